From an optimization exercise on the open Yosys and OpenROAD flow, aimed at small area, a short achievable clock period and few clock cycles per item; shortcuts taken in it are not production practice. RTL that was checked went through simulation tests only; none was proved equivalent to the original. Runs are listed by start time; runs that overlapped did not see each other's results, and the first one shown may already differ from the original design. Not every run is shown, and edits may drop behaviour that the tests do not exercise. Only the layout flow was run in runs 3 to 8, 10, 11, 37, 44 to 47, 50, 63, 65 and 66; the RTL was not checked for function there.

<file path="flow/config.mk">
export PLATFORM = sky130hd
export DESIGN_NAME = frame_sync_period_tracker
export DESIGN_NICKNAME = frame_sync_period_tracker
export VERILOG_FILES = /design/flow/design.v
export SDC_FILE = /design/flow/constraint.sdc
export NUM_CORES = 4
export LEC_CHECK = 0
export CAP_MARGIN = 20
export CORE_MARGIN = 2
export CORE_UTILIZATION = 40
export SLEW_MARGIN = 20
</file>
<file path="flow/constraint.sdc">
create_clock -name core_clock -period 8.0 [get_ports {clk}]
set_input_delay 1.6000 -clock core_clock [delete_from_list [all_inputs] [get_ports {clk}]]
set_output_delay 1.6000 -clock core_clock [all_outputs]
set_load 0.01 [all_outputs]
</file>
<file path="flow/design.v">
package fspt_pkg;
	localparam int unsigned TICK_W  = 32;
	localparam int unsigned FRAME_W = 16;
	localparam int unsigned LOSS_W  = 8;
	localparam int unsigned LIMIT_W = TICK_W + LOSS_W;
	localparam logic [LOSS_W-1:0] LOSS_FRAMES_RESET = LOSS_W'(3);
	localparam logic REQ_CAPTURE = 1'b0;
	localparam logic REQ_POLL    = 1'b1;
	typedef struct packed {
		logic              req_type;
		logic [TICK_W-1:0] tick_value;
	} fspt_in_t;
	typedef struct packed {
		logic [FRAME_W-1:0] frame_count;
		logic [TICK_W-1:0]  last_capture;
		logic [TICK_W-1:0]  period_estimate;
		logic               in_sync;
		logic               sync_dropped;
	} fspt_out_t;
endpackage
module frame_sync_period_tracker (
	input  logic                                  clk,
	input  logic                                  arst_n,
	input  logic                                  cfg_we,
	input  logic [fspt_pkg::LOSS_W-1:0]           cfg_wdata,
	input  logic                                  in_valid,
	output logic                                  in_ready,
	input  fspt_pkg::fspt_in_t                    in_item,
	output logic                                  out_valid,
	input  logic                                  out_ready,
	output fspt_pkg::fspt_out_t                   out_item
);
	fspt_pkg::fspt_in_t              item_s1;
	logic                            valid_s1;
	fspt_pkg::fspt_out_t             out_item_q;
	logic                            out_valid_q;
	logic [fspt_pkg::LOSS_W-1:0]     loss_q;
	logic [fspt_pkg::FRAME_W-1:0]    frame_q;
	logic [fspt_pkg::TICK_W-1:0]     prev_q;
	logic [fspt_pkg::TICK_W-1:0]     period_q;
	logic                            locked_q;
	logic                            base_q;
	logic                            advance;
	logic [fspt_pkg::TICK_W-1:0]     interval;
	logic [fspt_pkg::TICK_W-1:0]     ema;
	logic [fspt_pkg::LIMIT_W-1:0]    limit;
	logic [fspt_pkg::FRAME_W-1:0]    frame_d;
	logic [fspt_pkg::TICK_W-1:0]     prev_d;
	logic [fspt_pkg::TICK_W-1:0]     period_d;
	logic                            locked_d;
	logic                            base_d;
	logic                            dropped_d;
	assign advance   = valid_s1 && (!out_valid_q || out_ready);
	assign in_ready  = !valid_s1 || advance;
	assign out_valid = out_valid_q;
	assign out_item  = out_item_q;
	assign interval = item_s1.tick_value - prev_q;
	assign ema      = (period_q - (period_q >> 2)) + (interval >> 2);
	assign limit    = fspt_pkg::LIMIT_W'(loss_q) * fspt_pkg::LIMIT_W'(period_q);
	always_comb begin
		frame_d   = frame_q;
		prev_d    = prev_q;
		period_d  = period_q;
		locked_d  = locked_q;
		base_d    = base_q;
		dropped_d = 1'b0;
		case (item_s1.req_type)
			fspt_pkg::REQ_CAPTURE: begin
				frame_d = frame_q + fspt_pkg::FRAME_W'(1);
				if (base_q) begin
					period_d = locked_q ? ema : interval;
					locked_d = 1'b1;
				end
				base_d = 1'b1;
				prev_d = item_s1.tick_value;
			end
			fspt_pkg::REQ_POLL: begin
				if (locked_q && (period_q != '0)
						&& (fspt_pkg::LIMIT_W'(interval) >= limit)) begin
					locked_d  = 1'b0;
					base_d    = 1'b0;
					dropped_d = 1'b1;
				end
			end
			default: begin
				dropped_d = 1'b0;
			end
		endcase
	end
	always_ff @(posedge clk or negedge arst_n) begin
		if (!arst_n) begin
			valid_s1 <= 1'b0;
		end else if (in_ready) begin
			valid_s1 <= in_valid;
		end
	end
	always_ff @(posedge clk) begin
		if (in_valid && in_ready) begin
			item_s1 <= in_item;
		end
	end
	always_ff @(posedge clk or negedge arst_n) begin
		if (!arst_n) begin
			out_valid_q <= 1'b0;
		end else if (advance) begin
			out_valid_q <= 1'b1;
		end else if (out_ready) begin
			out_valid_q <= 1'b0;
		end
	end
	always_ff @(posedge clk) begin
		if (advance) begin
			out_item_q.frame_count     <= frame_d;
			out_item_q.last_capture    <= prev_d;
			out_item_q.period_estimate <= period_d;
			out_item_q.in_sync         <= locked_d;
			out_item_q.sync_dropped    <= dropped_d;
		end
	end
	always_ff @(posedge clk or negedge arst_n) begin
		if (!arst_n) begin
			loss_q   <= fspt_pkg::LOSS_FRAMES_RESET;
			frame_q  <= '0;
			prev_q   <= '0;
			period_q <= '0;
			locked_q <= 1'b0;
			base_q   <= 1'b0;
		end else begin
			if (cfg_we) begin
				loss_q <= cfg_wdata;
			end
			if (advance) begin
				frame_q  <= frame_d;
				prev_q   <= prev_d;
				period_q <= period_d;
				locked_q <= locked_d;
				base_q   <= base_d;
			end
		end
	end
endmodule
</file>
<file path="flow/run.sh">
#!/bin/bash
# synth_recipe.tcl (not shown) runs the flow's synth.tcl, then flattens the netlist and writes it again
# the make line also repeats each setting of config.mk as NAME=value (left out here)
make -C /OpenROAD-flow-scripts/flow DESIGN_CONFIG=/design/flow/config.mk WORK_HOME=/design/flow/orfs CLKGATE_MAP_FILE= SYNTH_SCRIPT=/design/flow/synth_recipe.tcl finish
</file>
==> run notes, run 1 <==
CTS Buf Count - 24
Yosys reg bits - 207
H-tree levels - 1
Initial Util - 0.404
total grt overflow - 0
global-route wire length before repair - 90.2 mm
core area - 0.0526 sq mm
Core Util, Final - 0.459
fmax - 0.134 GHz
slowest stage delay, CP - 0.56 ns
Die Width - 234 microns
CP dominant cell by count - fa_1
Max stage delay cell, worst path - fa_1
CTS sink cnt - 207
Hold Vio Cnt, Final - 0
Mapped Area - 0.0212 sq mm
Crit Path Class - reg2reg
status - complete, no violations
clock-pin slew on the worst setup and hold paths - 0.08 ns
Ports - 130
critical path arrival - 7.78 ns
detailed placer's ending HPWL - 44.7 mm
Die Y - 234 microns
max_cap viols - 0
Final Worst Setup Slack - 0.517 ns
hold_sp - valid_s1
largest net degree at the start of global routing - 82
depth of the most critical reg-to-reg path - 26
Routed Antenna Nets - 0
root buf cell - clkbuf_16
fin crit share - 0.935
Hold Buf Count CTS - 0
All-Layer GR Usage - 0.210
Critical Path RT - 8.30 ns
Hold Path Sink - out_valid_q
fill count - 5027
Max Transition Viols Final - 0
ratio of cells with drive above 1 in the final layout - 0.0717
first-pass iteration count of the detailed router - 5
Slew @ Worst Pin - 0.946 ns
Area contributors post-synth - fa_1, edfxtp_1, dfrtp_1, ha_1, and2_1
Slew HR - 0.367
Tmin final - 7.48 ns
pre-CTS WS - 0.128 ns
Min-Delay Path Class - reg2reg
wire per inst - 18.5 microns
Worst Clk Skew - 0.0157 ns
total vias in the final route - 16100
ys async rst share - 0.444
EDFF count, synth - 115
initial antenna violation count - 1
Critical Path Start Type - register
Synthesized Nets - 2645
Syn Inst Count - 2231
Yosys cell types - 76
DRC violations left - 0
initial drt markers - 897
clk buf depth - 3
Buffers on Ports - 129
nets@finish - 2739
num rows - 84
TritonCTS clock tree - done
Seq/Total Area, Yosys - 0.271
full die area - 0.0549 sq mm
Synth-to-Final Area Change - 13.8%
Main synth FF type - edfxtp_1
CP Capture Type - register
register-to-register setup slack - 0.52 ns
vias per inst - 5.31
YS warnings - 1
area leader, netlist - fa_1
reg-to-reg endpoint - out_item_q[1]
share of the synthesized area in the top cell type - 0.199
worst-path fanout max - 21
Routed WL - 56.1 mm
Hold Crit Depth - 1
ant diodes - 0
Clock Latency Late Sink - 0.54 ns
GP Congestion - 0.941
vias in the first global route - 16600
Total Neg Setup Slack - 0 ns
Avg Inst Size Synth - 9.51 sq um
Final setup violation count - 0
RSZ-0062 raised after global routing - false
worst r2r src - loss_q[4]
critical path, delay by kind of cell (launching register included):
family | cells | cell delay, ns
AOI/OAI and AO/OA | 11 | 2.40
xor gates and xnor gates | 1 | 0.10
adders and majority gates | 6 | 2.74
buffers and inverters | 3 | 0.31
DFF | 1 | 0.43
and+or+nand+nor | 5 | 1.24
through the flow:
step | hold WS, ns | area, sq um | std cells
after floorplan | 0.457 | 21200 | 2231
after detailed placement | 0.480 | 23300 | 2984
after CTS | 0.499 | 24100 | 3028
after global routing | 0.516 | 24100 | 3031
final | 0.507 | 24100 | 3031
after global placement | 0.473 | 23300 | 2984
area by class of cell:
cell class	count	area [sq um]	area share
Inverter	293	1100	0.0458
Sequential cell	207	5770	0.239
Tap cell	688	861	0.0357
Clock buffer	31	668	0.0277
Timing Repair Buffer	176	1640	0.0680
Clock inverter	13	123	0.00508
Multi-Input combinational cell	1623	14000	0.579
cell usage after synthesis, drive strengths merged (6+ instances only):
cell type / count
and2: 201
o21bai: 15
a21o: 56
and3: 27
a21oi: 104
a31oi: 19
mux2: 47
nand2b: 12
xor2: 42
ha: 157
dfrtp: 90
nor2: 52
inv: 292
a211oi: 14
nand4: 21
fa: 211
xnor2: 64
o21a: 26
nand2: 221
mux2i: 14
nor2b: 15
clkbuf: 98
or3: 8
o211ai: 7
o221ai: 6
o21ai: 141
buf: 10
nor4: 14
nand3: 25
nor3: 27
edfxtp: 115
registers in the layout (all words and copies together) (netlist names):
signal / cells
valid_s1: 1
base_q: 1
locked_q: 1
item_s1: 33
frame_q: 16
period_q: 32
out_item_q: 82
out_valid_q: 1
prev_q: 32
loss_q: 8
how the worst max path moves through the flow:
stage / endpoint / slack (ns) / cells after the start / start
after floorplan: out_item_q[1] / 0.84 / 28 / loss_q[7]
after global placement: out_item_q[1] / 0.35 / 26 / loss_q[2]
after detailed placement: out_item_q[1] / 0.13 / 26 / loss_q[2]
after CTS: out_item_q[1] / 0.06 / 26 / loss_q[2]
after global routing: out_item_q[1] / 0.1 / 26 / loss_q[4]
final: out_item_q[1] / 0.52 / 26 / loss_q[4]
kinds of logic after synthesis:
| family | count (synthesis) | share of synthesized area |
|---|---|---|
| buf+inv | 401 | 0.0712 |
| compound gates | 442 | 0.133 |
| fa+ha+maj | 368 | 0.292 |
| mux | 61 | 0.0315 |
| simple gates | 646 | 0.157 |
| flops | 207 | 0.271 |
| xor+xnor | 106 | 0.0438 |
placed cells by master (no fill, tap or decap), drive strengths merged, types with 21 or more instances in the layout:
| master | n |
|---|---|
| inv | 293 |
| nand2 | 221 |
| fa | 211 |
| and2 | 201 |
| ha | 157 |
| o21ai | 141 |
| clkdlybuf4s50 | 128 |
| edfxtp | 115 |
| a21oi | 104 |
| dfrtp | 90 |
| xnor2 | 64 |
| a21o | 56 |
| nor2 | 52 |
| buf | 48 |
| mux2 | 47 |
| xor2 | 42 |
| clkbuf | 31 |
| and3 | 27 |
| nor3 | 27 |
| o21a | 26 |
| nand3 | 25 |
| nand4 | 21 |
what timing repair did:
item                                    CTS  global route
endpoints found under the setup margin    0             4
setup buffers                             0             3
hold endpoints to repair                  0             0
resized for setup                         0            11
metal layers:
layer / vias to the layer above / global-route usage / share of wire
met3: 96 / 0.0202 / 0.036
met4: 0 / 0.0713 / 0.038
met5: - / 0 / 0
met1: 7976 / 0.281 / 0.44
met2: 362 / 0.357 / 0.48
li1: 7667 / - / -
Testbench counts, summed over its fixed seeds: cycles 24,016, items 24,000.
Power of run 1 is not shown: default switching activity piles up to over one toggle a cycle in this logic, so the estimate is an artifact.
==> inputs of run 2 (changes only) <==
==> flow/design.v (replaced) <==
package fspt_pkg;
	localparam int unsigned TICK_W  = 32;
	localparam int unsigned FRAME_W = 16;
	localparam int unsigned LOSS_W  = 8;
	localparam int unsigned LIMIT_W = TICK_W + LOSS_W;
	localparam logic [LOSS_W-1:0] LOSS_FRAMES_RESET = LOSS_W'(3);
	localparam logic REQ_CAPTURE = 1'b0;
	localparam logic REQ_POLL    = 1'b1;
	typedef struct packed {
		logic              req_type;
		logic [TICK_W-1:0] tick_value;
	} fspt_in_t;
	typedef struct packed {
		logic [FRAME_W-1:0] frame_count;
		logic [TICK_W-1:0]  last_capture;
		logic [TICK_W-1:0]  period_estimate;
		logic               in_sync;
		logic               sync_dropped;
	} fspt_out_t;
endpackage
module frame_sync_period_tracker (
	input  logic                                  clk,
	input  logic                                  arst_n,
	input  logic                                  cfg_we,
	input  logic [fspt_pkg::LOSS_W-1:0]           cfg_wdata,
	input  logic                                  in_valid,
	output logic                                  in_ready,
	input  fspt_pkg::fspt_in_t                    in_item,
	output logic                                  out_valid,
	input  logic                                  out_ready,
	output fspt_pkg::fspt_out_t                   out_item
);
	logic                            out_valid_q;
	logic                            dropped_q;
	logic [fspt_pkg::LOSS_W-1:0]     loss_q;
	logic [fspt_pkg::FRAME_W-1:0]    frame_q;
	logic [fspt_pkg::TICK_W-1:0]     prev_q;
	logic [fspt_pkg::TICK_W-1:0]     period_q;
	logic                            locked_q;
	logic                            base_q;
	logic                            accept;
	logic [fspt_pkg::TICK_W-1:0]     interval;
	logic [fspt_pkg::TICK_W-1:0]     ema;
	logic [fspt_pkg::LIMIT_W-1:0]    limit;
	logic                            drop;
	assign in_ready  = !out_valid_q || out_ready;
	assign accept    = in_valid && in_ready;
	assign out_valid = out_valid_q;
	assign out_item.frame_count     = frame_q;
	assign out_item.last_capture    = prev_q;
	assign out_item.period_estimate = period_q;
	assign out_item.in_sync         = locked_q;
	assign out_item.sync_dropped    = dropped_q;
	assign interval = in_item.tick_value - prev_q;
	assign ema      = (period_q - (period_q >> 2)) + (interval >> 2);
	assign limit    = fspt_pkg::LIMIT_W'(loss_q) * fspt_pkg::LIMIT_W'(period_q);
	assign drop     = in_item.req_type && locked_q && (period_q != '0)
	                  && (fspt_pkg::LIMIT_W'(interval) >= limit);
	always_ff @(posedge clk or negedge arst_n) begin
		if (!arst_n) begin
			out_valid_q <= 1'b0;
		end else if (accept) begin
			out_valid_q <= 1'b1;
		end else if (out_ready) begin
			out_valid_q <= 1'b0;
		end
	end
	always_ff @(posedge clk) begin
		if (accept) begin
			dropped_q <= drop;
		end
	end
	always_ff @(posedge clk or negedge arst_n) begin
		if (!arst_n) begin
			loss_q   <= fspt_pkg::LOSS_FRAMES_RESET;
			frame_q  <= '0;
			prev_q   <= '0;
			period_q <= '0;
			locked_q <= 1'b0;
			base_q   <= 1'b0;
		end else begin
			if (cfg_we) begin
				loss_q <= cfg_wdata;
			end
			if (accept) begin
				if (in_item.req_type == fspt_pkg::REQ_CAPTURE) begin
					frame_q <= frame_q + fspt_pkg::FRAME_W'(1);
					if (base_q) begin
						period_q <= locked_q ? ema : interval;
						locked_q <= 1'b1;
					end
					base_q <= 1'b1;
					prev_q <= in_item.tick_value;
				end else if (drop) begin
					locked_q <= 1'b0;
					base_q   <= 1'b0;
				end
			end
		end
	end
endmodule
==> run 2 against run 1 <==
Still clean. Count of clock-buffer cells in the layout fell by 22. Area after synthesis fell by 21%. Non-clock buffer count fell by 18. First-iteration DRC count fell by 18%. Critical path depth did not move. Die area fell by 21%. Clock skew rose by 0.0018 ns. Critical path type unchanged. Largest cell class unchanged. Highest routed layer unchanged.
==> run notes, run 2 <==
status - complete, no violations
Final setup violation count - 0
Max stage delay cell, worst path - dfrtp_1
total grt overflow - 0
Main synth FF type - dfrtp_1
DRC violations left - 0
Hold Vio Cnt, Final - 0
worst-path fanout max - 13
Syn Inst Count - 1954
Avg Inst Size Synth - 8.56 sq um
Initial Util - 0.408
top-count cell post-synth - inv_1
core area - 0.0410 sq mm
Core Util, Final - 0.459
TritonCTS clock tree - done
nets@finish - 2445
final hold slack - 0.488 ns
Synthesized Nets - 2368
Seq/Total Area, Yosys - 0.138
Slew @ Worst Pin - 0.723 ns
EDFF count, synth - 1
Die Width - 209 microns
area leader, netlist - fa_1
CP Capture Type - register
Clock Latency Late Sink - 0.38 ns
root buf cell - clkbuf_16
clock-pin slew on the worst setup and hold paths - 0.08 ns
wire per inst - 17.7 microns
vias in the first global route - 14200
fill count - 4068
CP dominant cell by count - fa_1
Worst Clk Skew - 0.0175 ns
Slew HR - 0.518
full die area - 0.0435 sq mm
fmax - 0.132 GHz
critical path arrival - 7.83 ns
Tmin final - 7.55 ns
Buffers on Ports - 129
ys async rst share - 0.989
Critical Path RT - 8.28 ns
fin crit share - 0.944
initial drt markers - 735
Synth-to-Final Area Change - 12.6%
CTS sink cnt - 92
clk buf depth - 2
Largest regs - period_q (32), prev_q (32), frame_q (16)
ratio of cells with drive above 1 in the final layout - 0.0442
Crit Path Class - reg2reg
global-route wire length before repair - 76.8 mm
first-pass iteration count of the detailed router - 5
All-Layer GR Usage - 0.220
Yosys cell types - 84
CTS resizes - 0
synth cell count leaders - inv_1, fa_1, and2_1, nand2_1, ha_1
Critical Path Start Type - register
Top delay family on crit path - compound AO/OA/AOI/OAI gates
CTS Buf Count - 9
Hold Buf Count CTS - 0
Min-Delay Path Class - reg2reg
ant diodes - 0
share of the synthesized area in the top cell type - 0.252
initial antenna violation count - 0
max_cap viols - 0
Ports - 130
num rows - 74
Total Neg Setup Slack - 0 ns
Routed WL - 45.3 mm
most frequent cells in the layout - inv_1, fa_1, and2_1
vias per inst - 5.31
H-tree levels - 3
RSZ-0062 raised after global routing - false
setup bufs post-CTS - 0
largest net degree at the start of global routing - 52
Area contributors post-synth - fa_1, dfrtp_1, ha_1, and2_1, inv_1
Die Y - 209 microns
leading cell type in the layout, fill and taps excluded - inv_1
Max Transition Viols Final - 0
total vias in the final route - 13600
CP bufs+invs - 2
Yosys reg bits - 92
Mapped Area - 0.0167 sq mm
Routed Antenna Nets - 0
YS warnings - 1
slowest stage delay, CP - 0.73 ns
detailed placer's ending HPWL - 36.8 mm
GP Congestion - 0.966
==> run 2: metrics by stage <==
stage               setup WS, ns  instances  area (sq um)
floorplan                   1.17       1954         16700
global placement           0.477       2552         18500
detailed placement         0.380       2552         18500
CTS                        0.301       2567         18800
global route            0.000525       2567         18800
finish                     0.452       2567         18800
==> run 2: final cells by class <==
type,instances,area [sq um],share of cell area
Clock buffer,9,225,0.0120
Clock inverter,6,55.1,0.00292
Inverter,288,1080,0.0574
Multi-Input combinational cell,1482,13000,0.689
Sequential cell,92,2320,0.123
Tap cell,532,666,0.0353
Timing Repair Buffer,158,1510,0.0800
==> run 2: path summary, 6_finish.rpt <==
kind,start,depth (start not counted),slack (ns),end
max in group asynchronous,arst_n,2,5.56,period_q[1]
max,period_q[6],26,0.45,locked_q
min in group asynchronous,arst_n,1,1.25,prev_q[31]
min reg2reg,frame_q[15],1,0.49,frame_q[15]
max reg2reg,period_q[6],26,0.45,locked_q
min,frame_q[15],1,0.49,frame_q[15]
==> run 2: kinds of logic (layout without fill, tap and decap cells) <==
logic type	Yosys count	count (layout)	share of synthesized area
mux	20	20	0.0128
compound gates	389	389	0.155
fa+ha+maj	368	368	0.370
buf+inv	380	461	0.0867
flops	92	92	0.138
xor+xnor	94	94	0.0492
simple gates	611	611	0.188
==> run 2: per-layer routing <==
| metal | GRT usage | vias up | wire length [microns] | part of all wire |
|---|---|---|---|---|
| met5 | 0 | - | 0 | 0 |
| met2 | 0.347 | 321 | 20300 | 0.45 |
| met3 | 0.0312 | 30 | 2130 | 0.047 |
| met1 | 0.322 | 6695 | 22300 | 0.49 |
| met4 | 0.0449 | 0 | 593 | 0.013 |
| li1 | - | 6574 | - | - |
Testbench counts for the RTL of run 2, summed over its fixed seeds: cycles 24,008, items 24,000.
Power of run 2 is left out for the same reason.
==> inputs of run 3 (changes only) <==
--- a/flow/design.v
+++ b/flow/design.v
@@ -39,9 +39,14 @@
 	logic                            locked_q;
 	logic                            base_q;
 	logic                            accept;
+	logic [fspt_pkg::TICK_W-1:0]     tick;
 	logic [fspt_pkg::TICK_W-1:0]     interval;
 	logic [fspt_pkg::TICK_W-1:0]     ema;
-	logic [fspt_pkg::LIMIT_W-1:0]    limit;
+	logic [fspt_pkg::TICK_W-1:0]     ema_base;
+	logic [fspt_pkg::TICK_W-1:0]     ema_sum;
+	logic [40:0]                     deadline;
+	logic                            wrap;
+	logic                            borrow;
 	logic                            drop;
 	assign in_ready  = !out_valid_q || out_ready;
 	assign accept    = in_valid && in_ready;
@@ -51,11 +56,48 @@
 	assign out_item.period_estimate = period_q;
 	assign out_item.in_sync         = locked_q;
 	assign out_item.sync_dropped    = dropped_q;
-	assign interval = in_item.tick_value - prev_q;
-	assign ema      = (period_q - (period_q >> 2)) + (interval >> 2);
-	assign limit    = fspt_pkg::LIMIT_W'(loss_q) * fspt_pkg::LIMIT_W'(period_q);
+	assign tick     = in_item.tick_value;
+	assign interval = tick - prev_q;
+	assign wrap     = tick < prev_q;
+	assign borrow   = tick[1:0] < prev_q[1:0];
+	assign ema_base = period_q - (period_q >> 2) - (prev_q >> 2) - fspt_pkg::TICK_W'(1);
+	assign ema_sum  = ema_base + (tick >> 2) + fspt_pkg::TICK_W'(!borrow);
+	assign ema      = ema_sum + {wrap, 30'd0};
+	localparam logic [40:0] SIGN_FIX = 41'h0 - 41'h00aa_0000_0000;
+	logic [8:0]  lb;
+	logic [3:0]  b_one, b_two, b_neg;
+	logic [32:0] b_mag [4];
+	logic [40:0] d_row [6];
+	assign lb = {loss_q, 1'b0};
+	always_comb begin
+		for (int i = 0; i < 4; i++) begin
+			b_one[i] = lb[2*i+1] ^ lb[2*i];
+			b_two[i] = (lb[2*i+2] & ~lb[2*i+1] & ~lb[2*i]) | (~lb[2*i+2] & lb[2*i+1] & lb[2*i]);
+			b_neg[i] = lb[2*i+2] & ~(lb[2*i+1] & lb[2*i]);
+			b_mag[i] = ({1'b0, period_q} & {33{b_one[i]}}) | ({period_q, 1'b0} & {33{b_two[i]}});
+			b_mag[i] = b_mag[i] ^ {33{b_neg[i]}};
+		end
+		d_row[0] = {1'b0, ~b_neg[3], 1'b0, ~b_neg[2], 1'b0, ~b_neg[1], 1'b0, ~b_neg[0], b_mag[0]};
+		d_row[1] = {6'd0, b_mag[1], 1'b0, b_neg[0]};
+		d_row[2] = {4'd0, b_mag[2], 1'b0, b_neg[1], 2'd0};
+		d_row[3] = {2'd0, b_mag[3], 1'b0, b_neg[2], 4'd0};
+		d_row[4] = {1'b0, period_q & {32{loss_q[7]}}, 1'b0, b_neg[3], 6'd0};
+		d_row[5] = {9'h0, prev_q} + SIGN_FIX;
+	end
+	logic [40:0] c_s0, c_c0, c_s1, c_c1, c_s2, c_c2, c_s3, c_c3;
+	assign c_s0 = d_row[0] ^ d_row[1] ^ d_row[2];
+	assign c_c0 = ((d_row[0] & d_row[1]) | (d_row[0] & d_row[2]) | (d_row[1] & d_row[2])) << 1;
+	assign c_s1 = d_row[3] ^ d_row[4] ^ d_row[5];
+	assign c_c1 = ((d_row[3] & d_row[4]) | (d_row[3] & d_row[5]) | (d_row[4] & d_row[5])) << 1;
+	assign c_s2 = c_s0 ^ c_c0 ^ c_s1;
+	assign c_c2 = ((c_s0 & c_c0) | (c_s0 & c_s1) | (c_c0 & c_s1)) << 1;
+	assign c_s3 = c_s2 ^ c_c2 ^ c_c1;
+	assign c_c3 = ((c_s2 & c_c2) | (c_s2 & c_c1) | (c_c2 & c_c1)) << 1;
+	assign deadline = c_s3 + c_c3;
 	assign drop     = in_item.req_type && locked_q && (period_q != '0)
-	                  && (fspt_pkg::LIMIT_W'(interval) >= limit);
+	                  && (deadline[40:33] == '0)
+	                  && (deadline[32] ? (wrap && (tick >= deadline[31:0]))
+	                                   : (wrap || (tick >= deadline[31:0])));
 	always_ff @(posedge clk or negedge arst_n) begin
 		if (!arst_n) begin
 			out_valid_q <= 1'b0;
--- a/flow/config.mk
+++ b/flow/config.mk
@@ -8,4 +8,5 @@
 export CAP_MARGIN = 20
 export CORE_MARGIN = 2
 export CORE_UTILIZATION = 40
+export SETUP_SLACK_MARGIN = 4.0
 export SLEW_MARGIN = 20
==> run 3 against run 2 <==
Cell count is 3.9% higher. Sequential share of layout area is 1.3 points lower. First-iteration DRC count is 62% higher. Die area is 2.3% higher. Non-clock buffer count is 64 higher. Clock skew is 0.0018 ns higher. Setup slack better by 0.60 ns. Design area is 11% higher. Still clean.
==> run notes, run 3 <==
Die Width - 211 microns
initial antenna violation count - 1
RSZ-0062 raised after global routing - true
complex-gate fraction of the synthesized area - 0.215
reg-to-reg endpoint - locked_q
Min-Delay Path Class - reg2reg
clock-pin slew on the worst setup and hold paths - 0.08 ns
Signal buf overhead - 0.101
DRC violations left - 0
Routed Antenna Nets - 0
nets@finish - 2513
Hold Buf Count CTS - 0
ant diodes - 1
multi-input gate share of total cell area - 0.691
Hold Crit Depth - 1
Hold Path Sink - frame_q[3]
Total Neg Setup Slack - 0 ns
hold_sp - frame_q[3]
initial drt markers - 1189
number of non-clock buffers - 222
detailed placer's ending HPWL - 42.9 mm
core area - 0.0421 sq mm
inverters - 275
most frequent cells in the layout - inv_1, fa_1, nand2_1
Tmin final - 6.95 ns
worst r2r src - loss_q[1]
Critical Path RT - 8.26 ns
CTS Buf Count - 9
fmax - 0.144 GHz
num rows - 75
H-tree levels - 3
post-synthesis mux area share - 0.0118
status - complete, no violations
CP dominant cell by count - ha_1
CP bufs+invs - 4
max_cap viols - 0
global-route wire length before repair - 91.2 mm
CP Capture Type - register
EDFF count, synth - 1
clk buf depth - 2
Clock Latency Late Sink - 0.42 ns
area leader, netlist - fa_1
vias in the first global route - 15900
Critical Path Start Type - register
Crit Path Class - reg2reg
Area contributors post-synth - fa_1, dfrtp_1, ha_1, xnor2_1, inv_1
Seq/Total Area, Yosys - 0.135
Max Transition Viols Final - 0
Slew @ Worst Pin - 1.02 ns
Storage cell area - 0.00231 sq mm
Levels on crit path - 32
Tapcells - 539
Mapped Area - 0.0171 sq mm
post-synthesis adder-cell area fraction - 0.334
Buffers on Ports - 129
Syn Inst Count - 1997
post-synthesis simple-gate area fraction - 0.106
Biggest Area Class - multi-input gates
slowest stage delay, CP - 0.59 ns
fin crit share - 0.868
Routed WL - 57.6 mm
GP Congestion - 0.985
CTS sink cnt - 92
Final setup violation count - 0
xor and xnor area share after synthesis - 0.113
largest net degree at the start of global routing - 64
top-count cell post-synth - inv_1
depth of the most critical reg-to-reg path - 32
largest family of logic cells by synthesized area - adder cells
Ports - 130
CLK BUF - 9
Yosys reg bits - 92
full die area - 0.0445 sq mm
synth cell count leaders - inv_1, fa_1, ha_1, nand2_1, xnor2_1
register-to-register setup slack - 1.05 ns
Largest regs - period_q (32), prev_q (32), frame_q (16)
Main synth FF type - dfrtp_1
root buf cell - clkbuf_16
multi-input gates - 1522
critical path arrival - 7.21 ns
All-Layer GR Usage - 0.266
FFs & Latches - 92
fill count - 3964
Hold Vio Cnt, Final - 0
Die Y - 211 microns
ys async rst share - 0.989
Synthesized Nets - 2388
share of the synthesized area in the top cell type - 0.217
leading cell type in the layout, fill and taps excluded - inv_1
total grt overflow - 0
YS warnings - 3
Synth-to-Final Area Change - 22.6%
Clock-cell share - 0.0151
first-pass iteration count of the detailed router - 5
vias per inst - 5.77
Slew HR - 0.323
Avg Inst Size Synth - 8.58 sq um
ratio of cells with drive above 1 in the final layout - 0.148
Initial Util - 0.406
Yosys cell types - 79
area of the multi-input gates - 0.0145 sq mm
TritonCTS clock tree - done
## run 3: cell types whose count changed in the layout (fill, tap and decap cells not counted), sizes merged, moves of 15 or more
cell           previous run  this run
fa                      211       186
nand2                   190       147
buf                      30        96
o22ai                     1        32
clkdlybuf4s50           128       101
and2                    200        10
xnor2                    60       123
xor2                     34        98
dlygate4sd2               0        15
a22oi                    11        98
## run 3: how the worst max path moves through the flow
stage	slack, ns	endpoint	from
global route	0.77	dropped_q	loss_q[1]
CTS	1.15	locked_q	loss_q[1]
detailed placement	0.52	locked_q	loss_q[5]
floorplan	1.61	locked_q	loss_q[1]
finish	1.05	locked_q	loss_q[1]
global placement	0.59	locked_q	loss_q[5]
## run 3: per-stage QoR
step / worst slack (ns) / area (sq um) / cells / utilization / hold WS, ns
2_1_floorplan: 1.61 / 17500 / 1997 / - / 0.495
3_3_place_gp: 0.589 / 19200 / 2585 / 0.457 / 0.472
3_5_place_dp: 0.524 / 19200 / 2585 / 0.457 / 0.475
4_1_cts: 1.15 / 20600 / 2648 / 0.490 / 0.495
5_1_grt: 0.767 / 21000 / 2666 / 0.498 / 0.513
6_report: 1.05 / 21000 / 2667 / 0.498 / 0.495
## run 3: timing repair
item | 4_1_cts | 5_1_grt
pin swaps | 85 | 54
endpoints found under the setup margin | 35 | 32
resized for setup | 172 | 66
setup buffers | 44 | 18
cloned | 3 | 0
## run 3: per-layer routing
metal,GRT usage,share of wire,vias up
met4,0.0998,0.030,0
met3,0.0397,0.065,92
met2,0.436,0.47,497
met5,0,0,-
met1,0.356,0.43,7729
li1,-,-,7071
Power of run 3 is left out for the same reason.
==> inputs of run 4 (changes only) <==
==> flow/design.v (replaced) <==
package fspt_pkg;
	localparam int unsigned TICK_W  = 32;
	localparam int unsigned FRAME_W = 16;
	localparam int unsigned LOSS_W  = 8;
	localparam int unsigned LIMIT_W = TICK_W + LOSS_W;
	localparam logic [LOSS_W-1:0] LOSS_FRAMES_RESET = LOSS_W'(3);
	localparam logic REQ_CAPTURE = 1'b0;
	localparam logic REQ_POLL    = 1'b1;
	typedef struct packed {
		logic              req_type;
		logic [TICK_W-1:0] tick_value;
	} fspt_in_t;
	typedef struct packed {
		logic [FRAME_W-1:0] frame_count;
		logic [TICK_W-1:0]  last_capture;
		logic [TICK_W-1:0]  period_estimate;
		logic               in_sync;
		logic               sync_dropped;
	} fspt_out_t;
endpackage
module frame_sync_period_tracker (
	input  logic                                  clk,
	input  logic                                  arst_n,
	input  logic                                  cfg_we,
	input  logic [fspt_pkg::LOSS_W-1:0]           cfg_wdata,
	input  logic                                  in_valid,
	output logic                                  in_ready,
	input  fspt_pkg::fspt_in_t                    in_item,
	output logic                                  out_valid,
	input  logic                                  out_ready,
	output fspt_pkg::fspt_out_t                   out_item
);
	localparam int unsigned TW = fspt_pkg::TICK_W;
	logic                            h_valid;
	logic                            h_poll;
	logic [TW-1:0]                   h_tick;
	logic                            k_valid;
	logic                            k_poll;
	logic [TW-1:0]                   k_tick;
	logic                            out_valid_q;
	logic                            dropped_q;
	logic [fspt_pkg::LOSS_W-1:0]     loss_q;
	logic [fspt_pkg::FRAME_W-1:0]    frame_q;
	logic [TW-1:0]                   prev_q;
	logic [TW-1:0]                   period_q;
	logic                            locked_q;
	logic                            base_q;
	logic [TW:0]                     acc_q;      
	logic [2:0]                      idx_q;      
	logic                            lbound_q;   
	logic                            exact_q;    
	logic                            init_q;     
	logic                            accept;
	logic                            wait_poll;
	logic                            advance;
	logic                            is_cap;
	logic                            is_poll;
	logic                            restart;
	logic [2:0]                      top;
	logic [2:0]                      top_new;
	assign in_ready  = !k_valid;
	assign accept    = in_valid && !k_valid;
	assign advance   = h_valid && !wait_poll && (!out_valid_q || out_ready);
	assign out_valid = out_valid_q;
	assign is_cap    = advance && !h_poll;
	assign is_poll   = advance && h_poll;
	assign out_item.frame_count     = frame_q;
	assign out_item.last_capture    = prev_q;
	assign out_item.period_estimate = period_q;
	assign out_item.in_sync         = locked_q;
	assign out_item.sync_dropped    = dropped_q;
	logic [TW-1:0]                   interval;
	logic                            no_wrap;    
	assign {no_wrap, interval} = {1'b0, h_tick} + {1'b0, ~prev_q} + (TW+1)'(1);
	logic                            borrow;
	logic [TW-1:0]                   e_a, e_b, e_c, e_d;
	logic [TW-1:0]                   e_s1, e_c1, e_s2, e_c2;
	logic [TW-1:0]                   ema;
	assign borrow = h_tick[1:0] < prev_q[1:0];
	assign e_a  = period_q;
	assign e_b  = ~(period_q >> 2);
	assign e_c  = h_tick >> 2;
	assign e_d  = ~(prev_q >> 2);
	assign e_s1 = e_a ^ e_b ^ e_c;
	assign e_c1 = {((e_a & e_b) | (e_a & e_c) | (e_b & e_c)), 1'b0};
	assign e_s2 = e_s1 ^ e_c1 ^ e_d;
	assign e_c2 = {((e_s1 & e_c1) | (e_s1 & e_d) | (e_c1 & e_d)), !borrow};
	assign ema  = e_s2 + e_c2 + TW'(1) + {!no_wrap, 30'd0};
	logic [TW-1:0]                   th;
	logic                            th_inf;
	logic [TW+1:0]                   w_s, w_c, w;
	logic                            ge;
	logic                            loss_zero;
	logic                            loss_one;
	logic                            exact;
	assign th     = lbound_q ? acc_q[TW-1:0] : period_q;
	assign th_inf = lbound_q && acc_q[TW];
	assign w_s    = {2'b00, h_tick ^ ~prev_q ^ ~th};
	assign w_c    = {1'b0, ((h_tick & ~prev_q) | (h_tick & ~th) | (~prev_q & ~th)), 1'b0};
	assign w      = w_s + w_c + (TW+2)'(2);
	assign ge     = !th_inf && (no_wrap ? w[TW+1] : (w[TW+1] || w[TW]));
	assign loss_zero = loss_q == '0;
	assign loss_one  = loss_q == fspt_pkg::LOSS_W'(1);
	assign exact     = exact_q || loss_one;
	logic                            can_drop;
	logic                            drop_now;
	assign can_drop  = locked_q && (period_q != '0);
	assign drop_now  = can_drop && (loss_zero || (ge && exact));
	assign wait_poll = h_poll && can_drop && !loss_zero && ge && !exact;
	logic                            lbit;
	logic [TW-1:0]                   pm;
	logic [TW+1:0]                   u_s;
	logic                            ovf;
	always_comb begin
		top = 3'd0;
		for (int i = 1; i < 8; i++)
			if (loss_q[i]) top = 3'(i);
		top_new = 3'd0;
		for (int i = 1; i < 8; i++)
			if (cfg_wdata[i]) top_new = 3'(i);
	end
	assign lbit = loss_q[idx_q];
	assign pm   = period_q & {TW{lbit}};
	assign u_s  = {1'b0, acc_q[TW-1:0], 1'b0} + {2'b00, pm};
	assign ovf  = acc_q[TW] || u_s[TW+1] || u_s[TW];
	assign restart = (is_cap && base_q) || cfg_we || init_q;
	always_ff @(posedge clk or negedge arst_n) begin
		if (!arst_n) begin
			idx_q    <= 3'd1;
			lbound_q <= 1'b0;
			exact_q  <= 1'b0;
			init_q   <= 1'b1;
		end else begin
			init_q <= 1'b0;
			if (restart) begin
				lbound_q <= 1'b0;
				exact_q  <= 1'b0;
				idx_q    <= cfg_we ? top_new : top;
			end else if (!exact_q) begin
				lbound_q <= 1'b1;
				if (idx_q == 3'd0)
					exact_q <= 1'b1;
				else
					idx_q <= idx_q - 3'd1;
			end
		end
	end
	always_ff @(posedge clk) begin
		if (restart) begin
			acc_q <= '0;
		end else if (!exact_q) begin
			acc_q <= {ovf, u_s[TW-1:0]};
		end
	end
	always_ff @(posedge clk or negedge arst_n) begin
		if (!arst_n) begin
			h_valid <= 1'b0;
			k_valid <= 1'b0;
		end else begin
			if (advance || !h_valid)
				h_valid <= k_valid || accept;
			if (advance)
				k_valid <= 1'b0;
			else if (h_valid && accept)
				k_valid <= 1'b1;
		end
	end
	always_ff @(posedge clk) begin
		if (advance || !h_valid) begin
			if (k_valid) begin
				h_poll <= k_poll;
				h_tick <= k_tick;
			end else if (accept) begin
				h_poll <= in_item.req_type;
				h_tick <= in_item.tick_value;
			end
		end
		if (accept && h_valid && !advance) begin
			k_poll <= in_item.req_type;
			k_tick <= in_item.tick_value;
		end
	end
	always_ff @(posedge clk or negedge arst_n) begin
		if (!arst_n) begin
			out_valid_q <= 1'b0;
		end else if (advance) begin
			out_valid_q <= 1'b1;
		end else if (out_ready) begin
			out_valid_q <= 1'b0;
		end
	end
	always_ff @(posedge clk) begin
		if (advance) begin
			dropped_q <= h_poll && drop_now;
		end
	end
	always_ff @(posedge clk or negedge arst_n) begin
		if (!arst_n) begin
			loss_q   <= fspt_pkg::LOSS_FRAMES_RESET;
			frame_q  <= '0;
			prev_q   <= '0;
			period_q <= '0;
			locked_q <= 1'b0;
			base_q   <= 1'b0;
		end else begin
			if (cfg_we) begin
				loss_q <= cfg_wdata;
			end
			if (is_cap) begin
				frame_q <= frame_q + fspt_pkg::FRAME_W'(1);
				if (base_q) begin
					period_q <= locked_q ? ema : interval;
					locked_q <= 1'b1;
				end
				base_q <= 1'b1;
				prev_q <= h_tick;
			end else if (is_poll && drop_now) begin
				locked_q <= 1'b0;
				base_q   <= 1'b0;
			end
		end
	end
endmodule
--- a/flow/config.mk
+++ b/flow/config.mk
@@ -8,5 +8,4 @@
 export CAP_MARGIN = 20
 export CORE_MARGIN = 2
 export CORE_UTILIZATION = 40
-export SETUP_SLACK_MARGIN = 4.0
 export SLEW_MARGIN = 20
==> run 4 against run 3 <==
Register-to-register slack improved by 1.8 ns. Design area fell by 7.4%. Die area shrank 1.1%. Via count decreased by 14%. Critical path type unchanged. Highest routed layer unchanged.
==> run notes, run 4 <==
Levels on crit path - 13
fill count - 3988
max FFs per register - 33
leading cell type in the layout, fill and taps excluded - inv_1
Tmin final - 5.18 ns
Final setup violation count - 0
most frequent cells in the layout - inv_1, ha_1, nor2_1
global-route wire length before repair - 72.3 mm
Hold Crit Depth - 1
Storage cell area - 0.00516 sq mm
wire per inst - 18.3 microns
synth cell count leaders - inv_1, ha_1, nor2_1, nand2_1, o21ai_0
Top reg by flops - acc_q
register-to-register setup slack - 2.82 ns
vias in the first global route - 13300
nets@finish - 2245
fmax - 0.193 GHz
Avg Inst Size Synth - 9.35 sq um
Total Neg Setup Slack - 0 ns
hold_sp - frame_q[15]
Ports - 130
CP Capture Type - register
Main synth FF type - dfrtp_1
CP dominant cell by count - ha_1
Die Y - 210 microns
total grt overflow - 0
All-Layer GR Usage - 0.211
area leader, netlist - dfrtp_1
CTS sink cnt - 199
depth of the most critical reg-to-reg path - 13
slowest stage delay, CP - 1.01 ns
ys async rst share - 0.497
Slew @ Worst Pin - 0.969 ns
TritonCTS clock tree - done
Max Transition Viols Final - 0
Slew HR - 0.354
Hold Vio Cnt, Final - 0
GP Congestion - 0.937
CTS resizes - 0
Hold Buf Count CTS - 0
root buf cell - clkbuf_16
Syn Inst Count - 1810
worst-path fanout max - 58
Synthesized Nets - 2140
Top delay family on crit path - compound AO/OA/AOI/OAI gates
clock-pin slew on the worst setup and hold paths - 0.07 ns
total vias in the final route - 13300
RSZ-0062 raised after global routing - false
H-tree levels - 4
Min-Delay Path Class - reg2reg
Seq/Total Area, Yosys - 0.305
initial antenna violation count - 0
detailed placer's ending HPWL - 36.4 mm
area of the multi-input gates - 0.0107 sq mm
DRC violations left - 0
Mapped Area - 0.0169 sq mm
Buffers on Ports - 129
max_cap viols - 0
Crit Path Class - reg2reg
share of the synthesized area in the top cell type - 0.140
Initial Util - 0.404
fin crit share - 0.647
Synth-to-Final Area Change - 14.8%
worst path cell trace - o21ai_0 -> fa_1 -> inv_1 -> ha_1 -> ha_1 -> and4_1 -> and2_1 -> a311oi_1 -> o211ai_1 -> a31o_1 -> maj3_2 -> o211ai_4 -> o2bb2ai_4
full die area - 0.0440 sq mm
ant diodes - 0
Routed Antenna Nets - 0
largest net degree at the start of global routing - 64
worst r2r src - lbound_q
Hold Path Sink - frame_q[15]
reg-to-reg endpoint - h_tick[7]
CP bufs+invs - 1
Yosys cell types - 84
setup bufs post-CTS - 0
Critical Path RT - 8.09 ns
initial drt markers - 827
vias per inst - 5.38
Area contributors post-synth - dfrtp_1, ha_1, edfxtp_1, fa_1, inv_1
clk buf depth - 2
Clock Latency Late Sink - 0.46 ns
Max stage delay cell, worst path - dfrtp_2
first-pass iteration count of the detailed router - 5
Routed WL - 45.2 mm
final hold slack - 0.465 ns
status - complete, no violations
EDFF count, synth - 67
CTS Buf Count - 17
Die Width - 210 microns
Yosys reg bits - 199
ratio of cells with drive above 1 in the final layout - 0.0576
critical path arrival - 5.27 ns
top-count cell post-synth - inv_1
YS warnings - 1
Critical Path Start Type - register
num rows - 75
Worst Clk Skew - 0.0116 ns
core area - 0.0419 sq mm
[run 4: changes by cell type after synthesis, sizes merged, moves of 56 or more]
cell,change
xor2,-64
xnor2,-71
nor2,+61
fa,-92
a22oi,-92
edfxtp,+66
clkbuf,-56
[run 4: through the flow]
stage                     setup WS (ns)  instance area, sq um  cells   util
after floorplan                    2.70                 16900   1810      -
after global placement             2.79                 18800   2435  0.450
after detailed placement           2.78                 18800   2435  0.450
after CTS                          2.76                 19400   2467  0.464
after global routing               2.49                 19400   2467  0.464
final                              2.82                 19400   2467  0.464
[run 4: routing by layer]
layer | global-route usage | up-vias | wire (microns)
met5 | 0 | - | 0
met4 | 0.0792 | 0 | 1320
met3 | 0.0305 | 54 | 2080
met2 | 0.310 | 309 | 19200
met1 | 0.313 | 6384 | 22600
li1 | - | 6517 | -
[run 4: layout make-up]
type / count / share of cell area
inverters: 234 / 0.0452
clock buffers: 17 / 0.0219
multi-input cells: 1323 / 0.552
clock inverters: 15 / 0.0101
repair buffers: 140 / 0.0706
flip-flops and latches: 199 / 0.265
well taps: 539 / 0.0347
[run 4: cell families after synthesis]
kind of cell	share of synthesized area
xor+xnor	0.0445
flops	0.305
other cells	0.000222
buf+inv	0.0643
mux	0.0466
fa+ha+maj	0.252
compound gates	0.168
simple gates	0.119
[run 4: worst max-delay path by stage]
stage                       to  slack, ns  startpoint
floorplan               k_poll       2.70    lbound_q
global placement     h_tick[2]       2.79    lbound_q
detailed placement   h_tick[1]       2.78    lbound_q
CTS                 h_tick[13]       2.76    lbound_q
global route         h_tick[7]       2.49    lbound_q
finish               h_tick[7]       2.82    lbound_q
Power of run 4 is left out for the same reason.
==> inputs of run 5 (changes only) <==
==> flow/design.v (replaced) <==
package fspt_pkg;
	localparam int unsigned TICK_W  = 32;
	localparam int unsigned FRAME_W = 16;
	localparam int unsigned LOSS_W  = 8;
	localparam int unsigned LIMIT_W = TICK_W + LOSS_W;
	localparam logic [LOSS_W-1:0] LOSS_FRAMES_RESET = LOSS_W'(3);
	localparam logic REQ_CAPTURE = 1'b0;
	localparam logic REQ_POLL    = 1'b1;
	typedef struct packed {
		logic              req_type;
		logic [TICK_W-1:0] tick_value;
	} fspt_in_t;
	typedef struct packed {
		logic [FRAME_W-1:0] frame_count;
		logic [TICK_W-1:0]  last_capture;
		logic [TICK_W-1:0]  period_estimate;
		logic               in_sync;
		logic               sync_dropped;
	} fspt_out_t;
endpackage
module frame_sync_period_tracker (
	input  logic                                  clk,
	input  logic                                  arst_n,
	input  logic                                  cfg_we,
	input  logic [fspt_pkg::LOSS_W-1:0]           cfg_wdata,
	input  logic                                  in_valid,
	output logic                                  in_ready,
	input  fspt_pkg::fspt_in_t                    in_item,
	output logic                                  out_valid,
	input  logic                                  out_ready,
	output fspt_pkg::fspt_out_t                   out_item
);
	localparam int unsigned TW = fspt_pkg::TICK_W;
	logic [1:0]                      q_valid;
	logic [1:0]                      q_poll;
	logic [TW-1:0]                   q_tick [2];
	logic                            q_wr;       
	logic                            q_rd;       
	logic                            out_valid_q;
	logic                            dropped_q;
	logic [fspt_pkg::LOSS_W-1:0]     loss_q;
	logic [fspt_pkg::FRAME_W-1:0]    frame_q;
	logic [TW-1:0]                   prev_q;
	logic [TW-1:0]                   period_q;
	logic                            locked_q;
	logic                            base_q;
	logic [TW:0]                     acc_q;      
	logic [2:0]                      idx_q;      
	logic                            exact_q;
	logic                            accept;
	logic                            h_valid;
	logic                            h_poll;
	logic [TW-1:0]                   h_tick;
	logic                            slot_free;
	logic                            wait_poll;
	logic                            advance;
	logic                            is_cap;
	logic                            is_poll;
	assign in_ready  = !q_valid[q_wr];
	assign accept    = in_valid && !q_valid[q_wr];
	assign h_valid   = q_valid[q_rd];
	assign h_poll    = q_poll[q_rd];
	assign h_tick    = q_tick[q_rd];
	assign slot_free = !out_valid_q || out_ready;
	assign is_cap    = h_valid && !h_poll && slot_free;
	assign is_poll   = h_valid && h_poll && slot_free && !wait_poll;
	assign advance   = is_cap || is_poll;
	assign out_valid = out_valid_q;
	assign out_item.frame_count     = frame_q;
	assign out_item.last_capture    = prev_q;
	assign out_item.period_estimate = period_q;
	assign out_item.in_sync         = locked_q;
	assign out_item.sync_dropped    = dropped_q;
	always_ff @(posedge clk or negedge arst_n) begin
		if (!arst_n) begin
			q_valid <= 2'b00;
			q_wr    <= 1'b0;
			q_rd    <= 1'b0;
		end else begin
			if (accept) begin
				q_valid[q_wr] <= 1'b1;
				q_wr          <= !q_wr;
			end
			if (advance) begin
				q_valid[q_rd] <= 1'b0;
				q_rd          <= !q_rd;
			end
		end
	end
	always_ff @(posedge clk) begin
		for (int i = 0; i < 2; i++) begin
			if (accept && q_wr == 1'(i)) begin
				q_poll[i] <= in_item.req_type;
				q_tick[i] <= in_item.tick_value;
			end
		end
	end
	logic [TW-1:0]                   interval;
	logic                            no_wrap;    
	assign {no_wrap, interval} = {1'b0, h_tick} + {1'b0, ~prev_q} + (TW+1)'(1);
	logic                            borrow;
	logic [TW-1:0]                   e_a, e_b, e_c, e_d;
	logic [TW-1:0]                   e_s1, e_c1, e_s2, e_c2;
	logic [TW-1:0]                   ema;
	assign borrow = h_tick[1:0] < prev_q[1:0];
	assign e_a  = period_q;
	assign e_b  = ~(period_q >> 2);
	assign e_c  = h_tick >> 2;
	assign e_d  = ~(prev_q >> 2);
	assign e_s1 = e_a ^ e_b ^ e_c;
	assign e_c1 = {((e_a & e_b) | (e_a & e_c) | (e_b & e_c)), 1'b0};
	assign e_s2 = e_s1 ^ e_c1 ^ e_d;
	assign e_c2 = {((e_s1 & e_c1) | (e_s1 & e_d) | (e_c1 & e_d)), !borrow};
	assign ema  = e_s2 + e_c2 + TW'(1) + {!no_wrap, 30'd0};
	logic [TW-1:0]                   th;
	logic [TW+1:0]                   w_s, w_c, w;
	logic                            ge;
	logic                            loss_zero;
	logic                            can_drop;
	logic                            drop_now;
	assign th     = acc_q[TW-1:0];
	assign w_s    = {2'b00, h_tick ^ ~prev_q ^ ~th};
	assign w_c    = {1'b0, ((h_tick & ~prev_q) | (h_tick & ~th) | (~prev_q & ~th)), 1'b0};
	assign w      = w_s + w_c + (TW+2)'(2);
	assign ge     = !acc_q[TW] && (no_wrap ? w[TW+1] : (w[TW+1] || w[TW]));
	assign loss_zero = loss_q == '0;
	assign can_drop  = locked_q && (period_q != '0);
	assign drop_now  = can_drop && (loss_zero || (ge && exact_q));
	assign wait_poll = h_poll && can_drop && !loss_zero && ge && !exact_q;
	logic [TW-1:0]                   period_d;
	assign period_d = (is_cap && base_q) ? (locked_q ? ema : interval) : period_q;
	logic [2:0]                      top;
	logic [2:0]                      top_new;
	logic [2:0]                      top_rs;
	logic                            restart;
	logic [TW-1:0]                   pm;
	logic [TW+1:0]                   u_s;
	logic                            ovf;
	always_comb begin
		top = 3'd0;
		for (int i = 1; i < 8; i++)
			if (loss_q[i]) top = 3'(i);
		top_new = 3'd0;
		for (int i = 1; i < 8; i++)
			if (cfg_wdata[i]) top_new = 3'(i);
	end
	assign restart = (is_cap && base_q) || cfg_we;
	assign top_rs  = cfg_we ? top_new : top;
	assign pm      = period_q & {TW{loss_q[idx_q]}};
	assign u_s     = {1'b0, acc_q[TW-1:0], 1'b0} + {2'b00, pm};
	assign ovf     = acc_q[TW] || u_s[TW+1] || u_s[TW];
	always_ff @(posedge clk or negedge arst_n) begin
		if (!arst_n) begin
			idx_q   <= 3'd0;
			exact_q <= 1'b0;
		end else if (restart) begin
			idx_q   <= top_rs - 3'd1;
			exact_q <= top_rs == 3'd0;
		end else if (!exact_q) begin
			idx_q   <= idx_q - 3'd1;
			exact_q <= idx_q == 3'd0;
		end
	end
	always_ff @(posedge clk) begin
		if (restart) begin
			acc_q <= {1'b0, period_d};
		end else if (!exact_q) begin
			acc_q <= {ovf, u_s[TW-1:0]};
		end
	end
	always_ff @(posedge clk or negedge arst_n) begin
		if (!arst_n) begin
			out_valid_q <= 1'b0;
		end else if (advance) begin
			out_valid_q <= 1'b1;
		end else if (out_ready) begin
			out_valid_q <= 1'b0;
		end
	end
	always_ff @(posedge clk) begin
		if (advance) begin
			dropped_q <= h_poll && drop_now;
		end
	end
	always_ff @(posedge clk or negedge arst_n) begin
		if (!arst_n) begin
			loss_q   <= fspt_pkg::LOSS_FRAMES_RESET;
			frame_q  <= '0;
			prev_q   <= '0;
			period_q <= '0;
			locked_q <= 1'b0;
			base_q   <= 1'b0;
		end else begin
			if (cfg_we) begin
				loss_q <= cfg_wdata;
			end
			period_q <= period_d;
			if (is_cap) begin
				frame_q  <= frame_q + fspt_pkg::FRAME_W'(1);
				prev_q   <= h_tick;
				locked_q <= locked_q || base_q;
				base_q   <= 1'b1;
			end else if (is_poll && drop_now) begin
				locked_q <= 1'b0;
				base_q   <= 1'b0;
			end
		end
	end
endmodule
==> run 5 against run 4 <==
Critical path depth grew 4. Setup slack lost 0.59 ns. Sequential cell count is the same. Sequential share of layout area grew 0.96 points. Die area grew 2.1%. First-iteration DRC count grew 76%. Area after synthesis grew 2.2%. Hold slack gained 0.013 ns. Global-route usage grew 2.8 points. Design area grew 2.4%. Via count grew 4.6%. Routed wire length grew 15%.
==> run notes, run 5 <==
total grt overflow - 0
hold_sp - frame_q[15]
Initial Util - 0.403
depth of the most critical reg-to-reg path - 17
All-Layer GR Usage - 0.238
Final setup violation count - 0
fill count - 4083
initial drt markers - 1458
Hold Crit Depth - 1
fmax - 0.173 GHz
Largest regs - q_tick (64), acc_q (33)
Die Width - 212 microns
Top delay family on crit path - adder cells
Slew HR - 0.358
max_cap viols - 0
WL met2 - 22.6 mm
Yosys cell types - 93
max FFs per register - 64
Ports - 130
Clock Latency Late Sink - 0.49 ns
area of the multi-input gates - 0.0107 sq mm
critical path arrival - 6.00 ns
GP Congestion - 0.936
Core Util, Final - 0.464
CTS resizes - 0
reg-to-reg endpoint - acc_q[29]
YS warnings - 2
CP Capture Type - register
M1 WL - 24.6 mm
Avg Inst Size Synth - 9.61 sq um
Inst Count DP - 2477
share of the synthesized area in the top cell type - 0.172
largest net degree at the start of global routing - 72
Seq/Total Area, Yosys - 0.316
status - complete, no violations
DRC violations left - 0
Synth-to-Final Area Change - 15.1%
Total Neg Setup Slack - 0 ns
RSZ-0062 raised after global routing - false
final hold slack - 0.479 ns
worst path cell trace - mux2i_1 -> fa_1 -> inv_1 -> fa_1 -> ha_1 -> ha_1 -> inv_1 -> fa_1 -> nand2b_1 -> a21oi_1 -> o21ai_1 -> a311oi_1 -> o2111ai_1 -> a21o_1 -> o211a_1 -> nor3_1 -> a22oi_1
Hold Buf Count CTS - 0
H-tree levels - 4
Area contributors post-synth - edfxtp_1, dfrtp_1, ha_1, fa_1, inv_1
Worst Clk Skew - 0.0241 ns
worst r2r src - q_rd
Main synth FF type - edfxtp_1
Final Worst Setup Slack - 2.23 ns
leading cell type in the layout, fill and taps excluded - inv_1
Storage cell area - 0.00548 sq mm
DP Area - 0.0192 sq mm
most frequent cells in the layout - inv_1, ha_1, nor2_1
non-filler cells, final - 2510
Tmin final - 5.77 ns
Hold Path Sink - frame_q[15]
detailed placer's ending HPWL - 41.3 mm
Min-Delay Path Class - reg2reg
CP bufs+invs - 2
TritonCTS clock tree - done
pre-CTS WS - 2.25 ns
Routed WL - 52.0 mm
CTS Buf Count - 17
synth cell count leaders - inv_1, ha_1, nor2_1, a21oi_1, edfxtp_1
ys async rst share - 0.497
setup bufs post-CTS - 0
nets@finish - 2241
Syn Inst Count - 1799
Buffers on Ports - 129
vias per inst - 5.53
fin crit share - 0.722
num rows - 76
-- run 5: cell count changes after synthesis, sizes merged, moves of 11 or more --
cell,before,now
mux2i,27,49
dfxtp,33,1
nor3,25,36
inv,234,256
buf,9,21
mux2,42,19
clkbuf,45,28
a21oi,104,136
nand2,132,92
nor2,142,159
o21ai,131,76
edfxtp,67,99
-- run 5: area by class of cell --
cell class                 instances  share of cell area
timing repair buffer             143              0.0710
clock buffer                      17              0.0214
clock inverter                    15              0.0111
tap                              585              0.0368
inverter                         256              0.0483
multi-input combinational       1295               0.537
sequential                       199               0.275
-- run 5: worst max-delay path by stage --
stage | startpoint | end | slack, ns | depth (start not counted)
floorplan | q_rd | acc_q[29] | 2.99 | 19
global placement | q_rd | acc_q[29] | 2.34 | 17
detailed placement | q_rd | acc_q[29] | 2.25 | 17
CTS | q_rd | acc_q[29] | 2.23 | 17
global route | q_rd | acc_q[29] | 1.90 | 17
finish | q_rd | acc_q[29] | 2.23 | 17
-- run 5: cell families after synthesis --
| family | Yosys count | synth area share |
|---|---|---|
| compound gates | 435 | 0.171 |
| simple gates | 426 | 0.115 |
| buf+inv | 305 | 0.0674 |
| fa+ha+maj | 284 | 0.246 |
| flops | 199 | 0.316 |
| xor+xnor | 80 | 0.0405 |
| mux | 70 | 0.0433 |
-- run 5: worst reg2reg max path, delay by kind of cell, from the launching register on --
family                     cells  cell delay (ns)
adders and majority gates      5             1.79
DFF                            1             0.77
buffers and inverters          2             0.15
muxes                          1             0.62
AOI/OAI and AO/OA              7             1.71
and+or+nand+nor                2             0.48
-- run 5: layer usage --
layer	GRT usage	vias to the layer above
met5	0	-
met4	0.0641	0
met3	0.0429	56
met2	0.357	521
met1	0.353	6774
li1	-	6529
Power of run 5 is left out for the same reason.
==> inputs of run 6 (changes only) <==
==> flow/design.v: back to that of run 4 <==
--- a/flow/config.mk
+++ b/flow/config.mk
@@ -8,4 +8,5 @@
 export CAP_MARGIN = 20
 export CORE_MARGIN = 2
 export CORE_UTILIZATION = 40
+export SETUP_SLACK_MARGIN = 4.0
 export SLEW_MARGIN = 20
==> run 6 against run 5 <==
Die area fell by 2.1%. Design area up 6.6%. Area after synthesis is 2.1% lower. Sequential share of layout area shrank 3.1 points. Highest routed layer unchanged.
==> run notes, run 6 <==
status - complete, no violations
Signal buf overhead - 0.112
Storage cell area - 0.00519 sq mm
Routed Antenna Nets - 0
Ports - 130
GR peak layer - met2
CP Capture Type - register
top-count cell post-synth - inv_1
Max Transition Viols Final - 0
Area contributors post-synth - dfrtp_1, ha_1, edfxtp_1, fa_1, inv_1
non-filler cells, final - 2559
worst-path fanout max - 3
met1 track demand over resource - 0.335
Yosys reg bits - 199
Clock-cell share - 0.0271
CLK BUF - 18
Avg Inst Size Synth - 9.35 sq um
detailed placer's ending HPWL - 37.0 mm
Critical Path RT - 8.39 ns
multi-input gate share of total cell area - 0.543
multi-input gates - 1325
Final Worst Setup Slack - 3.48 ns
Slew @ Worst Pin - 0.830 ns
ratio of cells with drive above 1 in the final layout - 0.169
synth cell count leaders - inv_1, ha_1, nor2_1, nand2_1, o21ai_0
area leader, netlist - dfrtp_1
sequential cell area share - 0.244
RSZ-0062 raised after global routing - true
Core Util, Final - 0.507
critical path arrival - 4.91 ns
full die area - 0.0440 sq mm
YS warnings - 1
inverters - 234
num rows - 75
met2 Track Usage GR - 0.355
fin crit share - 0.565
Mapped Area - 0.0169 sq mm
global-route wire length before repair - 78.0 mm
Crit Path Class - reg2reg
first-pass iteration count of the detailed router - 5
most frequent cells in the layout - inv_1, ha_1, nor2_1
CP startpoint - period_q[1]
nets@finish - 2337
Seq/Total Area, Yosys - 0.305
pre-CTS WS - 2.82 ns
DRC violations left - 0
Initial Util - 0.404
Hold Crit Depth - 1
register-to-register setup slack - 3.48 ns
Worst Clk Skew - 0.0136 ns
Die Width - 210 microns
Slew HR - 0.447
crit path capture - period_q[25]
Top reg by flops - acc_q
EDFF count, synth - 67
max_cap viols - 0
vias in the first global route - 13800
met3 Usage GRT - 0.0411
clk buf depth - 2
TritonCTS clock tree - done
Final setup violation count - 0
post-route cell area - 0.0212 sq mm
GP Congestion - 0.959
Critical Path Start Type - register
ant diodes - 0
Die Y - 210 microns
Hold Path Sink - frame_q[15]
Hold Buf Count CTS - 0
depth of the most critical reg-to-reg path - 17
Yosys cell types - 84
Inst Count DP - 2435
fmax - 0.221 GHz
Min-Delay Path Class - reg2reg
number of non-clock buffers - 230
Total Neg Setup Slack - 0 ns
reg-to-reg endpoint - period_q[25]
total vias in the final route - 13900
Buffers on Ports - 129
wire per inst - 19.6 microns
All-Layer GR Usage - 0.232
initial antenna violation count - 0
FFs & Latches - 199
area of the multi-input gates - 0.0115 sq mm
final hold slack - 0.472 ns
core area - 0.0419 sq mm
Hold Vio Cnt, Final - 0
fill count - 3868
CTS Buf Count - 17
DP Area - 0.0189 sq mm
Tmin final - 4.52 ns
root buf cell - clkbuf_16
Biggest Area Class - multi-input gates
worst r2r src - period_q[1]
Tapcells - 539
CTS sink cnt - 199
Clock Latency Late Sink - 0.50 ns
hold_sp - frame_q[15]
Main synth FF type - dfrtp_1
H-tree levels - 4
Synthesized Nets - 2140
Synth-to-Final Area Change - 25.4%
share of the synthesized area in the top cell type - 0.140
clock-pin slew on the worst setup and hold paths - 0.08 ns
Syn Inst Count - 1810
Routed WL - 50.2 mm
max FFs per register - 33
leading cell type in the layout, fill and taps excluded - inv_1
ys async rst share - 0.497
total grt overflow - 0
initial drt markers - 937
vias per inst - 5.43
largest net degree at the start of global routing - 71
[run 6: cell count changes after synthesis, sizes merged, moves of 12 or more]
cell	change
edfxtp	-32
mux2i	-22
mux2	+23
dfxtp	+32
nor2	-17
nand2	+40
inv	-22
clkbuf	+17
buf	-12
a21oi	-32
o21ai	+55
[run 6: layer usage]
| layer | part of all wire | wire, microns | vias up |
|---|---|---|---|
| met5 | 0 | 0 | - |
| met4 | 0.023 | 1170 | 0 |
| met3 | 0.065 | 3270 | 53 |
| met2 | 0.45 | 22300 | 381 |
| met1 | 0.47 | 23400 | 6764 |
| li1 | - | - | 6707 |
[run 6: cells by family (layout without fill, tap and decap cells)]
kind of cell	after synthesis	count (layout)	synth area share
xor+xnor	86	86	0.0445
other cells	1	1	0.000222
mux	71	71	0.0466
flops	199	199	0.305
compound gates	443	445	0.168
buf+inv	288	496	0.0643
simple gates	437	437	0.119
fa+ha+maj	285	285	0.252
[run 6: critical path: stages, from the launching register on]
cell	delay, ns
dfrtp_1	0.37
inv_2	0.06
fa_1	0.56
inv_2	0.04
fa_1	0.55
ha_4	0.22
ha_4	0.16
fa_2	0.36
a211oi_2	0.28
nor2_2	0.08
o41a_1	0.40
o41ai_4	0.32
buf_4	0.18
a41oi_2	0.11
a31oi_1	0.22
xor2_1	0.20
a221oi_2	0.10
a21o_1	0.18
[run 6: what timing repair did]
| item | 4_1_cts | 5_1_grt |
|---|---|---|
| setup buffers | 57 | 27 |
| pin swaps | 65 | 48 |
| resized for setup | 114 | 82 |
| cloned | 7 | 1 |
| endpoints found under the setup margin | 97 | 108 |
Power of run 6 is left out for the same reason.
==> inputs of run 7 (changes only) <==
--- a/flow/config.mk
+++ b/flow/config.mk
@@ -8,5 +8,5 @@
 export CAP_MARGIN = 20
 export CORE_MARGIN = 2
 export CORE_UTILIZATION = 40
-export SETUP_SLACK_MARGIN = 4.0
+export SETUP_SLACK_MARGIN = 4.5
 export SLEW_MARGIN = 20
==> run 7 against run 6 <==
Fmax increased by 2.3%. Area after synthesis unchanged. Via count increased by 1.5%. Critical endpoint is now h_tick[6].
==> run notes, run 7 <==
nets@finish - 2368
critical path arrival - 4.64 ns
CTS Buf Count - 17
slowest stage delay, CP - 0.55 ns
total grt overflow - 0
Syn Inst Count - 1810
H-tree levels - 4
Die Width - 210 microns
Synth-to-Final Area Change - 31.8%
global-route wire length before repair - 80.2 mm
first-pass iteration count of the detailed router - 6
Area contributors post-synth - dfrtp_1, ha_1, edfxtp_1, fa_1, inv_1
vias per inst - 5.45
Ports - 130
ratio of cells with drive above 1 in the final layout - 0.224
post-route cell area - 0.0223 sq mm
Routed WL - 53.1 mm
largest net degree at the start of global routing - 64
worst path cell trace - buf_8 -> buf_6 -> nand2_4 -> o21ai_4 -> fa_2 -> inv_2 -> ha_4 -> ha_4 -> and4_1 -> buf_4 -> a311oi_2 -> o211ai_1 -> a31o_1 -> maj3_2 -> o211ai_4 -> buf_12 -> o2bb2ai_4 -> clkbuf_16
root buf cell - clkbuf_16
Main synth FF type - dfrtp_1
worst r2r src - lbound_q
EDFF count, synth - 67
TritonCTS clock tree - done
max FFs per register - 33
met1 track demand over resource - 0.347
Slew HR - 0.439
Yosys reg bits - 199
Max stage delay cell, worst path - dfrtp_4
top-count cell post-synth - inv_1
RSZ-0062 raised after global routing - true
Routed Antenna Nets - 0
met3 Usage GRT - 0.0434
detailed placer's ending HPWL - 38.4 mm
Tmin final - 4.42 ns
area leader, netlist - dfrtp_1
Initial Util - 0.404
Clock Latency Late Sink - 0.50 ns
wire per inst - 20.5 microns
Mapped Area - 0.0169 sq mm
hold_sp - frame_q[15]
Max Transition Viols Final - 0
Top delay family on crit path - compound AO/OA/AOI/OAI gates
ant diodes - 0
YS warnings - 1
clock-pin slew on the worst setup and hold paths - 0.07 ns
Yosys cell types - 84
ys async rst share - 0.497
register-to-register setup slack - 3.58 ns
DRC violations left - 0
Top reg by flops - acc_q
share of the synthesized area in the top cell type - 0.140
GP Congestion - 0.927
initial antenna violation count - 0
total vias in the final route - 14100
synth cell count leaders - inv_1, ha_1, nor2_1, nand2_1, o21ai_0
Inst Count DP - 2435
Critical Path Start Type - register
CP startpoint - lbound_q
most frequent cells in the layout - inv_1, ha_1, nor2_1
GR peak layer - met2
CP Capture Type - register
max_cap viols - 0
full die area - 0.0440 sq mm
initial drt markers - 977
Total Neg Setup Slack - 0 ns
Final setup violation count - 0
Buffers on Ports - 129
CP bufs+invs - 6
fmax - 0.226 GHz
Min-Delay Path Class - reg2reg
Worst Clk Skew - 0.0144 ns
vias in the first global route - 13900
Hold Vio Cnt, Final - 0
CTS sink cnt - 199
core area - 0.0419 sq mm
All-Layer GR Usage - 0.241
worst-path fanout max - 7
DP Area - 0.0193 sq mm
Slew @ Worst Pin - 0.841 ns
fin crit share - 0.552
Critical Path RT - 8.22 ns
Seq/Total Area, Yosys - 0.305
CP dominant cell by count - ha_4
Synthesized Nets - 2140
Avg Inst Size Synth - 9.35 sq um
leading cell type in the layout, fill and taps excluded - inv_1
Die Y - 210 microns
status - complete, no violations
num rows - 75
non-filler cells, final - 2590
clk buf depth - 2
met2 Track Usage GR - 0.361
Crit Path Class - reg2reg
run 7: repair_timing:
action	in CTS	in global routing
pin swaps	60	109
setup buffers	59	52
hold buffers	0	0
setup endpoints to repair	143	123
cloned	6	6
resized for setup	123	160
run 7: worst paths after layout:
kind	endpoint	cells past startpoint
max	h_tick[6]	18
min	frame_q[15]	1
max reg2reg	h_tick[6]	18
min reg2reg	frame_q[15]	1
max in group asynchronous	period_q[7]	2
min in group asynchronous	period_q[0]	1
run 7: cell families (layout without fill, tap and decap cells):
logic type,after synthesis,in the layout,share of synthesized area
AOI/OAI and AO/OA,443,445,0.168
DFF,199,199,0.305
and+or+nand+nor,437,437,0.119
muxes,71,71,0.0466
adders and majority gates,285,285,0.252
buffers and inverters,288,527,0.0643
other,1,1,0.000222
xor gates and xnor gates,86,86,0.0445
run 7: through the flow:
stage                     hold slack (ns)   util  setup slack (ns)
after detailed placement            0.469  0.460              2.76
after floorplan                     0.459      -              3.58
after global placement              0.461  0.460              2.86
after global routing                0.510  0.533              3.44
final                               0.469  0.533              3.58
after CTS                           0.480  0.502              3.63
run 7: area by class of cell:
cell class,count,area [sq um]
tap,539,674
fill,3687,19500
clock inverter,13,148
multi-input combinational,1325,12200
inverter,234,878
sequential,199,5180
clock buffer,19,433
timing repair buffer,261,2760
run 7: metal layers:
| metal | part of all wire | up-vias | routed length, microns |
|---|---|---|---|
| li1 | - | 6777 | - |
| met1 | 0.47 | 6896 | 25100 |
| met2 | 0.45 | 383 | 23900 |
| met3 | 0.054 | 62 | 2860 |
| met4 | 0.024 | 0 | 1250 |
| met5 | 0 | - | 0 |
Power of run 7 is left out for the same reason.
==> inputs of run 8 (changes only) <==
==> flow/design.v (replaced) <==
package fspt_pkg;
	localparam int unsigned TICK_W  = 32;
	localparam int unsigned FRAME_W = 16;
	localparam int unsigned LOSS_W  = 8;
	localparam int unsigned LIMIT_W = TICK_W + LOSS_W;
	localparam logic [LOSS_W-1:0] LOSS_FRAMES_RESET = LOSS_W'(3);
	localparam logic REQ_CAPTURE = 1'b0;
	localparam logic REQ_POLL    = 1'b1;
	typedef struct packed {
		logic              req_type;
		logic [TICK_W-1:0] tick_value;
	} fspt_in_t;
	typedef struct packed {
		logic [FRAME_W-1:0] frame_count;
		logic [TICK_W-1:0]  last_capture;
		logic [TICK_W-1:0]  period_estimate;
		logic               in_sync;
		logic               sync_dropped;
	} fspt_out_t;
endpackage
module frame_sync_period_tracker (
	input  logic                                  clk,
	input  logic                                  arst_n,
	input  logic                                  cfg_we,
	input  logic [fspt_pkg::LOSS_W-1:0]           cfg_wdata,
	input  logic                                  in_valid,
	output logic                                  in_ready,
	input  fspt_pkg::fspt_in_t                    in_item,
	output logic                                  out_valid,
	input  logic                                  out_ready,
	output fspt_pkg::fspt_out_t                   out_item
);
	localparam int unsigned TW = fspt_pkg::TICK_W;
	logic                            h_valid;
	logic                            h_poll;
	logic [TW-1:0]                   h_tick;
	logic                            k_valid;
	logic                            k_poll;
	logic [TW-1:0]                   k_tick;
	logic                            out_valid_q;
	logic                            dropped_q;
	logic [fspt_pkg::LOSS_W-1:0]     loss_q;
	logic [fspt_pkg::FRAME_W-1:0]    frame_q;
	logic [TW-1:0]                   prev_q;
	logic [TW-1:0]                   period_q;
	logic                            locked_q;
	logic                            base_q;
	logic [TW:0]                     acc_q;      
	logic [2:0]                      idx_q;      
	logic                            exact_q;
	logic                            accept;
	logic                            slot_free;
	logic                            wait_poll;
	logic                            advance;
	logic                            is_cap;
	logic                            is_poll;
	assign in_ready  = !k_valid;
	assign accept    = in_valid && !k_valid;
	assign slot_free = !out_valid_q || out_ready;
	assign is_cap    = h_valid && !h_poll && slot_free;
	assign is_poll   = h_valid && h_poll && slot_free && !wait_poll;
	assign advance   = is_cap || is_poll;
	assign out_valid = out_valid_q;
	assign out_item.frame_count     = frame_q;
	assign out_item.last_capture    = prev_q;
	assign out_item.period_estimate = period_q;
	assign out_item.in_sync         = locked_q;
	assign out_item.sync_dropped    = dropped_q;
	always_ff @(posedge clk or negedge arst_n) begin
		if (!arst_n) begin
			h_valid <= 1'b0;
			k_valid <= 1'b0;
		end else begin
			if (advance || !h_valid)
				h_valid <= k_valid || accept;
			if (advance)
				k_valid <= 1'b0;
			else if (h_valid && accept)
				k_valid <= 1'b1;
		end
	end
	always_ff @(posedge clk) begin
		if (advance || !h_valid) begin
			if (k_valid) begin
				h_poll <= k_poll;
				h_tick <= k_tick;
			end else begin
				h_poll <= in_item.req_type;
				h_tick <= in_item.tick_value;
			end
		end
		if (!k_valid) begin
			k_poll <= in_item.req_type;
			k_tick <= in_item.tick_value;
		end
	end
	logic [TW-1:0]                   interval;
	logic                            no_wrap;    
	assign {no_wrap, interval} = {1'b0, h_tick} + {1'b0, ~prev_q} + (TW+1)'(1);
	logic                            borrow;
	logic [TW-1:0]                   e_a, e_b, e_c, e_d;
	logic [TW-1:0]                   e_s1, e_c1, e_s2, e_c2;
	logic [TW-1:0]                   ema;
	assign borrow = h_tick[1:0] < prev_q[1:0];
	assign e_a  = period_q;
	assign e_b  = ~(period_q >> 2);
	assign e_c  = ~(prev_q >> 2);
	assign e_d  = h_tick >> 2;
	assign e_s1 = e_a ^ e_b ^ e_c;
	assign e_c1 = {((e_a & e_b) | (e_a & e_c) | (e_b & e_c)), 1'b0};
	assign e_s2 = e_s1 ^ e_c1 ^ e_d;
	assign e_c2 = {((e_s1 & e_c1) | (e_s1 & e_d) | (e_c1 & e_d)), !borrow};
	assign ema  = e_s2 + e_c2 + TW'(1) + {!no_wrap, 30'd0};
	logic [TW-1:0]                   th;
	logic [TW+1:0]                   w_s, w_c, w;
	logic                            ge;
	logic                            loss_zero;
	logic                            can_drop;
	logic                            drop_now;
	assign th     = acc_q[TW-1:0];
	assign w_s    = {2'b00, h_tick ^ ~prev_q ^ ~th};
	assign w_c    = {1'b0, ((h_tick & ~prev_q) | (h_tick & ~th) | (~prev_q & ~th)), 1'b0};
	assign w      = w_s + w_c + (TW+2)'(2);
	assign ge     = !acc_q[TW] && (no_wrap ? w[TW+1] : (w[TW+1] || w[TW]));
	assign loss_zero = loss_q == '0;
	assign can_drop  = locked_q && (period_q != '0);
	assign drop_now  = can_drop && (loss_zero || (ge && exact_q));
	assign wait_poll = h_poll && can_drop && !loss_zero && ge && !exact_q;
	logic [TW-1:0]                   period_d;
	assign period_d = (is_cap && base_q) ? (locked_q ? ema : interval) : period_q;
	logic [2:0]                      top;
	logic [2:0]                      top_new;
	logic [2:0]                      top_rs;
	logic                            restart;
	logic [TW-1:0]                   pm;
	logic [TW+1:0]                   u_s;
	logic                            ovf;
	always_comb begin
		top = 3'd0;
		for (int i = 1; i < 8; i++)
			if (loss_q[i]) top = 3'(i);
		top_new = 3'd0;
		for (int i = 1; i < 8; i++)
			if (cfg_wdata[i]) top_new = 3'(i);
	end
	assign restart = (is_cap && base_q) || cfg_we;
	assign top_rs  = cfg_we ? top_new : top;
	assign pm      = period_q & {TW{loss_q[idx_q]}};
	assign u_s     = {1'b0, acc_q[TW-1:0], 1'b0} + {2'b00, pm};
	assign ovf     = acc_q[TW] || u_s[TW+1] || u_s[TW];
	always_ff @(posedge clk or negedge arst_n) begin
		if (!arst_n) begin
			idx_q   <= 3'd0;
			exact_q <= 1'b0;
		end else if (restart) begin
			idx_q   <= top_rs - 3'd1;
			exact_q <= top_rs == 3'd0;
		end else if (!exact_q) begin
			idx_q   <= idx_q - 3'd1;
			exact_q <= idx_q == 3'd0;
		end
	end
	always_ff @(posedge clk) begin
		if (restart) begin
			acc_q <= {1'b0, period_d};
		end else if (!exact_q) begin
			acc_q <= {ovf, u_s[TW-1:0]};
		end
	end
	always_ff @(posedge clk or negedge arst_n) begin
		if (!arst_n) begin
			out_valid_q <= 1'b0;
		end else if (advance) begin
			out_valid_q <= 1'b1;
		end else if (out_ready) begin
			out_valid_q <= 1'b0;
		end
	end
	always_ff @(posedge clk) begin
		if (advance) begin
			dropped_q <= h_poll && drop_now;
		end
	end
	always_ff @(posedge clk or negedge arst_n) begin
		if (!arst_n) begin
			loss_q   <= fspt_pkg::LOSS_FRAMES_RESET;
			frame_q  <= '0;
			prev_q   <= '0;
			period_q <= '0;
			locked_q <= 1'b0;
			base_q   <= 1'b0;
		end else begin
			if (cfg_we) begin
				loss_q <= cfg_wdata;
			end
			period_q <= period_d;
			if (is_cap) begin
				frame_q  <= frame_q + fspt_pkg::FRAME_W'(1);
				prev_q   <= h_tick;
				locked_q <= locked_q || base_q;
				base_q   <= 1'b1;
			end else if (is_poll && drop_now) begin
				locked_q <= 1'b0;
				base_q   <= 1'b0;
			end
		end
	end
endmodule
--- a/flow/config.mk
+++ b/flow/config.mk
@@ -8,5 +8,4 @@
 export CAP_MARGIN = 20
 export CORE_MARGIN = 2
 export CORE_UTILIZATION = 40
-export SETUP_SLACK_MARGIN = 4.5
 export SLEW_MARGIN = 20
==> run 8 against run 7 <==
Highest routed layer unchanged. Register-to-register slack lost 0.74 ns. Critical endpoint is now h_tick[17]. Die area grew 0.75%. Design area fell by 12%. Largest cell class unchanged.
==> run notes, run 8 <==
wire per inst - 20.4 microns
GP Congestion - 0.963
initial drt markers - 837
Synthesized Nets - 2181
RSZ-0062 raised after global routing - false
initial antenna violation count - 1
Main synth FF type - dfrtp_1
Total Neg Setup Slack - 0 ns
max FFs per register - 33
vias in the first global route - 14100
CTS resizes - 0
clk buf depth - 2
Inst Count DP - 2477
CP Capture Type - register
Area contributors post-synth - dfrtp_1, ha_1, edfxtp_1, fa_1, inv_1
Crit Path Class - reg2reg
Critical Path RT - 8.15 ns
Critical Path Start Type - register
Hold Buf Count CTS - 0
Max stage delay cell, worst path - nand2_1
Mapped Area - 0.0171 sq mm
fill count - 4058
Top reg by flops - acc_q
core area - 0.0420 sq mm
share of the synthesized area in the top cell type - 0.139
ratio of cells with drive above 1 in the final layout - 0.0619
detailed placer's ending HPWL - 40.1 mm
Buffers on Ports - 129
Routed Antenna Nets - 0
register-to-register setup slack - 2.84 ns
Initial Util - 0.406
global-route wire length before repair - 80.2 mm
full die area - 0.0443 sq mm
M1 WL - 22.6 mm
worst-path fanout max - 19
Yosys reg bits - 197
first-pass iteration count of the detailed router - 5
pre-CTS WS - 2.79 ns
most frequent cells in the layout - inv_1, ha_1, a21oi_1
Ports - 130
hold_sp - k_tick[2]
Yosys cell types - 81
leading cell type in the layout, fill and taps excluded - inv_1
met2 Track Usage GR - 0.398
CP bufs+invs - 3
setup bufs post-CTS - 0
slowest stage delay, CP - 0.79 ns
Core Util, Final - 0.465
max_cap viols - 0
CTS Buf Count - 17
largest net degree at the start of global routing - 63
Clock Latency Late Sink - 0.50 ns
fmax - 0.194 GHz
top-count cell post-synth - inv_1
total vias in the final route - 13800
root buf cell - clkbuf_16
Die Y - 211 microns
Worst Clk Skew - 0.0211 ns
TritonCTS clock tree - done
nets@finish - 2287
WL met2 - 24.2 mm
YS warnings - 1
Die Width - 211 microns
DRC violations left - 0
met3 wire length - 2.69 mm
CP startpoint - h_tick[26]
met1 track demand over resource - 0.310
total grt overflow - 0
Top delay family on crit path - compound AO/OA/AOI/OAI gates
Hold Vio Cnt, Final - 0
fin crit share - 0.645
Final Worst Setup Slack - 2.84 ns
uppermost routed layer - met4
num rows - 75
synth cell count leaders - inv_1, ha_1, a21oi_1, nand2_1, o21ai_0
non-filler cells, final - 2512
GR peak layer - met2
H-tree levels - 4
Routed WL - 51.2 mm
vias per inst - 5.49
Seq/Total Area, Yosys - 0.299
Syn Inst Count - 1853
EDFF count, synth - 66
Slew HR - 0.290
CTS sink cnt - 197
status - complete, no violations
worst path cell trace - inv_1 -> fa_1 -> inv_1 -> ha_1 -> ha_1 -> a21o_1 -> a21o_1 -> a21oi_1 -> o2111ai_1 -> o21ai_0 -> nand2_1 -> nor2_1 -> o21ai_2 -> nand2_1 -> buf_4
Tmin final - 5.16 ns
critical path arrival - 5.31 ns
Final setup violation count - 0
area leader, netlist - dfrtp_1
ys async rst share - 0.492
worst r2r src - h_tick[26]
met3 Usage GRT - 0.0392
All-Layer GR Usage - 0.240
Max Transition Viols Final - 0
Min-Delay Path Class - reg2reg
clock-pin slew on the worst setup and hold paths - 0.08 ns
Slew @ Worst Pin - 1.06 ns
Synth-to-Final Area Change - 14.5%
Avg Inst Size Synth - 9.21 sq um
run 8: changes by cell type after synthesis, sizes merged, moves of 6 or more:
cell    delta
a21boi     +6
a21o       -7
a21oi     +32
inv       +49
mux2       +7
mux2i     -12
nand2b    -10
nand3     +15
nand4      -7
nor2      -32
nor2b      +7
o21ai     -11
run 8: worst paths after layout:
| check | end | cells past startpoint |
|---|---|---|
| worst max-delay path | h_tick[17] | 15 |
| worst min-delay path | k_tick[2] | 1 |
| worst max register to register | h_tick[17] | 15 |
| worst min register to register | k_tick[2] | 1 |
| max in group asynchronous | k_valid | 3 |
| min in group asynchronous | prev_q[10] | 1 |
run 8: cells by family after synthesis:
| kind of cell | synth area share |
|---|---|
| AO/OA/AOI/OAI | 0.177 |
| AND/OR/NAND/NOR | 0.113 |
| buffers and inverters | 0.0747 |
| adder cells (fa/ha/maj) | 0.248 |
| flip-flops | 0.299 |
| XOR/XNOR | 0.0447 |
| multiplexers | 0.0438 |
run 8: area by class of cell:
cell class | instances | area, sq um | area share
diodes | 1 | 2.50 | 0.000128
clock buffers | 18 | 429 | 0.0220
clock inverters | 14 | 153 | 0.00781
inverters | 283 | 1060 | 0.0544
multi-input cells | 1319 | 10700 | 0.548
flip-flops and latches | 197 | 5090 | 0.261
well taps | 539 | 674 | 0.0345
repair buffers | 141 | 1410 | 0.0720
run 8: through the flow:
stage / instance area, sq um / hold slack (ns)
6_report: 19500 / 0.473
5_1_grt: 19500 / 0.489
4_1_cts: 19500 / 0.478
3_5_place_dp: 18900 / 0.456
3_3_place_gp: 18900 / 0.452
2_1_floorplan: 17100 / 0.446
Power of run 8 is left out for the same reason.
==> inputs of run 9 (changes only) <==
--- a/flow/design.v
+++ b/flow/design.v
@@ -96,7 +96,7 @@
 	end
 	logic [TW-1:0]                   interval;
 	logic                            no_wrap;    
-	assign {no_wrap, interval} = {1'b0, h_tick} + {1'b0, ~prev_q} + (TW+1)'(1);
+	fspt_add #(.W(TW)) u_interval (.a(h_tick), .b(~prev_q), .cin(1'b1), .sum(interval), .cout(no_wrap));
 	logic                            borrow;
 	logic [TW-1:0]                   e_a, e_b, e_c, e_d;
 	logic [TW-1:0]                   e_s1, e_c1, e_s2, e_c2;
@@ -105,12 +105,13 @@
 	assign e_a  = period_q;
 	assign e_b  = ~(period_q >> 2);
 	assign e_c  = ~(prev_q >> 2);
-	assign e_d  = h_tick >> 2;
+	assign e_d  = {1'b0, !no_wrap, h_tick[TW-1:2]};   
 	assign e_s1 = e_a ^ e_b ^ e_c;
 	assign e_c1 = {((e_a & e_b) | (e_a & e_c) | (e_b & e_c)), 1'b0};
 	assign e_s2 = e_s1 ^ e_c1 ^ e_d;
 	assign e_c2 = {((e_s1 & e_c1) | (e_s1 & e_d) | (e_c1 & e_d)), !borrow};
-	assign ema  = e_s2 + e_c2 + TW'(1) + {!no_wrap, 30'd0};
+	logic                            ema_co;
+	fspt_add #(.W(TW)) u_ema (.a(e_s2), .b(e_c2), .cin(1'b1), .sum(ema), .cout(ema_co));
 	logic [TW-1:0]                   th;
 	logic [TW+1:0]                   w_s, w_c, w;
 	logic                            ge;
@@ -120,7 +121,10 @@
 	assign th     = acc_q[TW-1:0];
 	assign w_s    = {2'b00, h_tick ^ ~prev_q ^ ~th};
 	assign w_c    = {1'b0, ((h_tick & ~prev_q) | (h_tick & ~th) | (~prev_q & ~th)), 1'b0};
-	assign w      = w_s + w_c + (TW+2)'(2);
+	logic [TW-2:0]                   w_lo;
+	logic                            w_co;
+	fspt_add #(.W(TW-1)) u_w (.a(w_s[TW-1:1]), .b(w_c[TW-1:1]), .cin(1'b1), .sum(w_lo), .cout(w_co));
+	assign w      = {w_c[TW] & w_co, w_c[TW] ^ w_co, w_lo, w_s[0]};
 	assign ge     = !acc_q[TW] && (no_wrap ? w[TW+1] : (w[TW+1] || w[TW]));
 	assign loss_zero = loss_q == '0;
 	assign can_drop  = locked_q && (period_q != '0);
@@ -146,7 +150,10 @@
 	assign restart = (is_cap && base_q) || cfg_we;
 	assign top_rs  = cfg_we ? top_new : top;
 	assign pm      = period_q & {TW{loss_q[idx_q]}};
-	assign u_s     = {1'b0, acc_q[TW-1:0], 1'b0} + {2'b00, pm};
+	logic [TW:0]                     u_lo;
+	logic                            u_co;
+	fspt_add #(.W(TW+1)) u_horner (.a({acc_q[TW-1:0], 1'b0}), .b({1'b0, pm}), .cin(1'b0), .sum(u_lo), .cout(u_co));
+	assign u_s     = {u_co, u_lo};
 	assign ovf     = acc_q[TW] || u_s[TW+1] || u_s[TW];
 	always_ff @(posedge clk or negedge arst_n) begin
 		if (!arst_n) begin
@@ -206,3 +213,31 @@
 		end
 	end
 endmodule
+module fspt_add #(
+	parameter int unsigned W = 32
+) (
+	input  logic [W-1:0] a,
+	input  logic [W-1:0] b,
+	input  logic         cin,
+	output logic [W-1:0] sum,
+	output logic         cout
+);
+	logic [W-1:0] p0, g0, g, p;
+	assign p0 = a ^ b;
+	assign g0 = a & b;
+	always_comb begin
+		g = g0;
+		p = p0;
+		g[0] = g0[0] | (p0[0] & cin);
+		for (int l = 0; (1 << l) < W; l++) begin
+			for (int j = 0; j < W; j++) begin
+				if (((j >> l) & 1) != 0) begin
+					g[j] = g[j] | (p[j] & g[((j >> l) << l) - 1]);
+					p[j] = p[j] & p[((j >> l) << l) - 1];
+				end
+			end
+		end
+	end
+	assign sum  = p0 ^ {g[W-2:0], cin};
+	assign cout = g[W-1];
+endmodule
==> run 9 against run 8 <==
Still clean on timing, DRC and antenna. Setup slack got worse by 0.13 ns. First-iteration DRC count decreased by 26%. Global-route usage decreased by 2.9 points. Design area decreased by 14%. Clock skew decreased by 0.0015 ns. Critical endpoint is now acc_q[31]. Highest routed layer unchanged.
==> run notes, run 9 <==
Routed WL - 38.0 mm
num rows - 69
met1 track demand over resource - 0.282
Routed Antenna Nets - 0
area of the multi-input gates - 0.00859 sq mm
CTS sink cnt - 197
EDFF count, synth - 66
clk buf depth - 2
Top delay family on crit path - compound AO/OA/AOI/OAI gates
ys async rst share - 0.492
global-route wire length before repair - 61.6 mm
Synthesized Nets - 1690
detailed placer's ending HPWL - 29.3 mm
Yosys cell types - 58
RSZ-0062 raised after global routing - false
Clock Latency Late Sink - 0.47 ns
fmax - 0.189 GHz
vias per inst - 5.33
worst path cell trace - inv_1 -> fa_1 -> inv_1 -> fa_1 -> inv_1 -> fa_1 -> a211oi_1 -> o211ai_1 -> a21oi_1 -> o21bai_1 -> a31oi_1 -> o21ai_0 -> a21oi_1 -> xor2_1 -> mux2i_1 -> o32ai_1
worst-path fanout max - 5
Buffers on Ports - 129
CTS Buf Count - 17
share of the synthesized area in the top cell type - 0.165
worst r2r src - period_q[3]
met3 Usage GRT - 0.0320
H-tree levels - 4
top-count cell post-synth - inv_1
total grt overflow - 0
total vias in the final route - 10700
crit path capture - acc_q[31]
Max stage delay cell, worst path - a31oi_1
full die area - 0.0375 sq mm
Final Worst Setup Slack - 2.71 ns
initial drt markers - 617
Ports - 130
initial antenna violation count - 0
Mapped Area - 0.0144 sq mm
Hold Path Sink - k_tick[31]
ant diodes - 0
Syn Inst Count - 1412
CTS resizes - 0
first-pass iteration count of the detailed router - 5
fin crit share - 0.662
core area - 0.0355 sq mm
Slew HR - 0.428
GR peak layer - met2
Hold Buf Count CTS - 0
met2 Track Usage GR - 0.354
Die Width - 194 microns
pre-CTS WS - 2.74 ns
reg-to-reg endpoint - acc_q[31]
Final setup violation count - 0
max_cap viols - 0
Hold Vio Cnt, Final - 0
most frequent cells in the layout - inv_1, clkdlybuf4s50_1, ha_1
fill count - 3349
slowest stage delay, CP - 0.60 ns
root buf cell - clkbuf_16
Critical Path RT - 8.18 ns
ratio of cells with drive above 1 in the final layout - 0.0712
Levels on crit path - 16
Top reg by flops - acc_q
largest net degree at the start of global routing - 71
clock-pin slew on the worst setup and hold paths - 0.09 ns
YS warnings - 4
Main synth FF type - dfrtp_1
Storage cell area - 0.00509 sq mm
nets@finish - 1811
status - complete, no violations
critical path arrival - 5.48 ns
area leader, netlist - dfrtp_1
Yosys reg bits - 197
Critical Path Start Type - register
Worst Clk Skew - 0.0196 ns
Max Transition Viols Final - 0
Slew @ Worst Pin - 0.857 ns
register-to-register setup slack - 2.71 ns
max FFs per register - 33
vias in the first global route - 11100
Seq/Total Area, Yosys - 0.354
Min-Delay Path Class - reg2reg
Initial Util - 0.406
wire per inst - 18.9 microns
Hold Crit Depth - 1
leading cell type in the layout, fill and taps excluded - inv_1
Crit Path Class - reg2reg
DRC violations left - 0
TritonCTS clock tree - done
Avg Inst Size Synth - 10.2 sq um
Die Y - 194 microns
All-Layer GR Usage - 0.211
Total Neg Setup Slack - 0 ns
hold_sp - k_tick[31]
Synth-to-Final Area Change - 16.7%
CP Capture Type - register
synth cell count leaders - inv_1, ha_1, nand2_1, fa_1
Area contributors post-synth - dfrtp_1, fa_1, edfxtp_1, ha_1, dfxtp_1
CP bufs+invs - 3
depth of the most critical reg-to-reg path - 16
GP Congestion - 0.906
setup bufs post-CTS - 0
Tmin final - 5.29 ns
CP startpoint - period_q[3]
[run 9: cell count changes after synthesis, sizes merged, moves of 10 or more]
cell and delta:
nor2 -10, fa +11, a211oi -13, and3 -13, inv -129, ha -61
nand2 -26, clkbuf -12, o21ai -19, nand3 -17, a21oi -44
[run 9: final cells by class]
cell class	instances	share of cell area
flip-flops and latches	197	0.303
well taps	461	0.0343
clock inverters	14	0.00945
repair buffers	140	0.0816
multi-input cells	1022	0.511
inverters	155	0.0346
clock buffers	18	0.0255
[run 9: layer usage]
layer / vias up / wire [microns]
li1: 5146 / -
met1: 5245 / 16900
met2: 250 / 18500
met3: 49 / 1670
met4: 0 / 923
met5: - / 0
[run 9: cells by family after synthesis]
group	Yosys count	synth area share
buffers and inverters	193	0.0508
AOI/OAI and AO/OA	337	0.145
xor gates and xnor gates	84	0.0511
and+or+nand+nor	308	0.0948
adders and majority gates	233	0.257
muxes	60	0.0478
DFF	197	0.354
[run 9: through the flow]
| step | hold slack [ns] | area [sq um] | util | std cells |
|---|---|---|---|---|
| final | 0.473 | 16800 | 0.474 | 2007 |
| after global routing | 0.492 | 16800 | 0.474 | 2007 |
| after CTS | 0.477 | 16800 | 0.474 | 2007 |
| after detailed placement | 0.458 | 16200 | 0.457 | 1975 |
| after global placement | 0.456 | 16200 | 0.457 | 1975 |
| after floorplan | 0.446 | 14400 | - | 1412 |
Testbench counts for the RTL of run 9, summed over its fixed seeds: cycles 24,139, items 24,000.
Power of run 9 is left out for the same reason.
==> inputs of run 10 (changes only) <==
--- a/flow/design.v
+++ b/flow/design.v
@@ -105,13 +105,15 @@
 	assign e_a  = period_q;
 	assign e_b  = ~(period_q >> 2);
 	assign e_c  = ~(prev_q >> 2);
-	assign e_d  = {1'b0, !no_wrap, h_tick[TW-1:2]};   
+	assign e_d  = h_tick >> 2;
 	assign e_s1 = e_a ^ e_b ^ e_c;
 	assign e_c1 = {((e_a & e_b) | (e_a & e_c) | (e_b & e_c)), 1'b0};
 	assign e_s2 = e_s1 ^ e_c1 ^ e_d;
 	assign e_c2 = {((e_s1 & e_c1) | (e_s1 & e_d) | (e_c1 & e_d)), !borrow};
+	logic [TW-1:0]                   ema_s;
 	logic                            ema_co;
-	fspt_add #(.W(TW)) u_ema (.a(e_s2), .b(e_c2), .cin(1'b1), .sum(ema), .cout(ema_co));
+	fspt_add #(.W(TW)) u_ema (.a(e_s2), .b(e_c2), .cin(1'b1), .sum(ema_s), .cout(ema_co));
+	assign ema = {ema_s[TW-1] ^ (ema_s[TW-2] & !no_wrap), ema_s[TW-2] ^ !no_wrap, ema_s[TW-3:0]};
 	logic [TW-1:0]                   th;
 	logic [TW+1:0]                   w_s, w_c, w;
 	logic                            ge;
--- a/flow/config.mk
+++ b/flow/config.mk
@@ -8,4 +8,5 @@
 export CAP_MARGIN = 20
 export CORE_MARGIN = 2
 export CORE_UTILIZATION = 40
+export SETUP_SLACK_MARGIN = 3.5
 export SLEW_MARGIN = 20
==> run 10 against run 9 <==
Still clean on timing, DRC and antenna. Highest routed layer unchanged. Setup slack improved by 0.44 ns. Core utilization increased by 1.8 points. Largest cell class unchanged. Clock skew increased by 0.0064 ns. Die area increased by 2.9%. Area after synthesis increased by 3.0%. Critical path depth increased by 3. Cell count increased by 5.8%. Via count increased by 6.6%.
==> run notes, run 10 <==
YS warnings - 4
Max Transition Viols Final - 0
most frequent cells in the layout - inv_1, clkdlybuf4s50_1, ha_1
Avg Inst Size Synth - 10.1 sq um
clock-pin slew on the worst setup and hold paths - 0.08 ns
Total Neg Setup Slack - 0 ns
FFs & Latches - 197
Yosys cell types - 74
full die area - 0.0386 sq mm
CLK BUF - 17
Tmin final - 4.85 ns
area leader, netlist - dfrtp_1
Yosys reg bits - 197
critical path arrival - 5.07 ns
Routed WL - 41.2 mm
total vias in the final route - 11400
Hold Buf Count CTS - 0
fin crit share - 0.607
root buf cell - clkbuf_16
Hold Path Sink - frame_q[15]
met2 Track Usage GR - 0.355
RSZ-0062 raised after global routing - true
Min-Delay Path Class - reg2reg
max FFs per register - 33
All-Layer GR Usage - 0.218
Buffers on Ports - 129
DP Area - 0.0166 sq mm
worst-path fanout max - 4
Critical Path Start Type - register
fmax - 0.206 GHz
post-route cell area - 0.0179 sq mm
Area contributors post-synth - dfrtp_1, fa_1, edfxtp_1, ha_1, inv_1
Seq/Total Area, Yosys - 0.344
wire per inst - 19.4 microns
initial drt markers - 698
reg-to-reg endpoint - acc_q[31]
Worst Clk Skew - 0.0260 ns
status - complete, no violations
inverters - 186
M1 WL - 19.5 mm
Hold Crit Depth - 1
core area - 0.0365 sq mm
depth of the most critical reg-to-reg path - 19
CP Capture Type - register
Biggest Area Class - multi-input gates
GR peak layer - met2
ratio of cells with drive above 1 in the final layout - 0.147
ys async rst share - 0.492
Tapcells - 468
max_cap viols - 0
initial antenna violation count - 0
multi-input gate share of total cell area - 0.507
largest net degree at the start of global routing - 73
Final setup violation count - 0
Clock-cell share - 0.0355
Top reg by flops - acc_q
Routed Antenna Nets - 0
fill count - 3353
Storage cell area - 0.00513 sq mm
top-count cell post-synth - inv_1
met3 wire length - 1.83 mm
register-to-register setup slack - 3.15 ns
ant diodes - 0
Clock Latency Late Sink - 0.47 ns
uppermost routed layer - met4
sequential cell area share - 0.286
met3 Usage GRT - 0.0337
hold_sp - frame_q[15]
leading cell type in the layout, fill and taps excluded - inv_1
worst r2r src - period_q[5]
vias per inst - 5.36
Synthesized Nets - 1751
Crit Path Class - reg2reg
number of non-clock buffers - 191
TritonCTS clock tree - done
detailed placer's ending HPWL - 30.7 mm
area of the multi-input gates - 0.00909 sq mm
total grt overflow - 0
EDFF count, synth - 66
Hold Vio Cnt, Final - 0
DRC violations left - 0
num rows - 70
Die Y - 197 microns
Initial Util - 0.406
Slew HR - 0.557
multi-input gates - 1050
CTS Buf Count - 17
vias in the first global route - 11700
Die Width - 197 microns
Main synth FF type - dfrtp_1
first-pass iteration count of the detailed router - 5
nets@finish - 1922
Slew @ Worst Pin - 0.658 ns
Syn Inst Count - 1472
CTS resizes - 24
GP Congestion - 0.867
met1 track demand over resource - 0.305
clk buf depth - 2
global-route wire length before repair - 64.9 mm
setup bufs post-CTS - 25
CTS sink cnt - 197
synth cell count leaders - inv_1, ha_1, nor2_1, fa_1, o21ai_0
==> run 10: worst max-delay path: stages, from the launching register on <==
cell and delay, ns:
dfrtp_2 0.45, inv_2 0.08, fa_1 0.44, fa_1 0.55
ha_4 0.29, o211ai_1 0.10, o211a_1 0.28, o31a_1 0.31
a211o_4 0.37, o21ai_4 0.21, a31oi_4 0.12, xnor2_1 0.15
ha_2 0.19, xnor2_2 0.15, xnor2_2 0.15, or3_1 0.37
a21oi_2 0.14, a211oi_2 0.07, o21ai_2 0.11, nand3_1 0.09
==> run 10: logic make-up after synthesis <==
logic type	after synthesis	synth area share
AO/OA/AOI/OAI	346	0.149
XOR/XNOR	75	0.0443
adder cells (fa/ha/maj)	233	0.249
buffers and inverters	226	0.0598
flip-flops	197	0.344
multiplexers	65	0.0501
AND/OR/NAND/NOR	330	0.104
==> run 10: how the worst max path moves through the flow <==
stage | slack (ns) | start | to
after floorplan | 3.37 | period_q[4] | acc_q[31]
after detailed placement | 2.63 | period_q[5] | acc_q[31]
after global placement | 2.74 | period_q[5] | acc_q[31]
after global routing | 2.98 | period_q[6] | acc_q[31]
final | 3.15 | period_q[5] | acc_q[31]
after CTS | 3.04 | period_q[4] | acc_q[31]
==> run 10: stage by stage <==
| stage | worst slack [ns] | hold WS [ns] | util | std cells |
|---|---|---|---|---|
| 3_5_place_dp | 2.63 | 0.455 | 0.456 | 2040 |
| 3_3_place_gp | 2.74 | 0.453 | 0.456 | 2040 |
| 5_1_grt | 2.98 | 0.491 | 0.491 | 2124 |
| 4_1_cts | 3.04 | 0.472 | 0.481 | 2097 |
| 2_1_floorplan | 3.37 | 0.441 | - | 1472 |
| 6_report | 3.15 | 0.465 | 0.491 | 2124 |
Power of run 10 is left out for the same reason.
==> inputs of run 11 (changes only) <==
--- a/flow/config.mk
+++ b/flow/config.mk
@@ -8,5 +8,5 @@
 export CAP_MARGIN = 20
 export CORE_MARGIN = 2
 export CORE_UTILIZATION = 40
-export SETUP_SLACK_MARGIN = 3.5
+export SETUP_SLACK_MARGIN = 4.0
 export SLEW_MARGIN = 20
==> run 11 against run 10 <==
Still clean on timing, DRC and antenna. Core utilization up 0.82 points. Critical path depth unchanged. Via count up 1.4%. Global-route usage up 1.1 points. Setup slack worse by 0.041 ns. Synthesized cell count unchanged. Critical path type unchanged.
==> run notes, run 11 <==
Inst Count DP - 2040
total grt overflow - 0
crit path capture - acc_q[31]
uppermost routed layer - met4
CTS sink cnt - 197
CTS Buf Count - 17
complex-gate fraction of the synthesized area - 0.149
Main synth FF type - dfrtp_1
Hold Crit Depth - 1
Hold Path Sink - frame_q[15]
worst-path fanout max - 3
Avg Inst Size Synth - 10.1 sq um
Worst Clk Skew - 0.0214 ns
depth of the most critical reg-to-reg path - 19
pre-CTS WS - 2.85 ns
Critical Path RT - 8.21 ns
WL met2 - 19.6 mm
Final setup violation count - 0
Slew @ Worst Pin - 0.951 ns
total vias in the final route - 11600
post-synthesis adder-cell area fraction - 0.249
Max Transition Viols Final - 0
Yosys cell types - 74
most frequent cells in the layout - inv_1, clkdlybuf4s50_1, ha_1
vias in the first global route - 11700
clock-pin slew on the worst setup and hold paths - 0.08 ns
final hold slack - 0.476 ns
ratio of cells with drive above 1 in the final layout - 0.162
Tmin final - 4.89 ns
Routed WL - 43.3 mm
Seq/Total Area, Yosys - 0.344
Hold Vio Cnt, Final - 0
Mapped Area - 0.0148 sq mm
Final Worst Setup Slack - 3.11 ns
Syn Inst Count - 1472
initial antenna violation count - 1
area leader, netlist - dfrtp_1
first-pass iteration count of the detailed router - 5
GP Congestion - 0.887
All-Layer GR Usage - 0.229
wire per inst - 20.2 microns
max_cap viols - 0
ys async rst share - 0.492
global-route wire length before repair - 67.0 mm
Core Util, Final - 0.500
Area contributors post-synth - dfrtp_1, fa_1, edfxtp_1, ha_1, inv_1
initial drt markers - 694
post-route cell area - 0.0182 sq mm
DRC violations left - 0
Hold Buf Count CTS - 0
Critical Path Start Type - register
share of the synthesized area in the top cell type - 0.160
Buffers on Ports - 129
YS warnings - 4
CP Capture Type - register
Synth-to-Final Area Change - 23.1%
EDFF count, synth - 66
full die area - 0.0386 sq mm
register-to-register setup slack - 3.11 ns
hold_sp - frame_q[15]
fmax - 0.204 GHz
Total Neg Setup Slack - 0 ns
CP startpoint - prev_q[5]
root buf cell - clkbuf_16
Min-Delay Path Class - reg2reg
Top reg by flops - acc_q
Die Y - 197 microns
H-tree levels - 4
Slew HR - 0.366
non-filler cells, final - 2139
num rows - 70
worst r2r src - prev_q[5]
detailed placer's ending HPWL - 31.9 mm
status - complete, no violations
top-count cell post-synth - inv_1
Crit Path Class - reg2reg
post-synthesis simple-gate area fraction - 0.104
vias per inst - 5.40
M1 WL - 20.2 mm
Synthesized Nets - 1751
largest family of logic cells by synthesized area - adder cells
DP Area - 0.0167 sq mm
Clock Latency Late Sink - 0.47 ns
nets@finish - 1936
xor and xnor area share after synthesis - 0.0443
reg-to-reg endpoint - acc_q[31]
synth cell count leaders - inv_1, ha_1, nor2_1, fa_1, o21ai_0
core area - 0.0365 sq mm
leading cell type in the layout, fill and taps excluded - inv_1
Die Width - 197 microns
RSZ-0062 raised after global routing - true
met3 wire length - 2.20 mm
critical path arrival - 5.11 ns
Initial Util - 0.406
max FFs per register - 33
clk buf depth - 2
post-synthesis mux area share - 0.0501
TritonCTS clock tree - done
Yosys reg bits - 197
largest net degree at the start of global routing - 73
Routed Antenna Nets - 0
Ports - 130
fin crit share - 0.612
## run 11: cell counts after synthesis
Identical to the previous run, type by type.
## run 11: repair_timing
item / CTS / global route
setup buffers: 37 / 28
gates cloned: 1 / 0
pin swaps: 38 / 39
resized for setup: 60 / 60
hold endpoints to repair: 0 / 0
endpoints found under the setup margin: 106 / 75
## run 11: final cells by class
| class | instances | area [sq um] |
|---|---|---|
| Inverter | 186 | 698 |
| Clock buffer | 17 | 425 |
| Antenna cell | 1 | 2.50 |
| Fill cell | 3361 | 18300 |
| Sequential cell | 197 | 5120 |
| Tap cell | 468 | 586 |
| Timing Repair Buffer | 205 | 1960 |
| Clock inverter | 15 | 196 |
| Multi-Input combinational cell | 1050 | 9260 |
## run 11: worst max-delay path, stage by stage (launching register included)
cell and delay (ns):
dfrtp_1 0.42, inv_1 0.16, fa_1 0.46, fa_1 0.51, ha_4 0.30, o211ai_1 0.11, o211a_1 0.27, o31a_1 0.31
a211o_4 0.39, o21ai_4 0.23, a31oi_4 0.13, xnor2_2 0.17, ha_4 0.16, xnor2_2 0.14, xnor2_2 0.14, or3_1 0.31
a21oi_1 0.13, a211oi_1 0.06, o21ai_1 0.15, nand3_1 0.09
## run 11: kinds of logic after synthesis
kind of cell	after synthesis
adders and majority gates	233
AOI/OAI and AO/OA	346
muxes	65
xor gates and xnor gates	75
and+or+nand+nor	330
buffers and inverters	226
DFF	197
## run 11: routing by layer
layer,vias up,global-route usage
li1,5490,-
met1,5728,0.317
met2,273,0.365
met3,60,0.0435
met4,0,0.0713
met5,-,0
Power of run 11 is left out for the same reason.
==> inputs of run 12 (changes only) <==
--- a/flow/design.v
+++ b/flow/design.v
@@ -105,15 +105,13 @@
 	assign e_a  = period_q;
 	assign e_b  = ~(period_q >> 2);
 	assign e_c  = ~(prev_q >> 2);
-	assign e_d  = h_tick >> 2;
+	assign e_d  = {1'b0, !no_wrap, h_tick[TW-1:2]};   
 	assign e_s1 = e_a ^ e_b ^ e_c;
 	assign e_c1 = {((e_a & e_b) | (e_a & e_c) | (e_b & e_c)), 1'b0};
 	assign e_s2 = e_s1 ^ e_c1 ^ e_d;
 	assign e_c2 = {((e_s1 & e_c1) | (e_s1 & e_d) | (e_c1 & e_d)), !borrow};
-	logic [TW-1:0]                   ema_s;
 	logic                            ema_co;
-	fspt_add #(.W(TW)) u_ema (.a(e_s2), .b(e_c2), .cin(1'b1), .sum(ema_s), .cout(ema_co));
-	assign ema = {ema_s[TW-1] ^ (ema_s[TW-2] & !no_wrap), ema_s[TW-2] ^ !no_wrap, ema_s[TW-3:0]};
+	fspt_add #(.W(TW)) u_ema (.a(e_s2), .b(e_c2), .cin(1'b1), .sum(ema), .cout(ema_co));
 	logic [TW-1:0]                   th;
 	logic [TW+1:0]                   w_s, w_c, w;
 	logic                            ge;
--- a/flow/config.mk
+++ b/flow/config.mk
@@ -8,5 +8,5 @@
 export CAP_MARGIN = 20
 export CORE_MARGIN = 2
 export CORE_UTILIZATION = 40
-export SETUP_SLACK_MARGIN = 4.0
+export SETUP_SLACK_MARGIN = 3.5
 export SLEW_MARGIN = 20
==> run 12 against run 11 <==
Clock skew decreased by 0.0043 ns. Non-clock buffer count decreased by 29. Critical path depth decreased by 2. Core utilization decreased by 0.99 points. Via count decreased by 4.4%. Fmax increased by 7.6%. Synthesized cell count decreased by 4.1%. Design area decreased by 4.8%. Register-to-register slack improved by 0.35 ns. Sequential share of layout area increased by 1.3 points.
==> run notes, run 12 <==
status - complete, no violations
Crit Path Class - reg2reg
final hold slack - 0.476 ns
num rows - 69
CP Capture Type - register
Final setup violation count - 0
complex-gate fraction of the synthesized area - 0.145
Buffers on Ports - 129
Main synth FF type - dfrtp_1
WL met2 - 19.3 mm
full die area - 0.0375 sq mm
post-synthesis simple-gate area fraction - 0.0948
All-Layer GR Usage - 0.218
H-tree levels - 4
met1 track demand over resource - 0.284
M1 WL - 17.4 mm
xor and xnor area share after synthesis - 0.0511
post-synthesis adder-cell area fraction - 0.257
largest family of logic cells by synthesized area - adder cells
detailed placer's ending HPWL - 29.6 mm
ratio of cells with drive above 1 in the final layout - 0.119
EDFF count, synth - 66
first-pass iteration count of the detailed router - 5
ant diodes - 0
Seq/Total Area, Yosys - 0.354
depth of the most critical reg-to-reg path - 17
synth cell count leaders - inv_1, ha_1, nand2_1, fa_1
Final Worst Setup Slack - 3.45 ns
Area contributors post-synth - dfrtp_1, fa_1, edfxtp_1, ha_1, dfxtp_1
Critical Path Start Type - register
wire per inst - 19.5 microns
initial drt markers - 585
vias in the first global route - 11600
CTS Buf Count - 17
area leader, netlist - dfrtp_1
crit path capture - acc_q[31]
top-count cell post-synth - inv_1
post-synthesis mux area share - 0.0478
Hold Vio Cnt, Final - 0
Tmin final - 4.55 ns
met2 Track Usage GR - 0.366
core area - 0.0355 sq mm
share of the synthesized area in the top cell type - 0.165
Yosys reg bits - 197
Slew @ Worst Pin - 0.936 ns
most frequent cells in the layout - inv_1, clkdlybuf4s50_1, ha_1
Syn Inst Count - 1412
clk buf depth - 2
Critical Path RT - 8.18 ns
Max Transition Viols Final - 0
reg-to-reg endpoint - acc_q[31]
Ports - 130
Yosys cell types - 58
fill count - 3303
Worst Clk Skew - 0.0171 ns
vias per inst - 5.41
TritonCTS clock tree - done
YS warnings - 4
Top reg by flops - acc_q
DP Area - 0.0162 sq mm
pre-CTS WS - 2.72 ns
Slew HR - 0.376
leading cell type in the layout, fill and taps excluded - inv_1
ys async rst share - 0.492
CTS sink cnt - 197
total grt overflow - 0
non-filler cells, final - 2043
Mapped Area - 0.0144 sq mm
initial antenna violation count - 1
met3 Usage GRT - 0.0414
Clock Latency Late Sink - 0.47 ns
Synthesized Nets - 1690
Routed WL - 39.8 mm
worst r2r src - prev_q[4]
DRC violations left - 0
Avg Inst Size Synth - 10.2 sq um
uppermost routed layer - met5
largest net degree at the start of global routing - 72
post-route cell area - 0.0174 sq mm
root buf cell - clkbuf_16
fin crit share - 0.568
worst-path fanout max - 4
max_cap viols - 0
register-to-register setup slack - 3.45 ns
GP Congestion - 0.848
Synth-to-Final Area Change - 20.7%
Hold Buf Count CTS - 0
global-route wire length before repair - 63.4 mm
RSZ-0062 raised after global routing - true
Initial Util - 0.406
Min-Delay Path Class - reg2reg
fmax - 0.220 GHz
critical path arrival - 4.73 ns
Core Util, Final - 0.490
met3 wire length - 1.91 mm
Die Y - 194 microns
clock-pin slew on the worst setup and hold paths - 0.08 ns
CP startpoint - prev_q[4]
Die Width - 194 microns
nets@finish - 1847
Routed Antenna Nets - 0
Inst Count DP - 1975
-- run 12: changes by cell type in the layout (fill, tap and decap cells not counted), sizes merged, moves of 9 or more --
cell	change
a21oi	+9
buf	-30
inv	-34
nand2	+11
xor2	+11
-- run 12: worst min path at each step --
stage,startpoint,end,slack (ns),cells after the start
6_report,k_tick[17],k_tick[17],0.48,1
5_1_grt,k_tick[18],k_tick[18],0.49,1
4_1_cts,k_tick[16],k_tick[16],0.48,1
3_5_place_dp,k_tick[2],k_tick[2],0.46,1
3_3_place_gp,k_tick[27],k_tick[27],0.46,1
2_1_floorplan,k_tick[0],k_tick[0],0.45,1
-- run 12: what timing repair did --
| item | 4_1_cts | 5_1_grt |
|---|---|---|
| endpoints found under the setup margin | 55 | 46 |
| setup buffers | 15 | 20 |
| pin swaps | 15 | 18 |
| cloned | 1 | 0 |
| gates resized for setup | 31 | 33 |
-- run 12: final cells by class --
cell class	instances	area (sq um)	share of cell area
Multi-Input combinational cell	1022	8810	0.507
Sequential cell	197	5110	0.294
Clock inverter	14	159	0.00915
Timing Repair Buffer	176	1680	0.0969
Inverter	155	582	0.0335
Tap cell	461	577	0.0332
Clock buffer	18	450	0.0259
-- run 12: critical path: stages (launching register included) --
cell and delay (ns):
dfrtp_1 0.42, inv_2 0.14, ha_4 0.23, a21o_1 0.21, a21oi_4 0.20, nand3_2 0.14, a2111o_1 0.50, a31o_4 0.29
a221o_1 0.34, a21o_1 0.20, inv_2 0.06, fa_1 0.39, ha_1 0.30, o21a_1 0.13, a21oi_2 0.14, xor2_1 0.19
mux2i_1 0.28, o32ai_1 0.11
Testbench counts for the RTL of run 12, summed over its fixed seeds: cycles 24,139, items 24,000.
Power of run 12 is left out for the same reason.
==> inputs of run 13 (changes only) <==
--- a/flow/config.mk
+++ b/flow/config.mk
@@ -8,5 +8,5 @@
 export CAP_MARGIN = 20
 export CORE_MARGIN = 2
 export CORE_UTILIZATION = 40
-export SETUP_SLACK_MARGIN = 3.5
+export SETUP_SLACK_MARGIN = 3.0
 export SLEW_MARGIN = 20
==> run 13 against run 12 <==
Core utilization down 1.2 points. Synthesized cell count unchanged. Area after synthesis unchanged. Register-to-register slack worse by 0.32 ns. Global-route usage down 0.21 points. Design area down 2.5%. Setup slack worse by 0.32 ns. Critical path depth up 1. Routed wire length down 1.6%. Via count down 2.1%. Critical endpoint unchanged.
==> run notes, run 13 <==
status - complete, no violations
total grt overflow - 0
Slew @ Worst Pin - 0.950 ns
ant diodes - 0
Synthesized Nets - 1690
met1 track demand over resource - 0.283
GP Congestion - 0.848
Routed Antenna Nets - 0
leading cell type in the layout, fill and taps excluded - inv_1
Avg Inst Size Synth - 10.2 sq um
clk buf depth - 2
Ports - 130
CTS Buf Count - 17
Top reg by flops - acc_q
ratio of cells with drive above 1 in the final layout - 0.0799
met3 wire length - 1.62 mm
fmax - 0.205 GHz
largest net degree at the start of global routing - 72
nets@finish - 1816
CP Capture Type - register
Buffers on Ports - 129
met2 Track Usage GR - 0.361
full die area - 0.0375 sq mm
Slew HR - 0.366
top-count cell post-synth - inv_1
Area contributors post-synth - dfrtp_1, fa_1, edfxtp_1, ha_1, dfxtp_1
global-route wire length before repair - 62.8 mm
DRC violations left - 0
first-pass iteration count of the detailed router - 5
setup bufs post-CTS - 1
worst path cell trace - inv_1 -> ha_1 -> fa_2 -> nor2b_1 -> o2111ai_2 -> nand3_2 -> a2111o_1 -> a31o_4 -> a221o_1 -> a21o_1 -> inv_1 -> fa_1 -> ha_1 -> o21a_1 -> a21oi_1 -> xor2_1 -> mux2i_1 -> o32ai_1
Mapped Area - 0.0144 sq mm
Die Y - 194 microns
Main synth FF type - dfrtp_1
Synth-to-Final Area Change - 17.6%
wire per inst - 19.5 microns
Max stage delay cell, worst path - a2111o_1
Final setup violation count - 0
non-filler cells, final - 2012
final hold slack - 0.476 ns
root buf cell - clkbuf_16
area leader, netlist - dfrtp_1
initial antenna violation count - 0
worst-path fanout max - 5
met3 Usage GRT - 0.0411
Min-Delay Path Class - reg2reg
Tmin final - 4.87 ns
num rows - 69
Critical Path RT - 8.18 ns
CTS sink cnt - 197
Max Transition Viols Final - 0
Hold Buf Count CTS - 0
Worst Clk Skew - 0.0157 ns
fin crit share - 0.609
All-Layer GR Usage - 0.216
Clock Latency Late Sink - 0.47 ns
EDFF count, synth - 66
Routed WL - 39.2 mm
fill count - 3334
Hold Vio Cnt, Final - 0
CTS resizes - 4
depth of the most critical reg-to-reg path - 18
Critical Path Start Type - register
clock-pin slew on the worst setup and hold paths - 0.09 ns
Total Neg Setup Slack - 0 ns
synth cell count leaders - inv_1, ha_1, nand2_1, fa_1
Final Worst Setup Slack - 3.13 ns
H-tree levels - 4
max_cap viols - 0
Syn Inst Count - 1412
Crit Path Class - reg2reg
-- run 13: cell families (layout without fill, tap and decap cells) --
kind of cell / after synthesis / in the layout / synth area share
compound gates: 337 / 337 / 0.145
flops: 197 / 197 / 0.354
mux: 60 / 60 / 0.0478
buf+inv: 193 / 332 / 0.0508
fa+ha+maj: 233 / 233 / 0.257
xor+xnor: 84 / 84 / 0.0511
simple gates: 308 / 308 / 0.0948
-- run 13: area by class of cell --
type                       instances  area, sq um  share of cell area
timing repair buffer             145         1420              0.0839
tap                              461          577              0.0341
multi-input combinational       1022         8650               0.511
inverter                         155          582              0.0344
clock buffer                      18          450              0.0266
clock inverter                    14          159             0.00938
sequential                       197         5090               0.301
-- run 13: path summary, 6_finish.rpt --
| check | startpoint | to | slack, ns |
|---|---|---|---|
| hold reg to reg | k_tick[17] | k_tick[17] | 0.48 |
| setup / recovery | h_tick[0] | acc_q[31] | 3.13 |
| max in group asynchronous | arst_n | k_valid | 5.52 |
| hold / removal | k_tick[17] | k_tick[17] | 0.48 |
| setup reg to reg | h_tick[0] | acc_q[31] | 3.13 |
| min in group asynchronous | arst_n | prev_q[27] | 1.12 |
-- run 13: critical path: cells and delay by family, from the launching register on --
family,cells,cell delay [ns]
AO/OA/AOI/OAI,8,2.10
XOR/XNOR,1,0.19
adder cells (fa/ha/maj),4,1.13
buffers and inverters,2,0.17
flip-flops,1,0.44
multiplexers,1,0.28
AND/OR/NAND/NOR,2,0.24
-- run 13: through the flow --
stage          cell area [sq um]  utilization
4_1_cts                    16900        0.475
3_5_place_dp               16200        0.457
5_1_grt                    16900        0.477
6_report                   16900        0.477
3_3_place_gp               16200        0.457
2_1_floorplan              14400            -
Power of run 13 is left out for the same reason.
==> inputs of run 14 (changes only) <==
--- a/flow/config.mk
+++ b/flow/config.mk
@@ -5,8 +5,9 @@
 export SDC_FILE = /design/flow/constraint.sdc
 export NUM_CORES = 4
 export LEC_CHECK = 0
+export ABC_AREA = 1
 export CAP_MARGIN = 20
 export CORE_MARGIN = 2
 export CORE_UTILIZATION = 40
-export SETUP_SLACK_MARGIN = 3.0
+export SETUP_SLACK_MARGIN = 3.5
 export SLEW_MARGIN = 20
==> run 14 against run 13 <==
Critical path depth grew 3. Count of clock-buffer cells in the layout is the same. Design area grew 6.4%. Critical path type unchanged. Largest cell class unchanged.
==> run notes, run 14 <==
status - complete, no violations
Buffers on Ports - 129
Biggest Area Class - multi-input gates
fill count - 3707
initial drt markers - 811
num rows - 71
Clock-cell share - 0.0325
Min-Delay Path Class - reg2reg
root buf cell - clkbuf_16
Max stage delay cell, worst path - fa_1
largest net degree at the start of global routing - 71
total vias in the final route - 12500
Critical Path Start Type - register
Final Worst Setup Slack - 3.74 ns
detailed placer's ending HPWL - 30.6 mm
CP Capture Type - register
Core Util, Final - 0.476
Synth-to-Final Area Change - 16.6%
area of the multi-input gates - 0.00922 sq mm
Inst Count DP - 2441
ys async rst share - 0.492
vias in the first global route - 12700
GP Congestion - 0.844
CTS sink cnt - 197
Tmin final - 4.26 ns
worst path cell trace - inv_2 -> fa_1 -> inv_1 -> fa_1 -> inv_1 -> fa_1 -> inv_1 -> nor2_2 -> a211oi_2 -> o21ai_2 -> nand2_2 -> nand2_4 -> nand2_4 -> nand2_8 -> fa_2 -> xnor2_1 -> a21oi_1 -> o21ai_0 -> o21ai_1 -> nand2_1 -> o21ai_1
nets@finish - 2241
Hold Vio Cnt, Final - 0
DRC violations left - 0
Worst Clk Skew - 0.0210 ns
critical path arrival - 4.46 ns
slowest stage delay, CP - 0.52 ns
Total Neg Setup Slack - 0 ns
worst-path fanout max - 15
EDFF count, synth - 66
Storage cell area - 0.00509 sq mm
multi-input gate share of total cell area - 0.511
Hold Buf Count CTS - 0
ratio of cells with drive above 1 in the final layout - 0.0703
wire per inst - 16.3 microns
leading cell type in the layout, fill and taps excluded - nand2_1
H-tree levels - 4
Critical Path RT - 8.20 ns
number of non-clock buffers - 149
max FFs per register - 33
Slew @ Worst Pin - 1.03 ns
GR peak layer - met2
final hold slack - 0.448 ns
Die Y - 201 microns
post-route cell area - 0.0180 sq mm
Synthesized Nets - 2113
met1 track demand over resource - 0.281
sequential cell area share - 0.283
max_cap viols - 0
global-route wire length before repair - 65.6 mm
Routed Antenna Nets - 0
Die Width - 201 microns
register-to-register setup slack - 3.74 ns
Avg Inst Size Synth - 8.42 sq um
DP Area - 0.0172 sq mm
share of the synthesized area in the top cell type - 0.154
CTS Buf Count - 17
clk buf depth - 2
Area contributors post-synth - dfrtp_1, fa_1, edfxtp_1, ha_1, nand2_1
Final setup violation count - 0
setup bufs post-CTS - 1
Crit Path Class - reg2reg
most frequent cells in the layout - nand2_1, inv_1, nand3_1
multi-input gates - 1330
Slew HR - 0.316
vias per inst - 5.02
run 14: cell types whose count changed in the layout (fill, tap and decap cells not counted), moves of 15 or more:
cell and delta:
nand3_1 +128, mux2_2 -50, a21o_1 -22, inv_1 +104
o211ai_1 -15, nand2_1 +314, xnor2_1 -34, nand2_2 +18
run 14: kinds of logic (layout without fill, tap and decap cells):
| logic type | after synthesis | after routing | synth area share |
|---|---|---|---|
| adders and majority gates | 232 | 232 | 0.239 |
| AOI/OAI and AO/OA | 257 | 257 | 0.0955 |
| muxes | 2 | 2 | 0.00130 |
| buffers and inverters | 310 | 449 | 0.0790 |
| DFF | 197 | 197 | 0.330 |
| and+or+nand+nor | 797 | 799 | 0.233 |
| xor gates and xnor gates | 40 | 40 | 0.0227 |
run 14: worst paths after layout:
kind / to / start / cells after the start
worst max-delay path: acc_q[17] / period_q[3] / 21
worst min-delay path: k_tick[10] / k_tick[10] / 2
worst max register to register: acc_q[17] / period_q[3] / 21
worst min register to register: k_tick[10] / k_tick[10] / 2
max in group asynchronous: period_q[3] / arst_n / 2
min in group asynchronous: prev_q[19] / arst_n / 1
run 14: routing by layer:
layer / part of all wire / vias up / wire length (microns)
met2: 0.47 / 240 / 19100
li1: - / 6214 / -
met3: 0.044 / 28 / 1800
met4: 0.013 / 0 / 538
met5: 0 / - / 0
met1: 0.47 / 5999 / 19200
run 14: worst max-delay path: cells and delay by family, from the launching register on:
kind	cells	cell delay [ns]
xor+xnor	1	0.14
simple gates	6	0.55
buf+inv	4	0.33
flops	1	0.42
compound gates	6	0.74
fa+ha+maj	4	1.83
Power of run 14 is left out for the same reason.
==> inputs of run 15 (changes only) <==
--- a/flow/config.mk
+++ b/flow/config.mk
@@ -5,9 +5,8 @@
 export SDC_FILE = /design/flow/constraint.sdc
 export NUM_CORES = 4
 export LEC_CHECK = 0
-export ABC_AREA = 1
 export CAP_MARGIN = 20
 export CORE_MARGIN = 2
-export CORE_UTILIZATION = 40
+export CORE_UTILIZATION = 60
 export SETUP_SLACK_MARGIN = 3.5
 export SLEW_MARGIN = 20
==> run 15 against run 14 <==
Critical path depth shrank 3. Hold slack improved by 0.027 ns. Core utilization is 25 points higher. Clock skew decreased by 0.0074 ns. First-iteration DRC count fell by 7.0%. Sequential share of layout area is 1.6 points higher. Fmax decreased by 7.0%. Critical endpoint is now acc_q[31]. Largest cell class unchanged.
==> run notes, run 15 <==
nets@finish - 1846
post-route cell area - 0.0171 sq mm
worst r2r src - h_tick[0]
EDFF count, synth - 66
ratio of cells with drive above 1 in the final layout - 0.114
RSZ-0062 raised after global routing - true
initial drt markers - 754
Routed Antenna Nets - 0
Syn Inst Count - 1412
H-tree levels - 4
first-pass iteration count of the detailed router - 5
vias per inst - 5.87
All-Layer GR Usage - 0.302
fill count - 1803
largest net degree at the start of global routing - 72
root buf cell - clkbuf_16
crit path capture - acc_q[31]
Die Width - 159 microns
max_cap viols - 0
top-count cell post-synth - inv_1
Synthesized Nets - 1690
total vias in the final route - 11200
Area contributors post-synth - dfrtp_1, fa_1, edfxtp_1, ha_1, dfxtp_1
reg-to-reg endpoint - acc_q[31]
core area - 0.0235 sq mm
hold_sp - k_poll
GR peak layer - met2
worst-path fanout max - 2
clock-pin slew on the worst setup and hold paths - 0.07 ns
Worst Clk Skew - 0.0137 ns
met3 Usage GRT - 0.0431
most frequent cells in the layout - inv_1, clkdlybuf4s50_1, ha_1
synth cell count leaders - inv_1, ha_1, nand2_1, fa_1
Buffers on Ports - 129
WL met2 - 18.4 mm
Critical Path Start Type - register
Avg Inst Size Synth - 10.2 sq um
Synth-to-Final Area Change - 18.8%
vias in the first global route - 11300
Routed WL - 37.1 mm
register-to-register setup slack - 3.42 ns
full die area - 0.0252 sq mm
DRC violations left - 0
Mapped Area - 0.0144 sq mm
total grt overflow - 0
Initial Util - 0.612
Ports - 130
clk buf depth - 2
status - complete, no violations
Yosys cell types - 58
ant diodes - 0
depth of the most critical reg-to-reg path - 18
max FFs per register - 33
Core Util, Final - 0.727
YS warnings - 4
CP startpoint - h_tick[0]
uppermost routed layer - met4
CTS sink cnt - 197
met2 Track Usage GR - 0.522
Crit Path Class - reg2reg
met3 wire length - 1.91 mm
Top reg by flops - acc_q
fmax - 0.218 GHz
global-route wire length before repair - 60.2 mm
critical path arrival - 4.74 ns
Min-Delay Path Class - reg2reg
leading cell type in the layout, fill and taps excluded - inv_1
fin crit share - 0.573
Hold Vio Cnt, Final - 0
Tmin final - 4.58 ns
GP Congestion - 0.893
Die Y - 159 microns
ys async rst share - 0.492
Slew HR - 0.356
share of the synthesized area in the top cell type - 0.165
initial antenna violation count - 0
wire per inst - 19.5 microns
M1 WL - 15.7 mm
CP Capture Type - register
CTS Buf Count - 17
detailed placer's ending HPWL - 27.6 mm
DP Area - 0.0160 sq mm
Yosys reg bits - 197
Hold Crit Depth - 1
Clock Latency Late Sink - 0.44 ns
Seq/Total Area, Yosys - 0.354
Main synth FF type - dfrtp_1
Final setup violation count - 0
met1 track demand over resource - 0.399
TritonCTS clock tree - done
Max Transition Viols Final - 0
Slew @ Worst Pin - 0.966 ns
area leader, netlist - dfrtp_1
Critical Path RT - 8.16 ns
num rows - 56
Hold Buf Count CTS - 0
Total Neg Setup Slack - 0 ns
Hold Path Sink - k_poll
## run 15: critical path, stage by stage (launching register included)
cell,delay [ns]
edfxtp_1,0.41
inv_2,0.09
ha_4,0.13
fa_2,0.22
nor2b_2,0.06
o2111ai_4,0.24
nand3_2,0.13
a2111o_1,0.48
a31o_4,0.29
a221o_1,0.33
a21o_1,0.21
inv_2,0.06
fa_1,0.42
ha_1,0.32
o21a_1,0.13
a21oi_2,0.15
xor2_1,0.19
mux2i_1,0.31
o32ai_2,0.11
## run 15: layout make-up
class,count,area (sq um),area share
clock buffer,20,437,0.0255
timing repair buffer,175,1640,0.0960
sequential,197,5100,0.298
clock inverter,12,131,0.00768
multi-input combinational,1022,8820,0.515
inverter,155,582,0.0340
tap,319,399,0.0233
## run 15: timing repair
action	CTS	global route
setup buffers	18	18
pin swaps	13	20
endpoints found under the hold margin	0	0
gates resized for setup	21	38
endpoints found under the setup margin	43	71
gates cloned	0	0
## run 15: cell families (layout without fill, tap and decap cells)
group	after synthesis	after routing	synth area share
AND/OR/NAND/NOR	308	308	0.0948
AO/OA/AOI/OAI	337	337	0.145
adder cells (fa/ha/maj)	233	233	0.257
flip-flops	197	197	0.354
XOR/XNOR	84	84	0.0511
multiplexers	60	60	0.0478
buffers and inverters	193	362	0.0508
## run 15: metrics by stage
step | setup slack (ns) | hold slack, ns | cells
6_report | 3.42 | 0.474 | 1900
5_1_grt | 3.26 | 0.489 | 1900
4_1_cts | 3.43 | 0.477 | 1882
3_5_place_dp | 2.69 | 0.460 | 1832
3_3_place_gp | 2.85 | 0.451 | 1832
2_1_floorplan | 3.51 | 0.446 | 1412
Power of run 15 is left out for the same reason.
==> inputs of run 16 (changes only) <==
--- a/flow/config.mk
+++ b/flow/config.mk
@@ -5,8 +5,9 @@
 export SDC_FILE = /design/flow/constraint.sdc
 export NUM_CORES = 4
 export LEC_CHECK = 0
+export ABC_AREA = 1
 export CAP_MARGIN = 20
 export CORE_MARGIN = 2
 export CORE_UTILIZATION = 60
-export SETUP_SLACK_MARGIN = 3.5
+export SETUP_SLACK_MARGIN = 4.0
 export SLEW_MARGIN = 20
==> run 16 against run 15 <==
Clock skew grew 0.0057 ns. Critical path depth grew 3. Highest routed layer unchanged. Non-clock buffer count shrank 5. Core utilization shrank 0.52 points. Still clean on timing, DRC and antenna. Critical path type unchanged.
==> run notes, run 16 <==
status - complete, no violations
Synthesized Nets - 2113
full die area - 0.0271 sq mm
Min-Delay Path Class - reg2reg
ant diodes - 0
Die Y - 164 microns
Critical Path RT - 8.21 ns
top-count cell post-synth - nand2_1
Critical Path Start Type - register
Hold Buf Count CTS - 0
largest net degree at the start of global routing - 55
Routed WL - 40.6 mm
CTS resizes - 31
Final setup violation count - 0
EDFF count, synth - 66
Slew @ Worst Pin - 0.708 ns
Levels on crit path - 21
CP bufs+invs - 4
Total Neg Setup Slack - 0 ns
max_cap viols - 0
ratio of cells with drive above 1 in the final layout - 0.101
setup bufs post-CTS - 13
initial antenna violation count - 0
Final Worst Setup Slack - 4.02 ns
Yosys cell types - 60
Routed Antenna Nets - 0
Clock Latency Late Sink - 0.46 ns
Main synth FF type - dfrtp_1
detailed placer's ending HPWL - 28.9 mm
Die Width - 164 microns
share of the synthesized area in the top cell type - 0.154
Max stage delay cell, worst path - fa_1
Hold Crit Depth - 2
wire per inst - 17.5 microns
H-tree levels - 4
leading cell type in the layout, fill and taps excluded - nand2_1
Synth-to-Final Area Change - 17.9%
Slew HR - 0.528
Tmin final - 3.98 ns
depth of the most critical reg-to-reg path - 21
Core Util, Final - 0.722
most frequent cells in the layout - nand2_1, inv_1, nand3_1
fin crit share - 0.498
total vias in the final route - 12900
vias per inst - 5.56
YS warnings - 4
GP Congestion - 0.854
max FFs per register - 33
clk buf depth - 2
worst-path fanout max - 3
critical path arrival - 4.19 ns
Area contributors post-synth - dfrtp_1, fa_1, edfxtp_1, ha_1, nand2_1
Seq/Total Area, Yosys - 0.330
All-Layer GR Usage - 0.308
Syn Inst Count - 1835
Mapped Area - 0.0155 sq mm
Inst Count DP - 2263
RSZ-0062 raised after global routing - true
initial drt markers - 899
CTS sink cnt - 197
global-route wire length before repair - 64.7 mm
worst path cell trace - inv_4 -> fa_1 -> inv_2 -> fa_1 -> inv_2 -> fa_2 -> inv_2 -> nor2_4 -> a211oi_4 -> o21ai_2 -> nand2_2 -> nand2_4 -> nand2_4 -> nand2_8 -> fa_2 -> xnor2_2 -> a21oi_1 -> o21ai_1 -> o21ai_1 -> nand2_1 -> o21ai_1
Top delay family on crit path - adder cells
Crit Path Class - reg2reg
root buf cell - clkbuf_16
CP Capture Type - register
Max Transition Viols Final - 0
DRC violations left - 0
Hold Vio Cnt, Final - 0
Ports - 130
Worst Clk Skew - 0.0194 ns
total grt overflow - 0
Yosys reg bits - 197
pre-CTS WS - 2.20 ns
first-pass iteration count of the detailed router - 5
CTS Buf Count - 17
Avg Inst Size Synth - 8.42 sq um
slowest stage delay, CP - 0.55 ns
Buffers on Ports - 129
post-route cell area - 0.0182 sq mm
synth cell count leaders - nand2_1, inv_1, nand3_1, ha_1, nor2_1
core area - 0.0253 sq mm
nets@finish - 2260
DP Area - 0.0170 sq mm
fmax - 0.251 GHz
clock-pin slew on the worst setup and hold paths - 0.08 ns
non-filler cells, final - 2325
area leader, netlist - dfrtp_1
final hold slack - 0.451 ns
Top reg by flops - acc_q
ys async rst share - 0.492
num rows - 58
Initial Util - 0.612
vias in the first global route - 12800
TritonCTS clock tree - done
-- run 16: cell count changes in the layout (fill, tap and decap cells not counted), moves of 14 or more --
cell / change
nand2_2: +19
inv_1: +91
a21o_1: -22
nand2_1: +313
xnor2_1: -35
buf_4: -14
inv_2: +16
nand3_1: +125
mux2_2: -50
o211ai_1: -15
-- run 16: tightest hold or removal path, delay by kind of cell, from the launching register on --
family / cells / cell delay (ns)
and+or+nand+nor: 2 / 0.10
DFF: 1 / 0.30
-- run 16: cell type report --
cell class              instances  area [sq um]
clock buffers                  19           475
clock inverters                13           151
fillers                      2005          7030
inverters                     268          1020
multi-input cells            1328          9300
flip-flops and latches        197          5100
well taps                     330           413
repair buffers                170          1760
-- run 16: path summary, 6_finish.rpt --
path,from,endpoint,slack [ns]
min in group asynchronous,arst_n,prev_q[27],1.17
setup / recovery,period_q[3],acc_q[17],4.02
hold reg to reg,k_tick[0],k_tick[0],0.45
hold / removal,k_tick[0],k_tick[0],0.45
max in group asynchronous,arst_n,period_q[1],5.60
setup reg to reg,period_q[3],acc_q[17],4.02
-- run 16: kinds of logic (layout without fill, tap and decap cells) --
family	Yosys count	in the layout	share of synthesized area
adder cells (fa/ha/maj)	232	232	0.239
multiplexers	2	2	0.00130
XOR/XNOR	40	40	0.0227
AND/OR/NAND/NOR	797	797	0.233
AO/OA/AOI/OAI	257	257	0.0955
buffers and inverters	310	470	0.0790
flip-flops	197	197	0.330
-- run 16: layer usage --
metal / GRT usage / part of all wire / vias up
met3: 0.0379 / 0.054 / 66
met2: 0.528 / 0.49 / 412
li1: - / - / 6242
met1: 0.413 / 0.43 / 6217
met5: 0 / 0 / -
met4: 0.0909 / 0.021 / 0
Power of run 16 is left out for the same reason.
==> inputs of run 17 (changes only) <==
--- a/flow/design.v
+++ b/flow/design.v
@@ -34,6 +34,7 @@
 	logic                            h_valid;
 	logic                            h_poll;
 	logic [TW-1:0]                   h_tick;
+	logic [TW-1:0]                   h_iv;       
 	logic                            k_valid;
 	logic                            k_poll;
 	logic [TW-1:0]                   k_tick;
@@ -54,24 +55,35 @@
 	logic                            advance;
 	logic                            is_cap;
 	logic                            is_poll;
+	logic                            h_load;
 	assign in_ready  = !k_valid;
 	assign accept    = in_valid && !k_valid;
 	assign slot_free = !out_valid_q || out_ready;
 	assign is_cap    = h_valid && !h_poll && slot_free;
 	assign is_poll   = h_valid && h_poll && slot_free && !wait_poll;
 	assign advance   = is_cap || is_poll;
+	assign h_load    = advance || !h_valid;
 	assign out_valid = out_valid_q;
 	assign out_item.frame_count     = frame_q;
 	assign out_item.last_capture    = prev_q;
 	assign out_item.period_estimate = period_q;
 	assign out_item.in_sync         = locked_q;
 	assign out_item.sync_dropped    = dropped_q;
+	logic                            n_poll;
+	logic [TW-1:0]                   n_tick;
+	logic [TW-1:0]                   n_base;
+	logic [TW-1:0]                   n_iv;
+	logic                            n_co;
+	assign n_poll = k_valid ? k_poll : in_item.req_type;
+	assign n_tick = k_valid ? k_tick : in_item.tick_value;
+	assign n_base = (h_valid && !h_poll) ? h_tick : prev_q;
+	fspt_add #(.W(TW)) u_interval (.a(n_tick), .b(~n_base), .cin(1'b1), .sum(n_iv), .cout(n_co));
 	always_ff @(posedge clk or negedge arst_n) begin
 		if (!arst_n) begin
 			h_valid <= 1'b0;
 			k_valid <= 1'b0;
 		end else begin
-			if (advance || !h_valid)
+			if (h_load)
 				h_valid <= k_valid || accept;
 			if (advance)
 				k_valid <= 1'b0;
@@ -80,64 +92,46 @@
 		end
 	end
 	always_ff @(posedge clk) begin
-		if (advance || !h_valid) begin
-			if (k_valid) begin
-				h_poll <= k_poll;
-				h_tick <= k_tick;
-			end else begin
-				h_poll <= in_item.req_type;
-				h_tick <= in_item.tick_value;
-			end
+		if (h_load) begin
+			h_poll <= n_poll;
+			h_tick <= n_tick;
+			h_iv   <= n_iv;
 		end
 		if (!k_valid) begin
 			k_poll <= in_item.req_type;
 			k_tick <= in_item.tick_value;
 		end
 	end
-	logic [TW-1:0]                   interval;
-	logic                            no_wrap;    
-	fspt_add #(.W(TW)) u_interval (.a(h_tick), .b(~prev_q), .cin(1'b1), .sum(interval), .cout(no_wrap));
-	logic                            borrow;
-	logic [TW-1:0]                   e_a, e_b, e_c, e_d;
-	logic [TW-1:0]                   e_s1, e_c1, e_s2, e_c2;
+	logic [TW-1:0]                   e_a, e_b, e_c, e_s, e_k;
 	logic [TW-1:0]                   ema;
-	assign borrow = h_tick[1:0] < prev_q[1:0];
-	assign e_a  = period_q;
-	assign e_b  = ~(period_q >> 2);
-	assign e_c  = ~(prev_q >> 2);
-	assign e_d  = {1'b0, !no_wrap, h_tick[TW-1:2]};   
-	assign e_s1 = e_a ^ e_b ^ e_c;
-	assign e_c1 = {((e_a & e_b) | (e_a & e_c) | (e_b & e_c)), 1'b0};
-	assign e_s2 = e_s1 ^ e_c1 ^ e_d;
-	assign e_c2 = {((e_s1 & e_c1) | (e_s1 & e_d) | (e_c1 & e_d)), !borrow};
 	logic                            ema_co;
-	fspt_add #(.W(TW)) u_ema (.a(e_s2), .b(e_c2), .cin(1'b1), .sum(ema), .cout(ema_co));
-	logic [TW-1:0]                   th;
-	logic [TW+1:0]                   w_s, w_c, w;
+	assign e_a = period_q;
+	assign e_b = ~(period_q >> 2);
+	assign e_c = h_iv >> 2;
+	assign e_s = e_a ^ e_b ^ e_c;
+	assign e_k = {((e_a & e_b) | (e_a & e_c) | (e_b & e_c)), 1'b0};
+	fspt_add #(.W(TW)) u_ema (.a(e_s), .b(e_k), .cin(1'b1), .sum(ema), .cout(ema_co));
+	logic [TW-1:0]                   ge_d;
+	logic                            ge_co;
 	logic                            ge;
 	logic                            loss_zero;
 	logic                            can_drop;
 	logic                            drop_now;
-	assign th     = acc_q[TW-1:0];
-	assign w_s    = {2'b00, h_tick ^ ~prev_q ^ ~th};
-	assign w_c    = {1'b0, ((h_tick & ~prev_q) | (h_tick & ~th) | (~prev_q & ~th)), 1'b0};
-	logic [TW-2:0]                   w_lo;
-	logic                            w_co;
-	fspt_add #(.W(TW-1)) u_w (.a(w_s[TW-1:1]), .b(w_c[TW-1:1]), .cin(1'b1), .sum(w_lo), .cout(w_co));
-	assign w      = {w_c[TW] & w_co, w_c[TW] ^ w_co, w_lo, w_s[0]};
-	assign ge     = !acc_q[TW] && (no_wrap ? w[TW+1] : (w[TW+1] || w[TW]));
+	fspt_add #(.W(TW)) u_ge (.a(h_iv), .b(~acc_q[TW-1:0]), .cin(1'b1), .sum(ge_d), .cout(ge_co));
+	assign ge = !acc_q[TW] && ge_co;
 	assign loss_zero = loss_q == '0;
 	assign can_drop  = locked_q && (period_q != '0);
 	assign drop_now  = can_drop && (loss_zero || (ge && exact_q));
 	assign wait_poll = h_poll && can_drop && !loss_zero && ge && !exact_q;
 	logic [TW-1:0]                   period_d;
-	assign period_d = (is_cap && base_q) ? (locked_q ? ema : interval) : period_q;
+	assign period_d = (is_cap && base_q) ? (locked_q ? ema : h_iv) : period_q;
 	logic [2:0]                      top;
 	logic [2:0]                      top_new;
 	logic [2:0]                      top_rs;
 	logic                            restart;
 	logic [TW-1:0]                   pm;
-	logic [TW+1:0]                   u_s;
+	logic [TW:0]                     u_lo;
+	logic                            u_co;
 	logic                            ovf;
 	always_comb begin
 		top = 3'd0;
@@ -150,11 +144,8 @@
 	assign restart = (is_cap && base_q) || cfg_we;
 	assign top_rs  = cfg_we ? top_new : top;
 	assign pm      = period_q & {TW{loss_q[idx_q]}};
-	logic [TW:0]                     u_lo;
-	logic                            u_co;
 	fspt_add #(.W(TW+1)) u_horner (.a({acc_q[TW-1:0], 1'b0}), .b({1'b0, pm}), .cin(1'b0), .sum(u_lo), .cout(u_co));
-	assign u_s     = {u_co, u_lo};
-	assign ovf     = acc_q[TW] || u_s[TW+1] || u_s[TW];
+	assign ovf     = acc_q[TW] || u_co || u_lo[TW];
 	always_ff @(posedge clk or negedge arst_n) begin
 		if (!arst_n) begin
 			idx_q   <= 3'd0;
@@ -171,7 +162,7 @@
 		if (restart) begin
 			acc_q <= {1'b0, period_d};
 		end else if (!exact_q) begin
-			acc_q <= {ovf, u_s[TW-1:0]};
+			acc_q <= {ovf, u_lo[TW-1:0]};
 		end
 	end
 	always_ff @(posedge clk or negedge arst_n) begin
==> run 17 against run 16 <==
Sequential cell count rose by 32. Still clean on timing, DRC and antenna. Cell count rose by 5.9%. Sequential share of layout area grew 5.4 points. Fmax up 2.8%. Highest routed layer unchanged. Critical path type is now in2reg.
==> run notes, run 17 <==
status - complete, no violations
slowest stage delay, CP - 0.43 ns
Levels on crit path - 15
Hold Vio Cnt, Final - 0
fin crit share - 0.484
Buffers on Ports - 129
Routed Antenna Nets - 0
Mapped Area - 0.0156 sq mm
fill count - 2167
CP bufs+invs - 3
total grt overflow - 0
Avg Inst Size Synth - 7.86 sq um
Synth-to-Final Area Change - 15.9%
worst r2r src - k_valid
TritonCTS clock tree - done
xor and xnor area share after synthesis - 0.0252
Critical Path RT - 8.28 ns
global-route wire length before repair - 61.5 mm
ant diodes - 0
Seq/Total Area, Yosys - 0.388
Slew @ Worst Pin - 0.966 ns
GP Congestion - 0.889
Total Neg Setup Slack - 0 ns
CTS sink cnt - 229
most frequent cells in the layout - nand2_1, inv_1, a21oi_1
DRC violations left - 0
post-synthesis simple-gate area fraction - 0.229
Syn Inst Count - 1987
top-count cell post-synth - nand2_1
YS warnings - 3
CTS Buf Count - 26
Yosys cell types - 55
vias per inst - 5.30
CP dominant cell by count - o21ai_2
Max stage delay cell, worst path - clkdlybuf4s50_1
largest net degree at the start of global routing - 67
Hold Buf Count CTS - 0
worst path cell trace - clkdlybuf4s50_1 -> o21ai_2 -> ha_1 -> inv_1 -> fa_1 -> inv_2 -> nor2_2 -> a211oi_2 -> o21ai_2 -> nand2_2 -> nand2_4 -> nand3_4 -> nand2_8 -> fa_2 -> xor2_1
met3 wire length - 2.64 mm
share of the synthesized area in the top cell type - 0.188
RSZ-0062 raised after global routing - false
M1 WL - 18.0 mm
Ports - 130
Max Transition Viols Final - 0
met3 Usage GRT - 0.0430
post-synthesis mux area share - 0.000641
met2 Track Usage GR - 0.442
pre-CTS WS - 3.25 ns
met1 track demand over resource - 0.414
CP startpoint - in_item[0]
H-tree levels - 1
EDFF count, synth - 98
wire per inst - 15.2 microns
GR peak layer - met2
Crit Path Class - in2reg
CP Capture Type - register
Top delay family on crit path - adder cells
Final setup violation count - 0
Die Width - 165 microns
Yosys reg bits - 229
DP Area - 0.0172 sq mm
Area contributors post-synth - edfxtp_1, dfrtp_1, nand2_1, ha_1, inv_1
Main synth FF type - edfxtp_1
hold_sp - k_poll
Min-Delay Path Class - reg2reg
fmax - 0.258 GHz
vias in the first global route - 12600
complex-gate fraction of the synthesized area - 0.105
Top reg by flops - acc_q
max_cap viols - 0
ratio of cells with drive above 1 in the final layout - 0.0536
==> run 17: cell types whose count changed in the layout (fill, tap and decap cells not counted), moves of 17 or more <==
cell and change:
a21oi_1 +52, and2_1 -17, buf_4 -20, edfxtp_1 +32, fa_1 -59, inv_1 +89
inv_2 -18, nand2_1 +106, nand3_1 -49, nor2_1 +39
==> run 17: final timing paths <==
| path | end | slack (ns) |
|---|---|---|
| setup / recovery | h_iv[17] | 4.13 |
| hold / removal | k_poll | 0.45 |
| setup reg to reg | h_iv[17] | 4.29 |
| hold reg to reg | k_poll | 0.45 |
| max in group asynchronous | prev_q[27] | 5.69 |
| min in group asynchronous | prev_q[6] | 1.09 |
==> run 17: metrics by stage <==
step | std cells | hold WS (ns)
floorplan | 1987 | 0.418
detailed placement | 2411 | 0.448
global placement | 2411 | 0.437
global route | 2463 | 0.490
CTS | 2459 | 0.460
finish | 2463 | 0.454
==> run 17: cells by family (layout without fill, tap and decap cells) <==
family / after synthesis / in the layout
xor+xnor: 44 / 44
fa+ha+maj: 169 / 169
flops: 229 / 229
buf+inv: 385 / 526
simple gates: 852 / 852
mux: 1 / 1
compound gates: 307 / 307
==> run 17: layout make-up <==
type	instances	area (sq um)	share of cell area
clock buffer	39	762	0.0421
clock inverter	9	51.3	0.00283
inverter	335	1260	0.0695
multi-input combinational	1373	8150	0.450
sequential	229	6050	0.334
tap	335	419	0.0232
timing repair buffer	143	1410	0.0780
==> run 17: repair_timing <==
item,CTS,global route
pin swaps,0,2
gates resized for setup,3,10
setup endpoints to repair,25,29
setup buffers,0,3
==> run 17: tightest hold or removal path: cells and delay by family (launching register included) <==
family           cells  cell delay, ns
and+or+nand+nor      2            0.12
DFF                  1            0.30
Testbench counts for the RTL of run 17, summed over its fixed seeds: cycles 24,139, items 24,000.
Power of run 17 is left out for the same reason.
==> inputs of run 18 (changes only) <==
--- a/flow/config.mk
+++ b/flow/config.mk
@@ -5,7 +5,6 @@
 export SDC_FILE = /design/flow/constraint.sdc
 export NUM_CORES = 4
 export LEC_CHECK = 0
-export ABC_AREA = 1
 export CAP_MARGIN = 20
 export CORE_MARGIN = 2
 export CORE_UTILIZATION = 60
==> run 18 against run 17 <==
First-iteration DRC count down 13%. Design area up 2.0%. Setup slack got worse by 0.071 ns. Core utilization increased by 5.8 points. Hold slack improved by 0.011 ns. Fmax shrank 1.8%. Critical path depth is 3 lower. Count of clock-buffer cells in the layout shrank 4. Area after synthesis down 4.9%. Via count decreased by 9.6%. Highest routed layer unchanged. Synthesized cell count decreased by 24%. Sequential share of layout area down 0.58 points.
==> run notes, run 18 <==
max_cap viols - 0
H-tree levels - 1
Storage cell area - 0.00607 sq mm
most frequent cells in the layout - inv_1, nand2_1, clkdlybuf4s50_1
wire per inst - 18.8 microns
fmax - 0.254 GHz
clk buf depth - 3
Initial Util - 0.611
CLK BUF - 35
vias per inst - 5.74
post-synthesis simple-gate area fraction - 0.124
CP Capture Type - register
Mapped Area - 0.0148 sq mm
Biggest Area Class - multi-input gates
top-count cell post-synth - inv_1
clock-pin slew on the worst setup and hold paths - 0.06 ns
Critical Path Start Type - input pin
Inst Count DP - 1924
Tapcells - 324
Main synth FF type - edfxtp_1
Synthesized Nets - 1717
WL met2 - 17.9 mm
All-Layer GR Usage - 0.289
multi-input gate share of total cell area - 0.453
sequential cell area share - 0.329
Max Transition Viols Final - 0
Die Width - 161 microns
Signal buf overhead - 0.115
Yosys cell types - 72
Tmin final - 3.94 ns
inverters - 185
FFs & Latches - 229
largest family of logic cells by synthesized area - adder cells
Ports - 130
ant diodes - 0
RSZ-0062 raised after global routing - true
met3 wire length - 2.66 mm
initial antenna violation count - 1
Worst Clk Skew - 0.0143 ns
complex-gate fraction of the synthesized area - 0.125
non-filler cells, final - 2056
multi-input gates - 1044
Die Y - 161 microns
Yosys reg bits - 229
Total Neg Setup Slack - 0 ns
GP Congestion - 0.904
post-synthesis adder-cell area fraction - 0.165
total grt overflow - 0
uppermost routed layer - met4
final hold slack - 0.465 ns
ys async rst share - 0.424
Critical Path RT - 8.27 ns
Syn Inst Count - 1502
post-synthesis mux area share - 0.0760
leading cell type in the layout, fill and taps excluded - inv_1
status - complete, no violations
fin crit share - 0.493
Area contributors post-synth - edfxtp_1, dfrtp_1, ha_1, fa_1, inv_1
Synth-to-Final Area Change - 24.4%
number of non-clock buffers - 228
Hold Vio Cnt, Final - 0
ratio of cells with drive above 1 in the final layout - 0.174
full die area - 0.0260 sq mm
initial drt markers - 938
Seq/Total Area, Yosys - 0.408
Final setup violation count - 0
Slew @ Worst Pin - 1.10 ns
xor and xnor area share after synthesis - 0.0437
Clock Latency Late Sink - 0.53 ns
EDFF count, synth - 98
total vias in the final route - 11800
Clock-cell share - 0.0440
max FFs per register - 33
Core Util, Final - 0.759
area of the multi-input gates - 0.00836 sq mm
CTS sink cnt - 229
post-route cell area - 0.0185 sq mm
synth cell count leaders - inv_1, nand2_1, ha_1, nor2_1, edfxtp_1
global-route wire length before repair - 59.5 mm
M1 WL - 17.1 mm
Routed Antenna Nets - 0
Min-Delay Path Class - reg2reg
YS warnings - 3
num rows - 57
worst-path fanout max - 3
Avg Inst Size Synth - 9.89 sq um
Crit Path Class - in2reg
Buffers on Ports - 129
core area - 0.0243 sq mm
DRC violations left - 0
Final Worst Setup Slack - 4.06 ns
nets@finish - 1928
Top reg by flops - acc_q
fill count - 1728
CTS Buf Count - 25
root buf cell - clkbuf_16
Routed WL - 38.6 mm
largest net degree at the start of global routing - 66
share of the synthesized area in the top cell type - 0.198
area leader, netlist - edfxtp_1
critical path arrival - 4.21 ns
vias in the first global route - 11400
## run 18: cell types whose count changed after synthesis, moves of 12 or more
cell	before	now
a21o_1	7	42
nand2_1	528	170
mux2i_1	1	52
nand2_2	17	0
mux2_2	0	50
a211oi_1	0	12
xnor2_1	16	53
nand3_1	98	24
inv_1	331	185
nor2_1	145	116
o21ai_0	110	66
a21oi_1	149	72
## run 18: worst max-delay path, cell delays in order
cell and delay (ns):
dlygate4sd2_1 0.23, mux2_4 0.29, ha_4 0.22, a21o_1 0.17
or3_4 0.39, o211a_1 0.26, o31a_1 0.28, o21a_1 0.19
o21a_1 0.21, o21a_1 0.20, nor2_2 0.09, xnor2_1 0.08
## run 18: path summary, 6_finish.rpt
| check | startpoint | slack (ns) | endpoint | cells past startpoint |
|---|---|---|---|---|
| max | in_item[5] | 4.06 | h_iv[15] | 12 |
| min | h_tick[23] | 0.46 | prev_q[23] | 2 |
| max reg2reg | loss_q[3] | 4.07 | acc_q[17] | 15 |
| min reg2reg | h_tick[23] | 0.46 | prev_q[23] | 2 |
| max in group asynchronous | arst_n | 5.64 | idx_q[1] | 2 |
| min in group asynchronous | arst_n | 1.11 | prev_q[9] | 1 |
## run 18: what timing repair did
action,CTS,global route
setup endpoints to repair,54,46
setup buffers,46,38
hold buffers,0,0
pin swaps,22,45
cloned,1,1
gates resized for setup,44,87
## run 18: metal layers
metal / global-route usage / up-vias
met5: 0 / -
met3: 0.0370 / 61
met4: 0.0771 / 0
li1: - / 5595
met2: 0.470 / 424
met1: 0.413 / 5714
Power of run 18 is left out for the same reason.
==> inputs of run 19 (changes only) <==
--- a/flow/config.mk
+++ b/flow/config.mk
@@ -5,8 +5,9 @@
 export SDC_FILE = /design/flow/constraint.sdc
 export NUM_CORES = 4
 export LEC_CHECK = 0
+export ABC_AREA = 1
 export CAP_MARGIN = 20
 export CORE_MARGIN = 2
 export CORE_UTILIZATION = 60
-export SETUP_SLACK_MARGIN = 4.0
+export SETUP_SLACK_MARGIN = 4.5
 export SLEW_MARGIN = 20
==> run 19 against run 18 <==
Still clean on timing, DRC and antenna. Via count increased by 13%. Die area increased by 5.1%. Routed wire length increased by 1.6%. Synthesized cell count increased by 32%. Clock skew increased by 0.0025 ns. Global-route usage decreased by 0.74 points. First-iteration DRC count increased by 0.85%. Critical endpoint is now h_iv[17]. Largest cell class unchanged.
==> run notes, run 19 <==
status - complete, no violations
largest net degree at the start of global routing - 66
Slew @ Worst Pin - 0.767 ns
global-route wire length before repair - 61.2 mm
GP Congestion - 0.877
Avg Inst Size Synth - 7.86 sq um
Initial Util - 0.605
Yosys cell types - 55
Clock Latency Late Sink - 0.53 ns
total vias in the final route - 13300
met1 track demand over resource - 0.418
fill count - 2059
ys async rst share - 0.424
Main synth FF type - edfxtp_1
synth cell count leaders - nand2_1, inv_1, a21oi_1, nor2_1, ha_1
nets@finish - 2360
initial drt markers - 946
fmax - 0.286 GHz
Inst Count DP - 2411
TritonCTS clock tree - done
fin crit share - 0.437
full die area - 0.0273 sq mm
CP dominant cell by count - nand2_1
DP Area - 0.0172 sq mm
Total Neg Setup Slack - 0 ns
Ports - 130
Synthesized Nets - 2202
WL met2 - 17.4 mm
clk buf depth - 3
most frequent cells in the layout - nand2_1, inv_1, nor2_1
Core Util, Final - 0.731
leading cell type in the layout, fill and taps excluded - nand2_1
YS warnings - 3
uppermost routed layer - met4
met2 Track Usage GR - 0.443
max FFs per register - 33
H-tree levels - 1
wire per inst - 15.7 microns
num rows - 59
area of the multi-input gates - 0.00845 sq mm
pre-CTS WS - 2.57 ns
Routed WL - 39.2 mm
ant diodes - 0
Area contributors post-synth - edfxtp_1, dfrtp_1, nand2_1, ha_1, inv_1
Mapped Area - 0.0156 sq mm
CTS Buf Count - 25
DRC violations left - 0
GR peak layer - met2
CP bufs+invs - 1
slowest stage delay, CP - 0.45 ns
vias per inst - 5.33
detailed placer's ending HPWL - 27.3 mm
Synth-to-Final Area Change - 20.9%
area leader, netlist - edfxtp_1
Max stage delay cell, worst path - clkdlybuf4s50_1
non-filler cells, final - 2499
initial antenna violation count - 0
Final setup violation count - 0
Top delay family on crit path - compound AO/OA/AOI/OAI gates
Worst Clk Skew - 0.0168 ns
Buffers on Ports - 129
vias in the first global route - 12200
critical path arrival - 3.77 ns
Routed Antenna Nets - 0
Syn Inst Count - 1987
first-pass iteration count of the detailed router - 5
clock-pin slew on the worst setup and hold paths - 0.06 ns
RSZ-0062 raised after global routing - true
max_cap viols - 0
met3 Usage GRT - 0.0427
Hold Buf Count CTS - 0
[run 19: worst paths after layout]
| kind | from | endpoint | slack (ns) | cells after the start |
|---|---|---|---|---|
| min reg2reg | k_poll | k_poll | 0.46 | 2 |
| max in group asynchronous | arst_n | locked_q | 5.65 | 2 |
| max | in_item[11] | h_iv[17] | 4.50 | 10 |
| min | k_poll | k_poll | 0.46 | 2 |
| min in group asynchronous | arst_n | prev_q[7] | 1.09 | 1 |
| max reg2reg | h_valid | h_iv[17] | 4.64 | 17 |
[run 19: worst register-to-register path, cell delays in order, from the launching register on]
cell,delay (ns)
dfrtp_1,0.47
nand2_2,0.12
buf_8,0.34
nand2_1,0.12
o21ai_0,0.13
ha_2,0.23
inv_2,0.04
fa_2,0.37
inv_2,0.10
nor2_4,0.04
a211oi_4,0.20
o21ai_2,0.12
nand2_2,0.08
nand2_4,0.07
nand3_4,0.10
nand2_8,0.06
fa_2,0.35
xor2_1,0.16
[run 19: area by class of cell]
cell class | instances | area share
multi-input cells | 1374 | 0.448
flip-flops and latches | 229 | 0.321
repair buffers | 180 | 0.0980
inverters | 335 | 0.0676
clock buffers | 31 | 0.0365
well taps | 335 | 0.0222
clock inverters | 15 | 0.00709
[run 19: logic make-up after synthesis]
logic type,Yosys count,share of synthesized area
and+or+nand+nor,852,0.229
buffers and inverters,385,0.0955
AOI/OAI and AO/OA,307,0.105
DFF,229,0.388
adders and majority gates,169,0.157
xor gates and xnor gates,44,0.0252
muxes,1,0.000641
[run 19: repair_timing]
item | in CTS | in global routing
setup buffers | 8 | 28
gates resized for setup | 56 | 77
endpoints found under the hold margin | 0 | 0
pin swaps | 10 | 31
endpoints found under the setup margin | 165 | 95
cloned | 1 | 4
Power of run 19 is left out for the same reason.
==> inputs of run 20 (changes only) <==
--- a/flow/config.mk
+++ b/flow/config.mk
@@ -9,5 +9,5 @@
 export CAP_MARGIN = 20
 export CORE_MARGIN = 2
 export CORE_UTILIZATION = 60
-export SETUP_SLACK_MARGIN = 4.5
+export SETUP_SLACK_MARGIN = 3.5
 export SLEW_MARGIN = 20
==> run 20 against run 19 <==
Sequential share of layout area up 1.3 points. Critical endpoint unchanged. Hold slack worse by 0.0031 ns. Sequential cell count unchanged. Clock skew down 0.0051 ns.
==> run notes, run 20 <==
Hold Vio Cnt, Final - 0
clock-pin slew on the worst setup and hold paths - 0.06 ns
CTS sink cnt - 229
M1 WL - 17.9 mm
most frequent cells in the layout - nand2_1, inv_1, a21oi_1
Final setup violation count - 0
initial antenna violation count - 0
Routed Antenna Nets - 0
CP Capture Type - register
EDFF count, synth - 98
Slew @ Worst Pin - 0.984 ns
area of the multi-input gates - 0.00809 sq mm
Min-Delay Path Class - reg2reg
max_cap viols - 0
met1 track demand over resource - 0.417
Top reg by flops - acc_q
initial drt markers - 1040
fill count - 2104
first-pass iteration count of the detailed router - 5
Inst Count DP - 2412
GR peak layer - met2
critical path arrival - 4.50 ns
H-tree levels - 1
Synthesized Nets - 2202
RSZ-0062 raised after global routing - false
largest net degree at the start of global routing - 67
DP Area - 0.0172 sq mm
Die Width - 165 microns
Buffers on Ports - 129
setup bufs post-CTS - 0
Main synth FF type - edfxtp_1
synth cell count leaders - nand2_1, inv_1, a21oi_1, nor2_1, ha_1
total vias in the final route - 13100
Max Transition Viols Final - 0
Total Neg Setup Slack - 0 ns
Crit Path Class - in2reg
vias in the first global route - 12500
Yosys cell types - 55
Worst Clk Skew - 0.0118 ns
Critical Path RT - 8.28 ns
Critical Path Start Type - input pin
met3 Usage GRT - 0.0517
pre-CTS WS - 3.22 ns
core area - 0.0258 sq mm
Ports - 130
All-Layer GR Usage - 0.280
global-route wire length before repair - 61.2 mm
Yosys reg bits - 229
Mapped Area - 0.0156 sq mm
Syn Inst Count - 1987
wire per inst - 15.2 microns
status - complete, no violations
CTS Buf Count - 25
DRC violations left - 0
Avg Inst Size Synth - 7.86 sq um
detailed placer's ending HPWL - 27.4 mm
Tmin final - 4.22 ns
Storage cell area - 0.00605 sq mm
root buf cell - clkbuf_16
uppermost routed layer - met4
leading cell type in the layout, fill and taps excluded - nand2_1
max FFs per register - 33
CTS resizes - 0
Seq/Total Area, Yosys - 0.388
top-count cell post-synth - nand2_1
GP Congestion - 0.912
nets@finish - 2319
full die area - 0.0273 sq mm
ratio of cells with drive above 1 in the final layout - 0.0513
Final Worst Setup Slack - 3.78 ns
fin crit share - 0.528
Core Util, Final - 0.702
Initial Util - 0.605
clk buf depth - 3
worst-path fanout max - 15
Hold Buf Count CTS - 0
ys async rst share - 0.424
final hold slack - 0.458 ns
Area contributors post-synth - edfxtp_1, dfrtp_1, nand2_1, ha_1, inv_1
Clock Latency Late Sink - 0.54 ns
WL met2 - 16.0 mm
total grt overflow - 0
non-filler cells, final - 2458
area leader, netlist - edfxtp_1
met2 Track Usage GR - 0.429
fmax - 0.237 GHz
TritonCTS clock tree - done
YS warnings - 3
Synth-to-Final Area Change - 16.0%
met3 wire length - 2.74 mm
ant diodes - 0
Die Y - 165 microns
post-route cell area - 0.0181 sq mm
Routed WL - 37.3 mm
vias per inst - 5.31
num rows - 59
share of the synthesized area in the top cell type - 0.188
Slew HR - 0.344
[run 20: cell count changes in the layout (fill, tap and decap cells not counted), sizes merged, moves of 4 or more]
cell,delta
buf,-37
clkdlybuf4s50,+7
clkinvlp,-5
bufinv,+4
dlymetal6s2s,-4
[run 20: final cells by class]
type                    instances  share of cell area
multi-input cells            1373               0.446
flip-flops and latches        229               0.334
repair buffers                140              0.0757
inverters                     335              0.0694
clock buffers                  32              0.0400
well taps                     335              0.0231
clock inverters                14              0.0116
[run 20: critical path, stage by stage]
cell and delay [ns]:
clkdlybuf4s50_1 0.42, o21ai_0 0.23, ha_1 0.19, inv_1 0.05, fa_1 0.35, inv_1 0.11, nor2_2 0.06, a211oi_2 0.22
o21ai_2 0.11, nand2_2 0.08, nand2_4 0.07, nand3_1 0.10, nand2_2 0.26, fa_1 0.48, xor2_1 0.16
[run 20: kinds of logic after synthesis]
logic type | Yosys count | synth area share
XOR/XNOR | 44 | 0.0252
adder cells (fa/ha/maj) | 169 | 0.157
buffers and inverters | 385 | 0.0955
AO/OA/AOI/OAI | 307 | 0.105
multiplexers | 1 | 0.000641
AND/OR/NAND/NOR | 852 | 0.229
flip-flops | 229 | 0.388
[run 20: path summary, 6_finish.rpt]
kind | start | to | slack (ns) | cells past startpoint
setup / recovery | in_item[0] | h_iv[17] | 3.78 | 15
hold / removal | k_poll | k_poll | 0.46 | 2
setup reg to reg | k_valid | h_iv[17] | 3.97 | 17
hold reg to reg | k_poll | k_poll | 0.46 | 2
max in group asynchronous | arst_n | period_q[24] | 5.69 | 2
min in group asynchronous | arst_n | prev_q[3] | 1.07 | 1
Power of run 20 is left out for the same reason.
==> inputs of run 21 (changes only) <==
--- a/flow/config.mk
+++ b/flow/config.mk
@@ -9,5 +9,5 @@
 export CAP_MARGIN = 20
 export CORE_MARGIN = 2
 export CORE_UTILIZATION = 60
-export SETUP_SLACK_MARGIN = 3.5
+export SETUP_SLACK_MARGIN = 5.0
 export SLEW_MARGIN = 20
==> run 21 against run 20 <==
Critical path depth rose by 1. Sequential cell count unchanged. Still clean on timing, DRC and antenna. Largest cell class unchanged. Count of clock-buffer cells in the layout up 6. Highest routed layer unchanged.
==> run notes, run 21 <==
status - complete, no violations
Die Y - 165 microns
pre-CTS WS - 2.66 ns
Slew @ Worst Pin - 0.986 ns
DP Area - 0.0173 sq mm
hold_sp - frame_q[15]
full die area - 0.0273 sq mm
vias per inst - 5.79
Ports - 130
Synthesized Nets - 2202
Yosys cell types - 55
EDFF count, synth - 98
Clock Latency Late Sink - 0.56 ns
YS warnings - 3
register-to-register setup slack - 4.52 ns
first-pass iteration count of the detailed router - 7
Core Util, Final - 0.822
detailed placer's ending HPWL - 28.2 mm
Min-Delay Path Class - reg2reg
total grt overflow - 0
depth of the most critical reg-to-reg path - 22
post-route cell area - 0.0212 sq mm
Crit Path Class - in2reg
worst-path fanout max - 6
Syn Inst Count - 1987
Critical Path Start Type - input pin
synth cell count leaders - nand2_1, inv_1, a21oi_1, nor2_1, ha_1
ratio of cells with drive above 1 in the final layout - 0.258
clk buf depth - 3
CTS sink cnt - 229
most frequent cells in the layout - nand2_1, inv_1, buf_4
max_cap viols - 0
largest net degree at the start of global routing - 67
initial antenna violation count - 0
clock-pin slew on the worst setup and hold paths - 0.06 ns
Final Worst Setup Slack - 4.48 ns
fmax - 0.284 GHz
vias in the first global route - 14200
TritonCTS clock tree - done
core area - 0.0258 sq mm
post-synthesis simple-gate area fraction - 0.229
RSZ-0062 raised after global routing - true
max FFs per register - 33
reg-to-reg endpoint - acc_q[23]
post-synthesis mux area share - 0.000641
CP Capture Type - register
met3 Usage GRT - 0.0512
total vias in the final route - 15200
global-route wire length before repair - 71.9 mm
Final setup violation count - 0
Top reg by flops - acc_q
Main synth FF type - edfxtp_1
final hold slack - 0.480 ns
GP Congestion - 0.859
leading cell type in the layout, fill and taps excluded - nand2_1
Synth-to-Final Area Change - 36.0%
post-synthesis adder-cell area fraction - 0.157
Max Transition Viols Final - 0
largest family of logic cells by synthesized area - simple AND/OR/NAND/NOR gates
CTS Buf Count - 26
uppermost routed layer - met4
All-Layer GR Usage - 0.337
Hold Vio Cnt, Final - 0
root buf cell - clkbuf_16
initial drt markers - 1392
xor and xnor area share after synthesis - 0.0252
ant diodes - 0
Seq/Total Area, Yosys - 0.388
num rows - 59
share of the synthesized area in the top cell type - 0.188
Routed Antenna Nets - 0
Initial Util - 0.605
top-count cell post-synth - nand2_1
M1 WL - 19.5 mm
Critical Path RT - 8.28 ns
non-filler cells, final - 2633
Area contributors post-synth - edfxtp_1, dfrtp_1, nand2_1, ha_1, inv_1
Avg Inst Size Synth - 7.86 sq um
complex-gate fraction of the synthesized area - 0.105
worst r2r src - idx_q[0]
Tmin final - 3.52 ns
WL met2 - 23.7 mm
Inst Count DP - 2408
Total Neg Setup Slack - 0 ns
DRC violations left - 0
critical path arrival - 3.80 ns
Slew HR - 0.343
wire per inst - 19.2 microns
fin crit share - 0.440
met1 track demand over resource - 0.445
H-tree levels - 1
met2 Track Usage GR - 0.563
Buffers on Ports - 129
nets@finish - 2493
area leader, netlist - edfxtp_1
Mapped Area - 0.0156 sq mm
Routed WL - 50.5 mm
Die Width - 165 microns
ys async rst share - 0.424
met3 wire length - 4.80 mm
Hold Crit Depth - 1
Worst Clk Skew - 0.0244 ns
Yosys reg bits - 229
Hold Path Sink - frame_q[15]
GR peak layer - met2
## run 21: logic make-up after synthesis
kind of cell,Yosys count
xor gates and xnor gates,44
adders and majority gates,169
muxes,1
DFF,229
and+or+nand+nor,852
buffers and inverters,385
AOI/OAI and AO/OA,307
## run 21: final cells by class
cell class | count | area [sq um]
multi-input combinational | 1382 | 9700
sequential | 229 | 6080
fill | 1597 | 4590
timing repair buffer | 303 | 2860
inverter | 335 | 1300
clock buffer | 38 | 800
tap | 335 | 419
clock inverter | 10 | 76.3
timing repair inverter | 1 | 7.51
## run 21: how the worst max path moves through the flow
stage / slack [ns] / start / endpoint / cells past startpoint
after floorplan: 4.06 / in_item[0] / h_iv[17] / 15
after global placement: 2.66 / out_ready / idx_q[2] / 13
after detailed placement: 2.66 / out_ready / idx_q[2] / 13
after CTS: 4.63 / in_item[0] / h_iv[17] / 15
after global routing: 4.44 / in_item[0] / h_iv[13] / 16
final: 4.48 / in_item[0] / h_iv[13] / 16
## run 21: critical path, cell delays in order
cell and delay, ns:
buf_6 0.10, o21ai_4 0.13, ha_2 0.20, inv_2 0.05, fa_2 0.35, inv_2 0.09
nor2_2 0.04, a211oi_2 0.25, o21ai_2 0.12, nand2_2 0.09, nand2_4 0.08, buf_6 0.14
buf_6 0.14, nand3_1 0.13, nand2_2 0.09, xor2_1 0.16
## run 21: what timing repair did
action                                 in CTS  in global routing
endpoints found under the hold margin       0                  0
cloned                                     10                  4
resized for setup                         303                220
setup endpoints to repair                 297                140
hold buffers                                0                  0
setup buffers                             108                 55
pin swaps                                  77                120
Power of run 21 is left out for the same reason.
==> inputs of run 22 (changes only) <==
--- a/flow/config.mk
+++ b/flow/config.mk
@@ -9,5 +9,5 @@
 export CAP_MARGIN = 20
 export CORE_MARGIN = 2
 export CORE_UTILIZATION = 60
-export SETUP_SLACK_MARGIN = 5.0
+export SETUP_SLACK_MARGIN = 4.75
 export SLEW_MARGIN = 20
==> run 22 against run 21 <==
Sequential cell count is the same. Largest cell class unchanged. Die area is the same. First-iteration DRC count shrank 4.7%. Critical endpoint is now h_iv[17]. Non-clock buffer count shrank 35. Clock skew shrank 0.0036 ns. Core utilization shrank 2.9 points. Hold slack lost 0.030 ns.
==> run notes, run 22 <==
Inst Count DP - 2410
largest net degree at the start of global routing - 63
fill count - 1722
total vias in the final route - 14300
CTS resizes - 145
depth of the most critical reg-to-reg path - 15
vias in the first global route - 13100
root buf cell - clkbuf_16
ant diodes - 0
max FFs per register - 33
worst-path fanout max - 3
Routed Antenna Nets - 0
ratio of cells with drive above 1 in the final layout - 0.193
Hold Path Sink - k_poll
Die Y - 165 microns
Mapped Area - 0.0156 sq mm
Synthesized Nets - 2202
core area - 0.0258 sq mm
DP Area - 0.0172 sq mm
most frequent cells in the layout - nand2_1, inv_1, nor2_1
Clock Latency Late Sink - 0.53 ns
H-tree levels - 1
WL met2 - 20.5 mm
hold_sp - k_poll
uppermost routed layer - met4
post-route cell area - 0.0205 sq mm
detailed placer's ending HPWL - 27.7 mm
register-to-register setup slack - 4.62 ns
final hold slack - 0.450 ns
vias per inst - 5.53
Hold Crit Depth - 2
max_cap viols - 0
Total Neg Setup Slack - 0 ns
clk buf depth - 3
Max stage delay cell, worst path - fa_2
Max Transition Viols Final - 0
Area contributors post-synth - edfxtp_1, dfrtp_1, nand2_1, ha_1, inv_1
fmax - 0.287 GHz
Critical Path RT - 8.27 ns
GP Congestion - 0.879
leading cell type in the layout, fill and taps excluded - nand2_1
YS warnings - 3
RSZ-0062 raised after global routing - true
CTS sink cnt - 229
Routed WL - 44.8 mm
met3 wire length - 3.80 mm
Buffers on Ports - 129
Final setup violation count - 0
Main synth FF type - edfxtp_1
worst path cell trace - buf_8 -> o21ai_4 -> ha_2 -> inv_2 -> fa_2 -> inv_2 -> nor2_2 -> a211oi_2 -> o21ai_2 -> nand2_2 -> nand2_4 -> nand3_4 -> nand2_8 -> fa_2 -> xor2_2
TritonCTS clock tree - done
Seq/Total Area, Yosys - 0.388
Hold Vio Cnt, Final - 0
non-filler cells, final - 2591
full die area - 0.0273 sq mm
Avg Inst Size Synth - 7.86 sq um
initial antenna violation count - 0
Synth-to-Final Area Change - 31.2%
Tmin final - 3.49 ns
Critical Path Start Type - input pin
Worst Clk Skew - 0.0208 ns
status - complete, no violations
All-Layer GR Usage - 0.304
share of the synthesized area in the top cell type - 0.188
total grt overflow - 0
global-route wire length before repair - 65.9 mm
first-pass iteration count of the detailed router - 6
Ports - 130
reg-to-reg endpoint - h_iv[17]
Hold Buf Count CTS - 0
synth cell count leaders - nand2_1, inv_1, a21oi_1, nor2_1, ha_1
run 22: worst max-delay path, delay by kind of cell:
kind / cells / cell delay (ns)
fa+ha+maj: 3 / 0.88
compound gates: 3 / 0.50
simple gates: 5 / 0.37
buf+inv: 3 / 0.22
xor+xnor: 1 / 0.18
run 22: layer usage:
layer | global-route usage | vias up
li1 | - | 6877
met1 | 0.441 | 6708
met2 | 0.476 | 657
met3 | 0.0529 | 87
met4 | 0.0752 | 0
met5 | 0 | -
run 22: metrics by stage:
| step | util | setup slack [ns] |
|---|---|---|
| after floorplan | - | 4.06 |
| after global placement | 0.666 | 3.08 |
| after detailed placement | 0.666 | 2.98 |
| after CTS | 0.742 | 4.62 |
| after global routing | 0.793 | 4.41 |
| final | 0.793 | 4.51 |
run 22: logic make-up after synthesis:
kind of cell             synth area share
multiplexers                     0.000641
AO/OA/AOI/OAI                       0.105
flip-flops                          0.388
buffers and inverters              0.0955
AND/OR/NAND/NOR                     0.229
XOR/XNOR                           0.0252
adder cells (fa/ha/maj)             0.157
run 22: final cells by class:
type	instances	area (sq um)	share of cell area
repair inverters	1	7.51	0.000366
repair buffers	268	2690	0.131
multi-input cells	1377	9200	0.449
clock buffers	29	641	0.0312
flip-flops and latches	229	6070	0.296
well taps	335	419	0.0204
inverters	335	1280	0.0626
clock inverters	17	201	0.00983
run 22: worst max path at each step:
stage / start / endpoint / depth (start not counted)
after global routing: in_item[0] / h_iv[17] / 15
after floorplan: in_item[0] / h_iv[17] / 15
final: in_item[0] / h_iv[17] / 15
after detailed placement: out_ready / idx_q[2] / 14
after global placement: out_ready / idx_q[2] / 15
after CTS: in_item[0] / h_iv[17] / 15
Power of run 22 is left out for the same reason.
==> inputs of run 23 (changes only) <==
--- a/flow/config.mk
+++ b/flow/config.mk
@@ -8,6 +8,6 @@
 export ABC_AREA = 1
 export CAP_MARGIN = 20
 export CORE_MARGIN = 2
-export CORE_UTILIZATION = 60
-export SETUP_SLACK_MARGIN = 4.75
+export CORE_UTILIZATION = 70
+export SETUP_SLACK_MARGIN = 4.5
 export SLEW_MARGIN = 20
==> run 23 against run 22 <==
Still clean on timing, DRC and antenna. Cell count decreased by 4.9%. Routed wire length increased by 2.0%. Synthesized cell count unchanged. Register-to-register slack got worse by 0.13 ns. Die area decreased by 14%. Critical path type unchanged.
==> run notes, run 23 <==
Slew HR - 0.522
CP startpoint - in_item[3]
worst-path fanout max - 3
share of the synthesized area in the top cell type - 0.188
Worst Clk Skew - 0.0345 ns
GP Congestion - 0.890
core area - 0.0219 sq mm
Syn Inst Count - 1987
vias per inst - 5.93
Tmin final - 3.67 ns
post-synthesis adder-cell area fraction - 0.157
H-tree levels - 1
CTS Buf Count - 25
RSZ-0062 raised after global routing - true
Synthesized Nets - 2202
EDFF count, synth - 98
met1 track demand over resource - 0.479
xor and xnor area share after synthesis - 0.0252
CP bufs+invs - 3
initial antenna violation count - 1
Die Y - 153 microns
nets@finish - 2378
CP Capture Type - register
synth cell count leaders - nand2_1, inv_1, a21oi_1, nor2_1, ha_1
Critical Path RT - 8.34 ns
top-count cell post-synth - nand2_1
worst r2r src - k_valid
status - complete, no violations
Hold Vio Cnt, Final - 0
largest net degree at the start of global routing - 66
ys async rst share - 0.424
DRC violations left - 0
fill count - 1180
total grt overflow - 0
vias in the first global route - 13800
Die Width - 153 microns
CTS sink cnt - 229
worst path cell trace - clkdlybuf4s50_1 -> nand2_1 -> nand2_2 -> ha_4 -> nand2_4 -> nor2_4 -> a211oi_2 -> o21ai_2 -> nand2_2 -> nand2_4 -> buf_6 -> inv_1 -> fa_1 -> xnor2_1
Clock Latency Late Sink - 0.56 ns
TritonCTS clock tree - done
largest family of logic cells by synthesized area - simple AND/OR/NAND/NOR gates
Top delay family on crit path - adder cells
Critical Path Start Type - input pin
fin crit share - 0.458
YS warnings - 3
critical path arrival - 4.00 ns
Storage cell area - 0.00606 sq mm
full die area - 0.0235 sq mm
post-synthesis mux area share - 0.000641
area of the multi-input gates - 0.00860 sq mm
ratio of cells with drive above 1 in the final layout - 0.120
Initial Util - 0.714
global-route wire length before repair - 67.0 mm
Min-Delay Path Class - reg2reg
Yosys cell types - 55
complex-gate fraction of the synthesized area - 0.105
Main synth FF type - edfxtp_1
Yosys reg bits - 229
hold_sp - acc_q[32]
met2 Track Usage GR - 0.567
GR peak layer - met2
most frequent cells in the layout - nand2_1, inv_1, nor2_1
num rows - 54
Buffers on Ports - 129
max_cap viols - 0
Synth-to-Final Area Change - 22.0%
fmax - 0.273 GHz
first-pass iteration count of the detailed router - 6
wire per inst - 18.6 microns
Crit Path Class - in2reg
Max Transition Viols Final - 0
run 23: logic make-up (layout without fill, tap and decap cells):
kind of cell | Yosys count | after routing
AO/OA/AOI/OAI | 307 | 307
XOR/XNOR | 44 | 44
adder cells (fa/ha/maj) | 169 | 169
buffers and inverters | 385 | 579
flip-flops | 229 | 229
multiplexers | 1 | 1
other | 0 | 1
AND/OR/NAND/NOR | 852 | 853
run 23: final cells by class:
type                       instances  area share
tap                              280      0.0184
antenna                            1    0.000131
multi-input combinational       1374       0.452
clock inverter                    12     0.00913
timing repair buffer             198       0.101
sequential                       229       0.318
inverter                         335      0.0662
clock buffer                      34      0.0357
run 23: timing repair:
action / CTS / global route
resized for setup: 45 / 107
hold endpoints to repair: 0 / 0
hold buffers: 0 / 0
setup endpoints to repair: 122 / 72
cloned: 1 / 1
setup buffers: 17 / 40
pin swaps: 13 / 46
run 23: per-stage QoR:
stage,setup WS [ns],cells,hold WS (ns),utilization,instance area (sq um)
2_1_floorplan,4.06,1987,0.418,-,15600
3_3_place_gp,3.51,2357,0.433,0.783,17100
3_5_place_dp,3.45,2357,0.468,0.783,17100
4_1_cts,4.50,2421,0.487,0.837,18300
5_1_grt,4.28,2463,0.516,0.870,19100
6_report,4.33,2463,0.490,0.870,19100
run 23: final timing paths:
check	end	slack, ns	cells after the start
worst max-delay path	h_iv[9]	4.33	14
worst min-delay path	acc_q[32]	0.49	2
worst max register to register	h_iv[31]	4.49	21
worst min register to register	acc_q[32]	0.49	2
max in group asynchronous	k_valid	5.72	2
min in group asynchronous	prev_q[3]	1.07	1
run 23: metal layers:
metal	wire [microns]	part of all wire
met5	0	0
met4	1810	0.040
met3	4800	0.10
met2	21600	0.47
met1	17500	0.38
Power of run 23 is left out for the same reason.
==> inputs of run 24 (changes only) <==
==> flow/flow/run.sh (new file) <==
#!/bin/bash
# The standard layout (standard.sh: ORFS synthesis through finish), with
# one change: the buffers that ORFS puts on every input and output port are
# made from the plain sky130_fd_sc_hd__buf_1 cell instead of the delay-buffer
# cell buffer_ports picks by default. Timing repair may still resize them.
# ORFS's own per-step logs are kept under orfs/logs; the make output goes to
# standard.log in this folder.
set -euo pipefail
export BUFFER_PORTS_ARGS="-buffer_cell sky130_fd_sc_hd__buf_1"
bash standard.sh > standard.log 2>&1
==> flow/standard.sh (new file) <==
#!/bin/bash
# synth_recipe.tcl (not shown) runs the flow's synth.tcl, then flattens the netlist and writes it again
# the make line also repeats each setting of config.mk as NAME=value (left out here)
make -C /OpenROAD-flow-scripts/flow DESIGN_CONFIG=/design/flow/config.mk WORK_HOME=/design/flow/orfs CLKGATE_MAP_FILE= SYNTH_SCRIPT=/design/flow/synth_recipe.tcl "${@:-finish}"
--- a/flow/config.mk
+++ b/flow/config.mk
@@ -8,6 +8,6 @@
 export ABC_AREA = 1
 export CAP_MARGIN = 20
 export CORE_MARGIN = 2
-export CORE_UTILIZATION = 70
+export CORE_UTILIZATION = 60
 export SETUP_SLACK_MARGIN = 4.5
 export SLEW_MARGIN = 20
removed: flow/run.sh
==> run 24 against run 23 <==
Non-clock buffer count shrank 26. Hold slack lost 0.023 ns. Critical path type unchanged. Largest cell class unchanged. Synthesized cell count is the same. Cell count grew 1.2%. Still clean on timing, DRC and antenna. Critical endpoint is now h_iv[17]. Critical path depth grew 1. Count of clock-buffer cells in the layout shrank 2.
==> run notes, run 24 <==
All-Layer GR Usage - 0.279
Min-Delay Path Class - reg2reg
Critical Path RT - 8.27 ns
root buf cell - clkbuf_16
max_cap viols - 0
status - complete, no violations
synth cell count leaders - nand2_1, inv_1, a21oi_1, nor2_1, ha_1
max FFs per register - 33
top-count cell post-synth - nand2_1
Area contributors post-synth - edfxtp_1, dfrtp_1, nand2_1, ha_1, inv_1
Slew HR - 0.463
CP Capture Type - register
Worst Clk Skew - 0.0212 ns
worst-path fanout max - 6
CTS sink cnt - 229
Initial Util - 0.605
Hold Crit Depth - 2
first-pass iteration count of the detailed router - 7
Buffers on Ports - 129
ant diodes - 0
pre-CTS WS - 2.78 ns
xor and xnor area share after synthesis - 0.0252
post-synthesis simple-gate area fraction - 0.229
DRC violations left - 0
total grt overflow - 0
clock-pin slew on the worst setup and hold paths - 0.06 ns
post-route cell area - 0.0178 sq mm
EDFF count, synth - 98
largest family of logic cells by synthesized area - simple AND/OR/NAND/NOR gates
Routed Antenna Nets - 0
Die Y - 165 microns
vias per inst - 5.35
TritonCTS clock tree - done
global-route wire length before repair - 60.7 mm
largest net degree at the start of global routing - 67
Routed WL - 39.1 mm
RSZ-0062 raised after global routing - true
post-synthesis mux area share - 0.000641
Synthesized Nets - 2202
H-tree levels - 1
Top reg by flops - acc_q
most frequent cells in the layout - nand2_1, inv_1, a21oi_1
num rows - 59
Final setup violation count - 0
Total Neg Setup Slack - 0 ns
critical path arrival - 3.70 ns
ys async rst share - 0.424
full die area - 0.0273 sq mm
Syn Inst Count - 1987
wire per inst - 15.7 microns
Seq/Total Area, Yosys - 0.388
Avg Inst Size Synth - 7.86 sq um
Hold Vio Cnt, Final - 0
Synth-to-Final Area Change - 14.1%
fmax - 0.292 GHz
detailed placer's ending HPWL - 27.8 mm
clk buf depth - 3
nets@finish - 2353
final hold slack - 0.467 ns
area leader, netlist - edfxtp_1
GP Congestion - 0.878
initial antenna violation count - 0
Hold Buf Count CTS - 0
initial drt markers - 854
Final Worst Setup Slack - 4.57 ns
Yosys reg bits - 229
non-filler cells, final - 2493
fill count - 2274
CTS Buf Count - 26
DP Area - 0.0164 sq mm
Die Width - 165 microns
Mapped Area - 0.0156 sq mm
vias in the first global route - 12300
Main synth FF type - edfxtp_1
Ports - 130
Critical Path Start Type - input pin
ratio of cells with drive above 1 in the final layout - 0.0867
total vias in the final route - 13300
fin crit share - 0.428
leading cell type in the layout, fill and taps excluded - nand2_1
Clock Latency Late Sink - 0.54 ns
Max Transition Viols Final - 0
Core Util, Final - 0.690
post-synthesis adder-cell area fraction - 0.157
Slew @ Worst Pin - 0.806 ns
share of the synthesized area in the top cell type - 0.188
complex-gate fraction of the synthesized area - 0.105
Tmin final - 3.43 ns
depth of the most critical reg-to-reg path - 21
Crit Path Class - in2reg
YS warnings - 3
Inst Count DP - 2410
core area - 0.0258 sq mm
Yosys cell types - 55
[run 24: cell families after synthesis]
family / after synthesis
compound gates: 307
xor+xnor: 44
fa+ha+maj: 169
buf+inv: 385
flops: 229
mux: 1
simple gates: 852
[run 24: final timing paths]
check / slack, ns / endpoint / start
max: 4.57 / h_iv[17] / in_item[0]
min: 0.47 / k_poll / k_poll
max reg2reg: 4.60 / acc_q[32] / loss_q[1]
min reg2reg: 0.47 / k_poll / k_poll
max in group asynchronous: 5.63 / frame_q[5] / arst_n
min in group asynchronous: 1.16 / prev_q[5] / arst_n
[run 24: metal layers]
metal | track usage | vias to the layer above | wire, microns | part of all wire
met5 | 0 | - | 0 | 0
met3 | 0.0442 | 47 | 2840 | 0.073
met2 | 0.447 | 422 | 17400 | 0.45
met1 | 0.403 | 6210 | 18200 | 0.47
met4 | 0.0572 | 0 | 633 | 0.016
li1 | - | 6668 | - | -
[run 24: worst max-delay path: stages]
cell      delay [ns]
buf_1           0.08
o21ai_2         0.12
ha_1            0.16
inv_1           0.05
fa_2            0.33
inv_2           0.08
nor2_2          0.04
a211oi_2        0.25
o21ai_2         0.10
nand2_2         0.09
nand2_4         0.08
nand3_4         0.10
nand2_8         0.07
fa_2            0.37
xor2_1          0.16
[run 24: cell type report]
class	instances	area, sq um	area share
clock inverters	16	138	0.00772
multi-input cells	1374	8320	0.467
flip-flops and latches	229	6060	0.340
clock buffers	32	694	0.0390
repair buffers	172	928	0.0521
well taps	335	419	0.0235
inverters	335	1260	0.0707
[run 24: repair_timing]
item	4_1_cts	5_1_grt
cloned	1	3
pin swaps	4	16
setup endpoints to repair	89	87
setup buffers	4	26
gates resized for setup	25	50
Power of run 24 is left out for the same reason.
==> inputs of run 25 (changes only) <==
--- a/flow/config.mk
+++ b/flow/config.mk
@@ -9,5 +9,6 @@
 export CAP_MARGIN = 20
 export CORE_MARGIN = 2
 export CORE_UTILIZATION = 60
+export CTS_CLUSTER_SIZE = 30
 export SETUP_SLACK_MARGIN = 4.5
 export SLEW_MARGIN = 20
==> run 25 against run 24 <==
Largest cell class unchanged. Sequential cell count unchanged. Via count unchanged. Critical endpoint unchanged. Non-clock buffer count stayed put. Fmax unchanged.
==> run notes, run 25 <==
status - complete, no violations
Inst Count DP - 2410
Tmin final - 3.43 ns
final hold slack - 0.467 ns
Crit Path Class - in2reg
top-count cell post-synth - nand2_1
Avg Inst Size Synth - 7.86 sq um
Syn Inst Count - 1987
Total Neg Setup Slack - 0 ns
share of the synthesized area in the top cell type - 0.188
Min-Delay Path Class - reg2reg
CP bufs+invs - 3
Slew HR - 0.463
non-filler cells, final - 2493
Slew @ Worst Pin - 0.806 ns
largest net degree at the start of global routing - 67
initial antenna violation count - 0
Ports - 130
total grt overflow - 0
ratio of cells with drive above 1 in the final layout - 0.0867
xor and xnor area share after synthesis - 0.0252
most frequent cells in the layout - nand2_1, inv_1, a21oi_1
num rows - 59
Seq/Total Area, Yosys - 0.388
register-to-register setup slack - 4.60 ns
critical path arrival - 3.70 ns
Area contributors post-synth - edfxtp_1, dfrtp_1, nand2_1, ha_1, inv_1
detailed placer's ending HPWL - 27.8 mm
wire per inst - 15.7 microns
Top delay family on crit path - adder cells
Max stage delay cell, worst path - fa_2
complex-gate fraction of the synthesized area - 0.105
RSZ-0062 raised after global routing - true
Critical Path Start Type - input pin
Clock Latency Late Sink - 0.54 ns
post-synthesis adder-cell area fraction - 0.157
Max Transition Viols Final - 0
Yosys cell types - 55
Main synth FF type - edfxtp_1
reg-to-reg endpoint - acc_q[32]
root buf cell - clkbuf_16
largest family of logic cells by synthesized area - simple AND/OR/NAND/NOR gates
Routed WL - 39.1 mm
DP Area - 0.0164 sq mm
GR peak layer - met2
Hold Path Sink - k_poll
Buffers on Ports - 129
ant diodes - 0
post-route cell area - 0.0178 sq mm
Final Worst Setup Slack - 4.57 ns
max FFs per register - 33
leading cell type in the layout, fill and taps excluded - nand2_1
met2 Track Usage GR - 0.447
Routed Antenna Nets - 0
H-tree levels - 1
post-synthesis mux area share - 0.000641
Worst Clk Skew - 0.0212 ns
pre-CTS WS - 2.78 ns
GP Congestion - 0.878
YS warnings - 3
worst r2r src - loss_q[1]
All-Layer GR Usage - 0.279
depth of the most critical reg-to-reg path - 21
met3 Usage GRT - 0.0442
Yosys reg bits - 229
slowest stage delay, CP - 0.37 ns
Initial Util - 0.605
first-pass iteration count of the detailed router - 7
synth cell count leaders - nand2_1, inv_1, a21oi_1, nor2_1, ha_1
met1 track demand over resource - 0.403
Critical Path RT - 8.27 ns
[run 25: worst min-delay path: stages (launching register included)]
cell and delay [ns]:
dfxtp_1 0.31, nand2_1 0.05, nand2_1 0.08
[run 25: layer usage]
metal / wire [microns] / up-vias
met5: 0 / -
met4: 633 / 0
met3: 2840 / 47
met2: 17400 / 422
met1: 18200 / 6210
li1: - / 6668
[run 25: kinds of logic (layout without fill, tap and decap cells)]
logic type / count (synthesis) / count (layout)
buf+inv: 385 / 555
xor+xnor: 44 / 44
fa+ha+maj: 169 / 169
simple gates: 852 / 853
mux: 1 / 1
flops: 229 / 229
compound gates: 307 / 307
[run 25: worst max-delay path by stage]
stage / start / to / slack [ns] / depth (start not counted)
floorplan: in_item[0] / h_iv[17] / 4.06 / 15
CTS: period_q[1] / acc_q[16] / 4.50 / 17
finish: in_item[0] / h_iv[17] / 4.57 / 15
detailed placement: out_ready / idx_q[2] / 2.78 / 12
global route: loss_q[1] / acc_q[32] / 4.36 / 21
global placement: out_ready / idx_q[2] / 2.82 / 12
[run 25: repair_timing]
action,in CTS,in global routing
setup endpoints to repair,89,87
pin swaps,4,16
hold buffers,0,0
gates resized for setup,25,50
setup buffers,4,26
hold endpoints to repair,0,0
gates cloned,1,3
[run 25: final cells by class]
| type | instances | area (sq um) |
|---|---|---|
| Sequential cell | 229 | 6060 |
| Fill cell | 2274 | 8020 |
| Timing Repair Buffer | 172 | 928 |
| Clock inverter | 16 | 138 |
| Inverter | 335 | 1260 |
| Tap cell | 335 | 419 |
| Multi-Input combinational cell | 1374 | 8320 |
| Clock buffer | 32 | 694 |
Power of run 25 is left out for the same reason.
==> inputs of run 26 (changes only) <==
--- a/flow/config.mk
+++ b/flow/config.mk
@@ -9,6 +9,6 @@
 export CAP_MARGIN = 20
 export CORE_MARGIN = 2
 export CORE_UTILIZATION = 60
-export CTS_CLUSTER_SIZE = 30
+export CTS_CLUSTER_DIAMETER = 100
 export SETUP_SLACK_MARGIN = 4.5
 export SLEW_MARGIN = 20
==> run 26 against run 25 <==
Critical path depth did not move. Sequential share of layout area did not move. Count of clock-buffer cells in the layout did not move. Hold slack did not move. Die area did not move. Still clean. Core utilization did not move. Cell count did not move. Critical path type unchanged.
==> run notes, run 26 <==
status - complete, no violations
Clock Latency Late Sink - 0.54 ns
hold_sp - k_poll
GP Congestion - 0.878
DRC violations left - 0
Crit Path Class - in2reg
clk buf depth - 3
Area contributors post-synth - edfxtp_1, dfrtp_1, nand2_1, ha_1, inv_1
Total Neg Setup Slack - 0 ns
synth cell count leaders - nand2_1, inv_1, a21oi_1, nor2_1, ha_1
share of the synthesized area in the top cell type - 0.188
Worst Clk Skew - 0.0212 ns
met2 Track Usage GR - 0.447
vias in the first global route - 12300
root buf cell - clkbuf_16
Routed Antenna Nets - 0
Max Transition Viols Final - 0
pre-CTS WS - 2.78 ns
ant diodes - 0
critical path arrival - 3.70 ns
Main synth FF type - edfxtp_1
Avg Inst Size Synth - 7.86 sq um
Slew HR - 0.463
most frequent cells in the layout - nand2_1, inv_1, a21oi_1
Final setup violation count - 0
Final Worst Setup Slack - 4.57 ns
clock-pin slew on the worst setup and hold paths - 0.06 ns
worst-path fanout max - 6
Mapped Area - 0.0156 sq mm
GR peak layer - met2
Seq/Total Area, Yosys - 0.388
YS warnings - 3
Synth-to-Final Area Change - 14.1%
ratio of cells with drive above 1 in the final layout - 0.0867
register-to-register setup slack - 4.60 ns
Inst Count DP - 2410
Synthesized Nets - 2202
full die area - 0.0273 sq mm
depth of the most critical reg-to-reg path - 21
RSZ-0062 raised after global routing - true
H-tree levels - 1
Yosys reg bits - 229
Top reg by flops - acc_q
Core Util, Final - 0.690
top-count cell post-synth - nand2_1
Buffers on Ports - 129
Critical Path Start Type - input pin
met3 Usage GRT - 0.0442
num rows - 59
DP Area - 0.0164 sq mm
CP Capture Type - register
leading cell type in the layout, fill and taps excluded - nand2_1
CTS sink cnt - 229
All-Layer GR Usage - 0.279
initial drt markers - 854
max FFs per register - 33
TritonCTS clock tree - done
Yosys cell types - 55
met1 track demand over resource - 0.403
first-pass iteration count of the detailed router - 7
Hold Path Sink - k_poll
total grt overflow - 0
wire per inst - 15.7 microns
max_cap viols - 0
Syn Inst Count - 1987
Initial Util - 0.605
area leader, netlist - edfxtp_1
worst r2r src - loss_q[1]
Ports - 130
Hold Vio Cnt, Final - 0
post-route cell area - 0.0178 sq mm
total vias in the final route - 13300
Critical Path RT - 8.27 ns
reg-to-reg endpoint - acc_q[32]
Slew @ Worst Pin - 0.806 ns
detailed placer's ending HPWL - 27.8 mm
vias per inst - 5.35
Routed WL - 39.1 mm
ys async rst share - 0.424
Die Width - 165 microns
Tmin final - 3.43 ns
Die Y - 165 microns
initial antenna violation count - 0
final hold slack - 0.467 ns
largest net degree at the start of global routing - 67
Min-Delay Path Class - reg2reg
nets@finish - 2353
CTS Buf Count - 26
non-filler cells, final - 2493
global-route wire length before repair - 60.7 mm
core area - 0.0258 sq mm
fin crit share - 0.428
Hold Crit Depth - 2
EDFF count, synth - 98
fmax - 0.292 GHz
run 26: cell families after synthesis:
kind of cell / Yosys count / share of synthesized area
simple gates: 852 / 0.229
buf+inv: 385 / 0.0955
compound gates: 307 / 0.105
flops: 229 / 0.388
fa+ha+maj: 169 / 0.157
xor+xnor: 44 / 0.0252
mux: 1 / 0.000641
run 26: area by class of cell:
cell class	instances	area (sq um)
multi-input cells	1374	8320
flip-flops and latches	229	6060
clock inverters	16	138
repair buffers	172	928
fillers	2274	8020
inverters	335	1260
clock buffers	32	694
well taps	335	419
run 26: worst max-delay path by stage:
stage | depth (start not counted) | from | to
floorplan | 15 | in_item[0] | h_iv[17]
global placement | 12 | out_ready | idx_q[2]
detailed placement | 12 | out_ready | idx_q[2]
CTS | 17 | period_q[1] | acc_q[16]
global route | 21 | loss_q[1] | acc_q[32]
finish | 15 | in_item[0] | h_iv[17]
run 26: critical path, cell delays in order:
cell,delay (ns)
buf_1,0.08
o21ai_2,0.12
ha_1,0.16
inv_1,0.05
fa_2,0.33
inv_2,0.08
nor2_2,0.04
a211oi_2,0.25
o21ai_2,0.10
nand2_2,0.09
nand2_4,0.08
nand3_4,0.10
nand2_8,0.07
fa_2,0.37
xor2_1,0.16
run 26: metal layers:
layer / part of all wire / vias to the layer above
met3: 0.073 / 47
met2: 0.45 / 422
met4: 0.016 / 0
li1: - / 6668
met1: 0.47 / 6210
met5: 0 / -
run 26: timing repair:
action / in CTS / in global routing
pin swaps: 4 / 16
gates cloned: 1 / 3
setup endpoints to repair: 89 / 87
setup buffers: 4 / 26
resized for setup: 25 / 50
hold buffers: 0 / 0
Power of run 26 is left out for the same reason.
==> inputs of run 27 (changes only) <==
--- a/flow/config.mk
+++ b/flow/config.mk
@@ -9,6 +9,6 @@
 export CAP_MARGIN = 20
 export CORE_MARGIN = 2
 export CORE_UTILIZATION = 60
-export CTS_CLUSTER_DIAMETER = 100
+export CTS_BUF_LIST = sky130_fd_sc_hd__clkbuf_8 sky130_fd_sc_hd__clkbuf_16
 export SETUP_SLACK_MARGIN = 4.5
 export SLEW_MARGIN = 20
==> run 27 against run 26 <==
Sequential share of layout area did not move. Clock skew barely moved. Count of clock-buffer cells in the layout fell by 5. Still clean on timing, DRC and antenna. Cell count did not move. Critical endpoint unchanged. Hold slack barely moved. Die area did not move.
==> run notes, run 27 <==
Critical Path RT - 8.27 ns
max_cap viols - 0
slowest stage delay, CP - 0.37 ns
Area contributors post-synth - edfxtp_1, dfrtp_1, nand2_1, ha_1, inv_1
Syn Inst Count - 1987
WL met2 - 17.4 mm
vias per inst - 5.35
H-tree levels - 1
Die Width - 165 microns
Synth-to-Final Area Change - 14.1%
Worst Clk Skew - 0.0210 ns
critical path arrival - 3.70 ns
Total Neg Setup Slack - 0 ns
Mapped Area - 0.0156 sq mm
fmax - 0.292 GHz
Min-Delay Path Class - reg2reg
met2 Track Usage GR - 0.447
Routed WL - 39.2 mm
Die Y - 165 microns
CTS Buf Count - 26
Final setup violation count - 0
worst path cell trace - buf_1 -> o21ai_2 -> ha_1 -> inv_1 -> fa_2 -> inv_2 -> nor2_2 -> a211oi_2 -> o21ai_2 -> nand2_2 -> nand2_4 -> nand3_4 -> nand2_8 -> fa_2 -> xor2_1
Top reg by flops - acc_q
fill count - 2274
Slew @ Worst Pin - 0.808 ns
met1 track demand over resource - 0.403
CTS resizes - 25
total vias in the final route - 13300
status - complete, no violations
clk buf depth - 3
clock-pin slew on the worst setup and hold paths - 0.06 ns
Hold Vio Cnt, Final - 0
CP Capture Type - register
complex-gate fraction of the synthesized area - 0.105
post-synthesis mux area share - 0.000641
Slew HR - 0.462
Critical Path Start Type - input pin
synth cell count leaders - nand2_1, inv_1, a21oi_1, nor2_1, ha_1
initial antenna violation count - 0
vias in the first global route - 12300
CP bufs+invs - 3
DRC violations left - 0
root buf cell - clkbuf_16
area leader, netlist - edfxtp_1
GP Congestion - 0.878
first-pass iteration count of the detailed router - 8
Avg Inst Size Synth - 7.86 sq um
Tmin final - 3.43 ns
uppermost routed layer - met4
Crit Path Class - in2reg
num rows - 59
max FFs per register - 33
wire per inst - 15.7 microns
post-synthesis adder-cell area fraction - 0.157
EDFF count, synth - 98
met3 wire length - 2.84 mm
TritonCTS clock tree - done
top-count cell post-synth - nand2_1
detailed placer's ending HPWL - 27.8 mm
final hold slack - 0.467 ns
Yosys reg bits - 229
GR peak layer - met2
post-synthesis simple-gate area fraction - 0.229
M1 WL - 18.3 mm
Max stage delay cell, worst path - fa_2
share of the synthesized area in the top cell type - 0.188
CTS sink cnt - 229
All-Layer GR Usage - 0.279
setup bufs post-CTS - 4
leading cell type in the layout, fill and taps excluded - nand2_1
Routed Antenna Nets - 0
total grt overflow - 0
global-route wire length before repair - 60.7 mm
Initial Util - 0.605
Clock Latency Late Sink - 0.54 ns
Ports - 130
Synthesized Nets - 2202
Seq/Total Area, Yosys - 0.388
Max Transition Viols Final - 0
core area - 0.0258 sq mm
worst-path fanout max - 6
RSZ-0062 raised after global routing - true
Yosys cell types - 55
Buffers on Ports - 129
YS warnings - 3
Top delay family on crit path - adder cells
nets@finish - 2353
xor and xnor area share after synthesis - 0.0252
largest family of logic cells by synthesized area - simple AND/OR/NAND/NOR gates
ratio of cells with drive above 1 in the final layout - 0.0867
most frequent cells in the layout - nand2_1, inv_1, a21oi_1
full die area - 0.0273 sq mm
Main synth FF type - edfxtp_1
ys async rst share - 0.424
initial drt markers - 860
fin crit share - 0.428
met3 Usage GRT - 0.0442
ant diodes - 0
Hold Buf Count CTS - 0
largest net degree at the start of global routing - 67
run 27: changes by cell type in the layout (fill, tap and decap cells not counted), sizes merged:
cell | previous run | this run
inv | 333 | 338
clkbuf | 35 | 30
run 27: worst paths after layout:
kind	startpoint	endpoint	slack, ns	depth (start not counted)
max reg2reg	loss_q[1]	acc_q[32]	4.60	21
min in group asynchronous	arst_n	prev_q[5]	1.16	1
max in group asynchronous	arst_n	frame_q[5]	5.63	2
min reg2reg	k_poll	k_poll	0.47	2
min	k_poll	k_poll	0.47	2
max	in_item[0]	h_iv[17]	4.57	15
run 27: through the flow:
step / instances / setup slack (ns) / area (sq um) / utilization
6_report: 2493 / 4.57 / 17800 / 0.690
2_1_floorplan: 1987 / 4.06 / 15600 / -
3_5_place_dp: 2410 / 2.78 / 16400 / 0.635
5_1_grt: 2493 / 4.36 / 17800 / 0.690
3_3_place_gp: 2410 / 2.82 / 16400 / 0.635
4_1_cts: 2463 / 4.50 / 17400 / 0.673
run 27: kinds of logic after synthesis:
group | Yosys count
AO/OA/AOI/OAI | 307
XOR/XNOR | 44
adder cells (fa/ha/maj) | 169
buffers and inverters | 385
flip-flops | 229
multiplexers | 1
AND/OR/NAND/NOR | 852
run 27: final cells by class:
type / instances / area (sq um) / share of cell area
repair buffers: 172 / 928 / 0.0521
clock buffers: 27 / 676 / 0.0379
well taps: 335 / 419 / 0.0235
flip-flops and latches: 229 / 6060 / 0.340
multi-input cells: 1374 / 8320 / 0.467
inverters: 335 / 1260 / 0.0707
clock inverters: 21 / 156 / 0.00878
Power of run 27 is left out for the same reason.
==> inputs of run 28 (changes only) <==
--- a/flow/config.mk
+++ b/flow/config.mk
@@ -8,7 +8,6 @@
 export ABC_AREA = 1
 export CAP_MARGIN = 20
 export CORE_MARGIN = 2
-export CORE_UTILIZATION = 60
-export CTS_BUF_LIST = sky130_fd_sc_hd__clkbuf_8 sky130_fd_sc_hd__clkbuf_16
+export CORE_UTILIZATION = 50
 export SETUP_SLACK_MARGIN = 4.5
 export SLEW_MARGIN = 20
==> run 28 against run 27 <==
Routed wire length increased by 1.8%. First-iteration DRC count fell by 3.7%. Sequential share of layout area decreased by 0.47 points. Sequential cell count unchanged. Cell count increased by 2.7%. Highest routed layer unchanged. Still clean. Synthesized cell count unchanged. Fmax fell by 1.2%. Register-to-register slack worse by 0.03 ns. Hold slack worse by 0.0036 ns. Clock skew about the same.
==> run notes, run 28 <==
Yosys reg bits - 229
fill count - 2895
pre-CTS WS - 3.36 ns
top-count cell post-synth - nand2_1
Routed Antenna Nets - 0
Die Width - 181 microns
Tmin final - 3.47 ns
initial antenna violation count - 0
ratio of cells with drive above 1 in the final layout - 0.0952
Synth-to-Final Area Change - 15.7%
GP Congestion - 0.894
clock-pin slew on the worst setup and hold paths - 0.06 ns
Hold Path Sink - k_poll
CP Capture Type - register
total vias in the final route - 13200
Main synth FF type - edfxtp_1
core area - 0.0307 sq mm
wire per inst - 15.6 microns
Area contributors post-synth - edfxtp_1, dfrtp_1, nand2_1, ha_1, inv_1
Synthesized Nets - 2202
max_cap viols - 0
area leader, netlist - edfxtp_1
Critical Path RT - 8.30 ns
critical path arrival - 3.77 ns
slowest stage delay, CP - 0.37 ns
Crit Path Class - in2reg
Hold Buf Count CTS - 0
largest net degree at the start of global routing - 67
reg-to-reg endpoint - h_iv[17]
fmax - 0.288 GHz
ys async rst share - 0.424
Inst Count DP - 2473
RSZ-0062 raised after global routing - true
Total Neg Setup Slack - 0 ns
TritonCTS clock tree - done
first-pass iteration count of the detailed router - 5
Clock Latency Late Sink - 0.56 ns
Die Y - 181 microns
CP startpoint - in_item[0]
Yosys cell types - 55
Initial Util - 0.509
max FFs per register - 33
Buffers on Ports - 129
clk buf depth - 3
DRC violations left - 0
global-route wire length before repair - 64.3 mm
vias in the first global route - 12500
ant diodes - 0
Max stage delay cell, worst path - fa_2
Syn Inst Count - 1987
Critical Path Start Type - input pin
Min-Delay Path Class - reg2reg
H-tree levels - 1
Hold Vio Cnt, Final - 0
Avg Inst Size Synth - 7.86 sq um
crit path capture - h_iv[17]
non-filler cells, final - 2561
Seq/Total Area, Yosys - 0.388
synth cell count leaders - nand2_1, inv_1, a21oi_1, nor2_1, ha_1
YS warnings - 3
hold_sp - k_poll
register-to-register setup slack - 4.57 ns
EDFF count, synth - 98
Final setup violation count - 0
CTS Buf Count - 26
nets@finish - 2360
Routed WL - 39.8 mm
total grt overflow - 0
full die area - 0.0327 sq mm
CTS sink cnt - 229
leading cell type in the layout, fill and taps excluded - nand2_1
most frequent cells in the layout - nand2_1, inv_1, a21oi_1
Hold Crit Depth - 2
vias per inst - 5.14
depth of the most critical reg-to-reg path - 17
Top reg by flops - acc_q
num rows - 64
worst-path fanout max - 6
root buf cell - clkbuf_16
All-Layer GR Usage - 0.239
detailed placer's ending HPWL - 28.4 mm
initial drt markers - 828
worst r2r src - k_valid
Core Util, Final - 0.590
Slew HR - 0.356
status - complete, no violations
Slew @ Worst Pin - 0.966 ns
fin crit share - 0.434
share of the synthesized area in the top cell type - 0.188
Mapped Area - 0.0156 sq mm
Worst Clk Skew - 0.0205 ns
Final Worst Setup Slack - 4.53 ns
Ports - 130
Max Transition Viols Final - 0
worst path cell trace - buf_6 -> o21ai_4 -> ha_2 -> inv_2 -> fa_2 -> inv_2 -> nor2_4 -> a211oi_2 -> o21ai_2 -> nand2_2 -> nand2_4 -> nand3_4 -> nand2_8 -> fa_2 -> xor2_1
-- run 28: per-stage QoR --
step | hold slack (ns) | area, sq um
after floorplan | 0.418 | 15600
after global placement | 0.448 | 16500
after detailed placement | 0.451 | 16500
after CTS | 0.469 | 17500
after global routing | 0.485 | 18100
final | 0.464 | 18100
-- run 28: cells by family (layout without fill, tap and decap cells) --
kind of cell	count (synthesis)	in the layout	synth area share
xor+xnor	44	44	0.0252
simple gates	852	853	0.229
buf+inv	385	562	0.0955
compound gates	307	307	0.105
flops	229	229	0.388
mux	1	1	0.000641
fa+ha+maj	169	169	0.157
-- run 28: area by class of cell --
| cell class | instances | area [sq um] | area share |
|---|---|---|---|
| Clock buffer | 34 | 711 | 0.0393 |
| Inverter | 335 | 1270 | 0.0700 |
| Sequential cell | 229 | 6070 | 0.336 |
| Clock inverter | 14 | 200 | 0.0111 |
| Tap cell | 396 | 495 | 0.0274 |
| Timing Repair Buffer | 179 | 991 | 0.0548 |
| Multi-Input combinational cell | 1374 | 8350 | 0.462 |
-- run 28: timing repair --
action,in CTS,in global routing
cloned,0,4
pin swaps,5,21
resized for setup,26,69
setup buffers,4,32
endpoints found under the setup margin,83,131
-- run 28: per-layer routing --
metal,vias up,global-route usage,routed length (microns)
met5,-,0,0
met4,0,0.0513,811
met3,49,0.0369,2070
met2,326,0.372,17200
met1,6110,0.353,19800
li1,6684,-,-
-- run 28: critical path, delay by kind of cell --
family                     cells  cell delay [ns]
buffers and inverters          3             0.23
and+or+nand+nor                5             0.37
AOI/OAI and AO/OA              3             0.50
xor gates and xnor gates       1             0.14
adders and majority gates      3             0.92
Power of run 28 is left out for the same reason.
==> inputs of run 29 (changes only) <==
--- a/flow/config.mk
+++ b/flow/config.mk
@@ -8,6 +8,8 @@
 export ABC_AREA = 1
 export CAP_MARGIN = 20
 export CORE_MARGIN = 2
-export CORE_UTILIZATION = 50
+export CORE_UTILIZATION = 60
+export CTS_BUF_LIST = sky130_fd_sc_hd__clkbuf_8
+export CTS_CLUSTER_SIZE = 10
 export SETUP_SLACK_MARGIN = 4.5
 export SLEW_MARGIN = 20
==> run 29 against run 28 <==
Still clean on timing, DRC and antenna. Register-to-register slack got worse by 0.04 ns. Design area decreased by 1.5%. Global-route usage increased by 4.0 points. Count of clock-buffer cells in the layout increased by 15. Setup slack improved by 0.0041 ns. Sequential share of layout area increased by 0.51 points. Routed wire length decreased by 2.6%. Core utilization increased by 9.9 points. Clock skew increased by 0.0044 ns. Cell count decreased by 1.7%. Critical path type is now reg2reg.
==> run notes, run 29 <==
status - complete, no violations
Yosys reg bits - 229
total vias in the final route - 13400
Hold Buf Count CTS - 0
Synth-to-Final Area Change - 14.0%
worst-path fanout max - 5
Crit Path Class - reg2reg
Worst Clk Skew - 0.0249 ns
Mapped Area - 0.0156 sq mm
worst path cell trace - inv_1 -> fa_1 -> inv_1 -> ha_1 -> nand2_1 -> o21ai_0 -> a21oi_2 -> nand2_8 -> inv_1 -> fa_1 -> xor2_1 -> o21ai_0 -> nand2_1 -> o21ai_1 -> nand2_1 -> o21ai_0
top-count cell post-synth - nand2_1
Slew @ Worst Pin - 0.805 ns
Top reg by flops - acc_q
Clock Latency Late Sink - 0.55 ns
CTS resizes - 23
GR peak layer - met2
Max Transition Viols Final - 0
reg-to-reg endpoint - acc_q[17]
area of the multi-input gates - 0.00832 sq mm
met2 Track Usage GR - 0.442
slowest stage delay, CP - 0.55 ns
YS warnings - 3
Routed WL - 38.8 mm
CP startpoint - period_q[14]
leading cell type in the layout, fill and taps excluded - nand2_1
core area - 0.0258 sq mm
ys async rst share - 0.424
worst r2r src - period_q[14]
fill count - 2270
CP bufs+invs - 3
CP Capture Type - register
vias per inst - 5.31
All-Layer GR Usage - 0.279
vias in the first global route - 12300
Syn Inst Count - 1987
GP Congestion - 0.878
Hold Vio Cnt, Final - 0
uppermost routed layer - met4
share of the synthesized area in the top cell type - 0.188
area leader, netlist - edfxtp_1
Tmin final - 3.47 ns
ratio of cells with drive above 1 in the final layout - 0.0916
Avg Inst Size Synth - 7.86 sq um
max FFs per register - 33
Seq/Total Area, Yosys - 0.388
Die Width - 165 microns
depth of the most critical reg-to-reg path - 16
max_cap viols - 0
Levels on crit path - 16
wire per inst - 15.4 microns
Slew HR - 0.463
clock-pin slew on the worst setup and hold paths - 0.06 ns
Total Neg Setup Slack - 0 ns
Buffers on Ports - 129
fmax - 0.289 GHz
synth cell count leaders - nand2_1, inv_1, a21oi_1, nor2_1, ha_1
EDFF count, synth - 98
initial drt markers - 812
num rows - 59
Routed Antenna Nets - 0
met1 track demand over resource - 0.402
clk buf depth - 3
Critical Path Start Type - register
RSZ-0062 raised after global routing - true
Top delay family on crit path - adder cells
first-pass iteration count of the detailed router - 6
WL met2 - 17.1 mm
Max stage delay cell, worst path - fa_1
full die area - 0.0273 sq mm
TritonCTS clock tree - done
Area contributors post-synth - edfxtp_1, dfrtp_1, nand2_1, ha_1, inv_1
==> run 29: changes by cell type in the layout (fill, tap and decap cells not counted), sizes merged <==
cell,previous run,this run
clkbuf,39,52
buf,174,167
bufinv,4,1
inv,333,351
bufbuf,0,1
clkinvlp,2,3
clkinv,10,5
==> run 29: final cells by class <==
class / instances / share of cell area
clock buffer: 49 / 0.0379
clock inverter: 25 / 0.00808
inverter: 335 / 0.0711
multi-input combinational: 1374 / 0.467
sequential: 229 / 0.341
tap: 335 / 0.0235
timing repair buffer: 171 / 0.0512
==> run 29: how the worst min path moves through the flow <==
stage,from,to,slack [ns]
2_1_floorplan,k_poll,k_poll,0.42
3_3_place_gp,k_poll,k_poll,0.43
3_5_place_dp,k_poll,k_poll,0.44
4_1_cts,k_poll,k_poll,0.46
5_1_grt,k_poll,k_poll,0.50
6_report,k_poll,k_poll,0.46
==> run 29: kinds of logic (layout without fill, tap and decap cells) <==
kind of cell    after synthesis  in the layout  share of synthesized area
simple gates                852            853                      0.229
fa+ha+maj                   169            169                      0.157
compound gates              307            307                      0.105
xor+xnor                     44             44                     0.0252
flops                       229            229                      0.388
buf+inv                     385            580                     0.0955
mux                           1              1                   0.000641
==> run 29: metrics by stage <==
step | cells | utilization | hold WS (ns) | cell area, sq um | setup WS (ns)
finish | 2518 | 0.689 | 0.455 | 17800 | 4.53
global placement | 2410 | 0.635 | 0.430 | 16400 | 2.82
CTS | 2489 | 0.672 | 0.460 | 17400 | 4.50
floorplan | 1987 | - | 0.418 | 15600 | 4.06
global route | 2518 | 0.689 | 0.497 | 17800 | 4.40
detailed placement | 2410 | 0.635 | 0.444 | 16400 | 2.78
Power of run 29 is left out for the same reason.
==> inputs of run 30 (changes only) <==
--- a/flow/config.mk
+++ b/flow/config.mk
@@ -10,6 +10,7 @@
 export CORE_MARGIN = 2
 export CORE_UTILIZATION = 60
 export CTS_BUF_LIST = sky130_fd_sc_hd__clkbuf_8
-export CTS_CLUSTER_SIZE = 10
+export CTS_CLUSTER_DIAMETER = 50
+export CTS_CLUSTER_SIZE = 15
 export SETUP_SLACK_MARGIN = 4.5
 export SLEW_MARGIN = 20
==> run 30 against run 29 <==
Critical path type unchanged. Critical path depth is the same. Critical endpoint unchanged. Non-clock buffer count fell by 2. Hold slack gained 0.011 ns. Area after synthesis stayed put. Setup slack improved by 0.024 ns. Routed wire length up 0.34%.
==> run notes, run 30 <==
Buffers on Ports - 129
fin crit share - 0.430
worst path cell trace - inv_1 -> fa_1 -> inv_1 -> ha_1 -> nand2_1 -> o21ai_0 -> a21oi_2 -> nand2_8 -> inv_1 -> fa_1 -> xor2_1 -> o21ai_0 -> nand2_1 -> o21ai_0 -> nand2_1 -> o21ai_0
largest net degree at the start of global routing - 67
num rows - 59
CP dominant cell by count - o21ai_0
GP Congestion - 0.878
Ports - 130
fmax - 0.291 GHz
Min-Delay Path Class - reg2reg
register-to-register setup slack - 4.56 ns
top-count cell post-synth - nand2_1
critical path arrival - 3.78 ns
Area contributors post-synth - edfxtp_1, dfrtp_1, nand2_1, ha_1, inv_1
depth of the most critical reg-to-reg path - 16
Total Neg Setup Slack - 0 ns
clk buf depth - 3
Critical Path RT - 8.34 ns
Max stage delay cell, worst path - fa_1
Slew HR - 0.352
first-pass iteration count of the detailed router - 5
Levels on crit path - 16
Worst Clk Skew - 0.0234 ns
RSZ-0062 raised after global routing - true
total vias in the final route - 13300
CP bufs+invs - 3
post-synthesis mux area share - 0.000641
worst r2r src - period_q[14]
Mapped Area - 0.0156 sq mm
max FFs per register - 33
status - complete, no violations
vias in the first global route - 12300
root buf cell - clkbuf_8
synth cell count leaders - nand2_1, inv_1, a21oi_1, nor2_1, ha_1
Synthesized Nets - 2202
leading cell type in the layout, fill and taps excluded - nand2_1
vias per inst - 5.32
ant diodes - 0
Routed Antenna Nets - 0
DRC violations left - 0
complex-gate fraction of the synthesized area - 0.105
Die Width - 165 microns
Syn Inst Count - 1987
Avg Inst Size Synth - 7.86 sq um
ys async rst share - 0.424
full die area - 0.0273 sq mm
share of the synthesized area in the top cell type - 0.188
All-Layer GR Usage - 0.279
setup bufs post-CTS - 4
Tmin final - 3.44 ns
Seq/Total Area, Yosys - 0.388
EDFF count, synth - 98
total grt overflow - 0
Max Transition Viols Final - 0
Initial Util - 0.605
ratio of cells with drive above 1 in the final layout - 0.0888
Final setup violation count - 0
most frequent cells in the layout - nand2_1, inv_1, a21oi_1
global-route wire length before repair - 60.5 mm
Top reg by flops - acc_q
clock-pin slew on the worst setup and hold paths - 0.09 ns
TritonCTS clock tree - done
post-synthesis simple-gate area fraction - 0.229
Main synth FF type - edfxtp_1
Yosys reg bits - 229
CP startpoint - period_q[14]
area leader, netlist - edfxtp_1
initial antenna violation count - 0
largest family of logic cells by synthesized area - simple AND/OR/NAND/NOR gates
H-tree levels - 1
CTS sink cnt - 229
==> run 30: cell count changes in the layout (fill, tap and decap cells not counted), sizes merged <==
cell / before / now
clkinv: 5 / 8
bufinv: 1 / 4
inv: 351 / 343
buf: 167 / 165
clkbuf: 52 / 34
==> run 30: layer usage <==
metal,vias to the layer above,wire [microns],track usage
met5,-,0,0
li1,6665,-,-
met1,6171,18200,0.402
met2,390,17200,0.447
met3,52,2870,0.0475
met4,0,675,0.0564
==> run 30: logic make-up (layout without fill, tap and decap cells) <==
logic type,after synthesis,count (layout)
AND/OR/NAND/NOR,852,853
adder cells (fa/ha/maj),169,169
XOR/XNOR,44,44
flip-flops,229,229
multiplexers,1,1
AO/OA/AOI/OAI,307,307
buffers and inverters,385,558
==> run 30: how the worst min path moves through the flow <==
stage,from,endpoint,slack [ns],cells past startpoint
2_1_floorplan,k_poll,k_poll,0.42,2
3_3_place_gp,k_poll,k_poll,0.43,2
3_5_place_dp,k_poll,k_poll,0.44,2
4_1_cts,k_poll,k_poll,0.47,2
5_1_grt,k_poll,k_poll,0.50,2
6_report,k_poll,k_poll,0.47,2
==> run 30: cell type report <==
class	count	area, sq um
multi-input cells	1374	8310
inverters	335	1260
repair buffers	169	897
clock inverters	23	309
flip-flops and latches	229	6060
well taps	335	419
fillers	2286	8150
clock buffers	31	427
==> run 30: through the flow <==
stage                     instance area (sq um)  cells  setup WS [ns]  hold WS (ns)   util
after CTS                                 17300   2469           4.50         0.468  0.668
after global placement                    16400   2410           2.82         0.430  0.635
after floorplan                           15600   1987           4.06         0.418      -
after global routing                      17700   2496           4.38         0.505  0.685
after detailed placement                  16400   2410           2.78         0.444  0.635
final                                     17700   2496           4.56         0.466  0.685
Power of run 30 is left out for the same reason.
==> inputs of run 31 (changes only) <==
--- a/flow/config.mk
+++ b/flow/config.mk
@@ -9,8 +9,7 @@
 export CAP_MARGIN = 20
 export CORE_MARGIN = 2
 export CORE_UTILIZATION = 60
-export CTS_BUF_LIST = sky130_fd_sc_hd__clkbuf_8
-export CTS_CLUSTER_DIAMETER = 50
-export CTS_CLUSTER_SIZE = 15
+export CTS_BUF_LIST = sky130_fd_sc_hd__clkbuf_4
+export CTS_CLUSTER_SIZE = 8
 export SETUP_SLACK_MARGIN = 4.5
 export SLEW_MARGIN = 20
==> run 31 against run 30 <==
Still clean. Highest routed layer unchanged. First-iteration DRC count shrank 9.5%. Synthesized cell count did not move. Critical path type unchanged. Critical path depth is 5 higher. Sequential share of layout area shrank 0.18 points.
==> run notes, run 31 <==
RSZ-0062 raised after global routing - true
Hold Crit Depth - 2
detailed placer's ending HPWL - 27.8 mm
Syn Inst Count - 1987
complex-gate fraction of the synthesized area - 0.105
vias per inst - 5.28
Buffers on Ports - 129
Hold Vio Cnt, Final - 0
worst path cell trace - inv_1 -> a21oi_1 -> o21ai_0 -> nand3_1 -> nand2_4 -> buf_12 -> nor2_2 -> ha_1 -> a21oi_2 -> nor2_1 -> nor2_2 -> o21bai_4 -> nand2_2 -> nand3_4 -> a21oi_4 -> nand2_1 -> nand2_1 -> nand2_1 -> ha_1 -> o21ai_1 -> a21oi_1
CP dominant cell by count - nand2_1
Top delay family on crit path - simple AND/OR/NAND/NOR gates
core area - 0.0258 sq mm
EDFF count, synth - 98
root buf cell - clkbuf_4
total grt overflow - 0
most frequent cells in the layout - nand2_1, inv_1, a21oi_1
Yosys reg bits - 229
Routed WL - 39.2 mm
first-pass iteration count of the detailed router - 6
Yosys cell types - 55
reg-to-reg endpoint - acc_q[32]
post-synthesis mux area share - 0.000641
post-synthesis adder-cell area fraction - 0.157
Tmin final - 3.37 ns
post-synthesis simple-gate area fraction - 0.229
largest family of logic cells by synthesized area - simple AND/OR/NAND/NOR gates
num rows - 59
vias in the first global route - 12500
critical path arrival - 3.94 ns
All-Layer GR Usage - 0.282
Max stage delay cell, worst path - dfstp_2
Mapped Area - 0.0156 sq mm
Crit Path Class - reg2reg
CTS sink cnt - 229
ys async rst share - 0.424
worst r2r src - loss_q[1]
Main synth FF type - edfxtp_1
xor and xnor area share after synthesis - 0.0252
Area contributors post-synth - edfxtp_1, dfrtp_1, nand2_1, ha_1, inv_1
area leader, netlist - edfxtp_1
nets@finish - 2386
Critical Path RT - 8.57 ns
CP bufs+invs - 2
CTS Buf Count - 60
Hold Path Sink - k_poll
Slew HR - 0.354
status - complete, no violations
H-tree levels - 2
Top reg by flops - acc_q
full die area - 0.0273 sq mm
Critical Path Start Type - register
post-route cell area - 0.0178 sq mm
ratio of cells with drive above 1 in the final layout - 0.106
Clock Latency Late Sink - 0.71 ns
clk buf depth - 3
share of the synthesized area in the top cell type - 0.188
Hold Buf Count CTS - 0
fmax - 0.297 GHz
wire per inst - 15.3 microns
Ports - 130
largest net degree at the start of global routing - 67
depth of the most critical reg-to-reg path - 21
Avg Inst Size Synth - 7.86 sq um
CP Capture Type - register
Total Neg Setup Slack - 0 ns
Slew @ Worst Pin - 0.969 ns
initial antenna violation count - 1
Final setup violation count - 0
total vias in the final route - 13500
slowest stage delay, CP - 0.53 ns
Min-Delay Path Class - reg2reg
run 31: stage by stage:
| step | instances | setup WS, ns | hold slack (ns) | utilization |
|---|---|---|---|---|
| 5_1_grt | 2558 | 4.41 | 0.500 | 0.688 |
| 4_1_cts | 2527 | 4.50 | 0.460 | 0.671 |
| 3_5_place_dp | 2410 | 2.78 | 0.444 | 0.635 |
| 2_1_floorplan | 1987 | 4.06 | 0.418 | - |
| 3_3_place_gp | 2410 | 2.82 | 0.430 | 0.635 |
| 6_report | 2558 | 4.63 | 0.467 | 0.688 |
run 31: logic make-up after synthesis:
family          count (synthesis)
compound gates                307
mux                             1
simple gates                  852
buf+inv                       385
xor+xnor                       44
fa+ha+maj                     169
flops                         229
run 31: area by class of cell:
cell class	instances	area, sq um	area share
Clock buffer	93	698	0.0393
Antenna cell	1	2.50	0.000141
Sequential cell	229	6060	0.341
Multi-Input combinational cell	1373	8310	0.467
Tap cell	335	419	0.0236
Clock inverter	20	91.3	0.00514
Timing Repair Buffer	172	937	0.0527
Inverter	335	1260	0.0711
run 31: worst min-delay path, cell delays in order (launching register included):
cell and delay, ns:
dfxtp_1 0.31, nand2_1 0.05, nand2_1 0.08
run 31: timing repair:
action / in CTS / in global routing
pin swaps: 2 / 18
setup buffers: 3 / 26
resized for setup: 26 / 42
endpoints found under the setup margin: 88 / 54
cloned: 1 / 3
run 31: layer usage:
layer / share of wire / GRT usage / vias to the layer above
met4: 0.015 / 0.0603 / 0
li1: - / - / 6768
met2: 0.45 / 0.450 / 413
met5: 0 / 0 / -
met3: 0.070 / 0.0534 / 55
met1: 0.47 / 0.402 / 6264
Power of run 31 is left out for the same reason.
==> inputs of run 32 (changes only) <==
--- a/flow/flow/run.sh
+++ b/flow/flow/run.sh
@@ -7,4 +7,5 @@
 # standard.log in this folder.
 set -euo pipefail
 export BUFFER_PORTS_ARGS="-buffer_cell sky130_fd_sc_hd__buf_1"
+export RECOVER_POWER=100
 bash standard.sh > standard.log 2>&1
--- a/flow/config.mk
+++ b/flow/config.mk
@@ -9,7 +9,5 @@
 export CAP_MARGIN = 20
 export CORE_MARGIN = 2
 export CORE_UTILIZATION = 60
-export CTS_BUF_LIST = sky130_fd_sc_hd__clkbuf_4
-export CTS_CLUSTER_SIZE = 8
 export SETUP_SLACK_MARGIN = 4.5
 export SLEW_MARGIN = 20
==> run 32 against run 31 <==
Now fails the layout checks on max-capacitance violations, max-slew violations. Design area decreased by 0.73%. Sequential cell count unchanged. Routed wire length decreased by 0.28%. Hold slack got worse by 0.0092 ns. Synthesized cell count unchanged. Non-clock buffer count unchanged. First-iteration DRC count increased by 16%.
==> run notes, run 32 <==
status - failed layout checks
layout check faults - max-capacitance violations, max-slew violations
TritonCTS clock tree - done
Buffers on Ports - 129
Worst Clk Skew - 0.0223 ns
EDFF count, synth - 98
Top reg by flops - acc_q
leading cell type in the layout, fill and taps excluded - nand2_1
Die Y - 165 microns
Initial Util - 0.605
vias per inst - 5.34
reg-to-reg endpoint - h_iv[17]
CP startpoint - out_ready
CP Capture Type - register
Crit Path Class - in2reg
global-route wire length before repair - 60.7 mm
Routed Antenna Nets - 0
full die area - 0.0273 sq mm
clk buf depth - 3
All-Layer GR Usage - 0.279
non-filler cells, final - 2493
root buf cell - clkbuf_16
Syn Inst Count - 1987
clock-pin slew on the worst setup and hold paths - 0.06 ns
depth of the most critical reg-to-reg path - 18
CTS sink cnt - 229
detailed placer's ending HPWL - 27.8 mm
initial drt markers - 901
worst r2r src - k_valid
Yosys cell types - 55
Ports - 130
Die Width - 165 microns
Total Neg Setup Slack - 0 ns
crit path capture - idx_q[2]
Hold Buf Count CTS - 0
Final setup violation count - 0
core area - 0.0258 sq mm
CTS Buf Count - 26
max FFs per register - 33
Slew HR - -1.08
Seq/Total Area, Yosys - 0.388
Yosys reg bits - 229
Synthesized Nets - 2202
GP Congestion - 0.878
top-count cell post-synth - nand2_1
worst path cell trace - buf_1 -> clkinv_1 -> nand2_1 -> nand3_1 -> nor2_1 -> clkinvlp_2 -> nand2_4 -> inv_2 -> o21ai_0 -> xor2_1 -> nand2_1 -> o21ai_1
fin crit share - 0.657
Tmin final - 5.26 ns
share of the synthesized area in the top cell type - 0.188
hold_sp - k_poll
area leader, netlist - edfxtp_1
ratio of cells with drive above 1 in the final layout - 0.0690
RSZ-0062 raised after global routing - true
Avg Inst Size Synth - 7.86 sq um
nets@finish - 2353
Min-Delay Path Class - reg2reg
Routed WL - 39.1 mm
pre-CTS WS - 2.78 ns
Hold Vio Cnt, Final - 0
ant diodes - 0
Inst Count DP - 2410
worst-path fanout max - 50
slowest stage delay, CP - 1.51 ns
Area contributors post-synth - edfxtp_1, dfrtp_1, nand2_1, ha_1, inv_1
largest net degree at the start of global routing - 67
Slew @ Worst Pin - 3.11 ns
max_cap viols - 5
critical path arrival - 5.71 ns
initial antenna violation count - 0
Max Transition Viols Final - 203
Clock Latency Late Sink - 0.53 ns
total vias in the final route - 13300
H-tree levels - 1
Max stage delay cell, worst path - clkinvlp_2
Final Worst Setup Slack - 2.74 ns
first-pass iteration count of the detailed router - 5
wire per inst - 15.7 microns
Main synth FF type - edfxtp_1
synth cell count leaders - nand2_1, inv_1, a21oi_1, nor2_1, ha_1
Hold Path Sink - k_poll
num rows - 59
fmax - 0.190 GHz
Mapped Area - 0.0156 sq mm
Synth-to-Final Area Change - 13.0%
Hold Crit Depth - 2
ys async rst share - 0.424
register-to-register setup slack - 2.78 ns
most frequent cells in the layout - nand2_1, inv_1, nor2_1
CP dominant cell by count - nand2_1
total grt overflow - 0
YS warnings - 3
vias in the first global route - 12300
DRC violations left - 0
Critical Path RT - 8.45 ns
Critical Path Start Type - input pin
run 32: cell counts after synthesis:
No cell type changed its count.
run 32: timing repair:
| action | in CTS | in global routing |
|---|---|---|
| setup buffers | 4 | 26 |
| gates resized for setup | 25 | 50 |
| endpoints found under the setup margin | 89 | 87 |
| endpoints found under the hold margin | 0 | 0 |
| pin swaps | 4 | 16 |
| cloned | 1 | 3 |
run 32: worst max-delay path: cells and delay by family:
kind / cells / cell delay [ns]
AO/OA/AOI/OAI: 2 / 0.40
AND/OR/NAND/NOR: 5 / 1.45
XOR/XNOR: 1 / 0.16
buffers and inverters: 4 / 2.09
run 32: logic make-up after synthesis:
group | after synthesis | share of synthesized area
and+or+nand+nor | 852 | 0.229
buffers and inverters | 385 | 0.0955
muxes | 1 | 0.000641
AOI/OAI and AO/OA | 307 | 0.105
xor gates and xnor gates | 44 | 0.0252
DFF | 229 | 0.388
adders and majority gates | 169 | 0.157
run 32: per-stage QoR:
stage               cell area [sq um]  utilization  hold WS (ns)
CTS                             17400        0.673         0.461
global route                    17600        0.683         0.499
floorplan                       15600            -         0.418
detailed placement              16400        0.635         0.444
finish                          17600        0.683         0.458
global placement                16400        0.635         0.430
run 32: routing by layer:
metal / wire length (microns) / track usage / up-vias
met1: 18400 / 0.403 / 6225
met2: 17300 / 0.447 / 378
met5: 0 / 0 / -
met3: 2760 / 0.0442 / 51
li1: - / - / 6659
met4: 621 / 0.0572 / 0
run 32: final cells by class:
type / count / area [sq um]
inverter: 335 / 1260
sequential: 229 / 6060
timing repair buffer: 172 / 877
tap: 335 / 419
fill: 2312 / 8190
multi-input combinational: 1374 / 8200
clock inverter: 16 / 138
clock buffer: 32 / 694
Power of run 32 is left out for the same reason.
==> inputs of run 33 (changes only) <==
--- a/flow/flow/run.sh
+++ b/flow/flow/run.sh
@@ -7,5 +7,4 @@
 # standard.log in this folder.
 set -euo pipefail
 export BUFFER_PORTS_ARGS="-buffer_cell sky130_fd_sc_hd__buf_1"
-export RECOVER_POWER=100
 bash standard.sh > standard.log 2>&1
--- a/flow/config.mk
+++ b/flow/config.mk
@@ -9,5 +9,7 @@
 export CAP_MARGIN = 20
 export CORE_MARGIN = 2
 export CORE_UTILIZATION = 60
+export CTS_CLUSTER_DIAMETER = 150
+export CTS_CLUSTER_SIZE = 20
 export SETUP_SLACK_MARGIN = 4.5
 export SLEW_MARGIN = 20
==> run 33 against run 32 <==
Now clean on timing, DRC and antenna. Non-clock buffer count increased by 4. Core utilization decreased by 0.76 points. Critical path depth increased by 9. Area after synthesis unchanged. First-iteration DRC count decreased by 7.0%. Hold slack improved by 0.024 ns. Clock skew increased by 0.0086 ns.
==> run notes, run 33 <==
share of the synthesized area in the top cell type - 0.188
M1 WL - 18.0 mm
setup bufs post-CTS - 3
global-route wire length before repair - 60.0 mm
GR peak layer - met2
TritonCTS clock tree - done
ys async rst share - 0.424
CP Capture Type - register
Avg Inst Size Synth - 7.86 sq um
worst-path fanout max - 8
GP Congestion - 0.878
All-Layer GR Usage - 0.276
fin crit share - 0.428
core area - 0.0258 sq mm
Hold Crit Depth - 2
met3 wire length - 2.84 mm
worst path cell trace - inv_1 -> a21oi_1 -> o21ai_0 -> nand3_1 -> nand2_4 -> buf_12 -> nor2_1 -> ha_1 -> a21oi_2 -> nor2_1 -> nor2_2 -> o21bai_2 -> nand2_1 -> nand3_4 -> a21oi_4 -> nand2_1 -> nand2_1 -> nand2_1 -> ha_1 -> o21ai_0 -> a21oi_1
Yosys reg bits - 229
CTS sink cnt - 229
fmax - 0.292 GHz
ant diodes - 0
area of the multi-input gates - 0.00833 sq mm
clock-pin slew on the worst setup and hold paths - 0.09 ns
YS warnings - 3
first-pass iteration count of the detailed router - 6
largest net degree at the start of global routing - 67
met1 track demand over resource - 0.406
Area contributors post-synth - edfxtp_1, dfrtp_1, nand2_1, ha_1, inv_1
num rows - 59
WL met2 - 17.1 mm
Mapped Area - 0.0156 sq mm
Final setup violation count - 0
CTS Buf Count - 15
critical path arrival - 3.81 ns
vias in the first global route - 12100
CP dominant cell by count - nand2_1
status - complete, no violations
Storage cell area - 0.00606 sq mm
Min-Delay Path Class - reg2reg
vias per inst - 5.35
Yosys cell types - 55
Top reg by flops - acc_q
Ports - 130
Critical Path RT - 8.38 ns
Main synth FF type - edfxtp_1
max FFs per register - 33
Max stage delay cell, worst path - dfstp_2
DRC violations left - 0
Initial Util - 0.605
full die area - 0.0273 sq mm
Clock Latency Late Sink - 0.51 ns
Synth-to-Final Area Change - 11.7%
root buf cell - clkbuf_16
leading cell type in the layout, fill and taps excluded - nand2_1
H-tree levels - 1
RSZ-0062 raised after global routing - true
Syn Inst Count - 1987
slowest stage delay, CP - 0.54 ns
Die Width - 165 microns
nets@finish - 2346
wire per inst - 15.6 microns
Max Transition Viols Final - 0
Hold Vio Cnt, Final - 0
Synthesized Nets - 2202
CTS resizes - 26
fill count - 2302
most frequent cells in the layout - nand2_1, inv_1, nor2_1, a21oi_1, buf_1
ratio of cells with drive above 1 in the final layout - 0.0780
depth of the most critical reg-to-reg path - 21
Routed WL - 38.7 mm
Worst Clk Skew - 0.0309 ns
## run 33: path summary, 6_finish.rpt
kind	startpoint	endpoint	slack (ns)
max	loss_q[1]	acc_q[32]	4.57
min	h_tick[31]	prev_q[31]	0.48
max reg2reg	loss_q[1]	acc_q[32]	4.57
min reg2reg	h_tick[31]	prev_q[31]	0.48
max in group asynchronous	arst_n	frame_q[9]	5.61
min in group asynchronous	arst_n	prev_q[6]	1.19
## run 33: cells by family after synthesis
group / after synthesis / share of synthesized area
buffers and inverters: 385 / 0.0955
xor gates and xnor gates: 44 / 0.0252
DFF: 229 / 0.388
AOI/OAI and AO/OA: 307 / 0.105
and+or+nand+nor: 852 / 0.229
adders and majority gates: 169 / 0.157
muxes: 1 / 0.000641
## run 33: final cells by class
class	count	area share
Timing Repair Buffer	176	0.0541
Multi-Input combinational cell	1374	0.477
Tap cell	335	0.0240
Sequential cell	229	0.347
Clock buffer	24	0.0234
Clock inverter	2	0.00143
Inverter	335	0.0723
## run 33: metrics by stage
step / setup WS (ns) / instance area, sq um / hold WS (ns) / cells / util
2_1_floorplan: 4.06 / 15600 / 0.418 / 1987 / -
3_3_place_gp: 2.82 / 16400 / 0.430 / 2410 / 0.635
3_5_place_dp: 2.78 / 16400 / 0.444 / 2410 / 0.635
4_1_cts: 4.52 / 17000 / 0.467 / 2440 / 0.657
5_1_grt: 4.36 / 17500 / 0.508 / 2475 / 0.676
6_report: 4.57 / 17500 / 0.482 / 2475 / 0.676
## run 33: critical path: cells and delay by family, from the launching register on
kind | cells | cell delay [ns]
compound gates | 7 | 0.92
flops | 1 | 0.54
buf+inv | 2 | 0.22
fa+ha+maj | 2 | 0.56
simple gates | 10 | 1.06
Power of run 33 is left out for the same reason.
==> inputs of run 34 (changes only) <==
--- a/flow/config.mk
+++ b/flow/config.mk
@@ -10,6 +10,6 @@
 export CORE_MARGIN = 2
 export CORE_UTILIZATION = 60
 export CTS_CLUSTER_DIAMETER = 150
-export CTS_CLUSTER_SIZE = 20
+export CTS_CLUSTER_SIZE = 25
 export SETUP_SLACK_MARGIN = 4.5
 export SLEW_MARGIN = 20
==> run 34 against run 33 <==
Register-to-register slack worse by 0.04 ns. Design area fell by 0.54%. First-iteration DRC count fell by 5.6%. Sequential cell count stayed put. Count of clock-buffer cells in the layout fell by 4. Fmax decreased by 1.2%. Setup slack got worse by 0.042 ns. Synthesized cell count unchanged. Clock skew up 0.0087 ns. Area after synthesis did not move. Critical path depth is the same. Highest routed layer unchanged.
==> run notes, run 34 <==
Area contributors post-synth - edfxtp_1, dfrtp_1, nand2_1, ha_1, inv_1
met1 track demand over resource - 0.403
status - complete, no violations
Routed WL - 38.4 mm
Main synth FF type - edfxtp_1
max_cap viols - 0
Clock Latency Late Sink - 0.49 ns
clk buf depth - 3
ant diodes - 0
largest net degree at the start of global routing - 67
Crit Path Class - reg2reg
num rows - 59
GR peak layer - met2
Clock-cell share - 0.0220
root buf cell - clkbuf_16
initial antenna violation count - 0
Avg Inst Size Synth - 7.86 sq um
depth of the most critical reg-to-reg path - 21
Slew HR - 0.468
fill count - 2318
Inst Count DP - 2410
Initial Util - 0.605
Final Worst Setup Slack - 4.53 ns
share of the synthesized area in the top cell type - 0.188
most frequent cells in the layout - nand2_1, inv_1, nor2_1, a21oi_1, buf_1
sequential cell area share - 0.349
vias per inst - 5.36
Die Width - 165 microns
Max Transition Viols Final - 0
DRC violations left - 0
Buffers on Ports - 129
EDFF count, synth - 98
wire per inst - 15.5 microns
critical path arrival - 3.84 ns
All-Layer GR Usage - 0.275
ratio of cells with drive above 1 in the final layout - 0.0746
Hold Vio Cnt, Final - 0
post-route cell area - 0.0174 sq mm
total vias in the final route - 13200
leading cell type in the layout, fill and taps excluded - nand2_1
DP Area - 0.0164 sq mm
Routed Antenna Nets - 0
area of the multi-input gates - 0.00831 sq mm
Critical Path Start Type - register
Ports - 130
vias in the first global route - 12100
setup bufs post-CTS - 3
Seq/Total Area, Yosys - 0.388
RSZ-0062 raised after global routing - true
CLK BUF - 20
GP Congestion - 0.878
FFs & Latches - 229
uppermost routed layer - met4
synth cell count leaders - nand2_1, inv_1, a21oi_1, nor2_1, ha_1
Yosys reg bits - 229
Critical Path RT - 8.37 ns
Hold Crit Depth - 2
total grt overflow - 0
detailed placer's ending HPWL - 27.8 mm
Die Y - 165 microns
Worst Clk Skew - 0.0397 ns
Total Neg Setup Slack - 0 ns
Slew @ Worst Pin - 0.798 ns
Top reg by flops - acc_q
M1 WL - 17.9 mm
Syn Inst Count - 1987
fin crit share - 0.434
full die area - 0.0273 sq mm
CP Capture Type - register
top-count cell post-synth - nand2_1
global-route wire length before repair - 59.7 mm
initial drt markers - 791
Yosys cell types - 55
multi-input gate share of total cell area - 0.479
multi-input gates - 1374
Storage cell area - 0.00606 sq mm
Synthesized Nets - 2202
Mapped Area - 0.0156 sq mm
CTS Buf Count - 13
Biggest Area Class - multi-input gates
core area - 0.0258 sq mm
Tmin final - 3.47 ns
clock-pin slew on the worst setup and hold paths - 0.10 ns
inverters - 335
Final setup violation count - 0
TritonCTS clock tree - done
met2 Track Usage GR - 0.442
number of non-clock buffers - 173
Core Util, Final - 0.672
Hold Buf Count CTS - 0
Min-Delay Path Class - reg2reg
CTS sink cnt - 229
non-filler cells, final - 2467
Signal buf overhead - 0.0531
WL met2 - 17.1 mm
first-pass iteration count of the detailed router - 5
met3 wire length - 2.67 mm
final hold slack - 0.466 ns
met3 Usage GRT - 0.0347
nets@finish - 2341
area leader, netlist - edfxtp_1
CTS resizes - 25
[run 34: changes by cell type in the layout (fill, tap and decap cells not counted), moves of 2 or more]
| cell | before | now |
|---|---|---|
| clkbuf_1 | 9 | 7 |
| o21ai_2 | 6 | 4 |
| clkbuf_16 | 17 | 15 |
| buf_4 | 38 | 35 |
| o21ai_1 | 11 | 13 |
[run 34: cells by family after synthesis]
| family | synth area share |
|---|---|
| and+or+nand+nor | 0.229 |
| buffers and inverters | 0.0955 |
| AOI/OAI and AO/OA | 0.105 |
| DFF | 0.388 |
| adders and majority gates | 0.157 |
| xor gates and xnor gates | 0.0252 |
| muxes | 0.000641 |
[run 34: worst max-delay path, stage by stage (launching register included)]
cell      delay (ns)
dfstp_2         0.54
inv_1           0.06
a21oi_1         0.10
o21ai_0         0.09
nand3_1         0.14
nand2_4         0.11
buf_12          0.16
nor2_1          0.11
ha_1            0.30
a21oi_2         0.21
nor2_1          0.07
nor2_2          0.14
o21bai_2        0.12
nand2_1         0.13
nand3_4         0.16
a21oi_4         0.17
nand2_1         0.06
nand2_1         0.07
nand2_1         0.10
ha_1            0.27
o21ai_0         0.16
a21oi_1         0.09
[run 34: final timing paths]
check	slack (ns)	to	start
hold / removal	0.47	k_poll	k_poll
hold reg to reg	0.47	k_poll	k_poll
setup / recovery	4.53	acc_q[32]	loss_q[1]
max in group asynchronous	5.59	prev_q[9]	arst_n
setup reg to reg	4.53	acc_q[32]	loss_q[1]
min in group asynchronous	1.21	prev_q[6]	arst_n
Power of run 34 is left out for the same reason.
==> inputs of run 35 (changes only) <==
--- a/flow/config.mk
+++ b/flow/config.mk
@@ -10,6 +10,6 @@
 export CORE_MARGIN = 2
 export CORE_UTILIZATION = 60
 export CTS_CLUSTER_DIAMETER = 150
-export CTS_CLUSTER_SIZE = 25
+export CTS_CLUSTER_SIZE = 15
 export SETUP_SLACK_MARGIN = 4.5
 export SLEW_MARGIN = 20
==> run 35 against run 34 <==
Still clean on timing, DRC and antenna. Routed wire length up 0.33%. Non-clock buffer count is the same. Via count up 0.16%. Global-route usage grew 0.20 points. Cell count increased by 0.49%. Hold slack worse by 0.0031 ns. Setup slack better by 0.041 ns. Synthesized cell count unchanged. Count of clock-buffer cells in the layout up 12. Design area up 0.93%.
==> run notes, run 35 <==
Routed WL - 38.5 mm
Worst Clk Skew - 0.0296 ns
worst r2r src - period_q[15]
most frequent cells in the layout - nand2_1, inv_1, a21oi_1
Mapped Area - 0.0156 sq mm
Min-Delay Path Class - reg2reg
area leader, netlist - edfxtp_1
met2 Track Usage GR - 0.446
Critical Path RT - 8.25 ns
CTS resizes - 26
initial drt markers - 912
total vias in the final route - 13200
share of the synthesized area in the top cell type - 0.188
met3 Usage GRT - 0.0395
Synth-to-Final Area Change - 12.2%
leading cell type in the layout, fill and taps excluded - nand2_1
vias per inst - 5.34
met1 track demand over resource - 0.407
YS warnings - 3
top-count cell post-synth - nand2_1
Tmin final - 3.43 ns
setup bufs post-CTS - 3
Main synth FF type - edfxtp_1
Max stage delay cell, worst path - fa_2
H-tree levels - 1
Die Y - 165 microns
Clock Latency Late Sink - 0.51 ns
first-pass iteration count of the detailed router - 5
GR peak layer - met2
Max Transition Viols Final - 0
clock-pin slew on the worst setup and hold paths - 0.07 ns
Syn Inst Count - 1987
Top reg by flops - acc_q
M1 WL - 18.2 mm
worst path cell trace - buf_1 -> o21ai_2 -> ha_1 -> inv_1 -> fa_2 -> inv_2 -> nor2_2 -> a211oi_2 -> o21ai_2 -> nand2_2 -> nand2_4 -> nand3_4 -> nand2_8 -> fa_2 -> xor2_1
Buffers on Ports - 129
status - complete, no violations
final hold slack - 0.462 ns
EDFF count, synth - 98
Levels on crit path - 15
Synthesized Nets - 2202
max FFs per register - 33
CP Capture Type - register
wire per inst - 15.5 microns
area of the multi-input gates - 0.00831 sq mm
Hold Vio Cnt, Final - 0
Final setup violation count - 0
Top delay family on crit path - adder cells
clk buf depth - 3
Core Util, Final - 0.678
synth cell count leaders - nand2_1, inv_1, a21oi_1, nor2_1, ha_1
uppermost routed layer - met4
num rows - 59
depth of the most critical reg-to-reg path - 16
crit path capture - h_iv[17]
core area - 0.0258 sq mm
WL met2 - 17.0 mm
All-Layer GR Usage - 0.277
Avg Inst Size Synth - 7.86 sq um
fmax - 0.292 GHz
CP startpoint - in_item[0]
met3 wire length - 2.78 mm
Routed Antenna Nets - 0
nets@finish - 2347
Crit Path Class - in2reg
TritonCTS clock tree - done
global-route wire length before repair - 60.1 mm
CP bufs+invs - 3
Hold Buf Count CTS - 0
vias in the first global route - 12100
initial antenna violation count - 0
GP Congestion - 0.878
register-to-register setup slack - 4.60 ns
Die Width - 165 microns
RSZ-0062 raised after global routing - true
ratio of cells with drive above 1 in the final layout - 0.0779
Initial Util - 0.605
fin crit share - 0.428
worst-path fanout max - 6
Yosys cell types - 55
total grt overflow - 0
critical path arrival - 3.68 ns
Slew HR - 0.467
CTS sink cnt - 229
post-route cell area - 0.0175 sq mm
full die area - 0.0273 sq mm
Yosys reg bits - 229
largest net degree at the start of global routing - 67
root buf cell - clkbuf_16
fill count - 2308
max_cap viols - 0
ant diodes - 0
Critical Path Start Type - input pin
Slew @ Worst Pin - 0.799 ns
DP Area - 0.0164 sq mm
Ports - 130
ys async rst share - 0.424
DRC violations left - 0
slowest stage delay, CP - 0.36 ns
Seq/Total Area, Yosys - 0.388
detailed placer's ending HPWL - 27.8 mm
Total Neg Setup Slack - 0 ns
run 35: logic make-up (layout without fill, tap and decap cells):
family                     Yosys count  in the layout  share of synthesized area
and+or+nand+nor                    852            853                      0.229
xor gates and xnor gates            44             44                     0.0252
adders and majority gates          169            169                      0.157
buffers and inverters              385            541                     0.0955
AOI/OAI and AO/OA                  307            307                      0.105
DFF                                229            229                      0.388
muxes                                1              1                   0.000641
run 35: worst register-to-register path, stage by stage (launching register included):
cell and delay [ns]:
dfrtp_1 0.41, inv_1 0.13, fa_1 0.55, inv_1 0.04, ha_1 0.33, nand2_2 0.10
o21ai_0 0.30, a21oi_2 0.12, nand2_8 0.10, inv_1 0.05, fa_1 0.36, xor2_1 0.16
o21ai_0 0.09, nand2_1 0.08, o21ai_0 0.14, nand2_1 0.09, o21ai_0 0.09
run 35: cell type report:
class | count | area share
Inverter | 335 | 0.0719
Sequential cell | 229 | 0.346
Clock inverter | 1 | 0.000928
Clock buffer | 32 | 0.0299
Tap cell | 335 | 0.0239
Multi-Input combinational cell | 1374 | 0.474
Timing Repair Buffer | 173 | 0.0528
run 35: metrics by stage:
step,setup slack (ns),instances
floorplan,4.06,1987
finish,4.57,2479
detailed placement,2.78,2410
global route,4.38,2479
global placement,2.82,2410
CTS,4.51,2447
run 35: worst min-delay path by stage:
stage                        end  cells after the start    from
after floorplan           k_poll                      2  k_poll
after global placement    k_poll                      2  k_poll
after detailed placement  k_poll                      2  k_poll
after CTS                 k_poll                      2  k_poll
after global routing      k_poll                      2  k_poll
final                     k_poll                      2  k_poll
Power of run 35 is left out for the same reason.
==> inputs of run 36 (changes only) <==
==> flow/run.sh (new file) <==
#!/bin/bash
# synth_recipe.tcl (not shown) runs the flow's synth.tcl, then flattens the netlist and writes it again
# the make line also repeats each setting of config.mk as NAME=value (left out here)
make -C /OpenROAD-flow-scripts/flow DESIGN_CONFIG=/design/flow/config.mk WORK_HOME=/design/flow/orfs CLKGATE_MAP_FILE= SYNTH_SCRIPT=/design/flow/synth_recipe.tcl finish
--- a/flow/config.mk
+++ b/flow/config.mk
@@ -8,8 +8,6 @@
 export ABC_AREA = 1
 export CAP_MARGIN = 20
 export CORE_MARGIN = 2
-export CORE_UTILIZATION = 60
-export CTS_CLUSTER_DIAMETER = 150
-export CTS_CLUSTER_SIZE = 15
+export CORE_UTILIZATION = 50
 export SETUP_SLACK_MARGIN = 4.5
 export SLEW_MARGIN = 20
removed: flow/flow/run.sh
removed: flow/standard.sh
==> run 36 against run 35 <==
Still clean. Sequential cell count stayed put. Sequential share of layout area decreased by 2.9 points. Synthesized cell count unchanged. Cell count increased by 3.7%. Core utilization decreased by 5.5 points. Global-route usage is 3.4 points lower. Design area rose by 9.1%. Hold slack got worse by 0.0034 ns. Die area grew 19%. Clock skew down 0.013 ns. Routed wire length grew 5.5%. Critical path type unchanged.
==> run notes, run 36 <==
status - complete, no violations
Storage cell area - 0.00607 sq mm
Clock Latency Late Sink - 0.53 ns
full die area - 0.0327 sq mm
Clock-cell share - 0.0462
total grt overflow - 0
met3 wire length - 2.46 mm
Signal buf overhead - 0.0989
Max stage delay cell, worst path - clkdlybuf4s50_1
EDFF count, synth - 98
sequential cell area share - 0.317
share of the synthesized area in the top cell type - 0.188
Buffers on Ports - 129
multi-input gates - 1374
initial antenna violation count - 0
GR peak layer - met2
ratio of cells with drive above 1 in the final layout - 0.111
ant diodes - 0
Avg Inst Size Synth - 7.86 sq um
met2 Track Usage GR - 0.385
Seq/Total Area, Yosys - 0.388
CTS sink cnt - 229
global-route wire length before repair - 64.7 mm
total vias in the final route - 13200
Die Width - 181 microns
Top delay family on crit path - compound AO/OA/AOI/OAI gates
Area contributors post-synth - edfxtp_1, dfrtp_1, nand2_1, ha_1, inv_1
critical path arrival - 3.75 ns
met3 Usage GRT - 0.0403
RSZ-0062 raised after global routing - true
nets@finish - 2370
Initial Util - 0.509
inverters - 335
Slew @ Worst Pin - 0.880 ns
fill count - 2689
WL met2 - 18.0 mm
Yosys reg bits - 229
Synthesized Nets - 2202
Syn Inst Count - 1987
GP Congestion - 0.867
leading cell type in the layout, fill and taps excluded - nand2_1
M1 WL - 19.6 mm
DRC violations left - 0
clk buf depth - 3
Synth-to-Final Area Change - 22.4%
Worst Clk Skew - 0.0167 ns
H-tree levels - 1
CP Capture Type - register
core area - 0.0307 sq mm
Slew HR - 0.413
wire per inst - 15.8 microns
Tmin final - 3.47 ns
met1 track demand over resource - 0.357
top-count cell post-synth - nand2_1
Biggest Area Class - multi-input gates
area leader, netlist - edfxtp_1
Die Y - 181 microns
synth cell count leaders - nand2_1, inv_1, a21oi_1, nor2_1, ha_1
YS warnings - 3
Total Neg Setup Slack - 0 ns
ys async rst share - 0.424
num rows - 64
fin crit share - 0.434
FFs & Latches - 229
largest net degree at the start of global routing - 65
uppermost routed layer - met4
fmax - 0.288 GHz
Min-Delay Path Class - reg2reg
worst-path fanout max - 3
TritonCTS clock tree - done
most frequent cells in the layout - nand2_1, inv_1, nor2_1
[run 36: worst paths after layout]
path | from | end | slack, ns | cells past startpoint
max reg2reg | h_poll | h_iv[17] | 4.59 | 17
max in group asynchronous | arst_n | locked_q | 5.60 | 2
min in group asynchronous | arst_n | loss_q[4] | 1.05 | 1
min | k_poll | k_poll | 0.46 | 2
max | in_item[12] | h_iv[17] | 4.53 | 12
min reg2reg | k_poll | k_poll | 0.46 | 2
[run 36: worst reg2reg max path: stages (launching register included)]
cell and delay [ns]:
edfxtp_1 0.38, inv_2 0.16, nand2_8 0.16, buf_8 0.23, o21ai_0 0.27, ha_2 0.23, inv_2 0.04, fa_2 0.37
inv_2 0.09, nor2_4 0.03, a211oi_2 0.26, o21ai_2 0.11, nand2_2 0.08, nand2_4 0.07, nand3_4 0.09, nand2_8 0.07
fa_2 0.37, xor2_1 0.14
[run 36: kinds of logic after synthesis]
kind of cell,after synthesis,share of synthesized area
and+or+nand+nor,852,0.229
AOI/OAI and AO/OA,307,0.105
adders and majority gates,169,0.157
DFF,229,0.388
xor gates and xnor gates,44,0.0252
muxes,1,0.000641
buffers and inverters,385,0.0955
[run 36: metrics by stage]
step	cell area (sq um)	setup slack, ns	hold slack, ns	cells	utilization
detailed placement	17300	3.26	0.444	2473	0.564
finish	19100	4.53	0.459	2571	0.623
CTS	18500	4.46	0.458	2537	0.602
global route	19100	4.43	0.476	2571	0.623
global placement	17300	3.29	0.446	2473	0.564
floorplan	15600	4.06	0.418	1987	-
[run 36: what timing repair did]
action,CTS,global route
gates cloned,2,2
setup buffers,14,32
pin swaps,8,45
endpoints found under the hold margin,0,0
resized for setup,37,102
endpoints found under the setup margin,157,99
hold buffers,0,0
Power of run 36 is left out for the same reason.
==> inputs of run 37 (changes only) <==
--- a/flow/design.v
+++ b/flow/design.v
@@ -48,6 +48,7 @@
 	logic                            base_q;
 	logic [TW:0]                     acc_q;      
 	logic [2:0]                      idx_q;      
+	logic                            lbit_q;     
 	logic                            exact_q;
 	logic                            accept;
 	logic                            slot_free;
@@ -77,7 +78,7 @@
 	assign n_poll = k_valid ? k_poll : in_item.req_type;
 	assign n_tick = k_valid ? k_tick : in_item.tick_value;
 	assign n_base = (h_valid && !h_poll) ? h_tick : prev_q;
-	fspt_add #(.W(TW)) u_interval (.a(n_tick), .b(~n_base), .cin(1'b1), .sum(n_iv), .cout(n_co));
+	assign {n_co, n_iv} = {1'b0, n_tick} + {1'b0, ~n_base} + (TW+1)'(1);
 	always_ff @(posedge clk or negedge arst_n) begin
 		if (!arst_n) begin
 			h_valid <= 1'b0;
@@ -143,19 +144,25 @@
 	end
 	assign restart = (is_cap && base_q) || cfg_we;
 	assign top_rs  = cfg_we ? top_new : top;
-	assign pm      = period_q & {TW{loss_q[idx_q]}};
+	assign pm      = period_q & {TW{lbit_q}};
 	fspt_add #(.W(TW+1)) u_horner (.a({acc_q[TW-1:0], 1'b0}), .b({1'b0, pm}), .cin(1'b0), .sum(u_lo), .cout(u_co));
 	assign ovf     = acc_q[TW] || u_co || u_lo[TW];
+	logic [2:0]                      idx_d;
+	logic [fspt_pkg::LOSS_W-1:0]     loss_d;
+	assign loss_d = cfg_we ? cfg_wdata : loss_q;
+	assign idx_d  = restart ? (top_rs - 3'd1) : (!exact_q ? (idx_q - 3'd1) : idx_q);
 	always_ff @(posedge clk or negedge arst_n) begin
 		if (!arst_n) begin
 			idx_q   <= 3'd0;
+			lbit_q  <= 1'b0;
 			exact_q <= 1'b0;
-		end else if (restart) begin
-			idx_q   <= top_rs - 3'd1;
-			exact_q <= top_rs == 3'd0;
-		end else if (!exact_q) begin
-			idx_q   <= idx_q - 3'd1;
-			exact_q <= idx_q == 3'd0;
+		end else begin
+			idx_q  <= idx_d;
+			lbit_q <= loss_d[idx_d];
+			if (restart)
+				exact_q <= top_rs == 3'd0;
+			else if (!exact_q)
+				exact_q <= idx_q == 3'd0;
 		end
 	end
 	always_ff @(posedge clk) begin
==> flow/flow/run.sh (new file) <==
#!/bin/bash
# The standard layout (standard.sh: ORFS synthesis through finish), with
# one change: the buffers that ORFS puts on every input and output port are
# made from the plain sky130_fd_sc_hd__buf_1 cell instead of the delay-buffer
# cell buffer_ports picks by default. Timing repair may still resize them.
# ORFS's own per-step logs are kept under orfs/logs; the make output goes to
# standard.log in this folder.
set -euo pipefail
export BUFFER_PORTS_ARGS="-buffer_cell sky130_fd_sc_hd__buf_1"
bash standard.sh > standard.log 2>&1
==> flow/standard.sh (new file) <==
#!/bin/bash
# synth_recipe.tcl (not shown) runs the flow's synth.tcl, then flattens the netlist and writes it again
# the make line also repeats each setting of config.mk as NAME=value (left out here)
make -C /OpenROAD-flow-scripts/flow DESIGN_CONFIG=/design/flow/config.mk WORK_HOME=/design/flow/orfs CLKGATE_MAP_FILE= SYNTH_SCRIPT=/design/flow/synth_recipe.tcl "${@:-finish}"
--- a/flow/config.mk
+++ b/flow/config.mk
@@ -8,6 +8,8 @@
 export ABC_AREA = 1
 export CAP_MARGIN = 20
 export CORE_MARGIN = 2
-export CORE_UTILIZATION = 50
+export CORE_UTILIZATION = 60
+export CTS_CLUSTER_DIAMETER = 150
+export CTS_CLUSTER_SIZE = 15
 export SETUP_SLACK_MARGIN = 4.5
 export SLEW_MARGIN = 20
removed: flow/run.sh
==> run 37 against run 36 <==
Still clean. Via count is 3.9% higher. Setup slack better by 0.12 ns. Die area shrank 15%. Fmax grew 3.5%. Sequential share of layout area increased by 2.7 points. Area after synthesis increased by 2.2%. Synthesized cell count increased by 4.1%. Count of clock-buffer cells in the layout shrank 10. Cell count down 0.86%. Clock skew up 0.0070 ns. Core utilization up 5.5 points. Register-to-register slack improved by 0.06 ns. Critical path type unchanged. Highest routed layer unchanged.
==> run notes, run 37 <==
Final Worst Setup Slack - 4.65 ns
largest net degree at the start of global routing - 67
status - complete, no violations
Top reg by flops - acc_q
met3 wire length - 2.34 mm
met1 track demand over resource - 0.407
fill count - 2292
leading cell type in the layout, fill and taps excluded - nand2_1
Critical Path RT - 8.23 ns
RSZ-0062 raised after global routing - true
CP startpoint - in_item[3]
Synth-to-Final Area Change - 10.7%
initial drt markers - 1010
Yosys reg bits - 230
Tmin final - 3.35 ns
clock-pin slew on the worst setup and hold paths - 0.07 ns
Avg Inst Size Synth - 7.72 sq um
worst r2r src - period_q[3]
Routed Antenna Nets - 0
Area contributors post-synth - edfxtp_1, dfrtp_1, nand2_1, ha_1, inv_1
Hold Buf Count CTS - 0
total grt overflow - 0
Hold Crit Depth - 1
H-tree levels - 1
All-Layer GR Usage - 0.291
Critical Path Start Type - input pin
Main synth FF type - edfxtp_1
Max stage delay cell, worst path - ha_1
wire per inst - 15.8 microns
worst-path fanout max - 4
detailed placer's ending HPWL - 29.4 mm
fmax - 0.298 GHz
Mapped Area - 0.0160 sq mm
CTS sink cnt - 230
Total Neg Setup Slack - 0 ns
Die Y - 167 microns
ratio of cells with drive above 1 in the final layout - 0.0483
DRC violations left - 0
crit path capture - h_iv[20]
Syn Inst Count - 2068
share of the synthesized area in the top cell type - 0.184
slowest stage delay, CP - 0.38 ns
Buffers on Ports - 129
initial antenna violation count - 0
uppermost routed layer - met4
GR peak layer - met2
Final setup violation count - 0
CTS Buf Count - 19
most frequent cells in the layout - nand2_1, inv_1, o21ai_0
GP Congestion - 0.908
Routed WL - 40.4 mm
critical path arrival - 3.59 ns
area leader, netlist - edfxtp_1
depth of the most critical reg-to-reg path - 18
Ports - 130
Initial Util - 0.612
synth cell count leaders - nand2_1, inv_1, o21ai_0, ha_1, a21oi_1
vias per inst - 5.39
top-count cell post-synth - nand2_1
Max Transition Viols Final - 0
max_cap viols - 0
root buf cell - clkbuf_16
Clock Latency Late Sink - 0.51 ns
YS warnings - 3
WL met2 - 19.1 mm
Crit Path Class - in2reg
CP dominant cell by count - nand2_1
Min-Delay Path Class - reg2reg
nets@finish - 2417
total vias in the final route - 13700
num rows - 59
[run 37: cell types whose count changed after synthesis, moves of 10 or more]
cell     before  now
a21oi_1     149  120
inv_1       331  357
nand2_1     528  608
nand2_2      17    0
nand3_1      98   88
nor2_1      145  109
o21ai_0     110  139
[run 37: cell type report]
class	count	area [sq um]	area share
timing repair buffer	155	692	0.0392
multi-input combinational	1435	8540	0.484
tap	335	419	0.0237
clock buffer	32	524	0.0297
timing repair inverter	1	7.51	0.000425
clock inverter	1	11.3	0.000637
sequential	230	6090	0.345
inverter	360	1380	0.0781
[run 37: repair_timing]
action,4_1_cts,5_1_grt
setup endpoints to repair,97,36
cloned,4,2
pin swaps,4,9
resized for setup,21,31
setup buffers,5,16
[run 37: cell families after synthesis]
group	Yosys count	share of synthesized area
compound gates	335	0.115
xor+xnor	54	0.0296
fa+ha+maj	169	0.151
buf+inv	408	0.0972
flops	230	0.381
mux	5	0.00329
simple gates	867	0.222
[run 37: critical path, delay by kind of cell]
kind                     cells  cell delay, ns
AO/OA/AOI/OAI                6            1.11
adder cells (fa/ha/maj)      1            0.38
buffers and inverters        2            0.22
XOR/XNOR                     1            0.15
AND/OR/NAND/NOR              2            0.12
[run 37: metrics by stage]
stage	hold slack [ns]	cells	instance area, sq um	utilization
after floorplan	0.418	2068	16000	-
after global placement	0.457	2489	16700	0.642
after detailed placement	0.465	2489	16700	0.642
after CTS	0.475	2531	17400	0.668
after global routing	0.504	2549	17700	0.678
final	0.472	2549	17700	0.678
Power of run 37 is left out for the same reason.
==> inputs of run 38 (changes only) <==
--- a/flow/design.v
+++ b/flow/design.v
@@ -78,7 +78,7 @@
 	assign n_poll = k_valid ? k_poll : in_item.req_type;
 	assign n_tick = k_valid ? k_tick : in_item.tick_value;
 	assign n_base = (h_valid && !h_poll) ? h_tick : prev_q;
-	assign {n_co, n_iv} = {1'b0, n_tick} + {1'b0, ~n_base} + (TW+1)'(1);
+	fspt_add #(.W(TW)) u_interval (.a(n_tick), .b(~n_base), .cin(1'b1), .sum(n_iv), .cout(n_co));
 	always_ff @(posedge clk or negedge arst_n) begin
 		if (!arst_n) begin
 			h_valid <= 1'b0;
--- a/flow/config.mk
+++ b/flow/config.mk
@@ -11,5 +11,5 @@
 export CORE_UTILIZATION = 60
 export CTS_CLUSTER_DIAMETER = 150
 export CTS_CLUSTER_SIZE = 15
-export SETUP_SLACK_MARGIN = 4.5
+export SETUP_SLACK_MARGIN = 4.6
 export SLEW_MARGIN = 20
==> run 38 against run 37 <==
Cell count fell by 1.1%. Setup slack worse by 0.062 ns. Sequential cell count stayed put. Still clean.
==> run notes, run 38 <==
ys async rst share - 0.426
WL met2 - 16.9 mm
max FFs per register - 33
met3 wire length - 2.44 mm
initial drt markers - 754
Clock Latency Late Sink - 0.50 ns
Worst Clk Skew - 0.0189 ns
GP Congestion - 0.874
global-route wire length before repair - 62.4 mm
Initial Util - 0.606
Top reg by flops - acc_q
register-to-register setup slack - 4.68 ns
detailed placer's ending HPWL - 27.7 mm
Crit Path Class - in2reg
Final setup violation count - 0
met3 Usage GRT - 0.0341
root buf cell - clkbuf_16
status - complete, no violations
fill count - 2277
pre-CTS WS - 2.70 ns
wire per inst - 15.0 microns
leading cell type in the layout, fill and taps excluded - nand2_1
total vias in the final route - 13300
met1 track demand over resource - 0.406
Ports - 130
vias in the first global route - 12800
slowest stage delay, CP - 0.38 ns
Die Y - 166 microns
Max stage delay cell, worst path - fa_2
Syn Inst Count - 2034
final hold slack - 0.450 ns
Min-Delay Path Class - reg2reg
Top delay family on crit path - adder cells
clock-pin slew on the worst setup and hold paths - 0.07 ns
CTS sink cnt - 230
Total Neg Setup Slack - 0 ns
GR peak layer - met2
DRC violations left - 0
Main synth FF type - edfxtp_1
Critical Path Start Type - input pin
total grt overflow - 0
CTS Buf Count - 19
M1 WL - 17.9 mm
Buffers on Ports - 129
Hold Buf Count CTS - 0
CP Capture Type - register
Yosys reg bits - 230
initial antenna violation count - 0
RSZ-0062 raised after global routing - true
top-count cell post-synth - nand2_1
EDFF count, synth - 98
ant diodes - 0
Yosys cell types - 45
YS warnings - 3
fmax - 0.293 GHz
share of the synthesized area in the top cell type - 0.187
Routed WL - 37.9 mm
clk buf depth - 3
worst-path fanout max - 3
H-tree levels - 1
Avg Inst Size Synth - 7.72 sq um
Seq/Total Area, Yosys - 0.387
Mapped Area - 0.0157 sq mm
worst path cell trace - buf_6 -> o21ai_4 -> ha_2 -> inv_2 -> fa_2 -> inv_2 -> nor2_2 -> a211oi_2 -> o21ai_2 -> nand2_1 -> nand2_4 -> nand3_4 -> nand2_4 -> fa_2 -> xor2_1
met2 Track Usage GR - 0.434
core area - 0.0259 sq mm
Area contributors post-synth - edfxtp_1, dfrtp_1, nand2_1, ha_1, inv_1
nets@finish - 2390
area leader, netlist - edfxtp_1
max_cap viols - 0
Final Worst Setup Slack - 4.58 ns
num rows - 59
vias per inst - 5.29
critical path arrival - 3.66 ns
Hold Vio Cnt, Final - 0
TritonCTS clock tree - done
Slew HR - 0.342
synth cell count leaders - nand2_1, inv_1, o21ai_0, ha_1, a21oi_1
Synthesized Nets - 2252
largest net degree at the start of global routing - 67
Die Width - 166 microns
Routed Antenna Nets - 0
full die area - 0.0275 sq mm
ratio of cells with drive above 1 in the final layout - 0.0709
All-Layer GR Usage - 0.274
CP bufs+invs - 3
most frequent cells in the layout - nand2_1, inv_1, buf_1
Slew @ Worst Pin - 0.987 ns
Max Transition Viols Final - 0
Synth-to-Final Area Change - 12.0%
Tmin final - 3.42 ns
uppermost routed layer - met4
first-pass iteration count of the detailed router - 5
Critical Path RT - 8.24 ns
fin crit share - 0.427
[run 38: worst paths after layout]
check                      startpoint    endpoint  cells past startpoint
setup / recovery           in_item[0]    h_iv[17]                     15
hold / removal                 k_poll      k_poll                      2
setup reg to reg               h_poll    h_iv[17]                     16
hold reg to reg                k_poll      k_poll                      2
max in group asynchronous      arst_n  prev_q[26]                      2
min in group asynchronous      arst_n   prev_q[3]                      1
[run 38: final cells by class]
type,count,area [sq um],area share
clock buffer,32,524,0.0298
clock inverter,2,20.0,0.00114
inverter,366,1390,0.0791
multi-input combinational,1393,8360,0.475
sequential,230,6090,0.346
tap,335,419,0.0238
timing repair buffer,162,786,0.0447
[run 38: metrics by stage]
step                      utilization  instance area, sq um  std cells
after floorplan                     -                 15800       2034
final                           0.679                 17600       2520
after global placement          0.637                 16500       2456
after detailed placement        0.637                 16500       2456
after CTS                       0.664                 17200       2500
after global routing            0.679                 17600       2520
[run 38: cells by family (layout without fill, tap and decap cells)]
family / Yosys count / in the layout / share of synthesized area
and+or+nand+nor: 872 / 876 / 0.226
buffers and inverters: 415 / 562 / 0.101
AOI/OAI and AO/OA: 294 / 294 / 0.0996
DFF: 230 / 230 / 0.387
adders and majority gates: 172 / 172 / 0.158
xor gates and xnor gates: 47 / 47 / 0.0262
muxes: 4 / 4 / 0.00255
[run 38: tightest hold or removal path, stage by stage, from the launching register on]
cell and delay [ns]:
dfxtp_1 0.31, nand2_1 0.05, nand2_1 0.07
[run 38: repair_timing]
action,in CTS,in global routing
pin swaps,7,11
hold endpoints to repair,0,0
resized for setup,27,66
setup buffers,8,17
cloned,2,3
endpoints found under the setup margin,93,102
Testbench counts for the RTL of run 38, summed over its fixed seeds: cycles 24,139, items 24,000.
Power of run 38 is left out for the same reason.
==> inputs of run 39 (changes only) <==
--- a/flow/config.mk
+++ b/flow/config.mk
@@ -11,5 +11,5 @@
 export CORE_UTILIZATION = 60
 export CTS_CLUSTER_DIAMETER = 150
 export CTS_CLUSTER_SIZE = 15
-export SETUP_SLACK_MARGIN = 4.6
+export SETUP_SLACK_MARGIN = 4.8
 export SLEW_MARGIN = 20
==> run 39 against run 38 <==
Still clean on timing, DRC and antenna. Register-to-register slack about the same. Count of clock-buffer cells in the layout did not move. Global-route usage increased by 1.2 points. Die area is the same. Critical path depth stayed put. First-iteration DRC count increased by 21%. Sequential cell count did not move. Fmax shrank 1.2%. Via count is 2.1% higher. Design area is 5.4% higher.
==> run notes, run 39 <==
M1 WL - 18.9 mm
num rows - 59
max FFs per register - 33
ys async rst share - 0.426
CP startpoint - in_item[0]
critical path arrival - 3.70 ns
synth cell count leaders - nand2_1, inv_1, o21ai_0, ha_1, a21oi_1
Area contributors post-synth - edfxtp_1, dfrtp_1, nand2_1, ha_1, inv_1
met3 Usage GRT - 0.0379
Synth-to-Final Area Change - 18.1%
WL met2 - 18.0 mm
Yosys reg bits - 230
Synthesized Nets - 2252
max_cap viols - 0
CTS sink cnt - 230
largest net degree at the start of global routing - 66
Total Neg Setup Slack - 0 ns
ant diodes - 0
Tmin final - 3.46 ns
initial antenna violation count - 0
CP Capture Type - register
Yosys cell types - 45
Min-Delay Path Class - reg2reg
EDFF count, synth - 98
DRC violations left - 0
Clock Latency Late Sink - 0.51 ns
ratio of cells with drive above 1 in the final layout - 0.139
total vias in the final route - 13600
core area - 0.0259 sq mm
Buffers on Ports - 129
uppermost routed layer - met4
GP Congestion - 0.898
CTS resizes - 87
Slew HR - 0.506
global-route wire length before repair - 64.5 mm
initial drt markers - 913
Seq/Total Area, Yosys - 0.387
Max Transition Viols Final - 0
fin crit share - 0.432
detailed placer's ending HPWL - 27.6 mm
share of the synthesized area in the top cell type - 0.187
Initial Util - 0.606
root buf cell - clkbuf_16
total grt overflow - 0
Ports - 130
full die area - 0.0275 sq mm
wire per inst - 15.7 microns
Critical Path RT - 8.24 ns
final hold slack - 0.471 ns
most frequent cells in the layout - nand2_1, inv_1, buf_1
clk buf depth - 3
top-count cell post-synth - nand2_1
nets@finish - 2437
vias per inst - 5.30
CTS Buf Count - 19
Top delay family on crit path - adder cells
met3 wire length - 2.62 mm
Die Y - 166 microns
Routed Antenna Nets - 0
Syn Inst Count - 2034
met1 track demand over resource - 0.423
Slew @ Worst Pin - 0.742 ns
H-tree levels - 1
clock-pin slew on the worst setup and hold paths - 0.07 ns
YS warnings - 3
fmax - 0.289 GHz
Crit Path Class - in2reg
worst path cell trace - buf_6 -> o21ai_4 -> ha_2 -> inv_2 -> fa_2 -> inv_2 -> nor2_2 -> a211oi_2 -> o21ai_2 -> nand2_2 -> nand2_4 -> nand3_4 -> nand2_8 -> fa_2 -> xor2_1
setup bufs post-CTS - 33
CP bufs+invs - 3
Avg Inst Size Synth - 7.72 sq um
Max stage delay cell, worst path - fa_2
Die Width - 166 microns
hold_sp - k_poll
leading cell type in the layout, fill and taps excluded - nand2_1
Top reg by flops - acc_q
RSZ-0062 raised after global routing - true
Final setup violation count - 0
worst r2r src - k_valid
vias in the first global route - 12800
Hold Buf Count CTS - 0
worst-path fanout max - 3
Hold Vio Cnt, Final - 0
Mapped Area - 0.0157 sq mm
TritonCTS clock tree - done
Routed WL - 40.4 mm
All-Layer GR Usage - 0.285
met2 Track Usage GR - 0.447
Worst Clk Skew - 0.0237 ns
GR peak layer - met2
status - complete, no violations
Core Util, Final - 0.716
slowest stage delay, CP - 0.36 ns
area leader, netlist - edfxtp_1
first-pass iteration count of the detailed router - 5
register-to-register setup slack - 4.67 ns
Critical Path Start Type - input pin
Main synth FF type - edfxtp_1
[run 39: cell counts after synthesis]
Identical to the previous run, type by type.
[run 39: logic make-up (layout without fill, tap and decap cells)]
| kind of cell | count (synthesis) | in the layout | share of synthesized area |
|---|---|---|---|
| simple gates | 872 | 878 | 0.226 |
| buf+inv | 415 | 607 | 0.101 |
| compound gates | 294 | 294 | 0.0996 |
| flops | 230 | 230 | 0.387 |
| fa+ha+maj | 172 | 172 | 0.158 |
| xor+xnor | 47 | 47 | 0.0262 |
| mux | 4 | 4 | 0.00255 |
[run 39: worst paths after layout]
path	endpoint	cells past startpoint
hold reg to reg	k_poll	2
min in group asynchronous	prev_q[6]	1
setup / recovery	h_iv[17]	15
hold / removal	k_poll	2
setup reg to reg	h_iv[17]	18
max in group asynchronous	period_q[21]	2
[run 39: stage by stage]
stage | worst slack [ns] | instance area (sq um) | cells
finish | 4.54 | 18600 | 2567
global route | 4.44 | 18600 | 2567
CTS | 4.58 | 17700 | 2528
detailed placement | 3.58 | 16500 | 2455
global placement | 3.64 | 16500 | 2455
floorplan | 4.04 | 15800 | 2034
[run 39: final cells by class]
class | instances | area, sq um
clock buffer | 32 | 524
fill | 2142 | 7360
clock inverter | 2 | 20.0
inverter | 366 | 1390
tap | 335 | 419
multi-input combinational | 1395 | 8830
sequential | 230 | 6110
timing repair buffer | 207 | 1260
[run 39: worst reg2reg max path, delay by kind of cell, from the launching register on]
kind | cells | cell delay (ns)
adders and majority gates | 3 | 0.88
xor gates and xnor gates | 1 | 0.17
and+or+nand+nor | 6 | 0.68
DFF | 1 | 0.39
AOI/OAI and AO/OA | 3 | 0.43
buffers and inverters | 5 | 0.52
Power of run 39 is left out for the same reason.
==> inputs of run 40 (changes only) <==
--- a/flow/config.mk
+++ b/flow/config.mk
@@ -11,5 +11,5 @@
 export CORE_UTILIZATION = 60
 export CTS_CLUSTER_DIAMETER = 150
 export CTS_CLUSTER_SIZE = 15
-export SETUP_SLACK_MARGIN = 4.8
+export SETUP_SLACK_MARGIN = 4.5
 export SLEW_MARGIN = 20
==> run 40 against run 39 <==
Global-route usage decreased by 0.93 points. Critical path depth unchanged. Hold slack got worse by 0.015 ns. Core utilization decreased by 4.1 points. Die area unchanged. Critical endpoint unchanged. Area after synthesis unchanged. Register-to-register slack about the same. Synthesized cell count unchanged. Sequential cell count unchanged. Fmax increased by 1.6%. Still clean on timing, DRC and antenna. Critical path type unchanged. Count of clock-buffer cells in the layout unchanged.
==> run notes, run 40 <==
pre-CTS WS - 2.68 ns
worst path cell trace - buf_2 -> o21ai_4 -> ha_2 -> inv_2 -> fa_2 -> inv_2 -> nor2_1 -> a211oi_2 -> o21ai_2 -> nand2_2 -> nand2_4 -> nand3_4 -> nand2_4 -> fa_2 -> xor2_1
share of the synthesized area in the top cell type - 0.187
status - complete, no violations
ys async rst share - 0.426
Tmin final - 3.40 ns
Die Y - 166 microns
Synthesized Nets - 2252
Min-Delay Path Class - reg2reg
Core Util, Final - 0.675
num rows - 59
Clock Latency Late Sink - 0.51 ns
wire per inst - 15.0 microns
Yosys cell types - 45
ant diodes - 0
Critical Path Start Type - input pin
synth cell count leaders - nand2_1, inv_1, o21ai_0, ha_1, a21oi_1
root buf cell - clkbuf_16
Area contributors post-synth - edfxtp_1, dfrtp_1, nand2_1, ha_1, inv_1
worst-path fanout max - 6
TritonCTS clock tree - done
Inst Count DP - 2457
area leader, netlist - edfxtp_1
Top reg by flops - acc_q
Buffers on Ports - 129
clk buf depth - 3
largest net degree at the start of global routing - 67
post-route cell area - 0.0175 sq mm
clock-pin slew on the worst setup and hold paths - 0.07 ns
max FFs per register - 33
All-Layer GR Usage - 0.276
ratio of cells with drive above 1 in the final layout - 0.0608
CP Capture Type - register
Slew HR - 0.345
CTS sink cnt - 230
Avg Inst Size Synth - 7.72 sq um
YS warnings - 3
Synth-to-Final Area Change - 11.3%
fill count - 2237
Max stage delay cell, worst path - fa_2
GP Congestion - 0.856
CP bufs+invs - 3
CTS Buf Count - 19
global-route wire length before repair - 62.9 mm
DRC violations left - 0
final hold slack - 0.456 ns
Crit Path Class - in2reg
Top delay family on crit path - adder cells
Worst Clk Skew - 0.0180 ns
Yosys reg bits - 230
vias per inst - 5.22
Hold Vio Cnt, Final - 0
critical path arrival - 3.65 ns
core area - 0.0259 sq mm
slowest stage delay, CP - 0.34 ns
Slew @ Worst Pin - 0.982 ns
Final setup violation count - 0
top-count cell post-synth - nand2_1
Initial Util - 0.606
EDFF count, synth - 98
RSZ-0062 raised after global routing - true
Hold Buf Count CTS - 0
Die Width - 166 microns
most frequent cells in the layout - nand2_1, inv_1, buf_1
Main synth FF type - edfxtp_1
Syn Inst Count - 2034
fmax - 0.294 GHz
Routed WL - 37.9 mm
total grt overflow - 0
Ports - 130
Max Transition Viols Final - 0
Mapped Area - 0.0157 sq mm
total vias in the final route - 13200
Final Worst Setup Slack - 4.60 ns
fin crit share - 0.425
Critical Path RT - 8.25 ns
nets@finish - 2393
initial antenna violation count - 0
full die area - 0.0275 sq mm
non-filler cells, final - 2523
DP Area - 0.0165 sq mm
max_cap viols - 0
vias in the first global route - 12700
leading cell type in the layout, fill and taps excluded - nand2_1
Seq/Total Area, Yosys - 0.387
Routed Antenna Nets - 0
initial drt markers - 857
H-tree levels - 1
detailed placer's ending HPWL - 27.9 mm
first-pass iteration count of the detailed router - 5
Total Neg Setup Slack - 0 ns
-- run 40: kinds of logic (layout without fill, tap and decap cells) --
logic type,count (synthesis),after routing,synth area share
AO/OA/AOI/OAI,294,294,0.0996
XOR/XNOR,47,47,0.0262
adder cells (fa/ha/maj),172,172,0.158
buffers and inverters,415,566,0.101
flip-flops,230,230,0.387
multiplexers,4,4,0.00255
AND/OR/NAND/NOR,872,875,0.226
-- run 40: path summary, 6_finish.rpt --
kind / to / slack (ns) / startpoint / cells after the start
worst max-delay path: h_iv[17] / 4.60 / in_item[0] / 15
worst min-delay path: k_poll / 0.46 / k_poll / 2
worst max register to register: acc_q[16] / 4.66 / period_q[2] / 17
worst min register to register: k_poll / 0.46 / k_poll / 2
max in group asynchronous: prev_q[25] / 5.64 / arst_n / 2
min in group asynchronous: prev_q[3] / 1.14 / arst_n / 1
-- run 40: repair_timing --
item | in CTS | in global routing
gates resized for setup | 21 | 39
cloned | 1 | 2
setup buffers | 6 | 23
setup endpoints to repair | 86 | 61
pin swaps | 4 | 11
-- run 40: area by class of cell --
cell class	count	area, sq um	share of cell area
inverters	366	1390	0.0793
clock buffers	32	524	0.0300
clock inverters	2	20.0	0.00114
multi-input cells	1392	8260	0.472
repair buffers	166	788	0.0451
flip-flops and latches	230	6090	0.348
well taps	335	419	0.0240
-- run 40: per-layer routing --
| layer | track usage | up-vias | wire length (microns) |
|---|---|---|---|
| met4 | 0.0544 | 0 | 709 |
| met2 | 0.438 | 327 | 16700 |
| met3 | 0.0408 | 41 | 2230 |
| met1 | 0.408 | 6079 | 18300 |
| met5 | 0 | - | 0 |
| li1 | - | 6732 | - |
Power of run 40 is left out for the same reason.
==> inputs of run 41 (changes only) <==
--- a/flow/config.mk
+++ b/flow/config.mk
@@ -8,7 +8,7 @@
 export ABC_AREA = 1
 export CAP_MARGIN = 20
 export CORE_MARGIN = 2
-export CORE_UTILIZATION = 60
+export CORE_UTILIZATION = 55
 export CTS_CLUSTER_DIAMETER = 150
 export CTS_CLUSTER_SIZE = 15
 export SETUP_SLACK_MARGIN = 4.5
==> run 41 against run 40 <==
Still clean on timing, DRC and antenna. Core utilization down 4.7 points. Count of clock-buffer cells in the layout is the same. Global-route usage down 1.5 points. Non-clock buffer count shrank 3. Synthesized cell count stayed put. Design area is 0.33% higher. Hold slack improved by 0.0087 ns. Fmax down 2.7%. Die area is 8.9% higher. First-iteration DRC count decreased by 1.1%. Critical endpoint unchanged. Highest routed layer unchanged.
==> run notes, run 41 <==
CP Capture Type - register
Buffers on Ports - 129
root buf cell - clkbuf_16
Routed WL - 39.3 mm
core area - 0.0279 sq mm
DRC violations left - 0
setup bufs post-CTS - 4
Max stage delay cell, worst path - fa_2
critical path arrival - 3.74 ns
clock-pin slew on the worst setup and hold paths - 0.08 ns
CTS resizes - 24
Synthesized Nets - 2252
num rows - 61
Min-Delay Path Class - reg2reg
total grt overflow - 0
max FFs per register - 33
synth cell count leaders - nand2_1, inv_1, o21ai_0, ha_1, a21oi_1
Hold Vio Cnt, Final - 0
Storage cell area - 0.00610 sq mm
Max Transition Viols Final - 0
Inst Count DP - 2499
Critical Path RT - 8.25 ns
Total Neg Setup Slack - 0 ns
RSZ-0062 raised after global routing - true
Top reg by flops - acc_q
Yosys cell types - 45
non-filler cells, final - 2564
Slew HR - 0.352
Final Worst Setup Slack - 4.50 ns
Top delay family on crit path - adder cells
YS warnings - 3
area of the multi-input gates - 0.00827 sq mm
post-route cell area - 0.0175 sq mm
Yosys reg bits - 230
Die Y - 173 microns
Slew @ Worst Pin - 0.972 ns
ant diodes - 0
Worst Clk Skew - 0.0398 ns
All-Layer GR Usage - 0.261
Synth-to-Final Area Change - 11.7%
pre-CTS WS - 2.59 ns
worst-path fanout max - 7
vias per inst - 5.15
status - complete, no violations
Hold Buf Count CTS - 0
fin crit share - 0.437
final hold slack - 0.465 ns
detailed placer's ending HPWL - 28.2 mm
nets@finish - 2391
CTS sink cnt - 230
slowest stage delay, CP - 0.37 ns
EDFF count, synth - 98
global-route wire length before repair - 64.1 mm
CTS Buf Count - 19
area leader, netlist - edfxtp_1
Main synth FF type - edfxtp_1
Avg Inst Size Synth - 7.72 sq um
leading cell type in the layout, fill and taps excluded - nand2_1
largest net degree at the start of global routing - 68
first-pass iteration count of the detailed router - 6
clk buf depth - 3
Initial Util - 0.562
Tmin final - 3.50 ns
ys async rst share - 0.426
worst path cell trace - buf_6 -> o21ai_4 -> ha_2 -> inv_2 -> fa_2 -> inv_2 -> nor2_2 -> a211oi_2 -> o21ai_2 -> nand2_2 -> nand2_4 -> nand3_4 -> nand2_8 -> fa_2 -> xor2_1
TritonCTS clock tree - done
share of the synthesized area in the top cell type - 0.187
Seq/Total Area, Yosys - 0.387
wire per inst - 15.3 microns
Ports - 130
H-tree levels - 1
Crit Path Class - in2reg
top-count cell post-synth - nand2_1
Syn Inst Count - 2034
Core Util, Final - 0.628
most frequent cells in the layout - nand2_1, inv_1, ha_1
Die Width - 173 microns
DP Area - 0.0166 sq mm
Clock Latency Late Sink - 0.52 ns
Routed Antenna Nets - 0
full die area - 0.0299 sq mm
GP Congestion - 0.864
Mapped Area - 0.0157 sq mm
ratio of cells with drive above 1 in the final layout - 0.0604
total vias in the final route - 13200
vias in the first global route - 12600
initial drt markers - 848
Critical Path Start Type - input pin
fmax - 0.286 GHz
CP bufs+invs - 3
initial antenna violation count - 0
Area contributors post-synth - edfxtp_1, dfrtp_1, nand2_1, ha_1, inv_1
fill count - 2615
max_cap viols - 0
Final setup violation count - 0
[run 41: cell types whose count changed in the layout (fill, tap and decap cells not counted), sizes merged]
cell   before  now
nand3      99  100
buf       164  161
[run 41: cells by family (layout without fill, tap and decap cells)]
logic type	count (synthesis)	after routing	synth area share
AOI/OAI and AO/OA	294	294	0.0996
xor gates and xnor gates	47	47	0.0262
adders and majority gates	172	172	0.158
buffers and inverters	415	563	0.101
DFF	230	230	0.387
muxes	4	4	0.00255
and+or+nand+nor	872	876	0.226
[run 41: tightest hold or removal path, cell delays in order (launching register included)]
cell and delay, ns:
dfxtp_1 0.32, nand2_1 0.05, nand2_1 0.07
[run 41: routing by layer]
metal	global-route usage	wire (microns)
met1	0.370	18800
met2	0.424	17600
met3	0.0453	2200
met4	0.0523	663
met5	0	0
[run 41: path summary, 6_finish.rpt]
path	start	to	slack, ns	depth (start not counted)
worst max-delay path	in_item[0]	h_iv[17]	4.50	15
worst min-delay path	k_poll	k_poll	0.46	2
worst max register to register	h_valid	h_iv[17]	4.56	17
worst min register to register	k_poll	k_poll	0.46	2
max in group asynchronous	arst_n	period_q[13]	5.47	2
min in group asynchronous	arst_n	loss_q[5]	1.09	1
[run 41: area by class of cell]
| type | instances | share of cell area |
|---|---|---|
| Sequential cell | 230 | 0.348 |
| Clock inverter | 2 | 0.00114 |
| Timing Repair Buffer | 163 | 0.0440 |
| Multi-Input combinational cell | 1393 | 0.471 |
| Clock buffer | 32 | 0.0299 |
| Inverter | 366 | 0.0792 |
| Tap cell | 378 | 0.0270 |
Power of run 41 is left out for the same reason.
==> inputs of run 42 (changes only) <==
--- a/flow/config.mk
+++ b/flow/config.mk
@@ -8,8 +8,9 @@
 export ABC_AREA = 1
 export CAP_MARGIN = 20
 export CORE_MARGIN = 2
-export CORE_UTILIZATION = 55
+export CORE_UTILIZATION = 60
 export CTS_CLUSTER_DIAMETER = 150
 export CTS_CLUSTER_SIZE = 15
+export PLACE_DENSITY = 0.75
 export SETUP_SLACK_MARGIN = 4.5
 export SLEW_MARGIN = 20
==> run 42 against run 41 <==
Still clean on timing, DRC and antenna. Design area decreased by 1.2%. Global-route usage increased by 1.7 points. Sequential share of layout area increased by 0.38 points. Count of clock-buffer cells in the layout unchanged. First-iteration DRC count increased by 7.8%. Fmax increased by 0.76%. Area after synthesis unchanged. Non-clock buffer count decreased by 14. Critical path depth unchanged. Setup slack improved by 0.026 ns.
==> run notes, run 42 <==
status - complete, no violations
Min-Delay Path Class - reg2reg
leading cell type in the layout, fill and taps excluded - nand2_1
Mapped Area - 0.0157 sq mm
Routed WL - 38.3 mm
Top reg by flops - acc_q
wire per inst - 15.3 microns
EDFF count, synth - 98
num rows - 59
Slew @ Worst Pin - 0.974 ns
Tmin final - 3.47 ns
Avg Inst Size Synth - 7.72 sq um
Hold Buf Count CTS - 0
top-count cell post-synth - nand2_1
global-route wire length before repair - 63.3 mm
largest net degree at the start of global routing - 70
ant diodes - 0
Slew HR - 0.351
max_cap viols - 0
share of the synthesized area in the top cell type - 0.187
H-tree levels - 1
Worst Clk Skew - 0.0208 ns
CTS Buf Count - 19
full die area - 0.0275 sq mm
met3 Usage GRT - 0.0477
vias in the first global route - 12900
Yosys cell types - 45
Critical Path Start Type - input pin
met3 wire length - 2.67 mm
detailed placer's ending HPWL - 27.8 mm
Hold Vio Cnt, Final - 0
Buffers on Ports - 129
DRC violations left - 0
Seq/Total Area, Yosys - 0.387
Critical Path RT - 8.26 ns
core area - 0.0259 sq mm
Initial Util - 0.606
WL met2 - 17.2 mm
initial antenna violation count - 0
Die Y - 166 microns
post-synthesis simple-gate area fraction - 0.226
first-pass iteration count of the detailed router - 6
vias per inst - 5.33
GR peak layer - met2
total grt overflow - 0
critical path arrival - 3.73 ns
Synthesized Nets - 2252
max FFs per register - 33
Final setup violation count - 0
synth cell count leaders - nand2_1, inv_1, o21ai_0, ha_1, a21oi_1
Synth-to-Final Area Change - 10.4%
TritonCTS clock tree - done
depth of the most critical reg-to-reg path - 18
Ports - 130
GP Congestion - 0.951
Die Width - 166 microns
fin crit share - 0.434
Max Transition Viols Final - 0
uppermost routed layer - met4
Main synth FF type - edfxtp_1
All-Layer GR Usage - 0.279
Max stage delay cell, worst path - fa_2
worst path cell trace - clkbuf_2 -> o21ai_4 -> ha_2 -> inv_1 -> fa_2 -> inv_2 -> nor2_1 -> a211oi_2 -> o21ai_2 -> nand2_2 -> nand2_4 -> nand3_4 -> nand2_4 -> fa_2 -> xor2_1
CTS sink cnt - 230
Crit Path Class - in2reg
Clock Latency Late Sink - 0.51 ns
complex-gate fraction of the synthesized area - 0.0996
Area contributors post-synth - edfxtp_1, dfrtp_1, nand2_1, ha_1, inv_1
post-synthesis mux area share - 0.00255
xor and xnor area share after synthesis - 0.0262
nets@finish - 2376
run 42: what timing repair did:
| action | 4_1_cts | 5_1_grt |
|---|---|---|
| setup buffers | 8 | 6 |
| gates cloned | 3 | 0 |
| endpoints found under the setup margin | 151 | 97 |
| resized for setup | 25 | 21 |
| pin swaps | 5 | 5 |
run 42: cell type report:
class / instances / area (sq um)
multi-input combinational: 1392 / 8220
timing repair buffer: 149 / 677
inverter: 366 / 1380
sequential: 230 / 6090
clock inverter: 2 / 20.0
tap: 335 / 419
clock buffer: 32 / 524
fill: 2221 / 8570
run 42: per-stage QoR:
stage	cell area [sq um]	hold WS, ns	worst slack (ns)	cells	utilization
after floorplan	15800	0.418	4.04	2034	-
after global placement	16500	0.443	2.84	2454	0.637
after detailed placement	16500	0.451	2.82	2454	0.637
after CTS	17200	0.469	4.50	2499	0.664
after global routing	17300	0.506	4.33	2506	0.669
final	17300	0.464	4.53	2506	0.669
run 42: critical path, delay by kind of cell:
family | cells | cell delay [ns]
buffers and inverters | 3 | 0.21
AND/OR/NAND/NOR | 5 | 0.35
XOR/XNOR | 1 | 0.16
AO/OA/AOI/OAI | 3 | 0.54
adder cells (fa/ha/maj) | 3 | 0.86
run 42: final timing paths:
check	startpoint	end	slack [ns]
max in group asynchronous	arst_n	lbit_q	5.49
worst max register to register	period_q[8]	acc_q[17]	4.59
min in group asynchronous	arst_n	prev_q[3]	1.06
worst min-delay path	k_poll	k_poll	0.46
worst min register to register	k_poll	k_poll	0.46
worst max-delay path	in_item[0]	h_iv[17]	4.53
Power of run 42 is left out for the same reason.
==> inputs of run 43 (changes only) <==
--- a/flow/config.mk
+++ b/flow/config.mk
@@ -11,6 +11,5 @@
 export CORE_UTILIZATION = 60
 export CTS_CLUSTER_DIAMETER = 150
 export CTS_CLUSTER_SIZE = 15
-export PLACE_DENSITY = 0.75
-export SETUP_SLACK_MARGIN = 4.5
+export SETUP_SLACK_MARGIN = 4.4
 export SLEW_MARGIN = 20
==> run 43 against run 42 <==
Design area shrank 0.35%. Setup slack lost 0.092 ns. Fmax shrank 2.6%. Critical path type unchanged. Highest routed layer unchanged.
==> run notes, run 43 <==
Synthesized Nets - 2252
full die area - 0.0275 sq mm
Yosys reg bits - 230
total grt overflow - 0
Max Transition Viols Final - 0
depth of the most critical reg-to-reg path - 18
CTS sink cnt - 230
Total Neg Setup Slack - 0 ns
Hold Crit Depth - 2
CTS Buf Count - 19
register-to-register setup slack - 4.50 ns
Die Width - 166 microns
Main synth FF type - edfxtp_1
Core Util, Final - 0.667
clk buf depth - 3
status - complete, no violations
Critical Path RT - 8.24 ns
final hold slack - 0.465 ns
GP Congestion - 0.891
Max stage delay cell, worst path - fa_2
max FFs per register - 33
vias in the first global route - 12800
first-pass iteration count of the detailed router - 5
Ports - 130
share of the synthesized area in the top cell type - 0.187
ys async rst share - 0.426
CP dominant cell by count - fa_2
YS warnings - 3
worst path cell trace - buf_1 -> o21ai_4 -> ha_2 -> inv_1 -> fa_2 -> inv_2 -> nor2_1 -> a211oi_2 -> o21ai_2 -> nand2_2 -> nand2_4 -> nand3_4 -> nand2_8 -> fa_2 -> xor2_1
slowest stage delay, CP - 0.39 ns
ratio of cells with drive above 1 in the final layout - 0.0439
Seq/Total Area, Yosys - 0.387
Synth-to-Final Area Change - 10.0%
fmax - 0.281 GHz
hold_sp - k_poll
CP Capture Type - register
reg-to-reg endpoint - h_iv[17]
Min-Delay Path Class - reg2reg
global-route wire length before repair - 62.9 mm
top-count cell post-synth - nand2_1
DP Area - 0.0165 sq mm
Slew HR - 0.500
Hold Buf Count CTS - 0
Routed Antenna Nets - 0
most frequent cells in the layout - nand2_1, inv_1, buf_1
EDFF count, synth - 98
Hold Path Sink - k_poll
initial drt markers - 976
RSZ-0062 raised after global routing - true
Hold Vio Cnt, Final - 0
num rows - 59
Buffers on Ports - 129
All-Layer GR Usage - 0.277
non-filler cells, final - 2498
Crit Path Class - in2reg
pre-CTS WS - 3.53 ns
detailed placer's ending HPWL - 27.7 mm
initial antenna violation count - 0
root buf cell - clkbuf_16
Area contributors post-synth - edfxtp_1, dfrtp_1, nand2_1, ha_1, inv_1
critical path arrival - 3.80 ns
Inst Count DP - 2456
Top reg by flops - acc_q
TritonCTS clock tree - done
Mapped Area - 0.0157 sq mm
core area - 0.0259 sq mm
worst-path fanout max - 15
DRC violations left - 0
area leader, netlist - edfxtp_1
H-tree levels - 1
Avg Inst Size Synth - 7.72 sq um
wire per inst - 15.2 microns
nets@finish - 2368
largest net degree at the start of global routing - 66
vias per inst - 5.26
fin crit share - 0.445
post-route cell area - 0.0173 sq mm
Critical Path Start Type - input pin
synth cell count leaders - nand2_1, inv_1, o21ai_0, ha_1, a21oi_1
CP startpoint - in_item[0]
ant diodes - 0
worst r2r src - k_valid
Final Worst Setup Slack - 4.44 ns
Yosys cell types - 45
total vias in the final route - 13100
Clock Latency Late Sink - 0.51 ns
Syn Inst Count - 2034
Initial Util - 0.606
Routed WL - 37.9 mm
max_cap viols - 0
leading cell type in the layout, fill and taps excluded - nand2_1
Final setup violation count - 0
clock-pin slew on the worst setup and hold paths - 0.07 ns
Slew @ Worst Pin - 0.751 ns
Die Y - 166 microns
Worst Clk Skew - 0.0283 ns
Tmin final - 3.56 ns
[run 43: cell families (layout without fill, tap and decap cells)]
group	count (synthesis)	count (layout)	share of synthesized area
AO/OA/AOI/OAI	294	294	0.0996
XOR/XNOR	47	47	0.0262
adder cells (fa/ha/maj)	172	172	0.158
buffers and inverters	415	540	0.101
flip-flops	230	230	0.387
multiplexers	4	4	0.00255
AND/OR/NAND/NOR	872	876	0.226
[run 43: worst max path at each step]
stage | to | slack, ns | cells after the start
floorplan | h_iv[17] | 4.04 | 15
global placement | acc_q[8] | 3.60 | 8
detailed placement | acc_q[8] | 3.53 | 8
CTS | h_iv[17] | 4.32 | 17
global route | h_iv[17] | 4.33 | 15
finish | h_iv[17] | 4.44 | 15
[run 43: metal layers]
| layer | track usage | wire length [microns] |
|---|---|---|
| met5 | 0 | 0 |
| met2 | 0.451 | 16800 |
| met4 | 0.0488 | 667 |
| met1 | 0.406 | 18000 |
| met3 | 0.0343 | 2440 |
[run 43: repair_timing]
| action | CTS | global route |
|---|---|---|
| endpoints found under the setup margin | 119 | 80 |
| setup buffers | 0 | 3 |
| cloned | 4 | 1 |
| pin swaps | 2 | 4 |
| resized for setup | 16 | 26 |
[run 43: critical path, delay by kind of cell]
family | cells | cell delay [ns]
fa+ha+maj | 3 | 0.90
compound gates | 3 | 0.49
xor+xnor | 1 | 0.16
buf+inv | 3 | 0.21
simple gates | 5 | 0.43
[run 43: final cells by class]
cell class                      instances  area (sq um)
Clock buffer                           32           524
Sequential cell                       230          6090
Multi-Input combinational cell       1393          8210
Tap cell                              335           419
Inverter                              366          1380
Timing Repair Buffer                  140           629
Clock inverter                          2          20.0
Fill cell                            2231          8630
Power of run 43 is left out for the same reason.
==> inputs of run 44 (changes only) <==
--- a/flow/design.v
+++ b/flow/design.v
@@ -118,7 +118,8 @@
 	logic                            loss_zero;
 	logic                            can_drop;
 	logic                            drop_now;
-	fspt_add #(.W(TW)) u_ge (.a(h_iv), .b(~acc_q[TW-1:0]), .cin(1'b1), .sum(ge_d), .cout(ge_co));
+	assign ge_d  = '0;
+	fspt_geq #(.W(TW)) u_ge (.a(h_iv), .b(acc_q[TW-1:0]), .ge(ge_co));
 	assign ge = !acc_q[TW] && ge_co;
 	assign loss_zero = loss_q == '0;
 	assign can_drop  = locked_q && (period_q != '0);
@@ -229,9 +230,17 @@
 		g[0] = g0[0] | (p0[0] & cin);
 		for (int l = 0; (1 << l) < W; l++) begin
 			for (int j = 0; j < W; j++) begin
-				if (((j >> l) & 1) != 0) begin
-					g[j] = g[j] | (p[j] & g[((j >> l) << l) - 1]);
-					p[j] = p[j] & p[((j >> l) << l) - 1];
+				if (((j + 1) % (2 << l)) == 0) begin
+					g[j] = g[j] | (p[j] & g[j - (1 << l)]);
+					p[j] = p[j] & p[j - (1 << l)];
+				end
+			end
+		end
+		for (int l = 5; l >= 0; l--) begin
+			for (int j = 0; j < W; j++) begin
+				if ((1 << l) < W && ((j + 1) % (2 << l)) == (1 << l) && j >= (2 << l) - 1 + 1 - 1 && j > (1 << l)) begin
+					g[j] = g[j] | (p[j] & g[j - (1 << l)]);
+					p[j] = p[j] & p[j - (1 << l)];
 				end
 			end
 		end
@@ -239,3 +248,25 @@
 	assign sum  = p0 ^ {g[W-2:0], cin};
 	assign cout = g[W-1];
 endmodule
+module fspt_geq #(
+	parameter int unsigned W = 32
+) (
+	input  logic [W-1:0] a,
+	input  logic [W-1:0] b,
+	output logic         ge
+);
+	logic [W-1:0] g, t;
+	always_comb begin
+		g = a & ~b;
+		t = a | ~b;
+		for (int l = 0; (1 << l) < W; l++) begin
+			for (int j = W - 1; j >= 0; j--) begin
+				if (((j + 1) % (2 << l)) == 0) begin
+					g[j] = g[j] | (t[j] & g[j - (1 << l)]);
+					t[j] = t[j] & t[j - (1 << l)];
+				end
+			end
+		end
+	end
+	assign ge = g[W-1] | t[W-1];
+endmodule
--- a/flow/config.mk
+++ b/flow/config.mk
@@ -11,5 +11,5 @@
 export CORE_UTILIZATION = 60
 export CTS_CLUSTER_DIAMETER = 150
 export CTS_CLUSTER_SIZE = 15
-export SETUP_SLACK_MARGIN = 4.4
+export SETUP_SLACK_MARGIN = 4.5
 export SLEW_MARGIN = 20
==> run 44 against run 43 <==
Still clean on timing, DRC and antenna. Hold slack improved by 0.0044 ns. Routed wire length increased by 3.3%. Register-to-register slack got worse by 0.21 ns. Count of clock-buffer cells in the layout unchanged. Via count decreased by 7.3%. Setup slack got worse by 0.22 ns. Critical path depth increased by 4. Critical path type unchanged.
==> run notes, run 44 <==
status - complete, no violations
Yosys cell types - 49
WL met2 - 19.2 mm
register-to-register setup slack - 4.29 ns
All-Layer GR Usage - 0.298
detailed placer's ending HPWL - 25.9 mm
ratio of cells with drive above 1 in the final layout - 0.173
Synth-to-Final Area Change - 18.8%
complex-gate fraction of the synthesized area - 0.103
post-synthesis adder-cell area fraction - 0.184
uppermost routed layer - met4
number of non-clock buffers - 224
multi-input gates - 1140
Critical Path RT - 8.26 ns
Routed Antenna Nets - 0
global-route wire length before repair - 61.3 mm
Worst Clk Skew - 0.0308 ns
most frequent cells in the layout - nand2_1, inv_1, buf_1
ys async rst share - 0.426
H-tree levels - 1
sequential cell area share - 0.346
fin crit share - 0.474
total vias in the final route - 12200
num rows - 57
largest family of logic cells by synthesized area - adder cells
Clock-cell share - 0.0309
Top delay family on crit path - adder cells
initial antenna violation count - 0
Min-Delay Path Class - reg2reg
slowest stage delay, CP - 0.37 ns
area of the multi-input gates - 0.00805 sq mm
Buffers on Ports - 129
xor and xnor area share after synthesis - 0.0343
Die Width - 161 microns
Total Neg Setup Slack - 0 ns
area leader, netlist - edfxtp_1
post-synthesis simple-gate area fraction - 0.178
Initial Util - 0.611
FFs & Latches - 230
first-pass iteration count of the detailed router - 5
Clock Latency Late Sink - 0.51 ns
wire per inst - 17.3 microns
vias in the first global route - 12000
inverters - 307
total grt overflow - 0
CTS resizes - 150
Tmin final - 3.79 ns
RSZ-0062 raised after global routing - true
Slew HR - 0.250
worst-path fanout max - 3
GP Congestion - 0.852
met1 track demand over resource - 0.413
Die Y - 161 microns
share of the synthesized area in the top cell type - 0.199
Yosys reg bits - 230
vias per inst - 5.39
Routed WL - 39.1 mm
initial drt markers - 842
Mapped Area - 0.0148 sq mm
max_cap viols - 0
TritonCTS clock tree - done
Slew @ Worst Pin - 1.12 ns
Max Transition Viols Final - 0
post-synthesis mux area share - 0
critical path arrival - 4.04 ns
Syn Inst Count - 1718
hold_sp - frame_q[15]
nets@finish - 2140
CTS Buf Count - 19
clk buf depth - 3
top-count cell post-synth - nand2_1
reg-to-reg endpoint - acc_q[30]
largest net degree at the start of global routing - 57
Critical Path Start Type - input pin
Synthesized Nets - 1936
Hold Buf Count CTS - 0
met3 Usage GRT - 0.0354
DRC violations left - 0
Ports - 130
Top reg by flops - acc_q
Hold Crit Depth - 1
met3 wire length - 2.36 mm
setup bufs post-CTS - 52
fill count - 1915
leading cell type in the layout, fill and taps excluded - nand2_1
max FFs per register - 33
Area contributors post-synth - edfxtp_1, dfrtp_1, nand2_1, fa_1, ha_1
Seq/Total Area, Yosys - 0.410
Hold Vio Cnt, Final - 0
Main synth FF type - edfxtp_1
Max stage delay cell, worst path - fa_2
multi-input gate share of total cell area - 0.457
Avg Inst Size Synth - 8.62 sq um
Hold Path Sink - frame_q[15]
CLK BUF - 32
root buf cell - clkbuf_16
full die area - 0.0260 sq mm
M1 WL - 16.9 mm
ant diodes - 0
met2 Track Usage GR - 0.509
CTS sink cnt - 230
YS warnings - 4
==> run 44: changes by cell type in the layout (fill, tap and decap cells not counted), sizes merged, moves of 36 or more <==
cell	delta
nand3	-57
nor2	-36
inv	-63
buf	+84
o21ai	+55
nand2	-180
a21oi	-67
==> run 44: worst reg2reg max path: stages (launching register included) <==
cell and delay, ns:
dfrtp_2 0.44, fa_1 0.59, inv_1 0.06, ha_1 0.28, nand2_2 0.06, nor2_2 0.10, a211oi_2 0.05, buf_4 0.15
o21ai_4 0.14, nand3b_1 0.11, nand2_2 0.13, nand2_4 0.08, a21oi_4 0.20, nand2_2 0.10, nand2_4 0.08, nand2_2 0.05
nand2_2 0.06, fa_2 0.44, o21ai_2 0.16, o21ai_1 0.10, nand2_1 0.07, nand2_1 0.05
==> run 44: how the worst max path moves through the flow <==
| stage | slack (ns) | from | endpoint | cells past startpoint |
|---|---|---|---|---|
| after floorplan | 4.03 | in_item[0] | h_iv[31] | 18 |
| after global placement | 2.58 | out_ready | acc_q[21] | 10 |
| after detailed placement | 2.52 | out_ready | acc_q[18] | 10 |
| after CTS | 4.21 | period_q[1] | acc_q[31] | 24 |
| after global routing | 4.08 | period_q[2] | acc_q[31] | 23 |
| final | 4.21 | in_item[0] | h_iv[31] | 19 |
==> run 44: per-stage QoR <==
step,worst slack [ns],instances,area [sq um],hold slack [ns],util
after floorplan,4.03,1718,14900,0.418,-
after global placement,2.58,2132,15700,0.443,0.648
after detailed placement,2.52,2132,15700,0.446,0.648
after CTS,4.21,2222,17000,0.463,0.703
after global routing,4.08,2259,17600,0.482,0.726
final,4.21,2259,17600,0.469,0.726
Power of run 44 is left out for the same reason.
==> inputs of run 45 (changes only) <==
--- a/flow/config.mk
+++ b/flow/config.mk
@@ -11,5 +11,5 @@
 export CORE_UTILIZATION = 60
 export CTS_CLUSTER_DIAMETER = 150
 export CTS_CLUSTER_SIZE = 15
-export SETUP_SLACK_MARGIN = 4.5
+export SETUP_SLACK_MARGIN = 4.6
 export SLEW_MARGIN = 20
==> run 45 against run 44 <==
Sequential share of layout area about the same. Critical path type unchanged. Synthesized cell count stayed put. Core utilization is 0.077 points lower. Still clean on timing, DRC and antenna. Count of clock-buffer cells in the layout is the same. Highest routed layer unchanged. Hold slack got worse by 0.0097 ns. Cell count shrank 0.71%. Critical endpoint unchanged. Non-clock buffer count down 17. First-iteration DRC count is 26% higher.
==> run notes, run 45 <==
status - complete, no violations
initial antenna violation count - 0
ys async rst share - 0.426
post-synthesis simple-gate area fraction - 0.178
final hold slack - 0.460 ns
largest family of logic cells by synthesized area - adder cells
share of the synthesized area in the top cell type - 0.199
RSZ-0062 raised after global routing - true
Final Worst Setup Slack - 4.03 ns
xor and xnor area share after synthesis - 0.0343
YS warnings - 4
clk buf depth - 3
CTS sink cnt - 230
nets@finish - 2125
num rows - 57
Die Y - 161 microns
total vias in the final route - 12100
vias in the first global route - 11800
Total Neg Setup Slack - 0 ns
worst-path fanout max - 4
fmax - 0.252 GHz
root buf cell - clkbuf_16
critical path arrival - 4.22 ns
wire per inst - 17.3 microns
Min-Delay Path Class - reg2reg
synth cell count leaders - nand2_1, inv_1, o21ai_0, edfxtp_1, dfrtp_1
max_cap viols - 0
ant diodes - 0
post-synthesis adder-cell area fraction - 0.184
Die Width - 161 microns
worst r2r src - h_valid
ratio of cells with drive above 1 in the final layout - 0.172
TritonCTS clock tree - done
total grt overflow - 0
Slew @ Worst Pin - 1.13 ns
depth of the most critical reg-to-reg path - 18
Crit Path Class - in2reg
Ports - 130
CTS Buf Count - 19
Mapped Area - 0.0148 sq mm
fin crit share - 0.497
CP startpoint - in_item[9]
Hold Crit Depth - 2
Routed Antenna Nets - 0
register-to-register setup slack - 4.12 ns
Worst Clk Skew - 0.0252 ns
Final setup violation count - 0
Core Util, Final - 0.725
Inst Count DP - 2131
All-Layer GR Usage - 0.296
area leader, netlist - edfxtp_1
Routed WL - 38.7 mm
DRC violations left - 0
Critical Path Start Type - input pin
post-synthesis mux area share - 0
post-route cell area - 0.0176 sq mm
Slew HR - 0.248
Yosys reg bits - 230
vias per inst - 5.41
Main synth FF type - edfxtp_1
largest net degree at the start of global routing - 67
max FFs per register - 33
CP Capture Type - register
DP Area - 0.0157 sq mm
first-pass iteration count of the detailed router - 5
H-tree levels - 1
Buffers on Ports - 129
initial drt markers - 1062
detailed placer's ending HPWL - 25.7 mm
top-count cell post-synth - nand2_1
hold_sp - k_poll
pre-CTS WS - 2.21 ns
core area - 0.0242 sq mm
Hold Vio Cnt, Final - 0
Syn Inst Count - 1718
clock-pin slew on the worst setup and hold paths - 0.07 ns
leading cell type in the layout, fill and taps excluded - nand2_1
Synth-to-Final Area Change - 18.7%
Hold Buf Count CTS - 0
Initial Util - 0.611
Yosys cell types - 49
Synthesized Nets - 1936
Clock Latency Late Sink - 0.50 ns
most frequent cells in the layout - nand2_1, inv_1, buf_1
Max Transition Viols Final - 0
EDFF count, synth - 98
full die area - 0.0260 sq mm
Area contributors post-synth - edfxtp_1, dfrtp_1, nand2_1, fa_1, ha_1
Top reg by flops - acc_q
Avg Inst Size Synth - 8.62 sq um
Critical Path RT - 8.25 ns
Tmin final - 3.97 ns
non-filler cells, final - 2243
Seq/Total Area, Yosys - 0.410
complex-gate fraction of the synthesized area - 0.103
global-route wire length before repair - 60.9 mm
GP Congestion - 0.847
-- run 45: cells by family (layout without fill, tap and decap cells) --
| group | count (synthesis) | in the layout |
|---|---|---|
| adders and majority gates | 172 | 172 |
| DFF | 230 | 230 |
| buffers and inverters | 353 | 548 |
| AOI/OAI and AO/OA | 286 | 286 |
| and+or+nand+nor | 619 | 625 |
| xor gates and xnor gates | 58 | 58 |
-- run 45: final timing paths --
path / end
max: h_iv[31]
min: k_poll
max reg2reg: h_iv[31]
min reg2reg: k_poll
max in group asynchronous: frame_q[0]
min in group asynchronous: prev_q[3]
-- run 45: final cells by class --
| type | count | area [sq um] |
|---|---|---|
| repair inverters | 2 | 17.5 |
| clock buffers | 32 | 524 |
| multi-input cells | 1141 | 8140 |
| fillers | 1901 | 6660 |
| well taps | 324 | 405 |
| inverters | 306 | 1210 |
| repair buffers | 207 | 1190 |
| flip-flops and latches | 230 | 6090 |
| clock inverters | 1 | 11.3 |
-- run 45: critical path, stage by stage --
cell	delay (ns)
buf_1	0.07
nand2_1	0.05
nand2_1	0.10
ha_1	0.40
a21o_1	0.24
nand3_1	0.08
nand2_1	0.10
a21oi_1	0.32
nand2_4	0.11
nand2_2	0.07
nand2_2	0.08
nand3_2	0.10
nand2_2	0.08
a21boi_2	0.18
fa_2	0.23
xnor2_2	0.11
xor2_1	0.23
inv_1	0.06
-- run 45: per-layer routing --
metal	wire length [microns]	GRT usage
met5	0	0
met2	18800	0.509
met3	2520	0.0306
met1	16700	0.418
met4	612	0.0503
-- run 45: timing repair --
action                                  4_1_cts  5_1_grt
setup buffers                                39       31
pin swaps                                    57       60
gates resized for setup                     149      106
endpoints found under the setup margin      196      136
cloned                                        6        3
Power of run 45 is left out for the same reason.
==> inputs of run 46 (changes only) <==
--- a/flow/design.v
+++ b/flow/design.v
@@ -230,17 +230,9 @@
 		g[0] = g0[0] | (p0[0] & cin);
 		for (int l = 0; (1 << l) < W; l++) begin
 			for (int j = 0; j < W; j++) begin
-				if (((j + 1) % (2 << l)) == 0) begin
-					g[j] = g[j] | (p[j] & g[j - (1 << l)]);
-					p[j] = p[j] & p[j - (1 << l)];
-				end
-			end
-		end
-		for (int l = 5; l >= 0; l--) begin
-			for (int j = 0; j < W; j++) begin
-				if ((1 << l) < W && ((j + 1) % (2 << l)) == (1 << l) && j >= (2 << l) - 1 + 1 - 1 && j > (1 << l)) begin
-					g[j] = g[j] | (p[j] & g[j - (1 << l)]);
-					p[j] = p[j] & p[j - (1 << l)];
+				if (((j >> l) & 1) != 0) begin
+					g[j] = g[j] | (p[j] & g[((j >> l) << l) - 1]);
+					p[j] = p[j] & p[((j >> l) << l) - 1];
 				end
 			end
 		end
--- a/flow/config.mk
+++ b/flow/config.mk
@@ -11,5 +11,5 @@
 export CORE_UTILIZATION = 60
 export CTS_CLUSTER_DIAMETER = 150
 export CTS_CLUSTER_SIZE = 15
-export SETUP_SLACK_MARGIN = 4.6
+export SETUP_SLACK_MARGIN = 4.5
 export SLEW_MARGIN = 20
==> run 46 against run 45 <==
Still clean on timing, DRC and antenna. Die area up 3.2%. Core utilization down 4.9 points. Register-to-register slack better by 0.49 ns. Fmax up 13%. Hold slack better by 0.0071 ns.
==> run notes, run 46 <==
largest net degree at the start of global routing - 71
Slew HR - 0.368
core area - 0.0251 sq mm
GR peak layer - met2
crit path capture - h_iv[17]
All-Layer GR Usage - 0.282
Critical Path RT - 8.26 ns
depth of the most critical reg-to-reg path - 16
Crit Path Class - in2reg
CP dominant cell by count - nand3_2
DRC violations left - 0
Worst Clk Skew - 0.0309 ns
met1 track demand over resource - 0.401
Initial Util - 0.609
most frequent cells in the layout - nand2_1, inv_1, o21ai_0
met3 Usage GRT - 0.0307
area leader, netlist - edfxtp_1
nets@finish - 2284
Hold Buf Count CTS - 0
RSZ-0062 raised after global routing - true
Avg Inst Size Synth - 7.76 sq um
max FFs per register - 33
max_cap viols - 0
total grt overflow - 0
full die area - 0.0268 sq mm
EDFF count, synth - 98
Die Width - 164 microns
share of the synthesized area in the top cell type - 0.192
detailed placer's ending HPWL - 27.2 mm
Min-Delay Path Class - reg2reg
hold_sp - k_poll
CP startpoint - in_item[0]
register-to-register setup slack - 4.61 ns
Top reg by flops - acc_q
Hold Vio Cnt, Final - 0
fin crit share - 0.438
Ports - 130
Buffers on Ports - 129
clock-pin slew on the worst setup and hold paths - 0.07 ns
worst-path fanout max - 3
status - complete, no violations
Total Neg Setup Slack - 0 ns
Slew @ Worst Pin - 0.948 ns
Routed WL - 37.5 mm
slowest stage delay, CP - 0.38 ns
Syn Inst Count - 1972
met2 Track Usage GR - 0.457
clk buf depth - 3
Final setup violation count - 0
Critical Path Start Type - input pin
TritonCTS clock tree - done
num rows - 58
Routed Antenna Nets - 0
worst r2r src - h_poll
Max stage delay cell, worst path - fa_2
ys async rst share - 0.426
YS warnings - 4
Tmin final - 3.50 ns
Synthesized Nets - 2159
reg-to-reg endpoint - h_iv[17]
Mapped Area - 0.0153 sq mm
GP Congestion - 0.890
ant diodes - 0
Synth-to-Final Area Change - 11.0%
vias per inst - 5.31
ratio of cells with drive above 1 in the final layout - 0.0588
fmax - 0.285 GHz
DP Area - 0.0161 sq mm
Area contributors post-synth - edfxtp_1, dfrtp_1, nand2_1, inv_1, ha_1
total vias in the final route - 13000
CP Capture Type - register
leading cell type in the layout, fill and taps excluded - nand2_1
Clock Latency Late Sink - 0.51 ns
Max Transition Viols Final - 0
CTS sink cnt - 230
synth cell count leaders - nand2_1, inv_1, o21ai_0, nand3_1, nor2_1
Yosys reg bits - 230
vias in the first global route - 12400
first-pass iteration count of the detailed router - 7
root buf cell - clkbuf_16
Seq/Total Area, Yosys - 0.397
H-tree levels - 1
global-route wire length before repair - 60.4 mm
top-count cell post-synth - nand2_1
Hold Path Sink - k_poll
worst path cell trace - buf_6 -> o21ai_4 -> ha_4 -> inv_2 -> fa_2 -> nand3_2 -> nand3_2 -> nand3_2 -> nand2_2 -> nand3_2 -> nand2_4 -> a21oi_4 -> o21ai_4 -> fa_2 -> xor2_1
post-route cell area - 0.0170 sq mm
initial antenna violation count - 0
Die Y - 164 microns
Main synth FF type - edfxtp_1
Yosys cell types - 49
wire per inst - 15.4 microns
initial drt markers - 891
CTS Buf Count - 19
critical path arrival - 3.77 ns
Hold Crit Depth - 2
==> run 46: per-layer routing <==
| layer | vias to the layer above | share of wire |
|---|---|---|
| met1 | 6008 | 0.47 |
| met3 | 61 | 0.056 |
| met2 | 358 | 0.45 |
| met5 | - | 0 |
| met4 | 0 | 0.027 |
| li1 | 6533 | - |
==> run 46: layout make-up <==
| type | instances | area (sq um) |
|---|---|---|
| tap | 330 | 413 |
| clock inverter | 2 | 20.0 |
| clock buffer | 32 | 524 |
| inverter | 331 | 1250 |
| fill | 2200 | 8120 |
| timing repair buffer | 151 | 708 |
| multi-input combinational | 1364 | 7980 |
| sequential | 230 | 6090 |
==> run 46: cells by family after synthesis <==
family / share of synthesized area
mux: 0.00262
buf+inv: 0.0952
compound gates: 0.105
fa+ha+maj: 0.137
xor+xnor: 0.0263
flops: 0.397
simple gates: 0.236
==> run 46: worst max-delay path, delay by kind of cell <==
kind | cells | cell delay [ns]
AND/OR/NAND/NOR | 6 | 0.47
XOR/XNOR | 1 | 0.14
buffers and inverters | 2 | 0.13
AO/OA/AOI/OAI | 3 | 0.51
adder cells (fa/ha/maj) | 3 | 0.91
==> run 46: metrics by stage <==
stage / util / cells / hold WS, ns / setup slack, ns
2_1_floorplan: - / 1972 / 0.418 / 4.09
3_3_place_gp: 0.641 / 2389 / 0.434 / 2.79
3_5_place_dp: 0.641 / 2389 / 0.449 / 2.76
4_1_cts: 0.669 / 2432 / 0.470 / 4.51
5_1_grt: 0.677 / 2440 / 0.523 / 4.43
6_report: 0.677 / 2440 / 0.467 / 4.50
==> run 46: timing repair <==
item	in CTS	in global routing
gates cloned	3	1
gates resized for setup	17	48
endpoints found under the setup margin	157	50
setup buffers	6	7
pin swaps	5	10
Power of run 46 is left out for the same reason.
==> inputs of run 47 (changes only) <==
--- a/flow/config.mk
+++ b/flow/config.mk
@@ -11,5 +11,5 @@
 export CORE_UTILIZATION = 60
 export CTS_CLUSTER_DIAMETER = 150
 export CTS_CLUSTER_SIZE = 15
-export SETUP_SLACK_MARGIN = 4.5
+export SETUP_SLACK_MARGIN = 4.7
 export SLEW_MARGIN = 20
==> run 47 against run 46 <==
Synthesized cell count is the same. Sequential cell count unchanged. Cell count is 0.94% higher.
==> run notes, run 47 <==
ant diodes - 0
Crit Path Class - in2reg
CTS sink cnt - 230
All-Layer GR Usage - 0.288
Tmin final - 3.46 ns
Seq/Total Area, Yosys - 0.397
initial antenna violation count - 0
Worst Clk Skew - 0.0216 ns
Max Transition Viols Final - 0
fin crit share - 0.433
depth of the most critical reg-to-reg path - 19
Mapped Area - 0.0153 sq mm
non-filler cells, final - 2463
Final Worst Setup Slack - 4.54 ns
full die area - 0.0268 sq mm
largest family of logic cells by synthesized area - simple AND/OR/NAND/NOR gates
Synth-to-Final Area Change - 14.6%
Area contributors post-synth - edfxtp_1, dfrtp_1, nand2_1, inv_1, ha_1
Routed Antenna Nets - 0
pre-CTS WS - 2.77 ns
crit path capture - h_iv[24]
ratio of cells with drive above 1 in the final layout - 0.107
clk buf depth - 3
largest net degree at the start of global routing - 72
Top reg by flops - acc_q
Avg Inst Size Synth - 7.76 sq um
hold_sp - k_poll
synth cell count leaders - nand2_1, inv_1, o21ai_0, nand3_1, nor2_1
Hold Crit Depth - 2
YS warnings - 4
Hold Vio Cnt, Final - 0
total vias in the final route - 13200
max_cap viols - 0
complex-gate fraction of the synthesized area - 0.105
root buf cell - clkbuf_16
area leader, netlist - edfxtp_1
worst r2r src - h_poll
xor and xnor area share after synthesis - 0.0263
Ports - 130
final hold slack - 0.455 ns
num rows - 58
Core Util, Final - 0.698
DP Area - 0.0161 sq mm
most frequent cells in the layout - nand2_1, inv_1, o21ai_0
Die Width - 164 microns
post-synthesis mux area share - 0.00262
Initial Util - 0.609
GP Congestion - 0.887
top-count cell post-synth - nand2_1
total grt overflow - 0
CP Capture Type - register
global-route wire length before repair - 62.0 mm
EDFF count, synth - 98
Yosys reg bits - 230
reg-to-reg endpoint - h_iv[24]
Synthesized Nets - 2159
worst-path fanout max - 7
leading cell type in the layout, fill and taps excluded - nand2_1
initial drt markers - 1032
Min-Delay Path Class - reg2reg
post-synthesis adder-cell area fraction - 0.137
share of the synthesized area in the top cell type - 0.192
core area - 0.0251 sq mm
Routed WL - 38.8 mm
Total Neg Setup Slack - 0 ns
Syn Inst Count - 1972
post-route cell area - 0.0175 sq mm
RSZ-0062 raised after global routing - true
nets@finish - 2307
vias in the first global route - 12500
Slew @ Worst Pin - 0.982 ns
H-tree levels - 1
Final setup violation count - 0
vias per inst - 5.36
Buffers on Ports - 129
DRC violations left - 0
ys async rst share - 0.426
Die Y - 164 microns
wire per inst - 15.7 microns
TritonCTS clock tree - done
post-synthesis simple-gate area fraction - 0.236
first-pass iteration count of the detailed router - 5
max FFs per register - 33
Clock Latency Late Sink - 0.50 ns
detailed placer's ending HPWL - 27.0 mm
Inst Count DP - 2388
register-to-register setup slack - 4.65 ns
Critical Path Start Type - input pin
CTS Buf Count - 19
fmax - 0.289 GHz
Slew HR - 0.345
Hold Path Sink - k_poll
clock-pin slew on the worst setup and hold paths - 0.07 ns
Yosys cell types - 49
Main synth FF type - edfxtp_1
Critical Path RT - 8.24 ns
status - complete, no violations
critical path arrival - 3.71 ns
CP startpoint - in_item[0]
[run 47: cell counts after synthesis]
No cell type changed its count.
[run 47: worst max-delay path, stage by stage]
cell and delay [ns]:
buf_6 0.09, o21ai_4 0.14, ha_2 0.19, inv_2 0.04, fa_2 0.34, nand3_2 0.09, nand3_2 0.08, nand3_2 0.08
nand2_2 0.06, nand3_2 0.06, nand2_2 0.07, a21oi_4 0.21, o21ai_4 0.11, buf_12 0.15, buf_12 0.14, nand2_2 0.05
nand2_2 0.06, xor2_1 0.13
[run 47: cells by family (layout without fill, tap and decap cells)]
| group | Yosys count | in the layout |
|---|---|---|
| xor gates and xnor gates | 46 | 46 |
| muxes | 4 | 4 |
| adders and majority gates | 141 | 141 |
| buffers and inverters | 381 | 537 |
| DFF | 230 | 230 |
| and+or+nand+nor | 869 | 874 |
| AOI/OAI and AO/OA | 301 | 301 |
[run 47: area by class of cell]
class	count	area (sq um)
clock buffers	32	524
clock inverters	2	20.0
fillers	2083	7580
inverters	331	1260
multi-input cells	1366	8290
flip-flops and latches	230	6100
well taps	330	413
repair buffers	172	921
[run 47: timing repair]
item                                    4_1_cts  5_1_grt
setup buffers                                12       22
endpoints found under the setup margin      178       46
pin swaps                                    19       40
resized for setup                            66      111
hold buffers                                  0        0
cloned                                        4        3
[run 47: routing by layer]
metal / share of wire / vias to the layer above / global-route usage
met1: 0.46 / 6131 / 0.420
met3: 0.057 / 53 / 0.0295
met5: 0 / - / 0
li1: - / 6602 / -
met4: 0.019 / 0 / 0.0650
met2: 0.46 / 405 / 0.467
Power of run 47 is left out for the same reason.
==> inputs of run 48 (changes only) <==
--- a/flow/design.v
+++ b/flow/design.v
@@ -78,7 +78,7 @@
 	assign n_poll = k_valid ? k_poll : in_item.req_type;
 	assign n_tick = k_valid ? k_tick : in_item.tick_value;
 	assign n_base = (h_valid && !h_poll) ? h_tick : prev_q;
-	fspt_add #(.W(TW)) u_interval (.a(n_tick), .b(~n_base), .cin(1'b1), .sum(n_iv), .cout(n_co));
+	assign {n_co, n_iv} = {1'b0, n_tick} + {1'b0, ~n_base} + (TW+1)'(1);
 	always_ff @(posedge clk or negedge arst_n) begin
 		if (!arst_n) begin
 			h_valid <= 1'b0;
--- a/flow/config.mk
+++ b/flow/config.mk
@@ -11,5 +11,5 @@
 export CORE_UTILIZATION = 60
 export CTS_CLUSTER_DIAMETER = 150
 export CTS_CLUSTER_SIZE = 15
-export SETUP_SLACK_MARGIN = 4.7
+export SETUP_SLACK_MARGIN = 4.6
 export SLEW_MARGIN = 20
==> run 48 against run 47 <==
Area after synthesis grew 2.2%. Critical path depth shrank 7. Register-to-register slack is essentially flat. Fmax grew 2.0%. Die area grew 2.2%. Design area shrank 0.10%. Non-clock buffer count shrank 10. Routed wire length grew 4.1%. Sequential cell count is the same. Setup slack gained 0.069 ns. Clock skew is essentially flat. Largest cell class unchanged.
==> run notes, run 48 <==
status - complete, no violations
Yosys reg bits - 230
wire per inst - 15.8 microns
Synth-to-Final Area Change - 12.0%
detailed placer's ending HPWL - 29.0 mm
top-count cell post-synth - nand2_1
TritonCTS clock tree - done
Tmin final - 3.40 ns
Total Neg Setup Slack - 0 ns
All-Layer GR Usage - 0.286
synth cell count leaders - nand2_1, inv_1, o21ai_0, nor2_1, a21oi_1
Hold Path Sink - k_poll
number of non-clock buffers - 162
clk buf depth - 3
Critical Path RT - 8.22 ns
fin crit share - 0.424
Crit Path Class - in2reg
Buffers on Ports - 129
CP Capture Type - register
first-pass iteration count of the detailed router - 7
ratio of cells with drive above 1 in the final layout - 0.0673
Routed Antenna Nets - 0
fill count - 2254
Routed WL - 40.4 mm
Die Width - 165 microns
most frequent cells in the layout - nand2_1, inv_1, o21ai_0
inverters - 337
Hold Buf Count CTS - 0
Die Y - 165 microns
DP Area - 0.0165 sq mm
FFs & Latches - 230
clock-pin slew on the worst setup and hold paths - 0.07 ns
core area - 0.0258 sq mm
post-route cell area - 0.0175 sq mm
GP Congestion - 0.940
hold_sp - k_poll
CTS sink cnt - 230
Seq/Total Area, Yosys - 0.389
slowest stage delay, CP - 0.39 ns
Slew HR - 0.379
Hold Crit Depth - 2
max_cap viols - 0
Top reg by flops - acc_q
CTS Buf Count - 19
vias in the first global route - 12800
Area contributors post-synth - edfxtp_1, dfrtp_1, nand2_1, inv_1, ha_1
Min-Delay Path Class - reg2reg
max FFs per register - 33
critical path arrival - 3.61 ns
depth of the most critical reg-to-reg path - 18
CLK BUF - 32
worst-path fanout max - 5
global-route wire length before repair - 62.5 mm
EDFF count, synth - 98
Avg Inst Size Synth - 7.59 sq um
Critical Path Start Type - input pin
total grt overflow - 0
area leader, netlist - edfxtp_1
YS warnings - 4
sequential cell area share - 0.348
Hold Vio Cnt, Final - 0
area of the multi-input gates - 0.00840 sq mm
total vias in the final route - 13800
Max Transition Viols Final - 0
DRC violations left - 0
vias per inst - 5.40
ant diodes - 0
multi-input gate share of total cell area - 0.479
Worst Clk Skew - 0.0218 ns
RSZ-0062 raised after global routing - true
ys async rst share - 0.426
largest net degree at the start of global routing - 76
share of the synthesized area in the top cell type - 0.188
CP startpoint - in_item[10]
Storage cell area - 0.00610 sq mm
H-tree levels - 1
Core Util, Final - 0.678
Signal buf overhead - 0.0439
register-to-register setup slack - 4.66 ns
worst r2r src - period_q[2]
root buf cell - clkbuf_16
Max stage delay cell, worst path - ha_1
fmax - 0.295 GHz
Ports - 130
Slew @ Worst Pin - 0.932 ns
Yosys cell types - 50
Initial Util - 0.605
worst path cell trace - buf_1 -> nand2_1 -> nand2_1 -> ha_1 -> a21oi_1 -> inv_1 -> a21oi_1 -> o21ai_0 -> a211oi_1 -> o21ai_0 -> xor2_1
Syn Inst Count - 2061
initial antenna violation count - 0
nets@finish - 2386
Biggest Area Class - multi-input gates
reg-to-reg endpoint - acc_q[16]
Main synth FF type - edfxtp_1
full die area - 0.0274 sq mm
Mapped Area - 0.0156 sq mm
num rows - 59
Tapcells - 335
leading cell type in the layout, fill and taps excluded - nand2_1
Synthesized Nets - 2245
multi-input gates - 1452
Final setup violation count - 0
[run 48: how the worst max path moves through the flow]
stage	endpoint	cells past startpoint	slack (ns)
2_1_floorplan	h_iv[20]	12	4.52
3_3_place_gp	acc_q[11]	8	2.43
3_5_place_dp	acc_q[12]	8	2.37
4_1_cts	acc_q[9]	16	4.60
5_1_grt	acc_q[17]	16	4.52
6_report	h_iv[25]	11	4.60
[run 48: critical path: cells and delay by family]
| family | cells | cell delay, ns |
|---|---|---|
| compound gates | 5 | 1.13 |
| xor+xnor | 1 | 0.19 |
| fa+ha+maj | 1 | 0.39 |
| buf+inv | 2 | 0.15 |
| simple gates | 2 | 0.15 |
[run 48: what timing repair did]
action	in CTS	in global routing
setup endpoints to repair	79	25
cloned	2	4
pin swaps	8	23
endpoints found under the hold margin	0	0
setup buffers	13	13
gates resized for setup	39	44
[run 48: through the flow]
stage	setup WS (ns)	hold WS [ns]	instances
floorplan	4.52	0.418	2061
global placement	2.43	0.445	2484
detailed placement	2.37	0.450	2484
CTS	4.60	0.470	2532
global route	4.52	0.493	2549
finish	4.60	0.475	2549
[run 48: logic make-up after synthesis]
logic type                 synth area share
adders and majority gates             0.130
xor gates and xnor gates             0.0347
and+or+nand+nor                       0.241
buffers and inverters                0.0930
DFF                                   0.389
muxes                               0.00128
AOI/OAI and AO/OA                     0.112
[run 48: metal layers]
metal	GRT usage	up-vias	part of all wire
li1	-	6892	-
met3	0.0282	94	0.052
met5	0	-	0
met2	0.474	424	0.47
met4	0.0925	0	0.031
met1	0.398	6367	0.45
Testbench counts for the RTL of run 48, summed over its fixed seeds: cycles 24,139, items 24,000.
Power of run 48 is left out for the same reason.
==> inputs of run 49 (changes only) <==
--- a/flow/config.mk
+++ b/flow/config.mk
@@ -11,5 +11,5 @@
 export CORE_UTILIZATION = 60
 export CTS_CLUSTER_DIAMETER = 150
 export CTS_CLUSTER_SIZE = 15
-export SETUP_SLACK_MARGIN = 4.6
+export SETUP_SLACK_MARGIN = 4.5
 export SLEW_MARGIN = 20
==> run 49 against run 48 <==
Still clean on timing, DRC and antenna. Count of clock-buffer cells in the layout unchanged. Clock skew is 0.016 ns higher. Via count down 1.4%. First-iteration DRC count up 3.3%. Critical path type unchanged. Critical endpoint is now h_iv[20]. Largest cell class unchanged. Highest routed layer unchanged.
==> run notes, run 49 <==
initial antenna violation count - 0
Top delay family on crit path - adder cells
wire per inst - 15.6 microns
multi-input gate share of total cell area - 0.478
reg-to-reg endpoint - acc_q[9]
root buf cell - clkbuf_16
WL met2 - 18.7 mm
global-route wire length before repair - 63.0 mm
clock-pin slew on the worst setup and hold paths - 0.08 ns
total vias in the final route - 13600
Signal buf overhead - 0.0416
detailed placer's ending HPWL - 29.1 mm
status - complete, no violations
Syn Inst Count - 2061
Total Neg Setup Slack - 0 ns
Yosys reg bits - 230
Routed Antenna Nets - 0
Hold Path Sink - k_poll
Yosys cell types - 50
CP Capture Type - register
first-pass iteration count of the detailed router - 5
leading cell type in the layout, fill and taps excluded - nand2_1
Slew HR - 0.347
register-to-register setup slack - 4.67 ns
vias in the first global route - 12700
Synthesized Nets - 2245
EDFF count, synth - 98
Mapped Area - 0.0156 sq mm
Area contributors post-synth - edfxtp_1, dfrtp_1, nand2_1, inv_1, ha_1
Final setup violation count - 0
YS warnings - 4
RSZ-0062 raised after global routing - true
full die area - 0.0274 sq mm
Top reg by flops - acc_q
Slew @ Worst Pin - 0.980 ns
Hold Crit Depth - 2
max FFs per register - 33
Hold Buf Count CTS - 0
M1 WL - 18.1 mm
Die Y - 165 microns
num rows - 59
worst r2r src - period_q[5]
total grt overflow - 0
max_cap viols - 0
multi-input gates - 1452
fin crit share - 0.421
Clock-cell share - 0.0313
area leader, netlist - edfxtp_1
most frequent cells in the layout - nand2_1, inv_1, o21ai_0
TritonCTS clock tree - done
GR peak layer - met2
uppermost routed layer - met4
CP bufs+invs - 1
Crit Path Class - in2reg
nets@finish - 2380
CTS sink cnt - 230
GP Congestion - 0.950
Min-Delay Path Class - reg2reg
synth cell count leaders - nand2_1, inv_1, o21ai_0, nor2_1, a21oi_1
Critical Path Start Type - input pin
Max stage delay cell, worst path - fa_2
initial drt markers - 883
clk buf depth - 3
Max Transition Viols Final - 0
Ports - 130
number of non-clock buffers - 157
fmax - 0.297 GHz
met1 track demand over resource - 0.402
critical path arrival - 3.62 ns
hold_sp - k_poll
Synth-to-Final Area Change - 11.1%
## run 49: through the flow
stage / setup WS, ns / hold slack, ns / instances / util / instance area (sq um)
6_report: 4.64 / 0.469 / 2544 / 0.673 / 17400
5_1_grt: 4.42 / 0.475 / 2544 / 0.673 / 17400
4_1_cts: 4.49 / 0.465 / 2528 / 0.663 / 17100
3_5_place_dp: 2.40 / 0.446 / 2484 / 0.636 / 16400
3_3_place_gp: 2.51 / 0.432 / 2484 / 0.636 / 16400
2_1_floorplan: 4.43 / 0.418 / 2061 / - / 15700
## run 49: worst max path at each step
| stage | startpoint | endpoint | slack [ns] | cells after the start |
|---|---|---|---|---|
| 2_1_floorplan | in_item[0] | h_iv[20] | 4.43 | 12 |
| 3_3_place_gp | out_ready | acc_q[11] | 2.51 | 9 |
| 3_5_place_dp | out_ready | acc_q[11] | 2.40 | 9 |
| 4_1_cts | out_ready | lbit_q | 4.49 | 13 |
| 5_1_grt | period_q[3] | acc_q[16] | 4.42 | 18 |
| 6_report | in_item[0] | h_iv[20] | 4.64 | 13 |
## run 49: logic make-up (layout without fill, tap and decap cells)
logic type	count (synthesis)	count (layout)	share of synthesized area
DFF	230	230	0.389
buffers and inverters	384	527	0.0930
AOI/OAI and AO/OA	324	324	0.112
and+or+nand+nor	921	926	0.241
adders and majority gates	138	138	0.130
xor gates and xnor gates	62	62	0.0347
muxes	2	2	0.00128
## run 49: what timing repair did
| item | 4_1_cts | 5_1_grt |
|---|---|---|
| setup buffers | 9 | 11 |
| gates resized for setup | 24 | 34 |
| endpoints found under the setup margin | 76 | 46 |
| gates cloned | 1 | 4 |
| pin swaps | 4 | 9 |
| endpoints found under the hold margin | 0 | 0 |
Power of run 49 is left out for the same reason.
==> inputs of run 50 (changes only) <==
--- a/flow/design.v
+++ b/flow/design.v
@@ -111,7 +111,7 @@
 	assign e_c = h_iv >> 2;
 	assign e_s = e_a ^ e_b ^ e_c;
 	assign e_k = {((e_a & e_b) | (e_a & e_c) | (e_b & e_c)), 1'b0};
-	fspt_add #(.W(TW)) u_ema (.a(e_s), .b(e_k), .cin(1'b1), .sum(ema), .cout(ema_co));
+	fspt_add_bk #(.W(TW)) u_ema (.a(e_s), .b(e_k), .cin(1'b1), .sum(ema), .cout(ema_co));
 	logic [TW-1:0]                   ge_d;
 	logic                            ge_co;
 	logic                            ge;
@@ -146,7 +146,7 @@
 	assign restart = (is_cap && base_q) || cfg_we;
 	assign top_rs  = cfg_we ? top_new : top;
 	assign pm      = period_q & {TW{lbit_q}};
-	fspt_add #(.W(TW+1)) u_horner (.a({acc_q[TW-1:0], 1'b0}), .b({1'b0, pm}), .cin(1'b0), .sum(u_lo), .cout(u_co));
+	fspt_add_bk #(.W(TW+1)) u_horner (.a({acc_q[TW-1:0], 1'b0}), .b({1'b0, pm}), .cin(1'b0), .sum(u_lo), .cout(u_co));
 	assign ovf     = acc_q[TW] || u_co || u_lo[TW];
 	logic [2:0]                      idx_d;
 	logic [fspt_pkg::LOSS_W-1:0]     loss_d;
@@ -240,6 +240,42 @@
 	assign sum  = p0 ^ {g[W-2:0], cin};
 	assign cout = g[W-1];
 endmodule
+module fspt_add_bk #(
+	parameter int unsigned W = 32
+) (
+	input  logic [W-1:0] a,
+	input  logic [W-1:0] b,
+	input  logic         cin,
+	output logic [W-1:0] sum,
+	output logic         cout
+);
+	logic [W-1:0] p0, g0, g, p;
+	assign p0 = a ^ b;
+	assign g0 = a & b;
+	always_comb begin
+		g = g0;
+		p = p0;
+		g[0] = g0[0] | (p0[0] & cin);
+		for (int l = 0; (1 << l) < W; l++) begin
+			for (int j = 0; j < W; j++) begin
+				if (((j + 1) % (2 << l)) == 0) begin
+					g[j] = g[j] | (p[j] & g[j - (1 << l)]);
+					p[j] = p[j] & p[j - (1 << l)];
+				end
+			end
+		end
+		for (int l = 5; l >= 0; l--) begin
+			for (int j = 0; j < W; j++) begin
+				if ((1 << l) < W && ((j + 1) % (2 << l)) == (1 << l) && j >= (2 << l) - 1 + 1 - 1 && j > (1 << l)) begin
+					g[j] = g[j] | (p[j] & g[j - (1 << l)]);
+					p[j] = p[j] & p[j - (1 << l)];
+				end
+			end
+		end
+	end
+	assign sum  = p0 ^ {g[W-2:0], cin};
+	assign cout = g[W-1];
+endmodule
 module fspt_geq #(
 	parameter int unsigned W = 32
 ) (
==> run 50 against run 49 <==
Count of clock-buffer cells in the layout stayed put. Register-to-register slack worse by 0.42 ns. Synthesized cell count decreased by 11%. Setup slack worse by 0.39 ns. Hold slack got worse by 0.0030 ns. Sequential share of layout area up 0.45 points. Clock skew shrank 0.011 ns. Area after synthesis decreased by 3.3%. Core utilization is 1.4 points higher. First-iteration DRC count is 1.0% higher. Global-route usage fell by 0.70 points.
==> run notes, run 50 <==
status - complete, no violations
GP Congestion - 0.912
sequential cell area share - 0.355
Slew @ Worst Pin - 0.978 ns
CTS sink cnt - 230
TritonCTS clock tree - done
worst-path fanout max - 4
largest net degree at the start of global routing - 67
Signal buf overhead - 0.0502
DRC violations left - 0
Routed Antenna Nets - 0
Worst Clk Skew - 0.0269 ns
worst path cell trace - fa_1 -> inv_2 -> fa_2 -> inv_2 -> nor2_2 -> a211oi_2 -> o21ai_2 -> nand3b_1 -> nand2_4 -> nand3_4 -> nand2_4 -> nand2_4 -> nand2_4 -> nand3_2 -> nand2_2 -> fa_2 -> xor2_1 -> nand2_1 -> o21ai_1 -> o21ai_1 -> nand2_1 -> o21ai_1
slowest stage delay, CP - 0.58 ns
H-tree levels - 1
EDFF count, synth - 98
top-count cell post-synth - nand2_1
Top delay family on crit path - adder cells
Die Width - 163 microns
Die Y - 163 microns
Min-Delay Path Class - reg2reg
clock-pin slew on the worst setup and hold paths - 0.08 ns
nets@finish - 2182
num rows - 58
share of the synthesized area in the top cell type - 0.194
Top reg by flops - acc_q
multi-input gate share of total cell area - 0.475
ratio of cells with drive above 1 in the final layout - 0.0950
Yosys cell types - 51
Critical Path RT - 8.26 ns
clk buf depth - 3
fin crit share - 0.469
CP dominant cell by count - nand2_4
max_cap viols - 0
All-Layer GR Usage - 0.281
CLK BUF - 32
CP bufs+invs - 2
area of the multi-input gates - 0.00815 sq mm
ant diodes - 0
area leader, netlist - edfxtp_1
most frequent cells in the layout - nand2_1, inv_1, o21ai_0
fill count - 2163
vias per inst - 5.40
synth cell count leaders - nand2_1, inv_1, o21ai_0, edfxtp_1, ha_1
initial drt markers - 892
Routed WL - 37.6 mm
leading cell type in the layout, fill and taps excluded - nand2_1
Mapped Area - 0.0151 sq mm
max FFs per register - 33
detailed placer's ending HPWL - 26.8 mm
total grt overflow - 0
Ports - 130
FFs & Latches - 230
Tmin final - 3.75 ns
Storage cell area - 0.00609 sq mm
Avg Inst Size Synth - 8.28 sq um
Final setup violation count - 0
global-route wire length before repair - 59.7 mm
complex-gate fraction of the synthesized area - 0.117
initial antenna violation count - 0
critical path arrival - 4.01 ns
first-pass iteration count of the detailed router - 5
number of non-clock buffers - 170
YS warnings - 4
Area contributors post-synth - edfxtp_1, dfrtp_1, nand2_1, fa_1, ha_1
Clock Latency Late Sink - 0.52 ns
total vias in the final route - 12500
Hold Buf Count CTS - 0
post-synthesis adder-cell area fraction - 0.162
CP Capture Type - register
post-synthesis simple-gate area fraction - 0.193
==> run 50: cell count changes after synthesis, sizes merged, moves of 22 or more <==
cell,before,now
a21oi,113,80
fa,40,62
inv,336,289
nand2,633,516
nand3,110,47
nor2,120,83
o21ai,162,205
==> run 50: worst paths after layout <==
kind	start	to	slack (ns)	cells past startpoint
worst max-delay path	period_q[2]	acc_q[31]	4.25	22
worst max register to register	period_q[2]	acc_q[31]	4.25	22
worst min register to register	k_poll	k_poll	0.47	2
worst min-delay path	k_poll	k_poll	0.47	2
min in group asynchronous	arst_n	loss_q[5]	1.15	1
max in group asynchronous	arst_n	prev_q[17]	5.62	2
==> run 50: what timing repair did <==
item / CTS / global route
gates cloned: 1 / 2
gates resized for setup: 49 / 67
pin swaps: 20 / 27
endpoints found under the setup margin: 84 / 52
setup buffers: 16 / 18
==> run 50: through the flow <==
stage | worst slack (ns) | hold slack (ns) | util | instances
5_1_grt | 4.10 | 0.486 | 0.687 | 2320
3_3_place_gp | 3.41 | 0.432 | 0.639 | 2249
6_report | 4.25 | 0.466 | 0.687 | 2320
4_1_cts | 4.19 | 0.466 | 0.672 | 2300
2_1_floorplan | 4.36 | 0.418 | - | 1828
3_5_place_dp | 3.36 | 0.437 | 0.639 | 2249
==> run 50: layer usage <==
metal / GRT usage / wire, microns / vias to the layer above
li1: - / - / 6190
met1: 0.382 / 16400 / 5935
met2: 0.482 / 18200 / 342
met3: 0.0285 / 1870 / 62
met4: 0.0805 / 1100 / 0
met5: 0 / 0 / -
Power of run 50 is left out for the same reason.
==> inputs of run 51 (changes only) <==
--- a/flow/design.v
+++ b/flow/design.v
@@ -111,7 +111,7 @@
 	assign e_c = h_iv >> 2;
 	assign e_s = e_a ^ e_b ^ e_c;
 	assign e_k = {((e_a & e_b) | (e_a & e_c) | (e_b & e_c)), 1'b0};
-	fspt_add_bk #(.W(TW)) u_ema (.a(e_s), .b(e_k), .cin(1'b1), .sum(ema), .cout(ema_co));
+	fspt_add #(.W(TW)) u_ema (.a(e_s), .b(e_k), .cin(1'b1), .sum(ema), .cout(ema_co));
 	logic [TW-1:0]                   ge_d;
 	logic                            ge_co;
 	logic                            ge;
==> run 51 against run 50 <==
First-iteration DRC count down 2.5%. Via count up 3.7%. Register-to-register slack better by 0.37 ns. Die area up 2.1%. Sequential cell count unchanged. Fmax up 9.4%. Area after synthesis up 2.2%. Non-clock buffer count down 19. Critical path depth down 8. Setup slack better by 0.32 ns. Still clean on timing, DRC and antenna.
==> run notes, run 51 <==
met2 Track Usage GR - 0.501
Top reg by flops - acc_q
worst path cell trace - buf_1 -> nand2_1 -> nand2_1 -> ha_1 -> nand2_1 -> nand2_1 -> a21oi_1 -> nand3_2 -> a21oi_2 -> inv_1 -> nand2_1 -> nand2_1 -> a21oi_1 -> xnor2_1
Top delay family on crit path - simple AND/OR/NAND/NOR gates
post-route cell area - 0.0171 sq mm
num rows - 58
met3 wire length - 2.19 mm
Final setup violation count - 0
vias per inst - 5.38
initial drt markers - 870
top-count cell post-synth - nand2_1
status - complete, no violations
first-pass iteration count of the detailed router - 7
Routed WL - 38.8 mm
Final Worst Setup Slack - 4.57 ns
global-route wire length before repair - 62.1 mm
fmax - 0.292 GHz
Avg Inst Size Synth - 7.94 sq um
TritonCTS clock tree - done
post-synthesis mux area share - 0.00154
Yosys cell types - 57
detailed placer's ending HPWL - 28.5 mm
area of the multi-input gates - 0.00819 sq mm
Clock Latency Late Sink - 0.50 ns
Total Neg Setup Slack - 0 ns
Seq/Total Area, Yosys - 0.393
clock-pin slew on the worst setup and hold paths - 0.08 ns
Die Width - 165 microns
met3 Usage GRT - 0.0334
Worst Clk Skew - 0.0243 ns
pre-CTS WS - 3.12 ns
CTS sink cnt - 230
largest family of logic cells by synthesized area - simple AND/OR/NAND/NOR gates
Slew @ Worst Pin - 0.968 ns
Critical Path Start Type - input pin
Tmin final - 3.43 ns
synth cell count leaders - nand2_1, inv_1, o21ai_0, a21oi_1
slowest stage delay, CP - 0.42 ns
largest net degree at the start of global routing - 73
Area contributors post-synth - edfxtp_1, dfrtp_1, nand2_1, ha_1, inv_1
initial antenna violation count - 0
register-to-register setup slack - 4.62 ns
DP Area - 0.0162 sq mm
full die area - 0.0271 sq mm
nets@finish - 2271
Max Transition Viols Final - 0
GR peak layer - met2
Die Y - 165 microns
Hold Buf Count CTS - 0
Initial Util - 0.612
total vias in the final route - 13000
worst-path fanout max - 4
max FFs per register - 33
root buf cell - clkbuf_16
xor and xnor area share after synthesis - 0.0374
area leader, netlist - edfxtp_1
post-synthesis adder-cell area fraction - 0.145
Yosys reg bits - 230
critical path arrival - 3.68 ns
ys async rst share - 0.426
H-tree levels - 1
EDFF count, synth - 98
CTS Buf Count - 19
CP dominant cell by count - nand2_1
post-synthesis simple-gate area fraction - 0.213
Critical Path RT - 8.25 ns
CP bufs+invs - 2
complex-gate fraction of the synthesized area - 0.118
Max stage delay cell, worst path - ha_1
Syn Inst Count - 1946
Min-Delay Path Class - reg2reg
==> run 51: cell types whose count changed in the layout (fill, tap and decap cells not counted), moves of 10 or more <==
cell / previous run / this run
fa_2: 12 / 2
inv_1: 270 / 312
nand2_1: 506 / 570
buf_4: 32 / 18
nand3_1: 42 / 70
o21ai_2: 19 / 6
a21oi_1: 72 / 102
nor2_1: 75 / 85
o21ai_1: 26 / 8
==> run 51: layout make-up <==
type	instances	area share
clock inverter	1	0.000657
multi-input combinational	1351	0.477
inverter	323	0.0716
sequential	230	0.355
tap	330	0.0241
clock buffer	32	0.0306
timing repair buffer	151	0.0405
==> run 51: worst paths after layout <==
kind	startpoint	depth (start not counted)	to
max in group asynchronous	arst_n	2	frame_q[4]
worst min-delay path	h_tick[31]	2	prev_q[31]
min in group asynchronous	arst_n	1	prev_q[7]
worst max register to register	period_q[4]	14	acc_q[8]
worst min register to register	h_tick[31]	2	prev_q[31]
worst max-delay path	in_item[7]	14	h_iv[22]
==> run 51: cells by family (layout without fill, tap and decap cells) <==
| family | after synthesis | count (layout) |
|---|---|---|
| AND/OR/NAND/NOR | 797 | 801 |
| adder cells (fa/ha/maj) | 149 | 149 |
| multiplexers | 2 | 2 |
| buffers and inverters | 369 | 507 |
| AO/OA/AOI/OAI | 333 | 333 |
| flip-flops | 230 | 230 |
| XOR/XNOR | 66 | 66 |
==> run 51: what timing repair did <==
| item | 4_1_cts | 5_1_grt |
|---|---|---|
| setup buffers | 9 | 7 |
| gates cloned | 2 | 2 |
| endpoints found under the setup margin | 74 | 66 |
| pin swaps | 5 | 5 |
| gates resized for setup | 20 | 43 |
Testbench counts for the RTL of run 51, summed over its fixed seeds: cycles 24,139, items 24,000.
Power of run 51 is left out for the same reason.
==> inputs of run 52 (changes only) <==
--- a/flow/flow/run.sh
+++ b/flow/flow/run.sh
@@ -7,4 +7,5 @@
 # standard.log in this folder.
 set -euo pipefail
 export BUFFER_PORTS_ARGS="-buffer_cell sky130_fd_sc_hd__buf_1"
+export ADDER_MAP_FILE=
 bash standard.sh > standard.log 2>&1
==> run 52 against run 51 <==
Still clean on timing, DRC and antenna. Synthesized cell count up 22%. Setup slack worse by 0.0030 ns. Non-clock buffer count down 3. Register-to-register slack worse by 0.04 ns. Sequential share of layout area down 0.36 points. Area after synthesis up 2.4%. Core utilization down 1.3 points. Clock skew down 0.0060 ns. Routed wire length up 9.3%. First-iteration DRC count up 12%. Critical path type unchanged. Critical endpoint is now lbit_q.
==> run notes, run 52 <==
Max Transition Viols Final - 0
top-count cell post-synth - nand2_1
crit path capture - lbit_q
Min-Delay Path Class - reg2reg
H-tree levels - 1
Top reg by flops - acc_q
total vias in the final route - 15500
leading cell type in the layout, fill and taps excluded - nand2_1
fin crit share - 0.429
max FFs per register - 33
share of the synthesized area in the top cell type - 0.208
Main synth FF type - edfxtp_1
CP dominant cell by count - nor2_4
final hold slack - 0.469 ns
worst-path fanout max - 44
Tmin final - 3.43 ns
Syn Inst Count - 2366
non-filler cells, final - 2835
initial drt markers - 976
CTS Buf Count - 19
Final Worst Setup Slack - 4.57 ns
ratio of cells with drive above 1 in the final layout - 0.0472
Mapped Area - 0.0158 sq mm
Routed Antenna Nets - 0
Routed WL - 42.4 mm
Storage cell area - 0.00608 sq mm
synth cell count leaders - nand2_1, inv_1, nand3_1, nor2_1, o21ai_0
Area contributors post-synth - nand2_1, edfxtp_1, dfrtp_1, inv_1, nand3_1
Levels on crit path - 12
Hold Vio Cnt, Final - 0
most frequent cells in the layout - nand2_1, inv_1, nand3_1
Hold Buf Count CTS - 0
TritonCTS clock tree - done
ant diodes - 0
GP Congestion - 0.877
Die Width - 166 microns
Final setup violation count - 0
Clock Latency Late Sink - 0.51 ns
DRC violations left - 0
wire per inst - 15.0 microns
pre-CTS WS - 2.81 ns
post-route cell area - 0.0173 sq mm
Die Y - 166 microns
CP Capture Type - register
first-pass iteration count of the detailed router - 6
vias in the first global route - 14300
CP bufs+invs - 4
status - complete, no violations
depth of the most critical reg-to-reg path - 10
Avg Inst Size Synth - 6.69 sq um
num rows - 59
Ports - 130
root buf cell - clkbuf_16
Yosys reg bits - 230
Critical Path Start Type - input pin
Seq/Total Area, Yosys - 0.384
reg-to-reg endpoint - h_iv[8]
clk buf depth - 3
worst path cell trace - buf_1 -> nor2_4 -> nor2_8 -> inv_8 -> nor2_4 -> inv_2 -> nand2_8 -> clkinvlp_4 -> o21ai_4 -> mux2_2 -> a21oi_1 -> o21ai_1
YS warnings - 4
nets@finish - 2534
largest net degree at the start of global routing - 52
critical path arrival - 3.81 ns
CP startpoint - out_ready
Critical Path RT - 8.38 ns
area leader, netlist - nand2_1
Slew @ Worst Pin - 0.772 ns
EDFF count, synth - 98
fill count - 2348
Synthesized Nets - 2412
initial antenna violation count - 0
run 52: worst register-to-register path: stages (launching register included):
cell and delay (ns):
dfrtp_1 0.50, nor4_1 0.52, nand4_1 0.31, nor4_1 0.43
nor2_1 0.12, nand3_1 0.09, o21ai_0 0.12, nand2_1 0.21
inv_1 0.13, nand2_4 0.31, buf_12 0.32
run 52: worst min-delay path by stage:
stage,from,endpoint
finish,k_poll,k_poll
global route,h_tick[8],prev_q[8]
floorplan,k_poll,k_poll
detailed placement,k_poll,k_poll
CTS,k_poll,k_poll
global placement,k_poll,k_poll
run 52: repair_timing:
action,in CTS,in global routing
gates cloned,0,1
gates resized for setup,7,18
pin swaps,1,3
setup buffers,1,10
setup endpoints to repair,117,112
run 52: layout make-up:
| class | count | share of cell area |
|---|---|---|
| inverter | 311 | 0.0685 |
| multi-input combinational | 1778 | 0.488 |
| timing repair buffer | 148 | 0.0372 |
| clock inverter | 1 | 0.000651 |
| clock buffer | 32 | 0.0303 |
| sequential | 230 | 0.351 |
| tap | 335 | 0.0242 |
run 52: per-layer routing:
metal,share of wire,up-vias,global-route usage
li1,-,7826,-
met1,0.46,7067,0.430
met2,0.46,524,0.500
met3,0.068,58,0.0372
met4,0.018,0,0.0663
met5,0,-,0
run 52: kinds of logic (layout without fill, tap and decap cells):
kind of cell	count (synthesis)	in the layout	share of synthesized area
muxes	13	13	0.00830
and+or+nand+nor	1322	1323	0.349
DFF	230	230	0.384
xor gates and xnor gates	78	78	0.0436
AOI/OAI and AO/OA	364	364	0.126
buffers and inverters	359	492	0.0892
Power of run 52 is left out for the same reason.
==> inputs of run 53 (changes only) <==
--- a/flow/flow/run.sh
+++ b/flow/flow/run.sh
@@ -7,5 +7,4 @@
 # standard.log in this folder.
 set -euo pipefail
 export BUFFER_PORTS_ARGS="-buffer_cell sky130_fd_sc_hd__buf_1"
-export ADDER_MAP_FILE=
 bash standard.sh > standard.log 2>&1
--- a/flow/config.mk
+++ b/flow/config.mk
@@ -11,5 +11,5 @@
 export CORE_UTILIZATION = 60
 export CTS_CLUSTER_DIAMETER = 150
 export CTS_CLUSTER_SIZE = 15
-export SETUP_SLACK_MARGIN = 4.5
+export SETUP_SLACK_MARGIN = 4.55
 export SLEW_MARGIN = 20
==> run 53 against run 52 <==
Count of clock-buffer cells in the layout decreased by 1. Setup slack better by 0.074 ns. Clock skew is 0.0070 ns higher. Core utilization rose by 1.1 points. Routed wire length shrank 10%. Critical path depth up 1. Global-route usage shrank 1.9 points. Via count fell by 17%. Die area is 2.3% lower. First-iteration DRC count decreased by 11%.
==> run notes, run 53 <==
status - complete, no violations
Hold Crit Depth - 2
TritonCTS clock tree - done
Top reg by flops - acc_q
EDFF count, synth - 98
Slew HR - 0.381
vias in the first global route - 12500
Slew @ Worst Pin - 0.929 ns
worst r2r src - period_q[7]
initial drt markers - 866
Buffers on Ports - 129
Clock Latency Late Sink - 0.51 ns
global-route wire length before repair - 60.9 mm
CP dominant cell by count - nand2_1
Critical Path RT - 8.24 ns
Ports - 130
vias per inst - 5.31
Area contributors post-synth - edfxtp_1, dfrtp_1, nand2_1, ha_1, inv_1
fmax - 0.298 GHz
H-tree levels - 1
Yosys cell types - 57
wire per inst - 15.8 microns
max FFs per register - 33
Synth-to-Final Area Change - 10.5%
Synthesized Nets - 2141
Core Util, Final - 0.677
depth of the most critical reg-to-reg path - 16
Syn Inst Count - 1946
core area - 0.0253 sq mm
Seq/Total Area, Yosys - 0.393
num rows - 58
detailed placer's ending HPWL - 28.2 mm
DRC violations left - 0
Initial Util - 0.612
largest net degree at the start of global routing - 73
Avg Inst Size Synth - 7.94 sq um
initial antenna violation count - 0
Total Neg Setup Slack - 0 ns
final hold slack - 0.484 ns
Main synth FF type - edfxtp_1
clock-pin slew on the worst setup and hold paths - 0.07 ns
RSZ-0062 raised after global routing - true
ys async rst share - 0.426
Final Worst Setup Slack - 4.64 ns
most frequent cells in the layout - nand2_1, inv_1, o21ai_0
hold_sp - h_tick[1]
root buf cell - clkbuf_16
worst path cell trace - buf_1 -> o21ai_0 -> ha_1 -> fa_2 -> o31ai_2 -> nand3_1 -> nand2_1 -> nand2_1 -> nand3_2 -> nand2_1 -> nand2_1 -> a21oi_1 -> xnor2_1
Max Transition Viols Final - 0
critical path arrival - 3.60 ns
Routed WL - 38.1 mm
max_cap viols - 0
Mapped Area - 0.0155 sq mm
DP Area - 0.0162 sq mm
Critical Path Start Type - input pin
Worst Clk Skew - 0.0253 ns
Inst Count DP - 2365
Hold Vio Cnt, Final - 0
CP bufs+invs - 1
register-to-register setup slack - 4.65 ns
post-route cell area - 0.0171 sq mm
clk buf depth - 3
leading cell type in the layout, fill and taps excluded - nand2_1
first-pass iteration count of the detailed router - 5
Yosys reg bits - 230
Hold Path Sink - prev_q[1]
full die area - 0.0271 sq mm
top-count cell post-synth - nand2_1
All-Layer GR Usage - 0.283
synth cell count leaders - nand2_1, inv_1, o21ai_0, a21oi_1
pre-CTS WS - 3.13 ns
==> run 53: changes by cell type after synthesis, sizes merged, moves of 23 or more <==
cell,change
fa,+51
ha,+98
nand2,-311
nand3,-102
nor2,-79
or2,-23
==> run 53: worst max-delay path by stage <==
stage / from / to / slack (ns) / cells past startpoint
2_1_floorplan: in_item[0] / h_iv[20] / 4.52 / 12
3_3_place_gp: out_ready / acc_q[11] / 3.17 / 8
3_5_place_dp: out_ready / acc_q[10] / 3.13 / 8
4_1_cts: period_q[8] / acc_q[17] / 4.55 / 15
5_1_grt: period_q[0] / acc_q[17] / 4.47 / 19
6_report: in_item[0] / h_iv[20] / 4.64 / 13
==> run 53: kinds of logic (layout without fill, tap and decap cells) <==
logic type	count (synthesis)	after routing	synth area share
simple gates	797	801	0.213
fa+ha+maj	149	149	0.145
buf+inv	369	502	0.0911
mux	2	2	0.00154
flops	230	230	0.393
xor+xnor	66	66	0.0374
compound gates	333	333	0.118
==> run 53: metal layers <==
layer | vias up | track usage | wire, microns
li1 | 6487 | - | -
met4 | 0 | 0.0747 | 858
met5 | - | 0 | 0
met1 | 5912 | 0.389 | 17200
met3 | 62 | 0.0289 | 1980
met2 | 346 | 0.484 | 18100
==> run 53: what timing repair did <==
action	in CTS	in global routing
cloned	2	2
pin swaps	5	7
setup buffers	8	3
resized for setup	22	37
setup endpoints to repair	75	31
==> run 53: layout make-up <==
| cell class | count | area (sq um) |
|---|---|---|
| fill | 2137 | 8170 |
| multi-input combinational | 1351 | 8150 |
| sequential | 230 | 6090 |
| inverter | 323 | 1230 |
| timing repair buffer | 146 | 661 |
| clock buffer | 31 | 520 |
| tap | 330 | 413 |
| clock inverter | 2 | 20.0 |
Power of run 53 is left out for the same reason.
==> inputs of run 54 (changes only) <==
--- a/flow/config.mk
+++ b/flow/config.mk
@@ -11,5 +11,5 @@
 export CORE_UTILIZATION = 60
 export CTS_CLUSTER_DIAMETER = 150
 export CTS_CLUSTER_SIZE = 15
-export SETUP_SLACK_MARGIN = 4.55
+export SETUP_SLACK_MARGIN = 4.45
 export SLEW_MARGIN = 20
==> run 54 against run 53 <==
Still clean on timing, DRC and antenna. Critical path depth shrank 1. Sequential share of layout area up 0.078 points. Via count is 0.73% higher.
==> run notes, run 54 <==
status - complete, no violations
Critical Path RT - 8.34 ns
CTS resizes - 19
vias in the first global route - 12400
CP dominant cell by count - nand3_1
Max Transition Viols Final - 0
Syn Inst Count - 1946
Synth-to-Final Area Change - 10.3%
max FFs per register - 33
area of the multi-input gates - 0.00811 sq mm
first-pass iteration count of the detailed router - 7
Die Y - 165 microns
Slew HR - 0.358
Routed WL - 37.6 mm
total grt overflow - 0
Hold Vio Cnt, Final - 0
H-tree levels - 1
worst path cell trace - buf_1 -> o21ai_0 -> ha_1 -> fa_1 -> o31ai_4 -> nand3_1 -> nand2_1 -> nand2_1 -> nand3_1 -> nand3_1 -> o211ai_1 -> xor2_1
GP Congestion - 0.940
register-to-register setup slack - 4.59 ns
Routed Antenna Nets - 0
detailed placer's ending HPWL - 27.8 mm
share of the synthesized area in the top cell type - 0.190
Hold Buf Count CTS - 0
Avg Inst Size Synth - 7.94 sq um
All-Layer GR Usage - 0.280
Hold Path Sink - prev_q[31]
area leader, netlist - edfxtp_1
max_cap viols - 0
CP Capture Type - register
clk buf depth - 3
Top delay family on crit path - adder cells
critical path arrival - 3.80 ns
clock-pin slew on the worst setup and hold paths - 0.08 ns
depth of the most critical reg-to-reg path - 9
global-route wire length before repair - 60.7 mm
Yosys reg bits - 230
nets@finish - 2267
Yosys cell types - 57
DRC violations left - 0
CP bufs+invs - 1
Min-Delay Path Class - reg2reg
top-count cell post-synth - nand2_1
EDFF count, synth - 98
Main synth FF type - edfxtp_1
full die area - 0.0271 sq mm
CTS sink cnt - 230
Buffers on Ports - 129
hold_sp - h_tick[31]
fmax - 0.289 GHz
YS warnings - 4
initial drt markers - 817
largest net degree at the start of global routing - 73
RSZ-0062 raised after global routing - true
ys async rst share - 0.426
Clock Latency Late Sink - 0.51 ns
worst r2r src - h_poll
Crit Path Class - in2reg
Critical Path Start Type - input pin
root buf cell - clkbuf_16
Tmin final - 3.46 ns
Final setup violation count - 0
Total Neg Setup Slack - 0 ns
reg-to-reg endpoint - h_iv[28]
Top reg by flops - acc_q
fin crit share - 0.433
ant diodes - 0
Initial Util - 0.612
most frequent cells in the layout - nand2_1, inv_1, o21ai_0
ratio of cells with drive above 1 in the final layout - 0.0556
Slew @ Worst Pin - 0.962 ns
slowest stage delay, CP - 0.50 ns
vias per inst - 5.34
TritonCTS clock tree - done
num rows - 58
Hold Crit Depth - 2
Die Width - 165 microns
Ports - 130
core area - 0.0253 sq mm
Seq/Total Area, Yosys - 0.393
Worst Clk Skew - 0.0296 ns
wire per inst - 15.6 microns
synth cell count leaders - nand2_1, inv_1, o21ai_0, a21oi_1
Area contributors post-synth - edfxtp_1, dfrtp_1, nand2_1, ha_1, inv_1
worst-path fanout max - 4
CTS Buf Count - 19
Max stage delay cell, worst path - fa_1
post-route cell area - 0.0171 sq mm
initial antenna violation count - 0
Storage cell area - 0.00609 sq mm
total vias in the final route - 12900
Mapped Area - 0.0155 sq mm
Synthesized Nets - 2141
fill count - 2188
DP Area - 0.0162 sq mm
leading cell type in the layout, fill and taps excluded - nand2_1
setup bufs post-CTS - 8
run 54: cell counts after synthesis:
No cell type changed its count.
run 54: metal layers:
metal / vias up / track usage / share of wire
li1: 6492 / - / -
met1: 6002 / 0.391 / 0.45
met2: 341 / 0.472 / 0.47
met3: 66 / 0.0279 / 0.052
met4: 0 / 0.0743 / 0.026
met5: - / 0 / 0
run 54: metrics by stage:
step	hold slack, ns	util	cells	worst slack, ns
4_1_cts	0.479	0.669	2409	4.45
3_3_place_gp	0.466	0.643	2366	3.22
6_report	0.474	0.675	2415	4.54
3_5_place_dp	0.461	0.643	2366	3.13
2_1_floorplan	0.418	-	1946	4.46
5_1_grt	0.498	0.675	2415	4.39
run 54: worst max path at each step:
stage	slack, ns	from	endpoint	cells after the start
after floorplan	4.46	in_item[0]	h_iv[20]	12
after global placement	3.22	out_ready	acc_q[28]	9
after detailed placement	3.13	out_ready	acc_q[30]	9
after CTS	4.45	out_ready	acc_q[12]	9
after global routing	4.39	in_item[0]	h_iv[20]	13
final	4.54	in_item[0]	h_iv[24]	12
run 54: cell families after synthesis:
logic type               after synthesis  synth area share
buffers and inverters                369            0.0911
AO/OA/AOI/OAI                        333             0.118
flip-flops                           230             0.393
AND/OR/NAND/NOR                      797             0.213
multiplexers                           2           0.00154
adder cells (fa/ha/maj)              149             0.145
XOR/XNOR                              66            0.0374
run 54: cell type report:
type	instances	area share
Clock inverter	2	0.00117
Inverter	323	0.0720
Clock buffer	32	0.0307
Multi-Input combinational cell	1350	0.475
Tap cell	330	0.0242
Timing Repair Buffer	148	0.0393
Sequential cell	230	0.357
Power of run 54 is left out for the same reason.
==> inputs of run 55 (changes only) <==
--- a/flow/config.mk
+++ b/flow/config.mk
@@ -10,6 +10,6 @@
 export CORE_MARGIN = 2
 export CORE_UTILIZATION = 60
 export CTS_CLUSTER_DIAMETER = 150
-export CTS_CLUSTER_SIZE = 15
-export SETUP_SLACK_MARGIN = 4.45
+export CTS_CLUSTER_SIZE = 12
+export SETUP_SLACK_MARGIN = 4.5
 export SLEW_MARGIN = 20
==> run 55 against run 54 <==
First-iteration DRC count rose by 3.2%. Synthesized cell count did not move. Area after synthesis did not move. Global-route usage rose by 0.99 points. Highest routed layer unchanged. Critical path type unchanged. Routed wire length rose by 3.3%. Hold slack improved by 0.011 ns. Non-clock buffer count rose by 6. Count of clock-buffer cells in the layout rose by 8. Setup slack improved by 0.083 ns. Clock skew rose by 0.0035 ns. Cell count rose by 0.62%. Still clean on timing, DRC and antenna. Via count rose by 0.89%.
==> run notes, run 55 <==
Inst Count DP - 2365
Area contributors post-synth - edfxtp_1, dfrtp_1, nand2_1, ha_1, inv_1
num rows - 58
Ports - 130
ys async rst share - 0.426
Yosys reg bits - 230
Min-Delay Path Class - reg2reg
clk buf depth - 3
Hold Vio Cnt, Final - 0
total grt overflow - 0
largest net degree at the start of global routing - 73
fin crit share - 0.422
initial antenna violation count - 0
Total Neg Setup Slack - 0 ns
Clock Latency Late Sink - 0.53 ns
max FFs per register - 33
Routed Antenna Nets - 0
RSZ-0062 raised after global routing - true
Yosys cell types - 57
critical path arrival - 3.64 ns
CTS sink cnt - 230
Mapped Area - 0.0155 sq mm
ratio of cells with drive above 1 in the final layout - 0.0643
Top reg by flops - acc_q
CP dominant cell by count - nand2_1
ant diodes - 0
DP Area - 0.0162 sq mm
core area - 0.0253 sq mm
GP Congestion - 0.930
Buffers on Ports - 129
clock-pin slew on the worst setup and hold paths - 0.06 ns
Die Y - 165 microns
Slew HR - 0.342
first-pass iteration count of the detailed router - 5
YS warnings - 4
Core Util, Final - 0.684
Storage cell area - 0.00609 sq mm
met1 track demand over resource - 0.397
Worst Clk Skew - 0.0332 ns
synth cell count leaders - nand2_1, inv_1, o21ai_0, a21oi_1
Seq/Total Area, Yosys - 0.393
Avg Inst Size Synth - 7.94 sq um
Synthesized Nets - 2141
Die Width - 165 microns
Initial Util - 0.612
full die area - 0.0271 sq mm
CP Capture Type - register
Top delay family on crit path - compound AO/OA/AOI/OAI gates
Synth-to-Final Area Change - 11.8%
register-to-register setup slack - 4.66 ns
top-count cell post-synth - nand2_1
total vias in the final route - 13000
CP bufs+invs - 3
worst path cell trace - buf_1 -> nand2_1 -> nand2_1 -> ha_1 -> nand2_1 -> inv_1 -> a21oi_1 -> nand3_2 -> a21oi_2 -> inv_1 -> nand2_1 -> nand2_1 -> a21oi_1 -> xnor2_1
All-Layer GR Usage - 0.290
Max Transition Viols Final - 0
wire per inst - 16.0 microns
global-route wire length before repair - 62.7 mm
vias per inst - 5.36
Slew @ Worst Pin - 0.988 ns
Routed WL - 38.8 mm
Main synth FF type - edfxtp_1
status - complete, no violations
root buf cell - clkbuf_16
Tmin final - 3.38 ns
EDFF count, synth - 98
fmax - 0.296 GHz
hold_sp - h_tick[31]
GR peak layer - met2
TritonCTS clock tree - done
non-filler cells, final - 2430
## run 55: per-layer routing
layer | part of all wire | up-vias
met5 | 0 | -
met4 | 0.017 | 0
met3 | 0.050 | 45
met2 | 0.49 | 349
met1 | 0.44 | 6093
li1 | - | 6529
## run 55: cell type report
cell class,count,share of cell area
inverters,323,0.0710
multi-input cells,1351,0.472
clock buffers,40,0.0370
flip-flops and latches,230,0.352
repair buffers,154,0.0428
clock inverters,2,0.00116
well taps,330,0.0239
## run 55: stage by stage
stage | setup WS, ns | hold slack [ns]
after floorplan | 4.46 | 0.418
after global placement | 3.15 | 0.463
after detailed placement | 3.12 | 0.468
after CTS | 4.50 | 0.485
after global routing | 4.45 | 0.497
final | 4.62 | 0.485
## run 55: path summary, 6_finish.rpt
kind,to,depth (start not counted)
worst min register to register,prev_q[31],2
worst min-delay path,prev_q[31],2
min in group asynchronous,prev_q[7],1
max in group asynchronous,idx_q[2],2
worst max register to register,acc_q[8],14
worst max-delay path,h_iv[22],14
## run 55: worst min-delay path, cell delays in order, from the launching register on
cell,delay [ns]
edfxtp_1,0.35
nand2_1,0.06
nand2_1,0.05
## run 55: timing repair
action | in CTS | in global routing
cloned | 2 | 2
pin swaps | 5 | 5
gates resized for setup | 20 | 43
setup buffers | 7 | 12
endpoints found under the setup margin | 72 | 67
## run 55: cells by family (layout without fill, tap and decap cells)
kind of cell    Yosys count  after routing  synth area share
flops                   230            230             0.393
buf+inv                 369            519            0.0911
fa+ha+maj               149            149             0.145
compound gates          333            333             0.118
simple gates            797            801             0.213
xor+xnor                 66             66            0.0374
mux                       2              2           0.00154
Power of run 55 is left out for the same reason.
==> inputs of run 56 (changes only) <==
--- a/flow/config.mk
+++ b/flow/config.mk
@@ -8,8 +8,8 @@
 export ABC_AREA = 1
 export CAP_MARGIN = 20
 export CORE_MARGIN = 2
-export CORE_UTILIZATION = 60
+export CORE_UTILIZATION = 62
 export CTS_CLUSTER_DIAMETER = 150
-export CTS_CLUSTER_SIZE = 12
+export CTS_CLUSTER_SIZE = 15
 export SETUP_SLACK_MARGIN = 4.5
 export SLEW_MARGIN = 20
==> run 56 against run 55 <==
Via count decreased by 0.48%. Design area shrank 1.5%. Cell count down 0.99%. Count of clock-buffer cells in the layout is 9 lower. Sequential share of layout area rose by 0.52 points. Routed wire length decreased by 1.7%. Non-clock buffer count down 10. Largest cell class unchanged. Fmax decreased by 1.9%. Die area decreased by 3.1%. Critical path type is now reg2reg. Synthesized cell count is the same.
==> run notes, run 56 <==
CP Capture Type - register
Inst Count DP - 2359
Hold Vio Cnt, Final - 0
total vias in the final route - 13000
Mapped Area - 0.0155 sq mm
Tmin final - 3.44 ns
Avg Inst Size Synth - 7.94 sq um
total grt overflow - 0
share of the synthesized area in the top cell type - 0.190
Worst Clk Skew - 0.0218 ns
core area - 0.0244 sq mm
slowest stage delay, CP - 0.54 ns
initial antenna violation count - 0
Syn Inst Count - 1946
leading cell type in the layout, fill and taps excluded - nand2_1
vias per inst - 5.38
Slew HR - 0.456
Hold Crit Depth - 2
Die Width - 162 microns
worst r2r src - period_q[1]
full die area - 0.0262 sq mm
global-route wire length before repair - 61.6 mm
Max stage delay cell, worst path - fa_1
CTS resizes - 13
Top delay family on crit path - adder cells
non-filler cells, final - 2406
depth of the most critical reg-to-reg path - 19
EDFF count, synth - 98
Area contributors post-synth - edfxtp_1, dfrtp_1, nand2_1, ha_1, inv_1
ys async rst share - 0.426
clk buf depth - 3
Synth-to-Final Area Change - 10.1%
status - complete, no violations
Buffers on Ports - 129
Levels on crit path - 19
CTS sink cnt - 230
Top reg by flops - acc_q
ant diodes - 0
fill count - 2025
num rows - 57
most frequent cells in the layout - nand2_1, inv_1, o21ai_0
TritonCTS clock tree - done
worst path cell trace - inv_1 -> fa_1 -> inv_1 -> fa_1 -> nand2_1 -> nand2_1 -> o21a_1 -> nand3_1 -> nand2_2 -> nand2_1 -> nand2_4 -> fa_1 -> a21oi_1 -> o21ai_0 -> o21ai_0 -> nand2_1 -> o21ai_1 -> nand2_1 -> o21ai_0
YS warnings - 4
worst-path fanout max - 3
H-tree levels - 1
synth cell count leaders - nand2_1, inv_1, o21ai_0, a21oi_1
crit path capture - acc_q[17]
Final setup violation count - 0
fin crit share - 0.430
CP dominant cell by count - nand2_1
CP startpoint - period_q[1]
Routed Antenna Nets - 0
Seq/Total Area, Yosys - 0.393
top-count cell post-synth - nand2_1
max FFs per register - 33
All-Layer GR Usage - 0.290
clock-pin slew on the worst setup and hold paths - 0.08 ns
Main synth FF type - edfxtp_1
Min-Delay Path Class - reg2reg
Initial Util - 0.634
first-pass iteration count of the detailed router - 5
ratio of cells with drive above 1 in the final layout - 0.0557
GP Congestion - 0.969
root buf cell - clkbuf_16
Synthesized Nets - 2141
fmax - 0.290 GHz
Critical Path Start Type - register
Crit Path Class - reg2reg
wire per inst - 15.8 microns
Die Y - 162 microns
[run 56: cell counts after synthesis]
No cell type changed its count.
[run 56: cells by family (layout without fill, tap and decap cells)]
| logic type | after synthesis | count (layout) | synth area share |
|---|---|---|---|
| muxes | 2 | 2 | 0.00154 |
| adders and majority gates | 149 | 149 | 0.145 |
| buffers and inverters | 369 | 500 | 0.0911 |
| xor gates and xnor gates | 66 | 66 | 0.0374 |
| AOI/OAI and AO/OA | 333 | 333 | 0.118 |
| DFF | 230 | 230 | 0.393 |
| and+or+nand+nor | 797 | 802 | 0.213 |
[run 56: layout make-up]
| cell class | count | area (sq um) | share of cell area |
|---|---|---|---|
| Tap cell | 324 | 405 | 0.0238 |
| Sequential cell | 230 | 6090 | 0.358 |
| Multi-Input combinational cell | 1352 | 8140 | 0.478 |
| Inverter | 323 | 1220 | 0.0717 |
| Clock buffer | 31 | 520 | 0.0306 |
| Timing Repair Buffer | 144 | 629 | 0.0370 |
| Clock inverter | 2 | 20.0 | 0.00118 |
[run 56: stage by stage]
stage          cell area (sq um)  hold slack [ns]   util  setup WS [ns]
6_report                   17000            0.461  0.698           4.56
5_1_grt                    17000            0.492  0.698           4.32
4_1_cts                    16800            0.465  0.691           4.47
3_5_place_dp               16200            0.441  0.665           3.57
3_3_place_gp               16200            0.438  0.665           3.65
2_1_floorplan              15500            0.418      -           4.46
[run 56: metal layers]
metal | GRT usage | vias to the layer above | share of wire | wire length (microns)
met1 | 0.399 | 6000 | 0.45 | 17100
met4 | 0.0800 | 0 | 0.026 | 985
met3 | 0.0319 | 77 | 0.054 | 2050
li1 | - | 6498 | - | -
met5 | 0 | - | 0 | 0
met2 | 0.491 | 379 | 0.47 | 18000
Power of run 56 is left out for the same reason.
==> inputs of run 57 (changes only) <==
--- a/flow/config.mk
+++ b/flow/config.mk
@@ -8,8 +8,8 @@
 export ABC_AREA = 1
 export CAP_MARGIN = 20
 export CORE_MARGIN = 2
-export CORE_UTILIZATION = 62
+export CORE_UTILIZATION = 60
 export CTS_CLUSTER_DIAMETER = 150
 export CTS_CLUSTER_SIZE = 15
-export SETUP_SLACK_MARGIN = 4.5
+export SETUP_SLACK_MARGIN = 4.6
 export SLEW_MARGIN = 20
==> run 57 against run 56 <==
Still clean. Core utilization down 1.3 points. Synthesized cell count unchanged. Count of clock-buffer cells in the layout up 1. Non-clock buffer count up 10. Hold slack better by 0.0082 ns. Fmax up 4.9%.
==> run notes, run 57 <==
Synthesized Nets - 2141
area leader, netlist - edfxtp_1
Worst Clk Skew - 0.0249 ns
nets@finish - 2275
clock-pin slew on the worst setup and hold paths - 0.07 ns
CP Capture Type - register
Signal buf overhead - 0.0442
Slew @ Worst Pin - 0.949 ns
GP Congestion - 0.922
Routed WL - 39.0 mm
detailed placer's ending HPWL - 28.1 mm
Yosys cell types - 57
top-count cell post-synth - nand2_1
FFs & Latches - 230
Biggest Area Class - multi-input gates
wire per inst - 16.1 microns
Buffers on Ports - 129
setup bufs post-CTS - 9
Top reg by flops - acc_q
number of non-clock buffers - 154
global-route wire length before repair - 61.2 mm
Clock Latency Late Sink - 0.51 ns
Critical Path RT - 8.26 ns
DRC violations left - 0
Routed Antenna Nets - 0
CP dominant cell by count - nand2_1
root buf cell - clkbuf_16
fmax - 0.305 GHz
non-filler cells, final - 2423
Mapped Area - 0.0155 sq mm
CTS Buf Count - 19
Die Width - 165 microns
RSZ-0062 raised after global routing - true
sequential cell area share - 0.352
slowest stage delay, CP - 0.40 ns
Total Neg Setup Slack - 0 ns
ant diodes - 0
Min-Delay Path Class - reg2reg
H-tree levels - 1
most frequent cells in the layout - nand2_1, inv_1, o21ai_0
Initial Util - 0.612
EDFF count, synth - 98
vias in the first global route - 12500
Slew HR - 0.367
Storage cell area - 0.00609 sq mm
Seq/Total Area, Yosys - 0.393
vias per inst - 5.37
worst-path fanout max - 5
num rows - 58
share of the synthesized area in the top cell type - 0.190
All-Layer GR Usage - 0.284
status - complete, no violations
Main synth FF type - edfxtp_1
ys async rst share - 0.426
initial drt markers - 904
Avg Inst Size Synth - 7.94 sq um
largest net degree at the start of global routing - 73
fill count - 2153
initial antenna violation count - 0
Final setup violation count - 0
CTS resizes - 29
Inst Count DP - 2365
full die area - 0.0271 sq mm
inverters - 323
synth cell count leaders - nand2_1, inv_1, o21ai_0, a21oi_1
Syn Inst Count - 1946
area of the multi-input gates - 0.00825 sq mm
YS warnings - 4
first-pass iteration count of the detailed router - 5
Crit Path Class - in2reg
Yosys reg bits - 230
Max stage delay cell, worst path - ha_1
max FFs per register - 33
multi-input gates - 1352
Clock-cell share - 0.0315
CLK BUF - 32
clk buf depth - 3
Ports - 130
Synth-to-Final Area Change - 11.9%
total grt overflow - 0
Hold Buf Count CTS - 0
Tapcells - 330
leading cell type in the layout, fill and taps excluded - nand2_1
max_cap viols - 0
ratio of cells with drive above 1 in the final layout - 0.0721
Area contributors post-synth - edfxtp_1, dfrtp_1, nand2_1, ha_1, inv_1
Critical Path Start Type - input pin
Die Y - 165 microns
TritonCTS clock tree - done
CTS sink cnt - 230
worst path cell trace - buf_1 -> nand2_1 -> nand2_1 -> ha_1 -> nand2_1 -> inv_1 -> a21oi_2 -> nand3_2 -> a21oi_2 -> inv_1 -> nand2_1 -> nand2_1 -> a21oi_1 -> xnor2_1
Core Util, Final - 0.685
total vias in the final route - 13000
critical path arrival - 3.54 ns
Tmin final - 3.28 ns
Hold Vio Cnt, Final - 0
core area - 0.0253 sq mm
fin crit share - 0.410
multi-input gate share of total cell area - 0.477
Max Transition Viols Final - 0
run 57: final timing paths:
kind	start	slack, ns	end	cells past startpoint
worst max-delay path	in_item[9]	4.72	h_iv[22]	14
worst min-delay path	h_tick[31]	0.47	prev_q[31]	2
worst max register to register	period_q[2]	4.74	acc_q[8]	15
worst min register to register	h_tick[31]	0.47	prev_q[31]	2
max in group asynchronous	arst_n	5.60	prev_q[19]	2
min in group asynchronous	arst_n	1.10	period_q[29]	1
run 57: layer usage:
metal | share of wire | wire [microns] | GRT usage | up-vias
li1 | - | - | - | 6506
met1 | 0.44 | 17300 | 0.393 | 6058
met2 | 0.47 | 18500 | 0.478 | 381
met3 | 0.057 | 2220 | 0.0301 | 71
met4 | 0.026 | 998 | 0.0818 | 0
met5 | 0 | 0 | 0 | -
run 57: through the flow:
stage	hold WS, ns	instance area, sq um	setup WS (ns)
after floorplan	0.418	15500	4.55
after CTS	0.475	17000	4.60
after global routing	0.510	17300	4.57
final	0.469	17300	4.72
after global placement	0.460	16300	3.16
after detailed placement	0.461	16300	3.15
run 57: cells by family (layout without fill, tap and decap cells):
kind of cell    Yosys count  count (layout)  share of synthesized area
buf+inv                 369             511                     0.0911
fa+ha+maj               149             149                      0.145
mux                       2               2                    0.00154
simple gates            797             802                      0.213
flops                   230             230                      0.393
compound gates          333             333                      0.118
xor+xnor                 66              66                     0.0374
run 57: critical path: cells and delay by family:
kind                     cells  cell delay, ns
AO/OA/AOI/OAI                3            0.60
buffers and inverters        3            0.21
AND/OR/NAND/NOR              6            0.63
XOR/XNOR                     1            0.10
adder cells (fa/ha/maj)      1            0.40
Power of run 57 is left out for the same reason.
==> inputs of run 58 (changes only) <==
--- a/flow/config.mk
+++ b/flow/config.mk
@@ -11,5 +11,5 @@
 export CORE_UTILIZATION = 60
 export CTS_CLUSTER_DIAMETER = 150
 export CTS_CLUSTER_SIZE = 15
-export SETUP_SLACK_MARGIN = 4.6
+export SETUP_SLACK_MARGIN = 4.57
 export SLEW_MARGIN = 20
==> run 58 against run 57 <==
Still clean on timing, DRC and antenna. Area after synthesis stayed put. Clock skew grew 0.0028 ns. Critical path depth is 3 higher. Synthesized cell count stayed put. First-iteration DRC count decreased by 9.6%. Critical endpoint is now acc_q[9]. Design area fell by 0.88%. Count of clock-buffer cells in the layout is 1 lower. Setup slack worse by 0.062 ns. Core utilization is 0.60 points lower. Largest cell class unchanged.
==> run notes, run 58 <==
Final setup violation count - 0
Synthesized Nets - 2141
first-pass iteration count of the detailed router - 6
Seq/Total Area, Yosys - 0.393
Hold Buf Count CTS - 0
Clock Latency Late Sink - 0.51 ns
initial antenna violation count - 0
CP startpoint - period_q[0]
vias in the first global route - 12500
worst r2r src - period_q[0]
DRC violations left - 0
DP Area - 0.0162 sq mm
largest net degree at the start of global routing - 73
Main synth FF type - edfxtp_1
top-count cell post-synth - nand2_1
met3 wire length - 2.10 mm
Hold Vio Cnt, Final - 0
Max Transition Viols Final - 0
Buffers on Ports - 129
CP dominant cell by count - nand2_1
area leader, netlist - edfxtp_1
clock-pin slew on the worst setup and hold paths - 0.07 ns
most frequent cells in the layout - nand2_1, inv_1, o21ai_0
Inst Count DP - 2365
reg-to-reg endpoint - acc_q[9]
status - complete, no violations
worst path cell trace - inv_1 -> fa_1 -> inv_1 -> fa_2 -> nand2_1 -> nand2_1 -> o21a_1 -> nand3_1 -> nand2_4 -> buf_4 -> fa_1 -> o21ai_0 -> o21ai_0 -> nand2_1 -> o21ai_2 -> nand2_1 -> o21ai_0
WL met2 - 18.2 mm
crit path capture - acc_q[9]
Critical Path Start Type - register
Worst Clk Skew - 0.0278 ns
ratio of cells with drive above 1 in the final layout - 0.0628
Yosys reg bits - 230
ys async rst share - 0.426
Total Neg Setup Slack - 0 ns
M1 WL - 17.0 mm
RSZ-0062 raised after global routing - true
detailed placer's ending HPWL - 28.2 mm
Avg Inst Size Synth - 7.94 sq um
Yosys cell types - 57
critical path arrival - 3.58 ns
post-route cell area - 0.0171 sq mm
ant diodes - 0
Max stage delay cell, worst path - fa_1
Initial Util - 0.612
depth of the most critical reg-to-reg path - 17
Top delay family on crit path - adder cells
share of the synthesized area in the top cell type - 0.190
global-route wire length before repair - 61.0 mm
CTS Buf Count - 19
YS warnings - 4
Final Worst Setup Slack - 4.66 ns
final hold slack - 0.484 ns
Hold Crit Depth - 2
Levels on crit path - 17
TritonCTS clock tree - done
CP Capture Type - register
Die Y - 165 microns
Area contributors post-synth - edfxtp_1, dfrtp_1, nand2_1, ha_1, inv_1
Critical Path RT - 8.23 ns
Slew @ Worst Pin - 0.925 ns
worst-path fanout max - 4
max_cap viols - 0
total vias in the final route - 12900
Hold Path Sink - prev_q[1]
fmax - 0.299 GHz
vias per inst - 5.34
Min-Delay Path Class - reg2reg
root buf cell - clkbuf_16
pre-CTS WS - 3.13 ns
Routed WL - 38.3 mm
-- run 58: worst reg2reg max path, cell delays in order (launching register included) --
cell	delay [ns]
dfrtp_1	0.35
inv_1	0.10
fa_1	0.59
inv_1	0.07
fa_2	0.35
nand2_1	0.07
nand2_1	0.05
o21a_1	0.13
nand3_1	0.13
nand2_4	0.10
buf_4	0.18
fa_1	0.37
o21ai_0	0.19
o21ai_0	0.11
nand2_1	0.09
o21ai_2	0.07
nand2_1	0.06
o21ai_0	0.08
-- run 58: cell families (layout without fill, tap and decap cells) --
kind of cell             count (synthesis)  after routing  share of synthesized area
flip-flops                             230            230                      0.393
XOR/XNOR                                66             66                     0.0374
adder cells (fa/ha/maj)                149            149                      0.145
buffers and inverters                  369            504                     0.0911
AND/OR/NAND/NOR                        797            802                      0.213
AO/OA/AOI/OAI                          333            333                      0.118
multiplexers                             2              2                    0.00154
-- run 58: layer usage --
layer	track usage	vias to the layer above
met5	0	-
met4	0.0751	0
met3	0.0289	69
met2	0.485	363
met1	0.389	5987
li1	-	6493
-- run 58: area by class of cell --
class                      instances  area (sq um)
clock inverter                     2          20.0
fill                            2135          8110
sequential                       230          6090
clock buffer                      31           520
multi-input combinational       1352          8190
timing repair buffer             148           676
inverter                         323          1230
tap                              330           413
-- run 58: repair_timing --
action	4_1_cts	5_1_grt
gates resized for setup	26	39
setup buffers	10	3
setup endpoints to repair	75	34
pin swaps	5	7
cloned	2	3
Power of run 58 is left out for the same reason.
==> inputs of run 59 (changes only) <==
--- a/flow/config.mk
+++ b/flow/config.mk
@@ -11,5 +11,5 @@
 export CORE_UTILIZATION = 60
 export CTS_CLUSTER_DIAMETER = 150
 export CTS_CLUSTER_SIZE = 15
-export SETUP_SLACK_MARGIN = 4.57
+export SETUP_SLACK_MARGIN = 4.65
 export SLEW_MARGIN = 20
==> run 59 against run 58 <==
Global-route usage decreased by 0.13 points. Die area did not move. Critical path depth decreased by 3. Design area up 2.1%. Count of clock-buffer cells in the layout up 1. Clock skew shrank 0.0051 ns. Routed wire length rose by 3.4%. Fmax rose by 3.6%.
==> run notes, run 59 <==
Top reg by flops - acc_q
Mapped Area - 0.0155 sq mm
clock-pin slew on the worst setup and hold paths - 0.07 ns
initial antenna violation count - 0
total grt overflow - 0
YS warnings - 4
Min-Delay Path Class - reg2reg
area of the multi-input gates - 0.00837 sq mm
Hold Vio Cnt, Final - 0
Ports - 130
total vias in the final route - 13100
Slew HR - 0.444
leading cell type in the layout, fill and taps excluded - nand2_1
nets@finish - 2288
fill count - 2176
vias in the first global route - 12400
DRC violations left - 0
largest net degree at the start of global routing - 73
Clock Latency Late Sink - 0.50 ns
Inst Count DP - 2365
synth cell count leaders - nand2_1, inv_1, o21ai_0, a21oi_1
Synth-to-Final Area Change - 13.2%
most frequent cells in the layout - nand2_1, inv_1, o21ai_0
full die area - 0.0271 sq mm
EDFF count, synth - 98
WL met2 - 19.0 mm
Hold Buf Count CTS - 0
DP Area - 0.0163 sq mm
fin crit share - 0.403
RSZ-0062 raised after global routing - true
core area - 0.0253 sq mm
CTS resizes - 35
TritonCTS clock tree - done
fmax - 0.310 GHz
Storage cell area - 0.00609 sq mm
root buf cell - clkbuf_16
final hold slack - 0.472 ns
Syn Inst Count - 1946
Main synth FF type - edfxtp_1
Slew @ Worst Pin - 0.833 ns
Critical Path Start Type - input pin
Hold Crit Depth - 2
num rows - 58
Routed Antenna Nets - 0
Crit Path Class - in2reg
Total Neg Setup Slack - 0 ns
Worst Clk Skew - 0.0226 ns
H-tree levels - 1
Initial Util - 0.612
Die Y - 165 microns
met3 wire length - 2.25 mm
CTS sink cnt - 230
Yosys reg bits - 230
uppermost routed layer - met4
global-route wire length before repair - 60.8 mm
Area contributors post-synth - edfxtp_1, dfrtp_1, nand2_1, ha_1, inv_1
GP Congestion - 0.900
Seq/Total Area, Yosys - 0.393
Yosys cell types - 57
Final setup violation count - 0
clk buf depth - 3
non-filler cells, final - 2436
vias per inst - 5.39
Max Transition Viols Final - 0
top-count cell post-synth - nand2_1
depth of the most critical reg-to-reg path - 12
M1 WL - 17.7 mm
worst-path fanout max - 4
ratio of cells with drive above 1 in the final layout - 0.0826
ant diodes - 0
pre-CTS WS - 3.09 ns
initial drt markers - 979
CP Capture Type - register
share of the synthesized area in the top cell type - 0.190
Final Worst Setup Slack - 4.77 ns
area leader, netlist - edfxtp_1
max_cap viols - 0
detailed placer's ending HPWL - 27.8 mm
max FFs per register - 33
critical path arrival - 3.48 ns
setup bufs post-CTS - 7
Synthesized Nets - 2141
wire per inst - 16.2 microns
Core Util, Final - 0.693
first-pass iteration count of the detailed router - 5
post-route cell area - 0.0175 sq mm
Die Width - 165 microns
Routed WL - 39.6 mm
Critical Path RT - 8.26 ns
All-Layer GR Usage - 0.282
Avg Inst Size Synth - 7.94 sq um
Buffers on Ports - 129
ys async rst share - 0.426
Tmin final - 3.23 ns
status - complete, no violations
CTS Buf Count - 19
## run 59: cell counts after synthesis
No cell type changed its count.
## run 59: critical path, stage by stage
cell and delay, ns:
buf_1 0.07, nand2_1 0.06, nand2_1 0.11, ha_1 0.39, nand2_1 0.14, inv_1 0.08
a21oi_2 0.20, nand3_2 0.16, a21oi_2 0.20, inv_1 0.05, nand2_1 0.05, nand2_1 0.08
a21oi_1 0.19, xnor2_1 0.09
## run 59: cell type report
class,instances,area share
multi-input cells,1354,0.478
flip-flops and latches,230,0.348
inverters,323,0.0709
repair buffers,164,0.0476
clock buffers,32,0.0300
well taps,330,0.0236
clock inverters,2,0.00114
repair inverters,1,0.000501
## run 59: worst paths after layout
path | from | endpoint | slack [ns]
max in group asynchronous | arst_n | prev_q[14] | 5.60
min in group asynchronous | arst_n | prev_q[6] | 1.20
min reg2reg | h_tick[31] | prev_q[31] | 0.47
max | in_item[8] | h_iv[22] | 4.77
min | h_tick[31] | prev_q[31] | 0.47
max reg2reg | h_valid | h_iv[21] | 4.79
## run 59: per-layer routing
| layer | vias up | track usage |
|---|---|---|
| met3 | 50 | 0.0294 |
| met5 | - | 0 |
| met4 | 0 | 0.0652 |
| li1 | 6537 | - |
| met2 | 399 | 0.480 |
| met1 | 6146 | 0.393 |
## run 59: cell families (layout without fill, tap and decap cells)
group	Yosys count	after routing	share of synthesized area
AND/OR/NAND/NOR	797	804	0.213
flip-flops	230	230	0.393
buffers and inverters	369	522	0.0911
adder cells (fa/ha/maj)	149	149	0.145
XOR/XNOR	66	66	0.0374
multiplexers	2	2	0.00154
AO/OA/AOI/OAI	333	333	0.118
Power of run 59 is left out for the same reason.
==> inputs of run 60 (changes only) <==
--- a/flow/config.mk
+++ b/flow/config.mk
@@ -11,5 +11,5 @@
 export CORE_UTILIZATION = 60
 export CTS_CLUSTER_DIAMETER = 150
 export CTS_CLUSTER_SIZE = 15
-export SETUP_SLACK_MARGIN = 4.65
+export SETUP_SLACK_MARGIN = 4.8
 export SLEW_MARGIN = 20
==> run 60 against run 59 <==
Global-route usage up 1.6 points. Setup slack worse by 0.11 ns. Non-clock buffer count is 26 higher. Sequential share of layout area is 1.4 points lower. Clock skew increased by 0.012 ns. Sequential cell count did not move. Hold slack worse by 0.0092 ns. Design area grew 4.2%. Area after synthesis is the same. Critical endpoint is now acc_q[18]. Still clean on timing, DRC and antenna. Routed wire length increased by 3.6%. Synthesized cell count stayed put.
==> run notes, run 60 <==
status - complete, no violations
DP Area - 0.0165 sq mm
WL met2 - 20.1 mm
full die area - 0.0271 sq mm
Syn Inst Count - 1946
All-Layer GR Usage - 0.298
initial antenna violation count - 0
largest family of logic cells by synthesized area - simple AND/OR/NAND/NOR gates
Critical Path RT - 8.26 ns
GP Congestion - 0.913
wire per inst - 16.7 microns
Synthesized Nets - 2141
clk buf depth - 3
worst path cell trace - inv_2 -> fa_1 -> inv_2 -> fa_2 -> nand2_1 -> nand2_1 -> o21a_1 -> nand3_2 -> nand2_4 -> buf_12 -> nand2_8 -> nand2_8 -> buf_12 -> clkbuf_16 -> nand2_4 -> nand2_2 -> nand2_1 -> nand2_1 -> o21ai_1 -> nand2_1 -> nand2_1 -> nand2_1
nets@finish - 2312
Initial Util - 0.612
Mapped Area - 0.0155 sq mm
CTS Buf Count - 19
Routed WL - 41.0 mm
area of the multi-input gates - 0.00882 sq mm
Min-Delay Path Class - reg2reg
Max stage delay cell, worst path - fa_1
Inst Count DP - 2365
area leader, netlist - edfxtp_1
share of the synthesized area in the top cell type - 0.190
post-synthesis simple-gate area fraction - 0.213
max FFs per register - 33
largest net degree at the start of global routing - 72
Hold Vio Cnt, Final - 0
Final setup violation count - 0
Hold Buf Count CTS - 0
CTS sink cnt - 230
fill count - 2028
first-pass iteration count of the detailed router - 7
RSZ-0062 raised after global routing - true
final hold slack - 0.463 ns
ys async rst share - 0.426
met3 Usage GRT - 0.0269
Worst Clk Skew - 0.0346 ns
Total Neg Setup Slack - 0 ns
xor and xnor area share after synthesis - 0.0374
core area - 0.0253 sq mm
total vias in the final route - 13300
met3 wire length - 2.31 mm
met2 Track Usage GR - 0.525
YS warnings - 4
synth cell count leaders - nand2_1, inv_1, o21ai_0, a21oi_1
ant diodes - 0
M1 WL - 17.9 mm
fmax - 0.300 GHz
worst-path fanout max - 7
complex-gate fraction of the synthesized area - 0.118
vias in the first global route - 12700
Slew HR - 0.433
Routed Antenna Nets - 0
Hold Crit Depth - 2
reg-to-reg endpoint - acc_q[18]
Crit Path Class - reg2reg
Area contributors post-synth - edfxtp_1, dfrtp_1, nand2_1, ha_1, inv_1
Yosys cell types - 57
num rows - 58
CP Capture Type - register
Storage cell area - 0.00610 sq mm
Main synth FF type - edfxtp_1
Yosys reg bits - 230
ratio of cells with drive above 1 in the final layout - 0.131
TritonCTS clock tree - done
root buf cell - clkbuf_16
hold_sp - k_poll
Top reg by flops - acc_q
global-route wire length before repair - 63.6 mm
==> run 60: cell types whose count changed in the layout (fill, tap and decap cells not counted), sizes merged <==
cell	change
nand2	-1
clkinvlp	+1
bufbuf	+2
buf	+24
inv	-1
clkinv	-1
==> run 60: worst max path at each step <==
stage	start	to	slack, ns	cells past startpoint
2_1_floorplan	in_item[1]	h_iv[29]	4.67	12
3_3_place_gp	out_ready	acc_q[11]	3.88	7
3_5_place_dp	out_ready	acc_q[11]	3.87	7
4_1_cts	h_valid	h_iv[20]	4.70	15
5_1_grt	period_q[0]	acc_q[17]	4.54	20
6_report	period_q[0]	acc_q[18]	4.66	22
==> run 60: layout make-up <==
class,count,share of cell area
clock buffers,32,0.0288
clock inverters,2,0.00110
inverters,323,0.0681
multi-input cells,1353,0.484
flip-flops and latches,230,0.334
well taps,330,0.0226
repair buffers,190,0.0610
==> run 60: stage by stage <==
stage,setup WS (ns),utilization
after floorplan,4.67,-
after global placement,3.88,0.653
after detailed placement,3.87,0.653
after CTS,4.70,0.696
after global routing,4.54,0.722
final,4.66,0.722
==> run 60: tightest hold or removal path, delay by kind of cell (launching register included) <==
family	cells	cell delay, ns
DFF	1	0.31
and+or+nand+nor	2	0.12
==> run 60: cells by family (layout without fill, tap and decap cells) <==
kind of cell,after synthesis,after routing
AO/OA/AOI/OAI,333,333
multiplexers,2,2
buffers and inverters,369,547
flip-flops,230,230
AND/OR/NAND/NOR,797,803
adder cells (fa/ha/maj),149,149
XOR/XNOR,66,66
==> run 60: what timing repair did <==
item	CTS	global route
pin swaps	24	40
setup buffers	26	26
resized for setup	69	105
gates cloned	7	2
endpoints found under the setup margin	149	113
Power of run 60 is left out for the same reason.
==> inputs of run 61 (changes only) <==
--- a/flow/config.mk
+++ b/flow/config.mk
@@ -11,5 +11,5 @@
 export CORE_UTILIZATION = 60
 export CTS_CLUSTER_DIAMETER = 150
 export CTS_CLUSTER_SIZE = 15
-export SETUP_SLACK_MARGIN = 4.8
+export SETUP_SLACK_MARGIN = 4.9
 export SLEW_MARGIN = 20
==> run 61 against run 60 <==
First-iteration DRC count is 6.5% lower. Routed wire length up 2.4%. Core utilization is 1.4 points higher. Design area increased by 1.9%. Register-to-register slack improved by 0.20 ns. Non-clock buffer count is 12 higher. Global-route usage up 0.71 points. Still clean on timing, DRC and antenna. Die area unchanged. Clock skew is 0.014 ns lower.
==> run notes, run 61 <==
CP Capture Type - register
critical path arrival - 3.40 ns
status - complete, no violations
Routed WL - 42.0 mm
max FFs per register - 33
vias per inst - 5.45
core area - 0.0253 sq mm
full die area - 0.0271 sq mm
share of the synthesized area in the top cell type - 0.190
Synthesized Nets - 2141
EDFF count, synth - 98
met1 track demand over resource - 0.409
CTS sink cnt - 230
leading cell type in the layout, fill and taps excluded - nand2_1
worst r2r src - period_q[1]
fin crit share - 0.392
wire per inst - 17.0 microns
Final setup violation count - 0
Max Transition Viols Final - 0
ys async rst share - 0.426
reg-to-reg endpoint - acc_q[17]
clk buf depth - 3
Core Util, Final - 0.736
CTS Buf Count - 19
global-route wire length before repair - 65.5 mm
largest net degree at the start of global routing - 73
met2 Track Usage GR - 0.537
CP startpoint - period_q[1]
Hold Buf Count CTS - 0
total vias in the final route - 13500
RSZ-0062 raised after global routing - true
Buffers on Ports - 129
Syn Inst Count - 1946
uppermost routed layer - met4
Area contributors post-synth - edfxtp_1, dfrtp_1, nand2_1, ha_1, inv_1
clock-pin slew on the worst setup and hold paths - 0.08 ns
TritonCTS clock tree - done
GP Congestion - 0.921
Max stage delay cell, worst path - fa_1
ant diodes - 0
Tmin final - 3.14 ns
Worst Clk Skew - 0.0205 ns
CP dominant cell by count - nand2_1
Slew HR - 0.363
Total Neg Setup Slack - 0 ns
Main synth FF type - edfxtp_1
Yosys reg bits - 230
CP bufs+invs - 2
root buf cell - clkbuf_16
Top delay family on crit path - adder cells
fmax - 0.319 GHz
Clock Latency Late Sink - 0.50 ns
Synth-to-Final Area Change - 20.3%
depth of the most critical reg-to-reg path - 18
Crit Path Class - reg2reg
initial drt markers - 867
Min-Delay Path Class - reg2reg
Slew @ Worst Pin - 0.956 ns
Routed Antenna Nets - 0
worst-path fanout max - 3
Levels on crit path - 18
worst path cell trace - inv_2 -> fa_1 -> inv_2 -> fa_2 -> nand2_1 -> nand2_1 -> o21a_1 -> nand3_2 -> nand2_4 -> nand2_4 -> nand2_4 -> fa_2 -> o21ai_1 -> o21ai_1 -> nand2_1 -> o21ai_2 -> nand2_1 -> o21ai_1
Die Y - 165 microns
nets@finish - 2327
synth cell count leaders - nand2_1, inv_1, o21ai_0, a21oi_1
All-Layer GR Usage - 0.305
Avg Inst Size Synth - 7.94 sq um
total grt overflow - 0
hold_sp - k_poll
slowest stage delay, CP - 0.55 ns
max_cap viols - 0
[run 61: how the worst min path moves through the flow]
stage                  to  slack, ns  cells past startpoint
2_1_floorplan      k_poll       0.42                      2
3_5_place_dp       k_poll       0.46                      2
5_1_grt        prev_q[31]       0.50                      2
6_report           k_poll       0.47                      2
3_3_place_gp       k_poll       0.45                      2
4_1_cts            k_poll       0.48                      2
[run 61: logic make-up after synthesis]
group                    Yosys count  synth area share
AO/OA/AOI/OAI                    333             0.118
multiplexers                       2           0.00154
buffers and inverters            369            0.0911
XOR/XNOR                          66            0.0374
adder cells (fa/ha/maj)          149             0.145
flip-flops                       230             0.393
AND/OR/NAND/NOR                  797             0.213
[run 61: stage by stage]
step | hold slack (ns) | worst slack, ns | area (sq um) | cells
floorplan | 0.418 | 4.67 | 15800 | 1946
global placement | 0.446 | 3.87 | 16500 | 2365
detailed placement | 0.458 | 3.85 | 16500 | 2365
CTS | 0.477 | 4.84 | 17700 | 2433
global route | 0.503 | 4.70 | 18600 | 2474
finish | 0.474 | 4.86 | 18600 | 2474
[run 61: timing repair]
| item | 4_1_cts | 5_1_grt |
|---|---|---|
| setup buffers | 27 | 37 |
| endpoints found under the setup margin | 164 | 112 |
| pin swaps | 22 | 57 |
| cloned | 8 | 4 |
| resized for setup | 75 | 130 |
[run 61: area by class of cell]
type,count,area (sq um),share of cell area
clock buffers,32,524,0.0282
clock inverters,1,11.3,0.000606
inverters,323,1240,0.0668
multi-input cells,1356,9080,0.488
flip-flops and latches,230,6110,0.329
well taps,330,413,0.0222
repair buffers,202,1210,0.0652
Power of run 61 is left out for the same reason.
==> inputs of run 62 (changes only) <==
--- a/flow/config.mk
+++ b/flow/config.mk
@@ -11,5 +11,5 @@
 export CORE_UTILIZATION = 60
 export CTS_CLUSTER_DIAMETER = 150
 export CTS_CLUSTER_SIZE = 15
-export SETUP_SLACK_MARGIN = 4.9
+export SETUP_SLACK_MARGIN = 4.7
 export SLEW_MARGIN = 20
==> run 62 against run 61 <==
Area after synthesis stayed put. Still clean on timing, DRC and antenna. Critical path depth is 14 lower. Critical endpoint is now in_ready. Cell count is 1.5% lower. Design area is 5.0% lower. Register-to-register slack worse by 0.02 ns. Non-clock buffer count is 33 lower. Global-route usage is 1.5 points lower. Sequential cell count stayed put. First-iteration DRC count is 5.1% higher. Synthesized cell count stayed put.
==> run notes, run 62 <==
Critical Path RT - 6.40 ns
most frequent cells in the layout - nand2_1, inv_1, o21ai_0
worst r2r src - h_valid
reg-to-reg endpoint - h_iv[19]
leading cell type in the layout, fill and taps excluded - nand2_1
Worst Clk Skew - 0.0398 ns
share of the synthesized area in the top cell type - 0.190
max_cap viols - 0
Max Transition Viols Final - 0
All-Layer GR Usage - 0.290
GP Congestion - 0.943
initial drt markers - 911
Syn Inst Count - 1946
CTS resizes - 50
ys async rst share - 0.426
ant diodes - 0
Hold Crit Depth - 1
Area contributors post-synth - edfxtp_1, dfrtp_1, nand2_1, ha_1, inv_1
status - complete, no violations
Initial Util - 0.612
final hold slack - 0.490 ns
EDFF count, synth - 98
Slew @ Worst Pin - 0.746 ns
Hold Buf Count CTS - 0
CTS Buf Count - 19
full die area - 0.0271 sq mm
Mapped Area - 0.0155 sq mm
clk buf depth - 3
Buffers on Ports - 129
Hold Vio Cnt, Final - 0
TritonCTS clock tree - done
total grt overflow - 0
RSZ-0062 raised after global routing - true
Total Neg Setup Slack - 0 ns
root buf cell - clkbuf_16
Synthesized Nets - 2141
max FFs per register - 33
nets@finish - 2290
hold_sp - frame_q[15]
Routed WL - 39.2 mm
Yosys reg bits - 230
synth cell count leaders - nand2_1, inv_1, o21ai_0, a21oi_1
Die Y - 165 microns
register-to-register setup slack - 4.84 ns
Seq/Total Area, Yosys - 0.393
initial antenna violation count - 0
Hold Path Sink - frame_q[15]
depth of the most critical reg-to-reg path - 14
Die Width - 165 microns
Top reg by flops - acc_q
Final setup violation count - 0
total vias in the final route - 13100
CP startpoint - k_valid
crit path capture - in_ready
Synth-to-Final Area Change - 14.2%
H-tree levels - 1
wire per inst - 16.1 microns
YS warnings - 4
CTS sink cnt - 230
area leader, netlist - edfxtp_1
ratio of cells with drive above 1 in the final layout - 0.0925
top-count cell post-synth - nand2_1
CP Capture Type - output port
clock-pin slew on the worst setup and hold paths - 0.07 ns
Min-Delay Path Class - reg2reg
Yosys cell types - 57
largest net degree at the start of global routing - 72
Avg Inst Size Synth - 7.94 sq um
detailed placer's ending HPWL - 28.1 mm
Routed Antenna Nets - 0
Main synth FF type - edfxtp_1
fmax - 0.311 GHz
fin crit share - 0.402
critical path arrival - 1.61 ns
Crit Path Class - reg2out
Critical Path Start Type - register
DRC violations left - 0
worst-path fanout max - 36
num rows - 58
Ports - 130
vias in the first global route - 12500
vias per inst - 5.37
Clock Latency Late Sink - 0.52 ns
first-pass iteration count of the detailed router - 6
Slew HR - 0.503
global-route wire length before repair - 62.1 mm
core area - 0.0253 sq mm
setup bufs post-CTS - 21
Tmin final - 3.21 ns
-- run 62: cell counts after synthesis --
No cell type changed its count.
-- run 62: cells by family (layout without fill, tap and decap cells) --
| group | count (synthesis) | count (layout) | synth area share |
|---|---|---|---|
| AO/OA/AOI/OAI | 333 | 333 | 0.118 |
| XOR/XNOR | 66 | 66 | 0.0374 |
| adder cells (fa/ha/maj) | 149 | 149 | 0.145 |
| buffers and inverters | 369 | 526 | 0.0911 |
| flip-flops | 230 | 230 | 0.393 |
| multiplexers | 2 | 2 | 0.00154 |
| AND/OR/NAND/NOR | 797 | 802 | 0.213 |
-- run 62: critical path, stage by stage, from the launching register on --
cell and delay, ns:
dfrtp_1 0.40, buf_12 0.18, inv_1 0.11, buf_12 0.20
buf_1 0.17
-- run 62: final cells by class --
type / count / area, sq um
clock buffer: 32 / 524
clock inverter: 2 / 20.0
fill: 2110 / 7600
inverter: 323 / 1220
multi-input combinational: 1352 / 8510
sequential: 230 / 6090
tap: 330 / 413
timing repair buffer: 169 / 873
-- run 62: metal layers --
metal  track usage  share of wire  up-vias
met5             0              0        -
met4        0.0787          0.026        0
met3        0.0399          0.059       59
met2         0.497           0.48      360
met1         0.390           0.44     6116
li1              -              -     6548
-- run 62: stage by stage --
stage	setup slack, ns	instance area, sq um	util	cells
after floorplan	4.64	15600	-	1946
after global placement	3.65	16400	0.648	2365
after detailed placement	3.61	16400	0.648	2365
after CTS	4.69	17300	0.685	2425
after global routing	4.62	17700	0.699	2438
final	4.79	17700	0.699	2438
Power of run 62 is left out for the same reason.
==> inputs of run 63 (changes only) <==
--- a/flow/design.v
+++ b/flow/design.v
@@ -149,9 +149,15 @@
 	fspt_add_bk #(.W(TW+1)) u_horner (.a({acc_q[TW-1:0], 1'b0}), .b({1'b0, pm}), .cin(1'b0), .sum(u_lo), .cout(u_co));
 	assign ovf     = acc_q[TW] || u_co || u_lo[TW];
 	logic [2:0]                      idx_d;
-	logic [fspt_pkg::LOSS_W-1:0]     loss_d;
-	assign loss_d = cfg_we ? cfg_wdata : loss_q;
+	logic                            lbit_d;
+	logic                            lbit_cap;
+	logic                            lbit_cfg;
+	logic                            lbit_step;
+	assign lbit_cap  = loss_q[top - 3'd1];
+	assign lbit_cfg  = cfg_wdata[top_new - 3'd1];
+	assign lbit_step = loss_q[idx_q - 3'd1];
 	assign idx_d  = restart ? (top_rs - 3'd1) : (!exact_q ? (idx_q - 3'd1) : idx_q);
+	assign lbit_d = cfg_we ? lbit_cfg : (restart ? lbit_cap : (!exact_q ? lbit_step : lbit_q));
 	always_ff @(posedge clk or negedge arst_n) begin
 		if (!arst_n) begin
 			idx_q   <= 3'd0;
@@ -159,7 +165,7 @@
 			exact_q <= 1'b0;
 		end else begin
 			idx_q  <= idx_d;
-			lbit_q <= loss_d[idx_d];
+			lbit_q <= lbit_d;
 			if (restart)
 				exact_q <= top_rs == 3'd0;
 			else if (!exact_q)
==> run 63 against run 62 <==
Still clean on timing, DRC and antenna. Sequential share of layout area is essentially flat. Global-route usage shrank 1.4 points. Clock skew shrank 0.017 ns. Area after synthesis grew 1.3%.
==> run notes, run 63 <==
fin crit share - 0.410
CTS sink cnt - 230
Min-Delay Path Class - reg2reg
max FFs per register - 33
Hold Buf Count CTS - 0
initial antenna violation count - 0
GP Congestion - 0.888
reg-to-reg endpoint - acc_q[17]
Final setup violation count - 0
nets@finish - 2323
H-tree levels - 1
EDFF count, synth - 98
Yosys reg bits - 230
Storage cell area - 0.00610 sq mm
vias in the first global route - 12300
setup bufs post-CTS - 17
largest net degree at the start of global routing - 69
global-route wire length before repair - 60.3 mm
Core Util, Final - 0.683
clk buf depth - 3
Worst Clk Skew - 0.0225 ns
status - complete, no violations
Hold Vio Cnt, Final - 0
depth of the most critical reg-to-reg path - 15
max_cap viols - 0
root buf cell - clkbuf_16
Main synth FF type - edfxtp_1
vias per inst - 5.32
Avg Inst Size Synth - 7.90 sq um
Clock Latency Late Sink - 0.50 ns
total grt overflow - 0
Yosys cell types - 57
Synth-to-Final Area Change - 12.7%
area leader, netlist - edfxtp_1
register-to-register setup slack - 4.83 ns
wire per inst - 15.6 microns
fmax - 0.305 GHz
CTS Buf Count - 19
Slew HR - 0.389
Synthesized Nets - 2180
ant diodes - 0
worst r2r src - period_q[7]
Slew @ Worst Pin - 0.917 ns
Buffers on Ports - 129
Die Width - 166 microns
detailed placer's ending HPWL - 28.2 mm
leading cell type in the layout, fill and taps excluded - nand2_1
Seq/Total Area, Yosys - 0.388
critical path arrival - 3.52 ns
synth cell count leaders - nand2_1, inv_1, o21ai_0, a21oi_1, ha_1
initial drt markers - 796
Hold Path Sink - k_poll
ratio of cells with drive above 1 in the final layout - 0.0945
Critical Path Start Type - input pin
Hold Crit Depth - 2
top-count cell post-synth - nand2_1
Critical Path RT - 8.24 ns
YS warnings - 4
Top reg by flops - acc_q
Routed Antenna Nets - 0
hold_sp - k_poll
ys async rst share - 0.426
DRC violations left - 0
Area contributors post-synth - edfxtp_1, dfrtp_1, nand2_1, ha_1, inv_1
num rows - 59
Max Transition Viols Final - 0
fill count - 2234
Tmin final - 3.28 ns
CTS resizes - 28
Crit Path Class - in2reg
crit path capture - h_iv[26]
worst-path fanout max - 3
most frequent cells in the layout - nand2_1, inv_1, o21ai_0
Die Y - 166 microns
first-pass iteration count of the detailed router - 5
Routed WL - 38.7 mm
CP startpoint - in_item[0]
clock-pin slew on the worst setup and hold paths - 0.07 ns
All-Layer GR Usage - 0.277
Total Neg Setup Slack - 0 ns
area of the multi-input gates - 0.00855 sq mm
RSZ-0062 raised after global routing - true
Ports - 130
share of the synthesized area in the top cell type - 0.188
Mapped Area - 0.0157 sq mm
TritonCTS clock tree - done
total vias in the final route - 13200
Syn Inst Count - 1983
CP Capture Type - register
Initial Util - 0.606
full die area - 0.0274 sq mm
core area - 0.0258 sq mm
==> run 63: critical path, stage by stage <==
cell,delay [ns]
clkbuf_2,0.12
o21ai_4,0.07
ha_4,0.18
fa_2,0.38
o21ai_4,0.19
nand2_1,0.08
nand2_2,0.08
a21oi_2,0.08
o21ai_2,0.25
nand2_1,0.12
o21bai_2,0.16
nand2_1,0.09
nand3_1,0.07
nand2_1,0.05
==> run 63: kinds of logic (layout without fill, tap and decap cells) <==
family | count (synthesis) | after routing | synth area share
flops | 230 | 230 | 0.388
fa+ha+maj | 151 | 151 | 0.145
mux | 1 | 1 | 0.000639
simple gates | 841 | 845 | 0.223
compound gates | 324 | 324 | 0.115
xor+xnor | 68 | 68 | 0.0380
buf+inv | 368 | 519 | 0.0898
==> run 63: routing by layer <==
layer  routed length (microns)  up-vias  GRT usage
li1                          -     6648          -
met2                     18000      325      0.460
met4                       765        0     0.0670
met1                     18100     6124      0.395
met5                         0        -          0
met3                      1840       56     0.0240
==> run 63: cell type report <==
cell class | count | share of cell area
clock buffers | 32 | 0.0297
clock inverters | 1 | 0.000638
inverters | 318 | 0.0686
multi-input cells | 1389 | 0.485
flip-flops and latches | 230 | 0.346
well taps | 335 | 0.0238
repair buffers | 167 | 0.0465
repair inverters | 1 | 0.000426
==> run 63: through the flow <==
stage	setup WS [ns]	cells	hold slack [ns]	cell area, sq um
floorplan	4.56	1983	0.418	15700
global placement	3.79	2405	0.435	16500
detailed placement	3.74	2405	0.434	16500
CTS	4.59	2457	0.458	17300
global route	4.63	2473	0.487	17600
finish	4.72	2473	0.459	17600
Power of run 63 is left out for the same reason.
==> inputs of run 64 (changes only) <==
--- a/flow/design.v
+++ b/flow/design.v
@@ -149,15 +149,9 @@
 	fspt_add_bk #(.W(TW+1)) u_horner (.a({acc_q[TW-1:0], 1'b0}), .b({1'b0, pm}), .cin(1'b0), .sum(u_lo), .cout(u_co));
 	assign ovf     = acc_q[TW] || u_co || u_lo[TW];
 	logic [2:0]                      idx_d;
-	logic                            lbit_d;
-	logic                            lbit_cap;
-	logic                            lbit_cfg;
-	logic                            lbit_step;
-	assign lbit_cap  = loss_q[top - 3'd1];
-	assign lbit_cfg  = cfg_wdata[top_new - 3'd1];
-	assign lbit_step = loss_q[idx_q - 3'd1];
+	logic [fspt_pkg::LOSS_W-1:0]     loss_d;
+	assign loss_d = cfg_we ? cfg_wdata : loss_q;
 	assign idx_d  = restart ? (top_rs - 3'd1) : (!exact_q ? (idx_q - 3'd1) : idx_q);
-	assign lbit_d = cfg_we ? lbit_cfg : (restart ? lbit_cap : (!exact_q ? lbit_step : lbit_q));
 	always_ff @(posedge clk or negedge arst_n) begin
 		if (!arst_n) begin
 			idx_q   <= 3'd0;
@@ -165,7 +159,7 @@
 			exact_q <= 1'b0;
 		end else begin
 			idx_q  <= idx_d;
-			lbit_q <= lbit_d;
+			lbit_q <= loss_d[idx_d];
 			if (restart)
 				exact_q <= top_rs == 3'd0;
 			else if (!exact_q)
--- a/flow/config.mk
+++ b/flow/config.mk
@@ -10,6 +10,6 @@
 export CORE_MARGIN = 2
 export CORE_UTILIZATION = 60
 export CTS_CLUSTER_DIAMETER = 150
-export CTS_CLUSTER_SIZE = 15
+export CTS_CLUSTER_SIZE = 12
 export SETUP_SLACK_MARGIN = 4.7
 export SLEW_MARGIN = 20
==> run 64 against run 63 <==
Fmax up 1.1%. Design area is 0.67% higher. Global-route usage up 1.2 points. Cell count down 1.1%. Sequential cell count unchanged. Critical path type unchanged.
==> run notes, run 64 <==
CTS resizes - 48
area of the multi-input gates - 0.00850 sq mm
fin crit share - 0.406
Storage cell area - 0.00609 sq mm
Max stage delay cell, worst path - ha_1
multi-input gates - 1352
share of the synthesized area in the top cell type - 0.190
worst-path fanout max - 4
num rows - 58
Seq/Total Area, Yosys - 0.393
Crit Path Class - in2reg
Hold Path Sink - frame_q[15]
Yosys cell types - 57
global-route wire length before repair - 61.9 mm
number of non-clock buffers - 171
Clock-cell share - 0.0369
All-Layer GR Usage - 0.289
Slew HR - 0.496
nets@finish - 2296
final hold slack - 0.487 ns
Routed Antenna Nets - 0
Synth-to-Final Area Change - 14.9%
Critical Path RT - 8.27 ns
Main synth FF type - edfxtp_1
inverters - 323
register-to-register setup slack - 4.86 ns
total vias in the final route - 13200
leading cell type in the layout, fill and taps excluded - nand2_1
vias in the first global route - 12600
depth of the most critical reg-to-reg path - 16
Tmin final - 3.24 ns
Final setup violation count - 0
pre-CTS WS - 3.61 ns
post-route cell area - 0.0178 sq mm
Top delay family on crit path - simple AND/OR/NAND/NOR gates
wire per inst - 16.1 microns
initial antenna violation count - 0
status - complete, no violations
clk buf depth - 3
fill count - 2087
Slew @ Worst Pin - 0.755 ns
YS warnings - 4
Max Transition Viols Final - 0
CLK BUF - 39
GP Congestion - 0.943
ys async rst share - 0.426
post-synthesis adder-cell area fraction - 0.145
Die Y - 165 microns
Ports - 130
Avg Inst Size Synth - 7.94 sq um
first-pass iteration count of the detailed router - 7
CTS Buf Count - 23
Min-Delay Path Class - reg2reg
Syn Inst Count - 1946
ratio of cells with drive above 1 in the final layout - 0.0945
Final Worst Setup Slack - 4.76 ns
DP Area - 0.0164 sq mm
Worst Clk Skew - 0.0281 ns
complex-gate fraction of the synthesized area - 0.118
Initial Util - 0.612
Hold Vio Cnt, Final - 0
RSZ-0062 raised after global routing - true
largest net degree at the start of global routing - 72
worst path cell trace - buf_1 -> nand2_1 -> nand2_1 -> ha_1 -> nand2_1 -> inv_1 -> nand2_1 -> o21ai_0 -> nand2_1 -> nand3_1 -> a31oi_2 -> xor2_1
synth cell count leaders - nand2_1, inv_1, o21ai_0, a21oi_1
hold_sp - frame_q[15]
clock-pin slew on the worst setup and hold paths - 0.06 ns
max FFs per register - 33
vias per inst - 5.39
Core Util, Final - 0.703
Signal buf overhead - 0.0490
Synthesized Nets - 2141
root buf cell - clkbuf_16
Hold Crit Depth - 1
Top reg by flops - acc_q
Die Width - 165 microns
post-synthesis mux area share - 0.00154
Biggest Area Class - multi-input gates
sequential cell area share - 0.343
initial drt markers - 1042
critical path arrival - 3.51 ns
fmax - 0.308 GHz
EDFF count, synth - 98
largest family of logic cells by synthesized area - simple AND/OR/NAND/NOR gates
CTS sink cnt - 230
non-filler cells, final - 2447
H-tree levels - 1
Buffers on Ports - 129
multi-input gate share of total cell area - 0.479
Inst Count DP - 2365
top-count cell post-synth - nand2_1
Mapped Area - 0.0155 sq mm
total grt overflow - 0
detailed placer's ending HPWL - 28.1 mm
Tapcells - 330
FFs & Latches - 230
Area contributors post-synth - edfxtp_1, dfrtp_1, nand2_1, ha_1, inv_1
TritonCTS clock tree - done
Critical Path Start Type - input pin
worst r2r src - period_q[2]
post-synthesis simple-gate area fraction - 0.213
Yosys reg bits - 230
-- run 64: cell count changes in the layout (fill, tap and decap cells not counted), sizes merged, moves of 5 or more --
| cell | delta |
|---|---|
| nand2 | -42 |
| o21ai | +7 |
| clkbuf | +7 |
| or2 | +6 |
| inv | +8 |
| nand3 | -5 |
-- run 64: worst max-delay path by stage --
stage / from / end / slack (ns) / depth (start not counted)
4_1_cts: h_valid / h_iv[17] / 4.63 / 14
2_1_floorplan: in_item[0] / h_iv[20] / 4.64 / 12
3_3_place_gp: out_ready / acc_q[10] / 3.65 / 7
5_1_grt: in_item[14] / h_iv[31] / 4.66 / 12
3_5_place_dp: out_ready / acc_q[11] / 3.61 / 7
6_report: in_item[14] / h_iv[31] / 4.76 / 12
-- run 64: kinds of logic (layout without fill, tap and decap cells) --
group,Yosys count,after routing
multiplexers,2,2
adder cells (fa/ha/maj),149,149
XOR/XNOR,66,66
buffers and inverters,369,535
flip-flops,230,230
AND/OR/NAND/NOR,797,802
AO/OA/AOI/OAI,333,333
-- run 64: layer usage --
metal	track usage	share of wire	up-vias
met3	0.0387	0.060	73
li1	-	-	6554
met2	0.496	0.48	394
met4	0.0787	0.024	0
met1	0.387	0.44	6167
met5	0	0	-
-- run 64: worst register-to-register path, stage by stage, from the launching register on --
cell     delay (ns)
dfrtp_2        0.43
inv_2          0.07
fa_1           0.57
inv_1          0.06
ha_1           0.27
nand2_1        0.04
nand2_1        0.06
o21a_1         0.18
nand3_2        0.10
nand2_4        0.13
nand2_4        0.08
nand2_8        0.09
fa_2           0.43
o21ai_1        0.15
o21ai_1        0.12
nand2_1        0.08
nand2_1        0.05
Testbench counts for the RTL of run 64, summed over its fixed seeds: cycles 24,139, items 24,000.
Power of run 64 is left out for the same reason.
==> inputs of run 65 (changes only) <==
--- a/flow/design.v
+++ b/flow/design.v
@@ -36,6 +36,7 @@
 	logic [TW-1:0]                   h_tick;
 	logic [TW-1:0]                   h_iv;       
 	logic                            k_valid;
+	logic                            in_ready_q;  
 	logic                            k_poll;
 	logic [TW-1:0]                   k_tick;
 	logic                            out_valid_q;
@@ -45,6 +46,7 @@
 	logic [TW-1:0]                   prev_q;
 	logic [TW-1:0]                   period_q;
 	logic                            locked_q;
+	logic                            unlocked_q;  
 	logic                            base_q;
 	logic [TW:0]                     acc_q;      
 	logic [2:0]                      idx_q;      
@@ -57,7 +59,7 @@
 	logic                            is_cap;
 	logic                            is_poll;
 	logic                            h_load;
-	assign in_ready  = !k_valid;
+	assign in_ready  = in_ready_q;
 	assign accept    = in_valid && !k_valid;
 	assign slot_free = !out_valid_q || out_ready;
 	assign is_cap    = h_valid && !h_poll && slot_free;
@@ -81,15 +83,19 @@
 	assign {n_co, n_iv} = {1'b0, n_tick} + {1'b0, ~n_base} + (TW+1)'(1);
 	always_ff @(posedge clk or negedge arst_n) begin
 		if (!arst_n) begin
-			h_valid <= 1'b0;
-			k_valid <= 1'b0;
+			h_valid    <= 1'b0;
+			k_valid    <= 1'b0;
+			in_ready_q <= 1'b1;
 		end else begin
 			if (h_load)
 				h_valid <= k_valid || accept;
-			if (advance)
-				k_valid <= 1'b0;
-			else if (h_valid && accept)
-				k_valid <= 1'b1;
+			if (advance) begin
+				k_valid    <= 1'b0;
+				in_ready_q <= 1'b1;
+			end else if (h_valid && accept) begin
+				k_valid    <= 1'b1;
+				in_ready_q <= 1'b0;
+			end
 		end
 	end
 	always_ff @(posedge clk) begin
@@ -122,11 +128,11 @@
 	fspt_geq #(.W(TW)) u_ge (.a(h_iv), .b(acc_q[TW-1:0]), .ge(ge_co));
 	assign ge = !acc_q[TW] && ge_co;
 	assign loss_zero = loss_q == '0;
-	assign can_drop  = locked_q && (period_q != '0);
+	assign can_drop  = !unlocked_q && (period_q != '0);
 	assign drop_now  = can_drop && (loss_zero || (ge && exact_q));
 	assign wait_poll = h_poll && can_drop && !loss_zero && ge && !exact_q;
 	logic [TW-1:0]                   period_d;
-	assign period_d = (is_cap && base_q) ? (locked_q ? ema : h_iv) : period_q;
+	assign period_d = (is_cap && base_q) ? (!unlocked_q ? ema : h_iv) : period_q;
 	logic [2:0]                      top;
 	logic [2:0]                      top_new;
 	logic [2:0]                      top_rs;
@@ -193,8 +199,9 @@
 			frame_q  <= '0;
 			prev_q   <= '0;
 			period_q <= '0;
-			locked_q <= 1'b0;
-			base_q   <= 1'b0;
+			locked_q   <= 1'b0;
+			unlocked_q <= 1'b1;
+			base_q     <= 1'b0;
 		end else begin
 			if (cfg_we) begin
 				loss_q <= cfg_wdata;
@@ -203,10 +210,12 @@
 			if (is_cap) begin
 				frame_q  <= frame_q + fspt_pkg::FRAME_W'(1);
 				prev_q   <= h_tick;
-				locked_q <= locked_q || base_q;
+				locked_q   <= !unlocked_q || base_q;
+				unlocked_q <= unlocked_q && !base_q;
 				base_q   <= 1'b1;
 			end else if (is_poll && drop_now) begin
-				locked_q <= 1'b0;
+				locked_q   <= 1'b0;
+				unlocked_q <= 1'b1;
 				base_q   <= 1'b0;
 			end
 		end
--- a/flow/config.mk
+++ b/flow/config.mk
@@ -10,6 +10,6 @@
 export CORE_MARGIN = 2
 export CORE_UTILIZATION = 60
 export CTS_CLUSTER_DIAMETER = 150
-export CTS_CLUSTER_SIZE = 12
+export CTS_CLUSTER_SIZE = 15
 export SETUP_SLACK_MARGIN = 4.7
 export SLEW_MARGIN = 20
==> run 65 against run 64 <==
Cell count is 0.12% higher. Core utilization is 0.079 points higher. Area after synthesis is 0.13% higher. Die area is 0.13% higher. Count of clock-buffer cells in the layout is 7 lower. Global-route usage is 0.30 points higher. Design area is 0.11% higher. Fmax hardly changed. Setup slack hardly changed. Non-clock buffer count is 5 higher. Synthesized cell count is 0.46% higher. Critical path type unchanged. Highest routed layer unchanged.
==> run notes, run 65 <==
fill count - 2094
Final setup violation count - 0
CP Capture Type - register
CP startpoint - in_item[0]
Max stage delay cell, worst path - fa_2
worst-path fanout max - 3
Total Neg Setup Slack - 0 ns
Initial Util - 0.613
DP Area - 0.0165 sq mm
All-Layer GR Usage - 0.292
GP Congestion - 0.926
final hold slack - 0.482 ns
share of the synthesized area in the top cell type - 0.190
Max Transition Viols Final - 0
CP dominant cell by count - nand2_1
vias in the first global route - 12700
CTS sink cnt - 232
Die Width - 165 microns
leading cell type in the layout, fill and taps excluded - nand2_1
Hold Path Sink - k_poll
detailed placer's ending HPWL - 28.4 mm
Main synth FF type - edfxtp_1
first-pass iteration count of the detailed router - 5
Critical Path Start Type - input pin
global-route wire length before repair - 62.8 mm
Critical Path RT - 8.34 ns
Crit Path Class - in2reg
Hold Crit Depth - 2
clk buf depth - 3
core area - 0.0253 sq mm
Min-Delay Path Class - reg2reg
DRC violations left - 0
total grt overflow - 0
worst path cell trace - clkbuf_2 -> o21ai_1 -> ha_2 -> fa_2 -> o31ai_4 -> buf_4 -> nand4_1 -> nand3_2 -> nand2_1 -> nand2_2 -> nand2_1 -> nand2_1 -> xor2_1
Synthesized Nets - 2150
CP bufs+invs - 2
Worst Clk Skew - 0.0238 ns
max_cap viols - 0
most frequent cells in the layout - nand2_1, inv_1, o21ai_0
ant diodes - 0
wire per inst - 16.3 microns
reg-to-reg endpoint - acc_q[31]
Core Util, Final - 0.704
slowest stage delay, CP - 0.42 ns
critical path arrival - 3.58 ns
initial antenna violation count - 0
Inst Count DP - 2375
max FFs per register - 33
Clock Latency Late Sink - 0.51 ns
Synth-to-Final Area Change - 14.9%
hold_sp - k_poll
clock-pin slew on the worst setup and hold paths - 0.07 ns
Yosys reg bits - 232
Slew @ Worst Pin - 0.898 ns
EDFF count, synth - 98
Ports - 130
YS warnings - 4
TritonCTS clock tree - done
synth cell count leaders - nand2_1, inv_1, o21ai_0, edfxtp_1, ha_1
Yosys cell types - 52
Avg Inst Size Synth - 7.92 sq um
Routed WL - 40.0 mm
Hold Buf Count CTS - 0
RSZ-0062 raised after global routing - true
worst r2r src - lbit_q
Slew HR - 0.401
status - complete, no violations
crit path capture - h_iv[26]
post-route cell area - 0.0178 sq mm
Levels on crit path - 13
top-count cell post-synth - nand2_1
run 65: changes by cell type after synthesis, sizes merged, moves of 3 or more:
| cell | before | now |
|---|---|---|
| xnor2 | 22 | 16 |
| nand2 | 578 | 582 |
| inv | 323 | 331 |
| a21boi | 9 | 6 |
| a31oi | 12 | 19 |
| xor2 | 44 | 52 |
| nor4 | 9 | 4 |
| buf | 11 | 7 |
| a21oi | 109 | 97 |
| or2 | 15 | 8 |
| nor3 | 14 | 21 |
| nand3b | 4 | 1 |
| clkbuf | 35 | 40 |
run 65: layer usage:
metal | share of wire | GRT usage | vias to the layer above | wire, microns
met3 | 0.057 | 0.0354 | 73 | 2280
met5 | 0 | 0 | - | 0
li1 | - | - | 6571 | -
met2 | 0.48 | 0.499 | 393 | 19100
met4 | 0.030 | 0.0858 | 0 | 1190
met1 | 0.44 | 0.394 | 6217 | 17500
run 65: cell families after synthesis:
logic type,Yosys count,synth area share
simple gates,795,0.209
mux,3,0.00194
xor+xnor,68,0.0385
compound gates,330,0.116
flops,232,0.396
fa+ha+maj,149,0.145
buf+inv,378,0.0925
run 65: final cells by class:
| cell class | instances | area [sq um] | share of cell area |
|---|---|---|---|
| Clock buffer | 32 | 524 | 0.0295 |
| Timing Repair Buffer | 176 | 945 | 0.0531 |
| Clock inverter | 2 | 17.5 | 0.000985 |
| Tap cell | 330 | 413 | 0.0232 |
| Sequential cell | 232 | 6160 | 0.346 |
| Multi-Input combinational cell | 1347 | 8470 | 0.476 |
| Inverter | 331 | 1250 | 0.0706 |
Power of run 65 is left out for the same reason.
==> inputs of run 66 (changes only) <==
--- a/flow/config.mk
+++ b/flow/config.mk
@@ -11,5 +11,5 @@
 export CORE_UTILIZATION = 60
 export CTS_CLUSTER_DIAMETER = 150
 export CTS_CLUSTER_SIZE = 15
-export SETUP_SLACK_MARGIN = 4.7
+export SETUP_SLACK_MARGIN = 4.75
 export SLEW_MARGIN = 20
==> run 66 against run 65 <==
Hold slack worse by 0.025 ns. Count of clock-buffer cells in the layout unchanged. Setup slack better by 0.059 ns. Area after synthesis unchanged. Fmax rose by 1.9%. Global-route usage shrank 0.063 points. Core utilization increased by 1.6 points. Non-clock buffer count increased by 7.
==> run notes, run 66 <==
status - complete, no violations
CP startpoint - in_item[1]
Main synth FF type - edfxtp_1
Yosys reg bits - 232
final hold slack - 0.456 ns
EDFF count, synth - 98
Max Transition Viols Final - 0
Min-Delay Path Class - reg2reg
non-filler cells, final - 2456
Top reg by flops - acc_q
vias in the first global route - 12700
Mapped Area - 0.0155 sq mm
Tmin final - 3.19 ns
Slew HR - 0.401
clock-pin slew on the worst setup and hold paths - 0.06 ns
crit path capture - h_iv[29]
Initial Util - 0.613
DRC violations left - 0
clk buf depth - 3
share of the synthesized area in the top cell type - 0.190
Inst Count DP - 2375
Area contributors post-synth - edfxtp_1, dfrtp_1, nand2_1, inv_1, ha_1
Critical Path RT - 8.33 ns
Synthesized Nets - 2150
top-count cell post-synth - nand2_1
Avg Inst Size Synth - 7.92 sq um
All-Layer GR Usage - 0.291
Routed WL - 41.0 mm
H-tree levels - 1
YS warnings - 4
Clock Latency Late Sink - 0.51 ns
most frequent cells in the layout - nand2_1, inv_1, o21ai_0
core area - 0.0253 sq mm
post-synthesis adder-cell area fraction - 0.145
num rows - 58
complex-gate fraction of the synthesized area - 0.116
full die area - 0.0271 sq mm
Hold Buf Count CTS - 0
met3 wire length - 2.04 mm
Yosys cell types - 52
Ports - 130
slowest stage delay, CP - 0.26 ns
max_cap viols - 0
Hold Vio Cnt, Final - 0
synth cell count leaders - nand2_1, inv_1, o21ai_0, edfxtp_1, ha_1
post-synthesis mux area share - 0.00194
Seq/Total Area, Yosys - 0.396
Core Util, Final - 0.720
worst r2r src - period_q[5]
nets@finish - 2309
ys async rst share - 0.431
CTS Buf Count - 19
leading cell type in the layout, fill and taps excluded - nand2_1
post-route cell area - 0.0182 sq mm
global-route wire length before repair - 63.0 mm
pre-CTS WS - 2.96 ns
Die Width - 165 microns
root buf cell - clkbuf_16
Die Y - 165 microns
Slew @ Worst Pin - 0.899 ns
max FFs per register - 33
worst-path fanout max - 4
CP dominant cell by count - o21ai_4
CP Capture Type - register
Critical Path Start Type - input pin
fin crit share - 0.398
GP Congestion - 0.941
total grt overflow - 0
M1 WL - 18.0 mm
area leader, netlist - edfxtp_1
worst path cell trace - buf_1 -> o21ai_4 -> inv_2 -> ha_4 -> nand3_1 -> nand2_2 -> a21oi_4 -> o21ai_4 -> a21oi_4 -> o21ai_4 -> nand3_1 -> nand2_1 -> xor2_1
-- run 66: area by class of cell --
class                   instances  area (sq um)
repair buffers                183          1040
clock buffers                  32           524
fillers                      2027          7070
inverters                     331          1260
multi-input cells            1347          8780
flip-flops and latches        232          6150
clock inverters                 1          8.76
well taps                     330           413
-- run 66: how the worst min path moves through the flow --
stage / to / cells after the start / slack, ns / start
2_1_floorplan: k_poll / 2 / 0.42 / k_poll
3_3_place_gp: k_poll / 2 / 0.44 / k_poll
3_5_place_dp: k_poll / 2 / 0.44 / k_poll
4_1_cts: k_poll / 2 / 0.46 / k_poll
5_1_grt: prev_q[31] / 2 / 0.50 / h_tick[31]
6_report: k_poll / 2 / 0.46 / k_poll
-- run 66: per-layer routing --
metal | up-vias | GRT usage
li1 | 6576 | -
met1 | 6314 | 0.397
met2 | 387 | 0.498
met3 | 74 | 0.0296
met4 | 0 | 0.0822
met5 | - | 0
-- run 66: worst max-delay path: cells and delay by family --
| kind | cells | cell delay, ns |
|---|---|---|
| XOR/XNOR | 1 | 0.21 |
| adder cells (fa/ha/maj) | 1 | 0.26 |
| buffers and inverters | 2 | 0.21 |
| AO/OA/AOI/OAI | 5 | 0.83 |
| AND/OR/NAND/NOR | 4 | 0.39 |
-- run 66: repair_timing --
| item | in CTS | in global routing |
|---|---|---|
| gates resized for setup | 52 | 97 |
| setup buffers | 21 | 21 |
| pin swaps | 17 | 40 |
| setup endpoints to repair | 162 | 131 |
| gates cloned | 2 | 4 |
| hold endpoints to repair | 0 | 0 |
-- run 66: cells by family after synthesis --
family,count (synthesis)
flops,232
mux,3
simple gates,795
fa+ha+maj,149
xor+xnor,68
compound gates,330
buf+inv,378
Power of run 66 is left out for the same reason.
==> inputs of run 67 (changes only) <==
==> flow/design.v: back to that of run 51 <==
--- a/flow/config.mk
+++ b/flow/config.mk
@@ -9,7 +9,7 @@
 export CAP_MARGIN = 20
 export CORE_MARGIN = 2
 export CORE_UTILIZATION = 60
-export CTS_CLUSTER_DIAMETER = 150
-export CTS_CLUSTER_SIZE = 15
-export SETUP_SLACK_MARGIN = 4.75
+export CTS_BUF_LIST = sky130_fd_sc_hd__clkbuf_4
+export CTS_CLUSTER_SIZE = 8
+export SETUP_SLACK_MARGIN = 4.7
 export SLEW_MARGIN = 20
==> run 67 against run 66 <==
Via count grew 0.32%. Critical path depth shrank 9. Global-route usage grew 0.74 points. Hold slack gained 0.030 ns. Register-to-register slack lost 0.04 ns. Clock skew grew 0.030 ns. Cell count grew 2.2%. Synthesized cell count shrank 0.46%. Design area shrank 2.2%. First-iteration DRC count shrank 12%. Routed wire length shrank 1.8%. Fmax shrank 3.2%. Critical path type unchanged.
==> run notes, run 67 <==
CTS sink cnt - 230
Hold Buf Count CTS - 0
clock-pin slew on the worst setup and hold paths - 0.06 ns
Critical Path Start Type - input pin
wire per inst - 16.0 microns
Routed Antenna Nets - 0
Hold Path Sink - k_tick[13]
Synthesized Nets - 2141
Top reg by flops - acc_q
TritonCTS clock tree - done
fmax - 0.304 GHz
Area contributors post-synth - edfxtp_1, dfrtp_1, nand2_1, ha_1, inv_1
YS warnings - 4
worst r2r src - period_q[5]
Seq/Total Area, Yosys - 0.393
nets@finish - 2323
synth cell count leaders - nand2_1, inv_1, o21ai_0, a21oi_1
GP Congestion - 0.943
worst-path fanout max - 70
largest net degree at the start of global routing - 71
Syn Inst Count - 1946
total grt overflow - 0
Routed WL - 40.2 mm
ys async rst share - 0.426
share of the synthesized area in the top cell type - 0.190
detailed placer's ending HPWL - 28.1 mm
Hold Crit Depth - 2
Yosys cell types - 57
root buf cell - clkbuf_4
Worst Clk Skew - 0.0580 ns
Tmin final - 3.29 ns
Initial Util - 0.612
Die Y - 165 microns
core area - 0.0253 sq mm
depth of the most critical reg-to-reg path - 16
Total Neg Setup Slack - 0 ns
ratio of cells with drive above 1 in the final layout - 0.119
GR peak layer - met2
CP Capture Type - register
Crit Path Class - in2reg
clk buf depth - 3
Inst Count DP - 2365
post-route cell area - 0.0178 sq mm
full die area - 0.0271 sq mm
Synth-to-Final Area Change - 15.0%
Core Util, Final - 0.704
Slew @ Worst Pin - 0.933 ns
H-tree levels - 2
Clock Latency Late Sink - 0.71 ns
met3 Usage GRT - 0.0558
max FFs per register - 33
DP Area - 0.0164 sq mm
leading cell type in the layout, fill and taps excluded - nand2_1
final hold slack - 0.487 ns
Min-Delay Path Class - reg2reg
max_cap viols - 0
area leader, netlist - edfxtp_1
met2 Track Usage GR - 0.507
global-route wire length before repair - 63.6 mm
met1 track demand over resource - 0.385
register-to-register setup slack - 4.78 ns
Final setup violation count - 0
Hold Vio Cnt, Final - 0
Ports - 130
initial antenna violation count - 1
Mapped Area - 0.0155 sq mm
Storage cell area - 0.00610 sq mm
area of the multi-input gates - 0.00842 sq mm
most frequent cells in the layout - nand2_1, inv_1, o21ai_0
All-Layer GR Usage - 0.299
fin crit share - 0.411
CTS Buf Count - 59
Buffers on Ports - 129
hold_sp - k_tick[13]
Max Transition Viols Final - 0
status - complete, no violations
fill count - 2111
pre-CTS WS - 3.61 ns
first-pass iteration count of the detailed router - 5
EDFF count, synth - 98
Avg Inst Size Synth - 7.94 sq um
non-filler cells, final - 2510
vias per inst - 5.34
reg-to-reg endpoint - acc_q[17]
vias in the first global route - 12900
initial drt markers - 971
top-count cell post-synth - nand2_1
Slew HR - 0.378
DRC violations left - 0
Die Width - 165 microns
critical path arrival - 3.41 ns
total vias in the final route - 13400
num rows - 58
Yosys reg bits - 230
Critical Path RT - 8.12 ns
RSZ-0062 raised after global routing - true
Main synth FF type - edfxtp_1
Final Worst Setup Slack - 4.71 ns
==> run 67: critical path: stages <==
cell and delay (ns):
buf_1 0.11, o21ai_4 0.25, buf_4 0.60, nand3_4 0.81
==> run 67: area by class of cell <==
| cell class | count | share of cell area |
|---|---|---|
| multi-input cells | 1351 | 0.474 |
| well taps | 330 | 0.0232 |
| diodes | 1 | 0.000141 |
| flip-flops and latches | 230 | 0.343 |
| clock inverters | 28 | 0.00690 |
| clock buffers | 84 | 0.0355 |
| repair buffers | 163 | 0.0489 |
| inverters | 323 | 0.0688 |
==> run 67: what timing repair did <==
action / in CTS / in global routing
endpoints found under the setup margin: 74 / 95
pin swaps: 7 / 6
setup buffers: 19 / 6
gates cloned: 5 / 2
endpoints found under the hold margin: 0 / 0
resized for setup: 38 / 61
==> run 67: cells by family after synthesis <==
group | after synthesis | share of synthesized area
buffers and inverters | 369 | 0.0911
AOI/OAI and AO/OA | 333 | 0.118
DFF | 230 | 0.393
xor gates and xnor gates | 66 | 0.0374
adders and majority gates | 149 | 0.145
and+or+nand+nor | 797 | 0.213
muxes | 2 | 0.00154
==> run 67: worst max path at each step <==
stage,from,to,slack [ns]
2_1_floorplan,in_item[0],h_iv[20],4.64
3_3_place_gp,out_ready,acc_q[10],3.65
3_5_place_dp,out_ready,acc_q[11],3.61
4_1_cts,period_q[5],acc_q[17],4.69
5_1_grt,out_ready,h_tick[7],4.56
6_report,out_ready,h_tick[7],4.71
==> run 67: routing by layer <==
layer	part of all wire	wire [microns]	vias up
li1	-	-	6667
met1	0.43	17400	6228
met2	0.47	19100	419
met4	0.030	1220	0
met5	0	0	-
met3	0.062	2490	80
Testbench counts for the RTL of run 67, summed over its fixed seeds: cycles 24,139, items 24,000.
Power of run 67 is left out for the same reason.
==> inputs of run 68 (changes only) <==
--- a/flow/config.mk
+++ b/flow/config.mk
@@ -9,7 +9,8 @@
 export CAP_MARGIN = 20
 export CORE_MARGIN = 2
 export CORE_UTILIZATION = 60
-export CTS_BUF_LIST = sky130_fd_sc_hd__clkbuf_4
-export CTS_CLUSTER_SIZE = 8
+export CTS_CLUSTER_DIAMETER = 150
+export CTS_CLUSTER_SIZE = 15
+export PLACE_DENSITY = 0.7
 export SETUP_SLACK_MARGIN = 4.7
 export SLEW_MARGIN = 20
==> run 68 against run 67 <==
Die area did not move. Critical path type unchanged. Sequential cell count did not move. Setup slack improved by 0.021 ns.
==> run notes, run 68 <==
H-tree levels - 1
vias per inst - 5.40
Tmin final - 3.27 ns
CTS Buf Count - 19
Hold Buf Count CTS - 0
TritonCTS clock tree - done
CP bufs+invs - 4
CTS sink cnt - 230
Critical Path Start Type - input pin
CTS resizes - 47
vias in the first global route - 12600
Syn Inst Count - 1946
Synth-to-Final Area Change - 14.9%
ratio of cells with drive above 1 in the final layout - 0.103
nets@finish - 2297
hold_sp - frame_q[15]
num rows - 58
initial antenna violation count - 0
top-count cell post-synth - nand2_1
Levels on crit path - 8
Main synth FF type - edfxtp_1
Final setup violation count - 0
leading cell type in the layout, fill and taps excluded - nand2_1
total grt overflow - 0
Routed WL - 39.9 mm
max_cap viols - 0
Min-Delay Path Class - reg2reg
Hold Vio Cnt, Final - 0
full die area - 0.0271 sq mm
YS warnings - 4
detailed placer's ending HPWL - 28.0 mm
DRC violations left - 0
worst r2r src - period_q[6]
setup bufs post-CTS - 16
Crit Path Class - in2reg
first-pass iteration count of the detailed router - 8
critical path arrival - 3.41 ns
Synthesized Nets - 2141
worst path cell trace - buf_1 -> o21ai_4 -> buf_12 -> nor2_4 -> clkinv_8 -> nand2_8 -> clkinv_8 -> nand2_4
root buf cell - clkbuf_16
Yosys cell types - 57
Max stage delay cell, worst path - nand2_4
ys async rst share - 0.426
CP dominant cell by count - clkinv_8
Die Width - 165 microns
Seq/Total Area, Yosys - 0.393
RSZ-0062 raised after global routing - true
Critical Path RT - 8.14 ns
total vias in the final route - 13200
depth of the most critical reg-to-reg path - 18
Clock Latency Late Sink - 0.51 ns
fin crit share - 0.409
Avg Inst Size Synth - 7.94 sq um
initial drt markers - 932
CP startpoint - out_ready
Worst Clk Skew - 0.0216 ns
most frequent cells in the layout - nand2_1, inv_1, o21ai_0
Ports - 130
Final Worst Setup Slack - 4.73 ns
Initial Util - 0.612
share of the synthesized area in the top cell type - 0.190
fmax - 0.306 GHz
area leader, netlist - edfxtp_1
Max Transition Viols Final - 0
CP Capture Type - register
clock-pin slew on the worst setup and hold paths - 0.07 ns
Buffers on Ports - 129
worst-path fanout max - 36
clk buf depth - 3
final hold slack - 0.469 ns
EDFF count, synth - 98
Top reg by flops - acc_q
max FFs per register - 33
GP Congestion - 0.919
core area - 0.0253 sq mm
Hold Crit Depth - 1
wire per inst - 16.3 microns
slowest stage delay, CP - 0.41 ns
status - complete, no violations
All-Layer GR Usage - 0.285
Routed Antenna Nets - 0
Slew @ Worst Pin - 0.953 ns
Mapped Area - 0.0155 sq mm
Area contributors post-synth - edfxtp_1, dfrtp_1, nand2_1, ha_1, inv_1
Total Neg Setup Slack - 0 ns
Die Y - 165 microns
largest net degree at the start of global routing - 75
synth cell count leaders - nand2_1, inv_1, o21ai_0, a21oi_1
pre-CTS WS - 3.13 ns
Top delay family on crit path - simple AND/OR/NAND/NOR gates
global-route wire length before repair - 61.2 mm
Slew HR - 0.364
ant diodes - 0
Yosys reg bits - 230
-- run 68: cell type report --
type,instances,area [sq um]
Fill cell,2093,7490
Sequential cell,230,6090
Clock buffer,32,524
Timing Repair Buffer,174,890
Multi-Input combinational cell,1353,8570
Clock inverter,2,20.0
Timing Repair inverter,1,8.76
Inverter,323,1240
Tap cell,330,413
-- run 68: cell families after synthesis --
group / share of synthesized area
buf+inv: 0.0911
mux: 0.00154
fa+ha+maj: 0.145
compound gates: 0.118
xor+xnor: 0.0374
flops: 0.393
simple gates: 0.213
-- run 68: worst register-to-register path, delay by kind of cell (launching register included) --
| kind | cells | cell delay, ns |
|---|---|---|
| fa+ha+maj | 3 | 1.19 |
| flops | 1 | 0.44 |
| compound gates | 6 | 0.71 |
| buf+inv | 3 | 0.24 |
| simple gates | 6 | 0.49 |
-- run 68: layer usage --
layer	wire length, microns	share of wire	global-route usage
met5	0	0	0
met4	896	0.022	0.0842
met3	2120	0.053	0.0347
met2	19200	0.48	0.490
met1	17700	0.44	0.381
-- run 68: through the flow --
stage | util | instances | instance area, sq um
detailed placement | 0.648 | 2365 | 16400
finish | 0.703 | 2445 | 17800
global route | 0.703 | 2445 | 17800
floorplan | - | 1946 | 15600
CTS | 0.681 | 2418 | 17200
global placement | 0.648 | 2365 | 16400
-- run 68: final timing paths --
path	to	slack (ns)
worst max-delay path	acc_q[7]	4.73
worst min-delay path	frame_q[15]	0.47
worst max register to register	acc_q[17]	4.81
worst min register to register	frame_q[15]	0.47
max in group asynchronous	prev_q[5]	5.88
min in group asynchronous	period_q[30]	1.04
Power of run 68 is left out for the same reason.
==> inputs of run 69 (changes only) <==
--- a/flow/config.mk
+++ b/flow/config.mk
@@ -5,12 +5,10 @@
 export SDC_FILE = /design/flow/constraint.sdc
 export NUM_CORES = 4
 export LEC_CHECK = 0
-export ABC_AREA = 1
 export CAP_MARGIN = 20
 export CORE_MARGIN = 2
 export CORE_UTILIZATION = 60
 export CTS_CLUSTER_DIAMETER = 150
 export CTS_CLUSTER_SIZE = 15
-export PLACE_DENSITY = 0.7
 export SETUP_SLACK_MARGIN = 4.7
 export SLEW_MARGIN = 20
==> run 69 against run 68 <==
Highest routed layer is now met5. Critical path depth up 6. Area after synthesis down 0.96%. Routed wire length up 4.1%. Sequential share of layout area down 2.0 points. Design area up 6.7%. Die area down 0.93%.
==> run notes, run 69 <==
Max stage delay cell, worst path - fa_1
fin crit share - 0.455
ant diodes - 0
total grt overflow - 0
Main synth FF type - edfxtp_1
CP bufs+invs - 4
depth of the most critical reg-to-reg path - 14
synth cell count leaders - inv_1, a21oi_1, edfxtp_1, ha_1
core area - 0.0251 sq mm
Die Y - 164 microns
critical path arrival - 3.88 ns
initial antenna violation count - 1
Hold Path Sink - frame_q[15]
status - complete, no violations
reg-to-reg endpoint - acc_q[30]
leading cell type in the layout, fill and taps excluded - inv_1
max_cap viols - 0
GP Congestion - 0.912
share of the synthesized area in the top cell type - 0.192
Yosys cell types - 79
Final Worst Setup Slack - 4.36 ns
Synthesized Nets - 1699
Final setup violation count - 0
Tmin final - 3.64 ns
vias per inst - 5.97
detailed placer's ending HPWL - 28.0 mm
setup bufs post-CTS - 64
pre-CTS WS - 3.44 ns
Initial Util - 0.610
area of the multi-input gates - 0.00979 sq mm
EDFF count, synth - 98
top-count cell post-synth - inv_1
largest net degree at the start of global routing - 66
full die area - 0.0268 sq mm
clock-pin slew on the worst setup and hold paths - 0.08 ns
Hold Vio Cnt, Final - 0
CTS Buf Count - 19
CP Capture Type - register
CTS sink cnt - 230
Min-Delay Path Class - reg2reg
area leader, netlist - edfxtp_1
first-pass iteration count of the detailed router - 5
Buffers on Ports - 129
fmax - 0.274 GHz
Ports - 130
final hold slack - 0.491 ns
Slew @ Worst Pin - 0.865 ns
fill count - 1743
Top delay family on crit path - compound AO/OA/AOI/OAI gates
YS warnings - 4
Total Neg Setup Slack - 0 ns
Max Transition Viols Final - 0
max FFs per register - 33
Crit Path Class - reg2reg
post-route cell area - 0.0189 sq mm
root buf cell - clkbuf_16
Critical Path RT - 8.24 ns
Critical Path Start Type - register
slowest stage delay, CP - 0.55 ns
Mapped Area - 0.0153 sq mm
total vias in the final route - 12300
hold_sp - frame_q[15]
DRC violations left - 0
Area contributors post-synth - edfxtp_1, dfrtp_1, ha_1, fa_1, mux2_2
vias in the first global route - 11900
Seq/Total Area, Yosys - 0.397
Clock Latency Late Sink - 0.51 ns
Die Width - 164 microns
worst path cell trace - buf_6 -> inv_2 -> fa_1 -> inv_2 -> ha_4 -> o211ai_1 -> o211ai_1 -> a31o_2 -> buf_6 -> a31oi_4 -> o311a_4 -> nor4b_2 -> nor4_2 -> a21oi_1
Slew HR - 0.423
global-route wire length before repair - 63.4 mm
-- run 69: layer usage --
metal | global-route usage | share of wire | up-vias
met5 | 0 | 0.00031 | -
met4 | 0.0730 | 0.026 | 2
met2 | 0.489 | 0.47 | 397
met1 | 0.430 | 0.44 | 6055
met3 | 0.0442 | 0.067 | 82
li1 | - | - | 5722
-- run 69: area by class of cell --
| cell class | instances | area share |
|---|---|---|
| flip-flops and latches | 230 | 0.323 |
| repair buffers | 234 | 0.0749 |
| clock buffers | 32 | 0.0277 |
| inverters | 177 | 0.0354 |
| clock inverters | 1 | 0.000594 |
| multi-input cells | 1050 | 0.517 |
| well taps | 330 | 0.0218 |
-- run 69: kinds of logic (layout without fill, tap and decap cells) --
family	count (synthesis)	after routing	share of synthesized area
buf+inv	224	444	0.0556
flops	230	230	0.397
compound gates	334	334	0.142
mux	136	136	0.0955
fa+ha+maj	154	154	0.150
simple gates	352	352	0.118
xor+xnor	74	74	0.0423
-- run 69: how the worst max path moves through the flow --
| stage | slack [ns] | depth (start not counted) | end |
|---|---|---|---|
| floorplan | 4.12 | 11 | h_iv[30] |
| global placement | 3.66 | 15 | acc_q[31] |
| detailed placement | 3.44 | 15 | acc_q[29] |
| CTS | 4.39 | 13 | acc_q[28] |
| global route | 4.27 | 12 | acc_q[28] |
| finish | 4.36 | 14 | acc_q[30] |
-- run 69: worst register-to-register path, delay by kind of cell, from the launching register on --
family	cells	cell delay, ns
buf+inv	4	0.32
simple gates	2	0.50
flops	1	0.43
compound gates	6	1.31
fa+ha+maj	2	0.82
-- run 69: stage by stage --
step,util,std cells
detailed placement,0.657,1925
global placement,0.657,1925
finish,0.755,2054
floorplan,-,1504
CTS,0.727,2022
global route,0.755,2054
Power of run 69 is left out for the same reason.
==> inputs of run 70 (changes only) <==
--- a/flow/config.mk
+++ b/flow/config.mk
@@ -10,5 +10,5 @@
 export CORE_UTILIZATION = 60
 export CTS_CLUSTER_DIAMETER = 150
 export CTS_CLUSTER_SIZE = 15
-export SETUP_SLACK_MARGIN = 4.7
+export SETUP_SLACK_MARGIN = 4.5
 export SLEW_MARGIN = 20
==> run 70 against run 69 <==
Area after synthesis unchanged. Global-route usage decreased by 1.0 points. Via count decreased by 2.2%. Clock skew decreased by 0.015 ns. Sequential share of layout area increased by 0.78 points. Largest cell class unchanged.
==> run notes, run 70 <==
Slew HR - 0.376
vias per inst - 5.88
reg-to-reg endpoint - acc_q[29]
Final setup violation count - 0
Hold Vio Cnt, Final - 0
synth cell count leaders - inv_1, a21oi_1, edfxtp_1, ha_1
fill count - 1815
Yosys cell types - 79
initial antenna violation count - 1
Routed WL - 39.9 mm
final hold slack - 0.481 ns
Critical Path Start Type - input pin
GP Congestion - 0.870
All-Layer GR Usage - 0.291
clock-pin slew on the worst setup and hold paths - 0.07 ns
CTS sink cnt - 230
Top reg by flops - acc_q
root buf cell - clkbuf_16
Hold Path Sink - k_poll
Final Worst Setup Slack - 4.36 ns
core area - 0.0251 sq mm
Tmin final - 3.64 ns
wire per inst - 19.6 microns
worst r2r src - lbit_q
Ports - 130
ant diodes - 0
Crit Path Class - in2reg
pre-CTS WS - 3.67 ns
Synth-to-Final Area Change - 20.7%
Min-Delay Path Class - reg2reg
Core Util, Final - 0.736
met3 wire length - 2.70 mm
max_cap viols - 0
Initial Util - 0.610
Inst Count DP - 1926
hold_sp - k_poll
Worst Clk Skew - 0.0208 ns
post-route cell area - 0.0185 sq mm
M1 WL - 17.8 mm
Die Width - 164 microns
Main synth FF type - edfxtp_1
Buffers on Ports - 129
met2 Track Usage GR - 0.458
area leader, netlist - edfxtp_1
GR peak layer - met2
Yosys reg bits - 230
Routed Antenna Nets - 0
Top delay family on crit path - compound AO/OA/AOI/OAI gates
vias in the first global route - 11500
nets@finish - 1890
Area contributors post-synth - edfxtp_1, dfrtp_1, ha_1, fa_1, mux2_2
share of the synthesized area in the top cell type - 0.192
fin crit share - 0.455
Mapped Area - 0.0153 sq mm
Syn Inst Count - 1504
met3 Usage GRT - 0.0465
Synthesized Nets - 1699
clk buf depth - 3
max FFs per register - 33
WL met2 - 18.4 mm
ys async rst share - 0.426
TritonCTS clock tree - done
Die Y - 164 microns
CP bufs+invs - 1
slowest stage delay, CP - 0.43 ns
CTS Buf Count - 19
Clock Latency Late Sink - 0.51 ns
H-tree levels - 1
most frequent cells in the layout - inv_1, buf_1, edfxtp_1
status - complete, no violations
Critical Path RT - 8.22 ns
initial drt markers - 982
critical path arrival - 3.87 ns
first-pass iteration count of the detailed router - 5
Seq/Total Area, Yosys - 0.397
Max stage delay cell, worst path - a2111oi_4
full die area - 0.0268 sq mm
YS warnings - 4
worst-path fanout max - 3
register-to-register setup slack - 4.37 ns
met1 track demand over resource - 0.424
Avg Inst Size Synth - 10.2 sq um
top-count cell post-synth - inv_1
global-route wire length before repair - 61.3 mm
RSZ-0062 raised after global routing - true
EDFF count, synth - 98
Slew @ Worst Pin - 0.936 ns
Total Neg Setup Slack - 0 ns
non-filler cells, final - 2037
Hold Crit Depth - 1
leading cell type in the layout, fill and taps excluded - inv_1
detailed placer's ending HPWL - 27.8 mm
total vias in the final route - 12000
depth of the most critical reg-to-reg path - 15
DRC violations left - 0
uppermost routed layer - met5
largest net degree at the start of global routing - 69
fmax - 0.274 GHz
num rows - 58
total grt overflow - 0
ratio of cells with drive above 1 in the final layout - 0.229
worst path cell trace - buf_1 -> mux2i_2 -> ha_2 -> fa_2 -> nor2b_4 -> o31a_1 -> o21ai_4 -> a2111oi_4 -> nor4b_4 -> nor3b_2 -> or4_1 -> o2111ai_1
CP Capture Type - register
DP Area - 0.0164 sq mm
Max Transition Viols Final - 0
==> run 70: cell count changes in the layout (fill, tap and decap cells not counted), moves of 5 or more <==
cell / delta
buf_4: -5
and2_4: -7
and2_1: +7
a21oi_1: +11
o21ai_0: +6
ha_4: -6
buf_6: -13
a21oi_2: -12
==> run 70: cells by family after synthesis <==
logic type      synth area share
compound gates             0.142
xor+xnor                  0.0423
fa+ha+maj                  0.150
buf+inv                   0.0556
flops                      0.397
mux                       0.0955
simple gates               0.118
==> run 70: timing repair <==
item	CTS	global route
endpoints found under the setup margin	145	111
gates cloned	1	3
setup buffers	34	40
hold buffers	0	0
gates resized for setup	109	85
pin swaps	31	56
==> run 70: layout make-up <==
| type | count | area [sq um] | area share |
|---|---|---|---|
| sequential | 230 | 6110 | 0.331 |
| inverter | 177 | 668 | 0.0361 |
| timing repair buffer | 217 | 1280 | 0.0693 |
| clock inverter | 2 | 20.0 | 0.00108 |
| multi-input combinational | 1050 | 9470 | 0.512 |
| clock buffer | 31 | 520 | 0.0282 |
| tap | 330 | 413 | 0.0223 |
==> run 70: how the worst max path moves through the flow <==
stage | start | endpoint | cells past startpoint
6_report | in_item[0] | h_iv[30] | 12
5_1_grt | h_iv[3] | acc_q[17] | 14
4_1_cts | period_q[3] | acc_q[26] | 12
3_5_place_dp | out_ready | acc_q[25] | 6
3_3_place_gp | out_ready | acc_q[24] | 6
2_1_floorplan | in_item[0] | h_iv[30] | 11
Power of run 70 is left out for the same reason.

## port drivers added, routing unchanged
The flow's constraints put no driver on any port. The routed layouts listed below were extracted and timed again, unchanged, in two steps. Step 1 assumes that a clkbuf_16 drives the clock port and a buf_2 every other input. Step 2 adds t to the input delays and takes it off the output delays; t is the mean of the earliest and latest rising clock arrival at the registers after step 1. Input paths then give back, and output paths get back, about the clock's delay inside the block. a / b / c = no drivers / after step 1 / after step 2; a / b = the first two.
run	t, ns	setup WS [ns]	worst setup path after step 2
run 1	0.585	0.517 / 0.517 / 0.517	register to register
run 2	0.428	0.452 / 0.452 / 0.405	input to register
run 3	0.468	1.052 / 1.052 / 1.052	register to register
run 4	0.510	2.820 / 2.820 / 2.820	register to register
run 5	0.532	2.228 / 2.228 / 2.228	register to register
run 6	0.542	3.483 / 3.483 / 3.483	register to register
run 7	0.550	3.583 / 3.583 / 3.583	register to register
run 8	0.542	2.838 / 2.838 / 2.809	input to register
run 9	0.506	2.707 / 2.707 / 2.707	register to register
run 10	0.506	3.147 / 3.147 / 3.147	register to register
run 11	0.516	3.106 / 3.106 / 3.106	register to register
run 12	0.518	3.453 / 3.453 / 3.191	input to register
run 13	0.512	3.130 / 3.130 / 3.130	register to register
run 14	0.499	3.736 / 3.736 / 3.300	input to register
run 15	0.487	3.417 / 3.417 / 3.256	input to register
run 16	0.495	4.020 / 4.020 / 3.568	input to register
run 17	0.568	4.127 / 4.100 / 3.584	input to register
run 18	0.568	4.056 / 4.067 / 3.514	input to register
run 19	0.577	4.504 / 4.530 / 3.954	input to register
run 20	0.579	3.776 / 3.798 / 3.219	input to register
run 21	0.592	4.482 / 4.499 / 3.907	input to register
run 22	0.569	4.513 / 4.524 / 3.956	input to register
run 23	0.591	4.334 / 4.350 / 3.759	input to register
run 24	0.573	4.574 / 4.601 / 4.028	input to register
run 25	0.573	4.574 / 4.601 / 4.028	input to register
run 26	0.573	4.574 / 4.601 / 4.028	input to register
run 27	0.573	4.574 / 4.601 / 4.028	input to register
run 28	0.603	4.531 / 4.549 / 3.946	input to register
run 29	0.579	4.535 / 4.535 / 4.049	input to register
run 30	0.633	4.559 / 4.559 / 3.967	input to register
run 31	0.732	4.634 / 4.634 / 3.945	input to register
run 32	0.572	2.740 / 2.753 / 2.181	input to register
run 33	0.536	4.574 / 4.574 / 4.069	input to register
run 34	0.520	4.531 / 4.531 / 4.053	input to register
run 35	0.536	4.572 / 4.597 / 4.061	input to register
run 36	0.581	4.529 / 4.562 / 3.982	input to register
run 37	0.546	4.646 / 4.642 / 4.128	input to register
run 38	0.537	4.585 / 4.594 / 4.057	input to register
run 39	0.548	4.544 / 4.563 / 4.015	input to register
run 40	0.548	4.597 / 4.627 / 4.079	input to register
run 41	0.550	4.503 / 4.524 / 3.974	input to register
run 42	0.548	4.529 / 4.554 / 4.006	input to register
run 43	0.542	4.437 / 4.464 / 3.922	input to register
run 44	0.542	4.212 / 4.231 / 3.689	input to register
run 45	0.534	4.025 / 4.055 / 3.521	input to register
run 46	0.546	4.497 / 4.517 / 3.971	input to register
run 47	0.544	4.536 / 4.551 / 4.007	input to register
run 48	0.536	4.605 / 4.632 / 4.096	input to register
run 49	0.546	4.636 / 4.662 / 4.116	input to register
run 50	0.552	4.250 / 4.250 / 4.053	input to register
run 51	0.539	4.572 / 4.594 / 4.055	input to register
run 52	0.550	4.569 / 4.580 / 4.048	input to register
run 53	0.542	4.643 / 4.647 / 4.111	input to register
run 54	0.543	4.540 / 4.537 / 3.994	input to register
run 55	0.564	4.622 / 4.640 / 4.076	input to register
run 56	0.542	4.557 / 4.557 / 4.106	input to register
run 57	0.549	4.719 / 4.742 / 4.195	input to register
run 58	0.542	4.657 / 4.657 / 4.135	input to register
run 59	0.544	4.774 / 4.739 / 4.250	input to register
run 60	0.554	4.662 / 4.662 / 4.295	input to register
run 61	0.537	4.861 / 4.861 / 4.412	input to register
run 62	0.545	4.787 / 4.739 / 4.286	input to register
run 63	0.537	4.721 / 4.748 / 4.211	input to register
run 64	0.560	4.756 / 4.734 / 4.225	input to register
run 65	0.552	4.755 / 4.771 / 4.219	input to register
run 66	0.541	4.815 / 4.819 / 4.293	input to register
run 67	0.728	4.710 / 4.731 / 4.003	input to register
run 68	0.546	4.731 / 4.742 / 4.213	input to register
run 69	0.536	4.357 / 4.357 / 3.871	input to register
run 70	0.544	4.356 / 4.367 / 3.829	input to register
The setup slack of run 67, which loses most, moves by +0.021 ns with the drivers and by -0.707 ns with both steps.
